This is an optimization exercise on Yosys and OpenROAD, whose aim is small area, a short achievable clock period and few clock cycles per item, not a production implementation. Where RTL was checked, it was by simulation tests only, not by an equivalence proof against the original. The runs stand in the order in which they began. Some may have run side by side, so a run need not build on the results above it, and the first need not be the original design. The series may have gaps, and a smaller design here may also do less where the tests do not look. Only the layout flow was run in runs 2 to 10, 12, 14, 19 to 22 and 25; the RTL was not checked for function there. Power is estimated from default activity; no workload was simulated. The flow treats the clock pin as an ideal source, which a real chip does not have.

<file path="flow/config.mk">
export PLATFORM = sky130hd
export DESIGN_NAME = mining_job_tag_result_matcher_core
export DESIGN_NICKNAME = mining_job_tag_result_matcher_core
export VERILOG_FILES = /design/flow/design.v
export SDC_FILE = /design/flow/constraint.sdc
export NUM_CORES = 4
export LEC_CHECK = 0
export CAP_MARGIN = 20
export CORE_MARGIN = 2
export CORE_UTILIZATION = 40
export SLEW_MARGIN = 20
</file>
<file path="flow/constraint.sdc">
create_clock -name core_clock -period 4.0 [get_ports {clk}]
set_input_delay 0.8000 -clock core_clock [delete_from_list [all_inputs] [get_ports {clk}]]
set_output_delay 0.8000 -clock core_clock [all_outputs]
set_load 0.01 [all_outputs]
</file>
<file path="flow/design.v">
`timescale 1ns / 1ps
package mjtm_pkg;
  localparam int TAG_W      = 7;
  localparam int CHIP_W     = 8;
  localparam int INTERVAL_W = 9;
  localparam int KIND_W     = 3;
  localparam int STATUS_W   = 3;
  localparam int PADDR_W    = 3;
  localparam logic [INTERVAL_W-1:0] INTERVAL_RESET = 9'd128;
  localparam logic [STATUS_W-1:0] ST_ISSUED      = 3'd0;
  localparam logic [STATUS_W-1:0] ST_REG         = 3'd1;
  localparam logic [STATUS_W-1:0] ST_NONCE       = 3'd2;
  localparam logic [STATUS_W-1:0] ST_UNKNOWN_REG = 3'd3;
  localparam logic [STATUS_W-1:0] ST_STALE       = 3'd4;
endpackage
`timescale 1ns / 1ps
module mining_job_tag_result_matcher_core #(
  parameter int JOB_SLOTS = 128
) (
  input  logic                              clk,
  input  logic                              rst,
  input  logic                              in_valid,
  output logic                              in_ready,
  input  logic                              action,
  input  logic [31:0]                       job_version,
  input  logic                              nonce_resp,
  input  logic [31:0]                       frame_word,
  input  logic [7:0]                        frame_addr_byte,
  input  logic [7:0]                        frame_tag_byte,
  input  logic [15:0]                       frame_version,
  output logic                              out_valid,
  input  logic                              out_ready,
  output logic [mjtm_pkg::STATUS_W-1:0]     status,
  output logic [mjtm_pkg::TAG_W-1:0]        tag,
  output logic [mjtm_pkg::CHIP_W-1:0]       chip_index,
  output logic [mjtm_pkg::KIND_W-1:0]       register_kind,
  output logic [31:0]                       data_word,
  output logic [31:0]                       full_version,
  input  logic                              psel,
  input  logic                              penable,
  input  logic                              pwrite,
  input  logic [mjtm_pkg::PADDR_W-1:0]      paddr,
  input  logic [31:0]                       pwdata,
  output logic [31:0]                       prdata,
  output logic                              pready
);
  localparam int K0 = 3;
  localparam int K1 = 3;
  localparam int K2 = 8 - K0 - K1;
  localparam int R1 = K0;         
  localparam int R2 = K0 + K1;    
  function automatic logic [9:0] dstep(input logic [8:0] r, input logic b,
                                       input logic [8:0] s);
    logic [9:0] t;
    t = {r, b};
    if (t >= {1'b0, s}) begin
      dstep = {1'b1, 9'(t - {1'b0, s})};
    end else begin
      dstep = {1'b0, t[8:0]};
    end
  endfunction
  logic [8:0] spacing;
  assign pready = 1'b1;
  always_ff @(posedge clk) begin
    if (rst) begin
      spacing <= mjtm_pkg::INTERVAL_RESET;
    end else if (psel && penable && pwrite && !paddr[2]) begin
      spacing <= pwdata[8:0];
    end
  end
  assign prdata = paddr[2] ? 32'd0 : {23'd0, spacing};
  logic adv;
  logic acc;
  logic v1, v2;
  assign adv      = !out_valid || out_ready;
  assign in_ready = adv;
  assign acc      = in_valid && adv;
  logic [3:0]  next_slot;
  logic [3:0]  issue_slot;
  logic [15:0] slot_valid;
  logic [2:0]  a_status;
  logic [3:0]  a_tag;
  logic [2:0]  a_kind;
  logic [31:0] a_word;
  logic [15:0] a_fver;
  logic [7:0]  a_dvd;
  logic        a_hit;
  assign issue_slot = next_slot + 4'd3;
  assign a_hit      = slot_valid[frame_tag_byte[7:4]];
  always_comb begin
    a_status = mjtm_pkg::ST_UNKNOWN_REG;
    a_tag    = '0;
    a_kind   = '0;
    a_word   = '0;
    a_fver   = '0;
    a_dvd    = nonce_resp ? frame_word[24:17] : frame_addr_byte;
    if (!action) begin
      a_status = mjtm_pkg::ST_ISSUED;
      a_tag    = issue_slot;
      a_word   = job_version;           
    end else if (nonce_resp) begin
      a_tag = frame_tag_byte[7:4];
      if (a_hit) begin
        a_status = mjtm_pkg::ST_NONCE;
        a_word   = frame_word;
        a_fver   = frame_version;
      end else begin
        a_status = mjtm_pkg::ST_STALE;
      end
    end else if (frame_tag_byte == 8'h4C) begin
      a_status = mjtm_pkg::ST_REG;
      a_word   = frame_word;
    end else if (frame_tag_byte >= 8'h88 && frame_tag_byte <= 8'h8C) begin
      a_status = mjtm_pkg::ST_REG;
      a_kind   = frame_tag_byte[2:0] + 3'd1;
      a_word   = frame_word;
    end
  end
  always_ff @(posedge clk) begin
    if (rst) begin
      next_slot  <= '0;
      slot_valid <= '0;
    end else if (acc && !action) begin
      next_slot              <= issue_slot;
      slot_valid[issue_slot] <= 1'b1;
    end
  end
  logic [R1-1:0]   a_rem;
  logic [K0-1:0]   a_q;
  always_comb begin
    logic [8:0] r;
    logic [9:0] o;
    r = '0;
    for (int j = 0; j < K0; j++) begin
      o = dstep(r, a_dvd[7-j], spacing);
      a_q[K0-1-j] = o[9];
      r = o[8:0];
    end
    a_rem = r[R1-1:0];
  end
  logic [2:0]    s1_status;
  logic [3:0]    s1_tag;
  logic [2:0]    s1_kind;
  logic [31:0]   s1_word;
  logic [15:0]   s1_fver;
  logic [K0-1:0] s1_q;
  logic [R1-1:0] s1_rem;
  logic [7-K0:0] s1_dvd;
  always_ff @(posedge clk) begin
    if (adv) begin
      s1_status <= a_status;
      s1_tag    <= a_tag;
      s1_kind   <= a_kind;
      s1_word   <= a_word;
      s1_fver   <= a_fver;
      s1_q      <= a_q;
      s1_rem    <= a_rem;
      s1_dvd    <= a_dvd[7-K0:0];
    end
  end
  logic [R2-1:0]   b_rem;
  logic [K0+K1-1:0] b_q;
  always_comb begin
    logic [8:0] r;
    logic [9:0] o;
    r = 9'(s1_rem);
    b_q[K0+K1-1:K1] = s1_q;
    for (int j = 0; j < K1; j++) begin
      o = dstep(r, s1_dvd[7-K0-j], spacing);
      b_q[K1-1-j] = o[9];
      r = o[8:0];
    end
    b_rem = r[R2-1:0];
  end
  logic [2:0]       s2_status;
  logic [3:0]       s2_tag;
  logic [2:0]       s2_kind;
  logic [31:0]      s2_word;
  logic [15:0]      s2_fver;
  logic [K0+K1-1:0] s2_q;
  logic [R2-1:0]    s2_rem;
  logic [K2-1:0]    s2_dvd;
  always_ff @(posedge clk) begin
    if (adv) begin
      s2_status <= s1_status;
      s2_tag    <= s1_tag;
      s2_kind   <= s1_kind;
      s2_word   <= s1_word;
      s2_fver   <= s1_fver;
      s2_q      <= b_q;
      s2_rem    <= b_rem;
      s2_dvd    <= s1_dvd[K2-1:0];
    end
  end
  logic [7:0] c_q;
  always_comb begin
    logic [8:0] r;
    logic [9:0] o;
    r = 9'(s2_rem);
    c_q[7:K2] = s2_q;
    for (int j = 0; j < K2; j++) begin
      o = dstep(r, s2_dvd[K2-1-j], spacing);
      c_q[K2-1-j] = o[9];
      r = o[8:0];
    end
  end
  logic [31:0] version_mem [16];
  logic        s2_issue;
  logic        s2_nhit;
  logic        s2_div;
  assign s2_issue = (s2_status == mjtm_pkg::ST_ISSUED);
  assign s2_nhit  = (s2_status == mjtm_pkg::ST_NONCE);
  assign s2_div   = (s2_status == mjtm_pkg::ST_NONCE) || (s2_status == mjtm_pkg::ST_REG);
  always_ff @(posedge clk) begin
    if (adv && v2 && s2_issue) begin
      version_mem[s2_tag] <= s2_word;
    end
  end
  always_ff @(posedge clk) begin
    if (rst) begin
      v1        <= 1'b0;
      v2        <= 1'b0;
      out_valid <= 1'b0;
    end else if (adv) begin
      v1        <= acc;
      v2        <= v1;
      out_valid <= v2;
    end
  end
  always_ff @(posedge clk) begin
    if (adv) begin
      status        <= s2_status;
      tag           <= {s2_tag, 3'b000};
      register_kind <= s2_kind;
      chip_index    <= s2_div ? c_q : 8'd0;
      data_word     <= s2_issue ? 32'd0 : s2_word;
      full_version  <= (s2_nhit ? version_mem[s2_tag] : 32'd0) | {3'b000, s2_fver, 13'b0};
    end
  end
endmodule
</file>
<file path="flow/run.sh">
#!/bin/bash
# synth_recipe.tcl (not shown) runs the flow's synth.tcl, then flattens the netlist and writes it again
# the make line also repeats each setting of config.mk as NAME=value (left out here)
make -C /OpenROAD-flow-scripts/flow DESIGN_CONFIG=/design/flow/config.mk WORK_HOME=/design/flow/orfs CLKGATE_MAP_FILE= SYNTH_SCRIPT=/design/flow/synth_recipe.tcl finish
</file>
==> impl_results.md, run 1 <==
* Status: complete, but fails checks
* SO Faults: setup timing
* Hold path start: s2_kind[1]$_DFFE_PN_
* Via count at 16900
* Unrepaired setup endpoints after global routing: yes
* Die area at about 81000 µm²
* Crit-path max FO at 7
* H-tree levels at 3
* Element type at the critical path start: register
* Power per cell area at 488 nW/µm²
* EDFF count, synth at about 740
* Post-synth top area share at 69.8%
* CTS clock-pin slew for the worst setup and hold paths at 60 ps
* Ys flop type: edfxtp_1
* Yosys reg bits at 771
* Area grow syn2layout at 24.6%
* Final Power at 19.2 mW
* Vias in the first global route at 17600
* Dpl ws at -1340 ps
* GRT overflow at 0
* Rows at between 100 and 150
* Final Cell Area at 39400 µm²
* Hold path cells at 0
* Final setup viols at 11
* Clock skew at approximately 28 ps
* Synth Area per Inst at 18.5 µm²
* Num CTS Buffers at 81
* Synth async-reset ratio at 0%
* Slew headroom at 36.7%
* Drt pass-1 iters at 5
* Sequential area share after synthesis at 72.1%
* Worst Reg2Reg Path Length in Cells at 20
* Reg2reg start: spacing[1]$_SDFFE_PP0P_
* R2R Setup Slk at -900 ps
* Final hold vios at 0
* Comb pwr share at 11.7%
* Worst Hold End: register_kind[1]$_DFFE_PN_
* First-pass GRT wire length at 111000 µm
* CTS Hold Bufs at 0
* Clk network pwr share at approximately 39%
* YS warnings at 1
* Clk sink count at 771
* Initial core utilization at 40.2%
* Final wirelength at about 76000 µm
* Synth area leaders: edfxtp_1 70%, mux4_2 12%, ha_1 2.6%
* Crit end category: register
* Peak VDD IR at 0.291 mV
* # DRC at 0
* Final Wtd Congestion at roughly 0.84
* I/O Buffers at approximately 210
* Post-Syn Area at around 32000 µm²
* Die extent in x at 285 µm
* Crit Path Category: register to register
* Synth unique cells at 67
* Sw Share at 23.0%
* Insertion delay to the later sink of the worst-skew pair at 630 ps
* Nets at 2314
* DIE HEIGHT at roughly 290 µm
* Cell accounting for the most synthesized area: edfxtp_1
* Largest net degree at the start of global routing at ~150
* Clk root buf: clkbuf_16
* Placed inst area at 36300 µm²
* Tot GR Track Use at 18.5%
* Number of flip-flops in the largest register at 512
* Biggest register: version_mem
* Routed Antenna Nets at 0
* CTS max path bufs at 3
* Int Pwr at around 15 mW
* Synth Instances at 1711
* Net Switching at 4.43 mW
* Mean number of vias per cell at 5.25
* Sequential share of power at 49.7%
* Core ar. at 78600 µm²
* Post-DR wirelength/cell at ~24 µm
* Detailed Route Iter0 Violations at 1509
* Fin Hold WS at between 400 and 500 ps
* Final period utilization at 122%
* Antenna violations before repair at 1
* Reg2reg end: s2_rem[4]$_DFFE_PN_
* CTS tree: done
* Period minus WS final at 4900 ps
* Fraction of layout cells with a size suffix above 1 at 27.5%
* CP arrival at 5250 ps
* Worst path required time at 4360 ps
* Final setup margin at -895 ps
* Worst slew pin tran at 949 ps
* Post-DP HPWL at approximately 44000 µm
* Hold WC Path Type: register to register
* Num ports at 260
* Achievable frequency at about 0.2 GHz
* Max Slew Vio Count at 0
* Max-Cap Viols at 0
* Leak Pwr at 13.7 nW
## metrics by stage
stage | std cells | utilization (%) | TNS (ps)
floorplan | 1736 | - | -7660
global placement | 3042 | 46.1 | -10690
detailed placement | 3043 | 46.1 | -11180
CTS | 3203 | 49.8 | -6850
global route | 3217 | 50.1 | -9790
finish | 3218 | 50.1 | -7440
## what timing repair did
item	4_1_cts	5_1_grt
pin swaps	29	32
setup buffers	13	15
resized for setup	48	33
gates cloned	0	1
endpoints found under the setup margin	11	12
## area by class of cell
type                            count  area, µm²
Tap cell                         1050       1310
Sequential cell                   771      22800
Antenna cell                        1       2.50
Inverter                           40        166
Clock buffer                       98       2150
Timing Repair Buffer              375       3510
Multi-Input combinational cell    834       8980
Clock inverter                     49        474
Fill cell                        6443      39200
## critical path, cell delays in order (launching register included)
cell and delay, ps:
dfxtp_4 360, clkinvlp_4 100, ha_4 240, nor2b_4 120, o31a_1 350, o21ai_4 250, buf_6 130, mux2_4 320
ha_4 240, nor2_4 120, a211oi_4 60, o31ai_4 290, o211ai_4 180, mux2i_2 210, fa_2 370, a211oi_2 250
nor2_2 70, o31ai_2 250, a21oi_2 110, a21oi_4 260, mux2_4 330
## cells by family after synthesis
kind of cell | Yosys count | synth area share, %
buffers and inverters | 132 | 1.89
multiplexers | 236 | 14.1
adder cells (fa/ha/maj) | 71 | 2.95
XOR/XNOR | 29 | 0.803
flip-flops | 771 | 72.1
AND/OR/NAND/NOR | 333 | 5.31
other | 2 | 0.0237
AO/OA/AOI/OAI | 137 | 2.88
## layout by cell type, fill, tap and decap left out, drive strengths merged, types with 6 or more instances in the layout
cell,netlist,layout
nand2,51,51
nand2b,11,11
clkdlybuf4s50,0,202
a21oi,45,45
xnor2,14,14
buf,40,170
clkinv,1,33
nand4,7,7
nor3,14,14
conb,2,27
mux2i,49,49
fa,6,6
nor2,120,120
mux2,23,23
bufinv,0,8
a211oi,11,11
xor2,15,15
o21ai,21,21
clkinvlp,0,8
dfxtp,36,36
inv,39,40
a21o,9,9
ha,65,65
mux4,164,164
clkbuf,52,99
and2,26,26
nand3,13,13
edfxtp,735,735
nor2b,61,61
a31o,16,16
## layer usage
layer	share of wire (%)	vias up	global-route usage [%]
met1	43	8759	25.5
met4	2.2	0	5.72
li1	-	7533	-
met3	5.3	110	2.75
met2	49	489	30.6
met5	0	-	0
## worst max-delay path by stage
stage | to | startpoint | cells after the start | slack (ps)
6_report | s2_rem[4]$_DFFE_PN_ | spacing[1]$_SDFFE_PP0P_ | 20 | -900
5_1_grt | s2_rem[4]$_DFFE_PN_ | spacing[1]$_SDFFE_PP0P_ | 20 | -1120
3_5_place_dp | s1_rem[1]$_DFFE_PN_ | nonce_resp | 19 | -1340
4_1_cts | s2_rem[4]$_DFFE_PN_ | s1_rem[0]$_DFFE_PN_ | 18 | -810
3_3_place_gp | s1_rem[1]$_DFFE_PN_ | nonce_resp | 19 | -1250
2_1_floorplan | s2_rem[1]$_DFFE_PN_ | spacing[1]$_SDFFE_PP0P_ | 19 | -820
## power by group through the flow
stage	registers (mW)	clock network (mW)	logic, mW
2_1_floorplan	9.56	0	1.37
3_3_place_gp	9.71	0	2.15
3_5_place_dp	9.73	0	2.18
4_1_cts	9.57	7.58	2.22
5_1_grt	9.61	7.92	2.44
6_report	9.56	7.43	2.26
## Yosys cell counts, drive strengths merged (4+ instances only)
cell type	instances
o21a	5
xnor2	14
clkbuf	52
nor3b	5
edfxtp	735
ha	65
fa	6
buf	40
a31oi	4
mux2i	49
a31o	16
xor2	15
mux2	23
nor3	14
o31ai	4
and2	26
a21oi	45
nand3	13
mux4	164
dfxtp	36
inv	39
nor2b	61
nor2	120
a21o	9
nand2	51
nand2b	11
or3	5
nand4	7
o21ai	21
a211oi	11
or2	4
Testbench counts, summed over its fixed seeds: cycles 3,224, items 3,200.
==> inputs of run 2 (changes only) <==
--- a/flow/design.v
+++ b/flow/design.v
@@ -44,34 +44,75 @@
   output logic [31:0]                       prdata,
   output logic                              pready
 );
-  localparam int K0 = 3;
-  localparam int K1 = 3;
-  localparam int K2 = 8 - K0 - K1;
-  localparam int R1 = K0;         
-  localparam int R2 = K0 + K1;    
-  function automatic logic [9:0] dstep(input logic [8:0] r, input logic b,
-                                       input logic [8:0] s);
-    logic [9:0] t;
-    t = {r, b};
-    if (t >= {1'b0, s}) begin
-      dstep = {1'b1, 9'(t - {1'b0, s})};
+  function automatic logic [11:0] subx(input logic [10:0] t, input logic [10:0] x);
+    logic [10:0] p, g, gg, pp, c;
+    p  = ~(t ^ x);
+    g  = t & ~x;
+    gg = g;
+    pp = p;
+    gg[0] = g[0] | p[0];                
+    for (int d = 1; d < 11; d = d * 2) begin
+      for (int i = 10; i >= d; i--) begin
+        gg[i] = gg[i] | (pp[i] & gg[i-d]);
+        pp[i] = pp[i] & pp[i-d];
+      end
+    end
+    c = {gg[9:0], 1'b1};
+    subx = {gg[10], p ^ c};
+  endfunction
+  function automatic logic [10:0] addx(input logic [10:0] t, input logic [10:0] x);
+    logic [10:0] p, g, gg, pp, c;
+    p  = t ^ x;
+    g  = t & x;
+    gg = g;
+    pp = p;
+    for (int d = 1; d < 11; d = d * 2) begin
+      for (int i = 10; i >= d; i--) begin
+        gg[i] = gg[i] | (pp[i] & gg[i-d]);
+        pp[i] = pp[i] & pp[i-d];
+      end
+    end
+    c = {gg[9:0], 1'b0};
+    addx = p ^ c;
+  endfunction
+  function automatic logic [9:0] r4step(input logic [7:0] t, input logic [8:0] s,
+                                        input logic [10:0] s3);
+    logic [11:0] o1, o2, o3;
+    logic        ge1, ge2, ge3;
+    logic [7:0]  r;
+    o1  = subx({3'b000, t}, {2'b00, s});
+    o2  = subx({3'b000, t}, {1'b0, s, 1'b0});
+    o3  = subx({3'b000, t}, s3);
+    ge1 = o1[11];
+    ge2 = o2[11];
+    ge3 = o3[11];
+    if (ge3) begin
+      r = o3[7:0];
+    end else if (ge2) begin
+      r = o2[7:0];
+    end else if (ge1) begin
+      r = o1[7:0];
     end else begin
-      dstep = {1'b0, t[8:0]};
-    end
+      r = t;
+    end
+    r4step = {ge2, ge3 | (ge1 & !ge2), r};
   endfunction
-  logic [8:0] spacing;
+  logic [8:0]  spacing;
+  logic [10:0] spacing3;       
   assign pready = 1'b1;
   always_ff @(posedge clk) begin
     if (rst) begin
-      spacing <= mjtm_pkg::INTERVAL_RESET;
+      spacing  <= mjtm_pkg::INTERVAL_RESET;
+      spacing3 <= 11'd384;
     end else if (psel && penable && pwrite && !paddr[2]) begin
-      spacing <= pwdata[8:0];
+      spacing  <= pwdata[8:0];
+      spacing3 <= addx({2'b00, pwdata[8:0]}, {1'b0, pwdata[8:0], 1'b0});
     end
   end
   assign prdata = paddr[2] ? 32'd0 : {23'd0, spacing};
   logic adv;
   logic acc;
-  logic v1, v2;
+  logic v1;
   assign adv      = !out_valid || out_ready;
   assign in_ready = adv;
   assign acc      = in_valid && adv;
@@ -125,27 +166,17 @@
       slot_valid[issue_slot] <= 1'b1;
     end
   end
-  logic [R1-1:0]   a_rem;
-  logic [K0-1:0]   a_q;
-  always_comb begin
-    logic [8:0] r;
-    logic [9:0] o;
-    r = '0;
-    for (int j = 0; j < K0; j++) begin
-      o = dstep(r, a_dvd[7-j], spacing);
-      a_q[K0-1-j] = o[9];
-      r = o[8:0];
-    end
-    a_rem = r[R1-1:0];
-  end
-  logic [2:0]    s1_status;
-  logic [3:0]    s1_tag;
-  logic [2:0]    s1_kind;
-  logic [31:0]   s1_word;
-  logic [15:0]   s1_fver;
-  logic [K0-1:0] s1_q;
-  logic [R1-1:0] s1_rem;
-  logic [7-K0:0] s1_dvd;
+  logic [9:0] a_o1, a_o2;
+  assign a_o1 = r4step({6'd0, a_dvd[7:6]}, spacing, spacing3);
+  assign a_o2 = r4step({4'd0, a_o1[1:0], a_dvd[5:4]}, spacing, spacing3);
+  logic [2:0]  s1_status;
+  logic [3:0]  s1_tag;
+  logic [2:0]  s1_kind;
+  logic [31:0] s1_word;
+  logic [15:0] s1_fver;
+  logic [3:0]  s1_q;
+  logic [3:0]  s1_rem;
+  logic [3:0]  s1_dvd;
   always_ff @(posedge clk) begin
     if (adv) begin
       s1_status <= a_status;
@@ -153,88 +184,45 @@
       s1_kind   <= a_kind;
       s1_word   <= a_word;
       s1_fver   <= a_fver;
-      s1_q      <= a_q;
-      s1_rem    <= a_rem;
-      s1_dvd    <= a_dvd[7-K0:0];
-    end
-  end
-  logic [R2-1:0]   b_rem;
-  logic [K0+K1-1:0] b_q;
-  always_comb begin
-    logic [8:0] r;
-    logic [9:0] o;
-    r = 9'(s1_rem);
-    b_q[K0+K1-1:K1] = s1_q;
-    for (int j = 0; j < K1; j++) begin
-      o = dstep(r, s1_dvd[7-K0-j], spacing);
-      b_q[K1-1-j] = o[9];
-      r = o[8:0];
-    end
-    b_rem = r[R2-1:0];
-  end
-  logic [2:0]       s2_status;
-  logic [3:0]       s2_tag;
-  logic [2:0]       s2_kind;
-  logic [31:0]      s2_word;
-  logic [15:0]      s2_fver;
-  logic [K0+K1-1:0] s2_q;
-  logic [R2-1:0]    s2_rem;
-  logic [K2-1:0]    s2_dvd;
-  always_ff @(posedge clk) begin
-    if (adv) begin
-      s2_status <= s1_status;
-      s2_tag    <= s1_tag;
-      s2_kind   <= s1_kind;
-      s2_word   <= s1_word;
-      s2_fver   <= s1_fver;
-      s2_q      <= b_q;
-      s2_rem    <= b_rem;
-      s2_dvd    <= s1_dvd[K2-1:0];
-    end
-  end
-  logic [7:0] c_q;
-  always_comb begin
-    logic [8:0] r;
-    logic [9:0] o;
-    r = 9'(s2_rem);
-    c_q[7:K2] = s2_q;
-    for (int j = 0; j < K2; j++) begin
-      o = dstep(r, s2_dvd[K2-1-j], spacing);
-      c_q[K2-1-j] = o[9];
-      r = o[8:0];
-    end
-  end
+      s1_q      <= {a_o1[9:8], a_o2[9:8]};
+      s1_rem    <= a_o2[3:0];
+      s1_dvd    <= a_dvd[3:0];
+    end
+  end
+  logic [9:0] b_o3, b_o4;
+  logic [7:0] b_q;
+  assign b_o3 = r4step({2'd0, s1_rem, s1_dvd[3:2]}, spacing, spacing3);
+  assign b_o4 = r4step({b_o3[5:0], s1_dvd[1:0]}, spacing, spacing3);
+  assign b_q  = {s1_q, b_o3[9:8], b_o4[9:8]};
   logic [31:0] version_mem [16];
-  logic        s2_issue;
-  logic        s2_nhit;
-  logic        s2_div;
-  assign s2_issue = (s2_status == mjtm_pkg::ST_ISSUED);
-  assign s2_nhit  = (s2_status == mjtm_pkg::ST_NONCE);
-  assign s2_div   = (s2_status == mjtm_pkg::ST_NONCE) || (s2_status == mjtm_pkg::ST_REG);
-  always_ff @(posedge clk) begin
-    if (adv && v2 && s2_issue) begin
-      version_mem[s2_tag] <= s2_word;
+  logic        s1_issue;
+  logic        s1_nhit;
+  logic        s1_div;
+  assign s1_issue = (s1_status == mjtm_pkg::ST_ISSUED);
+  assign s1_nhit  = (s1_status == mjtm_pkg::ST_NONCE);
+  assign s1_div   = (s1_status == mjtm_pkg::ST_NONCE) || (s1_status == mjtm_pkg::ST_REG);
+  always_ff @(posedge clk) begin
+    if (adv && v1 && s1_issue) begin
+      version_mem[s1_tag] <= s1_word;
     end
   end
   always_ff @(posedge clk) begin
     if (rst) begin
       v1        <= 1'b0;
-      v2        <= 1'b0;
       out_valid <= 1'b0;
     end else if (adv) begin
       v1        <= acc;
-      v2        <= v1;
-      out_valid <= v2;
+      out_valid <= v1;
     end
   end
   always_ff @(posedge clk) begin
     if (adv) begin
-      status        <= s2_status;
-      tag           <= {s2_tag, 3'b000};
-      register_kind <= s2_kind;
-      chip_index    <= s2_div ? c_q : 8'd0;
-      data_word     <= s2_issue ? 32'd0 : s2_word;
-      full_version  <= (s2_nhit ? version_mem[s2_tag] : 32'd0) | {3'b000, s2_fver, 13'b0};
+      status        <= s1_status;
+      tag           <= {s1_tag, 3'b000};
+      register_kind <= s1_kind;
+      chip_index    <= s1_div ? b_q : 8'd0;
+      data_word     <= s1_issue ? 32'd0 : s1_word;
+      full_version  <= (s1_nhit ? version_mem[s1_tag] : 32'd0) | {3'b000, s1_fver, 13'b0};
     end
   end
 endmodule
==> run 2 against run 1 <==
Against the previous run: the run now finishes clean; non-clock buffer count down 88; first-iteration DRC count shrank 3.8%; wire length fell by 5.0%; worst hold slack improved by 3.7 ps; cell count shrank 9.1%; via count is 6.0% lower; clock skew is 1.0 ps lower; clock power down 11%; fmax up 31%; highest routed layer is now met5; register-to-register slack better by 1200 ps.
==> impl_results.md, run 2 <==
* Status: timing/DRC/antenna clean
* Final Wtd Congestion at 0.834 (-1.2%)
* Initial core utilization at 40.4% (+0.17 points)
* Most common cell in the netlist: edfxtp_1
* Sequential area share after synthesis at 70.7% (-1.4 points)
* Area grow syn2layout at 21.1%
* Post-Syn Area at 29500 µm² (-6.8%)
* Period minus WS final at 3730 ps (-1170 ps)
* Sw Share at 23.1% (+0.12 points)
* Clk network pwr share at 38.8% (+0.2 points)
* Peak VDD IR at 0.321 mV (+10%)
* Unrepaired setup endpoints after global routing: no
* Comb pwr share at 10.7% (-1.0 points)
* CTS clock-pin slew for the worst setup and hold paths at 50 ps (about the same)
* Mean number of vias per cell at 5.42 (+3.3%)
* Rows at 99 (-3.9%)
* Synth async-reset ratio at 0% (unchanged)
* Num CTS Buffers at 76 (-6.2%)
* Commonest non-fill, non-tap cell in the layout: edfxtp_1
* Cell accounting for the most synthesized area: edfxtp_1
* Slowest stage cell, crit path: dfxtp_1
* First-pass GRT wire length at 105000 µm (-6.0%)
* Synth Area per Inst at 18.2 µm² (-1.4%)
* Post-DR wirelength/cell at 24.6 µm (+4.5%)
* H-tree levels at 3 (unchanged)
* Die extent in x at 275 µm (-3.4%)
* Via count at 15900 (-6.0%)
* Slew headroom at 29.6% (-7.1 points)
* YS warnings at 1 (unchanged)
* Element type at the critical path start: register
* I/O Buffers at 207 (unchanged)
* CP arrival at 4100 ps (-1150 ps)
* Routed Antenna Nets at 0 (unchanged)
* Synth unique cells at 60 (-10%)
* Fill count at 5990 (-7.0%)
* Clk sink count at 709 (-8.0%)
* Yosys reg bits at 709 (-8.0%)
* GRT overflow at 0 (unchanged)
* Max-Cap Viols at 0 (unchanged)
* Final wirelength at 71900 µm (-5.0%)
* Crit end category: register
* Final hold vios at 0 (unchanged)
* Crit Path Category: register to register
* Biggest register: version_mem
* Final setup viols at 0 (-11)
* Post-DP HPWL at 42500 µm (-3.4%)
* Synth area leaders: edfxtp_1 68%, mux4_2 13%, dfxtp_1 3.1%
* Int Pwr at 13.1 mW (-11%)
* DIE HEIGHT at 275 µm (-3.4%)
* Hold WC Path Type: register to register
* Number of flip-flops in the largest register at 512 (unchanged)
* Core ar. at 73000 µm² (-7.2%)
* Detailed Route Iter0 Violations at 1452 (-3.8%)
* CTS Hold Bufs at 0 (unchanged)
* Nets at 2126 (-8.1%)
* ANT cells at 0 (-1)
* Cells along the critical path: inv_1, ha_1, o21a_1, o21ai_0, o21ba_4, mux2_2, a211oi_1, a21oi_1, ha_1, nand3_1, a21oi_1, a211o_1, o21ai_0, a2111oi_2, buf_4
* Post-synth top cells: 664 x edfxtp_1, 164 x mux4_2, 83 x nor2_1
* Net Switching at 3.95 mW (-11%)
* Largest net degree at the start of global routing at 59 (-60%)
* # DRC at 0 (unchanged)
* Clk root buf: clkbuf_16
* Reg2reg start: spacing[5]$_SDFFE_PP0P_
* Dpl ws at -833 ps (+507 ps)
* Placed inst area at 33300 µm² (-8.1%)
* Die area at 75900 µm² (-6.7%)
* Final period utilization at 93.3% (-29 points)
* Tot GR Track Use at 19.0% (+0.47 points)
* Final Cell Area at 35700 µm² (-9.4%)
* Insertion delay to the later sink of the worst-skew pair at 630 ps (about the same)
* Clock skew at 27.3 ps (-1.01 ps)
* Slowest cell delay on critical path at 400 ps (+30 ps)
* Ys flop type: edfxtp_1
* Crit-path max FO at 7 (unchanged)
* Antenna violations before repair at 4 (+3)
* CTS tree: done
* Leak Pwr at 12.1 nW (-12%)
* Achievable frequency at 0.268 GHz (+31%)
* Worst slew pin tran at 1060 ps (+106 ps)
* Fraction of layout cells with a size suffix above 1 at 20.2% (-7.3 points)
* Final setup margin at 270 ps (+1170 ps)
* Max Slew Vio Count at 0 (unchanged)
* Hold path start: s1_kind[0]$_SDFFCE_PP0N_
* Post-synth top area share at 67.7% (-2.1 points)
* Multi-input gate area at 8250 µm² (-8.2%)
* CTS max path bufs at 3 (unchanged)
* Sequential share of power at 50.5% (+0.8 points)
* Vias in the first global route at 16300 (-7.0%)
* Worst path required time at 4370 ps (about the same)
* Flip-flop and latch area at 20900 µm² (-8.6%)
* Num ports at 260 (unchanged)
* Most frequent cells in the layout: 664 x edfxtp_1, 205 x clkdlybuf4s50_1, 164 x mux4_2
* Drt pass-1 iters at 6 (+1)
* Power per cell area at 478 nW/µm² (-2.1%)
* EDFF count, synth at 664 (-9.7%)
* Critical path origin: spacing[5]$_SDFFE_PP0P_
* Synth Instances at 1617 (-5.5%)
[run 2: stage by stage]
stage / power, mW / instances / hold slack [ps] / setup TNS [ps] / util (%)
after floorplan: 9.82 / 1642 / 400 / -1090 / -
after global placement: 10.6 / 2790 / 404 / -3080 / 45.6
after detailed placement: 10.6 / 2790 / 408 / -3930 / 45.6
after CTS: 17.2 / 2924 / 421 / 0 / 48.9
after global routing: 17.7 / 2926 / 427 / 0 / 48.9
final: 17.1 / 2926 / 418 / 0 / 48.9
[run 2: worst max-delay path, delay by kind of cell (launching register included)]
family	cells	cell delay, ps
buf+inv	2	330
simple gates	1	80
flops	1	400
fa+ha+maj	2	730
mux	1	340
compound gates	9	1600
[run 2: per-layer routing]
layer	vias to the layer above	GRT usage [%]	wire length [µm]
met2	547	30.7	34800
met3	75	3.85	4930
met5	-	0	24
li1	6987	-	-
met1	8258	26.3	30900
met4	4	5.33	1270
[run 2: cell type report]
type | count | area share, %
sequential | 709 | 58.4
multi-input combinational | 794 | 23.1
timing repair buffer | 287 | 8.17
clock buffer | 104 | 5.79
tap | 959 | 3.36
clock inverter | 30 | 0.739
inverter | 43 | 0.452
[run 2: cell families after synthesis]
family	count (synthesis)	share of synthesized area, %
AO/OA/AOI/OAI	193	4.44
buffers and inverters	139	2.37
AND/OR/NAND/NOR	277	4.70
XOR/XNOR	30	0.891
adder cells (fa/ha/maj)	75	3.31
flip-flops	709	70.7
multiplexers	192	13.6
other	2	0.0255
[run 2: path summary, 6_finish.rpt]
kind         cells past startpoint  slack [ps]                          end
max                             15         270  chip_index[1]$_SDFFCE_PN0N_
min                              0         420   register_kind[0]$_DFFE_PN_
min reg2reg                      0         420   register_kind[0]$_DFFE_PN_
max reg2reg                     15         270  chip_index[1]$_SDFFCE_PN0N_
[run 2: power by group through the flow]
stage | clock network [mW] | logic (mW) | registers [mW]
final | 6.62 | 1.83 | 8.61
after global routing | 7.06 | 1.99 | 8.64
after CTS | 6.76 | 1.85 | 8.62
after detailed placement | 0 | 1.84 | 8.77
after global placement | 0 | 1.81 | 8.76
after floorplan | 0 | 1.14 | 8.68
[run 2: repair_timing]
item | CTS | global route
resized for setup | 3 | 11
pin swaps | 0 | 3
setup endpoints to repair | 4 | 5
setup buffers | 0 | 2
==> inputs of run 3 (changes only) <==
--- a/flow/config.mk
+++ b/flow/config.mk
@@ -5,7 +5,9 @@
 export SDC_FILE = /design/flow/constraint.sdc
 export NUM_CORES = 4
 export LEC_CHECK = 0
+export ABC_CLOCK_PERIOD_IN_PS = 2000
 export CAP_MARGIN = 20
 export CORE_MARGIN = 2
 export CORE_UTILIZATION = 40
+export SETUP_SLACK_MARGIN = 1.9
 export SLEW_MARGIN = 20
==> run 3 against run 2 <==
Against the previous run: still clean on timing, DRC and antenna; global-route usage up 1.2 points; utilization up 3.6 points; register-to-register slack better by 360 ps; critical path depth down 1; die area unchanged; clock power up 8.5%; largest cell class unchanged.
==> impl_results.md, run 3 <==
* I/O Buffers at 207 (unchanged)
* CTS tree: done
* Yosys reg bits at 709 (unchanged)
* Clk sink count at 709 (unchanged)
* CTS clock-pin slew for the worst setup and hold paths at 50 ps (about the same)
* Hold path cells at 0 (unchanged)
* First-pass GRT wire length at 112000 µm (+6.6%)
* Synth Area per Inst at 18.2 µm² (unchanged)
* Hold path start: s1_kind[1]$_SDFFCE_PP0N_
* Post-synth top cells: 664 x edfxtp_1, 164 x mux4_2, 83 x nor2_1
* Placed inst area at 33400 µm² (+0.36%)
* Post-Syn Area at 29500 µm² (unchanged)
* Metal2 WL at 38100 µm (+9.4%)
* Most frequent cells in the layout: 664 x edfxtp_1, 164 x mux4_2, 109 x buf_4
* Reg2reg start: s1_dvd[3]$_DFFE_PN_
* Largest net degree at the start of global routing at 66 (+12%)
* CTS max path bufs at 3 (unchanged)
* Achievable frequency at 0.297 GHz (+11%)
* Die area at 75900 µm² (unchanged)
* Drt pass-1 iters at 5 (-1)
* Compound-cell area share of the yosys netlist at 4.44% (unchanged)
* Setup TNS Final at 0 ps (unchanged)
* Biggest register: version_mem
* Final setup margin at 632 ps (+362 ps)
* Fraction of layout cells with a size suffix above 1 at 33.8% (+14 points)
* Worst path required time at 4350 ps (-20 ps)
* Final setup viols at 0 (unchanged)
* Cell accounting for the most synthesized area: edfxtp_1
* R2R Setup Slk at 630 ps (+360 ps)
* Fin cells at 3039 (+3.9%)
* Worst Hold End: register_kind[1]$_DFFE_PN_
* Unrepaired setup endpoints after global routing: yes
* Tot GR Track Use at 20.2% (+1.2 points)
* Final Cell Area at 38300 µm² (+7.3%)
* Routed met1 length at 33300 µm (+7.8%)
* ANT cells at 0 (unchanged)
* Die extent in x at 275 µm (unchanged)
* Status: timing/DRC/antenna clean
* DIE HEIGHT at 275 µm (unchanged)
* CTS Hold Bufs at 0 (unchanged)
* Nets at 2232 (+5.0%)
* Post-DR wirelength/cell at 25.6 µm (+4.2%)
* Synth area leaders: edfxtp_1 68%, mux4_2 13%, dfxtp_1 3.1%
* Area grow syn2layout at 29.9%
* Final period utilization at 84.2% (-9.1 points)
* Crit-path max FO at 5 (-2)
* Final hold vios at 0 (unchanged)
* Via count at 16500 (+3.8%)
* Synth async-reset ratio at 0% (unchanged)
* Hold WC Path Type: register to register
* Worst Reg2Reg Path Length in Cells at 14 (-1)
* Clk root buf: clkbuf_16
* YS warnings at 1 (unchanged)
* Leak Pwr at 13.4 nW (+11%)
* Post-DP HPWL at 43100 µm (+1.3%)
* H-tree levels at 3 (unchanged)
* Most common cell in the netlist: edfxtp_1
* EDFF count, synth at 664 (unchanged)
* Clock skew at 16.5 ps (-10.7 ps)
* XOR/XNOR share of the synthesized area at 0.891% (unchanged)
* Worst slew pin tran at 954 ps (-101 ps)
* Initial core utilization at 40.4% (unchanged)
* Max-Cap Viols at 0 (unchanged)
* Reg2reg end: chip_index[0]$_SDFFCE_PN0N_
* Final Power at 18.1 mW (+6.0%)
* Final wirelength at 77800 µm (+8.2%)
* Cell count after placement at 2786 (-0.14%)
* Flip-flop and latch area at 20900 µm² (+0.19%)
* Insertion delay to the later sink of the worst-skew pair at 630 ps (about the same)
* Synth unique cells at 60 (unchanged)
* Mean number of vias per cell at 5.42 (about the same)
* Number of flip-flops in the largest register at 512 (unchanged)
* # DRC at 0 (unchanged)
* Ys flop type: edfxtp_1
* Main combinational cell family by area after synthesis: multiplexers
* Num CTS Buffers at 77 (+1.3%)
* Element type at the critical path start: register
* Rows at 99 (unchanged)
* Final Wtd Congestion at 0.823 (-1.3%)
* DR top layer: met5
* Period minus WS final at 3370 ps (-362 ps)
* Fin Hold WS at 417 ps (-1.63 ps)
* Multi-input gate area at 9250 µm² (+12%)
* Dpl ws at -692 ps (+141 ps)
* Simple-gate portion of the synthesized area at 4.70% (unchanged)
* Met3 WL post-DR at 4870 µm (-1.4%)
* Power per cell area at 472 nW/µm² (-1.2%)
* GRT overflow at 0 (unchanged)
* Core ar. at 73000 µm² (unchanged)
* Final design utilization at 52.5% (+3.6 points)
* Routed Antenna Nets at 0 (unchanged)
* Post-synth top area share at 67.7% (unchanged)
* Multiplexer area fraction after synthesis at 13.6% (unchanged)
* Fill count at 5765 (-3.8%)
* Slew headroom at 36.2% (+6.5 points)
* Synth Instances at 1617 (unchanged)
* CP arrival at 3710 ps (-390 ps)
* Detailed Route Iter0 Violations at 1367 (-5.9%)
* Max Slew Vio Count at 0 (unchanged)
* Sequential area share after synthesis at 70.7% (unchanged)
* Vias in the first global route at 17100 (+4.6%)
* Peak VDD IR at 0.279 mV (-13%)
* Crit Path Category: register to register
* Commonest non-fill, non-tap cell in the layout: edfxtp_1
* Post-synthesis adder-cell area fraction at 3.31% (unchanged)
* Num ports at 260 (unchanged)
* Crit end category: register
* Antenna violations before repair at 3 (-1)
[run 3: report_power, final]
part           switching, mW  total [mW]  internal, mW
clock                   2.92        7.18          4.26
combinational           1.05        2.31          1.26
sequential             0.240        8.60          8.36
[run 3: worst max-delay path by stage]
stage | from | end | slack [ps]
floorplan | nonce_resp | s1_rem[0]$_DFFE_PN_ | 210
global placement | nonce_resp | s1_rem[2]$_DFFE_PN_ | -550
detailed placement | nonce_resp | s1_rem[2]$_DFFE_PN_ | -690
CTS | s1_dvd[3]$_DFFE_PN_ | chip_index[0]$_SDFFCE_PN0N_ | 750
global route | s1_dvd[3]$_DFFE_PN_ | chip_index[0]$_SDFFCE_PN0N_ | 500
finish | s1_dvd[3]$_DFFE_PN_ | chip_index[0]$_SDFFCE_PN0N_ | 630
[run 3: critical path, cell delays in order (launching register included)]
cell and delay [ps]:
edfxtp_1 530, ha_1 350, nand2b_1 90, a21oi_2 200, o21ba_4 210, mux2_4 320
a211oi_2 240, a21oi_2 100, buf_4 150, buf_4 120, ha_1 260, o221ai_1 210
o21ai_1 100, o211ai_1 120, a21oi_1 110
[run 3: logic make-up (layout without fill, tap and decap cells)]
family	Yosys count	in the layout
buf+inv	139	577
fa+ha+maj	75	75
simple gates	277	277
flops	709	709
mux	192	192
other cells	2	27
compound gates	193	193
xor+xnor	30	30
[run 3: layer usage]
layer	vias up	global-route usage (%)
li1	7221	-
met1	8633	28.5
met2	518	32.8
met3	104	3.45
met4	4	5.25
met5	-	0
[run 3: timing repair]
action,CTS,global route
pin swaps,77,28
setup endpoints to repair,720,582
gates resized for setup,461,113
setup buffers,73,19
gates cloned,15,4
[run 3: area by class of cell]
| type | count | share of cell area, % |
|---|---|---|
| multi-input cells | 794 | 24.2 |
| well taps | 959 | 3.13 |
| flip-flops and latches | 709 | 54.5 |
| clock inverters | 39 | 1.25 |
| repair buffers | 392 | 11.0 |
| inverters | 43 | 0.533 |
| clock buffers | 103 | 5.42 |
==> inputs of run 4 (changes only) <==
--- a/flow/design.v
+++ b/flow/design.v
@@ -14,6 +14,281 @@
   localparam logic [STATUS_W-1:0] ST_STALE       = 3'd4;
 endpackage
 `timescale 1ns / 1ps
+module mjtm_front (
+  input  logic [3:0] t,
+  input  logic [8:0] s,
+  output logic [3:0] q,
+  output logic [3:0] r
+);
+  logic [7:0] o;
+  always_comb begin
+    case ({t, s[3:0]})
+      8'h00: o = 8'hf0;
+      8'h10: o = 8'hf1;
+      8'h20: o = 8'hf2;
+      8'h30: o = 8'hf3;
+      8'h40: o = 8'hf4;
+      8'h50: o = 8'hf5;
+      8'h60: o = 8'hf6;
+      8'h70: o = 8'hf7;
+      8'h80: o = 8'hf8;
+      8'h90: o = 8'hf9;
+      8'ha0: o = 8'hfa;
+      8'hb0: o = 8'hfb;
+      8'hc0: o = 8'hfc;
+      8'hd0: o = 8'hfd;
+      8'he0: o = 8'hfe;
+      8'hf0: o = 8'hff;
+      8'h01: o = 8'h00;
+      8'h11: o = 8'h10;
+      8'h21: o = 8'h20;
+      8'h31: o = 8'h30;
+      8'h41: o = 8'h40;
+      8'h51: o = 8'h50;
+      8'h61: o = 8'h60;
+      8'h71: o = 8'h70;
+      8'h81: o = 8'h80;
+      8'h91: o = 8'h90;
+      8'ha1: o = 8'ha0;
+      8'hb1: o = 8'hb0;
+      8'hc1: o = 8'hc0;
+      8'hd1: o = 8'hd0;
+      8'he1: o = 8'he0;
+      8'hf1: o = 8'hf0;
+      8'h02: o = 8'h00;
+      8'h12: o = 8'h01;
+      8'h22: o = 8'h10;
+      8'h32: o = 8'h11;
+      8'h42: o = 8'h20;
+      8'h52: o = 8'h21;
+      8'h62: o = 8'h30;
+      8'h72: o = 8'h31;
+      8'h82: o = 8'h40;
+      8'h92: o = 8'h41;
+      8'ha2: o = 8'h50;
+      8'hb2: o = 8'h51;
+      8'hc2: o = 8'h60;
+      8'hd2: o = 8'h61;
+      8'he2: o = 8'h70;
+      8'hf2: o = 8'h71;
+      8'h03: o = 8'h00;
+      8'h13: o = 8'h01;
+      8'h23: o = 8'h02;
+      8'h33: o = 8'h10;
+      8'h43: o = 8'h11;
+      8'h53: o = 8'h12;
+      8'h63: o = 8'h20;
+      8'h73: o = 8'h21;
+      8'h83: o = 8'h22;
+      8'h93: o = 8'h30;
+      8'ha3: o = 8'h31;
+      8'hb3: o = 8'h32;
+      8'hc3: o = 8'h40;
+      8'hd3: o = 8'h41;
+      8'he3: o = 8'h42;
+      8'hf3: o = 8'h50;
+      8'h04: o = 8'h00;
+      8'h14: o = 8'h01;
+      8'h24: o = 8'h02;
+      8'h34: o = 8'h03;
+      8'h44: o = 8'h10;
+      8'h54: o = 8'h11;
+      8'h64: o = 8'h12;
+      8'h74: o = 8'h13;
+      8'h84: o = 8'h20;
+      8'h94: o = 8'h21;
+      8'ha4: o = 8'h22;
+      8'hb4: o = 8'h23;
+      8'hc4: o = 8'h30;
+      8'hd4: o = 8'h31;
+      8'he4: o = 8'h32;
+      8'hf4: o = 8'h33;
+      8'h05: o = 8'h00;
+      8'h15: o = 8'h01;
+      8'h25: o = 8'h02;
+      8'h35: o = 8'h03;
+      8'h45: o = 8'h04;
+      8'h55: o = 8'h10;
+      8'h65: o = 8'h11;
+      8'h75: o = 8'h12;
+      8'h85: o = 8'h13;
+      8'h95: o = 8'h14;
+      8'ha5: o = 8'h20;
+      8'hb5: o = 8'h21;
+      8'hc5: o = 8'h22;
+      8'hd5: o = 8'h23;
+      8'he5: o = 8'h24;
+      8'hf5: o = 8'h30;
+      8'h06: o = 8'h00;
+      8'h16: o = 8'h01;
+      8'h26: o = 8'h02;
+      8'h36: o = 8'h03;
+      8'h46: o = 8'h04;
+      8'h56: o = 8'h05;
+      8'h66: o = 8'h10;
+      8'h76: o = 8'h11;
+      8'h86: o = 8'h12;
+      8'h96: o = 8'h13;
+      8'ha6: o = 8'h14;
+      8'hb6: o = 8'h15;
+      8'hc6: o = 8'h20;
+      8'hd6: o = 8'h21;
+      8'he6: o = 8'h22;
+      8'hf6: o = 8'h23;
+      8'h07: o = 8'h00;
+      8'h17: o = 8'h01;
+      8'h27: o = 8'h02;
+      8'h37: o = 8'h03;
+      8'h47: o = 8'h04;
+      8'h57: o = 8'h05;
+      8'h67: o = 8'h06;
+      8'h77: o = 8'h10;
+      8'h87: o = 8'h11;
+      8'h97: o = 8'h12;
+      8'ha7: o = 8'h13;
+      8'hb7: o = 8'h14;
+      8'hc7: o = 8'h15;
+      8'hd7: o = 8'h16;
+      8'he7: o = 8'h20;
+      8'hf7: o = 8'h21;
+      8'h08: o = 8'h00;
+      8'h18: o = 8'h01;
+      8'h28: o = 8'h02;
+      8'h38: o = 8'h03;
+      8'h48: o = 8'h04;
+      8'h58: o = 8'h05;
+      8'h68: o = 8'h06;
+      8'h78: o = 8'h07;
+      8'h88: o = 8'h10;
+      8'h98: o = 8'h11;
+      8'ha8: o = 8'h12;
+      8'hb8: o = 8'h13;
+      8'hc8: o = 8'h14;
+      8'hd8: o = 8'h15;
+      8'he8: o = 8'h16;
+      8'hf8: o = 8'h17;
+      8'h09: o = 8'h00;
+      8'h19: o = 8'h01;
+      8'h29: o = 8'h02;
+      8'h39: o = 8'h03;
+      8'h49: o = 8'h04;
+      8'h59: o = 8'h05;
+      8'h69: o = 8'h06;
+      8'h79: o = 8'h07;
+      8'h89: o = 8'h08;
+      8'h99: o = 8'h10;
+      8'ha9: o = 8'h11;
+      8'hb9: o = 8'h12;
+      8'hc9: o = 8'h13;
+      8'hd9: o = 8'h14;
+      8'he9: o = 8'h15;
+      8'hf9: o = 8'h16;
+      8'h0a: o = 8'h00;
+      8'h1a: o = 8'h01;
+      8'h2a: o = 8'h02;
+      8'h3a: o = 8'h03;
+      8'h4a: o = 8'h04;
+      8'h5a: o = 8'h05;
+      8'h6a: o = 8'h06;
+      8'h7a: o = 8'h07;
+      8'h8a: o = 8'h08;
+      8'h9a: o = 8'h09;
+      8'haa: o = 8'h10;
+      8'hba: o = 8'h11;
+      8'hca: o = 8'h12;
+      8'hda: o = 8'h13;
+      8'hea: o = 8'h14;
+      8'hfa: o = 8'h15;
+      8'h0b: o = 8'h00;
+      8'h1b: o = 8'h01;
+      8'h2b: o = 8'h02;
+      8'h3b: o = 8'h03;
+      8'h4b: o = 8'h04;
+      8'h5b: o = 8'h05;
+      8'h6b: o = 8'h06;
+      8'h7b: o = 8'h07;
+      8'h8b: o = 8'h08;
+      8'h9b: o = 8'h09;
+      8'hab: o = 8'h0a;
+      8'hbb: o = 8'h10;
+      8'hcb: o = 8'h11;
+      8'hdb: o = 8'h12;
+      8'heb: o = 8'h13;
+      8'hfb: o = 8'h14;
+      8'h0c: o = 8'h00;
+      8'h1c: o = 8'h01;
+      8'h2c: o = 8'h02;
+      8'h3c: o = 8'h03;
+      8'h4c: o = 8'h04;
+      8'h5c: o = 8'h05;
+      8'h6c: o = 8'h06;
+      8'h7c: o = 8'h07;
+      8'h8c: o = 8'h08;
+      8'h9c: o = 8'h09;
+      8'hac: o = 8'h0a;
+      8'hbc: o = 8'h0b;
+      8'hcc: o = 8'h10;
+      8'hdc: o = 8'h11;
+      8'hec: o = 8'h12;
+      8'hfc: o = 8'h13;
+      8'h0d: o = 8'h00;
+      8'h1d: o = 8'h01;
+      8'h2d: o = 8'h02;
+      8'h3d: o = 8'h03;
+      8'h4d: o = 8'h04;
+      8'h5d: o = 8'h05;
+      8'h6d: o = 8'h06;
+      8'h7d: o = 8'h07;
+      8'h8d: o = 8'h08;
+      8'h9d: o = 8'h09;
+      8'had: o = 8'h0a;
+      8'hbd: o = 8'h0b;
+      8'hcd: o = 8'h0c;
+      8'hdd: o = 8'h10;
+      8'hed: o = 8'h11;
+      8'hfd: o = 8'h12;
+      8'h0e: o = 8'h00;
+      8'h1e: o = 8'h01;
+      8'h2e: o = 8'h02;
+      8'h3e: o = 8'h03;
+      8'h4e: o = 8'h04;
+      8'h5e: o = 8'h05;
+      8'h6e: o = 8'h06;
+      8'h7e: o = 8'h07;
+      8'h8e: o = 8'h08;
+      8'h9e: o = 8'h09;
+      8'hae: o = 8'h0a;
+      8'hbe: o = 8'h0b;
+      8'hce: o = 8'h0c;
+      8'hde: o = 8'h0d;
+      8'hee: o = 8'h10;
+      8'hfe: o = 8'h11;
+      8'h0f: o = 8'h00;
+      8'h1f: o = 8'h01;
+      8'h2f: o = 8'h02;
+      8'h3f: o = 8'h03;
+      8'h4f: o = 8'h04;
+      8'h5f: o = 8'h05;
+      8'h6f: o = 8'h06;
+      8'h7f: o = 8'h07;
+      8'h8f: o = 8'h08;
+      8'h9f: o = 8'h09;
+      8'haf: o = 8'h0a;
+      8'hbf: o = 8'h0b;
+      8'hcf: o = 8'h0c;
+      8'hdf: o = 8'h0d;
+      8'hef: o = 8'h0e;
+      8'hff: o = 8'h10;
+      default: o = 8'h00;
+    endcase
+    if (s[8:4] != 5'd0) begin
+      o = {4'h0, t};
+    end
+  end
+  assign q = o[7:4];
+  assign r = o[3:0];
+endmodule
+`timescale 1ns / 1ps
 module mining_job_tag_result_matcher_core #(
   parameter int JOB_SLOTS = 128
 ) (
@@ -44,72 +319,63 @@
   output logic [31:0]                       prdata,
   output logic                              pready
 );
-  function automatic logic [11:0] subx(input logic [10:0] t, input logic [10:0] x);
-    logic [10:0] p, g, gg, pp, c;
-    p  = ~(t ^ x);
-    g  = t & ~x;
-    gg = g;
-    pp = p;
-    gg[0] = g[0] | p[0];                
-    for (int d = 1; d < 11; d = d * 2) begin
-      for (int i = 10; i >= d; i--) begin
-        gg[i] = gg[i] | (pp[i] & gg[i-d]);
-        pp[i] = pp[i] & pp[i-d];
-      end
-    end
-    c = {gg[9:0], 1'b1};
-    subx = {gg[10], p ^ c};
-  endfunction
-  function automatic logic [10:0] addx(input logic [10:0] t, input logic [10:0] x);
-    logic [10:0] p, g, gg, pp, c;
+  function automatic logic [7:0] add8(input logic [7:0] t, input logic [7:0] x,
+                                      input logic ci);
+    logic [7:0] p, g, gg, pp;
     p  = t ^ x;
     g  = t & x;
     gg = g;
     pp = p;
-    for (int d = 1; d < 11; d = d * 2) begin
-      for (int i = 10; i >= d; i--) begin
+    gg[0] = g[0] | (p[0] & ci);
+    for (int d = 1; d < 8; d = d * 2) begin
+      for (int i = 7; i >= d; i--) begin
         gg[i] = gg[i] | (pp[i] & gg[i-d]);
         pp[i] = pp[i] & pp[i-d];
       end
     end
-    c = {gg[9:0], 1'b0};
-    addx = p ^ c;
+    add8 = p ^ {gg[6:0], ci};
+  endfunction
+  function automatic logic [7:0] add8x3(input logic [7:0] t, input logic [7:0] x,
+                                        input logic [7:0] y);
+    logic [7:0] s, c;
+    s = t ^ x ^ y;
+    c = (t & x) | (t & y) | (x & y);
+    add8x3 = add8(s, {c[6:0], 1'b0}, 1'b0);
   endfunction
-  function automatic logic [9:0] r4step(input logic [7:0] t, input logic [8:0] s,
-                                        input logic [10:0] s3);
-    logic [11:0] o1, o2, o3;
-    logic        ge1, ge2, ge3;
-    logic [7:0]  r;
-    o1  = subx({3'b000, t}, {2'b00, s});
-    o2  = subx({3'b000, t}, {1'b0, s, 1'b0});
-    o3  = subx({3'b000, t}, s3);
-    ge1 = o1[11];
-    ge2 = o2[11];
-    ge3 = o3[11];
-    if (ge3) begin
-      r = o3[7:0];
-    end else if (ge2) begin
-      r = o2[7:0];
-    end else if (ge1) begin
-      r = o1[7:0];
-    end else begin
-      r = t;
+  function automatic logic ge8(input logic [7:0] t, input logic [7:0] x);
+    logic [7:0] g, l;
+    g = t & ~x;
+    l = ~t & x;
+    for (int d = 1; d < 8; d = d * 2) begin
+      for (int i = 0; i < 8; i += 2 * d) begin
+        g[i+2*d-1] = g[i+2*d-1] | (!l[i+2*d-1] & g[i+d-1]);
+        l[i+2*d-1] = l[i+2*d-1] | (!g[i+2*d-1] & l[i+d-1]);
+      end
     end
-    r4step = {ge2, ge3 | (ge1 & !ge2), r};
+    ge8 = !l[7];
   endfunction
   logic [8:0]  spacing;
-  logic [10:0] spacing3;       
   assign pready = 1'b1;
   always_ff @(posedge clk) begin
     if (rst) begin
-      spacing  <= mjtm_pkg::INTERVAL_RESET;
-      spacing3 <= 11'd384;
+      spacing <= mjtm_pkg::INTERVAL_RESET;
     end else if (psel && penable && pwrite && !paddr[2]) begin
-      spacing  <= pwdata[8:0];
-      spacing3 <= addx({2'b00, pwdata[8:0]}, {1'b0, pwdata[8:0], 1'b0});
+      spacing <= pwdata[8:0];
     end
   end
   assign prdata = paddr[2] ? 32'd0 : {23'd0, spacing};
+  logic [7:0] sp;
+  logic [7:0] mul3, mul5, mul7, mul9, mul11, mul13, mul15;
+  assign sp = spacing[7:0];
+  always_ff @(posedge clk) begin
+    mul3  <= add8(sp, {sp[6:0], 1'b0}, 1'b0);
+    mul5  <= add8(sp, {sp[5:0], 2'b00}, 1'b0);
+    mul7  <= add8({sp[4:0], 3'b000}, ~sp, 1'b1);
+    mul9  <= add8(sp, {sp[4:0], 3'b000}, 1'b0);
+    mul11 <= add8x3(sp, {sp[6:0], 1'b0}, {sp[4:0], 3'b000});
+    mul13 <= add8x3(sp, {sp[5:0], 2'b00}, {sp[4:0], 3'b000});
+    mul15 <= add8({sp[3:0], 4'b0000}, ~sp, 1'b1);
+  end
   logic adv;
   logic acc;
   logic v1;
@@ -166,9 +432,14 @@
       slot_valid[issue_slot] <= 1'b1;
     end
   end
-  logic [9:0] a_o1, a_o2;
-  assign a_o1 = r4step({6'd0, a_dvd[7:6]}, spacing, spacing3);
-  assign a_o2 = r4step({4'd0, a_o1[1:0], a_dvd[5:4]}, spacing, spacing3);
+  logic [3:0] a_qh;
+  logic [3:0] a_rh;
+  mjtm_front u_front (
+    .t (a_dvd[7:4]),
+    .s (spacing),
+    .q (a_qh),
+    .r (a_rh)
+  );
   logic [2:0]  s1_status;
   logic [3:0]  s1_tag;
   logic [2:0]  s1_kind;
@@ -184,16 +455,49 @@
       s1_kind   <= a_kind;
       s1_word   <= a_word;
       s1_fver   <= a_fver;
-      s1_q      <= {a_o1[9:8], a_o2[9:8]};
-      s1_rem    <= a_o2[3:0];
+      s1_q      <= a_qh;
+      s1_rem    <= a_rh;
       s1_dvd    <= a_dvd[3:0];
     end
   end
-  logic [9:0] b_o3, b_o4;
-  logic [7:0] b_q;
-  assign b_o3 = r4step({2'd0, s1_rem, s1_dvd[3:2]}, spacing, spacing3);
-  assign b_o4 = r4step({b_o3[5:0], s1_dvd[1:0]}, spacing, spacing3);
-  assign b_q  = {s1_q, b_o3[9:8], b_o4[9:8]};
+  logic [7:0]  b_t;
+  logic [7:0]  mval [16];
+  logic [15:1] mbig;           
+  logic [15:1] b_ge;
+  logic [3:0]  b_ql;
+  logic [7:0]  b_q;
+  assign b_t = {s1_rem, s1_dvd};
+  always_comb begin
+    mval[0]  = 8'd0;
+    mval[1]  = sp;
+    mval[2]  = {sp[6:0], 1'b0};
+    mval[3]  = mul3;
+    mval[4]  = {sp[5:0], 2'b00};
+    mval[5]  = mul5;
+    mval[6]  = {mul3[6:0], 1'b0};
+    mval[7]  = mul7;
+    mval[8]  = {sp[4:0], 3'b000};
+    mval[9]  = mul9;
+    mval[10] = {mul5[6:0], 1'b0};
+    mval[11] = mul11;
+    mval[12] = {mul3[5:0], 2'b00};
+    mval[13] = mul13;
+    mval[14] = {mul7[6:0], 1'b0};
+    mval[15] = mul15;
+    for (int m = 1; m < 16; m++) begin
+      mbig[m] = spacing >= 9'((256 + m - 1) / m);
+      b_ge[m] = !mbig[m] && ge8(b_t, mval[m]);
+    end
+  end
+  assign b_ql[3] = b_ge[8];
+  assign b_ql[2] = (b_ge[4] & !b_ge[8]) | b_ge[12];
+  assign b_ql[1] = (b_ge[2] & !b_ge[4]) | (b_ge[6] & !b_ge[8]) |
+                   (b_ge[10] & !b_ge[12]) | b_ge[14];
+  assign b_ql[0] = (b_ge[1] & !b_ge[2]) | (b_ge[3] & !b_ge[4]) |
+                   (b_ge[5] & !b_ge[6]) | (b_ge[7] & !b_ge[8]) |
+                   (b_ge[9] & !b_ge[10]) | (b_ge[11] & !b_ge[12]) |
+                   (b_ge[13] & !b_ge[14]) | b_ge[15];
+  assign b_q = {s1_q, b_ql};
   logic [31:0] version_mem [16];
   logic        s1_issue;
   logic        s1_nhit;
==> run 4 against run 3 <==
Against the previous run: first-iteration DRC count grew 52%; power increased by 4.9%; clock power up 5.4%; register-to-register slack gained 990 ps; final area rose by 13%; wire length rose by 22%; still clean; utilization rose by 1.2 points; largest cell class unchanged; non-clock buffer count is 90 higher; sequential share of layout area down 4.7 points; sequential power increased by 4.9%; critical endpoint unchanged; clock skew is 8.9 ps higher; highest routed layer is now met4.
==> impl_results.md, run 4 <==
* Post-synth top area share at 61.6% (-6.1 points)
* Most frequent cells in the layout: 664 x edfxtp_1, 164 x mux4_2, 113 x buf_4
* Final Power at 19.0 mW (+4.9%)
* Final hold vios at 0 (unchanged)
* Initial core utilization at 40.3% (-0.053 points)
* Leak Pwr at 15.3 nW (+14%)
* Drt pass-1 iters at 8 (+3)
* CTS max path bufs at 3 (unchanged)
* Crit path to: chip_index[0]$_SDFFCE_PN0N_
* CTS tree: done
* Hold path cells at 0 (unchanged)
* CTS clock-pin slew for the worst setup and hold paths at 60 ps (about the same)
* Antenna violations before repair at 3 (unchanged)
* Reg2reg start: s1_dvd[1]$_DFFE_PN_
* Crit-path max FO at 4 (-1)
* Num ports at 260 (unchanged)
* Synth unique cells at 71 (+18%)
* First-pass GRT wire length at 132000 µm (+18%)
* Critical path origin: s1_dvd[1]$_DFFE_PN_
* Clk root buf: clkbuf_16
* Rows at 104 (+5.1%)
* Final Wtd Congestion at 0.922 (+12%)
* Period minus WS final at 2380 ps (-988 ps)
* Max-Cap Viols at 0 (unchanged)
* Synth Area per Inst at 16.2 µm² (-11%)
* Crit end category: register
* Num CTS Buffers at 80 (+3.9%)
* Net Switching at 4.51 mW (+7.0%)
* YS warnings at 3 (+2)
* Insertion delay to the later sink of the worst-skew pair at 620 ps (about the same)
* Final setup viols at 0 (unchanged)
* Via count at 20100 (+22%)
* Ys flop type: edfxtp_1
* Mean number of vias per cell at 5.62 (+3.7%)
* Worst slew pin tran at 894 ps (-60.0 ps)
* Synth area leaders: edfxtp_1 62%, mux4_2 11%, dfxtp_1 4.8%
* DIE HEIGHT at 289 µm (+4.8%)
* Setup TNS Final at 0 ps (unchanged)
* EDFF count, synth at 664 (unchanged)
* Peak VDD IR at 0.415 mV (+48%)
* Vias in the first global route at 19800 (+16%)
* Slew headroom at 40.4% (+4.2 points)
* Synth async-reset ratio at 0% (unchanged)
* I/O Buffers at 207 (unchanged)
* Area grow syn2layout at 33.2%
* Post-DP HPWL at 49100 µm (+14%)
* CP arrival at 2720 ps (-990 ps)
* Nets at 2685 (+20%)
* Hold WC Path Type: register to register
* Die extent in x at 289 µm (+4.8%)
* H-tree levels at 3 (unchanged)
* Post-DR wirelength/cell at 26.6 µm (+3.9%)
* Max Slew Vio Count at 0 (unchanged)
* Core ar. at 80300 µm² (+10%)
* Reg2reg end: chip_index[0]$_SDFFCE_PN0N_
* Worst Reg2Reg Path Length in Cells at 7 (-7)
* Synth Instances at 1998 (+24%)
* Clk network pwr share at 39.9% (+0.2 points)
* Die area at 83300 µm² (+9.8%)
* Clock skew at 25.5 ps (+8.92 ps)
* Yosys reg bits at 741 (+4.5%)
* GRT overflow at 0 (unchanged)
* Unrepaired setup endpoints after global routing: yes
* R2R Setup Slk at 1620 ps (+990 ps)
* # DRC at 0 (unchanged)
* Achievable frequency at 0.420 GHz (+42%)
* Comb pwr share at 12.6% (-0.2 points)
* Clk sink count at 741 (+4.5%)
* Sequential share of power at 47.6% (about the same)
* Most common cell in the netlist: edfxtp_1
* Cell accounting for the most synthesized area: edfxtp_1
* Int Pwr at 14.5 mW (+4.2%)
* Sw Share at 23.8% (+0.48 points)
* Element type at the critical path start: register
* ANT cells at 0 (unchanged)
* Routed Antenna Nets at 0 (unchanged)
* Status: timing/DRC/antenna clean
* Biggest register: version_mem
* Fraction of layout cells with a size suffix above 1 at 31.9% (-1.9 points)
* Final period utilization at 59.5% (-25 points)
* Sequential area share after synthesis at 66.3% (-4.4 points)
* Power per cell area at 440 nW/µm² (-6.9%)
* Crit Path Category: register to register
* Number of flip-flops in the largest register at 512 (unchanged)
* Tot GR Track Use at 21.6% (+1.4 points)
* Commonest non-fill, non-tap cell in the layout: edfxtp_1
* Detailed Route Iter0 Violations at 2076 (+52%)
* Post-Syn Area at 32400 µm² (+9.9%)
* CTS Hold Bufs at 0 (unchanged)
* Post-synth top cells: 664 x edfxtp_1, 164 x mux4_2, 102 x nor2_1
* Final wirelength at 95300 µm (+22%)
* Largest net degree at the start of global routing at 98 (+48%)
* Worst path required time at 4340 ps (about the same)
-- run 4: changes by cell type in the layout (fill, tap and decap cells not counted), moves of 17 or more --
cell | previous run | this run
buf_6 | 25 | 46
clkdlybuf4s15_1 | 52 | 69
nand2b_1 | 11 | 29
and2_1 | 6 | 24
clkbuf_16 | 80 | 105
a21o_1 | 3 | 27
buf_12 | 22 | 58
a21oi_1 | 45 | 68
maj3_1 | 0 | 23
nand2_1 | 45 | 76
dfxtp_1 | 27 | 62
buf_2 | 27 | 8
xnor2_1 | 12 | 35
-- run 4: logic make-up after synthesis --
kind of cell    synth area share (%)
fa+ha+maj                       4.64
other cells                   0.0232
simple gates                    6.03
flops                           66.3
xor+xnor                        1.27
compound gates                  6.91
buf+inv                         2.77
mux                             12.0
-- run 4: worst min path at each step --
stage,end,start,slack (ps)
2_1_floorplan,register_kind[0]$_DFFE_PN_,s1_kind[0]$_SDFFCE_PP0N_,400
3_3_place_gp,register_kind[2]$_DFFE_PN_,s1_kind[2]$_SDFFCE_PP0N_,410
3_5_place_dp,register_kind[2]$_DFFE_PN_,s1_kind[2]$_SDFFCE_PP0N_,410
4_1_cts,register_kind[2]$_DFFE_PN_,s1_kind[2]$_SDFFCE_PP0N_,420
5_1_grt,register_kind[2]$_DFFE_PN_,s1_kind[2]$_SDFFCE_PP0N_,430
6_report,register_kind[0]$_DFFE_PN_,s1_kind[0]$_SDFFCE_PP0N_,420
-- run 4: cell type report --
class,instances,area [µm²]
repair buffers,482,6160
fillers,6251,37100
flip-flops and latches,741,21500
multi-input cells,1091,11100
clock buffers,96,2110
clock inverters,50,581
well taps,1060,1330
inverters,61,289
-- run 4: repair_timing --
| item | CTS | global route |
|---|---|---|
| setup buffers | 108 | 39 |
| cloned | 34 | 27 |
| setup endpoints to repair | 778 | 383 |
| pin swaps | 47 | 69 |
| resized for setup | 455 | 172 |
-- run 4: per-layer routing --
layer	global-route usage, %	up-vias	wire [µm]	share of wire, %
met2	36.5	845	47300	50
met1	29.5	10400	39100	41
met4	6.66	0	2870	3.0
li1	-	8756	-	-
met5	0	-	0	0
met3	2.53	166	6030	6.3
-- run 4: critical path, stage by stage, from the launching register on --
cell and delay (ps):
edfxtp_1 480, nor2b_1 120, maj3_1 370, maj3_2 330, o2111ai_2 200, o2111ai_2 200
o211ai_1 200, a41oi_2 180
-- run 4: stage by stage --
step / util (%) / hold WS (ps) / instance area, µm² / instances / setup WS (ps)
2_1_floorplan: - / 400 / 32700 / 2023 / 744
3_3_place_gp: 45.1 / 405 / 36200 / 3227 / 299
3_5_place_dp: 45.1 / 407 / 36200 / 3227 / 334
4_1_cts: 51.7 / 420 / 41500 / 3515 / 1660
5_1_grt: 53.7 / 433 / 43100 / 3581 / 1590
6_report: 53.7 / 423 / 43100 / 3581 / 1620
-- run 4: power groups by stage --
stage / Clock, mW / Combinational, mW / Sequential (mW)
2_1_floorplan: 0 / 1.16 / 9.10
3_3_place_gp: 0 / 1.86 / 9.20
3_5_place_dp: 0 / 1.87 / 9.22
4_1_cts: 7.68 / 2.28 / 9.02
5_1_grt: 7.99 / 2.53 / 9.06
6_report: 7.57 / 2.38 / 9.02
==> inputs of run 5 (changes only) <==
--- a/flow/config.mk
+++ b/flow/config.mk
@@ -5,9 +5,9 @@
 export SDC_FILE = /design/flow/constraint.sdc
 export NUM_CORES = 4
 export LEC_CHECK = 0
-export ABC_CLOCK_PERIOD_IN_PS = 2000
+export ABC_CLOCK_PERIOD_IN_PS = 1800
 export CAP_MARGIN = 20
 export CORE_MARGIN = 2
 export CORE_UTILIZATION = 40
-export SETUP_SLACK_MARGIN = 1.9
+export SETUP_SLACK_MARGIN = 2.1
 export SLEW_MARGIN = 20
==> run 5 against run 4 <==
Against the previous run: still clean; non-clock buffer count increased by 77; synthesized cell count unchanged; fmax decreased by 0.82%; register-to-register slack got worse by 20 ps; sequential power about the same; global-route usage increased by 2.1 points.
==> impl_results.md, run 5 <==
* Final hold vios at 0 (unchanged)
* CP arrival at 2740 ps (+20 ps)
* Commonest non-fill, non-tap cell in the layout: edfxtp_1
* Period minus WS final at 2400 ps (+19.6 ps)
* Crit-path max FO at 4 (unchanged)
* Hold path cells at 0 (unchanged)
* Final wirelength at 103000 µm (+7.9%)
* Flip-flop and latch area at 21500 µm² (about the same)
* Slew headroom at 41.5% (+1.1 points)
* Die area at 83300 µm² (unchanged)
* Antenna violations before repair at 2 (-1)
* Cell accounting for the most synthesized area: edfxtp_1
* Rows at 104 (unchanged)
* H-tree levels at 3 (unchanged)
* Final Power at 19.1 mW (+0.60%)
* R2R Setup Slk at 1600 ps (-20 ps)
* Most common cell in the netlist: edfxtp_1
* Leak Pwr at 16.0 nW (+4.6%)
* I/O Buffers at 207 (unchanged)
* Ys flop type: edfxtp_1
* First-pass GRT wire length at 142000 µm (+8.0%)
* Max Slew Vio Count at 0 (unchanged)
* Number of flip-flops in the largest register at 512 (unchanged)
* Synth Instances at 1998 (unchanged)
* EDFF count, synth at 664 (unchanged)
* Core ar. at 80300 µm² (unchanged)
* Clock skew at 30.2 ps (+4.75 ps)
* Most frequent cells in the layout: 664 x edfxtp_1, 164 x mux4_2, 114 x buf_4
* YS warnings at 3 (unchanged)
* Via count at 20800 (+3.5%)
* Tot GR Track Use at 23.7% (+2.1 points)
* DIE HEIGHT at 289 µm (unchanged)
* Fraction of layout cells with a size suffix above 1 at 37.1% (+5.2 points)
* Reg2reg end: chip_index[0]$_SDFFCE_PN0N_
* Crit end category: register
* Initial core utilization at 40.3% (unchanged)
* Unrepaired setup endpoints after global routing: yes
* Post-DR wirelength/cell at 28.1 µm (+5.6%)
* Fill count at 6057 (-3.1%)
* Largest net degree at the start of global routing at 98 (unchanged)
* Synth Area per Inst at 16.2 µm² (unchanged)
* Mean number of vias per cell at 5.69 (+1.3%)
* Num CTS Buffers at 80 (unchanged)
* Peak VDD IR at 0.308 mV (-26%)
* Drt pass-1 iters at 5 (-3)
* # DRC at 0 (unchanged)
* Final setup viols at 0 (unchanged)
* CTS max path bufs at 3 (unchanged)
* Post-synth top area share at 61.6% (unchanged)
* Num ports at 260 (unchanged)
* Reg2reg start: s1_dvd[1]$_DFFE_PN_
* Worst Reg2Reg Path Length in Cells at 7 (unchanged)
* Synth async-reset ratio at 0% (unchanged)
* Detailed Route Iter0 Violations at 2041 (-1.7%)
* Yosys reg bits at 741 (unchanged)
* Die extent in x at 289 µm (unchanged)
* Clk root buf: clkbuf_16
* Setup TNS Final at 0 ps (unchanged)
* CTS clock-pin slew for the worst setup and hold paths at 60 ps (about the same)
* Post-synth top cells: 664 x edfxtp_1, 164 x mux4_2, 102 x nor2_1
* Routed Antenna Nets at 0 (unchanged)
* Insertion delay to the later sink of the worst-skew pair at 640 ps (+20 ps)
* Area grow syn2layout at 37.0%
* Biggest register: version_mem
* Worst path required time at 4340 ps (about the same)
* Status: timing/DRC/antenna clean
* Crit Path Category: register to register
* Max-Cap Viols at 0 (unchanged)
* Clk sink count at 741 (unchanged)
* Worst Hold End: register_kind[0]$_DFFE_PN_
* Achievable frequency at 0.417 GHz (-0.82%)
* CTS Hold Bufs at 0 (unchanged)
* Hold WC Path Type: register to register
* Power per cell area at 430 nW/µm² (-2.2%)
* Worst slew pin tran at 878 ps (-16.0 ps)
* Final Wtd Congestion at 0.922 (unchanged)
* GRT overflow at 0 (unchanged)
* CTS tree: done
* Vias in the first global route at 20500 (+3.5%)
* Nets at 2762 (+2.9%)
* Multi-input gate area at 11200 µm² (+0.63%)
* Post-DP HPWL at 49100 µm (unchanged)
* Synth area leaders: edfxtp_1 62%, mux4_2 11%, dfxtp_1 4.8%
* Hold path start: s1_kind[0]$_SDFFCE_PP0N_
* Element type at the critical path start: register
* Post-Syn Area at 32400 µm² (unchanged)
* Sequential area share after synthesis at 66.3% (unchanged)
* Final period utilization at 60.0% (+0.49 points)
* Synth unique cells at 71 (unchanged)
==> run 5: cell counts after synthesis <==
Identical to the previous run, type by type.
==> run 5: layout make-up <==
cell class                 count  share of cell area, %
antenna                        1                0.00564
clock buffer                  96                   4.77
clock inverter                50                   1.31
inverter                      61                  0.651
multi-input combinational   1091                   25.3
sequential                   741                   48.5
tap                         1060                   2.99
timing repair buffer         559                   16.5
==> run 5: how the worst max path moves through the flow <==
stage                                  startpoint                     endpoint  cells after the start
after floorplan                         out_ready  version_mem[0][0]$_DFFE_PP_                      5
after global placement          frame_tag_byte[4]        s1_word[29]$_DFFE_PN_                      9
after detailed placement        frame_tag_byte[4]         s1_word[3]$_DFFE_PN_                      9
after CTS                     s1_dvd[2]$_DFFE_PN_  chip_index[0]$_SDFFCE_PN0N_                      8
after global routing      spacing[1]$_SDFFE_PP0P_          s1_rem[1]$_DFFE_PN_                     11
final                         s1_dvd[1]$_DFFE_PN_  chip_index[0]$_SDFFCE_PN0N_                      7
==> run 5: through the flow <==
step                hold slack [ps]  instances  util (%)  setup WS (ps)  cell area (µm²)
floorplan                       400       2023         -            744            32700
global placement                405       3227      45.1            299            36200
detailed placement              407       3227      45.1            334            36200
CTS                             420       3600      53.5           1660            43000
global route                    434       3658      55.3           1550            44400
finish                          423       3659      55.3           1600            44400
==> run 5: cells by family (layout without fill, tap and decap cells) <==
kind of cell	Yosys count	after routing	synth area share, %
flip-flops	741	741	66.3
adder cells (fa/ha/maj)	118	118	4.64
other	2	28	0.0232
AND/OR/NAND/NOR	393	393	6.03
multiplexers	183	184	12.0
AO/OA/AOI/OAI	322	322	6.91
XOR/XNOR	47	47	1.27
buffers and inverters	192	766	2.77
==> run 5: power by group <==
group          total, mW  internal, mW  switching [mW]
Combinational       2.44          1.28            1.16
Clock               7.63          4.46            3.17
Sequential          9.02          8.74           0.282
Total               19.1          14.5            4.61
==> run 5: worst max-delay path, stage by stage (launching register included) <==
cell,delay (ps)
edfxtp_1,490
nor2b_1,120
maj3_1,370
maj3_2,330
o2111ai_2,200
o2111ai_2,210
o211ai_1,200
a41oi_2,190
==> run 5: repair_timing <==
item,CTS,global route
gates resized for setup,728,156
pin swaps,61,73
setup buffers,159,46
endpoints found under the setup margin,902,761
gates cloned,68,12
==> run 5: routing by layer <==
| metal | vias up | global-route usage (%) | routed length (µm) |
|---|---|---|---|
| li1 | 8923 | - | - |
| met1 | 10600 | 31.4 | 39300 |
| met2 | 1076 | 40.2 | 50400 |
| met3 | 229 | 3.12 | 8250 |
| met4 | 0 | 8.68 | 4900 |
| met5 | - | 0 | 0 |
==> inputs of run 6 (changes only) <==
--- a/flow/design.v
+++ b/flow/design.v
@@ -505,9 +505,20 @@
   assign s1_issue = (s1_status == mjtm_pkg::ST_ISSUED);
   assign s1_nhit  = (s1_status == mjtm_pkg::ST_NONCE);
   assign s1_div   = (s1_status == mjtm_pkg::ST_NONCE) || (s1_status == mjtm_pkg::ST_REG);
+  logic [15:0] s1_sel;
+  logic [31:0] s1_rd;
+  always_comb begin
+    s1_rd = '0;
+    for (int i = 0; i < 16; i++) begin
+      s1_sel[i] = (s1_tag == 4'(i));
+      s1_rd     = s1_rd | ({32{s1_sel[i] & s1_nhit}} & version_mem[i]);
+    end
+  end
   always_ff @(posedge clk) begin
-    if (adv && v1 && s1_issue) begin
-      version_mem[s1_tag] <= s1_word;
+    for (int i = 0; i < 16; i++) begin
+      if (adv && v1 && s1_issue && s1_sel[i]) begin
+        version_mem[i] <= s1_word;
+      end
     end
   end
   always_ff @(posedge clk) begin
@@ -526,7 +537,7 @@
       register_kind <= s1_kind;
       chip_index    <= s1_div ? b_q : 8'd0;
       data_word     <= s1_issue ? 32'd0 : s1_word;
-      full_version  <= (s1_nhit ? version_mem[s1_tag] : 32'd0) | {3'b000, s1_fver, 13'b0};
+      full_version  <= s1_rd | {3'b000, s1_fver, 13'b0};
     end
   end
 endmodule
--- a/flow/config.mk
+++ b/flow/config.mk
@@ -5,9 +5,9 @@
 export SDC_FILE = /design/flow/constraint.sdc
 export NUM_CORES = 4
 export LEC_CHECK = 0
-export ABC_CLOCK_PERIOD_IN_PS = 1800
+export ABC_CLOCK_PERIOD_IN_PS = 2000
 export CAP_MARGIN = 20
 export CORE_MARGIN = 2
 export CORE_UTILIZATION = 40
-export SETUP_SLACK_MARGIN = 2.1
+export SETUP_SLACK_MARGIN = 1.9
 export SLEW_MARGIN = 20
==> run 6 against run 5 <==
Against the previous run: largest power group unchanged; global-route usage grew 2.3 points; synthesized cell count increased by 9.7%; register-to-register slack got worse by 180 ps; fmax fell by 6.9%; via count rose by 9.7%; non-clock buffer count up 45; cell count increased by 5.5%; critical path depth increased by 2; wire length increased by 14%.
==> impl_results.md, run 6 <==
* Status: timing/DRC/antenna clean
* Mean number of vias per cell at 5.92 (+4.0%)
* Slew headroom at 37.7% (-3.7 points)
* GRT overflow at 0 (unchanged)
* Synth Instances at 2191 (+9.7%)
* # DRC at 0 (unchanged)
* Worst Reg2Reg Path Length in Cells at 9 (+2)
* Fraction of layout cells with a size suffix above 1 at 32.2% (-4.8 points)
* Fin cells at 3862 (+5.5%)
* Insertion delay to the later sink of the worst-skew pair at 640 ps (about the same)
* Hold WC Path Type: register to register
* Tot GR Track Use at 26.0% (+2.3 points)
* Clock skew at 33.9 ps (+3.71 ps)
* Cell count after placement at 3399 (+5.3%)
* Crit-path max FO at 7 (+3)
* Cell accounting for the most synthesized area: edfxtp_1
* CTS tree: done
* Post-DR wirelength/cell at 30.2 µm (+7.6%)
* Die extent in x at 284 µm (-1.5%)
* Commonest non-fill, non-tap cell in the layout: edfxtp_1
* Flip-flop and latch area at 21400 µm² (-0.44%)
* Unrepaired setup endpoints after global routing: yes
* Slowest stage cell, crit path: a222oi_1
* Initial core utilization at 40.5% (+0.13 points)
* Hold path cells at 0 (unchanged)
* Worst path required time at 4390 ps (+50 ps)
* Achievable frequency at 0.388 GHz (-6.9%)
* Power per cell area at 406 nW/µm² (-5.7%)
* Detailed Route Iter0 Violations at 2753 (+35%)
* EDFF count, synth at 664 (unchanged)
* Routed Antenna Nets at 0 (unchanged)
* Most common cell in the netlist: edfxtp_1
* Post-Syn Area at 31400 µm² (-3.0%)
* DIE HEIGHT at 284 µm (-1.5%)
* Area grow syn2layout at 39.4%
* Post-synth top cells: 664 x edfxtp_1, 116 x nor2_1, 98 x a221oi_1
* Sequential area share after synthesis at 68.1% (+1.8 points)
* Max-Cap Viols at 0 (unchanged)
* Element type at the critical path start: register
* First-pass GRT wire length at 154000 µm (+8.0%)
* Biggest register: version_mem
* H-tree levels at 3 (unchanged)
* Largest net degree at the start of global routing at 70 (-29%)
* Leak Pwr at 16.1 nW (+0.90%)
* Yosys reg bits at 737 (-0.54%)
* Post-DP HPWL at 55500 µm (+13%)
* Synth Area per Inst at 14.3 µm² (-12%)
* Most frequent cells in the layout: 664 x edfxtp_1, 191 x buf_4, 105 x clkbuf_16
* CTS max path bufs at 3 (unchanged)
* Synth unique cells at 84 (+18%)
* Num ports at 260 (unchanged)
* Final wirelength at 117000 µm (+14%)
* Nets at 2988 (+8.2%)
* Final setup viols at 0 (unchanged)
* Crit Path Category: register to register
* Ys flop type: edfxtp_1
* Post-synth top area share at 63.5% (+1.9 points)
* CTS clock-pin slew for the worst setup and hold paths at 60 ps (about the same)
* Rows at 102 (-1.9%)
* Clk sink count at 737 (-0.54%)
* Drt pass-1 iters at 6 (+1)
* Synth area leaders: edfxtp_1 63%, dfxtp_1 4.7%, ha_1 3.1%
* Final period utilization at 64.4% (+4.5 points)
* Max Slew Vio Count at 0 (unchanged)
* Fill count at 6068 (+0.18%)
* Via count at 22900 (+9.7%)
* Synth async-reset ratio at 0% (unchanged)
* Crit end category: register
* I/O Buffers at 207 (unchanged)
* Worst slew pin tran at 934 ps (+56.2 ps)
* Final Wtd Congestion at 0.919 (-0.37%)
* Number of flip-flops in the largest register at 512 (unchanged)
* Peak VDD IR at 0.319 mV (+3.5%)
* Slowest cell delay on critical path at 530 ps (+40 ps)
* Antenna violations before repair at 4 (+2)
* Core ar. at 77600 µm² (-3.4%)
* Setup TNS Final at 0 ps (unchanged)
* Final hold vios at 0 (unchanged)
* Multi-input gate area at 10800 µm² (-4.0%)
* Die area at 80800 µm² (-3.0%)
* Vias in the first global route at 22100 (+7.7%)
* Clk root buf: clkbuf_16
* YS warnings at 4 (+1)
* Num CTS Buffers at 79 (-1.3%)
* Period minus WS final at 2580 ps (+179 ps)
* CP arrival at 2970 ps (+230 ps)
* Cells along the critical path: buf_4, nand2b_4, nand2b_4, buf_6, nor3_4, buf_6, a222oi_1, nand4_1, a211o_1
## run 6: cells by family (layout without fill, tap and decap cells)
logic type,Yosys count,in the layout,synth area share [%]
AND/OR/NAND/NOR,453,458,7.47
other,2,29,0.0239
XOR/XNOR,44,44,1.23
multiplexers,22,23,0.980
adder cells (fa/ha/maj),112,112,4.61
buffers and inverters,241,839,3.56
flip-flops,737,737,68.1
AO/OA/AOI/OAI,580,580,14.0
## run 6: path summary, 6_finish.rpt
| check | startpoint | endpoint | slack, ps |
|---|---|---|---|
| worst max-delay path | s1_tag[2]$_DFFE_PN_ | full_version[16]$_DFFE_PN_ | 1420 |
| worst min-delay path | s1_kind[1]$_SDFFCE_PP0N_ | register_kind[1]$_DFFE_PN_ | 420 |
| worst min register to register | s1_kind[1]$_SDFFCE_PP0N_ | register_kind[1]$_DFFE_PN_ | 420 |
| worst max register to register | s1_tag[2]$_DFFE_PN_ | full_version[16]$_DFFE_PN_ | 1420 |
## run 6: metrics by stage
step / worst slack [ps] / utilization (%) / instance area (µm²) / total power, mW / hold WS [ps]
final: 1420 / 56.4 / 43800 / 17.8 / 425
after global routing: 1400 / 56.4 / 43800 / 18.2 / 424
after CTS: 1500 / 53.5 / 41500 / 17.6 / 421
after detailed placement: 298 / 45.3 / 35200 / 10.4 / 407
after global placement: 372 / 45.3 / 35200 / 10.3 / 407
after floorplan: 862 / - / 31700 / 9.66 / 400
## run 6: repair_timing
item / CTS / global route
pin swaps: 152 / 124
setup endpoints to repair: 610 / 565
setup buffers: 174 / 75
hold buffers: 0 / 0
resized for setup: 585 / 218
gates cloned: 40 / 28
## run 6: cell type report
class	instances	area share [%]
clock buffer	102	4.85
timing repair inverter	1	0.0171
multi-input combinational	1244	24.6
sequential	737	49.0
antenna	2	0.0114
inverter	90	0.874
timing repair buffer	604	16.8
clock inverter	42	0.917
tap	1040	2.97
## run 6: routing by layer
layer  part of all wire, %  track usage, %  routed length [µm]
met5                 0.011               0                  13
met4                   5.9            11.0                6840
met3                    10            4.78               11700
met2                    47            43.0               55000
met1                    37            33.7               43300
## run 6: worst max-delay path, delay by kind of cell, from the launching register on
kind / cells / cell delay [ps]
flops: 1 / 460
buf+inv: 3 / 460
compound gates: 2 / 830
simple gates: 4 / 590
## run 6: where the power goes
group          switching [mW]  leakage (nW)  total [mW]  internal, mW
Combinational           0.891          7.89        1.62         0.726
Sequential              0.249          7.02        8.92          8.67
Clock                    3.11          1.23        7.22          4.11
==> inputs of run 7 (changes only) <==
--- a/flow/design.v
+++ b/flow/design.v
@@ -342,18 +342,6 @@
     c = (t & x) | (t & y) | (x & y);
     add8x3 = add8(s, {c[6:0], 1'b0}, 1'b0);
   endfunction
-  function automatic logic ge8(input logic [7:0] t, input logic [7:0] x);
-    logic [7:0] g, l;
-    g = t & ~x;
-    l = ~t & x;
-    for (int d = 1; d < 8; d = d * 2) begin
-      for (int i = 0; i < 8; i += 2 * d) begin
-        g[i+2*d-1] = g[i+2*d-1] | (!l[i+2*d-1] & g[i+d-1]);
-        l[i+2*d-1] = l[i+2*d-1] | (!g[i+2*d-1] & l[i+d-1]);
-      end
-    end
-    ge8 = !l[7];
-  endfunction
   logic [8:0]  spacing;
   assign pready = 1'b1;
   always_ff @(posedge clk) begin
@@ -376,6 +364,29 @@
     mul13 <= add8x3(sp, {sp[5:0], 2'b00}, {sp[4:0], 3'b000});
     mul15 <= add8({sp[3:0], 4'b0000}, ~sp, 1'b1);
   end
+  logic [3:0]  mhi [16];
+  logic [15:1] mbig;
+  always_comb begin
+    mhi[0]  = 4'd0;
+    mhi[1]  = sp[7:4];
+    mhi[2]  = sp[6:3];
+    mhi[3]  = mul3[7:4];
+    mhi[4]  = sp[5:2];
+    mhi[5]  = mul5[7:4];
+    mhi[6]  = mul3[6:3];
+    mhi[7]  = mul7[7:4];
+    mhi[8]  = sp[4:1];
+    mhi[9]  = mul9[7:4];
+    mhi[10] = mul5[6:3];
+    mhi[11] = mul11[7:4];
+    mhi[12] = mul3[5:2];
+    mhi[13] = mul13[7:4];
+    mhi[14] = mul7[6:3];
+    mhi[15] = mul15[7:4];
+    for (int m = 1; m < 16; m++) begin
+      mbig[m] = spacing >= 9'((256 + m - 1) / m);
+    end
+  end
   logic adv;
   logic acc;
   logic v1;
@@ -387,6 +398,8 @@
   logic [15:0] slot_valid;
   logic [2:0]  a_status;
   logic [3:0]  a_tag;
+  logic        a_tagv;        
+  logic        a_div;         
   logic [2:0]  a_kind;
   logic [31:0] a_word;
   logic [15:0] a_fver;
@@ -397,6 +410,8 @@
   always_comb begin
     a_status = mjtm_pkg::ST_UNKNOWN_REG;
     a_tag    = '0;
+    a_tagv   = 1'b0;
+    a_div    = 1'b0;
     a_kind   = '0;
     a_word   = '0;
     a_fver   = '0;
@@ -404,11 +419,14 @@
     if (!action) begin
       a_status = mjtm_pkg::ST_ISSUED;
       a_tag    = issue_slot;
+      a_tagv   = 1'b1;
       a_word   = job_version;           
     end else if (nonce_resp) begin
-      a_tag = frame_tag_byte[7:4];
+      a_tag  = frame_tag_byte[7:4];
+      a_tagv = 1'b1;
       if (a_hit) begin
         a_status = mjtm_pkg::ST_NONCE;
+        a_div    = 1'b1;
         a_word   = frame_word;
         a_fver   = frame_version;
       end else begin
@@ -416,9 +434,11 @@
       end
     end else if (frame_tag_byte == 8'h4C) begin
       a_status = mjtm_pkg::ST_REG;
+      a_div    = 1'b1;
       a_word   = frame_word;
     end else if (frame_tag_byte >= 8'h88 && frame_tag_byte <= 8'h8C) begin
       a_status = mjtm_pkg::ST_REG;
+      a_div    = 1'b1;
       a_kind   = frame_tag_byte[2:0] + 3'd1;
       a_word   = frame_word;
     end
@@ -440,53 +460,42 @@
     .q (a_qh),
     .r (a_rh)
   );
+  logic [15:1] a_loge;
+  always_comb begin
+    for (int m = 1; m < 16; m++) begin
+      a_loge[m] = a_dvd[3:0] >= 4'(spacing[3:0] * 4'(m));
+    end
+  end
   logic [2:0]  s1_status;
-  logic [3:0]  s1_tag;
+  logic [15:0] s1_sel;        
   logic [2:0]  s1_kind;
   logic [31:0] s1_word;
   logic [15:0] s1_fver;
-  logic [3:0]  s1_q;
-  logic [3:0]  s1_rem;
-  logic [3:0]  s1_dvd;
+  logic        s1_div;
+  logic [3:0]  s1_qh;
+  logic [3:0]  s1_rh;
+  logic [15:1] s1_loge;
   always_ff @(posedge clk) begin
     if (adv) begin
       s1_status <= a_status;
-      s1_tag    <= a_tag;
+      for (int i = 0; i < 16; i++) begin
+        s1_sel[i] <= a_tagv && (a_tag == 4'(i));
+      end
       s1_kind   <= a_kind;
       s1_word   <= a_word;
       s1_fver   <= a_fver;
-      s1_q      <= a_qh;
-      s1_rem    <= a_rh;
-      s1_dvd    <= a_dvd[3:0];
+      s1_div    <= a_div;
+      s1_qh     <= a_div ? a_qh : 4'd0;
+      s1_rh     <= a_rh;
+      s1_loge   <= a_loge;
     end
   end
-  logic [7:0]  b_t;
-  logic [7:0]  mval [16];
-  logic [15:1] mbig;           
   logic [15:1] b_ge;
   logic [3:0]  b_ql;
-  logic [7:0]  b_q;
-  assign b_t = {s1_rem, s1_dvd};
   always_comb begin
-    mval[0]  = 8'd0;
-    mval[1]  = sp;
-    mval[2]  = {sp[6:0], 1'b0};
-    mval[3]  = mul3;
-    mval[4]  = {sp[5:0], 2'b00};
-    mval[5]  = mul5;
-    mval[6]  = {mul3[6:0], 1'b0};
-    mval[7]  = mul7;
-    mval[8]  = {sp[4:0], 3'b000};
-    mval[9]  = mul9;
-    mval[10] = {mul5[6:0], 1'b0};
-    mval[11] = mul11;
-    mval[12] = {mul3[5:0], 2'b00};
-    mval[13] = mul13;
-    mval[14] = {mul7[6:0], 1'b0};
-    mval[15] = mul15;
     for (int m = 1; m < 16; m++) begin
-      mbig[m] = spacing >= 9'((256 + m - 1) / m);
-      b_ge[m] = !mbig[m] && ge8(b_t, mval[m]);
+      b_ge[m] = s1_div && !mbig[m] &&
+                ((s1_rh > mhi[m]) || ((s1_rh == mhi[m]) && s1_loge[m]));
     end
   end
   assign b_ql[3] = b_ge[8];
@@ -497,21 +506,19 @@
                    (b_ge[5] & !b_ge[6]) | (b_ge[7] & !b_ge[8]) |
                    (b_ge[9] & !b_ge[10]) | (b_ge[11] & !b_ge[12]) |
                    (b_ge[13] & !b_ge[14]) | b_ge[15];
-  assign b_q = {s1_q, b_ql};
   logic [31:0] version_mem [16];
   logic        s1_issue;
   logic        s1_nhit;
-  logic        s1_div;
+  logic [31:0] s1_rd;
+  logic [3:0]  s1_tag;
   assign s1_issue = (s1_status == mjtm_pkg::ST_ISSUED);
   assign s1_nhit  = (s1_status == mjtm_pkg::ST_NONCE);
-  assign s1_div   = (s1_status == mjtm_pkg::ST_NONCE) || (s1_status == mjtm_pkg::ST_REG);
-  logic [15:0] s1_sel;
-  logic [31:0] s1_rd;
   always_comb begin
-    s1_rd = '0;
+    s1_rd  = '0;
+    s1_tag = '0;
     for (int i = 0; i < 16; i++) begin
-      s1_sel[i] = (s1_tag == 4'(i));
-      s1_rd     = s1_rd | ({32{s1_sel[i] & s1_nhit}} & version_mem[i]);
+      s1_rd  = s1_rd | ({32{s1_sel[i] & s1_nhit}} & version_mem[i]);
+      s1_tag = s1_tag | ({4{s1_sel[i]}} & 4'(i));
     end
   end
   always_ff @(posedge clk) begin
@@ -535,7 +542,7 @@
       status        <= s1_status;
       tag           <= {s1_tag, 3'b000};
       register_kind <= s1_kind;
-      chip_index    <= s1_div ? b_q : 8'd0;
+      chip_index    <= {s1_qh, b_ql};
       data_word     <= s1_issue ? 32'd0 : s1_word;
       full_version  <= s1_rd | {3'b000, s1_fver, 13'b0};
     end
==> run 7 against run 6 <==
Against the previous run: still clean; critical path depth stayed put; clock skew grew 11 ps; non-clock buffer count down 111; critical path type unchanged; largest cell class unchanged; largest power group unchanged.
==> impl_results.md, run 7 <==
* Achievable frequency at 0.422 GHz (+8.9%)
* R2R Setup Slk at 1630 ps (+210 ps)
* Slowest cell delay on critical path at 420 ps (-110 ps)
* Clk root buf: clkbuf_16
* EDFF count, synth at 688 (+3.6%)
* Cell accounting for the most synthesized area: edfxtp_1
* Tot GR Track Use at 23.8% (-2.2 points)
* Insertion delay to the later sink of the worst-skew pair at 660 ps (+20 ps)
* H-tree levels at 3 (unchanged)
* Crit Path Category: register to register
* Unrepaired setup endpoints after global routing: yes
* Detailed Route Iter0 Violations at 2758 (+0.18%)
* Post-DP HPWL at 53700 µm (-3.3%)
* Period minus WS final at 2370 ps (-210 ps)
* Synth async-reset ratio at 0% (unchanged)
* Worst slew pin tran at 830 ps (-104 ps)
* Final hold vios at 0 (unchanged)
* Post-Syn Area at 32500 µm² (+3.4%)
* CTS max path bufs at 3 (unchanged)
* Post-synth top area share at 63.6% (+0.14 points)
* Final Cell Area at 43400 µm² (-0.92%)
* YS warnings at 4 (unchanged)
* Rows at 104 (+2.0%)
* Synth area leaders: edfxtp_1 64%, ha_1 6.2%, dfxtp_1 3.9%
* Reg2reg start: s1_rh[1]$_DFFE_PN_
* Most frequent cells in the layout: 688 x edfxtp_1, 151 x buf_4, 125 x ha_1
* DIE HEIGHT at 289 µm (+1.7%)
* Num CTS Buffers at 82 (+3.8%)
* Final setup viols at 0 (unchanged)
* Die extent in x at 289 µm (+1.7%)
* Max Slew Vio Count at 0 (unchanged)
* Critical path origin: s1_rh[1]$_DFFE_PN_
* Ys flop type: edfxtp_1
* First-pass GRT wire length at 145000 µm (-5.9%)
* Final period utilization at 59.2% (-5.2 points)
* Biggest register: version_mem
* Reg2reg end: chip_index[0]$_DFFE_PN_
* Hold path cells at 0 (unchanged)
* Post-synth top cells: 688 x edfxtp_1, 161 x ha_1, 114 x nand2_1
* Element type at the critical path start: register
* Antenna violations before repair at 1 (-3)
* Worst path required time at 4340 ps (-50 ps)
* Die area at 83500 µm² (+3.3%)
* Final wirelength at 108000 µm (-7.6%)
* Initial core utilization at 40.4% (-0.10 points)
* Worst Reg2Reg Path Length in Cells at 9 (unchanged)
* Final Power at 18.4 mW (+3.7%)
* CTS clock-pin slew for the worst setup and hold paths at 60 ps (about the same)
* Crit-path max FO at 10 (+3)
* Num ports at 260 (unchanged)
* Largest net degree at the start of global routing at 113 (+61%)
* CP arrival at 2710 ps (-260 ps)
* Power per cell area at 424 nW/µm² (+4.7%)
* Clock skew at 45.2 ps (+11.3 ps)
* # DRC at 0 (unchanged)
* Core ar. at 80400 µm² (+3.6%)
* Cell count after placement at 3492 (+2.7%)
* ANT cells at 0 (-2)
* Final design utilization at 53.9% (-2.5 points)
* Vias in the first global route at 21800 (-1.6%)
* Area grow syn2layout at 33.6%
* Peak VDD IR at 0.286 mV (-10%)
* Status: timing/DRC/antenna clean
* Nets at 3067 (+2.6%)
* Synth Instances at 2276 (+3.9%)
* CTS tree: done
* Fraction of layout cells with a size suffix above 1 at 29.9% (-2.3 points)
* Slew headroom at 44.7% (+6.9 points)
* Synth Area per Inst at 14.3 µm² (-0.48%)
* Post-DR wirelength/cell at 27.8 µm (-7.9%)
* Via count at 22600 (-1.1%)
* Fin cells at 3877 (+0.39%)
* Sequential area share after synthesis at 67.5% (-0.62 points)
* Number of flip-flops in the largest register at 512 (unchanged)
* Clk sink count at 751 (+1.9%)
* Crit end category: register
* Cells along the critical path: buf_12, buf_4, buf_4, ha_1, nand4_1, o21ai_0, a211oi_2, a211oi_2, nand4_1
* Synth unique cells at 69 (-18%)
* Mean number of vias per cell at 5.83 (-1.5%)
* Routed Antenna Nets at 0 (unchanged)
* Hold WC Path Type: register to register
* Leak Pwr at 16.2 nW (+0.10%)
* Most common cell in the netlist: edfxtp_1
* Final Wtd Congestion at 0.848 (-7.7%)
* Yosys reg bits at 751 (+1.9%)
* GRT overflow at 0 (unchanged)
* Crit path to: chip_index[0]$_DFFE_PN_
* Setup TNS Final at 0 ps (unchanged)
* CTS Hold Bufs at 0 (unchanged)
* Max-Cap Viols at 0 (unchanged)
* Slowest stage cell, crit path: edfxtp_1
* Placed inst area at 36000 µm² (+2.4%)
* I/O Buffers at 207 (unchanged)
* Commonest non-fill, non-tap cell in the layout: edfxtp_1
* Hold path start: s1_kind[2]$_SDFFCE_PP0N_
* Drt pass-1 iters at 8 (+2)
[run 7: cell types whose count changed in the layout (fill, tap and decap cells not counted), moves of 19 or more]
| cell | change |
|---|---|
| ha_1 | +70 |
| clkbuf_2 | +22 |
| a221oi_1 | -36 |
| nand3_1 | +19 |
| buf_4 | -40 |
| a221oi_2 | +27 |
| buf_6 | -19 |
| edfxtp_1 | +24 |
[run 7: cell families after synthesis]
family / count (synthesis) / share of synthesized area (%)
adder cells (fa/ha/maj): 174 / 7.01
flip-flops: 751 / 67.5
AND/OR/NAND/NOR: 476 / 7.25
AO/OA/AOI/OAI: 551 / 12.4
other: 2 / 0.0231
XOR/XNOR: 50 / 1.35
buffers and inverters: 247 / 3.36
multiplexers: 25 / 1.06
[run 7: worst min path at each step]
stage | to | slack, ps
finish | register_kind[2]$_DFFE_PN_ | 430
floorplan | chip_index[4]$_DFFE_PN_ | 400
global route | register_kind[1]$_DFFE_PN_ | 440
CTS | register_kind[1]$_DFFE_PN_ | 430
global placement | register_kind[0]$_DFFE_PN_ | 400
detailed placement | register_kind[1]$_DFFE_PN_ | 420
[run 7: routing by layer]
metal	vias to the layer above	GRT usage (%)	routed length, µm
met5	-	0	32
met4	2	8.47	3930
met3	232	3.88	9380
met2	1234	39.6	51400
met1	11400	31.7	43200
li1	9780	-	-
[run 7: area by class of cell]
class | count | area (µm²)
timing repair buffer | 493 | 5430
clock buffer | 103 | 2150
inverter | 103 | 420
tap | 1060 | 1330
fill | 6507 | 37000
clock inverter | 45 | 465
timing repair inverter | 1 | 7.51
sequential | 751 | 22000
multi-input combinational | 1321 | 11600
[run 7: through the flow]
stage,setup slack (ps),hold WS (ps)
3_5_place_dp,336,415
6_report,1630,425
2_1_floorplan,591,400
3_3_place_gp,376,404
4_1_cts,1660,428
5_1_grt,1590,437
[run 7: what timing repair did]
item                                    CTS  global route
gates resized for setup                 558           326
endpoints found under the setup margin  759           146
setup buffers                            91           101
cloned                                   24            21
pin swaps                               102           144
[run 7: power breakdown]
| group | switching [mW] | total (mW) | internal [mW] |
|---|---|---|---|
| sequential | 0.258 | 9.17 | 8.91 |
| clock | 3.20 | 7.39 | 4.19 |
| combinational | 1.02 | 1.86 | 0.843 |
[run 7: worst max-delay path: cells and delay by family, from the launching register on]
kind                     cells  cell delay [ps]
adder cells (fa/ha/maj)      1              300
AND/OR/NAND/NOR              2              280
flip-flops                   1              420
buffers and inverters        3              470
AO/OA/AOI/OAI                3              590
==> inputs of run 8 (changes only) <==
--- a/flow/config.mk
+++ b/flow/config.mk
@@ -8,6 +8,5 @@
 export ABC_CLOCK_PERIOD_IN_PS = 2000
 export CAP_MARGIN = 20
 export CORE_MARGIN = 2
-export CORE_UTILIZATION = 40
-export SETUP_SLACK_MARGIN = 1.9
+export CORE_UTILIZATION = 65
 export SLEW_MARGIN = 20
==> run 8 against run 7 <==
Against the previous run: still clean; worst setup slack lost 940 ps; clock skew shrank 19 ps; first-iteration DRC count shrank 2.5%; worst hold slack lost 7.1 ps; via count shrank 5.6%; critical path type is now register to output pin; critical endpoint is now prdata[3].
==> impl_results.md, run 8 <==
* Fin Hold WS at 418 ps (-7.10 ps)
* Net Switching at 3.97 mW (-11%)
* Sw Share at 22.7% (-1.6 points)
* CP arrival at 2510 ps (-200 ps)
* H-tree levels at 3 (unchanged)
* Num ports at 260 (unchanged)
* XOR/XNOR share of the synthesized area at 1.35% (unchanged)
* Final period utilization at 82.7% (+24 points)
* Synth async-reset ratio at 0% (unchanged)
* Hold WC Path Type: register to register
* Leak Pwr at 13.9 nW (-14%)
* Post-DP HPWL at 52200 µm (-2.9%)
* Crit end category: output pin
* Final Wtd Congestion at 0.959 (+13%)
* Clock skew at 26.5 ps (-18.6 ps)
* Num CTS Buffers at 75 (-8.5%)
* # DRC at 0 (unchanged)
* Final setup viols at 0 (unchanged)
* Element type at the critical path start: register
* Cell count after placement at 3108 (-11%)
* Sequential area share after synthesis at 67.5% (unchanged)
* Clk root buf: clkbuf_16
* Vias in the first global route at 21200 (-2.4%)
* Post_cts resized at 0 (-100%)
* Final Cell Area at 38000 µm² (-12%)
* Main combinational cell family by area after synthesis: compound AO/OA/AOI/OAI gates
* Most common cell in the netlist: edfxtp_1
* CTS Hold Bufs at 0 (unchanged)
* Biggest register: version_mem
* Simple-gate portion of the synthesized area at 7.25% (unchanged)
* Final Power at 17.5 mW (-4.9%)
* Setup TNS Final at 0 ps (unchanged)
* Yosys reg bits at 751 (unchanged)
* Placed inst area at 35600 µm² (-1.1%)
* Period minus WS final at 3310 ps (+942 ps)
* Post-DR wirelength/cell at 27.2 µm (-2.4%)
* Cell accounting for the most synthesized area: edfxtp_1
* Worst slew pin tran at 1100 ps (+273 ps)
* Mean number of vias per cell at 6.58 (+13%)
* Via count at 21300 (-5.6%)
* Routed Antenna Nets at 0 (unchanged)
* Post-synth top cells: 688 x edfxtp_1, 161 x ha_1, 114 x nand2_1
* DIE HEIGHT at 227 µm (-21%)
* Post-synth top area share at 63.6% (unchanged)
* Crit Path Category: register to output pin
* First-pass GRT wire length at 129000 µm (-11%)
* Compound-cell area share of the yosys netlist at 12.4% (unchanged)
* Most frequent cells in the layout: 688 x edfxtp_1, 205 x clkdlybuf4s50_1, 161 x ha_1
* Die extent in x at 227 µm (-21%)
* Power per cell area at 460 nW/µm² (+8.5%)
* Max Slew Vio Count at 0 (unchanged)
* Detailed Route Iter0 Violations at 2690 (-2.5%)
* Dpl ws at 288 ps (-48.1 ps)
* Final wirelength at 88100 µm (-18%)
* Nets at 2835 (-7.6%)
* Max-Cap Viols at 0 (unchanged)
* Comb pwr share at 8.3% (-1.8 points)
* EDFF count, synth at 688 (unchanged)
* Unrepaired setup endpoints after global routing: no
* Fraction of layout cells with a size suffix above 1 at 8.96% (-21 points)
* Fin cells at 3243 (-16%)
* Insertion delay to the later sink of the worst-skew pair at 610 ps (-50 ps)
* Commonest non-fill, non-tap cell in the layout: edfxtp_1
* Rows at 81 (-22%)
* Synth Instances at 2276 (unchanged)
* Post-CTS setup buffers at 0 (-100%)
* CTS max path bufs at 3 (unchanged)
* Synth area leaders: edfxtp_1 64%, ha_1 6.2%, dfxtp_1 3.9%
* Post-synthesis adder-cell area fraction at 7.01% (unchanged)
* Tot GR Track Use at 34.4% (+11 points)
* Post-Syn Area at 32500 µm² (unchanged)
* Final design utilization at 77.4% (+23 points)
* CTS clock-pin slew for the worst setup and hold paths at 60 ps (about the same)
* Synth unique cells at 69 (unchanged)
* Ys flop type: edfxtp_1
* Crit-path max FO at 16 (+6)
* Antenna violations before repair at 1 (unchanged)
* Achievable frequency at 0.302 GHz (-28%)
* Int Pwr at 13.5 mW (-2.9%)
* Die area at 51800 µm² (-38%)
* Synth Area per Inst at 14.3 µm² (unchanged)
* Final setup margin at 690 ps (-942 ps)
* I/O Buffers at 207 (unchanged)
* CTS tree: done
* Initial core utilization at 66.1% (+26 points)
* Final hold vios at 0 (unchanged)
* Peak VDD IR at 0.347 mV (+21%)
* Drt pass-1 iters at 8 (unchanged)
* Number of flip-flops in the largest register at 512 (unchanged)
* YS warnings at 4 (unchanged)
* Slew headroom at 26.4% (-18 points)
* Clk network pwr share at 39.4% (-0.7 points)
* Multiplexer area fraction after synthesis at 1.06% (unchanged)
* Status: timing/DRC/antenna clean
* Area grow syn2layout at 17.2%
* Core ar. at 49200 µm² (-39%)
* GRT overflow at 0 (unchanged)
* Largest net degree at the start of global routing at 79 (-30%)
* Worst path required time at 3200 ps (-1140 ps)
* Clk sink count at 751 (unchanged)
* Sequential share of power at 52.3% (+2.5 points)
run 8: cell counts after synthesis:
Identical to the previous run, type by type.
run 8: area by class of cell:
class | instances | area, µm²
Sequential cell | 751 | 21900
Fill cell | 2906 | 11100
Multi-Input combinational cell | 1303 | 9580
Timing Repair Buffer | 287 | 2910
Clock buffer | 90 | 2000
Tap cell | 664 | 831
Clock inverter | 44 | 402
Inverter | 103 | 387
Antenna cell | 1 | 2.50
run 8: worst max-delay path, cell delays in order, from the launching register on:
cell             delay [ps]
dfxtp_2                 660
inv_1                   330
buf_4                   250
nor2_1                  100
clkdlybuf4s50_1         560
run 8: cells by family (layout without fill, tap and decap cells):
kind of cell	after synthesis	in the layout
AOI/OAI and AO/OA	551	551
other	2	28
adders and majority gates	174	174
DFF	751	751
buffers and inverters	247	524
xor gates and xnor gates	50	50
and+or+nand+nor	476	476
muxes	25	25
run 8: power groups by stage:
| stage | Clock (mW) | Combinational, mW | Sequential [mW] |
|---|---|---|---|
| 2_1_floorplan | 0 | 0.739 | 9.28 |
| 3_3_place_gp | 0 | 1.38 | 9.30 |
| 3_5_place_dp | 0 | 1.43 | 9.32 |
| 4_1_cts | 6.93 | 1.44 | 9.15 |
| 5_1_grt | 7.22 | 1.58 | 9.19 |
| 6_report | 6.90 | 1.45 | 9.16 |
run 8: final timing paths:
kind / startpoint / endpoint / slack (ps) / cells after the start
max: spacing[3]$_SDFFE_PP0P_ / prdata[3] / 690 / 4
min: s1_kind[2]$_SDFFCE_PP0N_ / register_kind[2]$_DFFE_PN_ / 420 / 0
max reg2reg: s1_status[0]$_SDFFCE_PN0N_ / full_version[3]$_DFFE_PN_ / 1010 / 6
min reg2reg: s1_kind[2]$_SDFFCE_PP0N_ / register_kind[2]$_DFFE_PN_ / 420 / 0
run 8: layer usage:
layer	global-route usage (%)	vias to the layer above	share of wire, %
li1	-	9223	-
met1	45.7	10600	37
met2	57.5	1361	49
met3	5.81	203	10
met4	13.0	0	3.1
met5	0	-	0
==> inputs of run 9 (changes only) <==
--- a/flow/config.mk
+++ b/flow/config.mk
@@ -9,4 +9,6 @@
 export CAP_MARGIN = 20
 export CORE_MARGIN = 2
 export CORE_UTILIZATION = 65
+export SETUP_SLACK_MARGIN = 1.9
 export SLEW_MARGIN = 20
+export TNS_END_PERCENT = 5
==> run 9 against run 8 <==
Against the previous run: wire length increased by 17%; flip-flop and latch count is the same; clock power about the same; combinational power grew 23%; critical path type is now register to register; critical endpoint is now full_version[17]$_DFFE_PN_.
==> impl_results.md, run 9 <==
* Status: timing/DRC/antenna clean
* Yosys reg bits at 751 (unchanged)
* Routed Antenna Nets at 0 (unchanged)
* Slowest stage cell, crit path: edfxtp_1
* Achievable frequency at 0.391 GHz (+29%)
* Synth unique cells at 69 (unchanged)
* Final setup viols at 0 (unchanged)
* CTS Hold Bufs at 0 (unchanged)
* Power per cell area at 440 nW/µm² (-4.3%)
* Detailed Route Iter0 Violations at 3851 (+43%)
* Area grow syn2layout at 24.6%
* Tot GR Track Use at 38.1% (+3.7 points)
* Clock skew at 31.0 ps (+4.40 ps)
* Compound-cell area share of the yosys netlist at 12.4% (unchanged)
* Clk sink count at 751 (unchanged)
* Main combinational cell family by area after synthesis: compound AO/OA/AOI/OAI gates
* Cell accounting for the most synthesized area: edfxtp_1
* H-tree levels at 3 (unchanged)
* Slew headroom at 46.1% (+20 points)
* Comb pwr share at 10.0% (+1.7 points)
* Sequential area share after synthesis at 67.5% (unchanged)
* Largest net degree at the start of global routing at 90 (+14%)
* Biggest register: version_mem
* Drt pass-1 iters at 9 (+1)
* Top delay family on crit path: compound AO/OA/AOI/OAI gates
* Crit end category: register
* Worst Path Buf+Inv at 2 (-1)
* Num ports at 260 (unchanged)
* Net Switching at 4.23 mW (+6.5%)
* CTS max path bufs at 3 (unchanged)
* XOR/XNOR share of the synthesized area at 1.35% (unchanged)
* Final period utilization at 64.0% (-19 points)
* Final wirelength at 103000 µm (+17%)
* EDFF count, synth at 688 (unchanged)
* Slowest cell delay on critical path at 410 ps (-250 ps)
* Cells along the critical path: buf_6, nor3b_4, buf_6, and2_4, a22o_1, a221oi_2, nand4_1, a211o_1
* Cell count after placement at 3087 (-0.68%)
* YS warnings at 4 (unchanged)
* Via count at 23100 (+8.3%)
* Antenna violations before repair at 1 (unchanged)
* Post-synth top cells: 688 x edfxtp_1, 161 x ha_1, 114 x nand2_1
* Final hold vios at 0 (unchanged)
* CTS clock-pin slew for the worst setup and hold paths at 60 ps (about the same)
* GRT overflow at 0 (unchanged)
* I/O Buffers at 207 (unchanged)
* CTS tree: done
* Synth Instances at 2276 (unchanged)
* Num CTS Buffers at 75 (unchanged)
* Worst path required time at 4380 ps (+1180 ps)
* Hold path start: s1_qh[1]$_SDFFCE_PP0N_
* Worst slew pin tran at 809 ps (-295 ps)
* Rows at 81 (unchanged)
* Commonest non-fill, non-tap cell in the layout: edfxtp_1
* Sequential share of power at 51.5% (-0.8 points)
* Reg2reg start: s1_status[1]$_SDFFCE_PN0N_
* Post-Syn Area at 32500 µm² (unchanged)
* Fin cells at 3397 (+4.7%)
* Synth async-reset ratio at 0% (unchanged)
* Multiplexer area fraction after synthesis at 1.06% (unchanged)
* Most common cell in the netlist: edfxtp_1
* Synth Area per Inst at 14.3 µm² (unchanged)
* Worst Hold End: chip_index[5]$_DFFE_PN_
* Peak VDD IR at 0.307 mV (-12%)
* Worst Reg2Reg Path Length in Cells at 8 (+2)
* DIE HEIGHT at 227 µm (unchanged)
* Crit path top cell by count: buf_6
* Period minus WS final at 2560 ps (-751 ps)
* Simple-gate portion of the synthesized area at 7.25% (unchanged)
* Sw Share at 23.7% (+1.1 points)
* Die extent in x at 227 µm (unchanged)
* Hold path cells at 0 (unchanged)
* Crit Path Category: register to register
* Max-Cap Viols at 0 (unchanged)
* R2R Setup Slk at 1440 ps (+430 ps)
* Post-synth top area share at 63.6% (unchanged)
* Element type at the critical path start: register
* Post-DP HPWL at 49600 µm (-4.8%)
* Post-synthesis adder-cell area fraction at 7.01% (unchanged)
* Post-DR wirelength/cell at 30.2 µm (+11%)
* Clk root buf: clkbuf_16
* Core ar. at 49200 µm² (unchanged)
* CP arrival at 2940 ps (+430 ps)
* # DRC at 0 (unchanged)
* Vias in the first global route at 22100 (+4.3%)
* Synth area leaders: edfxtp_1 64%, ha_1 6.2%, dfxtp_1 3.9%
* Final Cell Area at 40400 µm² (+6.3%)
* Die area at 51800 µm² (unchanged)
* Int Pwr at 13.6 mW (+0.31%)
* Nets at 2989 (+5.4%)
* Initial core utilization at 66.1% (unchanged)
* Final Wtd Congestion at 0.919 (-4.3%)
* Setup TNS Final at 0 ps (unchanged)
* Clk network pwr share at 38.6% (-0.8 points)
* Fraction of layout cells with a size suffix above 1 at 19.0% (+10 points)
* Unrepaired setup endpoints after global routing: yes
* Max Slew Vio Count at 0 (unchanged)
* Ys flop type: edfxtp_1
* Most frequent cells in the layout: 688 x edfxtp_1, 181 x clkdlybuf4s50_1, 138 x ha_1, 138 x buf_4, 111 x nand2_1
* Number of flip-flops in the largest register at 512 (unchanged)
* Crit-path max FO at 6 (-10)
* Placed inst area at 35300 µm² (-0.82%)
* Mean number of vias per cell at 6.81 (+3.4%)
* Hold WC Path Type: register to register
* Reg2reg end: full_version[17]$_DFFE_PN_
* Insertion delay to the later sink of the worst-skew pair at 640 ps (+30 ps)
* Leak Pwr at 15.0 nW (+7.9%)
* First-pass GRT wire length at 140000 µm (+9.1%)
==> run 9: cell counts after synthesis <==
Identical to the previous run, type by type.
==> run 9: worst max-delay path by stage <==
stage | slack, ps | cells after the start | to | startpoint
after global placement | 490 | 9 | s1_rh[0]$_DFFE_PN_ | nonce_resp
after CTS | 1630 | 9 | chip_index[0]$_DFFE_PN_ | s1_rh[0]$_DFFE_PN_
after global routing | 1430 | 9 | full_version[17]$_DFFE_PN_ | s1_status[0]$_SDFFCE_PN0N_
after detailed placement | 520 | 9 | s1_rh[0]$_DFFE_PN_ | nonce_resp
after floorplan | 590 | 3 | version_mem[10][0]$_DFFE_PP_ | out_ready
final | 1440 | 8 | full_version[17]$_DFFE_PN_ | s1_status[1]$_SDFFCE_PN0N_
==> run 9: worst reg2reg max path, delay by kind of cell (launching register included) <==
family,cells,cell delay (ps)
AO/OA/AOI/OAI,3,830
AND/OR/NAND/NOR,3,780
flip-flops,1,410
buffers and inverters,2,290
==> run 9: what timing repair did <==
action                                  in CTS  in global routing
setup buffers                              117                 25
pin swaps                                   63                 24
resized for setup                          305                 55
endpoints found under the setup margin     763                704
cloned                                      26                  7
==> run 9: per-layer routing <==
layer  GRT usage (%)  vias up  wire length [µm]
met3            8.70      439             13500
li1                -     9578                 -
met2            61.5     1976             47400
met1            49.3    11100             35200
met4            18.6        0              6580
met5               0        -                 0
==> run 9: through the flow <==
| stage | hold slack (ps) | util, % | power, mW | worst slack [ps] |
|---|---|---|---|---|
| floorplan | 400 | - | 10.0 | 591 |
| detailed placement | 407 | 71.9 | 10.7 | 519 |
| finish | 422 | 82.3 | 17.8 | 1440 |
| CTS | 421 | 81.3 | 17.6 | 1630 |
| global route | 432 | 82.3 | 18.2 | 1430 |
| global placement | 402 | 71.9 | 10.7 | 489 |
==> run 9: power groups by stage <==
stage,Combinational [mW],Sequential (mW),Clock (mW)
2_1_floorplan,0.742,9.28,0
3_3_place_gp,1.38,9.30,0
3_5_place_dp,1.43,9.32,0
4_1_cts,1.66,9.14,6.79
5_1_grt,1.89,9.18,7.14
6_report,1.78,9.17,6.87
==> run 9: final cells by class <==
class                           instances  area, µm²
Antenna cell                            1       2.50
Clock buffer                           95       1970
Clock inverter                         39        382
Fill cell                            2510       8720
Inverter                              103        415
Multi-Input combinational cell       1320      10400
Sequential cell                       751      22000
Tap cell                              664        831
Timing Repair Buffer                  424       4450
==> run 9: kinds of logic after synthesis <==
kind of cell / Yosys count
AO/OA/AOI/OAI: 551
XOR/XNOR: 50
adder cells (fa/ha/maj): 174
buffers and inverters: 247
flip-flops: 751
multiplexers: 25
other: 2
AND/OR/NAND/NOR: 476
==> inputs of run 10 (changes only) <==
--- a/flow/design.v
+++ b/flow/design.v
@@ -289,6 +289,705 @@
   assign r = o[3:0];
 endmodule
 `timescale 1ns / 1ps
+module mjtm_queue (
+  input  logic [7:0] s,
+  output logic [7:2] mul3,
+  output logic [7:3] mul5,
+  output logic [7:3] mul7,
+  output logic [7:4] mul9,
+  output logic [7:4] mul11,
+  output logic [7:4] mul13,
+  output logic [7:4] mul15
+);
+  always_comb begin
+    case (s[6:0])
+      7'h00: mul3 = 6'h00;
+      7'h01: mul3 = 6'h00;
+      7'h02: mul3 = 6'h01;
+      7'h03: mul3 = 6'h02;
+      7'h04: mul3 = 6'h03;
+      7'h05: mul3 = 6'h03;
+      7'h06: mul3 = 6'h04;
+      7'h07: mul3 = 6'h05;
+      7'h08: mul3 = 6'h06;
+      7'h09: mul3 = 6'h06;
+      7'h0a: mul3 = 6'h07;
+      7'h0b: mul3 = 6'h08;
+      7'h0c: mul3 = 6'h09;
+      7'h0d: mul3 = 6'h09;
+      7'h0e: mul3 = 6'h0a;
+      7'h0f: mul3 = 6'h0b;
+      7'h10: mul3 = 6'h0c;
+      7'h11: mul3 = 6'h0c;
+      7'h12: mul3 = 6'h0d;
+      7'h13: mul3 = 6'h0e;
+      7'h14: mul3 = 6'h0f;
+      7'h15: mul3 = 6'h0f;
+      7'h16: mul3 = 6'h10;
+      7'h17: mul3 = 6'h11;
+      7'h18: mul3 = 6'h12;
+      7'h19: mul3 = 6'h12;
+      7'h1a: mul3 = 6'h13;
+      7'h1b: mul3 = 6'h14;
+      7'h1c: mul3 = 6'h15;
+      7'h1d: mul3 = 6'h15;
+      7'h1e: mul3 = 6'h16;
+      7'h1f: mul3 = 6'h17;
+      7'h20: mul3 = 6'h18;
+      7'h21: mul3 = 6'h18;
+      7'h22: mul3 = 6'h19;
+      7'h23: mul3 = 6'h1a;
+      7'h24: mul3 = 6'h1b;
+      7'h25: mul3 = 6'h1b;
+      7'h26: mul3 = 6'h1c;
+      7'h27: mul3 = 6'h1d;
+      7'h28: mul3 = 6'h1e;
+      7'h29: mul3 = 6'h1e;
+      7'h2a: mul3 = 6'h1f;
+      7'h2b: mul3 = 6'h20;
+      7'h2c: mul3 = 6'h21;
+      7'h2d: mul3 = 6'h21;
+      7'h2e: mul3 = 6'h22;
+      7'h2f: mul3 = 6'h23;
+      7'h30: mul3 = 6'h24;
+      7'h31: mul3 = 6'h24;
+      7'h32: mul3 = 6'h25;
+      7'h33: mul3 = 6'h26;
+      7'h34: mul3 = 6'h27;
+      7'h35: mul3 = 6'h27;
+      7'h36: mul3 = 6'h28;
+      7'h37: mul3 = 6'h29;
+      7'h38: mul3 = 6'h2a;
+      7'h39: mul3 = 6'h2a;
+      7'h3a: mul3 = 6'h2b;
+      7'h3b: mul3 = 6'h2c;
+      7'h3c: mul3 = 6'h2d;
+      7'h3d: mul3 = 6'h2d;
+      7'h3e: mul3 = 6'h2e;
+      7'h3f: mul3 = 6'h2f;
+      7'h40: mul3 = 6'h30;
+      7'h41: mul3 = 6'h30;
+      7'h42: mul3 = 6'h31;
+      7'h43: mul3 = 6'h32;
+      7'h44: mul3 = 6'h33;
+      7'h45: mul3 = 6'h33;
+      7'h46: mul3 = 6'h34;
+      7'h47: mul3 = 6'h35;
+      7'h48: mul3 = 6'h36;
+      7'h49: mul3 = 6'h36;
+      7'h4a: mul3 = 6'h37;
+      7'h4b: mul3 = 6'h38;
+      7'h4c: mul3 = 6'h39;
+      7'h4d: mul3 = 6'h39;
+      7'h4e: mul3 = 6'h3a;
+      7'h4f: mul3 = 6'h3b;
+      7'h50: mul3 = 6'h3c;
+      7'h51: mul3 = 6'h3c;
+      7'h52: mul3 = 6'h3d;
+      7'h53: mul3 = 6'h3e;
+      7'h54: mul3 = 6'h3f;
+      7'h55: mul3 = 6'h3f;
+      7'h56: mul3 = 6'h00;
+      7'h57: mul3 = 6'h00;
+      7'h58: mul3 = 6'h00;
+      7'h59: mul3 = 6'h00;
+      7'h5a: mul3 = 6'h00;
+      7'h5b: mul3 = 6'h00;
+      7'h5c: mul3 = 6'h00;
+      7'h5d: mul3 = 6'h00;
+      7'h5e: mul3 = 6'h00;
+      7'h5f: mul3 = 6'h00;
+      7'h60: mul3 = 6'h00;
+      7'h61: mul3 = 6'h00;
+      7'h62: mul3 = 6'h00;
+      7'h63: mul3 = 6'h00;
+      7'h64: mul3 = 6'h00;
+      7'h65: mul3 = 6'h00;
+      7'h66: mul3 = 6'h00;
+      7'h67: mul3 = 6'h00;
+      7'h68: mul3 = 6'h00;
+      7'h69: mul3 = 6'h00;
+      7'h6a: mul3 = 6'h00;
+      7'h6b: mul3 = 6'h00;
+      7'h6c: mul3 = 6'h00;
+      7'h6d: mul3 = 6'h00;
+      7'h6e: mul3 = 6'h00;
+      7'h6f: mul3 = 6'h00;
+      7'h70: mul3 = 6'h00;
+      7'h71: mul3 = 6'h00;
+      7'h72: mul3 = 6'h00;
+      7'h73: mul3 = 6'h00;
+      7'h74: mul3 = 6'h00;
+      7'h75: mul3 = 6'h00;
+      7'h76: mul3 = 6'h00;
+      7'h77: mul3 = 6'h00;
+      7'h78: mul3 = 6'h00;
+      7'h79: mul3 = 6'h00;
+      7'h7a: mul3 = 6'h00;
+      7'h7b: mul3 = 6'h00;
+      7'h7c: mul3 = 6'h00;
+      7'h7d: mul3 = 6'h00;
+      7'h7e: mul3 = 6'h00;
+      7'h7f: mul3 = 6'h00;
+      default: mul3 = '0;
+    endcase
+  end
+  always_comb begin
+    case (s[5:0])
+      6'h00: mul5 = 5'h00;
+      6'h01: mul5 = 5'h00;
+      6'h02: mul5 = 5'h01;
+      6'h03: mul5 = 5'h01;
+      6'h04: mul5 = 5'h02;
+      6'h05: mul5 = 5'h03;
+      6'h06: mul5 = 5'h03;
+      6'h07: mul5 = 5'h04;
+      6'h08: mul5 = 5'h05;
+      6'h09: mul5 = 5'h05;
+      6'h0a: mul5 = 5'h06;
+      6'h0b: mul5 = 5'h06;
+      6'h0c: mul5 = 5'h07;
+      6'h0d: mul5 = 5'h08;
+      6'h0e: mul5 = 5'h08;
+      6'h0f: mul5 = 5'h09;
+      6'h10: mul5 = 5'h0a;
+      6'h11: mul5 = 5'h0a;
+      6'h12: mul5 = 5'h0b;
+      6'h13: mul5 = 5'h0b;
+      6'h14: mul5 = 5'h0c;
+      6'h15: mul5 = 5'h0d;
+      6'h16: mul5 = 5'h0d;
+      6'h17: mul5 = 5'h0e;
+      6'h18: mul5 = 5'h0f;
+      6'h19: mul5 = 5'h0f;
+      6'h1a: mul5 = 5'h10;
+      6'h1b: mul5 = 5'h10;
+      6'h1c: mul5 = 5'h11;
+      6'h1d: mul5 = 5'h12;
+      6'h1e: mul5 = 5'h12;
+      6'h1f: mul5 = 5'h13;
+      6'h20: mul5 = 5'h14;
+      6'h21: mul5 = 5'h14;
+      6'h22: mul5 = 5'h15;
+      6'h23: mul5 = 5'h15;
+      6'h24: mul5 = 5'h16;
+      6'h25: mul5 = 5'h17;
+      6'h26: mul5 = 5'h17;
+      6'h27: mul5 = 5'h18;
+      6'h28: mul5 = 5'h19;
+      6'h29: mul5 = 5'h19;
+      6'h2a: mul5 = 5'h1a;
+      6'h2b: mul5 = 5'h1a;
+      6'h2c: mul5 = 5'h1b;
+      6'h2d: mul5 = 5'h1c;
+      6'h2e: mul5 = 5'h1c;
+      6'h2f: mul5 = 5'h1d;
+      6'h30: mul5 = 5'h1e;
+      6'h31: mul5 = 5'h1e;
+      6'h32: mul5 = 5'h1f;
+      6'h33: mul5 = 5'h1f;
+      6'h34: mul5 = 5'h00;
+      6'h35: mul5 = 5'h00;
+      6'h36: mul5 = 5'h00;
+      6'h37: mul5 = 5'h00;
+      6'h38: mul5 = 5'h00;
+      6'h39: mul5 = 5'h00;
+      6'h3a: mul5 = 5'h00;
+      6'h3b: mul5 = 5'h00;
+      6'h3c: mul5 = 5'h00;
+      6'h3d: mul5 = 5'h00;
+      6'h3e: mul5 = 5'h00;
+      6'h3f: mul5 = 5'h00;
+      default: mul5 = '0;
+    endcase
+  end
+  always_comb begin
+    case (s[5:0])
+      6'h00: mul7 = 5'h00;
+      6'h01: mul7 = 5'h00;
+      6'h02: mul7 = 5'h01;
+      6'h03: mul7 = 5'h02;
+      6'h04: mul7 = 5'h03;
+      6'h05: mul7 = 5'h04;
+      6'h06: mul7 = 5'h05;
+      6'h07: mul7 = 5'h06;
+      6'h08: mul7 = 5'h07;
+      6'h09: mul7 = 5'h07;
+      6'h0a: mul7 = 5'h08;
+      6'h0b: mul7 = 5'h09;
+      6'h0c: mul7 = 5'h0a;
+      6'h0d: mul7 = 5'h0b;
+      6'h0e: mul7 = 5'h0c;
+      6'h0f: mul7 = 5'h0d;
+      6'h10: mul7 = 5'h0e;
+      6'h11: mul7 = 5'h0e;
+      6'h12: mul7 = 5'h0f;
+      6'h13: mul7 = 5'h10;
+      6'h14: mul7 = 5'h11;
+      6'h15: mul7 = 5'h12;
+      6'h16: mul7 = 5'h13;
+      6'h17: mul7 = 5'h14;
+      6'h18: mul7 = 5'h15;
+      6'h19: mul7 = 5'h15;
+      6'h1a: mul7 = 5'h16;
+      6'h1b: mul7 = 5'h17;
+      6'h1c: mul7 = 5'h18;
+      6'h1d: mul7 = 5'h19;
+      6'h1e: mul7 = 5'h1a;
+      6'h1f: mul7 = 5'h1b;
+      6'h20: mul7 = 5'h1c;
+      6'h21: mul7 = 5'h1c;
+      6'h22: mul7 = 5'h1d;
+      6'h23: mul7 = 5'h1e;
+      6'h24: mul7 = 5'h1f;
+      6'h25: mul7 = 5'h00;
+      6'h26: mul7 = 5'h00;
+      6'h27: mul7 = 5'h00;
+      6'h28: mul7 = 5'h00;
+      6'h29: mul7 = 5'h00;
+      6'h2a: mul7 = 5'h00;
+      6'h2b: mul7 = 5'h00;
+      6'h2c: mul7 = 5'h00;
+      6'h2d: mul7 = 5'h00;
+      6'h2e: mul7 = 5'h00;
+      6'h2f: mul7 = 5'h00;
+      6'h30: mul7 = 5'h00;
+      6'h31: mul7 = 5'h00;
+      6'h32: mul7 = 5'h00;
+      6'h33: mul7 = 5'h00;
+      6'h34: mul7 = 5'h00;
+      6'h35: mul7 = 5'h00;
+      6'h36: mul7 = 5'h00;
+      6'h37: mul7 = 5'h00;
+      6'h38: mul7 = 5'h00;
+      6'h39: mul7 = 5'h00;
+      6'h3a: mul7 = 5'h00;
+      6'h3b: mul7 = 5'h00;
+      6'h3c: mul7 = 5'h00;
+      6'h3d: mul7 = 5'h00;
+      6'h3e: mul7 = 5'h00;
+      6'h3f: mul7 = 5'h00;
+      default: mul7 = '0;
+    endcase
+  end
+  always_comb begin
+    case (s[4:0])
+      5'h00: mul9 = 4'h00;
+      5'h01: mul9 = 4'h00;
+      5'h02: mul9 = 4'h01;
+      5'h03: mul9 = 4'h01;
+      5'h04: mul9 = 4'h02;
+      5'h05: mul9 = 4'h02;
+      5'h06: mul9 = 4'h03;
+      5'h07: mul9 = 4'h03;
+      5'h08: mul9 = 4'h04;
+      5'h09: mul9 = 4'h05;
+      5'h0a: mul9 = 4'h05;
+      5'h0b: mul9 = 4'h06;
+      5'h0c: mul9 = 4'h06;
+      5'h0d: mul9 = 4'h07;
+      5'h0e: mul9 = 4'h07;
+      5'h0f: mul9 = 4'h08;
+      5'h10: mul9 = 4'h09;
+      5'h11: mul9 = 4'h09;
+      5'h12: mul9 = 4'h0a;
+      5'h13: mul9 = 4'h0a;
+      5'h14: mul9 = 4'h0b;
+      5'h15: mul9 = 4'h0b;
+      5'h16: mul9 = 4'h0c;
+      5'h17: mul9 = 4'h0c;
+      5'h18: mul9 = 4'h0d;
+      5'h19: mul9 = 4'h0e;
+      5'h1a: mul9 = 4'h0e;
+      5'h1b: mul9 = 4'h0f;
+      5'h1c: mul9 = 4'h0f;
+      5'h1d: mul9 = 4'h00;
+      5'h1e: mul9 = 4'h00;
+      5'h1f: mul9 = 4'h00;
+      default: mul9 = '0;
+    endcase
+  end
+  always_comb begin
+    case (s[4:0])
+      5'h00: mul11 = 4'h00;
+      5'h01: mul11 = 4'h00;
+      5'h02: mul11 = 4'h01;
+      5'h03: mul11 = 4'h02;
+      5'h04: mul11 = 4'h02;
+      5'h05: mul11 = 4'h03;
+      5'h06: mul11 = 4'h04;
+      5'h07: mul11 = 4'h04;
+      5'h08: mul11 = 4'h05;
+      5'h09: mul11 = 4'h06;
+      5'h0a: mul11 = 4'h06;
+      5'h0b: mul11 = 4'h07;
+      5'h0c: mul11 = 4'h08;
+      5'h0d: mul11 = 4'h08;
+      5'h0e: mul11 = 4'h09;
+      5'h0f: mul11 = 4'h0a;
+      5'h10: mul11 = 4'h0b;
+      5'h11: mul11 = 4'h0b;
+      5'h12: mul11 = 4'h0c;
+      5'h13: mul11 = 4'h0d;
+      5'h14: mul11 = 4'h0d;
+      5'h15: mul11 = 4'h0e;
+      5'h16: mul11 = 4'h0f;
+      5'h17: mul11 = 4'h0f;
+      5'h18: mul11 = 4'h00;
+      5'h19: mul11 = 4'h00;
+      5'h1a: mul11 = 4'h00;
+      5'h1b: mul11 = 4'h00;
+      5'h1c: mul11 = 4'h00;
+      5'h1d: mul11 = 4'h00;
+      5'h1e: mul11 = 4'h00;
+      5'h1f: mul11 = 4'h00;
+      default: mul11 = '0;
+    endcase
+  end
+  always_comb begin
+    case (s[4:0])
+      5'h00: mul13 = 4'h00;
+      5'h01: mul13 = 4'h00;
+      5'h02: mul13 = 4'h01;
+      5'h03: mul13 = 4'h02;
+      5'h04: mul13 = 4'h03;
+      5'h05: mul13 = 4'h04;
+      5'h06: mul13 = 4'h04;
+      5'h07: mul13 = 4'h05;
+      5'h08: mul13 = 4'h06;
+      5'h09: mul13 = 4'h07;
+      5'h0a: mul13 = 4'h08;
+      5'h0b: mul13 = 4'h08;
+      5'h0c: mul13 = 4'h09;
+      5'h0d: mul13 = 4'h0a;
+      5'h0e: mul13 = 4'h0b;
+      5'h0f: mul13 = 4'h0c;
+      5'h10: mul13 = 4'h0d;
+      5'h11: mul13 = 4'h0d;
+      5'h12: mul13 = 4'h0e;
+      5'h13: mul13 = 4'h0f;
+      5'h14: mul13 = 4'h00;
+      5'h15: mul13 = 4'h00;
+      5'h16: mul13 = 4'h00;
+      5'h17: mul13 = 4'h00;
+      5'h18: mul13 = 4'h00;
+      5'h19: mul13 = 4'h00;
+      5'h1a: mul13 = 4'h00;
+      5'h1b: mul13 = 4'h00;
+      5'h1c: mul13 = 4'h00;
+      5'h1d: mul13 = 4'h00;
+      5'h1e: mul13 = 4'h00;
+      5'h1f: mul13 = 4'h00;
+      default: mul13 = '0;
+    endcase
+  end
+  always_comb begin
+    case (s[4:0])
+      5'h00: mul15 = 4'h00;
+      5'h01: mul15 = 4'h00;
+      5'h02: mul15 = 4'h01;
+      5'h03: mul15 = 4'h02;
+      5'h04: mul15 = 4'h03;
+      5'h05: mul15 = 4'h04;
+      5'h06: mul15 = 4'h05;
+      5'h07: mul15 = 4'h06;
+      5'h08: mul15 = 4'h07;
+      5'h09: mul15 = 4'h08;
+      5'h0a: mul15 = 4'h09;
+      5'h0b: mul15 = 4'h0a;
+      5'h0c: mul15 = 4'h0b;
+      5'h0d: mul15 = 4'h0c;
+      5'h0e: mul15 = 4'h0d;
+      5'h0f: mul15 = 4'h0e;
+      5'h10: mul15 = 4'h0f;
+      5'h11: mul15 = 4'h0f;
+      5'h12: mul15 = 4'h00;
+      5'h13: mul15 = 4'h00;
+      5'h14: mul15 = 4'h00;
+      5'h15: mul15 = 4'h00;
+      5'h16: mul15 = 4'h00;
+      5'h17: mul15 = 4'h00;
+      5'h18: mul15 = 4'h00;
+      5'h19: mul15 = 4'h00;
+      5'h1a: mul15 = 4'h00;
+      5'h1b: mul15 = 4'h00;
+      5'h1c: mul15 = 4'h00;
+      5'h1d: mul15 = 4'h00;
+      5'h1e: mul15 = 4'h00;
+      5'h1f: mul15 = 4'h00;
+      default: mul15 = '0;
+    endcase
+  end
+endmodule
+`timescale 1ns / 1ps
+module mjtm_back (
+  input  logic [3:0]  l,
+  input  logic [3:0]  s,
+  output logic [15:0] ge
+);
+  always_comb begin
+    case ({l, s})
+      8'h00: ge = 16'hfffe;
+      8'h10: ge = 16'hfffe;
+      8'h20: ge = 16'hfffe;
+      8'h30: ge = 16'hfffe;
+      8'h40: ge = 16'hfffe;
+      8'h50: ge = 16'hfffe;
+      8'h60: ge = 16'hfffe;
+      8'h70: ge = 16'hfffe;
+      8'h80: ge = 16'hfffe;
+      8'h90: ge = 16'hfffe;
+      8'ha0: ge = 16'hfffe;
+      8'hb0: ge = 16'hfffe;
+      8'hc0: ge = 16'hfffe;
+      8'hd0: ge = 16'hfffe;
+      8'he0: ge = 16'hfffe;
+      8'hf0: ge = 16'hfffe;
+      8'h01: ge = 16'h0000;
+      8'h11: ge = 16'h0002;
+      8'h21: ge = 16'h0006;
+      8'h31: ge = 16'h000e;
+      8'h41: ge = 16'h001e;
+      8'h51: ge = 16'h003e;
+      8'h61: ge = 16'h007e;
+      8'h71: ge = 16'h00fe;
+      8'h81: ge = 16'h01fe;
+      8'h91: ge = 16'h03fe;
+      8'ha1: ge = 16'h07fe;
+      8'hb1: ge = 16'h0ffe;
+      8'hc1: ge = 16'h1ffe;
+      8'hd1: ge = 16'h3ffe;
+      8'he1: ge = 16'h7ffe;
+      8'hf1: ge = 16'hfffe;
+      8'h02: ge = 16'h0100;
+      8'h12: ge = 16'h0100;
+      8'h22: ge = 16'h0302;
+      8'h32: ge = 16'h0302;
+      8'h42: ge = 16'h0706;
+      8'h52: ge = 16'h0706;
+      8'h62: ge = 16'h0f0e;
+      8'h72: ge = 16'h0f0e;
+      8'h82: ge = 16'h1f1e;
+      8'h92: ge = 16'h1f1e;
+      8'ha2: ge = 16'h3f3e;
+      8'hb2: ge = 16'h3f3e;
+      8'hc2: ge = 16'h7f7e;
+      8'hd2: ge = 16'h7f7e;
+      8'he2: ge = 16'hfffe;
+      8'hf2: ge = 16'hfffe;
+      8'h03: ge = 16'h0000;
+      8'h13: ge = 16'h0800;
+      8'h23: ge = 16'h0840;
+      8'h33: ge = 16'h0842;
+      8'h43: ge = 16'h1842;
+      8'h53: ge = 16'h18c2;
+      8'h63: ge = 16'h18c6;
+      8'h73: ge = 16'h38c6;
+      8'h83: ge = 16'h39c6;
+      8'h93: ge = 16'h39ce;
+      8'ha3: ge = 16'h79ce;
+      8'hb3: ge = 16'h7bce;
+      8'hc3: ge = 16'h7bde;
+      8'hd3: ge = 16'hfbde;
+      8'he3: ge = 16'hffde;
+      8'hf3: ge = 16'hfffe;
+      8'h04: ge = 16'h1110;
+      8'h14: ge = 16'h1110;
+      8'h24: ge = 16'h1110;
+      8'h34: ge = 16'h1110;
+      8'h44: ge = 16'h3332;
+      8'h54: ge = 16'h3332;
+      8'h64: ge = 16'h3332;
+      8'h74: ge = 16'h3332;
+      8'h84: ge = 16'h7776;
+      8'h94: ge = 16'h7776;
+      8'ha4: ge = 16'h7776;
+      8'hb4: ge = 16'h7776;
+      8'hc4: ge = 16'hfffe;
+      8'hd4: ge = 16'hfffe;
+      8'he4: ge = 16'hfffe;
+      8'hf4: ge = 16'hfffe;
+      8'h05: ge = 16'h0000;
+      8'h15: ge = 16'h2000;
+      8'h25: ge = 16'h2400;
+      8'h35: ge = 16'h2480;
+      8'h45: ge = 16'h2490;
+      8'h55: ge = 16'h2492;
+      8'h65: ge = 16'h6492;
+      8'h75: ge = 16'h6c92;
+      8'h85: ge = 16'h6d92;
+      8'h95: ge = 16'h6db2;
+      8'ha5: ge = 16'h6db6;
+      8'hb5: ge = 16'hedb6;
+      8'hc5: ge = 16'hfdb6;
+      8'hd5: ge = 16'hffb6;
+      8'he5: ge = 16'hfff6;
+      8'hf5: ge = 16'hfffe;
+      8'h06: ge = 16'h0100;
+      8'h16: ge = 16'h0100;
+      8'h26: ge = 16'h0908;
+      8'h36: ge = 16'h0908;
+      8'h46: ge = 16'h4948;
+      8'h56: ge = 16'h4948;
+      8'h66: ge = 16'h4b4a;
+      8'h76: ge = 16'h4b4a;
+      8'h86: ge = 16'h5b5a;
+      8'h96: ge = 16'h5b5a;
+      8'ha6: ge = 16'hdbda;
+      8'hb6: ge = 16'hdbda;
+      8'hc6: ge = 16'hdfde;
+      8'hd6: ge = 16'hdfde;
+      8'he6: ge = 16'hfffe;
+      8'hf6: ge = 16'hfffe;
+      8'h07: ge = 16'h0000;
+      8'h17: ge = 16'h0080;
+      8'h27: ge = 16'h4080;
+      8'h37: ge = 16'h40a0;
+      8'h47: ge = 16'h50a0;
+      8'h57: ge = 16'h50a8;
+      8'h67: ge = 16'h54a8;
+      8'h77: ge = 16'h54aa;
+      8'h87: ge = 16'h55aa;
+      8'h97: ge = 16'hd5aa;
+      8'ha7: ge = 16'hd5ea;
+      8'hb7: ge = 16'hf5ea;
+      8'hc7: ge = 16'hf5fa;
+      8'hd7: ge = 16'hfdfa;
+      8'he7: ge = 16'hfdfe;
+      8'hf7: ge = 16'hfffe;
+      8'h08: ge = 16'h5554;
+      8'h18: ge = 16'h5554;
+      8'h28: ge = 16'h5554;
+      8'h38: ge = 16'h5554;
+      8'h48: ge = 16'h5554;
+      8'h58: ge = 16'h5554;
+      8'h68: ge = 16'h5554;
+      8'h78: ge = 16'h5554;
+      8'h88: ge = 16'hfffe;
+      8'h98: ge = 16'hfffe;
+      8'ha8: ge = 16'hfffe;
+      8'hb8: ge = 16'hfffe;
+      8'hc8: ge = 16'hfffe;
+      8'hd8: ge = 16'hfffe;
+      8'he8: ge = 16'hfffe;
+      8'hf8: ge = 16'hfffe;
+      8'h09: ge = 16'h0000;
+      8'h19: ge = 16'h0200;
+      8'h29: ge = 16'h0204;
+      8'h39: ge = 16'h0a04;
+      8'h49: ge = 16'h0a14;
+      8'h59: ge = 16'h2a14;
+      8'h69: ge = 16'h2a54;
+      8'h79: ge = 16'haa54;
+      8'h89: ge = 16'hab54;
+      8'h99: ge = 16'hab56;
+      8'ha9: ge = 16'haf56;
+      8'hb9: ge = 16'haf5e;
+      8'hc9: ge = 16'hbf5e;
+      8'hd9: ge = 16'hbf7e;
+      8'he9: ge = 16'hff7e;
+      8'hf9: ge = 16'hfffe;
+      8'h0a: ge = 16'h0100;
+      8'h1a: ge = 16'h0100;
+      8'h2a: ge = 16'h2120;
+      8'h3a: ge = 16'h2120;
+      8'h4a: ge = 16'h2524;
+      8'h5a: ge = 16'h2524;
+      8'h6a: ge = 16'ha5a4;
+      8'h7a: ge = 16'ha5a4;
+      8'h8a: ge = 16'hb5b4;
+      8'h9a: ge = 16'hb5b4;
+      8'haa: ge = 16'hb7b6;
+      8'hba: ge = 16'hb7b6;
+      8'hca: ge = 16'hf7f6;
+      8'hda: ge = 16'hf7f6;
+      8'hea: ge = 16'hfffe;
+      8'hfa: ge = 16'hfffe;
+      8'h0b: ge = 16'h0000;
+      8'h1b: ge = 16'h0008;
+      8'h2b: ge = 16'h0048;
+      8'h3b: ge = 16'h0248;
+      8'h4b: ge = 16'h1248;
+      8'h5b: ge = 16'h9248;
+      8'h6b: ge = 16'h924c;
+      8'h7b: ge = 16'h926c;
+      8'h8b: ge = 16'h936c;
+      8'h9b: ge = 16'h9b6c;
+      8'hab: ge = 16'hdb6c;
+      8'hbb: ge = 16'hdb6e;
+      8'hcb: ge = 16'hdb7e;
+      8'hdb: ge = 16'hdbfe;
+      8'heb: ge = 16'hdffe;
+      8'hfb: ge = 16'hfffe;
+      8'h0c: ge = 16'h1110;
+      8'h1c: ge = 16'h1110;
+      8'h2c: ge = 16'h1110;
+      8'h3c: ge = 16'h1110;
+      8'h4c: ge = 16'h9998;
+      8'h5c: ge = 16'h9998;
+      8'h6c: ge = 16'h9998;
+      8'h7c: ge = 16'h9998;
+      8'h8c: ge = 16'hdddc;
+      8'h9c: ge = 16'hdddc;
+      8'hac: ge = 16'hdddc;
+      8'hbc: ge = 16'hdddc;
+      8'hcc: ge = 16'hfffe;
+      8'hdc: ge = 16'hfffe;
+      8'hec: ge = 16'hfffe;
+      8'hfc: ge = 16'hfffe;
+      8'h0d: ge = 16'h0000;
+      8'h1d: ge = 16'h0020;
+      8'h2d: ge = 16'h0420;
+      8'h3d: ge = 16'h8420;
+      8'h4d: ge = 16'h8430;
+      8'h5d: ge = 16'h8630;
+      8'h6d: ge = 16'hc630;
+      8'h7d: ge = 16'hc638;
+      8'h8d: ge = 16'hc738;
+      8'h9d: ge = 16'he738;
+      8'had: ge = 16'he73c;
+      8'hbd: ge = 16'he7bc;
+      8'hcd: ge = 16'hf7bc;
+      8'hdd: ge = 16'hf7be;
+      8'hed: ge = 16'hf7fe;
+      8'hfd: ge = 16'hfffe;
+      8'h0e: ge = 16'h0100;
+      8'h1e: ge = 16'h0100;
+      8'h2e: ge = 16'h8180;
+      8'h3e: ge = 16'h8180;
+      8'h4e: ge = 16'hc1c0;
+      8'h5e: ge = 16'hc1c0;
+      8'h6e: ge = 16'he1e0;
+      8'h7e: ge = 16'he1e0;
+      8'h8e: ge = 16'hf1f0;
+      8'h9e: ge = 16'hf1f0;
+      8'hae: ge = 16'hf9f8;
+      8'hbe: ge = 16'hf9f8;
+      8'hce: ge = 16'hfdfc;
+      8'hde: ge = 16'hfdfc;
+      8'hee: ge = 16'hfffe;
+      8'hfe: ge = 16'hfffe;
+      8'h0f: ge = 16'h0000;
+      8'h1f: ge = 16'h8000;
+      8'h2f: ge = 16'hc000;
+      8'h3f: ge = 16'he000;
+      8'h4f: ge = 16'hf000;
+      8'h5f: ge = 16'hf800;
+      8'h6f: ge = 16'hfc00;
+      8'h7f: ge = 16'hfe00;
+      8'h8f: ge = 16'hff00;
+      8'h9f: ge = 16'hff80;
+      8'haf: ge = 16'hffc0;
+      8'hbf: ge = 16'hffe0;
+      8'hcf: ge = 16'hfff0;
+      8'hdf: ge = 16'hfff8;
+      8'hef: ge = 16'hfffc;
+      8'hff: ge = 16'hfffe;
+      default: ge = 16'h0000;
+    endcase
+  end
+endmodule
+`timescale 1ns / 1ps
 module mining_job_tag_result_matcher_core #(
   parameter int JOB_SLOTS = 128
 ) (
@@ -319,29 +1018,6 @@
   output logic [31:0]                       prdata,
   output logic                              pready
 );
-  function automatic logic [7:0] add8(input logic [7:0] t, input logic [7:0] x,
-                                      input logic ci);
-    logic [7:0] p, g, gg, pp;
-    p  = t ^ x;
-    g  = t & x;
-    gg = g;
-    pp = p;
-    gg[0] = g[0] | (p[0] & ci);
-    for (int d = 1; d < 8; d = d * 2) begin
-      for (int i = 7; i >= d; i--) begin
-        gg[i] = gg[i] | (pp[i] & gg[i-d]);
-        pp[i] = pp[i] & pp[i-d];
-      end
-    end
-    add8 = p ^ {gg[6:0], ci};
-  endfunction
-  function automatic logic [7:0] add8x3(input logic [7:0] t, input logic [7:0] x,
-                                        input logic [7:0] y);
-    logic [7:0] s, c;
-    s = t ^ x ^ y;
-    c = (t & x) | (t & y) | (x & y);
-    add8x3 = add8(s, {c[6:0], 1'b0}, 1'b0);
-  endfunction
   logic [8:0]  spacing;
   assign pready = 1'b1;
   always_ff @(posedge clk) begin
@@ -353,16 +1029,31 @@
   end
   assign prdata = paddr[2] ? 32'd0 : {23'd0, spacing};
   logic [7:0] sp;
-  logic [7:0] mul3, mul5, mul7, mul9, mul11, mul13, mul15;
+  logic [7:2] t_mul3;
+  logic [7:3] t_mul5, t_mul7;
+  logic [7:4] t_mul9, t_mul11, t_mul13, t_mul15;
+  logic [7:2] mul3;
+  logic [7:3] mul5, mul7;
+  logic [7:4] mul9, mul11, mul13, mul15;
   assign sp = spacing[7:0];
+  mjtm_queue u_mul (
+    .s     (sp),
+    .mul3  (t_mul3),
+    .mul5  (t_mul5),
+    .mul7  (t_mul7),
+    .mul9  (t_mul9),
+    .mul11 (t_mul11),
+    .mul13 (t_mul13),
+    .mul15 (t_mul15)
+  );
   always_ff @(posedge clk) begin
-    mul3  <= add8(sp, {sp[6:0], 1'b0}, 1'b0);
-    mul5  <= add8(sp, {sp[5:0], 2'b00}, 1'b0);
-    mul7  <= add8({sp[4:0], 3'b000}, ~sp, 1'b1);
-    mul9  <= add8(sp, {sp[4:0], 3'b000}, 1'b0);
-    mul11 <= add8x3(sp, {sp[6:0], 1'b0}, {sp[4:0], 3'b000});
-    mul13 <= add8x3(sp, {sp[5:0], 2'b00}, {sp[4:0], 3'b000});
-    mul15 <= add8({sp[3:0], 4'b0000}, ~sp, 1'b1);
+    mul3  <= t_mul3;
+    mul5  <= t_mul5;
+    mul7  <= t_mul7;
+    mul9  <= t_mul9;
+    mul11 <= t_mul11;
+    mul13 <= t_mul13;
+    mul15 <= t_mul15;
   end
   logic [3:0]  mhi [16];
   logic [15:1] mbig;
@@ -389,58 +1080,47 @@
   end
   logic adv;
   logic acc;
-  logic v1;
+  logic v1, v2;
   assign adv      = !out_valid || out_ready;
   assign in_ready = adv;
   assign acc      = in_valid && adv;
+  always_ff @(posedge clk) begin
+    if (rst) begin
+      v1        <= 1'b0;
+      v2        <= 1'b0;
+      out_valid <= 1'b0;
+    end else if (adv) begin
+      v1        <= acc;
+      v2        <= v1;
+      out_valid <= v2;
+    end
+  end
   logic [3:0]  next_slot;
   logic [3:0]  issue_slot;
   logic [15:0] slot_valid;
-  logic [2:0]  a_status;
+  logic        a_issue;       
+  logic        a_nonce;       
+  logic        a_reg;         
   logic [3:0]  a_tag;
-  logic        a_tagv;        
-  logic        a_div;         
   logic [2:0]  a_kind;
-  logic [31:0] a_word;
-  logic [15:0] a_fver;
   logic [7:0]  a_dvd;
   logic        a_hit;
   assign issue_slot = next_slot + 4'd3;
   assign a_hit      = slot_valid[frame_tag_byte[7:4]];
+  assign a_issue    = !action;
+  assign a_nonce    = action && nonce_resp;
+  assign a_tag      = action ? frame_tag_byte[7:4] : issue_slot;
+  assign a_dvd      = nonce_resp ? frame_word[24:17] : frame_addr_byte;
   always_comb begin
-    a_status = mjtm_pkg::ST_UNKNOWN_REG;
-    a_tag    = '0;
-    a_tagv   = 1'b0;
-    a_div    = 1'b0;
-    a_kind   = '0;
-    a_word   = '0;
-    a_fver   = '0;
-    a_dvd    = nonce_resp ? frame_word[24:17] : frame_addr_byte;
-    if (!action) begin
-      a_status = mjtm_pkg::ST_ISSUED;
-      a_tag    = issue_slot;
-      a_tagv   = 1'b1;
-      a_word   = job_version;           
-    end else if (nonce_resp) begin
-      a_tag  = frame_tag_byte[7:4];
-      a_tagv = 1'b1;
-      if (a_hit) begin
-        a_status = mjtm_pkg::ST_NONCE;
-        a_div    = 1'b1;
-        a_word   = frame_word;
-        a_fver   = frame_version;
-      end else begin
-        a_status = mjtm_pkg::ST_STALE;
+    a_reg  = 1'b0;
+    a_kind = '0;
+    if (action && !nonce_resp) begin
+      if (frame_tag_byte == 8'h4C) begin
+        a_reg = 1'b1;
+      end else if (frame_tag_byte >= 8'h88 && frame_tag_byte <= 8'h8C) begin
+        a_reg  = 1'b1;
+        a_kind = frame_tag_byte[2:0] + 3'd1;
       end
-    end else if (frame_tag_byte == 8'h4C) begin
-      a_status = mjtm_pkg::ST_REG;
-      a_div    = 1'b1;
-      a_word   = frame_word;
-    end else if (frame_tag_byte >= 8'h88 && frame_tag_byte <= 8'h8C) begin
-      a_status = mjtm_pkg::ST_REG;
-      a_div    = 1'b1;
-      a_kind   = frame_tag_byte[2:0] + 3'd1;
-      a_word   = frame_word;
     end
   end
   always_ff @(posedge clk) begin
@@ -460,91 +1140,126 @@
     .q (a_qh),
     .r (a_rh)
   );
-  logic [15:1] a_loge;
-  always_comb begin
-    for (int m = 1; m < 16; m++) begin
-      a_loge[m] = a_dvd[3:0] >= 4'(spacing[3:0] * 4'(m));
-    end
-  end
-  logic [2:0]  s1_status;
-  logic [15:0] s1_sel;        
+  logic [15:0] a_loge;
+  mjtm_back u_back (
+    .l  (a_dvd[3:0]),
+    .s  (spacing[3:0]),
+    .ge (a_loge)
+  );
+  logic        s1_issue;
+  logic        s1_nonce;
+  logic        s1_reg;
+  logic        s1_hit;
+  logic [3:0]  s1_tag;
   logic [2:0]  s1_kind;
-  logic [31:0] s1_word;
+  logic [31:0] s1_word;       
   logic [15:0] s1_fver;
-  logic        s1_div;
   logic [3:0]  s1_qh;
   logic [3:0]  s1_rh;
   logic [15:1] s1_loge;
   always_ff @(posedge clk) begin
     if (adv) begin
-      s1_status <= a_status;
-      for (int i = 0; i < 16; i++) begin
-        s1_sel[i] <= a_tagv && (a_tag == 4'(i));
-      end
-      s1_kind   <= a_kind;
-      s1_word   <= a_word;
-      s1_fver   <= a_fver;
-      s1_div    <= a_div;
-      s1_qh     <= a_div ? a_qh : 4'd0;
-      s1_rh     <= a_rh;
-      s1_loge   <= a_loge;
-    end
-  end
+      s1_issue <= a_issue;
+      s1_nonce <= a_nonce;
+      s1_reg   <= a_reg;
+      s1_hit   <= a_hit;
+      s1_tag   <= a_tag;
+      s1_kind  <= a_kind;
+      s1_word  <= action ? frame_word : job_version;
+      s1_fver  <= frame_version;
+      s1_qh    <= a_qh;
+      s1_rh    <= a_rh;
+      s1_loge  <= a_loge[15:1];
+    end
+  end
+  logic s1_nhit;              
+  logic s1_div;               
+  assign s1_nhit = s1_nonce && s1_hit;
+  assign s1_div  = s1_reg || s1_nhit;
   logic [15:1] b_ge;
-  logic [3:0]  b_ql;
   always_comb begin
     for (int m = 1; m < 16; m++) begin
       b_ge[m] = s1_div && !mbig[m] &&
                 ((s1_rh > mhi[m]) || ((s1_rh == mhi[m]) && s1_loge[m]));
     end
   end
-  assign b_ql[3] = b_ge[8];
-  assign b_ql[2] = (b_ge[4] & !b_ge[8]) | b_ge[12];
-  assign b_ql[1] = (b_ge[2] & !b_ge[4]) | (b_ge[6] & !b_ge[8]) |
-                   (b_ge[10] & !b_ge[12]) | b_ge[14];
-  assign b_ql[0] = (b_ge[1] & !b_ge[2]) | (b_ge[3] & !b_ge[4]) |
-                   (b_ge[5] & !b_ge[6]) | (b_ge[7] & !b_ge[8]) |
-                   (b_ge[9] & !b_ge[10]) | (b_ge[11] & !b_ge[12]) |
-                   (b_ge[13] & !b_ge[14]) | b_ge[15];
+  logic        s2_issue;
+  logic        s2_nonce;
+  logic        s2_reg;
+  logic        s2_nhit;
+  logic        s2_div;
+  logic [15:0] s2_sel;        
+  logic [2:0]  s2_kind;
+  logic [31:0] s2_word;
+  logic [15:0] s2_fver;
+  logic [3:0]  s2_qh;
+  logic [15:1] s2_ge;
+  always_ff @(posedge clk) begin
+    if (adv) begin
+      s2_issue <= s1_issue;
+      s2_nonce <= s1_nonce;
+      s2_reg   <= s1_reg;
+      s2_nhit  <= s1_nhit;
+      s2_div   <= s1_div;
+      for (int i = 0; i < 16; i++) begin
+        s2_sel[i] <= (s1_issue || s1_nonce) && (s1_tag == 4'(i));
+      end
+      s2_kind  <= s1_kind;
+      s2_word  <= s1_word;
+      s2_fver  <= s1_fver;
+      s2_qh    <= s1_div ? s1_qh : 4'd0;
+      s2_ge    <= b_ge;
+    end
+  end
+  logic [3:0] c_ql;
+  assign c_ql[3] = s2_ge[8];
+  assign c_ql[2] = (s2_ge[4] & !s2_ge[8]) | s2_ge[12];
+  assign c_ql[1] = (s2_ge[2] & !s2_ge[4]) | (s2_ge[6] & !s2_ge[8]) |
+                   (s2_ge[10] & !s2_ge[12]) | s2_ge[14];
+  assign c_ql[0] = (s2_ge[1] & !s2_ge[2]) | (s2_ge[3] & !s2_ge[4]) |
+                   (s2_ge[5] & !s2_ge[6]) | (s2_ge[7] & !s2_ge[8]) |
+                   (s2_ge[9] & !s2_ge[10]) | (s2_ge[11] & !s2_ge[12]) |
+                   (s2_ge[13] & !s2_ge[14]) | s2_ge[15];
+  logic [2:0] s2_status;
+  always_comb begin
+    if (s2_issue) begin
+      s2_status = mjtm_pkg::ST_ISSUED;
+    end else if (s2_reg) begin
+      s2_status = mjtm_pkg::ST_REG;
+    end else if (s2_nhit) begin
+      s2_status = mjtm_pkg::ST_NONCE;
+    end else if (s2_nonce) begin
+      s2_status = mjtm_pkg::ST_STALE;
+    end else begin
+      s2_status = mjtm_pkg::ST_UNKNOWN_REG;
+    end
+  end
   logic [31:0] version_mem [16];
-  logic        s1_issue;
-  logic        s1_nhit;
-  logic [31:0] s1_rd;
-  logic [3:0]  s1_tag;
-  assign s1_issue = (s1_status == mjtm_pkg::ST_ISSUED);
-  assign s1_nhit  = (s1_status == mjtm_pkg::ST_NONCE);
+  logic [31:0] s2_rd;
+  logic [3:0]  s2_tag;
   always_comb begin
-    s1_rd  = '0;
-    s1_tag = '0;
+    s2_rd  = '0;
+    s2_tag = '0;
     for (int i = 0; i < 16; i++) begin
-      s1_rd  = s1_rd | ({32{s1_sel[i] & s1_nhit}} & version_mem[i]);
-      s1_tag = s1_tag | ({4{s1_sel[i]}} & 4'(i));
+      s2_rd  = s2_rd | ({32{s2_sel[i]}} & version_mem[i]);
+      s2_tag = s2_tag | ({4{s2_sel[i]}} & 4'(i));
     end
   end
   always_ff @(posedge clk) begin
     for (int i = 0; i < 16; i++) begin
-      if (adv && v1 && s1_issue && s1_sel[i]) begin
-        version_mem[i] <= s1_word;
+      if (adv && v2 && s2_issue && s2_sel[i]) begin
+        version_mem[i] <= s2_word;
       end
     end
   end
   always_ff @(posedge clk) begin
-    if (rst) begin
-      v1        <= 1'b0;
-      out_valid <= 1'b0;
-    end else if (adv) begin
-      v1        <= acc;
-      out_valid <= v1;
-    end
-  end
-  always_ff @(posedge clk) begin
     if (adv) begin
-      status        <= s1_status;
-      tag           <= {s1_tag, 3'b000};
-      register_kind <= s1_kind;
-      chip_index    <= {s1_qh, b_ql};
-      data_word     <= s1_issue ? 32'd0 : s1_word;
-      full_version  <= s1_rd | {3'b000, s1_fver, 13'b0};
+      status        <= s2_status;
+      tag           <= {s2_tag, 3'b000};
+      register_kind <= s2_kind;
+      chip_index    <= {s2_qh, c_ql};
+      data_word     <= s2_div ? s2_word : 32'd0;
+      full_version  <= s2_nhit ? (s2_rd | {3'b000, s2_fver, 13'b0}) : 32'd0;
     end
   end
 endmodule
--- a/flow/config.mk
+++ b/flow/config.mk
@@ -9,6 +9,6 @@
 export CAP_MARGIN = 20
 export CORE_MARGIN = 2
 export CORE_UTILIZATION = 65
-export SETUP_SLACK_MARGIN = 1.9
+export SETUP_SLACK_MARGIN = 1.95
 export SLEW_MARGIN = 20
 export TNS_END_PERCENT = 5
==> run 10 against run 9 <==
Against the previous run: global-route usage about the same; sequential power is about 10% higher; power grew 12%; via count up 10%; clock skew is 3.8 ps lower; final area up 6.3%; worst setup slack better by 96 ps; utilization decreased by 3.8 points; die area grew 10%; fmax grew 3.9%; clock power rose by 15%; largest power group unchanged.
==> impl_results.md, run 10 <==
* Hold WC Path Type: register to register
* Sw Share at 23.3% (-0.40 points)
* Largest net degree at the start of global routing at 177 (+97%)
* Synth unique cells at 85 (+23%)
* Num CTS Buffers at 81 (+8.0%)
* Detailed Route Iter0 Violations at 3950 (+2.6%)
* Synth Area per Inst at 14.0 µm² (-1.5%)
* Achievable frequency at 0.406 GHz (+3.9%)
* Placed inst area at 38700 µm² (+9.5%)
* Sequential share of power at 50.8% (-0.7 points)
* First-pass GRT wire length at 158000 µm (+12%)
* Tot GR Track Use at 38.1% (about the same)
* Clock skew at 27.1 ps (-3.82 ps)
* Top delay family on crit path: multiplexers
* Post-DP HPWL at 61400 µm (+24%)
* I/O Buffers at 207 (unchanged)
* GRT overflow at 0 (unchanged)
* Via count at 25500 (+10%)
* Post-synth top cells: 767 x edfxtp_1, 158 x a22oi_1, 123 x clkbuf_1, 123 x nor2_1, 109 x nand2_1
* Area grow syn2layout at 20.0%
* Cell count after placement at 3377 (+9.4%)
* Insertion delay to the later sink of the worst-skew pair at 650 ps (about the same)
* Most common cell in the netlist: edfxtp_1
* Crit end category: register
* Final Cell Area at 43000 µm² (+6.3%)
* R2R Setup Slk at 1540 ps (+100 ps)
* Setup TNS Final at 0 ps (unchanged)
* Clk root buf: clkbuf_16
* Synth async-reset ratio at 0% (unchanged)
* Slowest cell delay on critical path at 480 ps (+70 ps)
* Status: timing/DRC/antenna clean
* CTS Hold Bufs at 0 (unchanged)
* Die extent in x at 239 µm (+4.9%)
* Clk network pwr share at 39.9% (+1.3 points)
* Ys flop type: edfxtp_1
* Initial core utilization at 65.4% (-0.67 points)
* CTS max path bufs at 3 (unchanged)
* Reg2reg end: s1_loge[11]$_DFFE_PN_
* Unrepaired setup endpoints after global routing: yes
* Post-Syn Area at 35800 µm² (+10%)
* Vias in the first global route at 25100 (+13%)
* Dpl ws at 488 ps (-31.4 ps)
* Slowest stage cell, crit path: mux4_2
* CP Depth at 9 (+1)
* # DRC at 0 (unchanged)
* Power per cell area at 462 nW/µm² (+4.9%)
* Worst Reg2Reg Path Length in Cells at 9 (+1)
* Period minus WS final at 2460 ps (-95.8 ps)
* Final setup viols at 0 (unchanged)
* Cell accounting for the most synthesized area: edfxtp_1
* DIE HEIGHT at 239 µm (+4.9%)
* Clk sink count at 831 (+11%)
* Commonest non-fill, non-tap cell in the layout: edfxtp_1
* Final setup margin at 1540 ps (+95.9 ps)
* Mean number of vias per cell at 7.07 (+3.8%)
* Worst path required time at 4390 ps (about the same)
* Final wirelength at 110000 µm (+6.8%)
* Drt pass-1 iters at 9 (unchanged)
* H-tree levels at 3 (unchanged)
* Nets at 3077 (+2.9%)
* Fraction of layout cells with a size suffix above 1 at 17.7% (-1.3 points)
* Core ar. at 54800 µm² (+11%)
* Synth Instances at 2549 (+12%)
* Max-Cap Viols at 0 (unchanged)
* YS warnings at 6 (+2)
* Routed Antenna Nets at 0 (unchanged)
* Fin cells at 3604 (+6.1%)
* Post-synth top area share at 64.3% (+0.69 points)
* Rows at 86 (+6.2%)
* Final Wtd Congestion at 0.985 (+7.2%)
* Cells along the critical path: clkinvlp_4, buf_6, buf_6, ha_4, buf_6, mux2i_2, mux4_2, a221oi_2, o32ai_2
* Synth area leaders: edfxtp_1 64%, dfxtp_1 3.6%, ha_1 3.5%
* Sequential area share after synthesis at 67.9% (+0.38 points)
* Antenna violations before repair at 2 (+1)
* CP arrival at 2850 ps (-90 ps)
* Crit path to: s1_loge[11]$_DFFE_PN_
* Max Slew Vio Count at 0 (unchanged)
* Final period utilization at 61.6% (-2.4 points)
* Num ports at 260 (unchanged)
* CTS clock-pin slew for the worst setup and hold paths at 60 ps (about the same)
* CTS tree: done
* Comb pwr share at 9.3% (-0.7 points)
* Leak Pwr at 15.2 nW (+1.7%)
* Final hold vios at 0 (unchanged)
* Fin Hold WS at 399 ps (-22.0 ps)
* Crit Path Category: register to register
* Yosys reg bits at 831 (+11%)
* Critical path origin: spacing[1]$_SDFFE_PP0P_
* Reg2reg start: spacing[1]$_SDFFE_PP0P_
* Int Pwr at 15.2 mW (+12%)
* ANT cells at 0 (-1)
* EDFF count, synth at 767 (+11%)
* Element type at the critical path start: register
* Biggest register: version_mem
* Worst Path Buf+Inv at 4 (+2)
* Net Switching at 4.64 mW (+9.6%)
* Crit-path max FO at 6 (unchanged)
* Most frequent cells in the layout: 767 x edfxtp_1, 158 x a22oi_1, 153 x clkdlybuf4s50_1
* Worst slew pin tran at 1160 ps (+354 ps)
* Post-DR wirelength/cell at 30.5 µm (+0.69%)
* Peak VDD IR at 0.389 mV (+27%)
* Slew headroom at 22.5% (-24 points)
* Number of flip-flops in the largest register at 512 (unchanged)
* Crit path top cell by count: buf_6
* Die area at 57000 µm² (+10%)
==> run 10: worst min-delay path by stage <==
stage | startpoint | to | cells after the start
CTS | s1_fver[12]$_DFFE_PN_ | s2_fver[12]$_DFFE_PN_ | 0
global route | s1_fver[12]$_DFFE_PN_ | s2_fver[12]$_DFFE_PN_ | 0
global placement | s1_word[9]$_DFFE_PN_ | s2_word[9]$_DFFE_PN_ | 0
detailed placement | s1_fver[12]$_DFFE_PN_ | s2_fver[12]$_DFFE_PN_ | 0
finish | s1_fver[12]$_DFFE_PN_ | s2_fver[12]$_DFFE_PN_ | 0
floorplan | s2_qh[0]$_SDFFCE_PN0N_ | chip_index[4]$_DFFE_PN_ | 0
==> run 10: power groups by stage <==
stage	sequential, mW	clock, mW	combinational, mW
finish	10.1	7.93	1.85
global route	10.1	8.24	1.95
CTS	10.1	7.93	1.76
detailed placement	10.3	0	1.60
global placement	10.3	0	1.55
floorplan	10.2	0	0.948
==> run 10: layer usage <==
metal	track usage [%]	vias to the layer above	wire length [µm]
met5	0	-	0
met4	22.9	0	7010
met3	7.45	438	12400
met2	61.9	2026	52800
met1	47.8	12400	37600
li1	-	10600	-
==> run 10: final cells by class <==
| type | count | area (µm²) |
|---|---|---|
| multi-input combinational | 1482 | 11100 |
| tap | 704 | 881 |
| sequential | 831 | 24300 |
| clock inverter | 48 | 593 |
| clock buffer | 99 | 2190 |
| fill | 3101 | 11800 |
| inverter | 58 | 249 |
| timing repair buffer | 382 | 3680 |
==> run 10: what timing repair did <==
action | CTS | global route
setup buffers | 61 | 12
gates cloned | 6 | 0
setup endpoints to repair | 880 | 383
pin swaps | 23 | 13
gates resized for setup | 242 | 49
==> run 10: kinds of logic after synthesis <==
| family | after synthesis | synth area share, % |
|---|---|---|
| muxes | 86 | 2.93 |
| adders and majority gates | 102 | 3.56 |
| buffers and inverters | 264 | 3.31 |
| DFF | 831 | 67.9 |
| AOI/OAI and AO/OA | 694 | 14.0 |
| and+or+nand+nor | 555 | 7.90 |
| other | 2 | 0.0210 |
| xor gates and xnor gates | 15 | 0.367 |
==> run 10: worst register-to-register path: cells and delay by family (launching register included) <==
family	cells	cell delay, ps
mux	2	550
buf+inv	4	530
compound gates	2	460
fa+ha+maj	1	310
flops	1	370
==> run 10: stage by stage <==
stage / util (%) / power [mW]
floorplan: - / 11.1
global placement: 70.7 / 11.8
detailed placement: 70.7 / 11.9
CTS: 77.9 / 19.8
global route: 78.5 / 20.3
finish: 78.5 / 19.9
==> inputs of run 11 (changes only) <==
==> flow/design.v (replaced) <==
`timescale 1ns / 1ps
package mjtm_pkg;
  localparam int TAG_W      = 7;
  localparam int CHIP_W     = 8;
  localparam int INTERVAL_W = 9;
  localparam int KIND_W     = 3;
  localparam int STATUS_W   = 3;
  localparam int PADDR_W    = 3;
  localparam logic [INTERVAL_W-1:0] INTERVAL_RESET = 9'd128;
  localparam logic [STATUS_W-1:0] ST_ISSUED      = 3'd0;
  localparam logic [STATUS_W-1:0] ST_REG         = 3'd1;
  localparam logic [STATUS_W-1:0] ST_NONCE       = 3'd2;
  localparam logic [STATUS_W-1:0] ST_UNKNOWN_REG = 3'd3;
  localparam logic [STATUS_W-1:0] ST_STALE       = 3'd4;
endpackage
`timescale 1ns / 1ps
module mjtm_front (
  input  logic [3:0] t,
  input  logic [8:0] s,
  output logic [3:0] q,
  output logic [3:0] r
);
  logic [7:0] o;
  always_comb begin
    case ({t, s[3:0]})
      8'h00: o = 8'hf0;
      8'h10: o = 8'hf1;
      8'h20: o = 8'hf2;
      8'h30: o = 8'hf3;
      8'h40: o = 8'hf4;
      8'h50: o = 8'hf5;
      8'h60: o = 8'hf6;
      8'h70: o = 8'hf7;
      8'h80: o = 8'hf8;
      8'h90: o = 8'hf9;
      8'ha0: o = 8'hfa;
      8'hb0: o = 8'hfb;
      8'hc0: o = 8'hfc;
      8'hd0: o = 8'hfd;
      8'he0: o = 8'hfe;
      8'hf0: o = 8'hff;
      8'h01: o = 8'h00;
      8'h11: o = 8'h10;
      8'h21: o = 8'h20;
      8'h31: o = 8'h30;
      8'h41: o = 8'h40;
      8'h51: o = 8'h50;
      8'h61: o = 8'h60;
      8'h71: o = 8'h70;
      8'h81: o = 8'h80;
      8'h91: o = 8'h90;
      8'ha1: o = 8'ha0;
      8'hb1: o = 8'hb0;
      8'hc1: o = 8'hc0;
      8'hd1: o = 8'hd0;
      8'he1: o = 8'he0;
      8'hf1: o = 8'hf0;
      8'h02: o = 8'h00;
      8'h12: o = 8'h01;
      8'h22: o = 8'h10;
      8'h32: o = 8'h11;
      8'h42: o = 8'h20;
      8'h52: o = 8'h21;
      8'h62: o = 8'h30;
      8'h72: o = 8'h31;
      8'h82: o = 8'h40;
      8'h92: o = 8'h41;
      8'ha2: o = 8'h50;
      8'hb2: o = 8'h51;
      8'hc2: o = 8'h60;
      8'hd2: o = 8'h61;
      8'he2: o = 8'h70;
      8'hf2: o = 8'h71;
      8'h03: o = 8'h00;
      8'h13: o = 8'h01;
      8'h23: o = 8'h02;
      8'h33: o = 8'h10;
      8'h43: o = 8'h11;
      8'h53: o = 8'h12;
      8'h63: o = 8'h20;
      8'h73: o = 8'h21;
      8'h83: o = 8'h22;
      8'h93: o = 8'h30;
      8'ha3: o = 8'h31;
      8'hb3: o = 8'h32;
      8'hc3: o = 8'h40;
      8'hd3: o = 8'h41;
      8'he3: o = 8'h42;
      8'hf3: o = 8'h50;
      8'h04: o = 8'h00;
      8'h14: o = 8'h01;
      8'h24: o = 8'h02;
      8'h34: o = 8'h03;
      8'h44: o = 8'h10;
      8'h54: o = 8'h11;
      8'h64: o = 8'h12;
      8'h74: o = 8'h13;
      8'h84: o = 8'h20;
      8'h94: o = 8'h21;
      8'ha4: o = 8'h22;
      8'hb4: o = 8'h23;
      8'hc4: o = 8'h30;
      8'hd4: o = 8'h31;
      8'he4: o = 8'h32;
      8'hf4: o = 8'h33;
      8'h05: o = 8'h00;
      8'h15: o = 8'h01;
      8'h25: o = 8'h02;
      8'h35: o = 8'h03;
      8'h45: o = 8'h04;
      8'h55: o = 8'h10;
      8'h65: o = 8'h11;
      8'h75: o = 8'h12;
      8'h85: o = 8'h13;
      8'h95: o = 8'h14;
      8'ha5: o = 8'h20;
      8'hb5: o = 8'h21;
      8'hc5: o = 8'h22;
      8'hd5: o = 8'h23;
      8'he5: o = 8'h24;
      8'hf5: o = 8'h30;
      8'h06: o = 8'h00;
      8'h16: o = 8'h01;
      8'h26: o = 8'h02;
      8'h36: o = 8'h03;
      8'h46: o = 8'h04;
      8'h56: o = 8'h05;
      8'h66: o = 8'h10;
      8'h76: o = 8'h11;
      8'h86: o = 8'h12;
      8'h96: o = 8'h13;
      8'ha6: o = 8'h14;
      8'hb6: o = 8'h15;
      8'hc6: o = 8'h20;
      8'hd6: o = 8'h21;
      8'he6: o = 8'h22;
      8'hf6: o = 8'h23;
      8'h07: o = 8'h00;
      8'h17: o = 8'h01;
      8'h27: o = 8'h02;
      8'h37: o = 8'h03;
      8'h47: o = 8'h04;
      8'h57: o = 8'h05;
      8'h67: o = 8'h06;
      8'h77: o = 8'h10;
      8'h87: o = 8'h11;
      8'h97: o = 8'h12;
      8'ha7: o = 8'h13;
      8'hb7: o = 8'h14;
      8'hc7: o = 8'h15;
      8'hd7: o = 8'h16;
      8'he7: o = 8'h20;
      8'hf7: o = 8'h21;
      8'h08: o = 8'h00;
      8'h18: o = 8'h01;
      8'h28: o = 8'h02;
      8'h38: o = 8'h03;
      8'h48: o = 8'h04;
      8'h58: o = 8'h05;
      8'h68: o = 8'h06;
      8'h78: o = 8'h07;
      8'h88: o = 8'h10;
      8'h98: o = 8'h11;
      8'ha8: o = 8'h12;
      8'hb8: o = 8'h13;
      8'hc8: o = 8'h14;
      8'hd8: o = 8'h15;
      8'he8: o = 8'h16;
      8'hf8: o = 8'h17;
      8'h09: o = 8'h00;
      8'h19: o = 8'h01;
      8'h29: o = 8'h02;
      8'h39: o = 8'h03;
      8'h49: o = 8'h04;
      8'h59: o = 8'h05;
      8'h69: o = 8'h06;
      8'h79: o = 8'h07;
      8'h89: o = 8'h08;
      8'h99: o = 8'h10;
      8'ha9: o = 8'h11;
      8'hb9: o = 8'h12;
      8'hc9: o = 8'h13;
      8'hd9: o = 8'h14;
      8'he9: o = 8'h15;
      8'hf9: o = 8'h16;
      8'h0a: o = 8'h00;
      8'h1a: o = 8'h01;
      8'h2a: o = 8'h02;
      8'h3a: o = 8'h03;
      8'h4a: o = 8'h04;
      8'h5a: o = 8'h05;
      8'h6a: o = 8'h06;
      8'h7a: o = 8'h07;
      8'h8a: o = 8'h08;
      8'h9a: o = 8'h09;
      8'haa: o = 8'h10;
      8'hba: o = 8'h11;
      8'hca: o = 8'h12;
      8'hda: o = 8'h13;
      8'hea: o = 8'h14;
      8'hfa: o = 8'h15;
      8'h0b: o = 8'h00;
      8'h1b: o = 8'h01;
      8'h2b: o = 8'h02;
      8'h3b: o = 8'h03;
      8'h4b: o = 8'h04;
      8'h5b: o = 8'h05;
      8'h6b: o = 8'h06;
      8'h7b: o = 8'h07;
      8'h8b: o = 8'h08;
      8'h9b: o = 8'h09;
      8'hab: o = 8'h0a;
      8'hbb: o = 8'h10;
      8'hcb: o = 8'h11;
      8'hdb: o = 8'h12;
      8'heb: o = 8'h13;
      8'hfb: o = 8'h14;
      8'h0c: o = 8'h00;
      8'h1c: o = 8'h01;
      8'h2c: o = 8'h02;
      8'h3c: o = 8'h03;
      8'h4c: o = 8'h04;
      8'h5c: o = 8'h05;
      8'h6c: o = 8'h06;
      8'h7c: o = 8'h07;
      8'h8c: o = 8'h08;
      8'h9c: o = 8'h09;
      8'hac: o = 8'h0a;
      8'hbc: o = 8'h0b;
      8'hcc: o = 8'h10;
      8'hdc: o = 8'h11;
      8'hec: o = 8'h12;
      8'hfc: o = 8'h13;
      8'h0d: o = 8'h00;
      8'h1d: o = 8'h01;
      8'h2d: o = 8'h02;
      8'h3d: o = 8'h03;
      8'h4d: o = 8'h04;
      8'h5d: o = 8'h05;
      8'h6d: o = 8'h06;
      8'h7d: o = 8'h07;
      8'h8d: o = 8'h08;
      8'h9d: o = 8'h09;
      8'had: o = 8'h0a;
      8'hbd: o = 8'h0b;
      8'hcd: o = 8'h0c;
      8'hdd: o = 8'h10;
      8'hed: o = 8'h11;
      8'hfd: o = 8'h12;
      8'h0e: o = 8'h00;
      8'h1e: o = 8'h01;
      8'h2e: o = 8'h02;
      8'h3e: o = 8'h03;
      8'h4e: o = 8'h04;
      8'h5e: o = 8'h05;
      8'h6e: o = 8'h06;
      8'h7e: o = 8'h07;
      8'h8e: o = 8'h08;
      8'h9e: o = 8'h09;
      8'hae: o = 8'h0a;
      8'hbe: o = 8'h0b;
      8'hce: o = 8'h0c;
      8'hde: o = 8'h0d;
      8'hee: o = 8'h10;
      8'hfe: o = 8'h11;
      8'h0f: o = 8'h00;
      8'h1f: o = 8'h01;
      8'h2f: o = 8'h02;
      8'h3f: o = 8'h03;
      8'h4f: o = 8'h04;
      8'h5f: o = 8'h05;
      8'h6f: o = 8'h06;
      8'h7f: o = 8'h07;
      8'h8f: o = 8'h08;
      8'h9f: o = 8'h09;
      8'haf: o = 8'h0a;
      8'hbf: o = 8'h0b;
      8'hcf: o = 8'h0c;
      8'hdf: o = 8'h0d;
      8'hef: o = 8'h0e;
      8'hff: o = 8'h10;
      default: o = 8'h00;
    endcase
    if (s[8:4] != 5'd0) begin
      o = {4'h0, t};
    end
  end
  assign q = o[7:4];
  assign r = o[3:0];
endmodule
`timescale 1ns / 1ps
module mjtm_queue (
  input  logic [7:0] s,
  output logic [7:0] mul3,
  output logic [7:0] mul5,
  output logic [7:0] mul7,
  output logic [7:0] mul9,
  output logic [7:0] mul11,
  output logic [7:0] mul13,
  output logic [7:0] mul15
);
  always_comb begin
    case (s[6:0])
      7'h00: mul3 = 8'h00;
      7'h01: mul3 = 8'h03;
      7'h02: mul3 = 8'h06;
      7'h03: mul3 = 8'h09;
      7'h04: mul3 = 8'h0c;
      7'h05: mul3 = 8'h0f;
      7'h06: mul3 = 8'h12;
      7'h07: mul3 = 8'h15;
      7'h08: mul3 = 8'h18;
      7'h09: mul3 = 8'h1b;
      7'h0a: mul3 = 8'h1e;
      7'h0b: mul3 = 8'h21;
      7'h0c: mul3 = 8'h24;
      7'h0d: mul3 = 8'h27;
      7'h0e: mul3 = 8'h2a;
      7'h0f: mul3 = 8'h2d;
      7'h10: mul3 = 8'h30;
      7'h11: mul3 = 8'h33;
      7'h12: mul3 = 8'h36;
      7'h13: mul3 = 8'h39;
      7'h14: mul3 = 8'h3c;
      7'h15: mul3 = 8'h3f;
      7'h16: mul3 = 8'h42;
      7'h17: mul3 = 8'h45;
      7'h18: mul3 = 8'h48;
      7'h19: mul3 = 8'h4b;
      7'h1a: mul3 = 8'h4e;
      7'h1b: mul3 = 8'h51;
      7'h1c: mul3 = 8'h54;
      7'h1d: mul3 = 8'h57;
      7'h1e: mul3 = 8'h5a;
      7'h1f: mul3 = 8'h5d;
      7'h20: mul3 = 8'h60;
      7'h21: mul3 = 8'h63;
      7'h22: mul3 = 8'h66;
      7'h23: mul3 = 8'h69;
      7'h24: mul3 = 8'h6c;
      7'h25: mul3 = 8'h6f;
      7'h26: mul3 = 8'h72;
      7'h27: mul3 = 8'h75;
      7'h28: mul3 = 8'h78;
      7'h29: mul3 = 8'h7b;
      7'h2a: mul3 = 8'h7e;
      7'h2b: mul3 = 8'h81;
      7'h2c: mul3 = 8'h84;
      7'h2d: mul3 = 8'h87;
      7'h2e: mul3 = 8'h8a;
      7'h2f: mul3 = 8'h8d;
      7'h30: mul3 = 8'h90;
      7'h31: mul3 = 8'h93;
      7'h32: mul3 = 8'h96;
      7'h33: mul3 = 8'h99;
      7'h34: mul3 = 8'h9c;
      7'h35: mul3 = 8'h9f;
      7'h36: mul3 = 8'ha2;
      7'h37: mul3 = 8'ha5;
      7'h38: mul3 = 8'ha8;
      7'h39: mul3 = 8'hab;
      7'h3a: mul3 = 8'hae;
      7'h3b: mul3 = 8'hb1;
      7'h3c: mul3 = 8'hb4;
      7'h3d: mul3 = 8'hb7;
      7'h3e: mul3 = 8'hba;
      7'h3f: mul3 = 8'hbd;
      7'h40: mul3 = 8'hc0;
      7'h41: mul3 = 8'hc3;
      7'h42: mul3 = 8'hc6;
      7'h43: mul3 = 8'hc9;
      7'h44: mul3 = 8'hcc;
      7'h45: mul3 = 8'hcf;
      7'h46: mul3 = 8'hd2;
      7'h47: mul3 = 8'hd5;
      7'h48: mul3 = 8'hd8;
      7'h49: mul3 = 8'hdb;
      7'h4a: mul3 = 8'hde;
      7'h4b: mul3 = 8'he1;
      7'h4c: mul3 = 8'he4;
      7'h4d: mul3 = 8'he7;
      7'h4e: mul3 = 8'hea;
      7'h4f: mul3 = 8'hed;
      7'h50: mul3 = 8'hf0;
      7'h51: mul3 = 8'hf3;
      7'h52: mul3 = 8'hf6;
      7'h53: mul3 = 8'hf9;
      7'h54: mul3 = 8'hfc;
      7'h55: mul3 = 8'hff;
      7'h56: mul3 = 8'h00;
      7'h57: mul3 = 8'h00;
      7'h58: mul3 = 8'h00;
      7'h59: mul3 = 8'h00;
      7'h5a: mul3 = 8'h00;
      7'h5b: mul3 = 8'h00;
      7'h5c: mul3 = 8'h00;
      7'h5d: mul3 = 8'h00;
      7'h5e: mul3 = 8'h00;
      7'h5f: mul3 = 8'h00;
      7'h60: mul3 = 8'h00;
      7'h61: mul3 = 8'h00;
      7'h62: mul3 = 8'h00;
      7'h63: mul3 = 8'h00;
      7'h64: mul3 = 8'h00;
      7'h65: mul3 = 8'h00;
      7'h66: mul3 = 8'h00;
      7'h67: mul3 = 8'h00;
      7'h68: mul3 = 8'h00;
      7'h69: mul3 = 8'h00;
      7'h6a: mul3 = 8'h00;
      7'h6b: mul3 = 8'h00;
      7'h6c: mul3 = 8'h00;
      7'h6d: mul3 = 8'h00;
      7'h6e: mul3 = 8'h00;
      7'h6f: mul3 = 8'h00;
      7'h70: mul3 = 8'h00;
      7'h71: mul3 = 8'h00;
      7'h72: mul3 = 8'h00;
      7'h73: mul3 = 8'h00;
      7'h74: mul3 = 8'h00;
      7'h75: mul3 = 8'h00;
      7'h76: mul3 = 8'h00;
      7'h77: mul3 = 8'h00;
      7'h78: mul3 = 8'h00;
      7'h79: mul3 = 8'h00;
      7'h7a: mul3 = 8'h00;
      7'h7b: mul3 = 8'h00;
      7'h7c: mul3 = 8'h00;
      7'h7d: mul3 = 8'h00;
      7'h7e: mul3 = 8'h00;
      7'h7f: mul3 = 8'h00;
      default: mul3 = '0;
    endcase
  end
  always_comb begin
    case (s[5:0])
      6'h00: mul5 = 8'h00;
      6'h01: mul5 = 8'h05;
      6'h02: mul5 = 8'h0a;
      6'h03: mul5 = 8'h0f;
      6'h04: mul5 = 8'h14;
      6'h05: mul5 = 8'h19;
      6'h06: mul5 = 8'h1e;
      6'h07: mul5 = 8'h23;
      6'h08: mul5 = 8'h28;
      6'h09: mul5 = 8'h2d;
      6'h0a: mul5 = 8'h32;
      6'h0b: mul5 = 8'h37;
      6'h0c: mul5 = 8'h3c;
      6'h0d: mul5 = 8'h41;
      6'h0e: mul5 = 8'h46;
      6'h0f: mul5 = 8'h4b;
      6'h10: mul5 = 8'h50;
      6'h11: mul5 = 8'h55;
      6'h12: mul5 = 8'h5a;
      6'h13: mul5 = 8'h5f;
      6'h14: mul5 = 8'h64;
      6'h15: mul5 = 8'h69;
      6'h16: mul5 = 8'h6e;
      6'h17: mul5 = 8'h73;
      6'h18: mul5 = 8'h78;
      6'h19: mul5 = 8'h7d;
      6'h1a: mul5 = 8'h82;
      6'h1b: mul5 = 8'h87;
      6'h1c: mul5 = 8'h8c;
      6'h1d: mul5 = 8'h91;
      6'h1e: mul5 = 8'h96;
      6'h1f: mul5 = 8'h9b;
      6'h20: mul5 = 8'ha0;
      6'h21: mul5 = 8'ha5;
      6'h22: mul5 = 8'haa;
      6'h23: mul5 = 8'haf;
      6'h24: mul5 = 8'hb4;
      6'h25: mul5 = 8'hb9;
      6'h26: mul5 = 8'hbe;
      6'h27: mul5 = 8'hc3;
      6'h28: mul5 = 8'hc8;
      6'h29: mul5 = 8'hcd;
      6'h2a: mul5 = 8'hd2;
      6'h2b: mul5 = 8'hd7;
      6'h2c: mul5 = 8'hdc;
      6'h2d: mul5 = 8'he1;
      6'h2e: mul5 = 8'he6;
      6'h2f: mul5 = 8'heb;
      6'h30: mul5 = 8'hf0;
      6'h31: mul5 = 8'hf5;
      6'h32: mul5 = 8'hfa;
      6'h33: mul5 = 8'hff;
      6'h34: mul5 = 8'h00;
      6'h35: mul5 = 8'h00;
      6'h36: mul5 = 8'h00;
      6'h37: mul5 = 8'h00;
      6'h38: mul5 = 8'h00;
      6'h39: mul5 = 8'h00;
      6'h3a: mul5 = 8'h00;
      6'h3b: mul5 = 8'h00;
      6'h3c: mul5 = 8'h00;
      6'h3d: mul5 = 8'h00;
      6'h3e: mul5 = 8'h00;
      6'h3f: mul5 = 8'h00;
      default: mul5 = '0;
    endcase
  end
  always_comb begin
    case (s[5:0])
      6'h00: mul7 = 8'h00;
      6'h01: mul7 = 8'h07;
      6'h02: mul7 = 8'h0e;
      6'h03: mul7 = 8'h15;
      6'h04: mul7 = 8'h1c;
      6'h05: mul7 = 8'h23;
      6'h06: mul7 = 8'h2a;
      6'h07: mul7 = 8'h31;
      6'h08: mul7 = 8'h38;
      6'h09: mul7 = 8'h3f;
      6'h0a: mul7 = 8'h46;
      6'h0b: mul7 = 8'h4d;
      6'h0c: mul7 = 8'h54;
      6'h0d: mul7 = 8'h5b;
      6'h0e: mul7 = 8'h62;
      6'h0f: mul7 = 8'h69;
      6'h10: mul7 = 8'h70;
      6'h11: mul7 = 8'h77;
      6'h12: mul7 = 8'h7e;
      6'h13: mul7 = 8'h85;
      6'h14: mul7 = 8'h8c;
      6'h15: mul7 = 8'h93;
      6'h16: mul7 = 8'h9a;
      6'h17: mul7 = 8'ha1;
      6'h18: mul7 = 8'ha8;
      6'h19: mul7 = 8'haf;
      6'h1a: mul7 = 8'hb6;
      6'h1b: mul7 = 8'hbd;
      6'h1c: mul7 = 8'hc4;
      6'h1d: mul7 = 8'hcb;
      6'h1e: mul7 = 8'hd2;
      6'h1f: mul7 = 8'hd9;
      6'h20: mul7 = 8'he0;
      6'h21: mul7 = 8'he7;
      6'h22: mul7 = 8'hee;
      6'h23: mul7 = 8'hf5;
      6'h24: mul7 = 8'hfc;
      6'h25: mul7 = 8'h00;
      6'h26: mul7 = 8'h00;
      6'h27: mul7 = 8'h00;
      6'h28: mul7 = 8'h00;
      6'h29: mul7 = 8'h00;
      6'h2a: mul7 = 8'h00;
      6'h2b: mul7 = 8'h00;
      6'h2c: mul7 = 8'h00;
      6'h2d: mul7 = 8'h00;
      6'h2e: mul7 = 8'h00;
      6'h2f: mul7 = 8'h00;
      6'h30: mul7 = 8'h00;
      6'h31: mul7 = 8'h00;
      6'h32: mul7 = 8'h00;
      6'h33: mul7 = 8'h00;
      6'h34: mul7 = 8'h00;
      6'h35: mul7 = 8'h00;
      6'h36: mul7 = 8'h00;
      6'h37: mul7 = 8'h00;
      6'h38: mul7 = 8'h00;
      6'h39: mul7 = 8'h00;
      6'h3a: mul7 = 8'h00;
      6'h3b: mul7 = 8'h00;
      6'h3c: mul7 = 8'h00;
      6'h3d: mul7 = 8'h00;
      6'h3e: mul7 = 8'h00;
      6'h3f: mul7 = 8'h00;
      default: mul7 = '0;
    endcase
  end
  always_comb begin
    case (s[4:0])
      5'h00: mul9 = 8'h00;
      5'h01: mul9 = 8'h09;
      5'h02: mul9 = 8'h12;
      5'h03: mul9 = 8'h1b;
      5'h04: mul9 = 8'h24;
      5'h05: mul9 = 8'h2d;
      5'h06: mul9 = 8'h36;
      5'h07: mul9 = 8'h3f;
      5'h08: mul9 = 8'h48;
      5'h09: mul9 = 8'h51;
      5'h0a: mul9 = 8'h5a;
      5'h0b: mul9 = 8'h63;
      5'h0c: mul9 = 8'h6c;
      5'h0d: mul9 = 8'h75;
      5'h0e: mul9 = 8'h7e;
      5'h0f: mul9 = 8'h87;
      5'h10: mul9 = 8'h90;
      5'h11: mul9 = 8'h99;
      5'h12: mul9 = 8'ha2;
      5'h13: mul9 = 8'hab;
      5'h14: mul9 = 8'hb4;
      5'h15: mul9 = 8'hbd;
      5'h16: mul9 = 8'hc6;
      5'h17: mul9 = 8'hcf;
      5'h18: mul9 = 8'hd8;
      5'h19: mul9 = 8'he1;
      5'h1a: mul9 = 8'hea;
      5'h1b: mul9 = 8'hf3;
      5'h1c: mul9 = 8'hfc;
      5'h1d: mul9 = 8'h00;
      5'h1e: mul9 = 8'h00;
      5'h1f: mul9 = 8'h00;
      default: mul9 = '0;
    endcase
  end
  always_comb begin
    case (s[4:0])
      5'h00: mul11 = 8'h00;
      5'h01: mul11 = 8'h0b;
      5'h02: mul11 = 8'h16;
      5'h03: mul11 = 8'h21;
      5'h04: mul11 = 8'h2c;
      5'h05: mul11 = 8'h37;
      5'h06: mul11 = 8'h42;
      5'h07: mul11 = 8'h4d;
      5'h08: mul11 = 8'h58;
      5'h09: mul11 = 8'h63;
      5'h0a: mul11 = 8'h6e;
      5'h0b: mul11 = 8'h79;
      5'h0c: mul11 = 8'h84;
      5'h0d: mul11 = 8'h8f;
      5'h0e: mul11 = 8'h9a;
      5'h0f: mul11 = 8'ha5;
      5'h10: mul11 = 8'hb0;
      5'h11: mul11 = 8'hbb;
      5'h12: mul11 = 8'hc6;
      5'h13: mul11 = 8'hd1;
      5'h14: mul11 = 8'hdc;
      5'h15: mul11 = 8'he7;
      5'h16: mul11 = 8'hf2;
      5'h17: mul11 = 8'hfd;
      5'h18: mul11 = 8'h00;
      5'h19: mul11 = 8'h00;
      5'h1a: mul11 = 8'h00;
      5'h1b: mul11 = 8'h00;
      5'h1c: mul11 = 8'h00;
      5'h1d: mul11 = 8'h00;
      5'h1e: mul11 = 8'h00;
      5'h1f: mul11 = 8'h00;
      default: mul11 = '0;
    endcase
  end
  always_comb begin
    case (s[4:0])
      5'h00: mul13 = 8'h00;
      5'h01: mul13 = 8'h0d;
      5'h02: mul13 = 8'h1a;
      5'h03: mul13 = 8'h27;
      5'h04: mul13 = 8'h34;
      5'h05: mul13 = 8'h41;
      5'h06: mul13 = 8'h4e;
      5'h07: mul13 = 8'h5b;
      5'h08: mul13 = 8'h68;
      5'h09: mul13 = 8'h75;
      5'h0a: mul13 = 8'h82;
      5'h0b: mul13 = 8'h8f;
      5'h0c: mul13 = 8'h9c;
      5'h0d: mul13 = 8'ha9;
      5'h0e: mul13 = 8'hb6;
      5'h0f: mul13 = 8'hc3;
      5'h10: mul13 = 8'hd0;
      5'h11: mul13 = 8'hdd;
      5'h12: mul13 = 8'hea;
      5'h13: mul13 = 8'hf7;
      5'h14: mul13 = 8'h00;
      5'h15: mul13 = 8'h00;
      5'h16: mul13 = 8'h00;
      5'h17: mul13 = 8'h00;
      5'h18: mul13 = 8'h00;
      5'h19: mul13 = 8'h00;
      5'h1a: mul13 = 8'h00;
      5'h1b: mul13 = 8'h00;
      5'h1c: mul13 = 8'h00;
      5'h1d: mul13 = 8'h00;
      5'h1e: mul13 = 8'h00;
      5'h1f: mul13 = 8'h00;
      default: mul13 = '0;
    endcase
  end
  always_comb begin
    case (s[4:0])
      5'h00: mul15 = 8'h00;
      5'h01: mul15 = 8'h0f;
      5'h02: mul15 = 8'h1e;
      5'h03: mul15 = 8'h2d;
      5'h04: mul15 = 8'h3c;
      5'h05: mul15 = 8'h4b;
      5'h06: mul15 = 8'h5a;
      5'h07: mul15 = 8'h69;
      5'h08: mul15 = 8'h78;
      5'h09: mul15 = 8'h87;
      5'h0a: mul15 = 8'h96;
      5'h0b: mul15 = 8'ha5;
      5'h0c: mul15 = 8'hb4;
      5'h0d: mul15 = 8'hc3;
      5'h0e: mul15 = 8'hd2;
      5'h0f: mul15 = 8'he1;
      5'h10: mul15 = 8'hf0;
      5'h11: mul15 = 8'hff;
      5'h12: mul15 = 8'h00;
      5'h13: mul15 = 8'h00;
      5'h14: mul15 = 8'h00;
      5'h15: mul15 = 8'h00;
      5'h16: mul15 = 8'h00;
      5'h17: mul15 = 8'h00;
      5'h18: mul15 = 8'h00;
      5'h19: mul15 = 8'h00;
      5'h1a: mul15 = 8'h00;
      5'h1b: mul15 = 8'h00;
      5'h1c: mul15 = 8'h00;
      5'h1d: mul15 = 8'h00;
      5'h1e: mul15 = 8'h00;
      5'h1f: mul15 = 8'h00;
      default: mul15 = '0;
    endcase
  end
endmodule
`timescale 1ns / 1ps
module mining_job_tag_result_matcher_core #(
  parameter int JOB_SLOTS = 128
) (
  input  logic                              clk,
  input  logic                              rst,
  input  logic                              in_valid,
  output logic                              in_ready,
  input  logic                              action,
  input  logic [31:0]                       job_version,
  input  logic                              nonce_resp,
  input  logic [31:0]                       frame_word,
  input  logic [7:0]                        frame_addr_byte,
  input  logic [7:0]                        frame_tag_byte,
  input  logic [15:0]                       frame_version,
  output logic                              out_valid,
  input  logic                              out_ready,
  output logic [mjtm_pkg::STATUS_W-1:0]     status,
  output logic [mjtm_pkg::TAG_W-1:0]        tag,
  output logic [mjtm_pkg::CHIP_W-1:0]       chip_index,
  output logic [mjtm_pkg::KIND_W-1:0]       register_kind,
  output logic [31:0]                       data_word,
  output logic [31:0]                       full_version,
  input  logic                              psel,
  input  logic                              penable,
  input  logic                              pwrite,
  input  logic [mjtm_pkg::PADDR_W-1:0]      paddr,
  input  logic [31:0]                       pwdata,
  output logic [31:0]                       prdata,
  output logic                              pready
);
  logic [8:0]  spacing;
  logic [8:0]  spacing_n;     
  logic        sp_wr;
  assign pready = 1'b1;
  assign sp_wr  = psel && penable && pwrite && !paddr[2];
  always_ff @(posedge clk) begin
    if (rst) begin
      spacing   <= mjtm_pkg::INTERVAL_RESET;
      spacing_n <= ~mjtm_pkg::INTERVAL_RESET;
    end else if (sp_wr) begin
      spacing   <= pwdata[8:0];
      spacing_n <= ~pwdata[8:0];
    end
  end
  assign prdata = paddr[2] ? 32'd0 : {23'd0, ~spacing_n};
  logic [8:0]  sf;            
  logic [7:0]  mul3, mul5, mul7, mul9, mul11, mul13, mul15;
  logic [7:0]  t_mul3, t_mul5, t_mul7, t_mul9, t_mul11, t_mul13, t_mul15;
  logic [15:1] mbig;          
  logic        sp_hold;       
  mjtm_queue u_mul (
    .s     (spacing[7:0]),
    .mul3  (t_mul3),
    .mul5  (t_mul5),
    .mul7  (t_mul7),
    .mul9  (t_mul9),
    .mul11 (t_mul11),
    .mul13 (t_mul13),
    .mul15 (t_mul15)
  );
  always_ff @(posedge clk) begin
    sf    <= spacing;
    mul3  <= t_mul3;
    mul5  <= t_mul5;
    mul7  <= t_mul7;
    mul9  <= t_mul9;
    mul11 <= t_mul11;
    mul13 <= t_mul13;
    mul15 <= t_mul15;
    for (int m = 1; m < 16; m++) begin
      mbig[m] <= spacing >= 9'((256 + m - 1) / m);
    end
    sp_hold <= rst || sp_wr;
  end
  logic [7:0] mval [16];
  always_comb begin
    mval[0]  = 8'd0;
    mval[1]  = sf[7:0];
    mval[2]  = {sf[6:0], 1'b0};
    mval[3]  = mul3;
    mval[4]  = {sf[5:0], 2'b00};
    mval[5]  = mul5;
    mval[6]  = {mul3[6:0], 1'b0};
    mval[7]  = mul7;
    mval[8]  = {sf[4:0], 3'b000};
    mval[9]  = mul9;
    mval[10] = {mul5[6:0], 1'b0};
    mval[11] = mul11;
    mval[12] = {mul3[5:0], 2'b00};
    mval[13] = mul13;
    mval[14] = {mul7[6:0], 1'b0};
    mval[15] = mul15;
  end
  logic adv;
  logic acc;
  logic v1, v2;
  assign adv      = !out_valid || out_ready;
  assign in_ready = adv && !sp_hold;
  assign acc      = in_valid && in_ready;
  always_ff @(posedge clk) begin
    if (rst) begin
      v1        <= 1'b0;
      v2        <= 1'b0;
      out_valid <= 1'b0;
    end else if (adv) begin
      v1        <= acc;
      v2        <= v1;
      out_valid <= v2;
    end
  end
  logic [3:0]  next_slot;
  logic [3:0]  issue_slot;
  logic [15:0] slot_valid;
  logic        a_issue;       
  logic        a_nonce;       
  logic        a_reg;         
  logic [3:0]  a_tag;
  logic [2:0]  a_kind;
  logic [7:0]  a_dvd;
  logic        a_hit;
  assign issue_slot = next_slot + 4'd3;
  assign a_hit      = slot_valid[frame_tag_byte[7:4]];
  assign a_issue    = !action;
  assign a_nonce    = action && nonce_resp;
  assign a_tag      = action ? frame_tag_byte[7:4] : issue_slot;
  assign a_dvd      = nonce_resp ? frame_word[24:17] : frame_addr_byte;
  always_comb begin
    a_reg  = 1'b0;
    a_kind = '0;
    if (action && !nonce_resp) begin
      if (frame_tag_byte == 8'h4C) begin
        a_reg = 1'b1;
      end else if (frame_tag_byte >= 8'h88 && frame_tag_byte <= 8'h8C) begin
        a_reg  = 1'b1;
        a_kind = frame_tag_byte[2:0] + 3'd1;
      end
    end
  end
  always_ff @(posedge clk) begin
    if (rst) begin
      next_slot  <= '0;
      slot_valid <= '0;
    end else if (acc && !action) begin
      next_slot              <= issue_slot;
      slot_valid[issue_slot] <= 1'b1;
    end
  end
  logic [3:0] a_qh;
  logic [3:0] a_rh;
  mjtm_front u_front (
    .t (a_dvd[7:4]),
    .s (sf),
    .q (a_qh),
    .r (a_rh)
  );
  logic [15:1] a_loge;
  always_comb begin
    for (int m = 1; m < 16; m++) begin
      a_loge[m] = a_dvd[3:0] >= mval[m][3:0];
    end
  end
  logic        s1_issue;
  logic        s1_nonce;
  logic        s1_reg;
  logic        s1_hit;
  logic [3:0]  s1_tag;
  logic [2:0]  s1_kind;
  logic [31:0] s1_word;       
  logic [15:0] s1_fver;
  logic [3:0]  s1_qh;
  logic [3:0]  s1_rh;
  logic [15:1] s1_loge;
  always_ff @(posedge clk) begin
    if (adv) begin
      s1_issue <= a_issue;
      s1_nonce <= a_nonce;
      s1_reg   <= a_reg;
      s1_hit   <= a_hit;
      s1_tag   <= a_tag;
      s1_kind  <= a_kind;
      s1_word  <= action ? frame_word : job_version;
      s1_fver  <= frame_version;
      s1_qh    <= a_qh;
      s1_rh    <= a_rh;
      s1_loge  <= a_loge;
    end
  end
  logic s1_nhit;              
  logic s1_div;               
  assign s1_nhit = s1_nonce && s1_hit;
  assign s1_div  = s1_reg || s1_nhit;
  logic [15:1] b_ge;
  always_comb begin
    for (int m = 1; m < 16; m++) begin
      b_ge[m] = s1_div && !mbig[m] &&
                ((s1_rh > mval[m][7:4]) || ((s1_rh == mval[m][7:4]) && s1_loge[m]));
    end
  end
  logic [3:0] b_ql;
  assign b_ql[3] = b_ge[8];
  assign b_ql[2] = (b_ge[4] & !b_ge[8]) | b_ge[12];
  assign b_ql[1] = (b_ge[2] & !b_ge[4]) | (b_ge[6] & !b_ge[8]) |
                   (b_ge[10] & !b_ge[12]) | b_ge[14];
  assign b_ql[0] = (b_ge[1] & !b_ge[2]) | (b_ge[3] & !b_ge[4]) |
                   (b_ge[5] & !b_ge[6]) | (b_ge[7] & !b_ge[8]) |
                   (b_ge[9] & !b_ge[10]) | (b_ge[11] & !b_ge[12]) |
                   (b_ge[13] & !b_ge[14]) | b_ge[15];
  logic        s2_issue;
  logic        s2_nonce;
  logic        s2_reg;
  logic        s2_nhit;
  logic        s2_div;
  logic [15:0] s2_sel;        
  logic [2:0]  s2_kind;
  logic [31:0] s2_word;
  logic [15:0] s2_fver;
  logic [3:0]  s2_qh;
  logic [3:0]  s2_ql;
  always_ff @(posedge clk) begin
    if (adv) begin
      s2_issue <= s1_issue;
      s2_nonce <= s1_nonce;
      s2_reg   <= s1_reg;
      s2_nhit  <= s1_nhit;
      s2_div   <= s1_div;
      for (int i = 0; i < 16; i++) begin
        s2_sel[i] <= (s1_issue || s1_nonce) && (s1_tag == 4'(i));
      end
      s2_kind  <= s1_kind;
      s2_word  <= s1_word;
      s2_fver  <= s1_fver;
      s2_qh    <= s1_div ? s1_qh : 4'd0;
      s2_ql    <= b_ql;
    end
  end
  logic [2:0] s2_status;
  always_comb begin
    if (s2_issue) begin
      s2_status = mjtm_pkg::ST_ISSUED;
    end else if (s2_reg) begin
      s2_status = mjtm_pkg::ST_REG;
    end else if (s2_nhit) begin
      s2_status = mjtm_pkg::ST_NONCE;
    end else if (s2_nonce) begin
      s2_status = mjtm_pkg::ST_STALE;
    end else begin
      s2_status = mjtm_pkg::ST_UNKNOWN_REG;
    end
  end
  logic [31:0] version_mem [16];
  logic [31:0] s2_rd;
  logic [3:0]  s2_tag;
  always_comb begin
    s2_rd  = '0;
    s2_tag = '0;
    for (int i = 0; i < 16; i++) begin
      s2_rd  = s2_rd | ({32{s2_sel[i]}} & version_mem[i]);
      s2_tag = s2_tag | ({4{s2_sel[i]}} & 4'(i));
    end
  end
  always_ff @(posedge clk) begin
    for (int i = 0; i < 16; i++) begin
      if (adv && v2 && s2_issue && s2_sel[i]) begin
        version_mem[i] <= s2_word;
      end
    end
  end
  always_ff @(posedge clk) begin
    if (adv) begin
      status        <= s2_status;
      tag           <= {s2_tag, 3'b000};
      register_kind <= s2_kind;
      chip_index    <= {s2_qh, s2_ql};
      data_word     <= s2_div ? s2_word : 32'd0;
      full_version  <= s2_nhit ? (s2_rd | {3'b000, s2_fver, 13'b0}) : 32'd0;
    end
  end
endmodule
--- a/flow/config.mk
+++ b/flow/config.mk
@@ -9,6 +9,8 @@
 export CAP_MARGIN = 20
 export CORE_MARGIN = 2
 export CORE_UTILIZATION = 65
+export CTS_CLUSTER_DIAMETER = 100
+export CTS_CLUSTER_SIZE = 30
 export SETUP_SLACK_MARGIN = 1.95
 export SLEW_MARGIN = 20
-export TNS_END_PERCENT = 5
+export TNS_END_PERCENT = 20
==> run 11 against run 10 <==
Against the previous run: via count decreased by 10%; flip-flop and latch count increased by 47; synthesized area is 0.68% higher; worst hold slack improved by 17 ps; critical endpoint is now data_word[14]; clock power shrank 44%; largest power group unchanged; critical path depth down 8; global-route usage shrank 6.2 points; largest cell class unchanged; synthesized cell count fell by 0.82%; final area decreased by 4.6%; utilization decreased by 3.9 points; non-clock buffer count is 65 lower; sequential power barely moved.
==> impl_results.md, run 11 <==
* Nets at 3043 (-1.1%)
* I/O Buffers at 207 (unchanged)
* Vias in the first global route at 22200 (-11%)
* CTS clock-pin slew for the worst setup and hold paths at 110 ps (+50 ps)
* CTS tree: done
* Final wirelength at 93200 µm (-15%)
* CTS max path bufs at 3 (unchanged)
* Worst Reg2Reg Path Length in Cells at 7 (-2)
* Hold WC Path Type: register to register
* Die extent in x at 240 µm (+0.33%)
* Worst Path Buf+Inv at 1 (-3)
* Synth unique cells at 77 (-9.4%)
* H-tree levels at 2 (-1)
* EDFF count, synth at 756 (-1.4%)
* YS warnings at 5 (-1)
* Drt pass-1 iters at 6 (-3)
* Post-DR wirelength/cell at 26.5 µm (-13%)
* Period minus WS final at 2250 ps (-212 ps)
* Dpl ws at 428 ps (-59.5 ps)
* DIE HEIGHT at 240 µm (+0.33%)
* Synth async-reset ratio at 0% (unchanged)
* Crit end category: output pin
* Final hold vios at 0 (unchanged)
* Final period utilization at 56.3% (-5.3 points)
* Slowest cell delay on critical path at 490 ps (about the same)
* Synth Area per Inst at 14.3 µm² (+1.5%)
* Num ports at 260 (unchanged)
* Worst slew pin tran at 1140 ps (-19.9 ps)
* Detailed Route Iter0 Violations at 3055 (-23%)
* Synth Instances at 2528 (-0.82%)
* Hold path start: s1_fver[0]$_DFFE_PN_
* Top delay family on crit path: flip-flops
* Rows at 86 (unchanged)
* Fill count at 3534 (+14%)
* Final setup viols at 0 (unchanged)
* Worst path required time at 3200 ps (-1190 ps)
* CP arrival at 1450 ps (-1400 ps)
* Post-DP HPWL at 53000 µm (-14%)
* Hold path cells at 0 (unchanged)
* Clk sink count at 878 (+5.7%)
* Ys flop type: edfxtp_1
* Flip-flop and latch area at 25200 µm² (+3.4%)
* Crit-path max FO at 1 (-5)
* Achievable frequency at 0.444 GHz (+9.4%)
* Leak Pwr at 15.0 nW (-1.8%)
* Most common cell in the netlist: edfxtp_1
* Max-Cap Viols at 0 (unchanged)
* Crit Path Category: register to output pin
* CP Depth at 1 (-8)
* Area grow syn2layout at 13.7%
* Multi-input gate area at 10500 µm² (-4.9%)
* Reg2reg end: mul7[6]$_DFF_P_
* GRT overflow at 0 (unchanged)
* Clock skew at 24.1 ps (-2.99 ps)
* Insertion delay to the later sink of the worst-skew pair at 610 ps (-40 ps)
* Post-synth top area share at 63.0% (-1.3 points)
* Cells along the critical path: dlygate4sd2_1
* R2R Setup Slk at 1760 ps (+220 ps)
* Final Cell Area at 41000 µm² (-4.6%)
* Post-synth top cells: 756 x edfxtp_1, 151 x a22oi_1, 148 x ha_1
* Tot GR Track Use at 31.9% (-6.2 points)
* Worst Hold End: s2_fver[0]$_DFFE_PN_
* Num CTS Buffers at 36 (-56%)
* Biggest register: version_mem
* Yosys reg bits at 878 (+5.7%)
* Commonest non-fill, non-tap cell in the layout: edfxtp_1
* Synth area leaders: edfxtp_1 63%, dfxtp_1 6.8%, ha_1 5.1%
* Via count at 22900 (-10%)
* Sequential area share after synthesis at 69.7% (+1.8 points)
* Number of flip-flops in the largest register at 512 (unchanged)
* Core ar. at 55000 µm² (+0.39%)
* Slew headroom at 23.8% (+1.3 points)
* Placed inst area at 38800 µm² (+0.24%)
* Antenna violations before repair at 2 (unchanged)
* Die area at 57400 µm² (+0.67%)
* First-pass GRT wire length at 135000 µm (-14%)
* Most frequent cells in the layout: 756 x edfxtp_1, 151 x a22oi_1, 136 x nand2_1, 136 x ha_1, 129 x a21oi_1
* Fraction of layout cells with a size suffix above 1 at 12.2% (-5.5 points)
* Peak VDD IR at 0.338 mV (-13%)
* Slowest stage cell, crit path: edfxtp_1
* Final setup margin at 1750 ps (+212 ps)
* Mean number of vias per cell at 6.52 (-7.8%)
* Unrepaired setup endpoints after global routing: yes
* ANT cells at 0 (unchanged)
* Largest net degree at the start of global routing at 154 (-13%)
* Post-Syn Area at 36000 µm² (+0.68%)
* Element type at the critical path start: register
* Cell accounting for the most synthesized area: edfxtp_1
* Power per cell area at 397 nW/µm² (-14%)
* Initial core utilization at 65.6% (+0.19 points)
* Reg2reg start: spacing[1]$_SDFFE_PP0P_
* Final Wtd Congestion at 0.920 (-6.6%)
* Clk root buf: clkbuf_16
* Status: timing/DRC/antenna clean
* # DRC at 0 (unchanged)
* Max Slew Vio Count at 0 (unchanged)
* Routed Antenna Nets at 0 (unchanged)
-- run 11: logic make-up after synthesis --
group / Yosys count / share of synthesized area (%)
flip-flops: 878 / 69.7
AO/OA/AOI/OAI: 634 / 12.1
AND/OR/NAND/NOR: 544 / 7.49
buffers and inverters: 248 / 3.03
adder cells (fa/ha/maj): 148 / 5.14
multiplexers: 58 / 2.06
XOR/XNOR: 16 / 0.389
other: 2 / 0.0208
-- run 11: cell type report --
| type | count | area share [%] |
|---|---|---|
| inverter | 79 | 0.775 |
| tap | 748 | 2.28 |
| sequential | 878 | 61.4 |
| clock buffer | 44 | 2.27 |
| clock inverter | 6 | 0.256 |
| timing repair buffer | 317 | 7.40 |
| multi-input combinational | 1443 | 25.6 |
-- run 11: power breakdown --
part / switching [mW] / total (mW) / leakage (nW) / internal [mW]
logic: 0.788 / 1.42 / 6.11 / 0.628
registers: 0.237 / 10.4 / 8.35 / 10.2
clock network: 2.69 / 4.42 / 0.504 / 1.73
total: 3.71 / 16.3 / 15.0 / 12.6
-- run 11: worst max-delay path by stage --
stage / start / to / slack [ps]
6_report: data_word[14]$_SDFFCE_PN0N_ / data_word[14] / 1750
5_1_grt: chip_index[0]$_DFFE_PN_ / chip_index[0] / 1710
4_1_cts: data_word[0]$_SDFFCE_PN0N_ / data_word[0] / 1690
3_5_place_dp: nonce_resp / s1_rh[1]$_DFFE_PN_ / 430
3_3_place_gp: nonce_resp / s1_rh[1]$_DFFE_PN_ / 480
2_1_floorplan: out_ready / version_mem[10][0]$_DFFE_PP_ / -1790
-- run 11: routing by layer --
metal | wire length (µm) | track usage (%)
met5 | 0 | 0
met4 | 3850 | 11.4
met2 | 46000 | 53.8
met1 | 35200 | 42.6
met3 | 8180 | 4.62
-- run 11: through the flow --
| step | hold slack [ps] | instances | utilization [%] | setup TNS (ps) | power [mW] |
|---|---|---|---|---|---|
| floorplan | 329 | 2553 | - | -1190190 | 11.3 |
| global placement | 402 | 3386 | 70.5 | 0 | 11.9 |
| detailed placement | 405 | 3388 | 70.6 | 0 | 11.9 |
| CTS | 429 | 3489 | 73.4 | 0 | 16.3 |
| global route | 432 | 3515 | 74.6 | 0 | 16.8 |
| finish | 417 | 3515 | 74.6 | 0 | 16.3 |
-- run 11: repair_timing --
item,4_1_cts,5_1_grt
pin swaps,16,34
setup endpoints to repair,914,849
resized for setup,177,121
setup buffers,40,20
cloned,11,6
hold buffers,0,0
Testbench counts for the RTL of run 11, summed over its fixed seeds: cycles 3,232, items 3,200.
==> inputs of run 12 (changes only) <==
--- a/flow/design.v
+++ b/flow/design.v
@@ -815,19 +815,17 @@
   end
   logic adv;
   logic acc;
-  logic v1, v2;
+  logic v1;
   assign adv      = !out_valid || out_ready;
   assign in_ready = adv && !sp_hold;
   assign acc      = in_valid && in_ready;
   always_ff @(posedge clk) begin
     if (rst) begin
       v1        <= 1'b0;
-      v2        <= 1'b0;
       out_valid <= 1'b0;
     end else if (adv) begin
       v1        <= acc;
-      v2        <= v1;
-      out_valid <= v2;
+      out_valid <= v1;
     end
   end
   logic [3:0]  next_slot;
@@ -885,7 +883,7 @@
   logic        s1_nonce;
   logic        s1_reg;
   logic        s1_hit;
-  logic [3:0]  s1_tag;
+  logic [15:0] s1_sel;        
   logic [2:0]  s1_kind;
   logic [31:0] s1_word;       
   logic [15:0] s1_fver;
@@ -898,7 +896,9 @@
       s1_nonce <= a_nonce;
       s1_reg   <= a_reg;
       s1_hit   <= a_hit;
-      s1_tag   <= a_tag;
+      for (int i = 0; i < 16; i++) begin
+        s1_sel[i] <= (a_issue || a_nonce) && (a_tag == 4'(i));
+      end
       s1_kind  <= a_kind;
       s1_word  <= action ? frame_word : job_version;
       s1_fver  <= frame_version;
@@ -938,22 +938,18 @@
   logic [15:0] s2_fver;
   logic [3:0]  s2_qh;
   logic [3:0]  s2_ql;
-  always_ff @(posedge clk) begin
-    if (adv) begin
-      s2_issue <= s1_issue;
-      s2_nonce <= s1_nonce;
-      s2_reg   <= s1_reg;
-      s2_nhit  <= s1_nhit;
-      s2_div   <= s1_div;
-      for (int i = 0; i < 16; i++) begin
-        s2_sel[i] <= (s1_issue || s1_nonce) && (s1_tag == 4'(i));
-      end
-      s2_kind  <= s1_kind;
-      s2_word  <= s1_word;
-      s2_fver  <= s1_fver;
-      s2_qh    <= s1_div ? s1_qh : 4'd0;
-      s2_ql    <= b_ql;
-    end
+  always_comb begin
+    s2_issue = s1_issue;
+    s2_nonce = s1_nonce;
+    s2_reg   = s1_reg;
+    s2_nhit  = s1_nhit;
+    s2_div   = s1_div;
+    s2_sel   = s1_sel;
+    s2_kind  = s1_kind;
+    s2_word  = s1_word;
+    s2_fver  = s1_fver;
+    s2_qh    = s1_div ? s1_qh : 4'd0;
+    s2_ql    = b_ql;
   end
   logic [2:0] s2_status;
   always_comb begin
@@ -982,7 +978,7 @@
   end
   always_ff @(posedge clk) begin
     for (int i = 0; i < 16; i++) begin
-      if (adv && v2 && s2_issue && s2_sel[i]) begin
+      if (adv && v1 && s2_issue && s2_sel[i]) begin
         version_mem[i] <= s2_word;
       end
     end
==> run 12 against run 11 <==
Against the previous run: still clean on timing, DRC and antenna; combinational power increased by 9%; clock power is 4.5% lower; power decreased by 5.6%; worst setup slack improved by 88 ps; flip-flop and latch count down 69; worst hold slack improved by 18 ps; wire length shrank 3.3%; utilization is 1.6 points higher; global-route usage increased by 0.91 points; clock-buffer cell count decreased by 3; fmax grew 4.1%; largest power group unchanged.
==> impl_results.md, run 12 <==
* Status: timing/DRC/antenna clean
* Hold WC Path Type: register to register
* Core ar. at 51500 µm² (-6.3%)
* # DRC at 0 (unchanged)
* First-pass GRT wire length at 131000 µm (-2.7%)
* Biggest register: version_mem
* I/O Buffers at 207 (unchanged)
* ANT cells at 0 (unchanged)
* Unrepaired setup endpoints after global routing: yes
* Final wirelength at 90200 µm (-3.3%)
* Tot GR Track Use at 32.8% (+0.91 points)
* Post-DP HPWL at 50500 µm (-4.7%)
* Slew headroom at 47.9% (+24 points)
* Clk root buf: clkbuf_16
* CTS tree: done
* CTS Hold Bufs at 0 (unchanged)
* Cell accounting for the most synthesized area: edfxtp_1
* Ys flop type: edfxtp_1
* Synth Instances at 2446 (-3.2%)
* Nets at 2975 (-2.2%)
* Die area at 54200 µm² (-5.6%)
* Multi-input gate area at 10600 µm² (+1.1%)
* Clock skew at 31.9 ps (+7.74 ps)
* Synth area leaders: edfxtp_1 61%, dfxtp_1 7.1%, ha_1 5.4%
* CTS clock-pin slew for the worst setup and hold paths at 110 ps (about the same)
* Num CTS Buffers at 34 (-5.6%)
* Placed inst area at 36700 µm² (-5.4%)
* Crit end category: register
* EDFF count, synth at 688 (-9.0%)
* Die extent in x at 233 µm (-2.8%)
* Final period utilization at 54.1% (-2.2 points)
* Commonest non-fill, non-tap cell in the layout: edfxtp_1
* Synth unique cells at 78 (+1.3%)
* Yosys reg bits at 809 (-7.9%)
* Flip-flop and latch area at 23100 µm² (-8.2%)
* Rows at 83 (-3.5%)
* Largest net degree at the start of global routing at 115 (-25%)
* Post-Syn Area at 34000 µm² (-5.7%)
* CTS max path bufs at 3 (unchanged)
* Post-synth top cells: 688 x edfxtp_1, 148 x ha_1, 139 x nor2_1
* Vias in the first global route at 21500 (-3.1%)
* Max-Cap Viols at 0 (unchanged)
* Worst slew pin tran at 779 ps (-365 ps)
* Fraction of layout cells with a size suffix above 1 at 14.5% (+2.3 points)
* CP arrival at 2500 ps (+1050 ps)
* Most frequent cells in the layout: 688 x edfxtp_1, 134 x nor2_1, 131 x a22oi_1
* Clk sink count at 809 (-7.9%)
* Worst path required time at 4340 ps (+1140 ps)
* Insertion delay to the later sink of the worst-skew pair at 600 ps (about the same)
* Period minus WS final at 2160 ps (-88.1 ps)
* Number of flip-flops in the largest register at 512 (unchanged)
* Synth async-reset ratio at 0% (unchanged)
* GRT overflow at 0 (unchanged)
* Crit-path max FO at 5 (+4)
* Drt pass-1 iters at 8 (+2)
* Area grow syn2layout at 15.4%
* Final setup margin at 1840 ps (+88.1 ps)
* Routed Antenna Nets at 0 (unchanged)
* Num ports at 260 (unchanged)
* Most common cell in the netlist: edfxtp_1
* Dpl ws at 418 ps (-10.0 ps)
* Leak Pwr at 14.3 nW (-4.3%)
* Peak VDD IR at 0.375 mV (+11%)
* Post-synth top area share at 60.8% (-2.2 points)
* R2R Setup Slk at 1840 ps (+80 ps)
* Final Wtd Congestion at 0.905 (-1.6%)
* Antenna violations before repair at 1 (-1)
* Power per cell area at 391 nW/µm² (-1.4%)
* Post-DR wirelength/cell at 26.7 µm (+0.64%)
* Sequential area share after synthesis at 67.9% (-1.9 points)
* Final Cell Area at 39200 µm² (-4.3%)
* Detailed Route Iter0 Violations at 2949 (-3.5%)
* YS warnings at 5 (unchanged)
* DIE HEIGHT at 233 µm (-2.8%)
* Mean number of vias per cell at 6.59 (+1.2%)
* Final setup viols at 0 (unchanged)
* H-tree levels at 2 (unchanged)
* Synth Area per Inst at 13.9 µm² (-2.5%)
* Final hold vios at 0 (unchanged)
* Initial core utilization at 66.0% (+0.45 points)
* Via count at 22300 (-2.7%)
* Crit Path Category: register to register
* Setup TNS Final at 0 ps (unchanged)
* Max Slew Vio Count at 0 (unchanged)
* Fill count at 3185 (-9.9%)
* Achievable frequency at 0.462 GHz (+4.1%)
* Element type at the critical path start: register
run 12: changes by cell type after synthesis, moves of 16 or more:
| cell | delta |
|---|---|
| and2_1 | -31 |
| edfxtp_1 | -68 |
| a22oi_1 | -20 |
| a2111oi_0 | +16 |
| nor2_1 | +25 |
| a31oi_1 | +17 |
| nor2b_1 | +25 |
| nand2_1 | -19 |
| o21a_1 | -35 |
| nand3_1 | -25 |
run 12: cell families after synthesis:
family                     count (synthesis)  share of synthesized area (%)
AOI/OAI and AO/OA                        624                           12.8
xor gates and xnor gates                  18                          0.486
adders and majority gates                148                           5.45
buffers and inverters                    257                           3.33
DFF                                      809                           67.9
muxes                                     69                           2.45
other                                      2                         0.0221
and+or+nand+nor                          519                           7.55
run 12: final cells by class:
| type | instances | share of cell area (%) |
|---|---|---|
| timing repair buffer | 350 | 8.39 |
| inverter | 86 | 0.918 |
| multi-input combinational | 1406 | 27.1 |
| sequential | 809 | 58.9 |
| tap | 680 | 2.17 |
| clock inverter | 7 | 0.328 |
| clock buffer | 41 | 2.26 |
run 12: through the flow:
step	hold WS [ps]	cells	util [%]	total power, mW
finish	434	3379	76.2	15.4
global route	439	3379	76.2	15.8
CTS	438	3355	74.8	15.3
detailed placement	412	3243	71.2	11.1
global placement	407	3243	71.2	11.0
floorplan	329	2471	-	10.5
run 12: critical path, cell delays in order, from the launching register on:
cell	delay (ps)
dfxtp_4	400
clkinvlp_4	140
ha_4	220
buf_2	190
buf_4	160
or3_1	370
a21oi_1	180
a311oi_1	70
nor2_1	100
o21ai_1	70
run 12: timing repair:
action | in CTS | in global routing
pin swaps | 32 | 29
cloned | 2 | 1
setup buffers | 62 | 23
gates resized for setup | 232 | 152
endpoints found under the setup margin | 777 | 559
run 12: path summary, 6_finish.rpt:
check                                               from                          to  cells past startpoint
worst max-delay path                       sf[1]$_DFF_P_      s1_qh[0]$_SDFFCE_PP0N_                      9
worst min-delay path            s1_kind[2]$_SDFFCE_PP0N_  register_kind[2]$_DFFE_PN_                      0
worst max register to register             sf[1]$_DFF_P_      s1_qh[0]$_SDFFCE_PP0N_                      9
worst min register to register  s1_kind[2]$_SDFFCE_PP0N_  register_kind[2]$_DFFE_PN_                      0
run 12: routing by layer:
metal / GRT usage [%] / routed length, µm / part of all wire [%] / vias up
met5: 0 / 12 / 0.013 / -
met4: 11.1 / 3030 / 3.4 / 2
met3: 4.30 / 8240 / 9.1 / 160
met2: 55.9 / 45000 / 50 / 1288
met1: 43.9 / 33800 / 38 / 11000
li1: - / - / - / 9842
run 12: where the power goes:
group          internal, mW  switching (mW)  total, mW
clock                  1.71            2.52       4.22
sequential             9.37           0.211       9.58
combinational         0.698           0.855       1.55
total                  11.8            3.58       15.4
==> inputs of run 13 (changes only) <==
--- a/flow/design.v
+++ b/flow/design.v
@@ -815,17 +815,19 @@
   end
   logic adv;
   logic acc;
-  logic v1;
+  logic v1, v2;
   assign adv      = !out_valid || out_ready;
   assign in_ready = adv && !sp_hold;
   assign acc      = in_valid && in_ready;
   always_ff @(posedge clk) begin
     if (rst) begin
       v1        <= 1'b0;
+      v2        <= 1'b0;
       out_valid <= 1'b0;
     end else if (adv) begin
       v1        <= acc;
-      out_valid <= v1;
+      v2        <= v1;
+      out_valid <= v2;
     end
   end
   logic [3:0]  next_slot;
@@ -883,7 +885,7 @@
   logic        s1_nonce;
   logic        s1_reg;
   logic        s1_hit;
-  logic [15:0] s1_sel;        
+  logic [3:0]  s1_tag;
   logic [2:0]  s1_kind;
   logic [31:0] s1_word;       
   logic [15:0] s1_fver;
@@ -896,9 +898,7 @@
       s1_nonce <= a_nonce;
       s1_reg   <= a_reg;
       s1_hit   <= a_hit;
-      for (int i = 0; i < 16; i++) begin
-        s1_sel[i] <= (a_issue || a_nonce) && (a_tag == 4'(i));
-      end
+      s1_tag   <= a_tag;
       s1_kind  <= a_kind;
       s1_word  <= action ? frame_word : job_version;
       s1_fver  <= frame_version;
@@ -938,18 +938,22 @@
   logic [15:0] s2_fver;
   logic [3:0]  s2_qh;
   logic [3:0]  s2_ql;
-  always_comb begin
-    s2_issue = s1_issue;
-    s2_nonce = s1_nonce;
-    s2_reg   = s1_reg;
-    s2_nhit  = s1_nhit;
-    s2_div   = s1_div;
-    s2_sel   = s1_sel;
-    s2_kind  = s1_kind;
-    s2_word  = s1_word;
-    s2_fver  = s1_fver;
-    s2_qh    = s1_div ? s1_qh : 4'd0;
-    s2_ql    = b_ql;
+  always_ff @(posedge clk) begin
+    if (adv) begin
+      s2_issue <= s1_issue;
+      s2_nonce <= s1_nonce;
+      s2_reg   <= s1_reg;
+      s2_nhit  <= s1_nhit;
+      s2_div   <= s1_div;
+      for (int i = 0; i < 16; i++) begin
+        s2_sel[i] <= (s1_issue || s1_nonce) && (s1_tag == 4'(i));
+      end
+      s2_kind  <= s1_kind;
+      s2_word  <= s1_word;
+      s2_fver  <= s1_fver;
+      s2_qh    <= s1_div ? s1_qh : 4'd0;
+      s2_ql    <= b_ql;
+    end
   end
   logic [2:0] s2_status;
   always_comb begin
@@ -978,7 +982,7 @@
   end
   always_ff @(posedge clk) begin
     for (int i = 0; i < 16; i++) begin
-      if (adv && v1 && s2_issue && s2_sel[i]) begin
+      if (adv && v2 && s2_issue && s2_sel[i]) begin
         version_mem[i] <= s2_word;
       end
     end
==> flow/flow/run.sh (new file) <==
#!/bin/bash
# Standard synthesis, then the standard layout with port buffers of
# sky130_fd_sc_hd__buf_2 and no dummy loads in the clock tree.
set -euo pipefail
bash standard.sh synth > synth.log 2>&1
bash standard.sh \
  "BUFFER_PORTS_ARGS=-buffer_cell sky130_fd_sc_hd__buf_2" \
  "CTS_ARGS=-sink_clustering_enable -repair_clock_nets -dont_use_dummy_load -sink_clustering_size 30 -sink_clustering_max_diameter 100" \
  finish > layout.log 2>&1
==> flow/standard.sh (new file) <==
#!/bin/bash
# synth_recipe.tcl (not shown) runs the flow's synth.tcl, then flattens the netlist and writes it again
# the make line also repeats each setting of config.mk as NAME=value (left out here)
make -C /OpenROAD-flow-scripts/flow DESIGN_CONFIG=/design/flow/config.mk WORK_HOME=/design/flow/orfs CLKGATE_MAP_FILE= SYNTH_SCRIPT=/design/flow/synth_recipe.tcl "${@:-finish}"
removed: flow/run.sh
==> run 13 against run 12 <==
Against the previous run: register-to-register slack got worse by 70 ps; clock skew increased by 29 ps; critical path type unchanged; worst hold slack got worse by 78 ps; worst setup slack got worse by 65 ps; sequential power increased by 9%; non-clock buffer count decreased by 28; first-iteration DRC count decreased by 6.8%.
==> impl_results.md, run 13 <==
* Final Wtd Congestion at 0.910 (+0.57%)
* CP arrival at 2610 ps (+110 ps)
* Slew headroom at 30.5% (-17 points)
* Cell count after placement at 3398 (+4.8%)
* Mean number of vias per cell at 6.46 (-2.1%)
* Synth Instances at 2528 (+3.4%)
* Die area at 57400 µm² (+5.9%)
* Post-DP HPWL at 53300 µm (+5.4%)
* Detailed Route Iter0 Violations at 2749 (-6.8%)
* Period minus WS final at 2230 ps (+65.1 ps)
* Final design utilization at 72.5% (-3.6 points)
* Routed Antenna Nets at 0 (unchanged)
* Placed inst area at 37900 µm² (+3.3%)
* Post-Syn Area at 36000 µm² (+6.0%)
* Most common cell in the netlist: edfxtp_1
* Dpl ws at 691 ps (+273 ps)
* Post-DR wirelength/cell at 26.2 µm (-2.0%)
* Commonest non-fill, non-tap cell in the layout: edfxtp_1
* Largest net degree at the start of global routing at 150 (+30%)
* Achievable frequency at 0.449 GHz (-2.9%)
* Leak Pwr at 14.2 nW (-0.51%)
* Reg2reg start: s2_sel[5]$_DFFE_PN_
* Unrepaired setup endpoints after global routing: yes
* Synth Area per Inst at 14.3 µm² (+2.6%)
* Simple-gate portion of the synthesized area at 7.49% (-0.054 points)
* Crit-path max FO at 22 (+17)
* CTS clock-pin slew for the worst setup and hold paths at 120 ps (about the same)
* Fill count at 3678 (+15%)
* Status: timing/DRC/antenna clean
* Via count at 22600 (+1.5%)
* Synth async-reset ratio at 0% (unchanged)
* Peak VDD IR at 0.332 mV (-11%)
* Biggest register: version_mem
* Initial core utilization at 65.6% (-0.45 points)
* Max Slew Vio Count at 0 (unchanged)
* Multiplexer area fraction after synthesis at 2.06% (-0.39 points)
* R2R Setup Slk at 1770 ps (-70 ps)
* Multi-input gate area at 10400 µm² (-1.9%)
* Hold path cells at 1 (+1)
* CTS tree: done
* Power per cell area at 400 nW/µm² (+2.3%)
* Clock skew at 60.4 ps (+28.5 ps)
* Final period utilization at 55.7% (+1.6 points)
* Synth area leaders: edfxtp_1 63%, dfxtp_1 6.8%, ha_1 5.1%
* Sequential area share after synthesis at 69.7% (+1.9 points)
* Worst path required time at 4380 ps (+40 ps)
* CTS Hold Bufs at 0 (unchanged)
* Area grow syn2layout at 10.6%
* H-tree levels at 2 (unchanged)
* Number of flip-flops in the largest register at 512 (unchanged)
* Ys flop type: edfxtp_1
* Clk sink count at 878 (+8.5%)
* Final Cell Area at 39900 µm² (+1.6%)
* I/O Buffers at 207 (unchanged)
* Cell accounting for the most synthesized area: edfxtp_1
* Final wirelength at 91600 µm (+1.6%)
* Fin cells at 3501 (+3.6%)
* Reg2reg end: full_version[26]$_SDFFCE_PN0N_
* Most frequent cells in the layout: 756 x edfxtp_1, 206 x buf_2, 151 x a22oi_1
* Final hold vios at 0 (unchanged)
* Crit Path Category: register to register
* Fraction of layout cells with a size suffix above 1 at 18.4% (+3.9 points)
* Tot GR Track Use at 31.8% (-1.0 points)
* EDFF count, synth at 756 (+9.9%)
* Worst Hold End: s1_fver[9]$_DFFE_PN_
* Post-synth top area share at 63.0% (+2.2 points)
* Antenna violations before repair at 1 (unchanged)
* Rows at 86 (+3.6%)
* Fin Hold WS at 356 ps (-78.1 ps)
* Post-synth top cells: 756 x edfxtp_1, 151 x a22oi_1, 148 x ha_1
* Final setup viols at 0 (unchanged)
* Worst Reg2Reg Path Length in Cells at 4 (-5)
* Nets at 3040 (+2.2%)
* Vias in the first global route at 21800 (+1.3%)
* Die extent in x at 240 µm (+2.9%)
* Max-Cap Viols at 0 (unchanged)
* Main combinational cell family by area after synthesis: compound AO/OA/AOI/OAI gates
* GRT overflow at 0 (unchanged)
* CTS max path bufs at 3 (unchanged)
* Num CTS Buffers at 36 (+5.9%)
* Yosys reg bits at 878 (+8.5%)
* Hold WC Path Type: input port to register
* YS warnings at 5 (unchanged)
* First-pass GRT wire length at 134000 µm (+2.2%)
* DIE HEIGHT at 240 µm (+2.9%)
* Final setup margin at 1770 ps (-65.1 ps)
* Hold path start: frame_version[9]
* Synth unique cells at 77 (-1.3%)
* Core ar. at 55000 µm² (+6.7%)
* Insertion delay to the later sink of the worst-skew pair at 620 ps (+20 ps)
* Compound-cell area share of the yosys netlist at 12.1% (-0.72 points)
* Flip-flop and latch area at 25200 µm² (+8.9%)
* Element type at the critical path start: register
* Num ports at 260 (unchanged)
* # DRC at 0 (unchanged)
* Post-synthesis adder-cell area fraction at 5.14% (-0.31 points)
* Worst slew pin tran at 1040 ps (+263 ps)
* Drt pass-1 iters at 7 (-1)
* Clk root buf: clkbuf_16
* Crit end category: register
* XOR/XNOR share of the synthesized area at 0.389% (-0.097 points)
run 13: cell count changes in the layout (fill, tap and decap cells not counted), moves of 22 or more:
cell             change
o21a_1              +35
buf_2              +193
dlymetal6s2s_1      -40
dlygate4sd2_1       -48
nand2_1             +22
nand3_1             +25
and2_1              +31
buf_4               -24
edfxtp_1            +68
nor2b_1             -23
clkdlybuf4s50_1    -101
run 13: metrics by stage:
stage	setup TNS, ps	total power, mW
after floorplan	-1190190	11.3
after global placement	0	11.8
after detailed placement	0	11.8
after CTS	0	15.9
after global routing	0	16.4
final	0	16.0
run 13: timing repair:
| item | 4_1_cts | 5_1_grt |
|---|---|---|
| setup buffers | 44 | 11 |
| resized for setup | 90 | 26 |
| gates cloned | 8 | 1 |
| hold endpoints to repair | 0 | 0 |
| pin swaps | 27 | 5 |
| endpoints found under the setup margin | 801 | 566 |
run 13: per-layer routing:
metal  global-route usage, %  wire (µm)  part of all wire (%)
met3                    3.78       7990                   8.7
met4                    11.1       3080                   3.4
met2                    53.3      45100                    49
met5                       0          0                     0
met1                    43.4      35400                    39
run 13: final cells by class:
type	count	area share, %
Sequential cell	878	63.1
Multi-Input combinational cell	1435	26.1
Timing Repair Buffer	322	5.40
Tap cell	748	2.35
Clock buffer	36	2.26
Inverter	79	0.778
Antenna cell	3	0.0188
run 13: how the worst max path moves through the flow:
| stage | startpoint | end | slack, ps | cells after the start |
|---|---|---|---|---|
| 4_1_cts | out_valid$_SDFFE_PP0N_ | in_ready | 1770 | 4 |
| 5_1_grt | s1_rh[0]$_DFFE_PN_ | s2_ql[1]$_DFFE_PN_ | 1740 | 9 |
| 3_3_place_gp | nonce_resp | s1_loge[3]$_DFFE_PN_ | 800 | 7 |
| 3_5_place_dp | nonce_resp | s1_loge[1]$_DFFE_PN_ | 690 | 7 |
| 2_1_floorplan | out_ready | version_mem[10][0]$_DFFE_PP_ | -1790 | 5 |
| 6_report | s2_sel[5]$_DFFE_PN_ | full_version[26]$_SDFFCE_PN0N_ | 1770 | 4 |
run 13: kinds of logic (layout without fill, tap and decap cells):
logic type | after synthesis | after routing
compound gates | 634 | 634
xor+xnor | 16 | 16
fa+ha+maj | 148 | 148
buf+inv | 248 | 437
flops | 878 | 878
mux | 58 | 59
other cells | 2 | 30
simple gates | 544 | 551
run 13: power by group:
group / internal [mW] / switching, mW
Combinational: 0.549 / 0.784
Sequential: 10.2 / 0.235
Clock: 1.63 / 2.57
run 13: worst max-delay path, stage by stage, from the launching register on:
cell,delay (ps)
edfxtp_1,760
buf_4,420
a222oi_1,430
nand4_1,180
o21a_1,210
Testbench counts for the RTL of run 13, summed over its fixed seeds: cycles 3,232, items 3,200.
==> inputs of run 14 (changes only) <==
--- a/flow/design.v
+++ b/flow/design.v
@@ -815,19 +815,20 @@
   end
   logic adv;
   logic acc;
-  logic v1, v2;
+  logic v1;
+  logic out_valid_n;          
   assign adv      = !out_valid || out_ready;
-  assign in_ready = adv && !sp_hold;
+  assign in_ready = (out_valid_n || out_ready) && !sp_hold;
   assign acc      = in_valid && in_ready;
   always_ff @(posedge clk) begin
     if (rst) begin
-      v1        <= 1'b0;
-      v2        <= 1'b0;
-      out_valid <= 1'b0;
+      v1          <= 1'b0;
+      out_valid   <= 1'b0;
+      out_valid_n <= 1'b1;
     end else if (adv) begin
-      v1        <= acc;
-      v2        <= v1;
-      out_valid <= v2;
+      v1          <= acc;
+      out_valid   <= v1;
+      out_valid_n <= !v1;
     end
   end
   logic [3:0]  next_slot;
@@ -867,25 +868,38 @@
       slot_valid[issue_slot] <= 1'b1;
     end
   end
-  logic [3:0] a_qh;
-  logic [3:0] a_rh;
-  mjtm_front u_front (
-    .t (a_dvd[7:4]),
+  logic [3:0]  n_qh, n_rh, r_qh, r_rh;
+  logic [15:1] n_loge, r_loge;
+  logic [3:0]  a_qh;
+  logic [3:0]  a_rh;
+  logic [15:1] a_loge;
+  mjtm_front u_front_n (
+    .t (frame_word[24:21]),
     .s (sf),
-    .q (a_qh),
-    .r (a_rh)
+    .q (n_qh),
+    .r (n_rh)
+  );
+  mjtm_front u_front_r (
+    .t (frame_addr_byte[7:4]),
+    .s (sf),
+    .q (r_qh),
+    .r (r_rh)
   );
-  logic [15:1] a_loge;
   always_comb begin
     for (int m = 1; m < 16; m++) begin
-      a_loge[m] = a_dvd[3:0] >= mval[m][3:0];
+      n_loge[m] = frame_word[20:17] >= mval[m][3:0];
+      r_loge[m] = frame_addr_byte[3:0] >= mval[m][3:0];
     end
   end
+  assign a_qh   = nonce_resp ? n_qh : r_qh;
+  assign a_rh   = nonce_resp ? n_rh : r_rh;
+  assign a_loge = nonce_resp ? n_loge : r_loge;
   logic        s1_issue;
   logic        s1_nonce;
   logic        s1_reg;
   logic        s1_hit;
-  logic [3:0]  s1_tag;
+  logic [15:0] s1_sel;        
+  logic [15:0] s1_sel_n;      
   logic [2:0]  s1_kind;
   logic [31:0] s1_word;       
   logic [15:0] s1_fver;
@@ -898,7 +912,10 @@
       s1_nonce <= a_nonce;
       s1_reg   <= a_reg;
       s1_hit   <= a_hit;
-      s1_tag   <= a_tag;
+      for (int i = 0; i < 16; i++) begin
+        s1_sel[i]   <= (a_issue || a_nonce) && (a_tag == 4'(i));
+        s1_sel_n[i] <= !((a_issue || a_nonce) && (a_tag == 4'(i)));
+      end
       s1_kind  <= a_kind;
       s1_word  <= action ? frame_word : job_version;
       s1_fver  <= frame_version;
@@ -938,22 +955,18 @@
   logic [15:0] s2_fver;
   logic [3:0]  s2_qh;
   logic [3:0]  s2_ql;
-  always_ff @(posedge clk) begin
-    if (adv) begin
-      s2_issue <= s1_issue;
-      s2_nonce <= s1_nonce;
-      s2_reg   <= s1_reg;
-      s2_nhit  <= s1_nhit;
-      s2_div   <= s1_div;
-      for (int i = 0; i < 16; i++) begin
-        s2_sel[i] <= (s1_issue || s1_nonce) && (s1_tag == 4'(i));
-      end
-      s2_kind  <= s1_kind;
-      s2_word  <= s1_word;
-      s2_fver  <= s1_fver;
-      s2_qh    <= s1_div ? s1_qh : 4'd0;
-      s2_ql    <= b_ql;
-    end
+  always_comb begin
+    s2_issue = s1_issue;
+    s2_nonce = s1_nonce;
+    s2_reg   = s1_reg;
+    s2_nhit  = s1_nhit;
+    s2_div   = s1_div;
+    s2_sel   = s1_sel;
+    s2_kind  = s1_kind;
+    s2_word  = s1_word;
+    s2_fver  = s1_fver;
+    s2_qh    = s1_div ? s1_qh : 4'd0;
+    s2_ql    = b_ql;
   end
   logic [2:0] s2_status;
   always_comb begin
@@ -976,13 +989,14 @@
     s2_rd  = '0;
     s2_tag = '0;
     for (int i = 0; i < 16; i++) begin
-      s2_rd  = s2_rd | ({32{s2_sel[i]}} & version_mem[i]);
+      s2_rd[15:0]  = s2_rd[15:0] | ({16{s2_sel[i]}} & version_mem[i][15:0]);
+      s2_rd[31:16] = s2_rd[31:16] | ({16{!s1_sel_n[i]}} & version_mem[i][31:16]);
       s2_tag = s2_tag | ({4{s2_sel[i]}} & 4'(i));
     end
   end
   always_ff @(posedge clk) begin
     for (int i = 0; i < 16; i++) begin
-      if (adv && v2 && s2_issue && s2_sel[i]) begin
+      if (v1 && s2_issue && s2_sel[i]) begin
         version_mem[i] <= s2_word;
       end
     end
==> run 14 against run 13 <==
Against the previous run: critical endpoint is now chip_index[0]$_DFFE_PP_; power is 4.0% lower; die area increased by 1.8%; via count is 9.1% higher.
==> impl_results.md, run 14 <==
* Sequential area share after synthesis at 64.2% (-5.5 points)
* Hold path cells at 1 (unchanged)
* Post-DP HPWL at 60400 µm (+13%)
* Fin Hold WS at 371 ps (+14.4 ps)
* Num ports at 260 (unchanged)
* Synth async-reset ratio at 0% (unchanged)
* CTS tree: done
* Clk root buf: clkbuf_16
* Ys flop type: edfxtp_1
* Crit-path max FO at 2 (-91%)
* Simple-gate portion of the synthesized area at 7.72% (+0.22 points)
* Die area at 58400 µm² (+1.8%)
* Peak VDD IR at 0.291 mV (-12%)
* Final wirelength at 99000 µm (+8.1%)
* Drt pass-1 iters at 6 (-1)
* Mean number of vias per cell at 6.61 (+2.4%)
* Reg2reg end: chip_index[0]$_DFFE_PP_
* Leak Pwr at 15.0 nW (+5.1%)
* Routed met1 length at 37500 µm (+5.9%)
* Detailed Route Iter0 Violations at 2885 (+4.9%)
* R2R Setup Slk at 1670 ps (-110 ps)
* Synth unique cells at 79 (+2.6%)
* CTS max path bufs at 3 (unchanged)
* Worst path required time at 4320 ps (-60 ps)
* Post-DR wirelength/cell at 26.6 µm (+1.5%)
* Final setup margin at 1670 ps (-107 ps)
* ANT cells at 0 (-3)
* Int Pwr at 11.8 mW (-4.8%)
* Top delay family on crit path: simple AND/OR/NAND/NOR gates
* Post-synthesis adder-cell area fraction at 6.92% (+1.8 points)
* CP Depth at 8 (+4)
* Placed inst area at 38600 µm² (+1.9%)
* Area grow syn2layout at 11.4%
* Final setup viols at 0 (unchanged)
* Antenna violations before repair at 4 (+3)
* H-tree levels at 2 (unchanged)
* Dpl ws at 1050 ps (+358 ps)
* Final period utilization at 58.4% (+2.7 points)
* Crit end category: register
* Fill count at 3848 (+4.6%)
* Worst Path Buf+Inv at 1 (unchanged)
* First-pass GRT wire length at 147000 µm (+9.2%)
* Metal2 WL at 48600 µm (+7.8%)
* Via count at 24700 (+9.1%)
* Status: timing/DRC/antenna clean
* Hold WC Path Type: input port to register
* Slowest stage cell, crit path: or4_4
* Num CTS Buffers at 35 (-2.8%)
* Worst slew pin tran at 1020 ps (-17.7 ps)
* CP arrival at 2660 ps (+50 ps)
* Crit Path Category: register to register
* Clock skew at 77.4 ps (+17.0 ps)
* Compound-cell area share of the yosys netlist at 14.3% (+2.2 points)
* Fin cells at 3729 (+6.5%)
* EDFF count, synth at 704 (-6.9%)
* Core ar. at 56200 µm² (+2.2%)
* Cell count after placement at 3626 (+6.7%)
* Sw Share at 23.1% (+0.61 points)
* Unrepaired setup endpoints after global routing: yes
* CTS clock-pin slew for the worst setup and hold paths at 110 ps (about the same)
* Initial core utilization at 65.4% (-0.20 points)
* Most common cell in the netlist: edfxtp_1
* Cells along the critical path: buf_6, ha_4, nand3_2, nor3b_2, or4_4, o211ai_1, o2111ai_2, nand4b_1
* Vias in the first global route at 24400 (+12%)
* Yosys reg bits at 826 (-5.9%)
* Number of flip-flops in the largest register at 512 (unchanged)
* DIE HEIGHT at 242 µm (+0.90%)
* Period minus WS final at 2330 ps (+107 ps)
* Synth Instances at 2749 (+8.7%)
* Multiplexer area fraction after synthesis at 2.75% (+0.69 points)
* Post-synth top cells: 704 x edfxtp_1, 203 x ha_1, 145 x nand2_1
* XOR/XNOR share of the synthesized area at 0.406% (+0.017 points)
* Commonest non-fill, non-tap cell in the layout: edfxtp_1
* Clk network pwr share at 26.2% (about the same)
* GRT overflow at 0 (unchanged)
* Insertion delay to the later sink of the worst-skew pair at 610 ps (about the same)
* I/O Buffers at 207 (unchanged)
* Die extent in x at 242 µm (+0.90%)
* Synth area leaders: edfxtp_1 58%, ha_1 6.9%, dfxtp_1 6.7%
* Routed Antenna Nets at 0 (unchanged)
* Achievable frequency at 0.428 GHz (-4.6%)
* Worst Reg2Reg Path Length in Cells at 8 (+4)
* Clk sink count at 826 (-5.9%)
* Met3 WL post-DR at 9040 µm (+13%)
* Worst Hold End: s1_fver[1]$_DFFE_PP_
* Max Slew Vio Count at 0 (unchanged)
* DR top layer: met5
* Final Power at 15.3 mW (-4.0%)
* Tot GR Track Use at 33.3% (+1.5 points)
* Nets at 3318 (+9.1%)
* Final hold vios at 0 (unchanged)
* Fraction of layout cells with a size suffix above 1 at 19.0% (+0.60 points)
* Biggest register: version_mem
* Final design utilization at 72.8% (+0.27 points)
* YS warnings at 5 (unchanged)
* Reg2reg start: s1_rh[3]$_DFFE_PP_
* Rows at 87 (+1.2%)
* Setup TNS Final at 0 ps (unchanged)
* Most frequent cells in the layout: 704 x edfxtp_1, 205 x buf_2, 178 x ha_1
* # DRC at 0 (unchanged)
* Hold path start: frame_version[1]
* Max-Cap Viols at 0 (unchanged)
* Synth Area per Inst at 13.4 µm² (-6.3%)
* Slew headroom at 31.6% (+1.1 points)
* Sequential share of power at 63.9% (-1.5 points)
* Main combinational cell family by area after synthesis: compound AO/OA/AOI/OAI gates
* Net Switching at 3.53 mW (-1.4%)
* Post-synth top area share at 57.6% (-5.4 points)
* Final Cell Area at 40900 µm² (+2.5%)
* Comb pwr share at 9.9% (+1.6 points)
* Final Wtd Congestion at 0.934 (+2.6%)
* Largest net degree at the start of global routing at 67 (-55%)
* Cell accounting for the most synthesized area: edfxtp_1
* Power per cell area at 375 nW/µm² (-6.4%)
* Element type at the critical path start: register
* Slowest cell delay on critical path at 480 ps (-280 ps)
* Post-Syn Area at 36700 µm² (+1.8%)
## run 14: kinds of logic after synthesis
logic type,Yosys count
compound gates,735
xor+xnor,17
fa+ha+maj,203
buf+inv,322
flops,826
mux,81
other cells,2
simple gates,563
## run 14: worst max-delay path by stage
stage	startpoint	end	slack [ps]
final	s1_rh[3]$_DFFE_PP_	chip_index[0]$_DFFE_PP_	1670
after global routing	s1_rh[0]$_DFFE_PP_	chip_index[0]$_DFFE_PP_	1590
after CTS	s1_rh[1]$_DFFE_PP_	chip_index[0]$_DFFE_PP_	1620
after detailed placement	sf[0]$_DFF_P_	s1_qh[0]$_DFFE_PP_	1050
after global placement	sf[0]$_DFF_P_	s1_qh[0]$_DFFE_PP_	1050
after floorplan	out_ready	chip_index[0]$_DFFE_PP_	-210
## run 14: layout make-up
cell class | count | area [µm²] | share of cell area (%)
Sequential cell | 826 | 23600 | 57.7
Multi-Input combinational cell | 1627 | 12600 | 30.8
Timing Repair Buffer | 345 | 2300 | 5.64
Tap cell | 756 | 946 | 2.31
Clock buffer | 35 | 876 | 2.14
Inverter | 140 | 566 | 1.38
## run 14: repair_timing
item                       4_1_cts  5_1_grt
resized for setup              127       65
hold buffers                     0        0
gates cloned                     1        1
setup buffers                   48       17
setup endpoints to repair      296      277
pin swaps                       25       34
## run 14: layer usage
| metal | vias up | GRT usage (%) |
|---|---|---|
| met5 | - | 0 |
| met4 | 6 | 11.9 |
| met3 | 250 | 4.68 |
| met2 | 1400 | 56.7 |
| met1 | 12100 | 44.0 |
| li1 | 11000 | - |
## run 14: power groups by stage
stage | Combinational (mW) | Clock (mW) | Sequential, mW
after floorplan | 0.852 | 0 | 9.93
after global placement | 1.28 | 0 | 9.99
after CTS | 1.44 | 4.03 | 9.80
after detailed placement | 1.32 | 0 | 10.0
final | 1.51 | 4.01 | 9.80
after global routing | 1.65 | 4.28 | 9.83
==> inputs of run 15 (changes only) <==
--- a/flow/design.v
+++ b/flow/design.v
@@ -868,32 +868,20 @@
       slot_valid[issue_slot] <= 1'b1;
     end
   end
-  logic [3:0]  n_qh, n_rh, r_qh, r_rh;
-  logic [15:1] n_loge, r_loge;
-  logic [3:0]  a_qh;
-  logic [3:0]  a_rh;
-  logic [15:1] a_loge;
-  mjtm_front u_front_n (
-    .t (frame_word[24:21]),
-    .s (sf),
-    .q (n_qh),
-    .r (n_rh)
-  );
-  mjtm_front u_front_r (
-    .t (frame_addr_byte[7:4]),
+  logic [3:0] a_qh;
+  logic [3:0] a_rh;
+  mjtm_front u_front (
+    .t (a_dvd[7:4]),
     .s (sf),
-    .q (r_qh),
-    .r (r_rh)
+    .q (a_qh),
+    .r (a_rh)
   );
+  logic [15:1] a_loge;
   always_comb begin
     for (int m = 1; m < 16; m++) begin
-      n_loge[m] = frame_word[20:17] >= mval[m][3:0];
-      r_loge[m] = frame_addr_byte[3:0] >= mval[m][3:0];
+      a_loge[m] = a_dvd[3:0] >= mval[m][3:0];
     end
   end
-  assign a_qh   = nonce_resp ? n_qh : r_qh;
-  assign a_rh   = nonce_resp ? n_rh : r_rh;
-  assign a_loge = nonce_resp ? n_loge : r_loge;
   logic        s1_issue;
   logic        s1_nonce;
   logic        s1_reg;
--- a/flow/config.mk
+++ b/flow/config.mk
@@ -13,4 +13,4 @@
 export CTS_CLUSTER_SIZE = 30
 export SETUP_SLACK_MARGIN = 1.95
 export SLEW_MARGIN = 20
-export TNS_END_PERCENT = 20
+export TNS_END_PERCENT = 100
==> run 15 against run 14 <==
Against the previous run: still clean on timing, DRC and antenna; flip-flop and latch count unchanged; critical path depth up 2; register-to-register slack improved by 70 ps; final area shrank 4.6%; worst setup slack improved by 66 ps; synthesized area down 5.7%; sequential share of layout area rose by 2.8 points; wire length fell by 7.4%; utilization up 1.3 points; via count decreased by 7.3%; power is 1.8% lower; critical path type unchanged.
==> impl_results.md, run 15 <==
* Status: timing/DRC/antenna clean
* Dpl ws at 938 ps (-112 ps)
* ANT cells at 0 (unchanged)
* Leak Pwr at 14.0 nW (-6.5%)
* Clock skew at 42.2 ps (-35.2 ps)
* Cell accounting for the most synthesized area: edfxtp_1
* Tot GR Track Use at 32.2% (-1.1 points)
* Detailed Route Iter0 Violations at 2865 (-0.69%)
* Period minus WS final at 2270 ps (-65.6 ps)
* Slowest stage cell, crit path: edfxtp_1
* Final wirelength at 91700 µm (-7.4%)
* Final Wtd Congestion at 0.926 (-0.82%)
* Crit-path max FO at 8 (+6)
* Synth unique cells at 75 (-5.1%)
* Initial core utilization at 65.8% (+0.41 points)
* Unrepaired setup endpoints after global routing: yes
* Top delay family on crit path: compound AO/OA/AOI/OAI gates
* Post-Syn Area at 34600 µm² (-5.7%)
* Final Cell Area at 39000 µm² (-4.6%)
* Post-DP HPWL at 55000 µm (-8.8%)
* Synth Area per Inst at 14.0 µm² (+4.7%)
* Peak VDD IR at 0.364 mV (+25%)
* Largest net degree at the start of global routing at 164 (+140%)
* Vias in the first global route at 22200 (-9.3%)
* Area grow syn2layout at 12.7%
* Rows at 84 (-3.4%)
* Synth Instances at 2478 (-9.9%)
* Final Power at 15.1 mW (-1.8%)
* Clk root buf: clkbuf_16
* Fin cells at 3431 (-8.0%)
* CP arrival at 2560 ps (-100 ps)
* Cell count after placement at 3294 (-9.2%)
* Crit end category: register
* Insertion delay to the later sink of the worst-skew pair at 640 ps (+30 ps)
* Num CTS Buffers at 31 (-11%)
* Nets at 3035 (-8.5%)
* Mean number of vias per cell at 6.66 (+0.75%)
* H-tree levels at 1 (-1)
* Placed inst area at 36700 µm² (-4.9%)
* Slew headroom at 31.8% (+0.21 points)
* CTS max path bufs at 3 (unchanged)
* DIE HEIGHT at 235 µm (-2.8%)
* I/O Buffers at 207 (unchanged)
* EDFF count, synth at 704 (unchanged)
* Setup TNS Final at 0 ps (unchanged)
* First-pass GRT wire length at 134000 µm (-8.4%)
* Fin Hold WS at 331 ps (-40.2 ps)
* Num ports at 260 (unchanged)
* Sequential area share after synthesis at 68.1% (+3.9 points)
* Die extent in x at 235 µm (-2.8%)
* Max Slew Vio Count at 0 (unchanged)
* Core ar. at 52700 µm² (-6.3%)
* # DRC at 0 (unchanged)
* Final period utilization at 56.7% (-1.6 points)
* Yosys reg bits at 826 (unchanged)
* Antenna violations before repair at 4 (unchanged)
* GRT overflow at 0 (unchanged)
* CTS clock-pin slew for the worst setup and hold paths at 110 ps (about the same)
* Commonest non-fill, non-tap cell in the layout: edfxtp_1
* Final setup margin at 1730 ps (+65.6 ps)
* Number of flip-flops in the largest register at 512 (unchanged)
* YS warnings at 5 (unchanged)
* Via count at 22900 (-7.3%)
* Fraction of layout cells with a size suffix above 1 at 22.3% (+3.3 points)
* Post-synth top cells: 704 x edfxtp_1, 150 x ha_1, 133 x nand2_1
* Synth area leaders: edfxtp_1 61%, dfxtp_1 7.1%, ha_1 5.4%
* Post-DR wirelength/cell at 26.7 µm (+0.66%)
* Most common cell in the netlist: edfxtp_1
* Hold WC Path Type: input port to register
* Biggest register: version_mem
* Slowest cell delay on critical path at 370 ps (-110 ps)
* Crit Path Category: register to register
* Routed Antenna Nets at 0 (unchanged)
* Drt pass-1 iters at 6 (unchanged)
* CTS tree: done
* Synth async-reset ratio at 0% (unchanged)
* Cells along the critical path: clkinvlp_4, buf_12, buf_8, ha_4, nand2b_1, a21oi_1, o21ai_1, a211oi_1, a311oi_1, nand4_1
* Die area at 55100 µm² (-5.6%)
* Max-Cap Viols at 0 (unchanged)
* Worst Path Buf+Inv at 3 (+2)
* Element type at the critical path start: register
* Final setup viols at 0 (unchanged)
* Worst slew pin tran at 1020 ps (-2.03 ps)
* Power per cell area at 386 nW/µm² (+2.9%)
* CTS Hold Bufs at 0 (unchanged)
* Final hold vios at 0 (unchanged)
* Ys flop type: edfxtp_1
* Final design utilization at 74.1% (+1.3 points)
* Achievable frequency at 0.441 GHz (+2.9%)
* Most frequent cells in the layout: 704 x edfxtp_1, 203 x buf_2, 141 x buf_4
* Post-synth top area share at 61.0% (+3.5 points)
* Worst path required time at 4290 ps (-30 ps)
* Clk sink count at 826 (unchanged)
## run 15: area by class of cell
cell class | count | area (µm²)
repair buffers | 368 | 2450
inverters | 116 | 505
multi-input cells | 1402 | 10800
flip-flops and latches | 826 | 23600
clock buffers | 31 | 776
fillers | 3345 | 13600
well taps | 688 | 861
## run 15: worst reg2reg max path: stages (launching register included)
cell,delay (ps)
edfxtp_1,370
clkinvlp_4,110
buf_12,160
buf_8,150
ha_4,260
nand2b_1,100
a21oi_1,70
o21ai_1,180
a211oi_1,100
a311oi_1,220
nand4_1,240
## run 15: cell families (layout without fill, tap and decap cells)
family                     Yosys count  after routing  synth area share [%]
DFF                                826            826                  68.1
AOI/OAI and AO/OA                  639            640                  13.1
and+or+nand+nor                    495            495                  7.04
buffers and inverters              276            515                  3.40
adders and majority gates          150            150                  5.42
muxes                               72             72                  2.50
xor gates and xnor gates            18             18                 0.455
other                                2             27                0.0217
## run 15: what timing repair did
| action | in CTS | in global routing |
|---|---|---|
| setup buffers | 69 | 35 |
| pin swaps | 27 | 27 |
| gates resized for setup | 79 | 73 |
| setup endpoints to repair | 518 | 86 |
| hold endpoints to repair | 0 | 0 |
| gates cloned | 1 | 0 |
## run 15: worst paths after layout
path                            startpoint                          to  slack (ps)  cells after the start
setup / recovery        s1_rh[0]$_DFFE_PP_     chip_index[0]$_DFFE_PP_        1730                     10
hold / removal           frame_version[11]       s1_fver[11]$_DFFE_PP_         330                      1
setup reg to reg        s1_rh[0]$_DFFE_PP_     chip_index[0]$_DFFE_PP_        1730                     10
hold reg to reg   s1_kind[1]$_SDFFCE_PP0P_  register_kind[1]$_DFFE_PP_         440                      0
## run 15: per-layer routing
metal | track usage [%] | vias up | routed length, µm
li1 | - | 9976 | -
met1 | 44.1 | 11400 | 35300
met2 | 54.1 | 1259 | 45100
met3 | 3.67 | 192 | 8090
met4 | 11.1 | 4 | 3170
met5 | 0 | - | 24
## run 15: power breakdown
part / internal (mW) / switching [mW]
Combinational: 0.617 / 0.843
Clock: 1.39 / 2.40
Sequential: 9.58 / 0.211
Testbench counts for the RTL of run 15, summed over its fixed seeds: cycles 3,224, items 3,200.
==> inputs of run 16 (changes only) <==
--- a/flow/config.mk
+++ b/flow/config.mk
@@ -5,7 +5,7 @@
 export SDC_FILE = /design/flow/constraint.sdc
 export NUM_CORES = 4
 export LEC_CHECK = 0
-export ABC_CLOCK_PERIOD_IN_PS = 2000
+export ABC_CLOCK_PERIOD_IN_PS = 1200
 export CAP_MARGIN = 20
 export CORE_MARGIN = 2
 export CORE_UTILIZATION = 65
@@ -13,4 +13,4 @@
 export CTS_CLUSTER_SIZE = 30
 export SETUP_SLACK_MARGIN = 1.95
 export SLEW_MARGIN = 20
-export TNS_END_PERCENT = 100
+export TNS_END_PERCENT = 20
==> run 16 against run 15 <==
Against the previous run: critical path type unchanged; critical endpoint is now s1_qh[0]$_SDFFCE_PP0P_; register-to-register slack gained 110 ps; largest cell class unchanged; clock power up 5%; utilization shrank 1.0 points; highest routed layer is now met4.
==> impl_results.md, run 16 <==
* Final wirelength at 90200 µm (-1.7%)
* Commonest non-fill, non-tap cell in the layout: edfxtp_1
* Fin Hold WS at 372 ps (+41.2 ps)
* Critical path origin: sf[0]$_DFF_P_
* CTS max path bufs at 3 (unchanged)
* Synth unique cells at 75 (unchanged)
* Final design utilization at 73.1% (-1.0 points)
* CTS clock-pin slew for the worst setup and hold paths at 110 ps (about the same)
* Final hold vios at 0 (unchanged)
* Die extent in x at 235 µm (unchanged)
* Crit Path Category: register to register
* CTS tree: done
* Crit-path max FO at 4 (-4)
* Post-synth top area share at 61.0% (unchanged)
* Core ar. at 52700 µm² (unchanged)
* Clk sink count at 826 (unchanged)
* DIE HEIGHT at 235 µm (unchanged)
* YS warnings at 5 (unchanged)
* First-pass GRT wire length at 134000 µm (-0.57%)
* Fin cells at 3417 (-0.41%)
* Synth area leaders: edfxtp_1 61%, dfxtp_1 7.1%, ha_1 5.4%
* Area grow syn2layout at 11.1%
* XOR/XNOR share of the synthesized area at 0.455% (unchanged)
* Biggest register: version_mem
* Synth Area per Inst at 14.0 µm² (unchanged)
* Element type at the critical path start: register
* Num ports at 260 (unchanged)
* Clk root buf: clkbuf_16
* ANT cells at 0 (unchanged)
* Cell count after placement at 3297 (+0.091%)
* I/O Buffers at 207 (unchanged)
* Simple-gate portion of the synthesized area at 7.04% (unchanged)
* # DRC at 0 (unchanged)
* Peak VDD IR at 0.250 mV (-31%)
* EDFF count, synth at 704 (unchanged)
* Setup TNS Final at 0 ps (unchanged)
* Worst Reg2Reg Path Length in Cells at 10 (unchanged)
* Worst slew pin tran at 1040 ps (+13.2 ps)
* Most common cell in the netlist: edfxtp_1
* Placed inst area at 36400 µm² (-0.97%)
* Final Cell Area at 38500 µm² (-1.4%)
* CP arrival at 2430 ps (-130 ps)
* GRT overflow at 0 (unchanged)
* Leak Pwr at 13.9 nW (-0.33%)
* Routed Antenna Nets at 0 (unchanged)
* Max Slew Vio Count at 0 (unchanged)
* Status: timing/DRC/antenna clean
* Multiplexer area fraction after synthesis at 2.50% (unchanged)
* Unrepaired setup endpoints after global routing: yes
* Final setup viols at 0 (unchanged)
* Worst path required time at 4270 ps (-20 ps)
* Via count at 22400 (-1.8%)
* Insertion delay to the later sink of the worst-skew pair at 590 ps (-50 ps)
* CTS Hold Bufs at 0 (unchanged)
* Achievable frequency at 0.463 GHz (+5.2%)
* Drt pass-1 iters at 8 (+2)
* Mean number of vias per cell at 6.57 (-1.4%)
* Die area at 55100 µm² (unchanged)
* Main combinational cell family by area after synthesis: compound AO/OA/AOI/OAI gates
* Largest net degree at the start of global routing at 70 (-57%)
* Tot GR Track Use at 32.1% (-0.11 points)
* Final Power at 15.2 mW (+0.67%)
* Synth async-reset ratio at 0% (unchanged)
* Reg2reg start: sf[0]$_DFF_P_
* Post-synthesis adder-cell area fraction at 5.42% (unchanged)
* Reg2reg end: s1_qh[0]$_SDFFCE_PP0P_
* Final Wtd Congestion at 0.912 (-1.5%)
* Most frequent cells in the layout: 704 x edfxtp_1, 206 x buf_2, 133 x ha_1
* Yosys reg bits at 826 (unchanged)
* Crit end category: register
* Post-DP HPWL at 55200 µm (+0.27%)
* Vias in the first global route at 22000 (-0.69%)
* Rows at 84 (unchanged)
* Antenna violations before repair at 2 (-2)
* Final setup margin at 1840 ps (+112 ps)
* Detailed Route Iter0 Violations at 2834 (-1.1%)
* Sequential area share after synthesis at 68.1% (unchanged)
* Cell accounting for the most synthesized area: edfxtp_1
* Nets at 3021 (-0.46%)
* Power per cell area at 394 nW/µm² (+2.1%)
* Period minus WS final at 2160 ps (-112 ps)
* Final period utilization at 53.9% (-2.8 points)
* Number of flip-flops in the largest register at 512 (unchanged)
* Post-Syn Area at 34600 µm² (unchanged)
* Clock skew at 72.1 ps (+29.9 ps)
* Fraction of layout cells with a size suffix above 1 at 19.6% (-2.7 points)
* Dpl ws at 827 ps (-111 ps)
* Hold WC Path Type: input port to register
* Max-Cap Viols at 0 (unchanged)
* Slew headroom at 30.9% (-0.96 points)
* Crit path to: s1_qh[0]$_SDFFCE_PP0P_
* Ys flop type: edfxtp_1
* Post-DR wirelength/cell at 26.4 µm (-1.3%)
* R2R Setup Slk at 1840 ps (+110 ps)
* Num CTS Buffers at 34 (+9.7%)
* Synth Instances at 2478 (unchanged)
* Initial core utilization at 65.8% (unchanged)
* Post-synth top cells: 704 x edfxtp_1, 150 x ha_1, 133 x nand2_1
* Compound-cell area share of the yosys netlist at 13.1% (unchanged)
* H-tree levels at 2 (+1)
run 16: cell counts after synthesis:
No cell type changed its count.
run 16: what timing repair did:
item	4_1_cts	5_1_grt
setup buffers	54	30
gates cloned	1	0
endpoints found under the hold margin	0	0
setup endpoints to repair	663	223
pin swaps	31	11
resized for setup	101	32
run 16: worst min path at each step:
| stage | start | end | slack, ps | cells past startpoint |
|---|---|---|---|---|
| floorplan | spacing[3]$_SDFFE_PP0P_ | sf[3]$_DFF_P_ | 330 | 0 |
| global placement | s1_kind[1]$_SDFFCE_PP0P_ | register_kind[1]$_DFFE_PP_ | 400 | 0 |
| detailed placement | s1_kind[1]$_SDFFCE_PP0P_ | register_kind[1]$_DFFE_PP_ | 410 | 0 |
| CTS | frame_version[10] | s1_fver[10]$_DFFE_PP_ | 360 | 1 |
| global route | frame_version[4] | s1_fver[4]$_DFFE_PP_ | 360 | 1 |
| finish | frame_version[10] | s1_fver[10]$_DFFE_PP_ | 370 | 1 |
run 16: metal layers:
layer  GRT usage, %  share of wire [%]
met1           43.9                 38
met4           10.8                3.4
met2           54.3                 49
met3           3.44                8.9
met5              0                  0
run 16: area by class of cell:
class	count	area, µm²
well taps	688	861
flip-flops and latches	826	23600
multi-input cells	1402	10400
repair buffers	351	2280
clock buffers	34	851
inverters	116	475
fillers	3446	14200
run 16: worst max-delay path: stages (launching register included):
cell and delay [ps]:
dfxtp_2 350, buf_12 130, clkinvlp_4 120, buf_4 120
buf_6 90, ha_2 170, nand2_1 60, and3_4 190
mux2_4 270, a2111oi_4 300, a311oi_2 70
run 16: power by group:
| part | leakage [nW] | switching [mW] | total, mW | internal [mW] |
|---|---|---|---|---|
| Sequential | 7.72 | 0.208 | 9.79 | 9.58 |
| Combinational | 5.80 | 0.802 | 1.38 | 0.575 |
| Clock | 0.419 | 2.44 | 3.98 | 1.54 |
run 16: logic make-up (layout without fill, tap and decap cells):
family | count (synthesis) | count (layout)
other | 2 | 27
AO/OA/AOI/OAI | 639 | 639
XOR/XNOR | 18 | 18
adder cells (fa/ha/maj) | 150 | 150
buffers and inverters | 276 | 501
flip-flops | 826 | 826
AND/OR/NAND/NOR | 495 | 495
multiplexers | 72 | 73
==> inputs of run 17 (changes only) <==
--- a/flow/config.mk
+++ b/flow/config.mk
@@ -5,7 +5,7 @@
 export SDC_FILE = /design/flow/constraint.sdc
 export NUM_CORES = 4
 export LEC_CHECK = 0
-export ABC_CLOCK_PERIOD_IN_PS = 1200
+export ABC_CLOCK_PERIOD_IN_PS = 2000
 export CAP_MARGIN = 20
 export CORE_MARGIN = 2
 export CORE_UTILIZATION = 65
==> run 17 against run 16 <==
Against the previous run: clock power about the same; critical path type unchanged; sequential share of layout area unchanged; cell count unchanged; global-route usage unchanged; clock skew unchanged; non-clock buffer count unchanged; combinational power about the same; highest routed layer unchanged; power unchanged.
==> impl_results.md, run 17 <==
* Final Power at 15.2 mW (unchanged)
* Reg2reg end: s1_qh[0]$_SDFFCE_PP0P_
* Sequential area share after synthesis at 68.1% (unchanged)
* Worst Reg2Reg Path Length in Cells at 10 (unchanged)
* CTS max path bufs at 3 (unchanged)
* # DRC at 0 (unchanged)
* Synth unique cells at 75 (unchanged)
* Unrepaired setup endpoints after global routing: yes
* Achievable frequency at 0.463 GHz (unchanged)
* Cell accounting for the most synthesized area: edfxtp_1
* Tot GR Track Use at 32.1% (unchanged)
* Final wirelength at 90200 µm (unchanged)
* Largest net degree at the start of global routing at 70 (unchanged)
* Period minus WS final at 2160 ps (unchanged)
* Final hold vios at 0 (unchanged)
* Post-Syn Area at 34600 µm² (unchanged)
* Cell count after placement at 3297 (unchanged)
* Commonest non-fill, non-tap cell in the layout: edfxtp_1
* Worst Hold End: s1_fver[10]$_DFFE_PP_
* Crit-path max FO at 4 (unchanged)
* Drt pass-1 iters at 8 (unchanged)
* Hold path cells at 1 (unchanged)
* CTS tree: done
* Num ports at 260 (unchanged)
* First-pass GRT wire length at 134000 µm (unchanged)
* Most common cell in the netlist: edfxtp_1
* Final period utilization at 53.9% (unchanged)
* Max Slew Vio Count at 0 (unchanged)
* Ys flop type: edfxtp_1
* Peak VDD IR at 0.250 mV (unchanged)
* Clock skew at 72.1 ps (unchanged)
* DIE HEIGHT at 235 µm (unchanged)
* Synth area leaders: edfxtp_1 61%, dfxtp_1 7.1%, ha_1 5.4%
* Die area at 55100 µm² (unchanged)
* Synth async-reset ratio at 0% (unchanged)
* Nets at 3021 (unchanged)
* Detailed Route Iter0 Violations at 2834 (unchanged)
* YS warnings at 5 (unchanged)
* Fraction of layout cells with a size suffix above 1 at 19.6% (unchanged)
* Area grow syn2layout at 11.1% (unchanged)
* CTS clock-pin slew for the worst setup and hold paths at 110 ps (about the same)
* Post-DR wirelength/cell at 26.4 µm (unchanged)
* Slew headroom at 30.9% (unchanged)
* Insertion delay to the later sink of the worst-skew pair at 590 ps (about the same)
* Yosys reg bits at 826 (unchanged)
* Final Wtd Congestion at 0.912 (unchanged)
* Vias in the first global route at 22000 (unchanged)
* Fin Hold WS at 372 ps (unchanged)
* Biggest register: version_mem
* Max-Cap Viols at 0 (unchanged)
* Initial core utilization at 65.8% (unchanged)
* Num CTS Buffers at 34 (unchanged)
* GRT overflow at 0 (unchanged)
* Fin cells at 3417 (unchanged)
* Mean number of vias per cell at 6.57 (unchanged)
* Leak Pwr at 13.9 nW (unchanged)
* Fill count at 3446 (unchanged)
* Synth Area per Inst at 14.0 µm² (unchanged)
* Reg2reg start: sf[0]$_DFF_P_
* Number of flip-flops in the largest register at 512 (unchanged)
* Via count at 22400 (unchanged)
* Crit end category: register
* ANT cells at 0 (unchanged)
* Power per cell area at 394 nW/µm² (unchanged)
* Status: timing/DRC/antenna clean
* Post-DP HPWL at 55200 µm (unchanged)
* I/O Buffers at 207 (unchanged)
* Final Cell Area at 38500 µm² (unchanged)
* Worst path required time at 4270 ps (about the same)
* Hold WC Path Type: input port to register
* Die extent in x at 235 µm (unchanged)
* Post-synth top cells: 704 x edfxtp_1, 150 x ha_1, 133 x nand2_1
* Worst slew pin tran at 1040 ps (unchanged)
* Hold path start: frame_version[10]
* H-tree levels at 2 (unchanged)
* Synth Instances at 2478 (unchanged)
* CP arrival at 2430 ps (about the same)
* Routed Antenna Nets at 0 (unchanged)
* Rows at 84 (unchanged)
* Crit Path Category: register to register
* Antenna violations before repair at 2 (unchanged)
* Post-synth top area share at 61.0% (unchanged)
* Clk root buf: clkbuf_16
* EDFF count, synth at 704 (unchanged)
* R2R Setup Slk at 1840 ps (about the same)
* Core ar. at 52700 µm² (unchanged)
* Element type at the critical path start: register
* Placed inst area at 36400 µm² (unchanged)
* Clk sink count at 826 (unchanged)
* Final setup viols at 0 (unchanged)
* Most frequent cells in the layout: 704 x edfxtp_1, 206 x buf_2, 133 x ha_1
==> run 17: critical path, cell delays in order (launching register included) <==
cell	delay, ps
dfxtp_2	350
buf_12	130
clkinvlp_4	120
buf_4	120
buf_6	90
ha_2	170
nand2_1	60
and3_4	190
mux2_4	270
a2111oi_4	300
a311oi_2	70
==> run 17: final cells by class <==
class,instances,area [µm²],share of cell area (%)
Clock buffer,34,851,2.21
Sequential cell,826,23600,61.3
Timing Repair Buffer,351,2280,5.93
Inverter,116,475,1.24
Multi-Input combinational cell,1402,10400,27.0
Tap cell,688,861,2.24
==> run 17: per-stage QoR <==
| stage | setup TNS [ps] | util, % | worst slack (ps) |
|---|---|---|---|
| 6_report | 0 | 73.1 | 1840 |
| 5_1_grt | 0 | 73.1 | 1780 |
| 4_1_cts | 0 | 72.4 | 1770 |
| 3_5_place_dp | 0 | 69.1 | 827 |
| 3_3_place_gp | 0 | 69.1 | 842 |
| 2_1_floorplan | -40180 | - | -209 |
==> run 17: repair_timing <==
action / in CTS / in global routing
setup buffers: 54 / 30
resized for setup: 101 / 32
hold endpoints to repair: 0 / 0
pin swaps: 31 / 11
cloned: 1 / 0
endpoints found under the setup margin: 663 / 223
hold buffers: 0 / 0
==> run 17: where the power goes <==
| part | leakage (nW) | total, mW | internal, mW | switching (mW) |
|---|---|---|---|---|
| Combinational | 5.80 | 1.38 | 0.575 | 0.802 |
| Sequential | 7.72 | 9.79 | 9.58 | 0.208 |
| Clock | 0.419 | 3.98 | 1.54 | 2.44 |
| Total | 13.9 | 15.2 | 11.7 | 3.45 |
==> run 17: worst max path at each step <==
stage / startpoint / endpoint / cells after the start / slack (ps)
2_1_floorplan: out_ready / chip_index[0]$_DFFE_PP_ / 2 / -210
3_3_place_gp: nonce_resp / s1_qh[0]$_SDFFCE_PP0P_ / 7 / 840
3_5_place_dp: nonce_resp / s1_qh[0]$_SDFFCE_PP0P_ / 7 / 830
4_1_cts: spacing[0]$_SDFFE_PP0P_ / mul7[4]$_DFF_P_ / 8 / 1770
5_1_grt: sf[0]$_DFF_P_ / s1_qh[0]$_SDFFCE_PP0P_ / 10 / 1780
6_report: sf[0]$_DFF_P_ / s1_qh[0]$_SDFFCE_PP0P_ / 10 / 1840
==> run 17: cells by family (layout without fill, tap and decap cells) <==
kind of cell | Yosys count | in the layout | share of synthesized area, %
buffers and inverters | 276 | 501 | 3.40
other | 2 | 27 | 0.0217
DFF | 826 | 826 | 68.1
AOI/OAI and AO/OA | 639 | 639 | 13.1
adders and majority gates | 150 | 150 | 5.42
xor gates and xnor gates | 18 | 18 | 0.455
and+or+nand+nor | 495 | 495 | 7.04
muxes | 72 | 73 | 2.50
==> run 17: layer usage <==
layer | up-vias | share of wire [%] | track usage (%)
met5 | - | 0 | 0
met4 | 0 | 3.4 | 10.8
met3 | 178 | 8.9 | 3.44
met2 | 1254 | 49 | 54.3
met1 | 11100 | 38 | 43.9
li1 | 9944 | - | -
==> inputs of run 18 (changes only) <==
--- a/flow/config.mk
+++ b/flow/config.mk
@@ -5,7 +5,6 @@
 export SDC_FILE = /design/flow/constraint.sdc
 export NUM_CORES = 4
 export LEC_CHECK = 0
-export ABC_CLOCK_PERIOD_IN_PS = 2000
 export CAP_MARGIN = 20
 export CORE_MARGIN = 2
 export CORE_UTILIZATION = 65
==> run 18 against run 17 <==
Against the previous run: global-route usage unchanged; flip-flop and latch count unchanged; critical path type unchanged; synthesized area unchanged; via count unchanged; final area unchanged; clock power about the same; utilization unchanged; highest routed layer unchanged; largest cell class unchanged.
==> impl_results.md, run 18 <==
* Fin cells at 3417 (unchanged)
* Number of flip-flops in the largest register at 512 (unchanged)
* Synth Instances at 2478 (unchanged)
* GRT overflow at 0 (unchanged)
* Insertion delay to the later sink of the worst-skew pair at 590 ps (about the same)
* Largest net degree at the start of global routing at 70 (unchanged)
* Num CTS Buffers at 34 (unchanged)
* Biggest register: version_mem
* Num ports at 260 (unchanged)
* Final period utilization at 53.9% (unchanged)
* Final setup margin at 1840 ps (unchanged)
* Top delay family on crit path: buffers and inverters
* Post-DP HPWL at 55200 µm (unchanged)
* Post-synth top area share at 61.0% (unchanged)
* Worst path required time at 4270 ps (about the same)
* Cell count after placement at 3297 (unchanged)
* CTS max path bufs at 3 (unchanged)
* Status: timing/DRC/antenna clean
* Crit end category: register
* First-pass GRT wire length at 134000 µm (unchanged)
* Clk root buf: clkbuf_16
* Crit Path Category: register to register
* Slew headroom at 30.9% (unchanged)
* CTS tree: done
* Int Pwr at 11.7 mW (unchanged)
* Fraction of layout cells with a size suffix above 1 at 19.6% (unchanged)
* Vias in the first global route at 22000 (unchanged)
* Sw Share at 22.8% (unchanged)
* Post-Syn Area at 34600 µm² (unchanged)
* Post-DR wirelength/cell at 26.4 µm (unchanged)
* Rows at 84 (unchanged)
* Clk sink count at 826 (unchanged)
* Synth Area per Inst at 14.0 µm² (unchanged)
* Power per cell area at 394 nW/µm² (unchanged)
* Clock skew at 72.1 ps (unchanged)
* Final Cell Area at 38500 µm² (unchanged)
* Die area at 55100 µm² (unchanged)
* Final setup viols at 0 (unchanged)
* Slowest stage cell, crit path: dfxtp_2
* Crit-path max FO at 4 (unchanged)
* Placed inst area at 36400 µm² (unchanged)
* Most frequent cells in the layout: 704 x edfxtp_1, 206 x buf_2, 133 x ha_1
* Drt pass-1 iters at 8 (unchanged)
* Die extent in x at 235 µm (unchanged)
* Mean number of vias per cell at 6.57 (unchanged)
* Synth async-reset ratio at 0% (unchanged)
* Hold WC Path Type: input port to register
* Sequential area share after synthesis at 68.1% (unchanged)
* Cells along the critical path: buf_12, clkinvlp_4, buf_4, buf_6, ha_2, nand2_1, and3_4, mux2_4, a2111oi_4, a311oi_2
* Max Slew Vio Count at 0 (unchanged)
* Synth area leaders: edfxtp_1 61%, dfxtp_1 7.1%, ha_1 5.4%
* Fin Hold WS at 372 ps (unchanged)
* Core ar. at 52700 µm² (unchanged)
* H-tree levels at 2 (unchanged)
* Antenna violations before repair at 2 (unchanged)
* Final wirelength at 90200 µm (unchanged)
* Area grow syn2layout at 11.1% (unchanged)
* Via count at 22400 (unchanged)
* Element type at the critical path start: register
* Clk network pwr share at 26.3% (about the same)
* Yosys reg bits at 826 (unchanged)
* Ys flop type: edfxtp_1
* Net Switching at 3.45 mW (unchanged)
* Most common cell in the netlist: edfxtp_1
* Synth unique cells at 75 (unchanged)
* Unrepaired setup endpoints after global routing: yes
* Final Wtd Congestion at 0.912 (unchanged)
* Sequential share of power at 64.6% (about the same)
* # DRC at 0 (unchanged)
* Dpl ws at 827 ps (unchanged)
* I/O Buffers at 207 (unchanged)
* CP arrival at 2430 ps (about the same)
* Peak VDD IR at 0.250 mV (unchanged)
* Leak Pwr at 13.9 nW (unchanged)
* Max-Cap Viols at 0 (unchanged)
* ANT cells at 0 (unchanged)
* Fill count at 3446 (unchanged)
* CTS clock-pin slew for the worst setup and hold paths at 110 ps (about the same)
* Nets at 3021 (unchanged)
* Routed Antenna Nets at 0 (unchanged)
* Post-synth top cells: 704 x edfxtp_1, 150 x ha_1, 133 x nand2_1
* Commonest non-fill, non-tap cell in the layout: edfxtp_1
* Tot GR Track Use at 32.1% (unchanged)
* Achievable frequency at 0.463 GHz (unchanged)
* Comb pwr share at 9.1% (about the same)
* Worst Path Buf+Inv at 4 (unchanged)
* Worst slew pin tran at 1040 ps (unchanged)
* Initial core utilization at 65.8% (unchanged)
* Cell accounting for the most synthesized area: edfxtp_1
* EDFF count, synth at 704 (unchanged)
* Detailed Route Iter0 Violations at 2834 (unchanged)
* DIE HEIGHT at 235 µm (unchanged)
* Period minus WS final at 2160 ps (unchanged)
* Slowest cell delay on critical path at 350 ps (about the same)
* Final hold vios at 0 (unchanged)
* YS warnings at 5 (unchanged)
-- run 18: layout make-up --
cell class / count / area, µm² / share of cell area [%]
repair buffers: 351 / 2280 / 5.93
inverters: 116 / 475 / 1.24
clock buffers: 34 / 851 / 2.21
flip-flops and latches: 826 / 23600 / 61.3
well taps: 688 / 861 / 2.24
multi-input cells: 1402 / 10400 / 27.0
-- run 18: timing repair --
action / in CTS / in global routing
hold buffers: 0 / 0
resized for setup: 101 / 32
setup endpoints to repair: 663 / 223
gates cloned: 1 / 0
pin swaps: 31 / 11
setup buffers: 54 / 30
-- run 18: final timing paths --
check	slack, ps	endpoint	from	cells past startpoint
worst min register to register	440	register_kind[1]$_DFFE_PP_	s1_kind[1]$_SDFFCE_PP0P_	0
worst max register to register	1840	s1_qh[0]$_SDFFCE_PP0P_	sf[0]$_DFF_P_	10
worst max-delay path	1840	s1_qh[0]$_SDFFCE_PP0P_	sf[0]$_DFF_P_	10
worst min-delay path	370	s1_fver[10]$_DFFE_PP_	frame_version[10]	1
-- run 18: power groups by stage --
stage / clock network (mW) / logic (mW) / registers [mW]
3_5_place_dp: 0 / 1.13 / 10.1
6_report: 3.98 / 1.38 / 9.79
3_3_place_gp: 0 / 1.10 / 10.0
4_1_cts: 4.01 / 1.32 / 9.79
2_1_floorplan: 0 / 0.765 / 9.93
5_1_grt: 4.27 / 1.50 / 9.82
-- run 18: through the flow --
| step | TNS [ps] | utilization, % | total power, mW |
|---|---|---|---|
| global placement | 0 | 69.1 | 11.1 |
| floorplan | -40180 | - | 10.7 |
| detailed placement | 0 | 69.1 | 11.2 |
| CTS | 0 | 72.4 | 15.1 |
| finish | 0 | 73.1 | 15.2 |
| global route | 0 | 73.1 | 15.6 |
-- run 18: metal layers --
layer  track usage [%]  wire length (µm)  vias up
li1                  -                 -     9944
met1              43.9             34600    11100
met3              3.44              8060      178
met4              10.8              3060        0
met2              54.3             44400     1254
met5                 0                 0        -
-- run 18: cells by family after synthesis --
group | count (synthesis) | synth area share, %
buffers and inverters | 276 | 3.40
and+or+nand+nor | 495 | 7.04
other | 2 | 0.0217
AOI/OAI and AO/OA | 639 | 13.1
xor gates and xnor gates | 18 | 0.455
adders and majority gates | 150 | 5.42
muxes | 72 | 2.50
DFF | 826 | 68.1
-- run 18: worst register-to-register path, delay by kind of cell, from the launching register on --
family                   cells  cell delay [ps]
AO/OA/AOI/OAI                2              370
buffers and inverters        4              470
AND/OR/NAND/NOR              2              250
flip-flops                   1              350
multiplexers                 1              270
adder cells (fa/ha/maj)      1              170
==> inputs of run 19 (changes only) <==
--- a/flow/design.v
+++ b/flow/design.v
@@ -15,278 +15,38 @@
 endpackage
 `timescale 1ns / 1ps
 module mjtm_front (
-  input  logic [3:0] t,
-  input  logic [8:0] s,
-  output logic [3:0] q,
-  output logic [3:0] r
+  input  logic [3:0]  t,
+  input  logic [15:0] soh,
+  output logic [3:0]  q,
+  output logic [3:0]  r
 );
-  logic [7:0] o;
-  always_comb begin
-    case ({t, s[3:0]})
-      8'h00: o = 8'hf0;
-      8'h10: o = 8'hf1;
-      8'h20: o = 8'hf2;
-      8'h30: o = 8'hf3;
-      8'h40: o = 8'hf4;
-      8'h50: o = 8'hf5;
-      8'h60: o = 8'hf6;
-      8'h70: o = 8'hf7;
-      8'h80: o = 8'hf8;
-      8'h90: o = 8'hf9;
-      8'ha0: o = 8'hfa;
-      8'hb0: o = 8'hfb;
-      8'hc0: o = 8'hfc;
-      8'hd0: o = 8'hfd;
-      8'he0: o = 8'hfe;
-      8'hf0: o = 8'hff;
-      8'h01: o = 8'h00;
-      8'h11: o = 8'h10;
-      8'h21: o = 8'h20;
-      8'h31: o = 8'h30;
-      8'h41: o = 8'h40;
-      8'h51: o = 8'h50;
-      8'h61: o = 8'h60;
-      8'h71: o = 8'h70;
-      8'h81: o = 8'h80;
-      8'h91: o = 8'h90;
-      8'ha1: o = 8'ha0;
-      8'hb1: o = 8'hb0;
-      8'hc1: o = 8'hc0;
-      8'hd1: o = 8'hd0;
-      8'he1: o = 8'he0;
-      8'hf1: o = 8'hf0;
-      8'h02: o = 8'h00;
-      8'h12: o = 8'h01;
-      8'h22: o = 8'h10;
-      8'h32: o = 8'h11;
-      8'h42: o = 8'h20;
-      8'h52: o = 8'h21;
-      8'h62: o = 8'h30;
-      8'h72: o = 8'h31;
-      8'h82: o = 8'h40;
-      8'h92: o = 8'h41;
-      8'ha2: o = 8'h50;
-      8'hb2: o = 8'h51;
-      8'hc2: o = 8'h60;
-      8'hd2: o = 8'h61;
-      8'he2: o = 8'h70;
-      8'hf2: o = 8'h71;
-      8'h03: o = 8'h00;
-      8'h13: o = 8'h01;
-      8'h23: o = 8'h02;
-      8'h33: o = 8'h10;
-      8'h43: o = 8'h11;
-      8'h53: o = 8'h12;
-      8'h63: o = 8'h20;
-      8'h73: o = 8'h21;
-      8'h83: o = 8'h22;
-      8'h93: o = 8'h30;
-      8'ha3: o = 8'h31;
-      8'hb3: o = 8'h32;
-      8'hc3: o = 8'h40;
-      8'hd3: o = 8'h41;
-      8'he3: o = 8'h42;
-      8'hf3: o = 8'h50;
-      8'h04: o = 8'h00;
-      8'h14: o = 8'h01;
-      8'h24: o = 8'h02;
-      8'h34: o = 8'h03;
-      8'h44: o = 8'h10;
-      8'h54: o = 8'h11;
-      8'h64: o = 8'h12;
-      8'h74: o = 8'h13;
-      8'h84: o = 8'h20;
-      8'h94: o = 8'h21;
-      8'ha4: o = 8'h22;
-      8'hb4: o = 8'h23;
-      8'hc4: o = 8'h30;
-      8'hd4: o = 8'h31;
-      8'he4: o = 8'h32;
-      8'hf4: o = 8'h33;
-      8'h05: o = 8'h00;
-      8'h15: o = 8'h01;
-      8'h25: o = 8'h02;
-      8'h35: o = 8'h03;
-      8'h45: o = 8'h04;
-      8'h55: o = 8'h10;
-      8'h65: o = 8'h11;
-      8'h75: o = 8'h12;
-      8'h85: o = 8'h13;
-      8'h95: o = 8'h14;
-      8'ha5: o = 8'h20;
-      8'hb5: o = 8'h21;
-      8'hc5: o = 8'h22;
-      8'hd5: o = 8'h23;
-      8'he5: o = 8'h24;
-      8'hf5: o = 8'h30;
-      8'h06: o = 8'h00;
-      8'h16: o = 8'h01;
-      8'h26: o = 8'h02;
-      8'h36: o = 8'h03;
-      8'h46: o = 8'h04;
-      8'h56: o = 8'h05;
-      8'h66: o = 8'h10;
-      8'h76: o = 8'h11;
-      8'h86: o = 8'h12;
-      8'h96: o = 8'h13;
-      8'ha6: o = 8'h14;
-      8'hb6: o = 8'h15;
-      8'hc6: o = 8'h20;
-      8'hd6: o = 8'h21;
-      8'he6: o = 8'h22;
-      8'hf6: o = 8'h23;
-      8'h07: o = 8'h00;
-      8'h17: o = 8'h01;
-      8'h27: o = 8'h02;
-      8'h37: o = 8'h03;
-      8'h47: o = 8'h04;
-      8'h57: o = 8'h05;
-      8'h67: o = 8'h06;
-      8'h77: o = 8'h10;
-      8'h87: o = 8'h11;
-      8'h97: o = 8'h12;
-      8'ha7: o = 8'h13;
-      8'hb7: o = 8'h14;
-      8'hc7: o = 8'h15;
-      8'hd7: o = 8'h16;
-      8'he7: o = 8'h20;
-      8'hf7: o = 8'h21;
-      8'h08: o = 8'h00;
-      8'h18: o = 8'h01;
-      8'h28: o = 8'h02;
-      8'h38: o = 8'h03;
-      8'h48: o = 8'h04;
-      8'h58: o = 8'h05;
-      8'h68: o = 8'h06;
-      8'h78: o = 8'h07;
-      8'h88: o = 8'h10;
-      8'h98: o = 8'h11;
-      8'ha8: o = 8'h12;
-      8'hb8: o = 8'h13;
-      8'hc8: o = 8'h14;
-      8'hd8: o = 8'h15;
-      8'he8: o = 8'h16;
-      8'hf8: o = 8'h17;
-      8'h09: o = 8'h00;
-      8'h19: o = 8'h01;
-      8'h29: o = 8'h02;
-      8'h39: o = 8'h03;
-      8'h49: o = 8'h04;
-      8'h59: o = 8'h05;
-      8'h69: o = 8'h06;
-      8'h79: o = 8'h07;
-      8'h89: o = 8'h08;
-      8'h99: o = 8'h10;
-      8'ha9: o = 8'h11;
-      8'hb9: o = 8'h12;
-      8'hc9: o = 8'h13;
-      8'hd9: o = 8'h14;
-      8'he9: o = 8'h15;
-      8'hf9: o = 8'h16;
-      8'h0a: o = 8'h00;
-      8'h1a: o = 8'h01;
-      8'h2a: o = 8'h02;
-      8'h3a: o = 8'h03;
-      8'h4a: o = 8'h04;
-      8'h5a: o = 8'h05;
-      8'h6a: o = 8'h06;
-      8'h7a: o = 8'h07;
-      8'h8a: o = 8'h08;
-      8'h9a: o = 8'h09;
-      8'haa: o = 8'h10;
-      8'hba: o = 8'h11;
-      8'hca: o = 8'h12;
-      8'hda: o = 8'h13;
-      8'hea: o = 8'h14;
-      8'hfa: o = 8'h15;
-      8'h0b: o = 8'h00;
-      8'h1b: o = 8'h01;
-      8'h2b: o = 8'h02;
-      8'h3b: o = 8'h03;
-      8'h4b: o = 8'h04;
-      8'h5b: o = 8'h05;
-      8'h6b: o = 8'h06;
-      8'h7b: o = 8'h07;
-      8'h8b: o = 8'h08;
-      8'h9b: o = 8'h09;
-      8'hab: o = 8'h0a;
-      8'hbb: o = 8'h10;
-      8'hcb: o = 8'h11;
-      8'hdb: o = 8'h12;
-      8'heb: o = 8'h13;
-      8'hfb: o = 8'h14;
-      8'h0c: o = 8'h00;
-      8'h1c: o = 8'h01;
-      8'h2c: o = 8'h02;
-      8'h3c: o = 8'h03;
-      8'h4c: o = 8'h04;
-      8'h5c: o = 8'h05;
-      8'h6c: o = 8'h06;
-      8'h7c: o = 8'h07;
-      8'h8c: o = 8'h08;
-      8'h9c: o = 8'h09;
-      8'hac: o = 8'h0a;
-      8'hbc: o = 8'h0b;
-      8'hcc: o = 8'h10;
-      8'hdc: o = 8'h11;
-      8'hec: o = 8'h12;
-      8'hfc: o = 8'h13;
-      8'h0d: o = 8'h00;
-      8'h1d: o = 8'h01;
-      8'h2d: o = 8'h02;
-      8'h3d: o = 8'h03;
-      8'h4d: o = 8'h04;
-      8'h5d: o = 8'h05;
-      8'h6d: o = 8'h06;
-      8'h7d: o = 8'h07;
-      8'h8d: o = 8'h08;
-      8'h9d: o = 8'h09;
-      8'had: o = 8'h0a;
-      8'hbd: o = 8'h0b;
-      8'hcd: o = 8'h0c;
-      8'hdd: o = 8'h10;
-      8'hed: o = 8'h11;
-      8'hfd: o = 8'h12;
-      8'h0e: o = 8'h00;
-      8'h1e: o = 8'h01;
-      8'h2e: o = 8'h02;
-      8'h3e: o = 8'h03;
-      8'h4e: o = 8'h04;
-      8'h5e: o = 8'h05;
-      8'h6e: o = 8'h06;
-      8'h7e: o = 8'h07;
-      8'h8e: o = 8'h08;
-      8'h9e: o = 8'h09;
-      8'hae: o = 8'h0a;
-      8'hbe: o = 8'h0b;
-      8'hce: o = 8'h0c;
-      8'hde: o = 8'h0d;
-      8'hee: o = 8'h10;
-      8'hfe: o = 8'h11;
-      8'h0f: o = 8'h00;
-      8'h1f: o = 8'h01;
-      8'h2f: o = 8'h02;
-      8'h3f: o = 8'h03;
-      8'h4f: o = 8'h04;
-      8'h5f: o = 8'h05;
-      8'h6f: o = 8'h06;
-      8'h7f: o = 8'h07;
-      8'h8f: o = 8'h08;
-      8'h9f: o = 8'h09;
-      8'haf: o = 8'h0a;
-      8'hbf: o = 8'h0b;
-      8'hcf: o = 8'h0c;
-      8'hdf: o = 8'h0d;
-      8'hef: o = 8'h0e;
-      8'hff: o = 8'h10;
-      default: o = 8'h00;
-    endcase
-    if (s[8:4] != 5'd0) begin
-      o = {4'h0, t};
+  localparam logic [255:0] QM0 = 256'h8000c000e000f000f800fc00fe00ff003f800fc083e0f0f08e38ccccaaaaffff;
+  localparam logic [255:0] QM1 = 256'h00000000000000000000000000000000c000f000fc00ff000fc0f0f0ccccffff;
+  localparam logic [255:0] QM2 = 256'h000000000000000000000000000000000000000000000000f000ff00f0f0ffff;
+  localparam logic [255:0] QM3 = 256'h00000000000000000000000000000000000000000000000000000000ff00ffff;
+  localparam logic [255:0] RM0 = 256'h2aaaaaaa4aaaaaaa52aaaaaa54aaaaaa952aaaaa294aaaaa2492aaaa0000aaaa;
+  localparam logic [255:0] RM1 = 256'h4ccc0ccc8ccccccc64cc30cc98cccccc264cc30c318ccccc492400000000cccc;
+  localparam logic [255:0] RM2 = 256'h70f030f010f000f080f0c0f0e0f0f0f038700c3042100000000000000000f0f0;
+  localparam logic [255:0] RM3 = 256'h7f003f001f000f0007000300010000000000000000000000000000000000ff00;
+  always_comb begin
+    for (int b = 0; b < 4; b++) begin
+      q[b] = 1'b0;
+      r[b] = 1'b0;
+    end
+    for (int s = 0; s < 16; s++) begin
+      q[0] = q[0] | (soh[s] & QM0[16 * s + t]);
+      q[1] = q[1] | (soh[s] & QM1[16 * s + t]);
+      q[2] = q[2] | (soh[s] & QM2[16 * s + t]);
+      q[3] = q[3] | (soh[s] & QM3[16 * s + t]);
+      r[0] = r[0] | (soh[s] & RM0[16 * s + t]);
+      r[1] = r[1] | (soh[s] & RM1[16 * s + t]);
+      r[2] = r[2] | (soh[s] & RM2[16 * s + t]);
+      r[3] = r[3] | (soh[s] & RM3[16 * s + t]);
+    end
+    if (soh == 16'd0) begin
+      r = t;
     end
   end
-  assign q = o[7:4];
-  assign r = o[3:0];
 endmodule
 `timescale 1ns / 1ps
 module mjtm_queue (
@@ -769,6 +529,7 @@
   logic [7:0]  mul3, mul5, mul7, mul9, mul11, mul13, mul15;
   logic [7:0]  t_mul3, t_mul5, t_mul7, t_mul9, t_mul11, t_mul13, t_mul15;
   logic [15:1] mbig;          
+  logic [15:0] soh;           
   logic        sp_hold;       
   mjtm_queue u_mul (
     .s     (spacing[7:0]),
@@ -792,6 +553,9 @@
     for (int m = 1; m < 16; m++) begin
       mbig[m] <= spacing >= 9'((256 + m - 1) / m);
     end
+    for (int i = 0; i < 16; i++) begin
+      soh[i] <= (spacing == 9'(i));
+    end
     sp_hold <= rst || sp_wr;
   end
   logic [7:0] mval [16];
@@ -838,7 +602,7 @@
   logic        a_nonce;       
   logic        a_reg;         
   logic [3:0]  a_tag;
-  logic [2:0]  a_kind;
+  logic        a_k8x;         
   logic [7:0]  a_dvd;
   logic        a_hit;
   assign issue_slot = next_slot + 4'd3;
@@ -847,18 +611,8 @@
   assign a_nonce    = action && nonce_resp;
   assign a_tag      = action ? frame_tag_byte[7:4] : issue_slot;
   assign a_dvd      = nonce_resp ? frame_word[24:17] : frame_addr_byte;
-  always_comb begin
-    a_reg  = 1'b0;
-    a_kind = '0;
-    if (action && !nonce_resp) begin
-      if (frame_tag_byte == 8'h4C) begin
-        a_reg = 1'b1;
-      end else if (frame_tag_byte >= 8'h88 && frame_tag_byte <= 8'h8C) begin
-        a_reg  = 1'b1;
-        a_kind = frame_tag_byte[2:0] + 3'd1;
-      end
-    end
-  end
+  assign a_k8x = (frame_tag_byte >= 8'h88) && (frame_tag_byte <= 8'h8C);
+  assign a_reg = action && !nonce_resp && ((frame_tag_byte == 8'h4C) || a_k8x);
   always_ff @(posedge clk) begin
     if (rst) begin
       next_slot  <= '0;
@@ -871,8 +625,8 @@
   logic [3:0] a_qh;
   logic [3:0] a_rh;
   mjtm_front u_front (
-    .t (a_dvd[7:4]),
-    .s (sf),
+    .t   (a_dvd[7:4]),
+    .soh (soh),
     .q (a_qh),
     .r (a_rh)
   );
@@ -888,7 +642,8 @@
   logic        s1_hit;
   logic [15:0] s1_sel;        
   logic [15:0] s1_sel_n;      
-  logic [2:0]  s1_kind;
+  logic        s1_k8x;
+  logic [2:0]  s1_kraw;       
   logic [31:0] s1_word;       
   logic [15:0] s1_fver;
   logic [3:0]  s1_qh;
@@ -904,7 +659,8 @@
         s1_sel[i]   <= (a_issue || a_nonce) && (a_tag == 4'(i));
         s1_sel_n[i] <= !((a_issue || a_nonce) && (a_tag == 4'(i)));
       end
-      s1_kind  <= a_kind;
+      s1_k8x   <= a_k8x;
+      s1_kraw  <= frame_tag_byte[2:0];
       s1_word  <= action ? frame_word : job_version;
       s1_fver  <= frame_version;
       s1_qh    <= a_qh;
@@ -950,7 +706,7 @@
     s2_nhit  = s1_nhit;
     s2_div   = s1_div;
     s2_sel   = s1_sel;
-    s2_kind  = s1_kind;
+    s2_kind  = (s1_reg && s1_k8x) ? s1_kraw + 3'd1 : 3'd0;
     s2_word  = s1_word;
     s2_fver  = s1_fver;
     s2_qh    = s1_div ? s1_qh : 4'd0;
--- a/flow/config.mk
+++ b/flow/config.mk
@@ -5,6 +5,7 @@
 export SDC_FILE = /design/flow/constraint.sdc
 export NUM_CORES = 4
 export LEC_CHECK = 0
+export ABC_CLOCK_PERIOD_IN_PS = 2000
 export CAP_MARGIN = 20
 export CORE_MARGIN = 2
 export CORE_UTILIZATION = 65
==> run 19 against run 18 <==
Against the previous run: die area increased by 0.28%; combinational power is 5% higher; first-iteration DRC count fell by 8.4%; clock power hardly changed; clock skew is 7.6 ps higher; power rose by 1.6%; clock-buffer cell count unchanged; synthesized cell count is 0.85% lower; critical endpoint is now chip_index[0]$_DFFE_PP_.
==> impl_results.md, run 19 <==
* Cells along the critical path: clkinvlp_4, buf_12, buf_4, ha_4, nand2b_1, a21o_1, a21o_1, a21o_1, a32oi_1, nand4_1
* Mean number of vias per cell at 6.57 (+0.11%)
* Worst path required time at 4300 ps (+30 ps)
* Nets at 3014 (-0.23%)
* Rows at 84 (unchanged)
* Final design utilization at 74.1% (+1.0 points)
* Compound-cell area share of the yosys netlist at 13.1% (-0.019 points)
* Post-DP HPWL at 54200 µm (-1.8%)
* Area grow syn2layout at 12.3%
* Ys flop type: edfxtp_1
* Final setup viols at 0 (unchanged)
* Antenna violations before repair at 1 (-1)
* Tot GR Track Use at 31.8% (-0.29 points)
* Multiplexer area fraction after synthesis at 2.14% (-0.36 points)
* Crit path top cell by count: a21o_1
* DIE HEIGHT at 235 µm (+0.14%)
* ANT cells at 0 (unchanged)
* Clk sink count at 842 (+1.9%)
* Synth async-reset ratio at 0% (unchanged)
* Detailed Route Iter0 Violations at 2595 (-8.4%)
* Num CTS Buffers at 34 (unchanged)
* Peak VDD IR at 0.337 mV (+35%)
* Die area at 55300 µm² (+0.28%)
* Status: timing/DRC/antenna clean
* Crit end category: register
* Number of flip-flops in the largest register at 512 (unchanged)
* I/O Buffers at 207 (unchanged)
* Final Wtd Congestion at 0.910 (-0.24%)
* Final wirelength at 89800 µm (-0.36%)
* Biggest register: version_mem
* Crit Path Category: register to register
* Core ar. at 52700 µm² (unchanged)
* Yosys reg bits at 842 (+1.9%)
* Post-synthesis adder-cell area fraction at 5.19% (-0.23 points)
* Clk root buf: clkbuf_16
* H-tree levels at 2 (unchanged)
* Largest net degree at the start of global routing at 61 (-13%)
* Commonest non-fill, non-tap cell in the layout: edfxtp_1
* Synth Instances at 2457 (-0.85%)
* Final setup margin at 1690 ps (-155 ps)
* EDFF count, synth at 705 (+0.14%)
* GRT overflow at 0 (unchanged)
* Element type at the critical path start: register
* Die extent in x at 235 µm (+0.14%)
* Post-Syn Area at 34700 µm² (+0.28%)
* Fraction of layout cells with a size suffix above 1 at 20.9% (+1.3 points)
* Num ports at 260 (unchanged)
* Vias in the first global route at 22100 (+0.26%)
* Routed Antenna Nets at 0 (unchanged)
* Worst Path Buf+Inv at 3 (-1)
* Synth unique cells at 77 (+2.7%)
* Main combinational cell family by area after synthesis: compound AO/OA/AOI/OAI gates
* First-pass GRT wire length at 133000 µm (-0.64%)
* CTS clock-pin slew for the worst setup and hold paths at 110 ps (about the same)
* Via count at 22500 (+0.076%)
* Drt pass-1 iters at 6 (-2)
* Simple-gate portion of the synthesized area at 7.00% (-0.038 points)
* Initial core utilization at 66.0% (+0.19 points)
* Slew headroom at 30.8% (-0.10 points)
* Fill count at 3392 (-1.6%)
* Slowest stage cell, crit path: edfxtp_1
* Period minus WS final at 2310 ps (+155 ps)
* # DRC at 0 (unchanged)
* Final period utilization at 57.8% (+3.9 points)
* Leak Pwr at 14.1 nW (+1.3%)
* Crit-path max FO at 7 (+3)
* YS warnings at 5 (unchanged)
* Final hold vios at 0 (unchanged)
* Unrepaired setup endpoints after global routing: yes
* Hold WC Path Type: input port to register
* CTS tree: done
* Synth Area per Inst at 14.1 µm² (+1.1%)
* Synth area leaders: edfxtp_1 61%, dfxtp_1 7.9%, ha_1 5.2%
* Insertion delay to the later sink of the worst-skew pair at 590 ps (about the same)
* CTS max path bufs at 3 (unchanged)
* CP arrival at 2610 ps (+180 ps)
* Max Slew Vio Count at 0 (unchanged)
* Most common cell in the netlist: edfxtp_1
* Post-synth top cells: 705 x edfxtp_1, 144 x ha_1, 138 x nor2_1
* Post-DR wirelength/cell at 26.3 µm (-0.33%)
* Max-Cap Viols at 0 (unchanged)
* Post-synth top area share at 61.0% (-0.085 points)
* Slowest cell delay on critical path at 380 ps (+30 ps)
* XOR/XNOR share of the synthesized area at 0.429% (-0.026 points)
* Top delay family on crit path: compound AO/OA/AOI/OAI gates
* Sequential area share after synthesis at 68.8% (+0.76 points)
* Power per cell area at 395 nW/µm² (+0.21%)
* Dpl ws at 571 ps (-256 ps)
* Worst slew pin tran at 1030 ps (-8.22 ps)
* Most frequent cells in the layout: 705 x edfxtp_1, 206 x buf_2, 131 x nor2_1, 131 x dfxtp_1, 127 x nand2_1
* R2R Setup Slk at 1690 ps (-160 ps)
* Achievable frequency at 0.432 GHz (-6.7%)
* Clock skew at 79.7 ps (+7.63 ps)
* Cell accounting for the most synthesized area: edfxtp_1
==> run 19: cell count changes in the layout (fill, tap and decap cells not counted), moves of 7 or more <==
cell,delta
buf_12,+10
a31oi_1,-8
dfxtp_1,+19
nor2_1,+12
inv_1,-7
a211oi_1,-7
a21oi_1,-26
a21o_1,+20
ha_1,-12
nor3_1,-12
mux2i_1,-11
o21ai_0,-18
==> run 19: path summary, 6_finish.rpt <==
check,startpoint,end,cells past startpoint
min reg2reg,out_valid_n$_SDFFE_PP1P_,out_valid_n$_SDFFE_PP1P_,2
max reg2reg,s1_rh[0]$_DFFE_PP_,chip_index[0]$_DFFE_PP_,10
max,s1_rh[0]$_DFFE_PP_,chip_index[0]$_DFFE_PP_,10
min,frame_version[2],s1_fver[2]$_DFFE_PP_,1
==> run 19: layout make-up <==
type	count	area [µm²]	share of cell area, %
clock buffer	34	851	2.18
inverter	123	528	1.35
multi-input combinational	1369	10400	26.6
sequential	842	23900	61.3
tap	688	861	2.21
timing repair buffer	359	2480	6.37
timing repair inverter	1	5.00	0.0128
==> run 19: report_power, final <==
part	total (mW)	switching, mW	internal (mW)
clock network	4.00	2.45	1.55
logic	1.45	0.826	0.620
registers	9.95	0.204	9.75
total	15.4	3.48	11.9
==> run 19: cells by family after synthesis <==
kind of cell,count (synthesis)
multiplexers,60
AO/OA/AOI/OAI,621
AND/OR/NAND/NOR,500
buffers and inverters,271
adder cells (fa/ha/maj),144
flip-flops,842
XOR/XNOR,17
other,2
==> run 19: metal layers <==
metal	track usage [%]	share of wire (%)
met4	10.5	2.9
met3	4.50	8.2
met2	53.5	50
met5	0	0
met1	43.1	39
==> run 19: metrics by stage <==
stage	cell area [µm²]	cells	TNS [ps]	hold slack [ps]	power (mW)
after floorplan	34800	2482	-43300	329	10.9
after global placement	36700	3301	0	430	11.3
after detailed placement	36700	3301	0	455	11.4
after CTS	38300	3371	0	359	15.3
after global routing	39000	3416	0	356	15.9
final	39000	3416	0	382	15.4
==> run 19: what timing repair did <==
action,4_1_cts,5_1_grt
hold buffers,0,0
gates cloned,1,2
setup buffers,35,42
resized for setup,93,95
pin swaps,37,26
setup endpoints to repair,485,399
==> run 19: worst reg2reg max path: stages, from the launching register on <==
cell,delay [ps]
edfxtp_1,380
clkinvlp_4,150
buf_12,170
buf_4,140
ha_4,200
nand2b_1,140
a21o_1,170
a21o_1,180
a21o_1,170
a32oi_1,170
nand4_1,170
==> inputs of run 20 (changes only) <==
--- a/flow/design.v
+++ b/flow/design.v
@@ -15,38 +15,278 @@
 endpackage
 `timescale 1ns / 1ps
 module mjtm_front (
-  input  logic [3:0]  t,
-  input  logic [15:0] soh,
-  output logic [3:0]  q,
-  output logic [3:0]  r
+  input  logic [3:0] t,
+  input  logic [8:0] s,
+  output logic [3:0] q,
+  output logic [3:0] r
 );
-  localparam logic [255:0] QM0 = 256'h8000c000e000f000f800fc00fe00ff003f800fc083e0f0f08e38ccccaaaaffff;
-  localparam logic [255:0] QM1 = 256'h00000000000000000000000000000000c000f000fc00ff000fc0f0f0ccccffff;
-  localparam logic [255:0] QM2 = 256'h000000000000000000000000000000000000000000000000f000ff00f0f0ffff;
-  localparam logic [255:0] QM3 = 256'h00000000000000000000000000000000000000000000000000000000ff00ffff;
-  localparam logic [255:0] RM0 = 256'h2aaaaaaa4aaaaaaa52aaaaaa54aaaaaa952aaaaa294aaaaa2492aaaa0000aaaa;
-  localparam logic [255:0] RM1 = 256'h4ccc0ccc8ccccccc64cc30cc98cccccc264cc30c318ccccc492400000000cccc;
-  localparam logic [255:0] RM2 = 256'h70f030f010f000f080f0c0f0e0f0f0f038700c3042100000000000000000f0f0;
-  localparam logic [255:0] RM3 = 256'h7f003f001f000f0007000300010000000000000000000000000000000000ff00;
+  logic [7:0] o;
   always_comb begin
-    for (int b = 0; b < 4; b++) begin
-      q[b] = 1'b0;
-      r[b] = 1'b0;
-    end
-    for (int s = 0; s < 16; s++) begin
-      q[0] = q[0] | (soh[s] & QM0[16 * s + t]);
-      q[1] = q[1] | (soh[s] & QM1[16 * s + t]);
-      q[2] = q[2] | (soh[s] & QM2[16 * s + t]);
-      q[3] = q[3] | (soh[s] & QM3[16 * s + t]);
-      r[0] = r[0] | (soh[s] & RM0[16 * s + t]);
-      r[1] = r[1] | (soh[s] & RM1[16 * s + t]);
-      r[2] = r[2] | (soh[s] & RM2[16 * s + t]);
-      r[3] = r[3] | (soh[s] & RM3[16 * s + t]);
-    end
-    if (soh == 16'd0) begin
-      r = t;
+    case ({t, s[3:0]})
+      8'h00: o = 8'hf0;
+      8'h10: o = 8'hf1;
+      8'h20: o = 8'hf2;
+      8'h30: o = 8'hf3;
+      8'h40: o = 8'hf4;
+      8'h50: o = 8'hf5;
+      8'h60: o = 8'hf6;
+      8'h70: o = 8'hf7;
+      8'h80: o = 8'hf8;
+      8'h90: o = 8'hf9;
+      8'ha0: o = 8'hfa;
+      8'hb0: o = 8'hfb;
+      8'hc0: o = 8'hfc;
+      8'hd0: o = 8'hfd;
+      8'he0: o = 8'hfe;
+      8'hf0: o = 8'hff;
+      8'h01: o = 8'h00;
+      8'h11: o = 8'h10;
+      8'h21: o = 8'h20;
+      8'h31: o = 8'h30;
+      8'h41: o = 8'h40;
+      8'h51: o = 8'h50;
+      8'h61: o = 8'h60;
+      8'h71: o = 8'h70;
+      8'h81: o = 8'h80;
+      8'h91: o = 8'h90;
+      8'ha1: o = 8'ha0;
+      8'hb1: o = 8'hb0;
+      8'hc1: o = 8'hc0;
+      8'hd1: o = 8'hd0;
+      8'he1: o = 8'he0;
+      8'hf1: o = 8'hf0;
+      8'h02: o = 8'h00;
+      8'h12: o = 8'h01;
+      8'h22: o = 8'h10;
+      8'h32: o = 8'h11;
+      8'h42: o = 8'h20;
+      8'h52: o = 8'h21;
+      8'h62: o = 8'h30;
+      8'h72: o = 8'h31;
+      8'h82: o = 8'h40;
+      8'h92: o = 8'h41;
+      8'ha2: o = 8'h50;
+      8'hb2: o = 8'h51;
+      8'hc2: o = 8'h60;
+      8'hd2: o = 8'h61;
+      8'he2: o = 8'h70;
+      8'hf2: o = 8'h71;
+      8'h03: o = 8'h00;
+      8'h13: o = 8'h01;
+      8'h23: o = 8'h02;
+      8'h33: o = 8'h10;
+      8'h43: o = 8'h11;
+      8'h53: o = 8'h12;
+      8'h63: o = 8'h20;
+      8'h73: o = 8'h21;
+      8'h83: o = 8'h22;
+      8'h93: o = 8'h30;
+      8'ha3: o = 8'h31;
+      8'hb3: o = 8'h32;
+      8'hc3: o = 8'h40;
+      8'hd3: o = 8'h41;
+      8'he3: o = 8'h42;
+      8'hf3: o = 8'h50;
+      8'h04: o = 8'h00;
+      8'h14: o = 8'h01;
+      8'h24: o = 8'h02;
+      8'h34: o = 8'h03;
+      8'h44: o = 8'h10;
+      8'h54: o = 8'h11;
+      8'h64: o = 8'h12;
+      8'h74: o = 8'h13;
+      8'h84: o = 8'h20;
+      8'h94: o = 8'h21;
+      8'ha4: o = 8'h22;
+      8'hb4: o = 8'h23;
+      8'hc4: o = 8'h30;
+      8'hd4: o = 8'h31;
+      8'he4: o = 8'h32;
+      8'hf4: o = 8'h33;
+      8'h05: o = 8'h00;
+      8'h15: o = 8'h01;
+      8'h25: o = 8'h02;
+      8'h35: o = 8'h03;
+      8'h45: o = 8'h04;
+      8'h55: o = 8'h10;
+      8'h65: o = 8'h11;
+      8'h75: o = 8'h12;
+      8'h85: o = 8'h13;
+      8'h95: o = 8'h14;
+      8'ha5: o = 8'h20;
+      8'hb5: o = 8'h21;
+      8'hc5: o = 8'h22;
+      8'hd5: o = 8'h23;
+      8'he5: o = 8'h24;
+      8'hf5: o = 8'h30;
+      8'h06: o = 8'h00;
+      8'h16: o = 8'h01;
+      8'h26: o = 8'h02;
+      8'h36: o = 8'h03;
+      8'h46: o = 8'h04;
+      8'h56: o = 8'h05;
+      8'h66: o = 8'h10;
+      8'h76: o = 8'h11;
+      8'h86: o = 8'h12;
+      8'h96: o = 8'h13;
+      8'ha6: o = 8'h14;
+      8'hb6: o = 8'h15;
+      8'hc6: o = 8'h20;
+      8'hd6: o = 8'h21;
+      8'he6: o = 8'h22;
+      8'hf6: o = 8'h23;
+      8'h07: o = 8'h00;
+      8'h17: o = 8'h01;
+      8'h27: o = 8'h02;
+      8'h37: o = 8'h03;
+      8'h47: o = 8'h04;
+      8'h57: o = 8'h05;
+      8'h67: o = 8'h06;
+      8'h77: o = 8'h10;
+      8'h87: o = 8'h11;
+      8'h97: o = 8'h12;
+      8'ha7: o = 8'h13;
+      8'hb7: o = 8'h14;
+      8'hc7: o = 8'h15;
+      8'hd7: o = 8'h16;
+      8'he7: o = 8'h20;
+      8'hf7: o = 8'h21;
+      8'h08: o = 8'h00;
+      8'h18: o = 8'h01;
+      8'h28: o = 8'h02;
+      8'h38: o = 8'h03;
+      8'h48: o = 8'h04;
+      8'h58: o = 8'h05;
+      8'h68: o = 8'h06;
+      8'h78: o = 8'h07;
+      8'h88: o = 8'h10;
+      8'h98: o = 8'h11;
+      8'ha8: o = 8'h12;
+      8'hb8: o = 8'h13;
+      8'hc8: o = 8'h14;
+      8'hd8: o = 8'h15;
+      8'he8: o = 8'h16;
+      8'hf8: o = 8'h17;
+      8'h09: o = 8'h00;
+      8'h19: o = 8'h01;
+      8'h29: o = 8'h02;
+      8'h39: o = 8'h03;
+      8'h49: o = 8'h04;
+      8'h59: o = 8'h05;
+      8'h69: o = 8'h06;
+      8'h79: o = 8'h07;
+      8'h89: o = 8'h08;
+      8'h99: o = 8'h10;
+      8'ha9: o = 8'h11;
+      8'hb9: o = 8'h12;
+      8'hc9: o = 8'h13;
+      8'hd9: o = 8'h14;
+      8'he9: o = 8'h15;
+      8'hf9: o = 8'h16;
+      8'h0a: o = 8'h00;
+      8'h1a: o = 8'h01;
+      8'h2a: o = 8'h02;
+      8'h3a: o = 8'h03;
+      8'h4a: o = 8'h04;
+      8'h5a: o = 8'h05;
+      8'h6a: o = 8'h06;
+      8'h7a: o = 8'h07;
+      8'h8a: o = 8'h08;
+      8'h9a: o = 8'h09;
+      8'haa: o = 8'h10;
+      8'hba: o = 8'h11;
+      8'hca: o = 8'h12;
+      8'hda: o = 8'h13;
+      8'hea: o = 8'h14;
+      8'hfa: o = 8'h15;
+      8'h0b: o = 8'h00;
+      8'h1b: o = 8'h01;
+      8'h2b: o = 8'h02;
+      8'h3b: o = 8'h03;
+      8'h4b: o = 8'h04;
+      8'h5b: o = 8'h05;
+      8'h6b: o = 8'h06;
+      8'h7b: o = 8'h07;
+      8'h8b: o = 8'h08;
+      8'h9b: o = 8'h09;
+      8'hab: o = 8'h0a;
+      8'hbb: o = 8'h10;
+      8'hcb: o = 8'h11;
+      8'hdb: o = 8'h12;
+      8'heb: o = 8'h13;
+      8'hfb: o = 8'h14;
+      8'h0c: o = 8'h00;
+      8'h1c: o = 8'h01;
+      8'h2c: o = 8'h02;
+      8'h3c: o = 8'h03;
+      8'h4c: o = 8'h04;
+      8'h5c: o = 8'h05;
+      8'h6c: o = 8'h06;
+      8'h7c: o = 8'h07;
+      8'h8c: o = 8'h08;
+      8'h9c: o = 8'h09;
+      8'hac: o = 8'h0a;
+      8'hbc: o = 8'h0b;
+      8'hcc: o = 8'h10;
+      8'hdc: o = 8'h11;
+      8'hec: o = 8'h12;
+      8'hfc: o = 8'h13;
+      8'h0d: o = 8'h00;
+      8'h1d: o = 8'h01;
+      8'h2d: o = 8'h02;
+      8'h3d: o = 8'h03;
+      8'h4d: o = 8'h04;
+      8'h5d: o = 8'h05;
+      8'h6d: o = 8'h06;
+      8'h7d: o = 8'h07;
+      8'h8d: o = 8'h08;
+      8'h9d: o = 8'h09;
+      8'had: o = 8'h0a;
+      8'hbd: o = 8'h0b;
+      8'hcd: o = 8'h0c;
+      8'hdd: o = 8'h10;
+      8'hed: o = 8'h11;
+      8'hfd: o = 8'h12;
+      8'h0e: o = 8'h00;
+      8'h1e: o = 8'h01;
+      8'h2e: o = 8'h02;
+      8'h3e: o = 8'h03;
+      8'h4e: o = 8'h04;
+      8'h5e: o = 8'h05;
+      8'h6e: o = 8'h06;
+      8'h7e: o = 8'h07;
+      8'h8e: o = 8'h08;
+      8'h9e: o = 8'h09;
+      8'hae: o = 8'h0a;
+      8'hbe: o = 8'h0b;
+      8'hce: o = 8'h0c;
+      8'hde: o = 8'h0d;
+      8'hee: o = 8'h10;
+      8'hfe: o = 8'h11;
+      8'h0f: o = 8'h00;
+      8'h1f: o = 8'h01;
+      8'h2f: o = 8'h02;
+      8'h3f: o = 8'h03;
+      8'h4f: o = 8'h04;
+      8'h5f: o = 8'h05;
+      8'h6f: o = 8'h06;
+      8'h7f: o = 8'h07;
+      8'h8f: o = 8'h08;
+      8'h9f: o = 8'h09;
+      8'haf: o = 8'h0a;
+      8'hbf: o = 8'h0b;
+      8'hcf: o = 8'h0c;
+      8'hdf: o = 8'h0d;
+      8'hef: o = 8'h0e;
+      8'hff: o = 8'h10;
+      default: o = 8'h00;
+    endcase
+    if (s[8:4] != 5'd0) begin
+      o = {4'h0, t};
     end
   end
+  assign q = o[7:4];
+  assign r = o[3:0];
 endmodule
 `timescale 1ns / 1ps
 module mjtm_queue (
@@ -529,7 +769,6 @@
   logic [7:0]  mul3, mul5, mul7, mul9, mul11, mul13, mul15;
   logic [7:0]  t_mul3, t_mul5, t_mul7, t_mul9, t_mul11, t_mul13, t_mul15;
   logic [15:1] mbig;          
-  logic [15:0] soh;           
   logic        sp_hold;       
   mjtm_queue u_mul (
     .s     (spacing[7:0]),
@@ -553,9 +792,6 @@
     for (int m = 1; m < 16; m++) begin
       mbig[m] <= spacing >= 9'((256 + m - 1) / m);
     end
-    for (int i = 0; i < 16; i++) begin
-      soh[i] <= (spacing == 9'(i));
-    end
     sp_hold <= rst || sp_wr;
   end
   logic [7:0] mval [16];
@@ -625,8 +861,8 @@
   logic [3:0] a_qh;
   logic [3:0] a_rh;
   mjtm_front u_front (
-    .t   (a_dvd[7:4]),
-    .soh (soh),
+    .t (a_dvd[7:4]),
+    .s (sf),
     .q (a_qh),
     .r (a_rh)
   );
==> run 20 against run 19 <==
Against the previous run: still clean; via count up 0.56%; first-iteration DRC count up 14%; wire length up 1.1%; critical path type unchanged; largest power group unchanged.
==> impl_results.md, run 20 <==
* Status: timing/DRC/antenna clean
* Sw Share at 22.8% (+0.20 points)
* Post-DP HPWL at 54700 µm (+0.91%)
* Slew headroom at 29.7% (-1.1 points)
* Post-DR wirelength/cell at 26.7 µm (+1.7%)
* CTS tree: done
* Detailed Route Iter0 Violations at 2954 (+14%)
* Sequential area share after synthesis at 68.0% (-0.81 points)
* Synth Area per Inst at 14.0 µm² (-1.3%)
* Commonest non-fill, non-tap cell in the layout: edfxtp_1
* Clock skew at 70.2 ps (-9.53 ps)
* Setup TNS Final at 0 ps (unchanged)
* Worst slew pin tran at 1050 ps (+25.7 ps)
* Mean number of vias per cell at 6.65 (+1.2%)
* Final setup viols at 0 (unchanged)
* Num CTS Buffers at 34 (unchanged)
* Final Wtd Congestion at 0.922 (+1.3%)
* Power per cell area at 396 nW/µm² (+0.45%)
* EDFF count, synth at 705 (unchanged)
* Final setup margin at 1710 ps (+20.8 ps)
* Clk network pwr share at 26.2% (+0.2 points)
* Clk sink count at 827 (-1.8%)
* Insertion delay to the later sink of the worst-skew pair at 600 ps (about the same)
* Max Slew Vio Count at 0 (unchanged)
* Worst Path Buf+Inv at 1 (-2)
* Fin Hold WS at 361 ps (-21.2 ps)
* Worst Reg2Reg Path Length in Cells at 7 (-3)
* Vias in the first global route at 21800 (-1.3%)
* Rows at 84 (unchanged)
* Most common cell in the netlist: edfxtp_1
* Leak Pwr at 13.8 nW (-2.3%)
* Reg2reg start: sf[0]$_DFF_P_
* # DRC at 0 (unchanged)
* Reg2reg end: s1_qh[0]$_SDFFCE_PP0P_
* Cells along the critical path: clkinvlp_4, ha_2, a21boi_0, a211oi_1, o31ai_1, a2111oi_1, a211oi_1
* Cell accounting for the most synthesized area: edfxtp_1
* Achievable frequency at 0.436 GHz (+0.91%)
* Synth Instances at 2487 (+1.2%)
* Final hold vios at 0 (unchanged)
* Antenna violations before repair at 2 (+1)
* YS warnings at 5 (unchanged)
* Slowest stage cell, crit path: a2111oi_1
* Element type at the critical path start: register
* CP Depth at 7 (-3)
* Initial core utilization at 65.9% (about the same)
* Ys flop type: edfxtp_1
* Net Switching at 3.46 mW (-0.56%)
* Crit path to: s1_qh[0]$_SDFFCE_PP0P_
* DIE HEIGHT at 235 µm (about the same)
* Most frequent cells in the layout: 705 x edfxtp_1, 206 x buf_2, 137 x nand2_1
* Unrepaired setup endpoints after global routing: yes
* Yosys reg bits at 827 (-1.8%)
* Number of flip-flops in the largest register at 512 (unchanged)
* Num ports at 260 (unchanged)
* Synth async-reset ratio at 0% (unchanged)
* Post-synth top area share at 61.0% (about the same)
* H-tree levels at 2 (unchanged)
* Area grow syn2layout at 10.4%
* Post-Syn Area at 34700 µm² (about the same)
* Comb pwr share at 9.1% (-0.3 points)
* ANT cells at 0 (unchanged)
* Die extent in x at 235 µm (about the same)
* Crit end category: register
* Clk root buf: clkbuf_16
* Core ar. at 52700 µm² (unchanged)
* R2R Setup Slk at 1710 ps (+20 ps)
* Largest net degree at the start of global routing at 126 (+110%)
* Crit Path Category: register to register
* Die area at 55300 µm² (about the same)
* Worst path required time at 4270 ps (-30 ps)
* Drt pass-1 iters at 6 (unchanged)
* Dpl ws at 853 ps (+282 ps)
* Placed inst area at 36400 µm² (-0.83%)
* Biggest register: version_mem
* Nets at 2996 (-0.60%)
* Crit path top cell by count: a211oi_1
* Synth unique cells at 76 (-1.3%)
* CTS clock-pin slew for the worst setup and hold paths at 110 ps (about the same)
* Final period utilization at 57.3% (-0.52 points)
* Final Cell Area at 38300 µm² (-1.9%)
* Top delay family on crit path: compound AO/OA/AOI/OAI gates
* Via count at 22600 (+0.56%)
* Crit-path max FO at 9 (+2)
* CP arrival at 2560 ps (-50 ps)
* Critical path origin: sf[0]$_DFF_P_
* CTS max path bufs at 3 (unchanged)
* Synth area leaders: edfxtp_1 61%, dfxtp_1 7.0%, ha_1 5.3%
* First-pass GRT wire length at 135000 µm (+1.4%)
* Final Power at 15.2 mW (-1.4%)
* Slowest cell delay on critical path at 480 ps (+100 ps)
* Post-synth top cells: 705 x edfxtp_1, 147 x ha_1, 137 x nand2_1
* GRT overflow at 0 (unchanged)
* I/O Buffers at 207 (unchanged)
* Sequential share of power at 64.7% (about the same)
* Final wirelength at 90800 µm (+1.1%)
* Period minus WS final at 2290 ps (-20.8 ps)
* Peak VDD IR at 0.294 mV (-13%)
* Int Pwr at 11.7 mW (-1.7%)
* Max-Cap Viols at 0 (unchanged)
* Tot GR Track Use at 32.3% (+0.55 points)
* Hold WC Path Type: input port to register
* Routed Antenna Nets at 0 (unchanged)
* Fraction of layout cells with a size suffix above 1 at 18.0% (-2.9 points)
[run 20: area by class of cell]
cell class / count / area [µm²]
timing repair buffer: 320 / 2100
clock buffer: 34 / 851
inverter: 116 / 463
multi-input combinational: 1410 / 10400
sequential: 827 / 23600
tap: 688 / 861
fill: 3512 / 14400
[run 20: worst min path at each step]
| stage | start | end | slack (ps) | depth (start not counted) |
|---|---|---|---|---|
| finish | frame_version[12] | s1_fver[12]$_DFFE_PP_ | 360 | 1 |
| global route | frame_version[10] | s1_fver[10]$_DFFE_PP_ | 350 | 1 |
| CTS | frame_version[14] | s1_fver[14]$_DFFE_PP_ | 340 | 1 |
| detailed placement | out_valid_n$_SDFFE_PP1P_ | out_valid_n$_SDFFE_PP1P_ | 450 | 2 |
| global placement | out_valid_n$_SDFFE_PP1P_ | out_valid_n$_SDFFE_PP1P_ | 430 | 2 |
| floorplan | spacing[5]$_SDFFE_PP0P_ | sf[5]$_DFF_P_ | 330 | 0 |
[run 20: what timing repair did]
| item | CTS | global route |
|---|---|---|
| gates cloned | 2 | 0 |
| setup endpoints to repair | 547 | 235 |
| resized for setup | 89 | 2 |
| hold buffers | 0 | 0 |
| setup buffers | 58 | 9 |
| pin swaps | 31 | 0 |
[run 20: metal layers]
metal | global-route usage [%] | vias up | part of all wire [%]
li1 | - | 9941 | -
met1 | 44.8 | 11200 | 38
met2 | 53.2 | 1268 | 48
met4 | 11.0 | 4 | 3.6
met5 | 0 | - | 0.032
met3 | 4.66 | 185 | 9.8
[run 20: cell families after synthesis]
group | after synthesis | share of synthesized area (%)
AO/OA/AOI/OAI | 642 | 13.3
XOR/XNOR | 15 | 0.379
adder cells (fa/ha/maj) | 147 | 5.30
buffers and inverters | 276 | 3.41
flip-flops | 827 | 68.0
multiplexers | 66 | 2.29
other | 2 | 0.0216
AND/OR/NAND/NOR | 512 | 7.24
[run 20: power by group through the flow]
| stage | Sequential, mW | Clock, mW | Combinational, mW |
|---|---|---|---|
| 5_1_grt | 9.84 | 4.26 | 1.51 |
| 6_report | 9.82 | 3.97 | 1.39 |
| 2_1_floorplan | 9.95 | 0 | 0.781 |
| 4_1_cts | 9.82 | 3.99 | 1.34 |
| 3_3_place_gp | 10.1 | 0 | 1.10 |
| 3_5_place_dp | 10.1 | 0 | 1.14 |
[run 20: worst reg2reg max path: stages (launching register included)]
cell and delay, ps:
dfxtp_4 380, clkinvlp_4 140, ha_2 340, a21boi_0 200, a211oi_1 280, o31ai_1 100, a2111oi_1 480, a211oi_1 110
[run 20: metrics by stage]
step                      instances  utilization [%]
after floorplan                2512                -
after global placement         3291             69.1
after detailed placement       3291             69.1
after CTS                      3385             72.5
after global routing           3395             72.7
final                          3395             72.7
==> inputs of run 21 (changes only) <==
--- a/flow/design.v
+++ b/flow/design.v
@@ -750,6 +750,15 @@
   output logic [31:0]                       prdata,
   output logic                              pready
 );
+  function automatic logic ge4(input logic [3:0] r, input logic [3:0] h,
+                               input logic lo);
+    logic [3:0] g;            
+    logic [3:0] e;            
+    g = r & ~h;
+    e = (r | ~h) & (~r | h);
+    ge4 = g[3] | (e[3] & g[2]) | (e[3] & e[2] & g[1]) |
+          (e[3] & e[2] & e[1] & g[0]) | (e[3] & e[2] & e[1] & e[0] & lo);
+  endfunction
   logic [8:0]  spacing;
   logic [8:0]  spacing_n;     
   logic        sp_wr;
@@ -911,8 +920,7 @@
   logic [15:1] b_ge;
   always_comb begin
     for (int m = 1; m < 16; m++) begin
-      b_ge[m] = s1_div && !mbig[m] &&
-                ((s1_rh > mval[m][7:4]) || ((s1_rh == mval[m][7:4]) && s1_loge[m]));
+      b_ge[m] = s1_div && !mbig[m] && ge4(s1_rh, mval[m][7:4], s1_loge[m]);
     end
   end
   logic [3:0] b_ql;
==> run 21 against run 20 <==
Against the previous run: utilization hardly changed; register-to-register slack improved by 40 ps; non-clock buffer count is 15 higher; synthesized area fell by 0.77%; critical path depth grew 1; die area decreased by 0.76%; final area shrank 0.44%; via count fell by 0.89%; synthesized cell count decreased by 1.3%; critical path type unchanged; critical endpoint unchanged.
==> impl_results.md, run 21 <==
* Status: timing/DRC/antenna clean
* I/O Buffers at 207 (unchanged)
* Vias in the first global route at 21300 (-2.3%)
* Slowest cell delay on critical path at 640 ps (+160 ps)
* Post-DP HPWL at 55000 µm (+0.64%)
* Dpl ws at 878 ps (+24.8 ps)
* Max Slew Vio Count at 0 (unchanged)
* Post-Syn Area at 34400 µm² (-0.77%)
* Main combinational cell family by area after synthesis: compound AO/OA/AOI/OAI gates
* Synth Instances at 2455 (-1.3%)
* Final wirelength at 90300 µm (-0.54%)
* Tot GR Track Use at 32.7% (+0.40 points)
* Worst Path Buf+Inv at 3 (+2)
* Clk root buf: clkbuf_16
* Synth Area per Inst at 14.0 µm² (+0.52%)
* Hold WC Path Type: input port to register
* CTS max path bufs at 3 (unchanged)
* Multiplexer area fraction after synthesis at 2.25% (-0.037 points)
* Element type at the critical path start: register
* Via count at 22400 (-0.89%)
* Crit Path Category: register to register
* Most common cell in the netlist: edfxtp_1
* Final Wtd Congestion at 0.927 (+0.54%)
* First-pass GRT wire length at 132000 µm (-1.8%)
* Biggest register: version_mem
* Period minus WS final at 2250 ps (-43.2 ps)
* Max-Cap Viols at 0 (unchanged)
* CTS Hold Bufs at 0 (unchanged)
* Critical path origin: sf[0]$_DFF_P_
* Num CTS Buffers at 34 (unchanged)
* DIE HEIGHT at 234 µm (-0.38%)
* Die area at 54800 µm² (-0.76%)
* Post-synthesis adder-cell area fraction at 5.34% (+0.041 points)
* Final design utilization at 72.7% (about the same)
* Rows at 84 (unchanged)
* Placed inst area at 36200 µm² (-0.41%)
* Routed Antenna Nets at 0 (unchanged)
* Insertion delay to the later sink of the worst-skew pair at 580 ps (-20 ps)
* Drt pass-1 iters at 8 (+2)
* Power per cell area at 397 nW/µm² (+0.28%)
* Worst path required time at 4290 ps (+20 ps)
* Leak Pwr at 13.8 nW (+0.14%)
* Num ports at 260 (unchanged)
* Crit path to: s1_qh[0]$_SDFFCE_PP0P_
* Final Cell Area at 38100 µm² (-0.44%)
* Largest net degree at the start of global routing at 113 (-10%)
* Compound-cell area share of the yosys netlist at 13.1% (-0.17 points)
* Crit-path max FO at 5 (-4)
* Initial core utilization at 65.7% (-0.25 points)
* YS warnings at 5 (unchanged)
* GRT overflow at 0 (unchanged)
* Post-DR wirelength/cell at 26.7 µm (-0.13%)
* Most frequent cells in the layout: 705 x edfxtp_1, 206 x buf_2, 136 x nor2_1, 136 x nand2_1, 131 x ha_1
* R2R Setup Slk at 1750 ps (+40 ps)
* Final Power at 15.2 mW (-0.16%)
* Clk sink count at 827 (unchanged)
* Cell accounting for the most synthesized area: edfxtp_1
* Ys flop type: edfxtp_1
* CP Depth at 8 (+1)
* H-tree levels at 2 (unchanged)
* Synth area leaders: edfxtp_1 61%, dfxtp_1 7.1%, ha_1 5.3%
* Post-synth top area share at 61.5% (+0.47 points)
* Slowest stage cell, crit path: a2111oi_1
* Area grow syn2layout at 10.7%
* Final period utilization at 56.2% (-1.1 points)
* Multi-input gate area at 10100 µm² (-2.6%)
* XOR/XNOR share of the synthesized area at 0.509% (+0.13 points)
* Synth async-reset ratio at 0% (unchanged)
* Fin cells at 3381 (-0.41%)
* Commonest non-fill, non-tap cell in the layout: edfxtp_1
* Fill count at 3415 (-2.8%)
* # DRC at 0 (unchanged)
* Worst slew pin tran at 999 ps (-54.2 ps)
* Die extent in x at 234 µm (-0.38%)
* EDFF count, synth at 705 (unchanged)
* Final setup margin at 1750 ps (+43.3 ps)
* CP arrival at 2540 ps (-20 ps)
* Sequential area share after synthesis at 68.6% (+0.53 points)
* Detailed Route Iter0 Violations at 3031 (+2.6%)
* Achievable frequency at 0.445 GHz (+1.9%)
* Top delay family on crit path: compound AO/OA/AOI/OAI gates
* Cells along the critical path: clkinvlp_4, buf_4, ha_4, buf_6, nand2_1, a211oi_1, a2111oi_1, a2111oi_4
* Worst Reg2Reg Path Length in Cells at 8 (+1)
* Crit end category: register
* Setup TNS Final at 0 ps (unchanged)
* Final hold vios at 0 (unchanged)
* Number of flip-flops in the largest register at 512 (unchanged)
* Yosys reg bits at 827 (unchanged)
* Mean number of vias per cell at 6.62 (-0.48%)
* Nets at 2981 (-0.50%)
* Fraction of layout cells with a size suffix above 1 at 18.9% (+0.88 points)
* Fin Hold WS at 379 ps (+17.9 ps)
* Unrepaired setup endpoints after global routing: yes
* CTS tree: done
* CTS clock-pin slew for the worst setup and hold paths at 110 ps (about the same)
* Post-synth top cells: 705 x edfxtp_1, 147 x ha_1, 140 x nor2_1
* Simple-gate portion of the synthesized area at 6.76% (-0.49 points)
* Cell count after placement at 3275 (-0.49%)
* Final setup viols at 0 (unchanged)
* Flip-flop and latch area at 23600 µm² (about the same)
* Antenna violations before repair at 4 (+2)
* Clock skew at 66.1 ps (-4.05 ps)
* Reg2reg start: sf[0]$_DFF_P_
* Core ar. at 52400 µm² (-0.40%)
* Peak VDD IR at 0.312 mV (+6.1%)
* Reg2reg end: s1_qh[0]$_SDFFCE_PP0P_
* Synth unique cells at 71 (-6.6%)
* Slew headroom at 33.3% (+3.6 points)
## run 21: logic make-up (layout without fill, tap and decap cells)
| kind of cell | count (synthesis) | count (layout) |
|---|---|---|
| DFF | 827 | 827 |
| xor gates and xnor gates | 20 | 20 |
| adders and majority gates | 147 | 147 |
| buffers and inverters | 277 | 489 |
| muxes | 63 | 63 |
| other | 2 | 28 |
| AOI/OAI and AO/OA | 631 | 631 |
| and+or+nand+nor | 488 | 488 |
## run 21: worst register-to-register path: stages, from the launching register on
cell        delay (ps)
dfxtp_4            380
clkinvlp_4         200
buf_4              210
ha_4               170
buf_6              130
nand2_1            110
a211oi_1            90
a2111oi_1          640
a2111oi_4           80
## run 21: worst min path at each step
stage	cells past startpoint	slack, ps	from	to
final	1	380	frame_version[2]	s1_fver[2]$_DFFE_PP_
after global placement	2	430	out_valid_n$_SDFFE_PP1P_	out_valid_n$_SDFFE_PP1P_
after global routing	1	360	frame_version[2]	s1_fver[2]$_DFFE_PP_
after floorplan	0	330	spacing[3]$_SDFFE_PP0P_	sf[3]$_DFF_P_
after CTS	1	360	frame_version[2]	s1_fver[2]$_DFFE_PP_
after detailed placement	1	450	spacing_n[1]$_SDFFE_PP1P_	spacing_n[1]$_SDFFE_PP1P_
## run 21: final cells by class
type,instances,area share [%]
multi-input cells,1376,26.6
repair inverters,1,0.0131
repair buffers,335,5.70
well taps,688,2.26
inverters,119,1.25
clock buffers,34,2.23
flip-flops and latches,827,62.0
diodes,1,0.00656
## run 21: routing by layer
layer	routed length, µm	track usage [%]	share of wire, %	vias to the layer above
met1	35100	46.0	39	11100
met4	2680	8.64	3.0	0
met5	0	0	0	-
met2	44000	54.2	49	1253
met3	8490	4.74	9.4	176
li1	-	-	-	9838
## run 21: what timing repair did
| item | 4_1_cts | 5_1_grt |
|---|---|---|
| resized for setup | 76 | 39 |
| pin swaps | 14 | 8 |
| endpoints found under the setup margin | 422 | 198 |
| gates cloned | 0 | 1 |
| setup buffers | 40 | 29 |
## run 21: report_power, final
part           total, mW  internal [mW]  switching [mW]
Combinational       1.33          0.542           0.785
Clock               4.01           1.55            2.46
Sequential          9.82           9.60           0.220
==> inputs of run 22 (changes only) <==
--- a/flow/design.v
+++ b/flow/design.v
@@ -753,11 +753,10 @@
   function automatic logic ge4(input logic [3:0] r, input logic [3:0] h,
                                input logic lo);
     logic [3:0] g;            
-    logic [3:0] e;            
+    logic [3:0] l;            
     g = r & ~h;
-    e = (r | ~h) & (~r | h);
-    ge4 = g[3] | (e[3] & g[2]) | (e[3] & e[2] & g[1]) |
-          (e[3] & e[2] & e[1] & g[0]) | (e[3] & e[2] & e[1] & e[0] & lo);
+    l = ~r & h;
+    ge4 = g[3] | (!l[3] & (g[2] | (!l[2] & (g[1] | (!l[1] & (g[0] | (!l[0] & lo)))))));
   endfunction
   logic [8:0]  spacing;
   logic [8:0]  spacing_n;     
@@ -878,7 +877,7 @@
   logic [15:1] a_loge;
   always_comb begin
     for (int m = 1; m < 16; m++) begin
-      a_loge[m] = a_dvd[3:0] >= mval[m][3:0];
+      a_loge[m] = ge4(a_dvd[3:0], mval[m][3:0], 1'b1);
     end
   end
   logic        s1_issue;
==> run 22 against run 21 <==
Against the previous run: still clean on timing, DRC and antenna; clock-buffer cell count fell by 3; combinational power fell by 14%; wire length shrank 2.1%; critical path type unchanged; largest power group unchanged; highest routed layer unchanged.
==> impl_results.md, run 22 <==
* Status: timing/DRC/antenna clean
* Initial core utilization at 65.4% (-0.31 points)
* Crit-path max FO at 5 (unchanged)
* Vias in the first global route at 20500 (-3.9%)
* Fraction of layout cells with a size suffix above 1 at 19.8% (+0.86 points)
* Cell accounting for the most synthesized area: edfxtp_1
* Element type at the critical path start: register
* Biggest register: version_mem
* Most common cell in the netlist: edfxtp_1
* Post-DR wirelength/cell at 27.2 µm (+1.9%)
* Commonest non-fill, non-tap cell in the layout: edfxtp_1
* H-tree levels at 1 (-1)
* Max-Cap Viols at 0 (unchanged)
* Worst slew pin tran at 984 ps (-15.0 ps)
* Most frequent cells in the layout: 705 x edfxtp_1, 206 x buf_2, 144 x nand2_1
* CTS max path bufs at 3 (unchanged)
* Synth Instances at 2371 (-3.4%)
* Routed Antenna Nets at 0 (unchanged)
* Detailed Route Iter0 Violations at 3054 (+0.76%)
* Setup TNS Final at 0 ps (unchanged)
* Rows at 83 (-1.2%)
* Num ports at 260 (unchanged)
* Synth async-reset ratio at 0% (unchanged)
* Antenna violations before repair at 1 (-3)
* Largest net degree at the start of global routing at 129 (+14%)
* Slew headroom at 34.3% (+1.0 points)
* Post-synth top area share at 63.4% (+1.9 points)
* Synth area leaders: edfxtp_1 63%, dfxtp_1 7.3%, a22o_1 2.8%
* R2R Setup Slk at 1570 ps (-180 ps)
* Crit end category: register
* GRT overflow at 0 (unchanged)
* Clock skew at 16.9 ps (-49.2 ps)
* Number of flip-flops in the largest register at 512 (unchanged)
* Post-synth top cells: 705 x edfxtp_1, 145 x nand2_1, 127 x clkbuf_1
* Final Wtd Congestion at 0.928 (about the same)
* YS warnings at 5 (unchanged)
* Mean number of vias per cell at 6.67 (+0.79%)
* Period minus WS final at 2430 ps (+178 ps)
* Max Slew Vio Count at 0 (unchanged)
* Power per cell area at 399 nW/µm² (+0.33%)
* Fill count at 3411 (-0.12%)
* Sequential area share after synthesis at 70.7% (+2.1 points)
* Clk root buf: clkbuf_16
* Hold WC Path Type: input port to register
* Drt pass-1 iters at 7 (-1)
* Synth Area per Inst at 14.1 µm² (+0.40%)
* Insertion delay to the later sink of the worst-skew pair at 640 ps (+60 ps)
* Peak VDD IR at 0.341 mV (+9.3%)
* ANT cells at 0 (-1)
* Leak Pwr at 13.0 nW (-5.7%)
* CP arrival at 2780 ps (+240 ps)
* Dpl ws at 930 ps (+52.8 ps)
* EDFF count, synth at 705 (unchanged)
* Area grow syn2layout at 10.4%
* Reg2reg end: chip_index[0]$_DFFE_PP_
* Achievable frequency at 0.412 GHz (-7.3%)
* Post-DP HPWL at 52900 µm (-4.0%)
* Worst path required time at 4350 ps (+60 ps)
* CTS tree: done
* Worst Reg2Reg Path Length in Cells at 7 (-1)
* Final hold vios at 0 (unchanged)
* Crit Path Category: register to register
* Final wirelength at 88400 µm (-2.1%)
* Clk sink count at 827 (unchanged)
* Via count at 21700 (-3.1%)
* Unrepaired setup endpoints after global routing: yes
* Hold path cells at 1 (unchanged)
* # DRC at 0 (unchanged)
* I/O Buffers at 207 (unchanged)
* Synth unique cells at 69 (-2.8%)
* Final period utilization at 60.7% (+4.5 points)
* Core ar. at 51100 µm² (-2.6%)
* Tot GR Track Use at 32.7% (-0.083 points)
* Worst Hold End: s1_fver[5]$_DFFE_PP_
* Nets at 2753 (-7.6%)
* Yosys reg bits at 827 (unchanged)
* Final setup margin at 1570 ps (-178 ps)
* Ys flop type: edfxtp_1
* Die extent in x at 231 µm (-1.5%)
* DIE HEIGHT at 231 µm (-1.5%)
* Post-Syn Area at 33400 µm² (-3.0%)
* Die area at 53200 µm² (-3.0%)
* CTS clock-pin slew for the worst setup and hold paths at 110 ps (about the same)
* First-pass GRT wire length at 129000 µm (-2.8%)
* Final setup viols at 0 (unchanged)
* Hold path start: frame_version[5]
* Num CTS Buffers at 31 (-8.8%)
* Reg2reg start: s1_rh[0]$_DFFE_PP_
[run 22: cell count changes after synthesis, sizes merged, moves of 8 or more]
cell,previous run,this run
inv,117,88
maj3,0,25
nand2,137,145
o221a,0,8
nand3,22,32
nand2b,29,9
nor2,140,118
ha,147,41
clkbuf,105,127
[run 22: cells by family (layout without fill, tap and decap cells)]
family | Yosys count | in the layout | share of synthesized area [%]
xor+xnor | 18 | 18 | 0.472
other cells | 2 | 27 | 0.0225
mux | 69 | 69 | 2.41
compound gates | 668 | 668 | 14.4
buf+inv | 272 | 446 | 3.41
simple gates | 449 | 449 | 6.30
flops | 827 | 827 | 70.7
fa+ha+maj | 66 | 66 | 2.31
[run 22: worst max-delay path by stage]
stage,to,cells past startpoint,from,slack [ps]
3_5_place_dp,s1_qh[0]$_SDFFCE_PP0P_,7,nonce_resp,930
3_3_place_gp,s1_qh[0]$_SDFFCE_PP0P_,7,nonce_resp,920
4_1_cts,chip_index[0]$_DFFE_PP_,7,s1_rh[0]$_DFFE_PP_,1540
2_1_floorplan,chip_index[0]$_DFFE_PP_,2,out_ready,-220
5_1_grt,chip_index[0]$_DFFE_PP_,7,s1_rh[0]$_DFFE_PP_,1550
6_report,chip_index[0]$_DFFE_PP_,7,s1_rh[0]$_DFFE_PP_,1570
[run 22: through the flow]
stage / total power [mW] / instance area [µm²] / std cells / utilization [%] / hold slack [ps]
finish: 14.7 / 36900 / 3250 / 72.2 / 334
detailed placement: 11.0 / 35100 / 3165 / 68.8 / 444
CTS: 14.7 / 36500 / 3235 / 71.5 / 320
global placement: 11.0 / 35100 / 3165 / 68.8 / 432
global route: 15.1 / 36900 / 3250 / 72.2 / 307
floorplan: 10.6 / 33500 / 2396 / - / 329
[run 22: where the power goes]
group,internal [mW],switching (mW)
Clock,1.39,2.37
Combinational,0.444,0.699
Sequential,9.58,0.219
[run 22: repair_timing]
action | 4_1_cts | 5_1_grt
setup buffers | 39 | 13
pin swaps | 30 | 19
hold buffers | 0 | 0
setup endpoints to repair | 550 | 312
gates resized for setup | 77 | 55
cloned | 0 | 1
[run 22: cell type report]
cell class / instances / area, µm² / area share [%]
clock buffer: 31 / 776 / 2.10
tap: 680 / 851 / 2.31
timing repair buffer: 322 / 2110 / 5.71
multi-input combinational: 1297 / 9130 / 24.8
sequential: 827 / 23600 / 64.1
inverter: 93 / 374 / 1.01
[run 22: critical path, cell delays in order, from the launching register on]
cell      delay, ps
edfxtp_1        430
buf_12          160
maj3_1          350
maj3_2          320
maj3_2          300
o21bai_1        170
a41oi_2         220
nand4_1         190
[run 22: per-layer routing]
layer | share of wire (%) | vias up | global-route usage (%)
met1 | 39 | 10700 | 46.2
met5 | 0 | - | 0
met4 | 2.7 | 0 | 8.85
li1 | - | 9524 | -
met3 | 9.5 | 145 | 3.31
met2 | 49 | 1271 | 54.9
==> inputs of run 23 (changes only) <==
--- a/flow/design.v
+++ b/flow/design.v
@@ -753,10 +753,11 @@
   function automatic logic ge4(input logic [3:0] r, input logic [3:0] h,
                                input logic lo);
     logic [3:0] g;            
-    logic [3:0] l;            
+    logic [3:0] n;            
     g = r & ~h;
-    l = ~r & h;
-    ge4 = g[3] | (!l[3] & (g[2] | (!l[2] & (g[1] | (!l[1] & (g[0] | (!l[0] & lo)))))));
+    n = r | ~h;
+    ge4 = g[3] | (n[3] & g[2]) | (n[3] & n[2] & g[1]) |
+          (n[3] & n[2] & n[1] & g[0]) | (n[3] & n[2] & n[1] & n[0] & lo);
   endfunction
   logic [8:0]  spacing;
   logic [8:0]  spacing_n;     
--- a/flow/config.mk
+++ b/flow/config.mk
@@ -11,6 +11,6 @@
 export CORE_UTILIZATION = 65
 export CTS_CLUSTER_DIAMETER = 100
 export CTS_CLUSTER_SIZE = 30
-export SETUP_SLACK_MARGIN = 1.95
+export SETUP_SLACK_MARGIN = 2.1
 export SLEW_MARGIN = 20
 export TNS_END_PERCENT = 20
==> run 23 against run 22 <==
Against the previous run: still clean; clock skew is 35 ps higher; via count grew 3.5%; clock-buffer cell count did not move; utilization up 2.4 points; final area is 3.6% higher; synthesized cell count is 0.76% higher; critical path type unchanged; critical endpoint unchanged; highest routed layer unchanged.
==> impl_results.md, run 23 <==
* CP arrival at 2700 ps (-80 ps)
* Leak Pwr at 13.5 nW (+3.3%)
* I/O Buffers at 207 (unchanged)
* Crit end category: register
* Slowest stage cell, crit path: or4_4
* Clk root buf: clkbuf_16
* Nets at 2862 (+4.0%)
* Yosys reg bits at 827 (unchanged)
* Die extent in x at 231 µm (+0.34%)
* Rows at 83 (unchanged)
* Clock skew at 51.5 ps (+34.6 ps)
* Die area at 53600 µm² (+0.68%)
* Sequential share of power at 65.8% (-0.8 points)
* Final Wtd Congestion at 0.898 (-3.2%)
* Antenna violations before repair at 2 (+1)
* # DRC at 0 (unchanged)
* Flip-flop and latch area at 23600 µm² (about the same)
* Max Slew Vio Count at 0 (unchanged)
* Synth Area per Inst at 14.1 µm² (about the same)
* Multi-input gate area at 9550 µm² (+4.6%)
* Fin cells at 3361 (+3.4%)
* Achievable frequency at 0.453 GHz (+10%)
* YS warnings at 5 (unchanged)
* CTS max path bufs at 3 (unchanged)
* Vias in the first global route at 21300 (+4.1%)
* Fin Hold WS at 322 ps (-11.7 ps)
* CTS tree: done
* Tot GR Track Use at 33.1% (+0.40 points)
* Multiplexer area fraction after synthesis at 2.37% (-0.039 points)
* Sequential area share after synthesis at 70.2% (-0.48 points)
* Cell count after placement at 3182 (+0.54%)
* Dpl ws at 862 ps (-68.6 ps)
* Most frequent cells in the layout: 705 x edfxtp_1, 205 x buf_2, 156 x buf_4
* Post-Syn Area at 33600 µm² (+0.69%)
* Unrepaired setup endpoints after global routing: yes
* Top delay family on crit path: simple AND/OR/NAND/NOR gates
* Int Pwr at 11.5 mW (+0.86%)
* Power per cell area at 390 nW/µm² (-2.2%)
* Most common cell in the netlist: edfxtp_1
* Compound-cell area share of the yosys netlist at 15.1% (+0.74 points)
* Post-synthesis adder-cell area fraction at 1.98% (-0.32 points)
* Drt pass-1 iters at 9 (+2)
* Worst slew pin tran at 827 ps (-157 ps)
* Ys flop type: edfxtp_1
* Crit-path max FO at 4 (-1)
* Post-DP HPWL at 52600 µm (-0.51%)
* Routed Antenna Nets at 0 (unchanged)
* Period minus WS final at 2210 ps (-222 ps)
* First-pass GRT wire length at 132000 µm (+2.3%)
* Final wirelength at 91400 µm (+3.3%)
* Worst path required time at 4500 ps (+150 ps)
* Synth unique cells at 87 (+26%)
* Largest net degree at the start of global routing at 57 (-56%)
* Cells along the critical path: buf_6, and2b_1, a2111oi_2, or4_4, a311o_1, o21ai_1, a31oi_1, nand4_1
* Cell accounting for the most synthesized area: edfxtp_1
* Clk sink count at 827 (unchanged)
* Final setup margin at 1790 ps (+222 ps)
* Number of flip-flops in the largest register at 512 (unchanged)
* Comb pwr share at 8.7% (+0.9 points)
* Max-Cap Viols at 0 (unchanged)
* Slowest cell delay on critical path at 540 ps (+110 ps)
* Hold WC Path Type: input port to register
* XOR/XNOR share of the synthesized area at 0.361% (-0.11 points)
* Crit Path Category: register to register
* Status: timing/DRC/antenna clean
* Fill count at 3217 (-5.7%)
* Post-synth top area share at 63.0% (-0.43 points)
* Num CTS Buffers at 31 (unchanged)
* Biggest register: version_mem
* Area grow syn2layout at 13.6%
* Final hold vios at 0 (unchanged)
* Final setup viols at 0 (unchanged)
* GRT overflow at 0 (unchanged)
* Via count at 22400 (+3.5%)
* EDFF count, synth at 705 (unchanged)
* Synth Instances at 2389 (+0.76%)
* Main combinational cell family by area after synthesis: compound AO/OA/AOI/OAI gates
* Sw Share at 22.7% (+0.34 points)
* Post-synth top cells: 705 x edfxtp_1, 144 x nand2_1, 140 x a21oi_1
* Final period utilization at 55.1% (-5.5 points)
* Clk network pwr share at 25.5% (about the same)
* H-tree levels at 1 (unchanged)
* Mean number of vias per cell at 6.68 (about the same)
* Core ar. at 51200 µm² (+0.20%)
* Net Switching at 3.38 mW (+2.8%)
* Simple-gate portion of the synthesized area at 6.52% (+0.22 points)
* Commonest non-fill, non-tap cell in the layout: edfxtp_1
* Synth area leaders: edfxtp_1 63%, dfxtp_1 7.3%, a22o_1 2.8%
* Element type at the critical path start: register
* DIE HEIGHT at 231 µm (+0.34%)
* Num ports at 260 (unchanged)
* Slew headroom at 43.8% (+9.4 points)
* CTS clock-pin slew for the worst setup and hold paths at 120 ps (about the same)
* Detailed Route Iter0 Violations at 3148 (+3.1%)
* Worst Path Buf+Inv at 1 (unchanged)
* Peak VDD IR at 0.477 mV (+40%)
* Initial core utilization at 65.7% (+0.32 points)
* Fraction of layout cells with a size suffix above 1 at 23.6% (+3.8 points)
* Insertion delay to the later sink of the worst-skew pair at 660 ps (+20 ps)
* Synth async-reset ratio at 0% (unchanged)
* Post-DR wirelength/cell at 27.2 µm (about the same)
-- run 23: power groups by stage --
stage | logic, mW | clock network, mW | registers [mW]
finish | 1.30 | 3.79 | 9.80
global route | 1.38 | 4.09 | 9.82
CTS | 1.19 | 3.81 | 9.78
detailed placement | 1.00 | 0 | 10.0
global placement | 0.981 | 0 | 10.0
floorplan | 0.674 | 0 | 9.93
-- run 23: worst paths after layout --
| check | from | end | slack (ps) | cells after the start |
|---|---|---|---|---|
| hold reg to reg | spacing[8]$_SDFFE_PP0P_ | mbig[1]$_DFF_P_ | 400 | 0 |
| setup reg to reg | s1_rh[1]$_DFFE_PP_ | chip_index[0]$_DFFE_PP_ | 1790 | 8 |
| setup / recovery | s1_rh[1]$_DFFE_PP_ | chip_index[0]$_DFFE_PP_ | 1790 | 8 |
| hold / removal | frame_version[0] | s1_fver[0]$_DFFE_PP_ | 320 | 1 |
-- run 23: layout make-up --
class                      instances  share of cell area (%)
tap                              680                    2.23
multi-input combinational       1335                    25.0
clock buffer                      31                    2.03
sequential                       827                    61.9
inverter                          80                    1.02
antenna                            1                 0.00655
timing repair inverter             1                  0.0131
timing repair buffer             406                    7.78
-- run 23: metrics by stage --
stage	setup TNS, ps	power (mW)	utilization [%]	instance area [µm²]
5_1_grt	0	15.3	74.6	38200
3_3_place_gp	0	11.0	69.0	35300
4_1_cts	0	14.8	72.5	37100
2_1_floorplan	-43300	10.6	-	33700
6_report	0	14.9	74.6	38200
3_5_place_dp	0	11.0	69.0	35300
-- run 23: kinds of logic after synthesis --
kind of cell,count (synthesis)
xor+xnor,13
flops,827
buf+inv,257
other cells,2
fa+ha+maj,56
simple gates,461
mux,67
compound gates,706
-- run 23: repair_timing --
| action | in CTS | in global routing |
|---|---|---|
| cloned | 4 | 2 |
| hold endpoints to repair | 0 | 0 |
| setup buffers | 70 | 70 |
| hold buffers | 0 | 0 |
| pin swaps | 33 | 23 |
| gates resized for setup | 100 | 91 |
| endpoints found under the setup margin | 730 | 607 |
-- run 23: worst reg2reg max path, delay by kind of cell, from the launching register on --
family	cells	cell delay [ps]
and+or+nand+nor	3	930
AOI/OAI and AO/OA	4	530
DFF	1	450
buffers and inverters	1	150
-- run 23: routing by layer --
metal,wire [µm],share of wire (%),global-route usage [%]
met5,0,0,0
met4,3010,3.3,9.62
met2,45200,49,56.1
met1,34100,37,45.5
met3,9020,9.9,3.89
Testbench counts for the RTL of run 23, summed over its fixed seeds: cycles 3,224, items 3,200.
==> inputs of run 24 (changes only) <==
--- a/flow/config.mk
+++ b/flow/config.mk
@@ -11,6 +11,6 @@
 export CORE_UTILIZATION = 65
 export CTS_CLUSTER_DIAMETER = 100
 export CTS_CLUSTER_SIZE = 30
-export SETUP_SLACK_MARGIN = 2.1
+export SETUP_SLACK_MARGIN = 1.95
 export SLEW_MARGIN = 20
 export TNS_END_PERCENT = 20
==> run 24 against run 23 <==
Against the previous run: critical path type unchanged; combinational power decreased by 5%; clock skew fell by 4.1 ps; register-to-register slack improved by 20 ps; worst hold slack worse by 2.1 ps; clock power hardly changed; synthesized area unchanged.
==> impl_results.md, run 24 <==
* Die extent in x at 231 µm (unchanged)
* GR Util met2 at 55.5% (-0.60 points)
* Worst path required time at 4500 ps (about the same)
* Period minus WS final at 2190 ps (-15.8 ps)
* Synth Instances at 2389 (unchanged)
* Fraction of layout cells with a size suffix above 1 at 21.1% (-2.5 points)
* Antenna violations before repair at 2 (unchanged)
* Mean number of vias per cell at 6.70 (+0.42%)
* Most frequent cells in the layout: 705 x edfxtp_1, 208 x buf_2, 141 x nand2_1
* Slew headroom at 36.3% (-7.4 points)
* Clk root buf: clkbuf_16
* Clk sink count at 827 (unchanged)
* Vias in the first global route at 21200 (-0.68%)
* Ys flop type: edfxtp_1
* Final period utilization at 54.7% (-0.40 points)
* Drt pass-1 iters at 6 (-3)
* Area grow syn2layout at 11.2%
* Sequential area share after synthesis at 70.2% (unchanged)
* Final wirelength at 90300 µm (-1.1%)
* Status: timing/DRC/antenna clean
* Final Power at 14.8 mW (-0.35%)
* Synth async-reset ratio at 0% (unchanged)
* Rows at 83 (unchanged)
* Post-synth top area share at 63.0% (unchanged)
* Setup TNS Final at 0 ps (unchanged)
* CP arrival at 2690 ps (about the same)
* Slowest cell delay on critical path at 540 ps (about the same)
* Slowest stage cell, crit path: or4_4
* Clock skew at 47.4 ps (-4.06 ps)
* # DRC at 0 (unchanged)
* Worst slew pin tran at 954 ps (+126 ps)
* Crit-path max FO at 6 (+2)
* Num CTS Buffers at 31 (unchanged)
* Tot GR Track Use at 32.9% (-0.21 points)
* Unrepaired setup endpoints after global routing: yes
* Biggest register: version_mem
* Synth area leaders: edfxtp_1 63%, dfxtp_1 7.3%, a22o_1 2.8%
* Most common cell in the netlist: edfxtp_1
* Grt met1 use at 45.4% (-0.13 points)
* Routing usage on met3 at 3.80% (-0.086 points)
* Largest net degree at the start of global routing at 57 (unchanged)
* Crit Path Category: register to register
* CTS Hold Bufs at 0 (unchanged)
* I/O Buffers at 207 (unchanged)
* H-tree levels at 1 (unchanged)
* Post-synth top cells: 705 x edfxtp_1, 144 x nand2_1, 140 x a21oi_1
* Nets at 2809 (-1.9%)
* Max Slew Vio Count at 0 (unchanged)
* Post-DR wirelength/cell at 27.3 µm (+0.45%)
* Initial core utilization at 65.7% (unchanged)
* Post-Syn Area at 33600 µm² (unchanged)
* Synth Area per Inst at 14.1 µm² (unchanged)
* First-pass GRT wire length at 131000 µm (-0.63%)
* Routed Antenna Nets at 0 (unchanged)
* Yosys reg bits at 827 (unchanged)
* Cells along the critical path: buf_4, and2b_1, a2111oi_2, or4_4, a311o_1, o21ai_1, a31oi_1, nand4_1
* GRT overflow at 0 (unchanged)
* Cell accounting for the most synthesized area: edfxtp_1
* Final hold vios at 0 (unchanged)
* GR peak layer: met2
* Leak Pwr at 13.2 nW (-1.9%)
* EDFF count, synth at 705 (unchanged)
* Hold WC Path Type: input port to register
* Max-Cap Viols at 0 (unchanged)
* Via count at 22200 (-1.2%)
* Final Wtd Congestion at 0.898 (unchanged)
* Achievable frequency at 0.457 GHz (+0.72%)
* Final design utilization at 73.0% (-1.6 points)
* CTS clock-pin slew for the worst setup and hold paths at 120 ps (about the same)
* Die area at 53600 µm² (unchanged)
* Power per cell area at 397 nW/µm² (+1.8%)
* Element type at the critical path start: register
* Number of flip-flops in the largest register at 512 (unchanged)
* CTS max path bufs at 3 (unchanged)
* Crit end category: register
* CTS tree: done
* YS warnings at 5 (unchanged)
* Core ar. at 51200 µm² (unchanged)
* Final setup viols at 0 (unchanged)
* Commonest non-fill, non-tap cell in the layout: edfxtp_1
* Detailed Route Iter0 Violations at 3321 (+5.5%)
* Num ports at 260 (unchanged)
* Post-DP HPWL at 52600 µm (unchanged)
* DIE HEIGHT at 231 µm (unchanged)
* Synth unique cells at 87 (unchanged)
* Insertion delay to the later sink of the worst-skew pair at 660 ps (about the same)
* Peak VDD IR at 0.467 mV (-2.1%)
run 24: repair_timing:
action                     in CTS  in global routing
gates resized for setup        66                 58
pin swaps                      17                 23
setup buffers                  62                 26
setup endpoints to repair     526                182
cloned                          2                  3
run 24: stage by stage:
step / cells / hold WS, ps / area, µm² / setup slack (ps)
floorplan: 2414 / 329 / 33700 / -224
detailed placement: 3182 / 434 / 35300 / 862
finish: 3308 / 320 / 37400 / 1810
global route: 3308 / 318 / 37400 / 1720
CTS: 3277 / 296 / 36900 / 1810
global placement: 3182 / 431 / 35300 / 922
run 24: final timing paths:
path,start,end,slack (ps),depth (start not counted)
max,s1_rh[2]$_DFFE_PP_,chip_index[0]$_DFFE_PP_,1810,8
min,frame_version[0],s1_fver[0]$_DFFE_PP_,320,1
max reg2reg,s1_rh[2]$_DFFE_PP_,chip_index[0]$_DFFE_PP_,1810,8
min reg2reg,spacing[8]$_SDFFE_PP0P_,mbig[1]$_DFF_P_,400,0
run 24: where the power goes:
group / total [mW] / switching, mW / leakage, nW / internal, mW
Sequential: 9.80 / 0.221 / 7.71 / 9.58
Combinational: 1.24 / 0.737 / 5.12 / 0.500
Clock: 3.80 / 2.41 / 0.382 / 1.39
run 24: cell families (layout without fill, tap and decap cells):
family	after synthesis	in the layout	share of synthesized area, %
compound gates	706	707	15.1
flops	827	827	70.2
buf+inv	257	467	3.41
xor+xnor	13	13	0.361
simple gates	461	461	6.52
other cells	2	28	0.0223
fa+ha+maj	56	56	1.98
mux	67	69	2.37
run 24: critical path, delay by kind of cell (launching register included):
family,cells,cell delay (ps)
simple gates,3,940
compound gates,4,510
flops,1,430
buf+inv,1,190
run 24: layout make-up:
cell class / instances / area [µm²]
inverters: 80 / 345
repair inverters: 1 / 5.00
multi-input cells: 1333 / 9400
repair buffers: 355 / 2370
flip-flops and latches: 827 / 23600
fillers: 3318 / 13800
clock buffers: 31 / 776
well taps: 680 / 851
diodes: 1 / 2.50
run 24: routing by layer:
metal,up-vias,routed length (µm)
li1,9711,-
met1,10900,33900
met2,1337,44600
met3,180,8940
met4,0,2950
met5,-,0
==> inputs of run 25 (changes only) <==
--- a/flow/design.v
+++ b/flow/design.v
@@ -297,7 +297,14 @@
   output logic [7:0] mul9,
   output logic [7:0] mul11,
   output logic [7:0] mul13,
-  output logic [7:0] mul15
+  output logic [7:0] mul15,
+  output logic [3:0] lo3,
+  output logic [3:0] lo5,
+  output logic [3:0] lo7,
+  output logic [3:0] lo9,
+  output logic [3:0] lo11,
+  output logic [3:0] lo13,
+  output logic [3:0] lo15
 );
   always_comb begin
     case (s[6:0])
@@ -718,6 +725,153 @@
       default: mul15 = '0;
     endcase
   end
+  always_comb begin
+    case (s[3:0])
+      4'h0: lo3 = 4'h0;
+      4'h1: lo3 = 4'h3;
+      4'h2: lo3 = 4'h6;
+      4'h3: lo3 = 4'h9;
+      4'h4: lo3 = 4'hc;
+      4'h5: lo3 = 4'hf;
+      4'h6: lo3 = 4'h2;
+      4'h7: lo3 = 4'h5;
+      4'h8: lo3 = 4'h8;
+      4'h9: lo3 = 4'hb;
+      4'ha: lo3 = 4'he;
+      4'hb: lo3 = 4'h1;
+      4'hc: lo3 = 4'h4;
+      4'hd: lo3 = 4'h7;
+      4'he: lo3 = 4'ha;
+      4'hf: lo3 = 4'hd;
+      default: lo3 = '0;
+    endcase
+  end
+  always_comb begin
+    case (s[3:0])
+      4'h0: lo5 = 4'h0;
+      4'h1: lo5 = 4'h5;
+      4'h2: lo5 = 4'ha;
+      4'h3: lo5 = 4'hf;
+      4'h4: lo5 = 4'h4;
+      4'h5: lo5 = 4'h9;
+      4'h6: lo5 = 4'he;
+      4'h7: lo5 = 4'h3;
+      4'h8: lo5 = 4'h8;
+      4'h9: lo5 = 4'hd;
+      4'ha: lo5 = 4'h2;
+      4'hb: lo5 = 4'h7;
+      4'hc: lo5 = 4'hc;
+      4'hd: lo5 = 4'h1;
+      4'he: lo5 = 4'h6;
+      4'hf: lo5 = 4'hb;
+      default: lo5 = '0;
+    endcase
+  end
+  always_comb begin
+    case (s[3:0])
+      4'h0: lo7 = 4'h0;
+      4'h1: lo7 = 4'h7;
+      4'h2: lo7 = 4'he;
+      4'h3: lo7 = 4'h5;
+      4'h4: lo7 = 4'hc;
+      4'h5: lo7 = 4'h3;
+      4'h6: lo7 = 4'ha;
+      4'h7: lo7 = 4'h1;
+      4'h8: lo7 = 4'h8;
+      4'h9: lo7 = 4'hf;
+      4'ha: lo7 = 4'h6;
+      4'hb: lo7 = 4'hd;
+      4'hc: lo7 = 4'h4;
+      4'hd: lo7 = 4'hb;
+      4'he: lo7 = 4'h2;
+      4'hf: lo7 = 4'h9;
+      default: lo7 = '0;
+    endcase
+  end
+  always_comb begin
+    case (s[3:0])
+      4'h0: lo9 = 4'h0;
+      4'h1: lo9 = 4'h9;
+      4'h2: lo9 = 4'h2;
+      4'h3: lo9 = 4'hb;
+      4'h4: lo9 = 4'h4;
+      4'h5: lo9 = 4'hd;
+      4'h6: lo9 = 4'h6;
+      4'h7: lo9 = 4'hf;
+      4'h8: lo9 = 4'h8;
+      4'h9: lo9 = 4'h1;
+      4'ha: lo9 = 4'ha;
+      4'hb: lo9 = 4'h3;
+      4'hc: lo9 = 4'hc;
+      4'hd: lo9 = 4'h5;
+      4'he: lo9 = 4'he;
+      4'hf: lo9 = 4'h7;
+      default: lo9 = '0;
+    endcase
+  end
+  always_comb begin
+    case (s[3:0])
+      4'h0: lo11 = 4'h0;
+      4'h1: lo11 = 4'hb;
+      4'h2: lo11 = 4'h6;
+      4'h3: lo11 = 4'h1;
+      4'h4: lo11 = 4'hc;
+      4'h5: lo11 = 4'h7;
+      4'h6: lo11 = 4'h2;
+      4'h7: lo11 = 4'hd;
+      4'h8: lo11 = 4'h8;
+      4'h9: lo11 = 4'h3;
+      4'ha: lo11 = 4'he;
+      4'hb: lo11 = 4'h9;
+      4'hc: lo11 = 4'h4;
+      4'hd: lo11 = 4'hf;
+      4'he: lo11 = 4'ha;
+      4'hf: lo11 = 4'h5;
+      default: lo11 = '0;
+    endcase
+  end
+  always_comb begin
+    case (s[3:0])
+      4'h0: lo13 = 4'h0;
+      4'h1: lo13 = 4'hd;
+      4'h2: lo13 = 4'ha;
+      4'h3: lo13 = 4'h7;
+      4'h4: lo13 = 4'h4;
+      4'h5: lo13 = 4'h1;
+      4'h6: lo13 = 4'he;
+      4'h7: lo13 = 4'hb;
+      4'h8: lo13 = 4'h8;
+      4'h9: lo13 = 4'h5;
+      4'ha: lo13 = 4'h2;
+      4'hb: lo13 = 4'hf;
+      4'hc: lo13 = 4'hc;
+      4'hd: lo13 = 4'h9;
+      4'he: lo13 = 4'h6;
+      4'hf: lo13 = 4'h3;
+      default: lo13 = '0;
+    endcase
+  end
+  always_comb begin
+    case (s[3:0])
+      4'h0: lo15 = 4'h0;
+      4'h1: lo15 = 4'hf;
+      4'h2: lo15 = 4'he;
+      4'h3: lo15 = 4'hd;
+      4'h4: lo15 = 4'hc;
+      4'h5: lo15 = 4'hb;
+      4'h6: lo15 = 4'ha;
+      4'h7: lo15 = 4'h9;
+      4'h8: lo15 = 4'h8;
+      4'h9: lo15 = 4'h7;
+      4'ha: lo15 = 4'h6;
+      4'hb: lo15 = 4'h5;
+      4'hc: lo15 = 4'h4;
+      4'hd: lo15 = 4'h3;
+      4'he: lo15 = 4'h2;
+      4'hf: lo15 = 4'h1;
+      default: lo15 = '0;
+    endcase
+  end
 endmodule
 `timescale 1ns / 1ps
 module mining_job_tag_result_matcher_core #(
@@ -778,6 +932,7 @@
   logic [7:0]  mul3, mul5, mul7, mul9, mul11, mul13, mul15;
   logic [7:0]  t_mul3, t_mul5, t_mul7, t_mul9, t_mul11, t_mul13, t_mul15;
   logic [15:1] mbig;          
+  logic [3:0]  lo3, lo5, lo7, lo9, lo11, lo13, lo15;
   logic        sp_hold;       
   mjtm_queue u_mul (
     .s     (spacing[7:0]),
@@ -787,7 +942,31 @@
     .mul9  (t_mul9),
     .mul11 (t_mul11),
     .mul13 (t_mul13),
-    .mul15 (t_mul15)
+    .mul15 (t_mul15),
+    .lo3   (),
+    .lo5   (),
+    .lo7   (),
+    .lo9   (),
+    .lo11  (),
+    .lo13  (),
+    .lo15  ()
+  );
+  mjtm_queue u_lo (
+    .s     (sf[7:0]),
+    .mul3  (),
+    .mul5  (),
+    .mul7  (),
+    .mul9  (),
+    .mul11 (),
+    .mul13 (),
+    .mul15 (),
+    .lo3   (lo3),
+    .lo5   (lo5),
+    .lo7   (lo7),
+    .lo9   (lo9),
+    .lo11  (lo11),
+    .lo13  (lo13),
+    .lo15  (lo15)
   );
   always_ff @(posedge clk) begin
     sf    <= spacing;
@@ -798,10 +977,31 @@
     mul11 <= t_mul11;
     mul13 <= t_mul13;
     mul15 <= t_mul15;
+    sp_hold <= rst || sp_wr;
+  end
+  always_comb begin
     for (int m = 1; m < 16; m++) begin
-      mbig[m] <= spacing >= 9'((256 + m - 1) / m);
+      mbig[m] = sf >= 9'((256 + m - 1) / m);
     end
-    sp_hold <= rst || sp_wr;
+  end
+  logic [3:0] mlo [16];
+  always_comb begin
+    mlo[0]  = 4'd0;
+    mlo[1]  = sf[3:0];
+    mlo[2]  = {sf[2:0], 1'b0};
+    mlo[3]  = lo3;
+    mlo[4]  = {sf[1:0], 2'b00};
+    mlo[5]  = lo5;
+    mlo[6]  = {lo3[2:0], 1'b0};
+    mlo[7]  = lo7;
+    mlo[8]  = {sf[0], 3'b000};
+    mlo[9]  = lo9;
+    mlo[10] = {lo5[2:0], 1'b0};
+    mlo[11] = lo11;
+    mlo[12] = {lo3[1:0], 2'b00};
+    mlo[13] = lo13;
+    mlo[14] = {lo7[2:0], 1'b0};
+    mlo[15] = lo15;
   end
   logic [7:0] mval [16];
   always_comb begin
@@ -878,7 +1078,7 @@
   logic [15:1] a_loge;
   always_comb begin
     for (int m = 1; m < 16; m++) begin
-      a_loge[m] = ge4(a_dvd[3:0], mval[m][3:0], 1'b1);
+      a_loge[m] = ge4(a_dvd[3:0], mlo[m], 1'b1);
     end
   end
   logic        s1_issue;
==> run 25 against run 24 <==
Against the previous run: via count is 7.4% lower; clock-buffer cell count is 1 lower; fmax is 7.2% lower; synthesized area is 4.2% lower; utilization is 0.30 points lower; critical path type unchanged; largest cell class unchanged.
==> impl_results.md, run 25 <==
* Status: timing/DRC/antenna clean
* CP arrival at 2840 ps (+150 ps)
* Antenna violations before repair at 0 (-2)
* Routed Antenna Nets at 0 (unchanged)
* Final Wtd Congestion at 0.878 (-2.2%)
* Final Power at 14.2 mW (-4.2%)
* Largest net degree at the start of global routing at 136 (+140%)
* Post-synth top area share at 65.7% (+2.7 points)
* EDFF count, synth at 705 (unchanged)
* Cells along the critical path: inv_1, buf_6, ha_2, a21oi_2, and3_1, nor4_4, a2111oi_4, or4_1, nand4_1
* YS warnings at 6 (+1)
* Slew headroom at 36.3% (-0.074 points)
* Drt pass-1 iters at 6 (unchanged)
* Synth Area per Inst at 14.5 µm² (+3.2%)
* Setup TNS Final at 0 ps (unchanged)
* H-tree levels at 1 (unchanged)
* Peak VDD IR at 0.382 mV (-18%)
* Final hold vios at 0 (unchanged)
* Num ports at 260 (unchanged)
* Final setup viols at 0 (unchanged)
* Num CTS Buffers at 30 (-3.2%)
* Post-synth top cells: 705 x edfxtp_1, 130 x nand2_1, 113 x clkbuf_1, 113 x nor2_1, 105 x a22o_1
* First-pass GRT wire length at 120000 µm (-8.2%)
* Hold WC Path Type: input port to register
* R2R Setup Slk at 1640 ps (-170 ps)
* Initial core utilization at 65.8% (+0.15 points)
* Synth area leaders: edfxtp_1 66%, dfxtp_1 5.8%, a22o_1 2.9%
* Biggest register: version_mem
* Crit end category: register
* Power per cell area at 399 nW/µm² (+0.59%)
* Worst slew pin tran at 955 ps (+1.10 ps)
* Final period utilization at 59.0% (+4.3 points)
* Vias in the first global route at 19600 (-7.2%)
* Rows at 81 (-2.4%)
* Number of flip-flops in the largest register at 512 (unchanged)
* Routing usage on met3 at 4.79% (+0.99 points)
* Synth Instances at 2218 (-7.2%)
* Final wirelength at 82500 µm (-8.7%)
* Post-DP HPWL at 49900 µm (-5.1%)
* Insertion delay to the later sink of the worst-skew pair at 630 ps (-30 ps)
* Achievable frequency at 0.424 GHz (-7.2%)
* Max Slew Vio Count at 0 (unchanged)
* Leak Pwr at 12.5 nW (-5.3%)
* Commonest non-fill, non-tap cell in the layout: edfxtp_1
* Die extent in x at 227 µm (-2.1%)
* Unrepaired setup endpoints after global routing: yes
* # DRC at 0 (unchanged)
* GR peak layer: met2
* CTS tree: done
* Tot GR Track Use at 31.7% (-1.1 points)
* DIE HEIGHT at 227 µm (-2.1%)
* Crit-path max FO at 18 (+12)
* Clk sink count at 799 (-3.4%)
* CTS clock-pin slew for the worst setup and hold paths at 110 ps (about the same)
* Cell accounting for the most synthesized area: edfxtp_1
* Sequential area share after synthesis at 71.5% (+1.3 points)
* Die area at 51400 µm² (-4.1%)
* Via count at 20500 (-7.4%)
* Element type at the critical path start: register
* GRT overflow at 0 (unchanged)
* Detailed Route Iter0 Violations at 2562 (-23%)
* GR Util met2 at 53.3% (-2.3 points)
* Clock skew at 29.4 ps (-18.1 ps)
* I/O Buffers at 207 (unchanged)
* Ys flop type: edfxtp_1
* Slowest stage cell, crit path: or4_1
* Area grow syn2layout at 10.5%
* Most common cell in the netlist: edfxtp_1
* Crit Path Category: register to register
* Worst path required time at 4480 ps (-20 ps)
* Synth async-reset ratio at 0% (unchanged)
* Max-Cap Viols at 0 (unchanged)
* Post-DR wirelength/cell at 26.6 µm (-2.8%)
* Fill count at 3179 (-4.2%)
* Core ar. at 49000 µm² (-4.4%)
* Slowest cell delay on critical path at 480 ps (-60 ps)
* Synth unique cells at 76 (-13%)
* CTS max path bufs at 3 (unchanged)
* Yosys reg bits at 799 (-3.4%)
* Nets at 2617 (-6.8%)
* Clk root buf: clkbuf_16
* Fraction of layout cells with a size suffix above 1 at 20.2% (-0.89 points)
* Period minus WS final at 2360 ps (+170 ps)
* Grt met1 use at 44.3% (-1.1 points)
* Mean number of vias per cell at 6.61 (-1.4%)
* Most frequent cells in the layout: 705 x edfxtp_1, 205 x buf_2, 128 x nand2_1
* Post-Syn Area at 32200 µm² (-4.2%)
==> run 25: per-layer routing <==
layer / up-vias / wire length (µm)
met3: 112 / 8160
met2: 1204 / 40500
met5: - / 0
li1: 9015 / -
met1: 10200 / 32100
met4: 0 / 1660
==> run 25: cell type report <==
| cell class | count | area, µm² | area share, % |
|---|---|---|---|
| diodes | 1 | 2.50 | 0.00703 |
| clock buffers | 30 | 751 | 2.11 |
| inverters | 87 | 353 | 0.991 |
| multi-input cells | 1200 | 8550 | 24.0 |
| flip-flops and latches | 799 | 23100 | 64.8 |
| well taps | 664 | 831 | 2.33 |
| repair buffers | 325 | 2040 | 5.73 |
==> run 25: path summary, 6_finish.rpt <==
kind,cells past startpoint,end,startpoint
setup / recovery,9,chip_index[0]$_DFFE_PP_,mlo[9][2]$_DFF_P_
hold / removal,1,s1_fver[13]$_DFFE_PP_,frame_version[13]
setup reg to reg,9,chip_index[0]$_DFFE_PP_,mlo[9][2]$_DFF_P_
hold reg to reg,0,sf[8]$_DFF_P_,spacing[8]$_SDFFE_PP0P_
==> run 25: worst max-delay path, delay by kind of cell, from the launching register on <==
kind                     cells  cell delay (ps)
AO/OA/AOI/OAI                2              160
adder cells (fa/ha/maj)      1              250
flip-flops                   1              370
AND/OR/NAND/NOR              4             1150
buffers and inverters        2              260
==> run 25: per-stage QoR <==
| step | util [%] | hold slack (ps) | worst slack, ps | cell area, µm² | std cells |
|---|---|---|---|---|---|
| after floorplan | - | 329 | -224 | 32300 | 2243 |
| after global placement | 69.4 | 374 | 990 | 34000 | 3012 |
| after detailed placement | 69.4 | 365 | 955 | 34000 | 3013 |
| after CTS | 72.2 | 330 | 1590 | 35400 | 3085 |
| after global routing | 72.7 | 334 | 1560 | 35600 | 3105 |
| final | 72.7 | 349 | 1640 | 35600 | 3106 |
==> run 25: power breakdown <==
group / internal, mW / switching (mW) / leakage, nW
Clock: 1.35 / 2.30 / 0.370
Combinational: 0.429 / 0.649 / 4.67
Sequential: 9.29 / 0.197 / 7.48
==> run 25: logic make-up (layout without fill, tap and decap cells) <==
family                     after synthesis  after routing  synth area share [%]
AOI/OAI and AO/OA                      581            581                  13.3
xor gates and xnor gates                20             20                 0.544
and+or+nand+nor                        434            434                  6.47
muxes                                   66             66                  2.44
buffers and inverters                  244            442                  3.17
adders and majority gates               72             72                  2.52
other                                    2             28                0.0233
DFF                                    799            799                  71.5
==> run 25: repair_timing <==
| item | CTS | global route |
|---|---|---|
| gates resized for setup | 83 | 18 |
| hold buffers | 0 | 0 |
| setup endpoints to repair | 651 | 441 |
| setup buffers | 42 | 20 |
| pin swaps | 21 | 3 |
==> inputs of run 26 (changes only) <==
--- a/flow/design.v
+++ b/flow/design.v
@@ -977,12 +977,10 @@
     mul11 <= t_mul11;
     mul13 <= t_mul13;
     mul15 <= t_mul15;
-    sp_hold <= rst || sp_wr;
-  end
-  always_comb begin
     for (int m = 1; m < 16; m++) begin
-      mbig[m] = sf >= 9'((256 + m - 1) / m);
+      mbig[m] <= spacing >= 9'((256 + m - 1) / m);
     end
+    sp_hold <= rst || sp_wr;
   end
   logic [3:0] mlo [16];
   always_comb begin
==> run 26 against run 25 <==
Against the previous run: clock power is 7.4% higher; critical path depth fell by 2; wire length up 2.8%; clock skew up 33 ps; non-clock buffer count rose by 13; fmax increased by 0.28%; still clean; synthesized area increased by 1.4%; cell count is 2.3% higher.
==> impl_results.md, run 26 <==
* Cell count after placement at 3049 (+1.2%)
* Slew headroom at 29.7% (-6.6 points)
* Worst slew pin tran at 1050 ps (+98.6 ps)
* CTS clock-pin slew for the worst setup and hold paths at 110 ps (about the same)
* Num ports at 260 (unchanged)
* Leak Pwr at 12.8 nW (+2.3%)
* Peak VDD IR at 0.265 mV (-31%)
* Detailed Route Iter0 Violations at 2557 (-0.20%)
* Clk sink count at 814 (+1.9%)
* Largest net degree at the start of global routing at 119 (-13%)
* Final Cell Area at 36300 µm² (+1.9%)
* Mean number of vias per cell at 6.62 (+0.21%)
* Yosys reg bits at 814 (+1.9%)
* I/O Buffers at 207 (unchanged)
* Achievable frequency at 0.425 GHz (+0.28%)
* Post-Syn Area at 32700 µm² (+1.4%)
* Sequential area share after synthesis at 71.5% (about the same)
* Die extent in x at 228 µm (+0.67%)
* CTS tree: done
* Initial core utilization at 65.5% (-0.32 points)
* Final setup margin at 1650 ps (+6.65 ps)
* Nets at 2679 (+2.4%)
* Crit Path Category: register to register
* Final design utilization at 72.8% (about the same)
* Final Wtd Congestion at 0.872 (-0.69%)
* Clock skew at 62.2 ps (+32.8 ps)
* Hold WC Path Type: input port to register
* Fin Hold WS at 380 ps (+31.1 ps)
* Final wirelength at 84800 µm (+2.8%)
* Dpl ws at 1010 ps (+56.1 ps)
* Element type at the critical path start: register
* Ys flop type: edfxtp_1
* Biggest register: version_mem
* CP arrival at 2680 ps (-160 ps)
* Setup TNS Final at 0 ps (unchanged)
* Period minus WS final at 2350 ps (-6.65 ps)
* First-pass GRT wire length at 125000 µm (+4.1%)
* CTS Hold Bufs at 0 (unchanged)
* Worst Path Buf+Inv at 1 (-1)
* Area grow syn2layout at 11.1%
* Vias in the first global route at 20400 (+3.7%)
* # DRC at 0 (unchanged)
* Final hold vios at 0 (unchanged)
* GRT overflow at 0 (unchanged)
* Insertion delay to the later sink of the worst-skew pair at 590 ps (-40 ps)
* Antenna violations before repair at 3 (+3)
* Slowest cell delay on critical path at 430 ps (-50 ps)
* Final period utilization at 58.8% (-0.17 points)
* Synth unique cells at 69 (-9.2%)
* Most common cell in the netlist: edfxtp_1
* Commonest non-fill, non-tap cell in the layout: edfxtp_1
* Clk root buf: clkbuf_16
* Synth async-reset ratio at 0% (unchanged)
* Post-DR wirelength/cell at 26.7 µm (+0.53%)
* Fin cells at 3176 (+2.3%)
* Unrepaired setup endpoints after global routing: yes
* Final setup viols at 0 (unchanged)
* YS warnings at 6 (unchanged)
* Via count at 21000 (+2.5%)
* Max-Cap Viols at 0 (unchanged)
* Number of flip-flops in the largest register at 512 (unchanged)
* Max Slew Vio Count at 0 (unchanged)
* CTS max path bufs at 3 (unchanged)
* Slowest stage cell, crit path: a211oi_2
* Status: timing/DRC/antenna clean
* Placed inst area at 34300 µm² (+0.92%)
* Synth Instances at 2269 (+2.3%)
* Synth Area per Inst at 14.4 µm² (-0.90%)
* Routed Antenna Nets at 0 (unchanged)
* Rows at 82 (+1.2%)
* Top delay family on crit path: compound AO/OA/AOI/OAI gates
* Core ar. at 49900 µm² (+1.9%)
* Drt pass-1 iters at 6 (unchanged)
* Synth area leaders: edfxtp_1 65%, dfxtp_1 6.7%, a22o_1 2.9%
* Tot GR Track Use at 32.3% (+0.60 points)
* Crit-path max FO at 8 (-10)
* Die area at 52100 µm² (+1.4%)
* Crit end category: register
* Final Power at 14.7 mW (+3.2%)
* Num CTS Buffers at 34 (+13%)
* Post-synth top cells: 705 x edfxtp_1, 134 x nor2_1, 120 x nand2_1
* Power per cell area at 404 nW/µm² (+1.3%)
* Fraction of layout cells with a size suffix above 1 at 20.6% (+0.40 points)
* Cells along the critical path: inv_1, o21ai_0, a221o_1, a211oi_2, o31ai_1, a32oi_2, nand4_1
* DIE HEIGHT at 228 µm (+0.67%)
* Post-synth top area share at 64.8% (-0.89 points)
* Worst path required time at 4330 ps (-150 ps)
* Cell accounting for the most synthesized area: edfxtp_1
* EDFF count, synth at 705 (unchanged)
* Post-DP HPWL at 49700 µm (-0.43%)
* Most frequent cells in the layout: 705 x edfxtp_1, 205 x buf_2, 127 x nor2_1
* H-tree levels at 2 (+1)
run 26: cell count changes after synthesis, moves of 6 or more:
| cell | change |
|---|---|
| inv_1 | +8 |
| buf_2 | +7 |
| a21oi_1 | +16 |
| nor2_1 | +21 |
| a211oi_1 | +6 |
| maj3_1 | -12 |
| nand2_1 | -10 |
| a21boi_0 | -6 |
| mux2i_1 | -8 |
| a22oi_1 | +8 |
| dfxtp_1 | +15 |
| or3_1 | +7 |
| o21ai_0 | +13 |
run 26: final cells by class:
type                       count  area [µm²]
multi-input combinational   1222        8630
antenna                        3        7.51
tap                          672         841
clock buffer                  34         851
timing repair buffer         338        2200
inverter                      92         384
fill                        3397       13600
timing repair inverter         1        7.51
sequential                   814       23400
run 26: logic make-up after synthesis:
group	count (synthesis)	share of synthesized area, %
AOI/OAI and AO/OA	618	13.8
buffers and inverters	258	3.35
muxes	63	2.37
xor gates and xnor gates	24	0.644
DFF	814	71.5
and+or+nand+nor	430	6.19
adders and majority gates	60	2.13
other	2	0.0230
run 26: worst paths after layout:
path	to	slack, ps	depth (start not counted)	start
setup / recovery	chip_index[0]$_DFFE_PP_	1650	7	sf[3]$_DFF_P_
hold / removal	s1_fver[8]$_DFFE_PP_	380	1	frame_version[8]
setup reg to reg	chip_index[0]$_DFFE_PP_	1650	7	sf[3]$_DFF_P_
hold reg to reg	mbig[1]$_DFF_P_	420	0	spacing[8]$_SDFFE_PP0P_
run 26: per-layer routing:
| metal | share of wire, % | up-vias | track usage (%) |
|---|---|---|---|
| met1 | 38 | 10500 | 43.7 |
| met5 | 0 | - | 0 |
| met4 | 3.6 | 0 | 11.7 |
| met2 | 49 | 1203 | 53.5 |
| met3 | 9.8 | 192 | 5.63 |
| li1 | - | 9183 | - |
run 26: power breakdown:
| group | leakage, nW | switching, mW | internal (mW) |
|---|---|---|---|
| Sequential | 7.60 | 0.200 | 9.44 |
| Combinational | 4.79 | 0.667 | 0.449 |
| Clock | 0.419 | 2.37 | 1.54 |
| Total | 12.8 | 3.24 | 11.4 |
run 26: what timing repair did:
action	CTS	global route
gates resized for setup	93	14
pin swaps	23	5
setup endpoints to repair	564	242
setup buffers	66	22
cloned	1	0
Testbench counts for the RTL of run 26, summed over its fixed seeds: cycles 3,224, items 3,200.
==> inputs of run 27 (changes only) <==
--- a/flow/design.v
+++ b/flow/design.v
@@ -297,14 +297,7 @@
   output logic [7:0] mul9,
   output logic [7:0] mul11,
   output logic [7:0] mul13,
-  output logic [7:0] mul15,
-  output logic [3:0] lo3,
-  output logic [3:0] lo5,
-  output logic [3:0] lo7,
-  output logic [3:0] lo9,
-  output logic [3:0] lo11,
-  output logic [3:0] lo13,
-  output logic [3:0] lo15
+  output logic [7:0] mul15
 );
   always_comb begin
     case (s[6:0])
@@ -725,153 +718,6 @@
       default: mul15 = '0;
     endcase
   end
-  always_comb begin
-    case (s[3:0])
-      4'h0: lo3 = 4'h0;
-      4'h1: lo3 = 4'h3;
-      4'h2: lo3 = 4'h6;
-      4'h3: lo3 = 4'h9;
-      4'h4: lo3 = 4'hc;
-      4'h5: lo3 = 4'hf;
-      4'h6: lo3 = 4'h2;
-      4'h7: lo3 = 4'h5;
-      4'h8: lo3 = 4'h8;
-      4'h9: lo3 = 4'hb;
-      4'ha: lo3 = 4'he;
-      4'hb: lo3 = 4'h1;
-      4'hc: lo3 = 4'h4;
-      4'hd: lo3 = 4'h7;
-      4'he: lo3 = 4'ha;
-      4'hf: lo3 = 4'hd;
-      default: lo3 = '0;
-    endcase
-  end
-  always_comb begin
-    case (s[3:0])
-      4'h0: lo5 = 4'h0;
-      4'h1: lo5 = 4'h5;
-      4'h2: lo5 = 4'ha;
-      4'h3: lo5 = 4'hf;
-      4'h4: lo5 = 4'h4;
-      4'h5: lo5 = 4'h9;
-      4'h6: lo5 = 4'he;
-      4'h7: lo5 = 4'h3;
-      4'h8: lo5 = 4'h8;
-      4'h9: lo5 = 4'hd;
-      4'ha: lo5 = 4'h2;
-      4'hb: lo5 = 4'h7;
-      4'hc: lo5 = 4'hc;
-      4'hd: lo5 = 4'h1;
-      4'he: lo5 = 4'h6;
-      4'hf: lo5 = 4'hb;
-      default: lo5 = '0;
-    endcase
-  end
-  always_comb begin
-    case (s[3:0])
-      4'h0: lo7 = 4'h0;
-      4'h1: lo7 = 4'h7;
-      4'h2: lo7 = 4'he;
-      4'h3: lo7 = 4'h5;
-      4'h4: lo7 = 4'hc;
-      4'h5: lo7 = 4'h3;
-      4'h6: lo7 = 4'ha;
-      4'h7: lo7 = 4'h1;
-      4'h8: lo7 = 4'h8;
-      4'h9: lo7 = 4'hf;
-      4'ha: lo7 = 4'h6;
-      4'hb: lo7 = 4'hd;
-      4'hc: lo7 = 4'h4;
-      4'hd: lo7 = 4'hb;
-      4'he: lo7 = 4'h2;
-      4'hf: lo7 = 4'h9;
-      default: lo7 = '0;
-    endcase
-  end
-  always_comb begin
-    case (s[3:0])
-      4'h0: lo9 = 4'h0;
-      4'h1: lo9 = 4'h9;
-      4'h2: lo9 = 4'h2;
-      4'h3: lo9 = 4'hb;
-      4'h4: lo9 = 4'h4;
-      4'h5: lo9 = 4'hd;
-      4'h6: lo9 = 4'h6;
-      4'h7: lo9 = 4'hf;
-      4'h8: lo9 = 4'h8;
-      4'h9: lo9 = 4'h1;
-      4'ha: lo9 = 4'ha;
-      4'hb: lo9 = 4'h3;
-      4'hc: lo9 = 4'hc;
-      4'hd: lo9 = 4'h5;
-      4'he: lo9 = 4'he;
-      4'hf: lo9 = 4'h7;
-      default: lo9 = '0;
-    endcase
-  end
-  always_comb begin
-    case (s[3:0])
-      4'h0: lo11 = 4'h0;
-      4'h1: lo11 = 4'hb;
-      4'h2: lo11 = 4'h6;
-      4'h3: lo11 = 4'h1;
-      4'h4: lo11 = 4'hc;
-      4'h5: lo11 = 4'h7;
-      4'h6: lo11 = 4'h2;
-      4'h7: lo11 = 4'hd;
-      4'h8: lo11 = 4'h8;
-      4'h9: lo11 = 4'h3;
-      4'ha: lo11 = 4'he;
-      4'hb: lo11 = 4'h9;
-      4'hc: lo11 = 4'h4;
-      4'hd: lo11 = 4'hf;
-      4'he: lo11 = 4'ha;
-      4'hf: lo11 = 4'h5;
-      default: lo11 = '0;
-    endcase
-  end
-  always_comb begin
-    case (s[3:0])
-      4'h0: lo13 = 4'h0;
-      4'h1: lo13 = 4'hd;
-      4'h2: lo13 = 4'ha;
-      4'h3: lo13 = 4'h7;
-      4'h4: lo13 = 4'h4;
-      4'h5: lo13 = 4'h1;
-      4'h6: lo13 = 4'he;
-      4'h7: lo13 = 4'hb;
-      4'h8: lo13 = 4'h8;
-      4'h9: lo13 = 4'h5;
-      4'ha: lo13 = 4'h2;
-      4'hb: lo13 = 4'hf;
-      4'hc: lo13 = 4'hc;
-      4'hd: lo13 = 4'h9;
-      4'he: lo13 = 4'h6;
-      4'hf: lo13 = 4'h3;
-      default: lo13 = '0;
-    endcase
-  end
-  always_comb begin
-    case (s[3:0])
-      4'h0: lo15 = 4'h0;
-      4'h1: lo15 = 4'hf;
-      4'h2: lo15 = 4'he;
-      4'h3: lo15 = 4'hd;
-      4'h4: lo15 = 4'hc;
-      4'h5: lo15 = 4'hb;
-      4'h6: lo15 = 4'ha;
-      4'h7: lo15 = 4'h9;
-      4'h8: lo15 = 4'h8;
-      4'h9: lo15 = 4'h7;
-      4'ha: lo15 = 4'h6;
-      4'hb: lo15 = 4'h5;
-      4'hc: lo15 = 4'h4;
-      4'hd: lo15 = 4'h3;
-      4'he: lo15 = 4'h2;
-      4'hf: lo15 = 4'h1;
-      default: lo15 = '0;
-    endcase
-  end
 endmodule
 `timescale 1ns / 1ps
 module mining_job_tag_result_matcher_core #(
@@ -932,7 +778,6 @@
   logic [7:0]  mul3, mul5, mul7, mul9, mul11, mul13, mul15;
   logic [7:0]  t_mul3, t_mul5, t_mul7, t_mul9, t_mul11, t_mul13, t_mul15;
   logic [15:1] mbig;          
-  logic [3:0]  lo3, lo5, lo7, lo9, lo11, lo13, lo15;
   logic        sp_hold;       
   mjtm_queue u_mul (
     .s     (spacing[7:0]),
@@ -942,31 +787,7 @@
     .mul9  (t_mul9),
     .mul11 (t_mul11),
     .mul13 (t_mul13),
-    .mul15 (t_mul15),
-    .lo3   (),
-    .lo5   (),
-    .lo7   (),
-    .lo9   (),
-    .lo11  (),
-    .lo13  (),
-    .lo15  ()
-  );
-  mjtm_queue u_lo (
-    .s     (sf[7:0]),
-    .mul3  (),
-    .mul5  (),
-    .mul7  (),
-    .mul9  (),
-    .mul11 (),
-    .mul13 (),
-    .mul15 (),
-    .lo3   (lo3),
-    .lo5   (lo5),
-    .lo7   (lo7),
-    .lo9   (lo9),
-    .lo11  (lo11),
-    .lo13  (lo13),
-    .lo15  (lo15)
+    .mul15 (t_mul15)
   );
   always_ff @(posedge clk) begin
     sf    <= spacing;
@@ -982,25 +803,6 @@
     end
     sp_hold <= rst || sp_wr;
   end
-  logic [3:0] mlo [16];
-  always_comb begin
-    mlo[0]  = 4'd0;
-    mlo[1]  = sf[3:0];
-    mlo[2]  = {sf[2:0], 1'b0};
-    mlo[3]  = lo3;
-    mlo[4]  = {sf[1:0], 2'b00};
-    mlo[5]  = lo5;
-    mlo[6]  = {lo3[2:0], 1'b0};
-    mlo[7]  = lo7;
-    mlo[8]  = {sf[0], 3'b000};
-    mlo[9]  = lo9;
-    mlo[10] = {lo5[2:0], 1'b0};
-    mlo[11] = lo11;
-    mlo[12] = {lo3[1:0], 2'b00};
-    mlo[13] = lo13;
-    mlo[14] = {lo7[2:0], 1'b0};
-    mlo[15] = lo15;
-  end
   logic [7:0] mval [16];
   always_comb begin
     mval[0]  = 8'd0;
@@ -1076,7 +878,7 @@
   logic [15:1] a_loge;
   always_comb begin
     for (int m = 1; m < 16; m++) begin
-      a_loge[m] = ge4(a_dvd[3:0], mlo[m], 1'b1);
+      a_loge[m] = ge4(a_dvd[3:0], mval[m][3:0], 1'b1);
     end
   end
   logic        s1_issue;
@@ -1084,7 +886,6 @@
   logic        s1_reg;
   logic        s1_hit;
   logic [15:0] s1_sel;        
-  logic [15:0] s1_sel_n;      
   logic        s1_k8x;
   logic [2:0]  s1_kraw;       
   logic [31:0] s1_word;       
@@ -1100,7 +901,6 @@
       s1_hit   <= a_hit;
       for (int i = 0; i < 16; i++) begin
         s1_sel[i]   <= (a_issue || a_nonce) && (a_tag == 4'(i));
-        s1_sel_n[i] <= !((a_issue || a_nonce) && (a_tag == 4'(i)));
       end
       s1_k8x   <= a_k8x;
       s1_kraw  <= frame_tag_byte[2:0];
@@ -1175,8 +975,7 @@
     s2_rd  = '0;
     s2_tag = '0;
     for (int i = 0; i < 16; i++) begin
-      s2_rd[15:0]  = s2_rd[15:0] | ({16{s2_sel[i]}} & version_mem[i][15:0]);
-      s2_rd[31:16] = s2_rd[31:16] | ({16{!s1_sel_n[i]}} & version_mem[i][31:16]);
+      s2_rd  = s2_rd | ({32{s2_sel[i]}} & version_mem[i]);
       s2_tag = s2_tag | ({4{s2_sel[i]}} & 4'(i));
     end
   end
==> run 27 against run 26 <==
Against the previous run: still clean on timing, DRC and antenna; final area fell by 0.15%; global-route usage rose by 0.17 points; non-clock buffer count fell by 18; wire length rose by 1.4%; combinational power rose by 8%; register-to-register slack barely moved; die area rose by 0.44%; first-iteration DRC count rose by 7.0%; synthesized area rose by 0.45%; worst setup slack got worse by 13 ps; synthesized cell count rose by 4.1%; via count rose by 2.5%; largest cell class unchanged.
==> impl_results.md, run 27 <==
* Status: timing/DRC/antenna clean
* Mean number of vias per cell at 6.70 (+1.1%)
* H-tree levels at 1 (-1)
* Final Wtd Congestion at 0.915 (+4.9%)
* Max Slew Vio Count at 0 (unchanged)
* Max-Cap Viols at 0 (unchanged)
* Slowest cell delay on critical path at 450 ps (+20 ps)
* Final setup viols at 0 (unchanged)
* Fin cells at 3221 (+1.4%)
* Antenna violations before repair at 0 (-3)
* Cell accounting for the most synthesized area: edfxtp_1
* Setup TNS Final at 0 ps (unchanged)
* Post-DP HPWL at 49800 µm (+0.32%)
* Worst path required time at 4350 ps (+20 ps)
* Slowest stage cell, crit path: edfxtp_1
* Vias in the first global route at 20700 (+1.6%)
* Nets at 2731 (+1.9%)
* Biggest register: version_mem
* Num ports at 260 (unchanged)
* Unrepaired setup endpoints after global routing: yes
* Die extent in x at 229 µm (+0.22%)
* Final period utilization at 59.2% (+0.33 points)
* Post-synth top area share at 63.1% (-1.8 points)
* Achievable frequency at 0.423 GHz (-0.55%)
* CP arrival at 2720 ps (+40 ps)
* Clock skew at 74.3 ps (+12.2 ps)
* Synth Instances at 2361 (+4.1%)
* Commonest non-fill, non-tap cell in the layout: edfxtp_1
* Die area at 52300 µm² (+0.44%)
* Hold path cells at 1 (unchanged)
* Fraction of layout cells with a size suffix above 1 at 19.9% (-0.70 points)
* Most frequent cells in the layout: 689 x edfxtp_1, 206 x buf_2, 155 x nor2_1
* Element type at the critical path start: register
* Area grow syn2layout at 10.5%
* Num CTS Buffers at 31 (-8.8%)
* Largest net degree at the start of global routing at 87 (-27%)
* Via count at 21600 (+2.5%)
* Fill count at 3317 (-2.4%)
* Most common cell in the netlist: edfxtp_1
* Power per cell area at 401 nW/µm² (-0.83%)
* Synth unique cells at 73 (+5.8%)
* Leak Pwr at 12.5 nW (-2.1%)
* Worst slew pin tran at 1100 ps (+43.1 ps)
* Cell count after placement at 3130 (+2.7%)
* Post-synth top cells: 689 x edfxtp_1, 159 x nor2_1, 142 x clkbuf_1
* Detailed Route Iter0 Violations at 2736 (+7.0%)
* Final design utilization at 72.5% (-0.26 points)
* I/O Buffers at 207 (unchanged)
* Clk sink count at 811 (-0.37%)
* Period minus WS final at 2370 ps (+13.0 ps)
* Clk root buf: clkbuf_16
* Final Cell Area at 36200 µm² (-0.15%)
* Insertion delay to the later sink of the worst-skew pair at 660 ps (+70 ps)
* DIE HEIGHT at 229 µm (+0.22%)
* Number of flip-flops in the largest register at 512 (unchanged)
* Rows at 82 (unchanged)
* Crit-path max FO at 3 (-5)
* Final hold vios at 0 (unchanged)
* Cells along the critical path: buf_6, nand2_1, o21ai_0, a21oi_2, maj3_2, or2_1, a221oi_2, nand4b_1
* CTS max path bufs at 3 (unchanged)
* Placed inst area at 34500 µm² (+0.55%)
* First-pass GRT wire length at 128000 µm (+2.3%)
* Synth area leaders: edfxtp_1 63%, dfxtp_1 7.4%, a22oi_1 3.1%
* Drt pass-1 iters at 6 (unchanged)
* Routed Antenna Nets at 0 (unchanged)
* Worst Reg2Reg Path Length in Cells at 8 (+1)
* CTS clock-pin slew for the worst setup and hold paths at 110 ps (about the same)
* Crit end category: register
* Synth Area per Inst at 13.9 µm² (-3.5%)
* CTS tree: done
* GRT overflow at 0 (unchanged)
* EDFF count, synth at 689 (-2.3%)
* Sequential area share after synthesis at 70.5% (-0.99 points)
* Synth async-reset ratio at 0% (unchanged)
* # DRC at 0 (unchanged)
* Tot GR Track Use at 32.5% (+0.17 points)
* Post-DR wirelength/cell at 26.7 µm (about the same)
* Post-Syn Area at 32800 µm² (+0.45%)
* Core ar. at 50000 µm² (+0.21%)
* Ys flop type: edfxtp_1
* Hold WC Path Type: input port to register
* Crit Path Category: register to register
* Peak VDD IR at 0.323 mV (+22%)
* Fin Hold WS at 310 ps (-70.5 ps)
* Slew headroom at 26.9% (-2.8 points)
* Final wirelength at 86000 µm (+1.4%)
* Yosys reg bits at 811 (-0.37%)
* ANT cells at 0 (-3)
* Initial core utilization at 65.7% (+0.16 points)
* YS warnings at 5 (-1)
==> run 27: final timing paths <==
kind / end / slack, ps / start
min reg2reg: sf[7]$_DFF_P_ / 400 / spacing[7]$_SDFFE_PP1P_
max reg2reg: chip_index[0]$_DFFE_PP_ / 1630 / s1_rh[1]$_DFFE_PP_
max: chip_index[0]$_DFFE_PP_ / 1630 / s1_rh[1]$_DFFE_PP_
min: s1_fver[8]$_DFFE_PP_ / 310 / frame_version[8]
==> run 27: stage by stage <==
stage,worst slack [ps],power [mW]
after floorplan,16.9,10.4
after global placement,884,10.8
after detailed placement,807,10.9
after CTS,1620,14.5
after global routing,1540,14.9
final,1630,14.5
==> run 27: critical path, delay by kind of cell, from the launching register on <==
kind | cells | cell delay (ps)
fa+ha+maj | 1 | 340
simple gates | 3 | 500
buf+inv | 1 | 150
flops | 1 | 450
compound gates | 3 | 680
==> run 27: kinds of logic (layout without fill, tap and decap cells) <==
family | after synthesis | after routing | synth area share, %
flip-flops | 811 | 811 | 70.5
AO/OA/AOI/OAI | 668 | 668 | 14.3
AND/OR/NAND/NOR | 499 | 501 | 7.10
buffers and inverters | 242 | 402 | 3.11
multiplexers | 65 | 66 | 2.41
adder cells (fa/ha/maj) | 56 | 56 | 2.03
XOR/XNOR | 18 | 18 | 0.481
other | 2 | 27 | 0.0229
==> run 27: timing repair <==
item	in CTS	in global routing
setup buffers	50	4
pin swaps	17	11
hold buffers	0	0
gates resized for setup	102	32
setup endpoints to repair	423	323
cloned	4	1
==> run 27: report_power, final <==
part	switching [mW]	total, mW	leakage (nW)	internal [mW]
Sequential	0.215	9.60	7.58	9.39
Combinational	0.738	1.21	4.58	0.474
Clock	2.32	3.71	0.382	1.39
==> run 27: final cells by class <==
cell class	instances	area (µm²)	area share, %
repair inverters	1	7.51	0.0207
well taps	672	841	2.32
flip-flops and latches	811	23200	63.9
repair buffers	320	2080	5.75
multi-input cells	1336	9150	25.2
inverters	50	230	0.635
clock buffers	31	776	2.14
==> run 27: metal layers <==
layer / share of wire [%] / GRT usage (%)
met4: 2.9 / 9.01
met1: 39 / 45.6
met3: 8.9 / 3.42
met2: 49 / 54.9
met5: 0 / 0
Testbench counts for the RTL of run 27, summed over its fixed seeds: cycles 3,224, items 3,200.

separate check: timing with driven ports:
Ports are ideal in the flow. The routed layouts listed here were re-timed in OpenROAD.
Step 1: set_driving_cell puts a clkbuf_16 on clk and a buf_2 on each other input, an assumption about the parent block.
Step 2 also shifts input and output timing later by t, the mid clock arrival at the registers, as if the neighbouring blocks saw the same clock.
Slacks: ideal ports / drivers / drivers and shift; pairs: ideal ports / drivers.
run | t (ns) | setup slack, ns | worst setup path after step 2
run 1 | 0.680 | -0.895 / -0.895 / -1.014 | input to register
run 2 | 0.678 | 0.270 / 0.270 / -0.337 | input to register
run 3 | 0.677 | 0.632 / 0.632 / 0.087 | input to register
run 4 | 0.678 | 1.621 / 1.621 / 1.122 | input to register
run 5 | 0.695 | 1.601 / 1.601 / 1.074 | input to register
run 6 | 0.689 | 1.422 / 1.422 / 1.072 | input to register
run 7 | 0.701 | 1.632 / 1.632 / 1.110 | input to register
run 8 | 0.661 | 0.690 / 0.631 / 0.259 | input to register
run 9 | 0.690 | 1.441 / 1.441 / 1.009 | input to register
run 10 | 0.695 | 1.537 / 1.537 / 1.034 | input to register
run 11 | 0.665 | 1.749 / 1.687 / 1.164 | input to register
run 12 | 0.651 | 1.837 / 1.784 / 1.313 | input to register
run 13 | 0.645 | 1.772 / 1.729 / 1.332 | input to register
run 14 | 0.625 | 1.665 / 1.665 / 1.212 | input to register
run 15 | 0.685 | 1.731 / 1.731 / 1.330 | input to register
run 16 | 0.626 | 1.842 / 1.838 / 1.265 | input to register
run 17 | 0.626 | 1.842 / 1.838 / 1.265 | input to register
run 18 | 0.626 | 1.842 / 1.838 / 1.265 | input to register
run 19 | 0.613 | 1.687 / 1.687 / 1.081 | input to register
run 20 | 0.634 | 1.708 / 1.708 / 1.180 | input to register
run 21 | 0.619 | 1.751 / 1.751 / 1.171 | input to register
run 22 | 0.684 | 1.573 / 1.573 / 1.267 | input to register
run 23 | 0.696 | 1.795 / 1.795 / 1.300 | input to register
run 24 | 0.697 | 1.811 / 1.811 / 1.232 | input to register
run 25 | 0.678 | 1.640 / 1.640 / 1.245 | input to register
run 26 | 0.619 | 1.647 / 1.647 / 1.268 | input to register
run 27 | 0.683 | 1.634 / 1.634 / 1.176 | input to register
Met with ideal ports but missed after step 2: setup timing in run 2. For run 2, which loses most, drivers alone change the setup slack by 0.000 ns; drivers and shift together by -0.607 ns.
